This is an optimization exercise on Yosys and OpenROAD, whose aim is small area, a short achievable clock period and few clock cycles per item, not a production implementation. The RTL was checked by simulation tests, not by an equivalence proof against the original design. Runs are listed by start time; runs that overlapped did not see each other's results, and the first one shown may already differ from the original design. Not every run is shown, and edits may drop behaviour that the tests do not exercise. Power figures rest on the tool's default switching activity, not on a simulated workload.

File: config.mk
export PLATFORM = sky130hd
export DESIGN_NAME = pulse_shape_fir
export DESIGN_NICKNAME = pulse_shape_fir
export VERILOG_FILES = /design/flow/design.v
export SDC_FILE = /design/flow/constraint.sdc
export NUM_CORES = 4
export LEC_CHECK = 0
export CAP_MARGIN = 20
export CORE_MARGIN = 2
export CORE_UTILIZATION = 40
export PLACE_DENSITY = 0.6
export SLEW_MARGIN = 20
File: design.v
package fir_pkg;
    localparam int NTAPS = 65;
    localparam int DW    = 16;
    localparam int FRAC  = 13;
    localparam int ACCW  = 40;
    localparam int CAW   = 7;
    typedef enum logic [1:0] {
        ST_IDLE  = 2'd0,
        ST_MAC   = 2'd1,
        ST_DRAIN = 2'd2,
        ST_OUT   = 2'd3
    } fir_state_e;
endpackage
module fir_sample_line
#(
    parameter int NTAPS = fir_pkg::NTAPS,
    parameter int DW    = fir_pkg::DW,
    parameter int CAW   = fir_pkg::CAW
) (
    input  logic           clk,
    input  logic           reset_n,
    input  logic           wr_en,
    input  logic [DW-1:0]  wr_dat,
    input  logic [CAW-1:0] rd_off,
    output logic [DW-1:0]  rd_dat
);
    localparam logic [CAW-1:0] LAST  = CAW'(NTAPS - 1);
    localparam logic [CAW-1:0] DEPTH = CAW'(NTAPS);
    logic [CAW-1:0] wr_ptr_q, wr_ptr_d;
    logic [DW-1:0]  mem_q [NTAPS];
    logic [CAW-1:0] newest;
    logic [CAW-1:0] rd_idx;
    always_comb begin
        wr_ptr_d = wr_ptr_q;
        if (wr_en) begin
            wr_ptr_d = (wr_ptr_q == LAST) ? '0 : wr_ptr_q + 1'b1;
        end
        newest = (wr_ptr_q == '0) ? LAST : wr_ptr_q - 1'b1;
        rd_idx = (newest >= rd_off) ? newest - rd_off : newest - rd_off + DEPTH;
        rd_dat = mem_q[rd_idx];
    end
    always_ff @(posedge clk or negedge reset_n) begin
        if (!reset_n) begin
            wr_ptr_q <= '0;
        end else begin
            wr_ptr_q <= wr_ptr_d;
        end
    end
    for (genvar i = 0; i < NTAPS; i++) begin : g_mem
        always_ff @(posedge clk or negedge reset_n) begin
            if (!reset_n) begin
                mem_q[i] <= '0;
            end else if (wr_en && (wr_ptr_q == CAW'(i))) begin
                mem_q[i] <= wr_dat;
            end
        end
    end
endmodule
import fir_pkg::*;
module pulse_shape_fir #(
    parameter int NTAPS = fir_pkg::NTAPS,
    parameter int DW    = fir_pkg::DW,
    parameter int ACCW  = fir_pkg::ACCW
) (
    input  logic                    clk,
    input  logic                    reset_n,
    input  logic [DW-1:0]           sample_in,
    input  logic                    sample_valid,
    output logic                    ready,
    output logic [fir_pkg::CAW-1:0] coef_addr,
    input  logic [DW-1:0]           coef_in,
    output logic [DW-1:0]           y_out,
    output logic                    y_valid,
    output logic                    sample_drop
);
    localparam int PW = 2 * DW;
    localparam logic [CAW-1:0]         LAST_TAP = CAW'(NTAPS - 1);
    localparam logic signed [ACCW-1:0] RND_BIAS = {{(ACCW-FRAC){1'b0}}, 1'b1, {(FRAC-1){1'b0}}};
    localparam logic signed [ACCW-1:0] YMAX     = {{(ACCW-DW+1){1'b0}}, {(DW-1){1'b1}}};
    localparam logic signed [ACCW-1:0] YMIN     = {{(ACCW-DW+1){1'b1}}, {(DW-1){1'b0}}};
    fir_pkg::fir_state_e    state_q, state_d;
    logic [CAW-1:0]         tap_q, tap_d;
    logic                   ready_q, ready_d;
    logic                   y_vld_q, y_vld_d;
    logic                   drop_q, drop_d;
    logic [DW-1:0]          y_q, y_d;
    logic signed [PW-1:0]   prod_q, prod_d;
    logic                   prod_vld_q, prod_vld_d;
    logic signed [ACCW-1:0] acc_q, acc_d;
    logic signed [ACCW-1:0] acc_sum, rnd_sh;
    logic [DW-1:0]          y_sat;
    logic [DW-1:0]          x_rd;
    logic                   accept;
    assign accept           = sample_valid && (state_q == ST_IDLE);
    assign ready        = ready_q;
    assign coef_addr    = tap_q;
    assign y_out        = y_q;
    assign y_valid      = y_vld_q;
    assign sample_drop  = drop_q;
    fir_sample_line #(
        .NTAPS (NTAPS),
        .DW    (DW),
        .CAW   (CAW)
    ) u_line (
        .clk     (clk),
        .reset_n (reset_n),
        .wr_en   (accept),
        .wr_dat  (sample_in),
        .rd_off  (tap_q),
        .rd_dat  (x_rd)
    );
    always_comb begin
        prod_d     = PW'($signed(x_rd)) * PW'($signed(coef_in));
        prod_vld_d = (state_q == ST_MAC);
        acc_sum    = acc_q + ACCW'(prod_q);
        acc_d      = acc_q;
        if (accept) begin
            acc_d = '0;
        end else if (prod_vld_q) begin
            acc_d = acc_sum;
        end
        rnd_sh = (acc_sum + RND_BIAS) >>> FRAC;
        if (rnd_sh > YMAX) begin
            y_sat = {1'b0, {(DW-1){1'b1}}};
        end else if (rnd_sh < YMIN) begin
            y_sat = {1'b1, {(DW-1){1'b0}}};
        end else begin
            y_sat = rnd_sh[DW-1:0];
        end
        state_d = state_q;
        tap_d   = tap_q;
        y_d     = y_q;
        y_vld_d = 1'b0;
        drop_d  = sample_valid && (state_q != ST_IDLE);
        case (state_q)
            ST_IDLE: begin
                if (accept) begin
                    state_d = ST_MAC;
                    tap_d   = '0;
                end
            end
            ST_MAC: begin
                if (tap_q == LAST_TAP) begin
                    state_d = ST_DRAIN;
                    tap_d   = '0;
                end else begin
                    tap_d = tap_q + 1'b1;
                end
            end
            ST_DRAIN: begin
                state_d = ST_OUT;
                y_d     = y_sat;
                y_vld_d = 1'b1;
            end
            ST_OUT:  state_d = ST_IDLE;
            default: state_d = ST_IDLE;
        endcase
        ready_d = (state_d == ST_IDLE);
    end
    always_ff @(posedge clk or negedge reset_n) begin
        if (!reset_n) begin
            state_q    <= ST_IDLE;
            tap_q      <= '0;
            ready_q    <= 1'b1;
            y_vld_q    <= 1'b0;
            drop_q     <= 1'b0;
            y_q        <= '0;
            prod_q     <= '0;
            prod_vld_q <= 1'b0;
            acc_q      <= '0;
        end else begin
            state_q    <= state_d;
            tap_q      <= tap_d;
            ready_q    <= ready_d;
            y_vld_q    <= y_vld_d;
            drop_q     <= drop_d;
            y_q        <= y_d;
            prod_q     <= prod_d;
            prod_vld_q <= prod_vld_d;
            acc_q      <= acc_d;
        end
    end
endmodule
File: constraint.sdc
create_clock -name core_clock -period 12.5 [get_ports {clk}]
set_input_delay 2.5000 -clock core_clock [delete_from_list [all_inputs] [get_ports {clk}]]
set_output_delay 2.5000 -clock core_clock [all_outputs]
set_load 0.01 [all_outputs]
File: run.sh
#!/bin/bash
# synth_recipe.tcl (not shown) runs the flow's synth.tcl, then flattens the netlist and writes it again
# the make line also repeats each setting of config.mk as NAME=value (left out here)
make -C /OpenROAD-flow-scripts/flow DESIGN_CONFIG=/design/flow/config.mk WORK_HOME=/design/flow/orfs CLKGATE_MAP_FILE= SYNTH_SCRIPT=/design/flow/synth_recipe.tcl finish
==> Implementation_results.wiki, run 1 <==
{| class="wikitable"
! Metric !! Value
|-
| Status || complete, no violations
|-
| Global route total overflow || 0
|-
| Number of remaining DRC errors || 0
|-
| Synth area leader || sky130_fd_sc_hd__dfrtp_1
|-
| 1st-iter DRT viols || 6,067
|-
| Clk slew on worst S/H paths || 0.05 ns
|-
| Total global routing track utilization || 29.05%
|-
| Critical-path top delay cell || sky130_fd_sc_hd__fa_2
|-
| Most used cells in the layout excluding fill and tap cells || 1,146 x sky130_fd_sc_hd__dfrtp_1, 1,041 x sky130_fd_sc_hd__mux2_2, 352 x sky130_fd_sc_hd__inv_1, 323 x sky130_fd_sc_hd__buf_4, 291 x sky130_fd_sc_hd__nor2_1
|-
| Routability congestion estimate from global placement || 0.9813
|-
| CTS tree || built
|-
| Initial standard-cell utilization of the core || 40.17%
|-
| Hold slack || 0.4860 ns
|-
| Cell types with the largest area share after synthesis || sky130_fd_sc_hd__dfrtp_1 44%, sky130_fd_sc_hd__mux2_2 18%, sky130_fd_sc_hd__fa_1 8.1%
|-
| Register bit count reported by yosys || 1,148
|-
| I/O Buffers || 60
|-
| Delay contributed by the slowest stage of the critical path || 0.64 ns
|-
| First-pass GRT wire length || 355.1 mm
|-
| Final number of max-transition violations || 0
|-
| Clk Tree Root Cell || sky130_fd_sc_hd__clkbuf_16
|-
| Share of synthesized cell area in full adder, half adder and majority cells || 10.73%
|-
| Ports placed on the boundary || 61
|-
| Core Box Area || 0.1624 sq mm
|-
| CTS Buf Count || 131
|-
| X dimension of the die || 407.8 um
|-
| Number of antenna violations at the first check in global routing || 9
|-
| Vertical die dimension || 407.8 um
|-
| Mapped cell area || 0.06523 sq mm
|-
| EDFF count, synth || 0
|-
| Fraction of registers with async set/reset || 100.0%
|-
| Mux cell area share after synthesis || 18.66%
|-
| Mapped Cells || 5,710
|-
| Portion of synthesized cell area occupied by the leading cell type || 44.00%
|-
| Endpoint class of the critical path || flip-flop
|-
| Distinct cells, synth || 110
|-
| Average wire per standard cell || 30.23 um
|-
| Total number of placement rows || 148
|-
| Complex-gate fraction of the synthesized area || 10.19%
|-
| Synth warnings || 3
|-
| Via count of the first global-routing pass || 49,624
|-
| Synthesized area divided by synthesized cell count || 11.42 sq um
|-
| Worst setup SP type || flip-flop
|-
| Hold crit path type || reg -> reg
|-
| Largest clock skew in the final design || 0.05711 ns
|-
| Fmax || 0.08330 GHz
|-
| Layout overhead on the synthesized area || 14.87%
|-
| HPWL after detailed placement || 164.1 mm
|-
| Number of violations of the max-capacitance limit || 0
|-
| Post-route clock period utilization || 96.04%
|-
| Total clock sinks || 1,148
|-
| Most common library cell in the layout ignoring fill and taps || sky130_fd_sc_hd__dfrtp_1
|-
| Share of the yosys chip area belonging to registers || 44.04%
|-
| Total Negative Setup Slacks || 0 ns
|-
| Worst EP required || 13.15 ns
|-
| Count of vias placed by the detailed router || 50,336
|-
| Die outline area || 0.1663 sq mm
|-
| Number of nets still failing antenna checks after routing || 0
|-
| Average via count per standard cell || 6.192
|-
| Placed instance count || 7,856
|-
| Crit path kind || reg -> reg
|-
| Net count of the mapped netlist || 6,146
|-
| CTS Buffer Depth || 3
|-
| Largest family of logic cells by synthesized area || multiplexers
|-
| Simple-gate area share of the yosys netlist || 10.48%
|-
| Final non-filler cell total || 8,129
|-
| Top fanout value on the critical path || 16
|-
| Layout cell share with drive strength beyond 1 || 30.49%
|-
| Final count of negative-setup-slack endpoints || 0
|-
| Utilization after layout || 46.14%
|-
| Worst-Margin Slew || 1.161 ns
|-
| Number of iterations in the first detailed-routing pass || 6
|-
| Worst endpoint data arrival time || 12.65 ns
|-
| Maximum number of pins on one net before global-route repair || 162
|-
| Post-synthesis xor/xnor area fraction || 1.260%
|-
| Clock period minus final worst setup slack || 12.01 ns
|-
| Post-synth top flop || sky130_fd_sc_hd__dfrtp_1
|-
| Routed wire length || 245.7 mm
|-
| Layout net count || 6,288
|-
| Endpoints failing hold || 0
|-
| Worst-case headroom to the max-slew limit || 22.41%
|-
| Number of levels the H-tree was split into || 4
|-
| Clock latency reported for the late side of the worst-skew pair || 0.82 ns
|}
synthesized netlist by cell type, types with 15 or more instances:
master	n
sky130_fd_sc_hd__a31oi_1	40
sky130_fd_sc_hd__buf_2	65
sky130_fd_sc_hd__mux2_2	1041
sky130_fd_sc_hd__nor4_1	30
sky130_fd_sc_hd__xnor2_1	69
sky130_fd_sc_hd__or2_2	52
sky130_fd_sc_hd__xor2_1	23
sky130_fd_sc_hd__inv_1	352
sky130_fd_sc_hd__mux2i_1	45
sky130_fd_sc_hd__fa_1	264
sky130_fd_sc_hd__and3_1	63
sky130_fd_sc_hd__nand2_1	283
sky130_fd_sc_hd__buf_1	25
sky130_fd_sc_hd__nor2b_1	15
sky130_fd_sc_hd__a32oi_1	40
sky130_fd_sc_hd__nor3_1	65
sky130_fd_sc_hd__a22oi_1	132
sky130_fd_sc_hd__a211oi_1	36
sky130_fd_sc_hd__dfrtp_1	1147
sky130_fd_sc_hd__o211ai_1	33
sky130_fd_sc_hd__and2_1	60
sky130_fd_sc_hd__nor2_1	313
sky130_fd_sc_hd__nand4_1	105
sky130_fd_sc_hd__o21ai_0	84
sky130_fd_sc_hd__a22o_1	58
sky130_fd_sc_hd__nand3_1	260
sky130_fd_sc_hd__a21oi_1	105
sky130_fd_sc_hd__nand2b_1	15
sky130_fd_sc_hd__and4_1	21
sky130_fd_sc_hd__o21a_1	21
sky130_fd_sc_hd__ha_1	137
sky130_fd_sc_hd__clkbuf_1	298
sky130_fd_sc_hd__a21o_1	23
sky130_fd_sc_hd__a222oi_1	42
sky130_fd_sc_hd__a221oi_1	29
sky130_fd_sc_hd__or3_1	23
sky130_fd_sc_hd__a32o_1	19
area by class of cell:
cell class / instances / area [sq um]
Sequential cell: 1148 / 28730
Clock inverter: 43 / 658.1
Fill cell: 14890 / 87470
Clock buffer: 188 / 3794
Timing Repair Buffer: 415 / 3543
Inverter: 355 / 1333
Antenna cell: 4 / 10.01
Multi-Input combinational cell: 3801 / 34140
Tap cell: 2175 / 2721
critical path, delay by kind of cell, from the launching register on:
kind                       cells  cell delay (ns)
adders and majority gates     11             4.51
AOI/OAI and AO/OA             15             3.35
and+or+nand+nor                9             2.21
buffers and inverters          8             1.34
DFF                            1             0.45
metal layers:
layer | global-route usage (%) | up-vias | wire (um)
li1 | - | 20779 | -
met1 | 38.74 | 26294 | 98440
met2 | 44.71 | 2638 | 110400
met3 | 6.215 | 621 | 22600
met4 | 14.64 | 4 | 14260
met5 | 0 | - | 21
state kept, by name, summed over array words and instances, names as in the netlist:
register,cells
acc_q,40
drop_q,1
prod_q,32
prod_vld_q,1
ready_q,1
state_q,2
tap_q,7
u_line.mem_q,1040
u_line.wr_ptr_q,7
y_q,16
y_vld_q,1
final timing paths:
kind / start / end / slack, ns / depth (start not counted)
max: u_line.wr_ptr_q[0] / prod_q[30] / 0.49 / 43
max reg2reg: u_line.wr_ptr_q[0] / prod_q[30] / 0.49 / 43
min: y_q[15] / y_q[15] / 0.49 / 2
min reg2reg: y_q[15] / y_q[15] / 0.49 / 2
max in group asynchronous: reset_n / u_line.mem_q[8][14] / 8.43 / 3
min in group asynchronous: reset_n / acc_q[38] / 1.70 / 1
cells by family (layout without fill, tap and decap cells):
logic type | after synthesis | after routing
simple gates | 1365 | 1365
flops | 1148 | 1148
mux | 1086 | 1086
compound gates | 856 | 856
buf+inv | 761 | 1001
fa+ha+maj | 401 | 401
xor+xnor | 93 | 93
other cells | 0 | 4
timing repair:
action,4_1_cts,5_1_grt
setup buffers,2,33
gates cloned,0,1
setup endpoints to repair,1,9
gates resized for setup,0,64
pin swaps,1,13
hold buffers,0,0
stage by stage:
stage	setup WS (ns)	cell area, sq um
global placement	-0.4634	69770
global route	-0.005052	74920
finish	0.4947	74930
floorplan	1.479	65230
CTS	0.09514	74280
detailed placement	-0.06082	69800
Testbench counts, summed over its fixed seeds: cycles 65,280, items 960.
Power of run 1 is left out: the tool's default activity adds up to more than one toggle a clock period on the data nets, which glitch-free logic cannot reach.
==> run 2: changes to the inputs <==
==> design.v (replaced) <==
package fir_pkg;
    localparam int NTAPS = 65;
    localparam int DW    = 16;
    localparam int FRAC  = 13;
    localparam int ACCW  = 38;    
    localparam int CAW   = 7;
    localparam int NLANE = 12;    
endpackage
module fir_sample_line
#(
    parameter int DW    = fir_pkg::DW,
    parameter int DEPTH = 64
) (
    input  logic                clk,
    input  logic                ins,
    input  logic                zero_fb,
    input  logic [DW-1:0]       wr_dat,
    output logic [DEPTH*DW-1:0] taps
);
    logic [DW-1:0] mem_q [DEPTH];
    always_ff @(posedge clk) begin
        if (ins) begin
            mem_q[0] <= wr_dat;
        end else begin
            mem_q[0] <= mem_q[DEPTH-1] & {DW{~zero_fb}};
        end
    end
    for (genvar i = 1; i < DEPTH; i++) begin : g_sh
        always_ff @(posedge clk) begin
            mem_q[i] <= mem_q[i-1];
        end
    end
    for (genvar i = 0; i < DEPTH; i++) begin : g_tap
        assign taps[i*DW +: DW] = mem_q[i];
    end
endmodule
module fir_lane (
    input  logic              clk,
    input  logic [15:0]       x,
    input  logic [7:0]        one,
    input  logic [7:0]        two,
    input  logic [7:0]        neg,
    input  logic              clr,
    output logic [37:0]       acc_s,
    output logic [37:0]       acc_c
);
    logic [37:0] sa, ca;
    logic [37:0] s_d, c_d;
    logic [16:0] xe, xe1;
    logic [16:0] pp0;
    logic [16:0] pp1;
    logic [16:0] pp2;
    logic [16:0] pp3;
    logic [16:0] pp4;
    logic [16:0] pp5;
    logic [16:0] pp6;
    logic [16:0] pp7;
    logic w0, w1, w2, w3, w4, w5, w6, w7, w8, w9, w10, w11, w12, w13, w14, w15, w16, w17, w18, w19, w20, w21, w22, w23, w24, w25, w26, w27, w28, w29, w30, w31, w32, w33, w34, w35, w36, w37, w38, w39, w40, w41, w42, w43, w44, w45, w46, w47, w48, w49, w50, w51, w52, w53, w54, w55, w56, w57, w58, w59, w60, w61, w62, w63, w64, w65, w66, w67, w68, w69, w70, w71, w72, w73, w74, w75, w76, w77, w78, w79, w80, w81, w82, w83, w84, w85, w86, w87, w88, w89, w90, w91, w92, w93, w94, w95, w96, w97, w98, w99, w100, w101, w102, w103, w104, w105, w106, w107, w108, w109, w110, w111, w112, w113, w114, w115, w116, w117, w118, w119, w120, w121, w122, w123, w124, w125, w126, w127, w128, w129, w130, w131, w132, w133, w134, w135, w136, w137, w138, w139, w140, w141, w142, w143, w144, w145, w146, w147, w148, w149, w150, w151, w152, w153, w154, w155, w156, w157, w158, w159, w160, w161, w162, w163, w164, w165, w166, w167, w168, w169, w170, w171, w172, w173, w174, w175, w176, w177, w178, w179, w180, w181, w182, w183, w184, w185, w186, w187, w188, w189, w190, w191, w192, w193, w194, w195, w196, w197, w198, w199, w200, w201, w202, w203, w204, w205, w206, w207, w208, w209, w210, w211, w212, w213, w214, w215, w216, w217, w218, w219, w220, w221, w222, w223, w224, w225, w226, w227, w228, w229, w230, w231, w232, w233, w234, w235, w236, w237, w238, w239, w240, w241, w242, w243, w244, w245, w246, w247, w248, w249, w250, w251, w252, w253, w254, w255, w256, w257, w258, w259, w260, w261, w262, w263, w264, w265, w266, w267, w268, w269, w270, w271, w272, w273, w274, w275, w276, w277, w278, w279, w280, w281, w282, w283, w284, w285, w286, w287, w288, w289, w290, w291, w292, w293, w294, w295, w296, w297, w298, w299, w300, w301, w302, w303, w304, w305, w306, w307, w308, w309, w310, w311, w312, w313, w314, w315, w316, w317, w318, w319, w320, w321, w322, w323, w324, w325, w326, w327, w328, w329, w330, w331, w332, w333, w334, w335, w336, w337, w338, w339, w340, w341, w342, w343, w344, w345, w346, w347;
    assign sa  = acc_s & {38{~clr}};
    assign ca  = acc_c & {38{~clr}};
    assign xe  = {x[15], x};
    assign xe1 = {x, 1'b0};
    assign pp0[15:0] = ({16{one[0]}} & xe[15:0] | {16{two[0]}} & xe1[15:0]) ^ {16{neg[0]}};
    assign pp0[16]   = ~((one[0] & xe[16] | two[0] & xe1[16]) ^ neg[0]);
    assign pp1[15:0] = ({16{one[1]}} & xe[15:0] | {16{two[1]}} & xe1[15:0]) ^ {16{neg[1]}};
    assign pp1[16]   = ~((one[1] & xe[16] | two[1] & xe1[16]) ^ neg[1]);
    assign pp2[15:0] = ({16{one[2]}} & xe[15:0] | {16{two[2]}} & xe1[15:0]) ^ {16{neg[2]}};
    assign pp2[16]   = ~((one[2] & xe[16] | two[2] & xe1[16]) ^ neg[2]);
    assign pp3[15:0] = ({16{one[3]}} & xe[15:0] | {16{two[3]}} & xe1[15:0]) ^ {16{neg[3]}};
    assign pp3[16]   = ~((one[3] & xe[16] | two[3] & xe1[16]) ^ neg[3]);
    assign pp4[15:0] = ({16{one[4]}} & xe[15:0] | {16{two[4]}} & xe1[15:0]) ^ {16{neg[4]}};
    assign pp4[16]   = ~((one[4] & xe[16] | two[4] & xe1[16]) ^ neg[4]);
    assign pp5[15:0] = ({16{one[5]}} & xe[15:0] | {16{two[5]}} & xe1[15:0]) ^ {16{neg[5]}};
    assign pp5[16]   = ~((one[5] & xe[16] | two[5] & xe1[16]) ^ neg[5]);
    assign pp6[15:0] = ({16{one[6]}} & xe[15:0] | {16{two[6]}} & xe1[15:0]) ^ {16{neg[6]}};
    assign pp6[16]   = ~((one[6] & xe[16] | two[6] & xe1[16]) ^ neg[6]);
    assign pp7[15:0] = ({16{one[7]}} & xe[15:0] | {16{two[7]}} & xe1[15:0]) ^ {16{neg[7]}};
    assign pp7[16]   = ~((one[7] & xe[16] | two[7] & xe1[16]) ^ neg[7]);
    assign w0 = sa[12] ^ ca[12];
    assign w1 = sa[12] & ca[12];
    assign w2 = sa[13] ^ ca[13];
    assign w3 = sa[13] & ca[13];
    assign w4 = sa[14] ^ ca[14] ^ neg[7];
    assign w5 = (sa[14] & ca[14]) | (sa[14] & neg[7]) | (ca[14] & neg[7]);
    assign w6 = pp0[14] ^ pp1[12];
    assign w7 = pp0[14] & pp1[12];
    assign w8 = sa[15] ^ ca[15] ^ pp0[15];
    assign w9 = (sa[15] & ca[15]) | (sa[15] & pp0[15]) | (ca[15] & pp0[15]);
    assign w10 = pp1[13] ^ pp2[11];
    assign w11 = pp1[13] & pp2[11];
    assign w12 = sa[16] ^ ca[16] ^ pp0[16];
    assign w13 = (sa[16] & ca[16]) | (sa[16] & pp0[16]) | (ca[16] & pp0[16]);
    assign w14 = pp1[14] ^ pp2[12];
    assign w15 = pp1[14] & pp2[12];
    assign w16 = sa[17] ^ ca[17] ^ pp1[15];
    assign w17 = (sa[17] & ca[17]) | (sa[17] & pp1[15]) | (ca[17] & pp1[15]);
    assign w18 = sa[18] ^ ca[18];
    assign w19 = sa[18] & ca[18];
    assign w20 = sa[6] ^ ca[6];
    assign w21 = sa[6] & ca[6];
    assign w22 = sa[7] ^ ca[7];
    assign w23 = sa[7] & ca[7];
    assign w24 = sa[8] ^ ca[8] ^ neg[4];
    assign w25 = (sa[8] & ca[8]) | (sa[8] & neg[4]) | (ca[8] & neg[4]);
    assign w26 = pp0[8] ^ pp1[6];
    assign w27 = pp0[8] & pp1[6];
    assign w28 = sa[9] ^ ca[9] ^ pp0[9];
    assign w29 = (sa[9] & ca[9]) | (sa[9] & pp0[9]) | (ca[9] & pp0[9]);
    assign w30 = pp1[7] ^ pp2[5];
    assign w31 = pp1[7] & pp2[5];
    assign w32 = sa[10] ^ ca[10] ^ neg[5];
    assign w33 = (sa[10] & ca[10]) | (sa[10] & neg[5]) | (ca[10] & neg[5]);
    assign w34 = pp0[10] ^ pp1[8] ^ pp2[6];
    assign w35 = (pp0[10] & pp1[8]) | (pp0[10] & pp2[6]) | (pp1[8] & pp2[6]);
    assign w36 = pp3[4] ^ pp4[2];
    assign w37 = pp3[4] & pp4[2];
    assign w38 = sa[11] ^ ca[11] ^ pp0[11];
    assign w39 = (sa[11] & ca[11]) | (sa[11] & pp0[11]) | (ca[11] & pp0[11]);
    assign w40 = pp1[9] ^ pp2[7] ^ pp3[5];
    assign w41 = (pp1[9] & pp2[7]) | (pp1[9] & pp3[5]) | (pp2[7] & pp3[5]);
    assign w42 = pp4[3] ^ pp5[1];
    assign w43 = pp4[3] & pp5[1];
    assign w44 = neg[6] ^ w0 ^ pp0[12];
    assign w45 = (neg[6] & w0) | (neg[6] & pp0[12]) | (w0 & pp0[12]);
    assign w46 = pp1[10] ^ pp2[8] ^ pp3[6];
    assign w47 = (pp1[10] & pp2[8]) | (pp1[10] & pp3[6]) | (pp2[8] & pp3[6]);
    assign w48 = pp4[4] ^ pp5[2] ^ pp6[0];
    assign w49 = (pp4[4] & pp5[2]) | (pp4[4] & pp6[0]) | (pp5[2] & pp6[0]);
    assign w50 = w1 ^ w2 ^ pp0[13];
    assign w51 = (w1 & w2) | (w1 & pp0[13]) | (w2 & pp0[13]);
    assign w52 = pp1[11] ^ pp2[9] ^ pp3[7];
    assign w53 = (pp1[11] & pp2[9]) | (pp1[11] & pp3[7]) | (pp2[9] & pp3[7]);
    assign w54 = pp4[5] ^ pp5[3] ^ pp6[1];
    assign w55 = (pp4[5] & pp5[3]) | (pp4[5] & pp6[1]) | (pp5[3] & pp6[1]);
    assign w56 = w3 ^ pp2[10] ^ pp3[8];
    assign w57 = (w3 & pp2[10]) | (w3 & pp3[8]) | (pp2[10] & pp3[8]);
    assign w58 = pp4[6] ^ pp5[4] ^ pp6[2];
    assign w59 = (pp4[6] & pp5[4]) | (pp4[6] & pp6[2]) | (pp5[4] & pp6[2]);
    assign w60 = pp7[0] ^ w4 ^ w6;
    assign w61 = (pp7[0] & w4) | (pp7[0] & w6) | (w4 & w6);
    assign w62 = pp3[9] ^ pp4[7] ^ pp5[5];
    assign w63 = (pp3[9] & pp4[7]) | (pp3[9] & pp5[5]) | (pp4[7] & pp5[5]);
    assign w64 = pp6[3] ^ pp7[1] ^ w5;
    assign w65 = (pp6[3] & pp7[1]) | (pp6[3] & w5) | (pp7[1] & w5);
    assign w66 = w7 ^ w10 ^ w8;
    assign w67 = (w7 & w10) | (w7 & w8) | (w10 & w8);
    assign w68 = pp3[10] ^ pp4[8] ^ pp5[6];
    assign w69 = (pp3[10] & pp4[8]) | (pp3[10] & pp5[6]) | (pp4[8] & pp5[6]);
    assign w70 = pp6[4] ^ pp7[2] ^ w11;
    assign w71 = (pp6[4] & pp7[2]) | (pp6[4] & w11) | (pp7[2] & w11);
    assign w72 = w14 ^ w9 ^ w12;
    assign w73 = (w14 & w9) | (w14 & w12) | (w9 & w12);
    assign w74 = pp2[13] ^ pp3[11] ^ pp4[9];
    assign w75 = (pp2[13] & pp3[11]) | (pp2[13] & pp4[9]) | (pp3[11] & pp4[9]);
    assign w76 = pp5[7] ^ pp6[5] ^ pp7[3];
    assign w77 = (pp5[7] & pp6[5]) | (pp5[7] & pp7[3]) | (pp6[5] & pp7[3]);
    assign w78 = w15 ^ w13 ^ w16;
    assign w79 = (w15 & w13) | (w15 & w16) | (w13 & w16);
    assign w80 = w18 ^ pp1[16] ^ pp2[14];
    assign w81 = (w18 & pp1[16]) | (w18 & pp2[14]) | (pp1[16] & pp2[14]);
    assign w82 = pp3[12] ^ pp4[10] ^ pp5[8];
    assign w83 = (pp3[12] & pp4[10]) | (pp3[12] & pp5[8]) | (pp4[10] & pp5[8]);
    assign w84 = pp6[6] ^ pp7[4] ^ w17;
    assign w85 = (pp6[6] & pp7[4]) | (pp6[6] & w17) | (pp7[4] & w17);
    assign w86 = sa[19] ^ ca[19] ^ w19;
    assign w87 = (sa[19] & ca[19]) | (sa[19] & w19) | (ca[19] & w19);
    assign w88 = pp2[15] ^ pp3[13] ^ pp4[11];
    assign w89 = (pp2[15] & pp3[13]) | (pp2[15] & pp4[11]) | (pp3[13] & pp4[11]);
    assign w90 = pp5[9] ^ pp6[7] ^ pp7[5];
    assign w91 = (pp5[9] & pp6[7]) | (pp5[9] & pp7[5]) | (pp6[7] & pp7[5]);
    assign w92 = sa[20] ^ ca[20] ^ pp2[16];
    assign w93 = (sa[20] & ca[20]) | (sa[20] & pp2[16]) | (ca[20] & pp2[16]);
    assign w94 = pp3[14] ^ pp4[12] ^ pp5[10];
    assign w95 = (pp3[14] & pp4[12]) | (pp3[14] & pp5[10]) | (pp4[12] & pp5[10]);
    assign w96 = pp6[8] ^ pp7[6];
    assign w97 = pp6[8] & pp7[6];
    assign w98 = sa[21] ^ ca[21] ^ pp3[15];
    assign w99 = (sa[21] & ca[21]) | (sa[21] & pp3[15]) | (ca[21] & pp3[15]);
    assign w100 = pp4[13] ^ pp5[11] ^ pp6[9];
    assign w101 = (pp4[13] & pp5[11]) | (pp4[13] & pp6[9]) | (pp5[11] & pp6[9]);
    assign w102 = sa[22] ^ ca[22] ^ pp3[16];
    assign w103 = (sa[22] & ca[22]) | (sa[22] & pp3[16]) | (ca[22] & pp3[16]);
    assign w104 = pp4[14] ^ pp5[12];
    assign w105 = pp4[14] & pp5[12];
    assign w106 = sa[23] ^ ca[23] ^ pp4[15];
    assign w107 = (sa[23] & ca[23]) | (sa[23] & pp4[15]) | (ca[23] & pp4[15]);
    assign w108 = sa[24] ^ ca[24];
    assign w109 = sa[24] & ca[24];
    assign w110 = sa[2] ^ ca[2];
    assign w111 = sa[2] & ca[2];
    assign w112 = sa[3] ^ ca[3];
    assign w113 = sa[3] & ca[3];
    assign w114 = sa[4] ^ ca[4] ^ neg[2];
    assign w115 = (sa[4] & ca[4]) | (sa[4] & neg[2]) | (ca[4] & neg[2]);
    assign w116 = pp0[4] ^ pp1[2];
    assign w117 = pp0[4] & pp1[2];
    assign w118 = sa[5] ^ ca[5] ^ pp0[5];
    assign w119 = (sa[5] & ca[5]) | (sa[5] & pp0[5]) | (ca[5] & pp0[5]);
    assign w120 = pp1[3] ^ pp2[1];
    assign w121 = pp1[3] & pp2[1];
    assign w122 = neg[3] ^ w20 ^ pp0[6];
    assign w123 = (neg[3] & w20) | (neg[3] & pp0[6]) | (w20 & pp0[6]);
    assign w124 = pp1[4] ^ pp2[2] ^ pp3[0];
    assign w125 = (pp1[4] & pp2[2]) | (pp1[4] & pp3[0]) | (pp2[2] & pp3[0]);
    assign w126 = w21 ^ w22 ^ pp0[7];
    assign w127 = (w21 & w22) | (w21 & pp0[7]) | (w22 & pp0[7]);
    assign w128 = pp1[5] ^ pp2[3] ^ pp3[1];
    assign w129 = (pp1[5] & pp2[3]) | (pp1[5] & pp3[1]) | (pp2[3] & pp3[1]);
    assign w130 = w23 ^ pp2[4] ^ pp3[2];
    assign w131 = (w23 & pp2[4]) | (w23 & pp3[2]) | (pp2[4] & pp3[2]);
    assign w132 = pp4[0] ^ w24 ^ w26;
    assign w133 = (pp4[0] & w24) | (pp4[0] & w26) | (w24 & w26);
    assign w134 = pp3[3] ^ pp4[1] ^ w25;
    assign w135 = (pp3[3] & pp4[1]) | (pp3[3] & w25) | (pp4[1] & w25);
    assign w136 = w27 ^ w30 ^ w28;
    assign w137 = (w27 & w30) | (w27 & w28) | (w30 & w28);
    assign w138 = pp5[0] ^ w32 ^ w31;
    assign w139 = (pp5[0] & w32) | (pp5[0] & w31) | (w32 & w31);
    assign w140 = w36 ^ w29 ^ w34;
    assign w141 = (w36 & w29) | (w36 & w34) | (w29 & w34);
    assign w142 = w33 ^ w37 ^ w42;
    assign w143 = (w33 & w37) | (w33 & w42) | (w37 & w42);
    assign w144 = w35 ^ w38 ^ w40;
    assign w145 = (w35 & w38) | (w35 & w40) | (w38 & w40);
    assign w146 = w43 ^ w39 ^ w41;
    assign w147 = (w43 & w39) | (w43 & w41) | (w39 & w41);
    assign w148 = w44 ^ w46 ^ w48;
    assign w149 = (w44 & w46) | (w44 & w48) | (w46 & w48);
    assign w150 = w45 ^ w47 ^ w49;
    assign w151 = (w45 & w47) | (w45 & w49) | (w47 & w49);
    assign w152 = w50 ^ w52 ^ w54;
    assign w153 = (w50 & w52) | (w50 & w54) | (w52 & w54);
    assign w154 = w51 ^ w53 ^ w55;
    assign w155 = (w51 & w53) | (w51 & w55) | (w53 & w55);
    assign w156 = w56 ^ w58 ^ w60;
    assign w157 = (w56 & w58) | (w56 & w60) | (w58 & w60);
    assign w158 = w57 ^ w59 ^ w62;
    assign w159 = (w57 & w59) | (w57 & w62) | (w59 & w62);
    assign w160 = w64 ^ w61 ^ w66;
    assign w161 = (w64 & w61) | (w64 & w66) | (w61 & w66);
    assign w162 = w63 ^ w65 ^ w68;
    assign w163 = (w63 & w65) | (w63 & w68) | (w65 & w68);
    assign w164 = w70 ^ w67 ^ w72;
    assign w165 = (w70 & w67) | (w70 & w72) | (w67 & w72);
    assign w166 = w69 ^ w74 ^ w76;
    assign w167 = (w69 & w74) | (w69 & w76) | (w74 & w76);
    assign w168 = w71 ^ w73 ^ w78;
    assign w169 = (w71 & w73) | (w71 & w78) | (w73 & w78);
    assign w170 = w75 ^ w77 ^ w80;
    assign w171 = (w75 & w77) | (w75 & w80) | (w77 & w80);
    assign w172 = w82 ^ w79 ^ w84;
    assign w173 = (w82 & w79) | (w82 & w84) | (w79 & w84);
    assign w174 = w86 ^ w81 ^ w83;
    assign w175 = (w86 & w81) | (w86 & w83) | (w81 & w83);
    assign w176 = w88 ^ w90 ^ w85;
    assign w177 = (w88 & w90) | (w88 & w85) | (w90 & w85);
    assign w178 = w87 ^ w96 ^ w89;
    assign w179 = (w87 & w96) | (w87 & w89) | (w96 & w89);
    assign w180 = w91 ^ w92 ^ w94;
    assign w181 = (w91 & w92) | (w91 & w94) | (w92 & w94);
    assign w182 = pp7[7] ^ w97 ^ w93;
    assign w183 = (pp7[7] & w97) | (pp7[7] & w93) | (w97 & w93);
    assign w184 = w95 ^ w98 ^ w100;
    assign w185 = (w95 & w98) | (w95 & w100) | (w98 & w100);
    assign w186 = pp6[10] ^ pp7[8] ^ w104;
    assign w187 = (pp6[10] & pp7[8]) | (pp6[10] & w104) | (pp7[8] & w104);
    assign w188 = w99 ^ w101 ^ w102;
    assign w189 = (w99 & w101) | (w99 & w102) | (w101 & w102);
    assign w190 = pp5[13] ^ pp6[11] ^ pp7[9];
    assign w191 = (pp5[13] & pp6[11]) | (pp5[13] & pp7[9]) | (pp6[11] & pp7[9]);
    assign w192 = w105 ^ w103 ^ w106;
    assign w193 = (w105 & w103) | (w105 & w106) | (w103 & w106);
    assign w194 = w108 ^ pp4[16] ^ pp5[14];
    assign w195 = (w108 & pp4[16]) | (w108 & pp5[14]) | (pp4[16] & pp5[14]);
    assign w196 = pp6[12] ^ pp7[10] ^ w107;
    assign w197 = (pp6[12] & pp7[10]) | (pp6[12] & w107) | (pp7[10] & w107);
    assign w198 = sa[25] ^ ca[25] ^ w109;
    assign w199 = (sa[25] & ca[25]) | (sa[25] & w109) | (ca[25] & w109);
    assign w200 = pp5[15] ^ pp6[13] ^ pp7[11];
    assign w201 = (pp5[15] & pp6[13]) | (pp5[15] & pp7[11]) | (pp6[13] & pp7[11]);
    assign w202 = sa[26] ^ ca[26] ^ pp5[16];
    assign w203 = (sa[26] & ca[26]) | (sa[26] & pp5[16]) | (ca[26] & pp5[16]);
    assign w204 = pp6[14] ^ pp7[12];
    assign w205 = pp6[14] & pp7[12];
    assign w206 = sa[27] ^ ca[27] ^ pp6[15];
    assign w207 = (sa[27] & ca[27]) | (sa[27] & pp6[15]) | (ca[27] & pp6[15]);
    assign w208 = sa[28] ^ ca[28];
    assign w209 = sa[28] & ca[28];
    assign w210 = sa[0] ^ ca[0];
    assign w211 = sa[0] & ca[0];
    assign w212 = sa[1] ^ ca[1];
    assign w213 = sa[1] & ca[1];
    assign w214 = neg[1] ^ w110 ^ pp0[2];
    assign w215 = (neg[1] & w110) | (neg[1] & pp0[2]) | (w110 & pp0[2]);
    assign w216 = w111 ^ w112 ^ pp0[3];
    assign w217 = (w111 & w112) | (w111 & pp0[3]) | (w112 & pp0[3]);
    assign w218 = w113 ^ pp2[0] ^ w114;
    assign w219 = (w113 & pp2[0]) | (w113 & w114) | (pp2[0] & w114);
    assign w220 = w115 ^ w117 ^ w120;
    assign w221 = (w115 & w117) | (w115 & w120) | (w117 & w120);
    assign w222 = w121 ^ w119 ^ w122;
    assign w223 = (w121 & w119) | (w121 & w122) | (w119 & w122);
    assign w224 = w123 ^ w125 ^ w126;
    assign w225 = (w123 & w125) | (w123 & w126) | (w125 & w126);
    assign w226 = w127 ^ w129 ^ w130;
    assign w227 = (w127 & w129) | (w127 & w130) | (w129 & w130);
    assign w228 = w131 ^ w134 ^ w133;
    assign w229 = (w131 & w134) | (w131 & w133) | (w134 & w133);
    assign w230 = w135 ^ w138 ^ w137;
    assign w231 = (w135 & w138) | (w135 & w137) | (w138 & w137);
    assign w232 = w139 ^ w142 ^ w141;
    assign w233 = (w139 & w142) | (w139 & w141) | (w142 & w141);
    assign w234 = w143 ^ w145 ^ w146;
    assign w235 = (w143 & w145) | (w143 & w146) | (w145 & w146);
    assign w236 = w147 ^ w149 ^ w150;
    assign w237 = (w147 & w149) | (w147 & w150) | (w149 & w150);
    assign w238 = w151 ^ w153 ^ w154;
    assign w239 = (w151 & w153) | (w151 & w154) | (w153 & w154);
    assign w240 = w155 ^ w158 ^ w157;
    assign w241 = (w155 & w158) | (w155 & w157) | (w158 & w157);
    assign w242 = w159 ^ w162 ^ w161;
    assign w243 = (w159 & w162) | (w159 & w161) | (w162 & w161);
    assign w244 = w163 ^ w166 ^ w165;
    assign w245 = (w163 & w166) | (w163 & w165) | (w166 & w165);
    assign w246 = w167 ^ w170 ^ w172;
    assign w247 = (w167 & w170) | (w167 & w172) | (w170 & w172);
    assign w248 = w171 ^ w174 ^ w173;
    assign w249 = (w171 & w174) | (w171 & w173) | (w174 & w173);
    assign w250 = w175 ^ w178 ^ w180;
    assign w251 = (w175 & w178) | (w175 & w180) | (w178 & w180);
    assign w252 = w179 ^ w181 ^ w182;
    assign w253 = (w179 & w181) | (w179 & w182) | (w181 & w182);
    assign w254 = w183 ^ w186 ^ w185;
    assign w255 = (w183 & w186) | (w183 & w185) | (w186 & w185);
    assign w256 = w190 ^ w187 ^ w189;
    assign w257 = (w190 & w187) | (w190 & w189) | (w187 & w189);
    assign w258 = w191 ^ w194 ^ w193;
    assign w259 = (w191 & w194) | (w191 & w193) | (w194 & w193);
    assign w260 = w198 ^ w195 ^ w200;
    assign w261 = (w198 & w195) | (w198 & w200) | (w195 & w200);
    assign w262 = w199 ^ w204 ^ w201;
    assign w263 = (w199 & w204) | (w199 & w201) | (w204 & w201);
    assign w264 = pp7[13] ^ w205 ^ w203;
    assign w265 = (pp7[13] & w205) | (pp7[13] & w203) | (w205 & w203);
    assign w266 = w208 ^ pp6[16] ^ pp7[14];
    assign w267 = (w208 & pp6[16]) | (w208 & pp7[14]) | (pp6[16] & pp7[14]);
    assign w268 = sa[29] ^ ca[29] ^ w209;
    assign w269 = (sa[29] & ca[29]) | (sa[29] & w209) | (ca[29] & w209);
    assign w270 = sa[30] ^ ca[30];
    assign w271 = sa[30] & ca[30];
    assign w272 = neg[0] ^ w210;
    assign w273 = neg[0] & w210;
    assign w274 = w211 ^ w212 ^ pp0[1];
    assign w275 = (w211 & w212) | (w211 & pp0[1]) | (w212 & pp0[1]);
    assign w276 = w213 ^ pp1[0] ^ w214;
    assign w277 = (w213 & pp1[0]) | (w213 & w214) | (pp1[0] & w214);
    assign w278 = pp1[1] ^ w215 ^ w216;
    assign w279 = (pp1[1] & w215) | (pp1[1] & w216) | (w215 & w216);
    assign w280 = w116 ^ w217 ^ w218;
    assign w281 = (w116 & w217) | (w116 & w218) | (w217 & w218);
    assign w282 = w118 ^ w219 ^ w220;
    assign w283 = (w118 & w219) | (w118 & w220) | (w219 & w220);
    assign w284 = w124 ^ w221 ^ w222;
    assign w285 = (w124 & w221) | (w124 & w222) | (w221 & w222);
    assign w286 = w128 ^ w223 ^ w224;
    assign w287 = (w128 & w223) | (w128 & w224) | (w223 & w224);
    assign w288 = w132 ^ w225 ^ w226;
    assign w289 = (w132 & w225) | (w132 & w226) | (w225 & w226);
    assign w290 = w227 ^ w136 ^ w228;
    assign w291 = (w227 & w136) | (w227 & w228) | (w136 & w228);
    assign w292 = w140 ^ w229 ^ w230;
    assign w293 = (w140 & w229) | (w140 & w230) | (w229 & w230);
    assign w294 = w144 ^ w231 ^ w232;
    assign w295 = (w144 & w231) | (w144 & w232) | (w231 & w232);
    assign w296 = w148 ^ w233 ^ w234;
    assign w297 = (w148 & w233) | (w148 & w234) | (w233 & w234);
    assign w298 = w152 ^ w235 ^ w236;
    assign w299 = (w152 & w235) | (w152 & w236) | (w235 & w236);
    assign w300 = w237 ^ w156 ^ w238;
    assign w301 = (w237 & w156) | (w237 & w238) | (w156 & w238);
    assign w302 = w239 ^ w160 ^ w240;
    assign w303 = (w239 & w160) | (w239 & w240) | (w160 & w240);
    assign w304 = w164 ^ w241 ^ w242;
    assign w305 = (w164 & w241) | (w164 & w242) | (w241 & w242);
    assign w306 = w168 ^ w243 ^ w244;
    assign w307 = (w168 & w243) | (w168 & w244) | (w243 & w244);
    assign w308 = w169 ^ w245 ^ w246;
    assign w309 = (w169 & w245) | (w169 & w246) | (w245 & w246);
    assign w310 = w176 ^ w248 ^ w247;
    assign w311 = (w176 & w248) | (w176 & w247) | (w248 & w247);
    assign w312 = w177 ^ w250 ^ w249;
    assign w313 = (w177 & w250) | (w177 & w249) | (w250 & w249);
    assign w314 = w184 ^ w252 ^ w251;
    assign w315 = (w184 & w252) | (w184 & w251) | (w252 & w251);
    assign w316 = w188 ^ w253 ^ w254;
    assign w317 = (w188 & w253) | (w188 & w254) | (w253 & w254);
    assign w318 = w192 ^ w255 ^ w256;
    assign w319 = (w192 & w255) | (w192 & w256) | (w255 & w256);
    assign w320 = w196 ^ w257 ^ w258;
    assign w321 = (w196 & w257) | (w196 & w258) | (w257 & w258);
    assign w322 = w197 ^ w260 ^ w259;
    assign w323 = (w197 & w260) | (w197 & w259) | (w260 & w259);
    assign w324 = w202 ^ w261 ^ w262;
    assign w325 = (w202 & w261) | (w202 & w262) | (w261 & w262);
    assign w326 = w206 ^ w263 ^ w264;
    assign w327 = (w206 & w263) | (w206 & w264) | (w263 & w264);
    assign w328 = w207 ^ w266 ^ w265;
    assign w329 = (w207 & w266) | (w207 & w265) | (w266 & w265);
    assign w330 = pp7[15] ^ w268 ^ w267;
    assign w331 = (pp7[15] & w268) | (pp7[15] & w267) | (w268 & w267);
    assign w332 = w270 ^ pp7[16] ^ w269;
    assign w333 = (w270 & pp7[16]) | (w270 & w269) | (pp7[16] & w269);
    assign w334 = sa[31] ^ ca[31] ^ w271;
    assign w335 = (sa[31] & ca[31]) | (sa[31] & w271) | (ca[31] & w271);
    assign w336 = sa[32] ^ ca[32];
    assign w337 = sa[32] & ca[32];
    assign w338 = sa[33] ^ ca[33];
    assign w339 = sa[33] & ca[33];
    assign w340 = sa[34] ^ ca[34];
    assign w341 = sa[34] & ca[34];
    assign w342 = sa[35] ^ ca[35];
    assign w343 = sa[35] & ca[35];
    assign w344 = sa[36] ^ ca[36];
    assign w345 = sa[36] & ca[36];
    assign w346 = sa[37] ^ ca[37];
    assign w347 = sa[37] & ca[37];
    assign s_d[0] = w272;
    assign c_d[0] = pp0[0];
    assign s_d[1] = w274;
    assign c_d[1] = w273;
    assign s_d[2] = w276;
    assign c_d[2] = w275;
    assign s_d[3] = w278;
    assign c_d[3] = w277;
    assign s_d[4] = w280;
    assign c_d[4] = w279;
    assign s_d[5] = w282;
    assign c_d[5] = w281;
    assign s_d[6] = w284;
    assign c_d[6] = w283;
    assign s_d[7] = w286;
    assign c_d[7] = w285;
    assign s_d[8] = w288;
    assign c_d[8] = w287;
    assign s_d[9] = w290;
    assign c_d[9] = w289;
    assign s_d[10] = w292;
    assign c_d[10] = w291;
    assign s_d[11] = w294;
    assign c_d[11] = w293;
    assign s_d[12] = w296;
    assign c_d[12] = w295;
    assign s_d[13] = w298;
    assign c_d[13] = w297;
    assign s_d[14] = w300;
    assign c_d[14] = w299;
    assign s_d[15] = w302;
    assign c_d[15] = w301;
    assign s_d[16] = w304;
    assign c_d[16] = w303;
    assign s_d[17] = w306;
    assign c_d[17] = w305;
    assign s_d[18] = w308;
    assign c_d[18] = w307;
    assign s_d[19] = w310;
    assign c_d[19] = w309;
    assign s_d[20] = w312;
    assign c_d[20] = w311;
    assign s_d[21] = w314;
    assign c_d[21] = w313;
    assign s_d[22] = w316;
    assign c_d[22] = w315;
    assign s_d[23] = w318;
    assign c_d[23] = w317;
    assign s_d[24] = w320;
    assign c_d[24] = w319;
    assign s_d[25] = w322;
    assign c_d[25] = w321;
    assign s_d[26] = w324;
    assign c_d[26] = w323;
    assign s_d[27] = w326;
    assign c_d[27] = w325;
    assign s_d[28] = w328;
    assign c_d[28] = w327;
    assign s_d[29] = w330;
    assign c_d[29] = w329;
    assign s_d[30] = w332;
    assign c_d[30] = w331;
    assign s_d[31] = w334;
    assign c_d[31] = w333;
    assign s_d[32] = w336;
    assign c_d[32] = w335;
    assign s_d[33] = w338;
    assign c_d[33] = w337;
    assign s_d[34] = w340;
    assign c_d[34] = w339;
    assign s_d[35] = w342;
    assign c_d[35] = w341;
    assign s_d[36] = w344;
    assign c_d[36] = w343;
    assign s_d[37] = w346;
    assign c_d[37] = w345;
    always_ff @(posedge clk) begin
        acc_s <= s_d;
        acc_c <= c_d;
    end
endmodule
import fir_pkg::*;
module pulse_shape_fir #(
    parameter int NTAPS = fir_pkg::NTAPS,
    parameter int DW    = fir_pkg::DW,
    parameter int ACCW  = fir_pkg::ACCW
) (
    input  logic                    clk,
    input  logic                    reset_n,
    input  logic [DW-1:0]           sample_in,
    input  logic                    sample_valid,
    output logic                    ready,
    output logic [fir_pkg::CAW-1:0] coef_addr,
    input  logic [DW-1:0]           coef_in,
    output logic [DW-1:0]           y_out,
    output logic                    y_valid,
    output logic                    sample_drop
);
    localparam int M  = fir_pkg::NLANE;
    localparam int KH = 22;                         
    localparam logic [KH-1:0] KBIAS = 22'h3faaab;    
    logic [5:0]       r_q, r_d;        
    logic [6:0]       k_q, k_d;        
    logic             win_q, win_d;    
    logic             open_q, open_d;  
    logic             ready_q, ready_d;
    logic             fw_q, fw_d;      
    logic [6:0]       n_q, n_d;        
    logic [5:0]       m_q, m_d;        
    logic             drop_q;
    logic             slot_q, slot_d;  
    logic             stv_q, stv_d;    
    logic [DW-1:0]    stg_q;
    logic             acc, ins, start, zero_fb;
    logic [6:0]       rn;
    logic [DW-1:0]    ring_in;
    assign acc     = ready_q & sample_valid;
    assign ins     = slot_q & (stv_q | sample_valid);
    assign ring_in = stv_q ? stg_q : sample_in;
    assign rn      = {1'b0, r_q} + n_q;
    assign zero_fb = ~rn[6];
    always_comb begin
        r_d    = ins ? 6'd0 : r_q + 6'd1;
        start  = ~ins & (r_q == 6'(M - 1));
        k_d    = k_q;
        win_d  = win_q;
        open_d = open_q;
        fw_d   = fw_q;
        m_d    = m_q;
        n_d    = n_q;
        if (ins) begin
            m_d = m_q + 6'd1;
            if (!n_q[6]) n_d = n_q + 7'd1;
        end
        if (slot_q & ~ins) open_d = 1'b0;
        if (win_q) begin
            if (k_q == 7'd0) win_d = 1'b0;
            else             k_d   = k_q - 7'd1;
        end
        if (start) begin
            k_d    = 7'd64;
            win_d  = 1'b1;
            open_d = 1'b1;
            m_d    = 6'd0;
            fw_d   = (n_q == 7'd0);
        end
        slot_d  = win_d & open_d & (k_d != 7'd0) & (k_d <= 7'(M));
        stv_d   = ins ? (stv_q & acc) : (stv_q | acc);
        ready_d = ~stv_d | slot_d;
    end
    always_ff @(posedge clk or negedge reset_n) begin
        if (!reset_n) begin
            r_q     <= '0;
            k_q     <= 7'(M);
            win_q   <= 1'b1;
            open_q  <= 1'b1;
            slot_q  <= 1'b1;
            stv_q   <= 1'b0;
            ready_q <= 1'b1;
            fw_q    <= 1'b1;
            n_q     <= '0;
            m_q     <= '0;
            drop_q  <= 1'b0;
        end else begin
            r_q     <= r_d;
            k_q     <= k_d;
            win_q   <= win_d;
            open_q  <= open_d;
            slot_q  <= slot_d;
            stv_q   <= stv_d;
            ready_q <= ready_d;
            fw_q    <= fw_d;
            n_q     <= n_d;
            m_q     <= m_d;
            drop_q  <= sample_valid & ~ready_q;
        end
    end
    always_ff @(posedge clk) begin
        if (acc & ~(ins & ~stv_q)) stg_q <= sample_in;
    end
    assign ready       = ready_q;
    assign coef_addr   = k_q;
    assign sample_drop = drop_q;
    logic [64*DW-1:0] taps;
    fir_sample_line #(.DW(DW), .DEPTH(64)) u_line (
        .clk     (clk),
        .ins     (ins),
        .zero_fb (zero_fb),
        .wr_dat  (ring_in),
        .taps    (taps)
    );
    logic [DW-1:0] coef_q;
    logic [6:0]    k1_q;
    logic          w1_q, fw1_q;
    logic [7:0]    one_q, two_q, neg_q;
    logic [M-1:0]  clr_q;
    logic [7:0]    one_d, two_d, neg_d;
    logic [M-1:0]  clr_d;
    logic [16:0]   cx;
    assign cx = {coef_q, 1'b0};
    always_comb begin
        for (int i = 0; i < 8; i++) begin
            one_d[i] = w1_q & (cx[2*i+1] ^ cx[2*i]);
            two_d[i] = w1_q & ((cx[2*i+2] & ~cx[2*i+1] & ~cx[2*i]) | (~cx[2*i+2] & cx[2*i+1] & cx[2*i]));
            neg_d[i] = w1_q & cx[2*i+2] & ~(cx[2*i+1] & cx[2*i]);
        end
        for (int j = 0; j < M; j++) begin
            clr_d[j] = w1_q & ((k1_q == 7'd64) | (fw1_q & (k1_q == 7'(j))));
        end
    end
    always_ff @(posedge clk or negedge reset_n) begin
        if (!reset_n) begin
            w1_q <= 1'b0;
        end else begin
            w1_q <= win_q;
        end
    end
    always_ff @(posedge clk) begin
        coef_q <= coef_in;
        k1_q   <= k_q;
        fw1_q  <= fw_q;
        one_q  <= one_d;
        two_q  <= two_d;
        neg_q  <= neg_d;
        clr_q  <= clr_d;
    end
    logic [ACCW-1:0] acc_s [M];
    logic [ACCW-1:0] acc_c [M];
    for (genvar j = 0; j < M; j++) begin : g_lane
        fir_lane u_lane (
            .clk   (clk),
            .x     (taps[(M+1-j)*DW +: DW]),
            .one   (one_q),
            .two   (two_q),
            .neg   (neg_q),
            .clr   (clr_q[j]),
            .acc_s (acc_s[j]),
            .acc_c (acc_c[j])
        );
    end
    logic          p1_q, p2_q;
    logic [M-1:0]  rsel_q;
    logic [5:0]    mrd_q;
    logic          fwr_q;
    logic [M-1:0]  rvm;
    logic          rv_q;
    logic [ACCW-1:0] rs_q, rc_q, rs_d, rc_d;
    logic [KH-1:0] cn_q, cn_d;
    logic [ACCW-1:0] cst, tot;
    logic [ACCW-1:0] t_s, t_c;
    logic [ACCW-FRAC-1:0] rnd;
    logic [DW-1:0] y_q, y_d;
    logic          yv_q;
    always_comb begin
        rs_d = '0;
        rc_d = '0;
        for (int j = 0; j < M; j++) begin
            rs_d = rs_d | (acc_s[j] & {ACCW{rsel_q[j]}});
            rc_d = rc_d | (acc_c[j] & {ACCW{rsel_q[j]}});
            rvm[j] = rsel_q[j] & (6'(j) < mrd_q);
        end
        if (rsel_q[0]) cn_d = fwr_q ? KBIAS : KH'(KBIAS * 65);
        else           cn_d = cn_q + (fwr_q ? KH'(KBIAS * 2) : KBIAS);
    end
    always_ff @(posedge clk or negedge reset_n) begin
        if (!reset_n) begin
            p1_q   <= 1'b0;
            p2_q   <= 1'b0;
            rsel_q <= '0;
            rv_q   <= 1'b0;
            yv_q   <= 1'b0;
            y_q    <= '0;
        end else begin
            p1_q   <= win_q & (k_q == 7'd0);
            p2_q   <= p1_q;
            rsel_q <= {rsel_q[M-2:0], p2_q};
            rv_q   <= |rvm;
            yv_q   <= rv_q;
            if (rv_q) y_q <= y_d;
        end
    end
    always_ff @(posedge clk) begin
        if (win_q & (k_q == 7'd0)) begin
            mrd_q <= m_q;
            fwr_q <= fw_q;
        end
        rs_q <= rs_d;
        rc_q <= rc_d;
        cn_q <= cn_d;
    end
    assign cst = {cn_q, 16'h1000};
    assign t_s = rs_q ^ rc_q ^ cst;
    assign t_c = {(rs_q[ACCW-2:0] & rc_q[ACCW-2:0]) | (rs_q[ACCW-2:0] & cst[ACCW-2:0]) | (rc_q[ACCW-2:0] & cst[ACCW-2:0]), 1'b0};
    assign tot = t_s + t_c;
    assign rnd = tot[ACCW-1:FRAC];
    always_comb begin
        if (!rnd[ACCW-FRAC-1] && (|rnd[ACCW-FRAC-2:DW-1]))      y_d = {1'b0, {(DW-1){1'b1}}};
        else if (rnd[ACCW-FRAC-1] && !(&rnd[ACCW-FRAC-2:DW-1])) y_d = {1'b1, {(DW-1){1'b0}}};
        else                                                    y_d = rnd[DW-1:0];
    end
    assign y_out   = y_q;
    assign y_valid = yv_q;
endmodule
==> run 2 against run 1 <==
  * Flip-flop and latch count increased by 1035
  * Still clean on timing, DRC and antenna
  * Via count increased by 84%
  * Final cell count increased by 100%
  * Utilization decreased by 2.3 points
  * Clock-buffer cell count increased by 135
  * Die area increased by 110%
  * Non-clock buffer count decreased by 83
==> Implementation_results.wiki, run 2 <==
{| class="wikitable"
! Metric !! Value
|-
| Status || complete, no violations
|-
| Routed wire length || 457.5 mm
|-
| Via count of the first global-routing pass || 98,068
|-
| CTS tree || built
|-
| Synthesized area divided by synthesized cell count || 10.89 sq um
|-
| Number of antenna violations at the first check in global routing || 41
|-
| Ports placed on the boundary || 61
|-
| Number of levels the H-tree was split into || 4
|-
| Synth area leader || sky130_fd_sc_hd__dfxtp_1
|-
| Layout cell share with drive strength beyond 1 || 6.450%
|-
| Library cell appearing most often on the critical path || sky130_fd_sc_hd__fa_1
|-
| Maximum number of pins on one net before global-route repair || 136
|-
| Setup repair after global routing missed its margin || no
|-
| Critical-path top delay cell || sky130_fd_sc_hd__buf_4
|-
| Share of the yosys chip area belonging to registers || 32.89%
|-
| Cell area power density || 229.2 mW/mm^2
|-
| Max rail drop VDD || 149.7 uV
|-
| Distinct cells, synth || 84
|-
| Worst-Margin Slew || 1.269 ns
|-
| Net count of the mapped netlist || 14,575
|-
| Top fanout value on the critical path || 56
|-
| Fraction of registers with async set/reset || 3.023%
|-
| Number of buffers and inverters on the critical path || 4
|-
| Final number of max-transition violations || 0
|-
| Portion of synthesized cell area occupied by the leading cell type || 31.14%
|-
| Global route total overflow || 0
|-
| Most used cells in the layout excluding fill and tap cells || 2,056 x sky130_fd_sc_hd__dfxtp_1, 1,737 x sky130_fd_sc_hd__fa_1, 1,513 x sky130_fd_sc_hd__inv_1, 1,441 x sky130_fd_sc_hd__a22oi_1, 1,125 x sky130_fd_sc_hd__xnor2_1
|-
| Total power consumption of the routed design || 33.74 mW
|-
| Largest register FFs || 1,024
|-
| Largest clock skew in the final design || 0.1130 ns
|-
| Layout overhead on the synthesized area || 9.383%
|-
| Number of nets still failing antenna checks after routing || 0
|-
| Total number of placement rows || 213
|-
| CTS Buf Count || 237
|-
| Initial standard-cell utilization of the core || 40.09%
|-
| Endpoint class of the critical path || flip-flop
|-
| Clk slew on worst S/H paths || 0.07 ns
|-
| Clock period minus final worst setup slack || 5.363 ns
|-
| Mapped cell area || 0.1346 sq mm
|-
| Synth warnings || 6
|-
| Register bit count reported by yosys || 2,183
|-
| Mapped Cells || 12,360
|-
| X dimension of the die || 584.1 um
|-
| Total clock sinks || 2,183
|-
| Number of violations of the max-capacitance limit || 0
|-
| Endpoints failing hold || 0
|-
| CTS Buffer Depth || 4
|-
| Average wire per standard cell || 27.90 um
|-
| Total global routing track utilization || 26.76%
|-
| Post-route clock period utilization || 42.91%
|-
| Cell types with the largest area share after synthesis || sky130_fd_sc_hd__dfxtp_1 31%, sky130_fd_sc_hd__fa_1 26%, sky130_fd_sc_hd__a22oi_1 8.0%
|-
| Fmax || 0.1865 GHz
|-
| Worst-case headroom to the max-slew limit || 15.40%
|-
| Final count of negative-setup-slack endpoints || 0
|-
| Crit path kind || reg -> reg
|-
| First-pass GRT wire length || 671.1 mm
|-
| Ordered list of cells on the worst path || inv_8, buf_4, buf_4, xnor2_1, fa_1, fa_1, fa_1, inv_1, fa_1
|-
| Cell class contributing the biggest share of worst-path delay || buffers and inverters
|-
| EDFF count, synth || 23
|-
| Top cell types by occurrence after synthesis || 2,094 x sky130_fd_sc_hd__dfxtp_1, 1,737 x sky130_fd_sc_hd__fa_1, 1,513 x sky130_fd_sc_hd__inv_1
|-
| Worst EP required || 13.25 ns
|-
| Delay contributed by the slowest stage of the critical path || 0.90 ns
|-
| Clock latency reported for the late side of the worst-skew pair || 0.97 ns
|-
| Number of remaining DRC errors || 0
|-
| Post-synth top flop || sky130_fd_sc_hd__dfxtp_1
|-
| Routability congestion estimate from global placement || 0.9315
|-
| Die outline area || 0.3412 sq mm
|-
| 1st-iter DRT viols || 9,403
|-
| I/O Buffers || 60
|-
| Vertical die dimension || 584.1 um
|-
| # resized after CTS || 0
|-
| Leakage power summed over all cells || 59.46 nW
|-
| HPWL after detailed placement || 309.1 mm
|-
| Total Negative Setup Slacks || 0 ns
|-
| Layout net count || 14,006
|-
| Number of iterations in the first detailed-routing pass || 9
|-
| Number of setup buffers added after CTS || 0
|-
| Count of vias placed by the detailed router || 92,793
|-
| Hold-fix buffer count after cts || 0
|-
| Core Box Area || 0.3358 sq mm
|-
| Most frequently used cell type in the post-synthesis netlist || sky130_fd_sc_hd__dfxtp_1
|-
| Average via count per standard cell || 5.658
|-
| Clk Tree Root Cell || sky130_fd_sc_hd__clkbuf_16
|-
| Biggest register || u_line.mem_q
|-
| Most common library cell in the layout ignoring fill and taps || sky130_fd_sc_hd__dfxtp_1
|-
| Hold crit path type || reg -> reg
|-
| Worst endpoint data arrival time || 6.11 ns
|-
| Worst setup SP type || flip-flop
|-
| Largest registers in the final layout || u_line.mem_q (1024), g_lane.u_lane.acc_c (456), g_lane.u_lane.acc_s (456)
|}
==> run 2: cell count changes after synthesis, moves of 309 or more <==
cell,delta
sky130_fd_sc_hd__xor2_1,+550
sky130_fd_sc_hd__a22oi_1,+1309
sky130_fd_sc_hd__mux2_2,-1041
sky130_fd_sc_hd__fa_1,+1473
sky130_fd_sc_hd__clkbuf_1,+600
sky130_fd_sc_hd__xnor2_1,+1056
sky130_fd_sc_hd__nand2b_1,+309
sky130_fd_sc_hd__dfrtp_1,-1088
sky130_fd_sc_hd__inv_1,+1161
sky130_fd_sc_hd__dfxtp_1,+2094
sky130_fd_sc_hd__nor2b_1,+573
==> run 2: final cells by class <==
type,instances,area (sq um)
antenna,8,20.02
clock buffer,323,6792
clock inverter,110,1483
fill,31425,188600
inverter,1515,5702
multi-input combinational,7522,80350
sequential,2183,44430
tap,4407,5514
timing repair buffer,332,2950
==> run 2: cell families (layout without fill, tap and decap cells) <==
logic type,after synthesis,after routing,share of synthesized area (%)
xor+xnor,1698,1698,11.05
mux,17,17,0.1264
simple gates,1480,1480,6.236
flops,2183,2183,32.89
compound gates,2146,2146,12.31
fa+ha+maj,2181,2181,29.96
buf+inv,2655,2280,7.432
other cells,0,8,0
==> run 2: worst reg2reg max path, delay by kind of cell (launching register included) <==
family | cells | cell delay (ns)
fa+ha+maj | 4 | 2.05
buf+inv | 4 | 2.37
flops | 1 | 0.46
xor+xnor | 1 | 0.27
==> run 2: where the power goes <==
part | internal, mW | leakage [nW] | total (mW) | switching [mW]
clock | 4.37 | 4.04 | 7.48 | 3.11
sequential | 9.01 | 18.2 | 10.9 | 1.88
combinational | 6.66 | 37.2 | 15.4 | 8.71
==> run 2: final timing paths <==
path,from,endpoint,slack [ns],cells past startpoint
worst max-delay path,neg_q[4],g_lane[6].u_lane.acc_s[24],7.14,9
worst min-delay path,u_line.mem_q[39][15],u_line.mem_q[40][15],0.26,0
worst max register to register,neg_q[4],g_lane[6].u_lane.acc_s[24],7.14,9
worst min register to register,u_line.mem_q[39][15],u_line.mem_q[40][15],0.26,0
max in group asynchronous,reset_n,rsel_q[9],10.26,1
min in group asynchronous,reset_n,rsel_q[7],1.61,1
==> run 2: stage by stage <==
step	std cells	cell area, sq um	hold slack, ns	util (%)	setup WS, ns
finish	16400	147200	0.2616	43.85	7.137
global route	16393	147200	0.2725	43.84	7.049
CTS	16390	147200	0.2560	43.83	7.171
detailed placement	15957	138900	0.3121	41.37	7.329
global placement	15957	138900	0.3095	41.37	7.426
floorplan	12360	134600	0.3096	-	7.888
==> run 2: metal layers <==
layer	wire length (um)	global-route usage, %	vias up	part of all wire, %
met5	256	0	-	0.056
met4	16650	9.569	38	3.6
met3	66350	11.98	1101	15
met2	193400	39.22	5152	42
met1	180900	34.68	47712	40
li1	-	-	38790	-
Testbench counts for the RTL of run 2, summed over its fixed seeds: cycles 5,704, items 960.
==> run 3: changes to the inputs <==
--- a/design.v
+++ b/design.v
@@ -80,338 +80,338 @@
     assign w1 = sa[12] & ca[12];
     assign w2 = sa[13] ^ ca[13];
     assign w3 = sa[13] & ca[13];
-    assign w4 = sa[14] ^ ca[14] ^ neg[7];
     assign w5 = (sa[14] & ca[14]) | (sa[14] & neg[7]) | (ca[14] & neg[7]);
+    assign w4 = (~w5 & (sa[14] | ca[14] | neg[7])) | (sa[14] & ca[14] & neg[7]);
     assign w6 = pp0[14] ^ pp1[12];
     assign w7 = pp0[14] & pp1[12];
-    assign w8 = sa[15] ^ ca[15] ^ pp0[15];
     assign w9 = (sa[15] & ca[15]) | (sa[15] & pp0[15]) | (ca[15] & pp0[15]);
+    assign w8 = (~w9 & (sa[15] | ca[15] | pp0[15])) | (sa[15] & ca[15] & pp0[15]);
     assign w10 = pp1[13] ^ pp2[11];
     assign w11 = pp1[13] & pp2[11];
-    assign w12 = sa[16] ^ ca[16] ^ pp0[16];
     assign w13 = (sa[16] & ca[16]) | (sa[16] & pp0[16]) | (ca[16] & pp0[16]);
+    assign w12 = (~w13 & (sa[16] | ca[16] | pp0[16])) | (sa[16] & ca[16] & pp0[16]);
     assign w14 = pp1[14] ^ pp2[12];
     assign w15 = pp1[14] & pp2[12];
-    assign w16 = sa[17] ^ ca[17] ^ pp1[15];
     assign w17 = (sa[17] & ca[17]) | (sa[17] & pp1[15]) | (ca[17] & pp1[15]);
+    assign w16 = (~w17 & (sa[17] | ca[17] | pp1[15])) | (sa[17] & ca[17] & pp1[15]);
     assign w18 = sa[18] ^ ca[18];
     assign w19 = sa[18] & ca[18];
     assign w20 = sa[6] ^ ca[6];
     assign w21 = sa[6] & ca[6];
     assign w22 = sa[7] ^ ca[7];
     assign w23 = sa[7] & ca[7];
-    assign w24 = sa[8] ^ ca[8] ^ neg[4];
     assign w25 = (sa[8] & ca[8]) | (sa[8] & neg[4]) | (ca[8] & neg[4]);
+    assign w24 = (~w25 & (sa[8] | ca[8] | neg[4])) | (sa[8] & ca[8] & neg[4]);
     assign w26 = pp0[8] ^ pp1[6];
     assign w27 = pp0[8] & pp1[6];
-    assign w28 = sa[9] ^ ca[9] ^ pp0[9];
     assign w29 = (sa[9] & ca[9]) | (sa[9] & pp0[9]) | (ca[9] & pp0[9]);
+    assign w28 = (~w29 & (sa[9] | ca[9] | pp0[9])) | (sa[9] & ca[9] & pp0[9]);
     assign w30 = pp1[7] ^ pp2[5];
     assign w31 = pp1[7] & pp2[5];
-    assign w32 = sa[10] ^ ca[10] ^ neg[5];
     assign w33 = (sa[10] & ca[10]) | (sa[10] & neg[5]) | (ca[10] & neg[5]);
-    assign w34 = pp0[10] ^ pp1[8] ^ pp2[6];
+    assign w32 = (~w33 & (sa[10] | ca[10] | neg[5])) | (sa[10] & ca[10] & neg[5]);
     assign w35 = (pp0[10] & pp1[8]) | (pp0[10] & pp2[6]) | (pp1[8] & pp2[6]);
+    assign w34 = (~w35 & (pp0[10] | pp1[8] | pp2[6])) | (pp0[10] & pp1[8] & pp2[6]);
     assign w36 = pp3[4] ^ pp4[2];
     assign w37 = pp3[4] & pp4[2];
-    assign w38 = sa[11] ^ ca[11] ^ pp0[11];
     assign w39 = (sa[11] & ca[11]) | (sa[11] & pp0[11]) | (ca[11] & pp0[11]);
-    assign w40 = pp1[9] ^ pp2[7] ^ pp3[5];
+    assign w38 = (~w39 & (sa[11] | ca[11] | pp0[11])) | (sa[11] & ca[11] & pp0[11]);
     assign w41 = (pp1[9] & pp2[7]) | (pp1[9] & pp3[5]) | (pp2[7] & pp3[5]);
+    assign w40 = (~w41 & (pp1[9] | pp2[7] | pp3[5])) | (pp1[9] & pp2[7] & pp3[5]);
     assign w42 = pp4[3] ^ pp5[1];
     assign w43 = pp4[3] & pp5[1];
-    assign w44 = neg[6] ^ w0 ^ pp0[12];
     assign w45 = (neg[6] & w0) | (neg[6] & pp0[12]) | (w0 & pp0[12]);
-    assign w46 = pp1[10] ^ pp2[8] ^ pp3[6];
+    assign w44 = (~w45 & (neg[6] | w0 | pp0[12])) | (neg[6] & w0 & pp0[12]);
     assign w47 = (pp1[10] & pp2[8]) | (pp1[10] & pp3[6]) | (pp2[8] & pp3[6]);
-    assign w48 = pp4[4] ^ pp5[2] ^ pp6[0];
+    assign w46 = (~w47 & (pp1[10] | pp2[8] | pp3[6])) | (pp1[10] & pp2[8] & pp3[6]);
     assign w49 = (pp4[4] & pp5[2]) | (pp4[4] & pp6[0]) | (pp5[2] & pp6[0]);
-    assign w50 = w1 ^ w2 ^ pp0[13];
+    assign w48 = (~w49 & (pp4[4] | pp5[2] | pp6[0])) | (pp4[4] & pp5[2] & pp6[0]);
     assign w51 = (w1 & w2) | (w1 & pp0[13]) | (w2 & pp0[13]);
-    assign w52 = pp1[11] ^ pp2[9] ^ pp3[7];
+    assign w50 = (~w51 & (w1 | w2 | pp0[13])) | (w1 & w2 & pp0[13]);
     assign w53 = (pp1[11] & pp2[9]) | (pp1[11] & pp3[7]) | (pp2[9] & pp3[7]);
-    assign w54 = pp4[5] ^ pp5[3] ^ pp6[1];
+    assign w52 = (~w53 & (pp1[11] | pp2[9] | pp3[7])) | (pp1[11] & pp2[9] & pp3[7]);
     assign w55 = (pp4[5] & pp5[3]) | (pp4[5] & pp6[1]) | (pp5[3] & pp6[1]);
-    assign w56 = w3 ^ pp2[10] ^ pp3[8];
+    assign w54 = (~w55 & (pp4[5] | pp5[3] | pp6[1])) | (pp4[5] & pp5[3] & pp6[1]);
     assign w57 = (w3 & pp2[10]) | (w3 & pp3[8]) | (pp2[10] & pp3[8]);
-    assign w58 = pp4[6] ^ pp5[4] ^ pp6[2];
+    assign w56 = (~w57 & (w3 | pp2[10] | pp3[8])) | (w3 & pp2[10] & pp3[8]);
     assign w59 = (pp4[6] & pp5[4]) | (pp4[6] & pp6[2]) | (pp5[4] & pp6[2]);
-    assign w60 = pp7[0] ^ w4 ^ w6;
+    assign w58 = (~w59 & (pp4[6] | pp5[4] | pp6[2])) | (pp4[6] & pp5[4] & pp6[2]);
     assign w61 = (pp7[0] & w4) | (pp7[0] & w6) | (w4 & w6);
-    assign w62 = pp3[9] ^ pp4[7] ^ pp5[5];
+    assign w60 = (~w61 & (pp7[0] | w4 | w6)) | (pp7[0] & w4 & w6);
     assign w63 = (pp3[9] & pp4[7]) | (pp3[9] & pp5[5]) | (pp4[7] & pp5[5]);
-    assign w64 = pp6[3] ^ pp7[1] ^ w5;
+    assign w62 = (~w63 & (pp3[9] | pp4[7] | pp5[5])) | (pp3[9] & pp4[7] & pp5[5]);
     assign w65 = (pp6[3] & pp7[1]) | (pp6[3] & w5) | (pp7[1] & w5);
-    assign w66 = w7 ^ w10 ^ w8;
+    assign w64 = (~w65 & (pp6[3] | pp7[1] | w5)) | (pp6[3] & pp7[1] & w5);
     assign w67 = (w7 & w10) | (w7 & w8) | (w10 & w8);
-    assign w68 = pp3[10] ^ pp4[8] ^ pp5[6];
+    assign w66 = (~w67 & (w7 | w10 | w8)) | (w7 & w10 & w8);
     assign w69 = (pp3[10] & pp4[8]) | (pp3[10] & pp5[6]) | (pp4[8] & pp5[6]);
-    assign w70 = pp6[4] ^ pp7[2] ^ w11;
+    assign w68 = (~w69 & (pp3[10] | pp4[8] | pp5[6])) | (pp3[10] & pp4[8] & pp5[6]);
     assign w71 = (pp6[4] & pp7[2]) | (pp6[4] & w11) | (pp7[2] & w11);
-    assign w72 = w14 ^ w9 ^ w12;
+    assign w70 = (~w71 & (pp6[4] | pp7[2] | w11)) | (pp6[4] & pp7[2] & w11);
     assign w73 = (w14 & w9) | (w14 & w12) | (w9 & w12);
-    assign w74 = pp2[13] ^ pp3[11] ^ pp4[9];
+    assign w72 = (~w73 & (w14 | w9 | w12)) | (w14 & w9 & w12);
     assign w75 = (pp2[13] & pp3[11]) | (pp2[13] & pp4[9]) | (pp3[11] & pp4[9]);
-    assign w76 = pp5[7] ^ pp6[5] ^ pp7[3];
+    assign w74 = (~w75 & (pp2[13] | pp3[11] | pp4[9])) | (pp2[13] & pp3[11] & pp4[9]);
     assign w77 = (pp5[7] & pp6[5]) | (pp5[7] & pp7[3]) | (pp6[5] & pp7[3]);
-    assign w78 = w15 ^ w13 ^ w16;
+    assign w76 = (~w77 & (pp5[7] | pp6[5] | pp7[3])) | (pp5[7] & pp6[5] & pp7[3]);
     assign w79 = (w15 & w13) | (w15 & w16) | (w13 & w16);
-    assign w80 = w18 ^ pp1[16] ^ pp2[14];
+    assign w78 = (~w79 & (w15 | w13 | w16)) | (w15 & w13 & w16);
     assign w81 = (w18 & pp1[16]) | (w18 & pp2[14]) | (pp1[16] & pp2[14]);
-    assign w82 = pp3[12] ^ pp4[10] ^ pp5[8];
+    assign w80 = (~w81 & (w18 | pp1[16] | pp2[14])) | (w18 & pp1[16] & pp2[14]);
     assign w83 = (pp3[12] & pp4[10]) | (pp3[12] & pp5[8]) | (pp4[10] & pp5[8]);
-    assign w84 = pp6[6] ^ pp7[4] ^ w17;
+    assign w82 = (~w83 & (pp3[12] | pp4[10] | pp5[8])) | (pp3[12] & pp4[10] & pp5[8]);
     assign w85 = (pp6[6] & pp7[4]) | (pp6[6] & w17) | (pp7[4] & w17);
-    assign w86 = sa[19] ^ ca[19] ^ w19;
+    assign w84 = (~w85 & (pp6[6] | pp7[4] | w17)) | (pp6[6] & pp7[4] & w17);
     assign w87 = (sa[19] & ca[19]) | (sa[19] & w19) | (ca[19] & w19);
-    assign w88 = pp2[15] ^ pp3[13] ^ pp4[11];
+    assign w86 = (~w87 & (sa[19] | ca[19] | w19)) | (sa[19] & ca[19] & w19);
     assign w89 = (pp2[15] & pp3[13]) | (pp2[15] & pp4[11]) | (pp3[13] & pp4[11]);
-    assign w90 = pp5[9] ^ pp6[7] ^ pp7[5];
+    assign w88 = (~w89 & (pp2[15] | pp3[13] | pp4[11])) | (pp2[15] & pp3[13] & pp4[11]);
     assign w91 = (pp5[9] & pp6[7]) | (pp5[9] & pp7[5]) | (pp6[7] & pp7[5]);
-    assign w92 = sa[20] ^ ca[20] ^ pp2[16];
+    assign w90 = (~w91 & (pp5[9] | pp6[7] | pp7[5])) | (pp5[9] & pp6[7] & pp7[5]);
     assign w93 = (sa[20] & ca[20]) | (sa[20] & pp2[16]) | (ca[20] & pp2[16]);
-    assign w94 = pp3[14] ^ pp4[12] ^ pp5[10];
+    assign w92 = (~w93 & (sa[20] | ca[20] | pp2[16])) | (sa[20] & ca[20] & pp2[16]);
     assign w95 = (pp3[14] & pp4[12]) | (pp3[14] & pp5[10]) | (pp4[12] & pp5[10]);
+    assign w94 = (~w95 & (pp3[14] | pp4[12] | pp5[10])) | (pp3[14] & pp4[12] & pp5[10]);
     assign w96 = pp6[8] ^ pp7[6];
     assign w97 = pp6[8] & pp7[6];
-    assign w98 = sa[21] ^ ca[21] ^ pp3[15];
     assign w99 = (sa[21] & ca[21]) | (sa[21] & pp3[15]) | (ca[21] & pp3[15]);
-    assign w100 = pp4[13] ^ pp5[11] ^ pp6[9];
+    assign w98 = (~w99 & (sa[21] | ca[21] | pp3[15])) | (sa[21] & ca[21] & pp3[15]);
     assign w101 = (pp4[13] & pp5[11]) | (pp4[13] & pp6[9]) | (pp5[11] & pp6[9]);
-    assign w102 = sa[22] ^ ca[22] ^ pp3[16];
+    assign w100 = (~w101 & (pp4[13] | pp5[11] | pp6[9])) | (pp4[13] & pp5[11] & pp6[9]);
     assign w103 = (sa[22] & ca[22]) | (sa[22] & pp3[16]) | (ca[22] & pp3[16]);
+    assign w102 = (~w103 & (sa[22] | ca[22] | pp3[16])) | (sa[22] & ca[22] & pp3[16]);
     assign w104 = pp4[14] ^ pp5[12];
     assign w105 = pp4[14] & pp5[12];
-    assign w106 = sa[23] ^ ca[23] ^ pp4[15];
     assign w107 = (sa[23] & ca[23]) | (sa[23] & pp4[15]) | (ca[23] & pp4[15]);
+    assign w106 = (~w107 & (sa[23] | ca[23] | pp4[15])) | (sa[23] & ca[23] & pp4[15]);
     assign w108 = sa[24] ^ ca[24];
     assign w109 = sa[24] & ca[24];
     assign w110 = sa[2] ^ ca[2];
     assign w111 = sa[2] & ca[2];
     assign w112 = sa[3] ^ ca[3];
     assign w113 = sa[3] & ca[3];
-    assign w114 = sa[4] ^ ca[4] ^ neg[2];
     assign w115 = (sa[4] & ca[4]) | (sa[4] & neg[2]) | (ca[4] & neg[2]);
+    assign w114 = (~w115 & (sa[4] | ca[4] | neg[2])) | (sa[4] & ca[4] & neg[2]);
     assign w116 = pp0[4] ^ pp1[2];
     assign w117 = pp0[4] & pp1[2];
-    assign w118 = sa[5] ^ ca[5] ^ pp0[5];
     assign w119 = (sa[5] & ca[5]) | (sa[5] & pp0[5]) | (ca[5] & pp0[5]);
+    assign w118 = (~w119 & (sa[5] | ca[5] | pp0[5])) | (sa[5] & ca[5] & pp0[5]);
     assign w120 = pp1[3] ^ pp2[1];
     assign w121 = pp1[3] & pp2[1];
-    assign w122 = neg[3] ^ w20 ^ pp0[6];
     assign w123 = (neg[3] & w20) | (neg[3] & pp0[6]) | (w20 & pp0[6]);
-    assign w124 = pp1[4] ^ pp2[2] ^ pp3[0];
+    assign w122 = (~w123 & (neg[3] | w20 | pp0[6])) | (neg[3] & w20 & pp0[6]);
     assign w125 = (pp1[4] & pp2[2]) | (pp1[4] & pp3[0]) | (pp2[2] & pp3[0]);
-    assign w126 = w21 ^ w22 ^ pp0[7];
+    assign w124 = (~w125 & (pp1[4] | pp2[2] | pp3[0])) | (pp1[4] & pp2[2] & pp3[0]);
     assign w127 = (w21 & w22) | (w21 & pp0[7]) | (w22 & pp0[7]);
-    assign w128 = pp1[5] ^ pp2[3] ^ pp3[1];
+    assign w126 = (~w127 & (w21 | w22 | pp0[7])) | (w21 & w22 & pp0[7]);
     assign w129 = (pp1[5] & pp2[3]) | (pp1[5] & pp3[1]) | (pp2[3] & pp3[1]);
-    assign w130 = w23 ^ pp2[4] ^ pp3[2];
+    assign w128 = (~w129 & (pp1[5] | pp2[3] | pp3[1])) | (pp1[5] & pp2[3] & pp3[1]);
     assign w131 = (w23 & pp2[4]) | (w23 & pp3[2]) | (pp2[4] & pp3[2]);
-    assign w132 = pp4[0] ^ w24 ^ w26;
+    assign w130 = (~w131 & (w23 | pp2[4] | pp3[2])) | (w23 & pp2[4] & pp3[2]);
     assign w133 = (pp4[0] & w24) | (pp4[0] & w26) | (w24 & w26);
-    assign w134 = pp3[3] ^ pp4[1] ^ w25;
+    assign w132 = (~w133 & (pp4[0] | w24 | w26)) | (pp4[0] & w24 & w26);
     assign w135 = (pp3[3] & pp4[1]) | (pp3[3] & w25) | (pp4[1] & w25);
-    assign w136 = w27 ^ w30 ^ w28;
+    assign w134 = (~w135 & (pp3[3] | pp4[1] | w25)) | (pp3[3] & pp4[1] & w25);
     assign w137 = (w27 & w30) | (w27 & w28) | (w30 & w28);
-    assign w138 = pp5[0] ^ w32 ^ w31;
+    assign w136 = (~w137 & (w27 | w30 | w28)) | (w27 & w30 & w28);
     assign w139 = (pp5[0] & w32) | (pp5[0] & w31) | (w32 & w31);
-    assign w140 = w36 ^ w29 ^ w34;
+    assign w138 = (~w139 & (pp5[0] | w32 | w31)) | (pp5[0] & w32 & w31);
     assign w141 = (w36 & w29) | (w36 & w34) | (w29 & w34);
-    assign w142 = w33 ^ w37 ^ w42;
+    assign w140 = (~w141 & (w36 | w29 | w34)) | (w36 & w29 & w34);
     assign w143 = (w33 & w37) | (w33 & w42) | (w37 & w42);
-    assign w144 = w35 ^ w38 ^ w40;
+    assign w142 = (~w143 & (w33 | w37 | w42)) | (w33 & w37 & w42);
     assign w145 = (w35 & w38) | (w35 & w40) | (w38 & w40);
-    assign w146 = w43 ^ w39 ^ w41;
+    assign w144 = (~w145 & (w35 | w38 | w40)) | (w35 & w38 & w40);
     assign w147 = (w43 & w39) | (w43 & w41) | (w39 & w41);
-    assign w148 = w44 ^ w46 ^ w48;
+    assign w146 = (~w147 & (w43 | w39 | w41)) | (w43 & w39 & w41);
     assign w149 = (w44 & w46) | (w44 & w48) | (w46 & w48);
-    assign w150 = w45 ^ w47 ^ w49;
+    assign w148 = (~w149 & (w44 | w46 | w48)) | (w44 & w46 & w48);
     assign w151 = (w45 & w47) | (w45 & w49) | (w47 & w49);
-    assign w152 = w50 ^ w52 ^ w54;
+    assign w150 = (~w151 & (w45 | w47 | w49)) | (w45 & w47 & w49);
     assign w153 = (w50 & w52) | (w50 & w54) | (w52 & w54);
-    assign w154 = w51 ^ w53 ^ w55;
+    assign w152 = (~w153 & (w50 | w52 | w54)) | (w50 & w52 & w54);
     assign w155 = (w51 & w53) | (w51 & w55) | (w53 & w55);
-    assign w156 = w56 ^ w58 ^ w60;
+    assign w154 = (~w155 & (w51 | w53 | w55)) | (w51 & w53 & w55);
     assign w157 = (w56 & w58) | (w56 & w60) | (w58 & w60);
-    assign w158 = w57 ^ w59 ^ w62;
+    assign w156 = (~w157 & (w56 | w58 | w60)) | (w56 & w58 & w60);
     assign w159 = (w57 & w59) | (w57 & w62) | (w59 & w62);
-    assign w160 = w64 ^ w61 ^ w66;
+    assign w158 = (~w159 & (w57 | w59 | w62)) | (w57 & w59 & w62);
     assign w161 = (w64 & w61) | (w64 & w66) | (w61 & w66);
-    assign w162 = w63 ^ w65 ^ w68;
+    assign w160 = (~w161 & (w64 | w61 | w66)) | (w64 & w61 & w66);
     assign w163 = (w63 & w65) | (w63 & w68) | (w65 & w68);
-    assign w164 = w70 ^ w67 ^ w72;
+    assign w162 = (~w163 & (w63 | w65 | w68)) | (w63 & w65 & w68);
     assign w165 = (w70 & w67) | (w70 & w72) | (w67 & w72);
-    assign w166 = w69 ^ w74 ^ w76;
+    assign w164 = (~w165 & (w70 | w67 | w72)) | (w70 & w67 & w72);
     assign w167 = (w69 & w74) | (w69 & w76) | (w74 & w76);
-    assign w168 = w71 ^ w73 ^ w78;
+    assign w166 = (~w167 & (w69 | w74 | w76)) | (w69 & w74 & w76);
     assign w169 = (w71 & w73) | (w71 & w78) | (w73 & w78);
-    assign w170 = w75 ^ w77 ^ w80;
+    assign w168 = (~w169 & (w71 | w73 | w78)) | (w71 & w73 & w78);
     assign w171 = (w75 & w77) | (w75 & w80) | (w77 & w80);
-    assign w172 = w82 ^ w79 ^ w84;
+    assign w170 = (~w171 & (w75 | w77 | w80)) | (w75 & w77 & w80);
     assign w173 = (w82 & w79) | (w82 & w84) | (w79 & w84);
-    assign w174 = w86 ^ w81 ^ w83;
+    assign w172 = (~w173 & (w82 | w79 | w84)) | (w82 & w79 & w84);
     assign w175 = (w86 & w81) | (w86 & w83) | (w81 & w83);
-    assign w176 = w88 ^ w90 ^ w85;
+    assign w174 = (~w175 & (w86 | w81 | w83)) | (w86 & w81 & w83);
     assign w177 = (w88 & w90) | (w88 & w85) | (w90 & w85);
-    assign w178 = w87 ^ w96 ^ w89;
+    assign w176 = (~w177 & (w88 | w90 | w85)) | (w88 & w90 & w85);
     assign w179 = (w87 & w96) | (w87 & w89) | (w96 & w89);
-    assign w180 = w91 ^ w92 ^ w94;
+    assign w178 = (~w179 & (w87 | w96 | w89)) | (w87 & w96 & w89);
     assign w181 = (w91 & w92) | (w91 & w94) | (w92 & w94);
-    assign w182 = pp7[7] ^ w97 ^ w93;
+    assign w180 = (~w181 & (w91 | w92 | w94)) | (w91 & w92 & w94);
     assign w183 = (pp7[7] & w97) | (pp7[7] & w93) | (w97 & w93);
-    assign w184 = w95 ^ w98 ^ w100;
+    assign w182 = (~w183 & (pp7[7] | w97 | w93)) | (pp7[7] & w97 & w93);
     assign w185 = (w95 & w98) | (w95 & w100) | (w98 & w100);
-    assign w186 = pp6[10] ^ pp7[8] ^ w104;
+    assign w184 = (~w185 & (w95 | w98 | w100)) | (w95 & w98 & w100);
     assign w187 = (pp6[10] & pp7[8]) | (pp6[10] & w104) | (pp7[8] & w104);
-    assign w188 = w99 ^ w101 ^ w102;
+    assign w186 = (~w187 & (pp6[10] | pp7[8] | w104)) | (pp6[10] & pp7[8] & w104);
     assign w189 = (w99 & w101) | (w99 & w102) | (w101 & w102);
-    assign w190 = pp5[13] ^ pp6[11] ^ pp7[9];
+    assign w188 = (~w189 & (w99 | w101 | w102)) | (w99 & w101 & w102);
     assign w191 = (pp5[13] & pp6[11]) | (pp5[13] & pp7[9]) | (pp6[11] & pp7[9]);
-    assign w192 = w105 ^ w103 ^ w106;
+    assign w190 = (~w191 & (pp5[13] | pp6[11] | pp7[9])) | (pp5[13] & pp6[11] & pp7[9]);
     assign w193 = (w105 & w103) | (w105 & w106) | (w103 & w106);
-    assign w194 = w108 ^ pp4[16] ^ pp5[14];
+    assign w192 = (~w193 & (w105 | w103 | w106)) | (w105 & w103 & w106);
     assign w195 = (w108 & pp4[16]) | (w108 & pp5[14]) | (pp4[16] & pp5[14]);
-    assign w196 = pp6[12] ^ pp7[10] ^ w107;
+    assign w194 = (~w195 & (w108 | pp4[16] | pp5[14])) | (w108 & pp4[16] & pp5[14]);
     assign w197 = (pp6[12] & pp7[10]) | (pp6[12] & w107) | (pp7[10] & w107);
-    assign w198 = sa[25] ^ ca[25] ^ w109;
+    assign w196 = (~w197 & (pp6[12] | pp7[10] | w107)) | (pp6[12] & pp7[10] & w107);
     assign w199 = (sa[25] & ca[25]) | (sa[25] & w109) | (ca[25] & w109);
-    assign w200 = pp5[15] ^ pp6[13] ^ pp7[11];
+    assign w198 = (~w199 & (sa[25] | ca[25] | w109)) | (sa[25] & ca[25] & w109);
     assign w201 = (pp5[15] & pp6[13]) | (pp5[15] & pp7[11]) | (pp6[13] & pp7[11]);
-    assign w202 = sa[26] ^ ca[26] ^ pp5[16];
+    assign w200 = (~w201 & (pp5[15] | pp6[13] | pp7[11])) | (pp5[15] & pp6[13] & pp7[11]);
     assign w203 = (sa[26] & ca[26]) | (sa[26] & pp5[16]) | (ca[26] & pp5[16]);
+    assign w202 = (~w203 & (sa[26] | ca[26] | pp5[16])) | (sa[26] & ca[26] & pp5[16]);
     assign w204 = pp6[14] ^ pp7[12];
     assign w205 = pp6[14] & pp7[12];
-    assign w206 = sa[27] ^ ca[27] ^ pp6[15];
     assign w207 = (sa[27] & ca[27]) | (sa[27] & pp6[15]) | (ca[27] & pp6[15]);
+    assign w206 = (~w207 & (sa[27] | ca[27] | pp6[15])) | (sa[27] & ca[27] & pp6[15]);
     assign w208 = sa[28] ^ ca[28];
     assign w209 = sa[28] & ca[28];
     assign w210 = sa[0] ^ ca[0];
     assign w211 = sa[0] & ca[0];
     assign w212 = sa[1] ^ ca[1];
     assign w213 = sa[1] & ca[1];
-    assign w214 = neg[1] ^ w110 ^ pp0[2];
     assign w215 = (neg[1] & w110) | (neg[1] & pp0[2]) | (w110 & pp0[2]);
-    assign w216 = w111 ^ w112 ^ pp0[3];
+    assign w214 = (~w215 & (neg[1] | w110 | pp0[2])) | (neg[1] & w110 & pp0[2]);
     assign w217 = (w111 & w112) | (w111 & pp0[3]) | (w112 & pp0[3]);
-    assign w218 = w113 ^ pp2[0] ^ w114;
+    assign w216 = (~w217 & (w111 | w112 | pp0[3])) | (w111 & w112 & pp0[3]);
     assign w219 = (w113 & pp2[0]) | (w113 & w114) | (pp2[0] & w114);
-    assign w220 = w115 ^ w117 ^ w120;
+    assign w218 = (~w219 & (w113 | pp2[0] | w114)) | (w113 & pp2[0] & w114);
     assign w221 = (w115 & w117) | (w115 & w120) | (w117 & w120);
-    assign w222 = w121 ^ w119 ^ w122;
+    assign w220 = (~w221 & (w115 | w117 | w120)) | (w115 & w117 & w120);
     assign w223 = (w121 & w119) | (w121 & w122) | (w119 & w122);
-    assign w224 = w123 ^ w125 ^ w126;
+    assign w222 = (~w223 & (w121 | w119 | w122)) | (w121 & w119 & w122);
     assign w225 = (w123 & w125) | (w123 & w126) | (w125 & w126);
-    assign w226 = w127 ^ w129 ^ w130;
+    assign w224 = (~w225 & (w123 | w125 | w126)) | (w123 & w125 & w126);
     assign w227 = (w127 & w129) | (w127 & w130) | (w129 & w130);
-    assign w228 = w131 ^ w134 ^ w133;
+    assign w226 = (~w227 & (w127 | w129 | w130)) | (w127 & w129 & w130);
     assign w229 = (w131 & w134) | (w131 & w133) | (w134 & w133);
-    assign w230 = w135 ^ w138 ^ w137;
+    assign w228 = (~w229 & (w131 | w134 | w133)) | (w131 & w134 & w133);
     assign w231 = (w135 & w138) | (w135 & w137) | (w138 & w137);
-    assign w232 = w139 ^ w142 ^ w141;
+    assign w230 = (~w231 & (w135 | w138 | w137)) | (w135 & w138 & w137);
     assign w233 = (w139 & w142) | (w139 & w141) | (w142 & w141);
-    assign w234 = w143 ^ w145 ^ w146;
+    assign w232 = (~w233 & (w139 | w142 | w141)) | (w139 & w142 & w141);
     assign w235 = (w143 & w145) | (w143 & w146) | (w145 & w146);
-    assign w236 = w147 ^ w149 ^ w150;
+    assign w234 = (~w235 & (w143 | w145 | w146)) | (w143 & w145 & w146);
     assign w237 = (w147 & w149) | (w147 & w150) | (w149 & w150);
-    assign w238 = w151 ^ w153 ^ w154;
+    assign w236 = (~w237 & (w147 | w149 | w150)) | (w147 & w149 & w150);
     assign w239 = (w151 & w153) | (w151 & w154) | (w153 & w154);
-    assign w240 = w155 ^ w158 ^ w157;
+    assign w238 = (~w239 & (w151 | w153 | w154)) | (w151 & w153 & w154);
     assign w241 = (w155 & w158) | (w155 & w157) | (w158 & w157);
-    assign w242 = w159 ^ w162 ^ w161;
+    assign w240 = (~w241 & (w155 | w158 | w157)) | (w155 & w158 & w157);
     assign w243 = (w159 & w162) | (w159 & w161) | (w162 & w161);
-    assign w244 = w163 ^ w166 ^ w165;
+    assign w242 = (~w243 & (w159 | w162 | w161)) | (w159 & w162 & w161);
     assign w245 = (w163 & w166) | (w163 & w165) | (w166 & w165);
-    assign w246 = w167 ^ w170 ^ w172;
+    assign w244 = (~w245 & (w163 | w166 | w165)) | (w163 & w166 & w165);
     assign w247 = (w167 & w170) | (w167 & w172) | (w170 & w172);
-    assign w248 = w171 ^ w174 ^ w173;
+    assign w246 = (~w247 & (w167 | w170 | w172)) | (w167 & w170 & w172);
     assign w249 = (w171 & w174) | (w171 & w173) | (w174 & w173);
-    assign w250 = w175 ^ w178 ^ w180;
+    assign w248 = (~w249 & (w171 | w174 | w173)) | (w171 & w174 & w173);
     assign w251 = (w175 & w178) | (w175 & w180) | (w178 & w180);
-    assign w252 = w179 ^ w181 ^ w182;
+    assign w250 = (~w251 & (w175 | w178 | w180)) | (w175 & w178 & w180);
     assign w253 = (w179 & w181) | (w179 & w182) | (w181 & w182);
-    assign w254 = w183 ^ w186 ^ w185;
+    assign w252 = (~w253 & (w179 | w181 | w182)) | (w179 & w181 & w182);
     assign w255 = (w183 & w186) | (w183 & w185) | (w186 & w185);
-    assign w256 = w190 ^ w187 ^ w189;
+    assign w254 = (~w255 & (w183 | w186 | w185)) | (w183 & w186 & w185);
     assign w257 = (w190 & w187) | (w190 & w189) | (w187 & w189);
-    assign w258 = w191 ^ w194 ^ w193;
+    assign w256 = (~w257 & (w190 | w187 | w189)) | (w190 & w187 & w189);
     assign w259 = (w191 & w194) | (w191 & w193) | (w194 & w193);
-    assign w260 = w198 ^ w195 ^ w200;
+    assign w258 = (~w259 & (w191 | w194 | w193)) | (w191 & w194 & w193);
     assign w261 = (w198 & w195) | (w198 & w200) | (w195 & w200);
-    assign w262 = w199 ^ w204 ^ w201;
+    assign w260 = (~w261 & (w198 | w195 | w200)) | (w198 & w195 & w200);
     assign w263 = (w199 & w204) | (w199 & w201) | (w204 & w201);
-    assign w264 = pp7[13] ^ w205 ^ w203;
+    assign w262 = (~w263 & (w199 | w204 | w201)) | (w199 & w204 & w201);
     assign w265 = (pp7[13] & w205) | (pp7[13] & w203) | (w205 & w203);
-    assign w266 = w208 ^ pp6[16] ^ pp7[14];
+    assign w264 = (~w265 & (pp7[13] | w205 | w203)) | (pp7[13] & w205 & w203);
     assign w267 = (w208 & pp6[16]) | (w208 & pp7[14]) | (pp6[16] & pp7[14]);
-    assign w268 = sa[29] ^ ca[29] ^ w209;
+    assign w266 = (~w267 & (w208 | pp6[16] | pp7[14])) | (w208 & pp6[16] & pp7[14]);
     assign w269 = (sa[29] & ca[29]) | (sa[29] & w209) | (ca[29] & w209);
+    assign w268 = (~w269 & (sa[29] | ca[29] | w209)) | (sa[29] & ca[29] & w209);
     assign w270 = sa[30] ^ ca[30];
     assign w271 = sa[30] & ca[30];
     assign w272 = neg[0] ^ w210;
     assign w273 = neg[0] & w210;
-    assign w274 = w211 ^ w212 ^ pp0[1];
     assign w275 = (w211 & w212) | (w211 & pp0[1]) | (w212 & pp0[1]);
-    assign w276 = w213 ^ pp1[0] ^ w214;
+    assign w274 = (~w275 & (w211 | w212 | pp0[1])) | (w211 & w212 & pp0[1]);
     assign w277 = (w213 & pp1[0]) | (w213 & w214) | (pp1[0] & w214);
-    assign w278 = pp1[1] ^ w215 ^ w216;
+    assign w276 = (~w277 & (w213 | pp1[0] | w214)) | (w213 & pp1[0] & w214);
     assign w279 = (pp1[1] & w215) | (pp1[1] & w216) | (w215 & w216);
-    assign w280 = w116 ^ w217 ^ w218;
+    assign w278 = (~w279 & (pp1[1] | w215 | w216)) | (pp1[1] & w215 & w216);
     assign w281 = (w116 & w217) | (w116 & w218) | (w217 & w218);
-    assign w282 = w118 ^ w219 ^ w220;
+    assign w280 = (~w281 & (w116 | w217 | w218)) | (w116 & w217 & w218);
     assign w283 = (w118 & w219) | (w118 & w220) | (w219 & w220);
-    assign w284 = w124 ^ w221 ^ w222;
+    assign w282 = (~w283 & (w118 | w219 | w220)) | (w118 & w219 & w220);
     assign w285 = (w124 & w221) | (w124 & w222) | (w221 & w222);
-    assign w286 = w128 ^ w223 ^ w224;
+    assign w284 = (~w285 & (w124 | w221 | w222)) | (w124 & w221 & w222);
     assign w287 = (w128 & w223) | (w128 & w224) | (w223 & w224);
-    assign w288 = w132 ^ w225 ^ w226;
+    assign w286 = (~w287 & (w128 | w223 | w224)) | (w128 & w223 & w224);
     assign w289 = (w132 & w225) | (w132 & w226) | (w225 & w226);
-    assign w290 = w227 ^ w136 ^ w228;
+    assign w288 = (~w289 & (w132 | w225 | w226)) | (w132 & w225 & w226);
     assign w291 = (w227 & w136) | (w227 & w228) | (w136 & w228);
-    assign w292 = w140 ^ w229 ^ w230;
+    assign w290 = (~w291 & (w227 | w136 | w228)) | (w227 & w136 & w228);
     assign w293 = (w140 & w229) | (w140 & w230) | (w229 & w230);
-    assign w294 = w144 ^ w231 ^ w232;
+    assign w292 = (~w293 & (w140 | w229 | w230)) | (w140 & w229 & w230);
     assign w295 = (w144 & w231) | (w144 & w232) | (w231 & w232);
-    assign w296 = w148 ^ w233 ^ w234;
+    assign w294 = (~w295 & (w144 | w231 | w232)) | (w144 & w231 & w232);
     assign w297 = (w148 & w233) | (w148 & w234) | (w233 & w234);
-    assign w298 = w152 ^ w235 ^ w236;
+    assign w296 = (~w297 & (w148 | w233 | w234)) | (w148 & w233 & w234);
     assign w299 = (w152 & w235) | (w152 & w236) | (w235 & w236);
-    assign w300 = w237 ^ w156 ^ w238;
+    assign w298 = (~w299 & (w152 | w235 | w236)) | (w152 & w235 & w236);
     assign w301 = (w237 & w156) | (w237 & w238) | (w156 & w238);
-    assign w302 = w239 ^ w160 ^ w240;
+    assign w300 = (~w301 & (w237 | w156 | w238)) | (w237 & w156 & w238);
     assign w303 = (w239 & w160) | (w239 & w240) | (w160 & w240);
-    assign w304 = w164 ^ w241 ^ w242;
+    assign w302 = (~w303 & (w239 | w160 | w240)) | (w239 & w160 & w240);
     assign w305 = (w164 & w241) | (w164 & w242) | (w241 & w242);
-    assign w306 = w168 ^ w243 ^ w244;
+    assign w304 = (~w305 & (w164 | w241 | w242)) | (w164 & w241 & w242);
     assign w307 = (w168 & w243) | (w168 & w244) | (w243 & w244);
-    assign w308 = w169 ^ w245 ^ w246;
+    assign w306 = (~w307 & (w168 | w243 | w244)) | (w168 & w243 & w244);
     assign w309 = (w169 & w245) | (w169 & w246) | (w245 & w246);
-    assign w310 = w176 ^ w248 ^ w247;
+    assign w308 = (~w309 & (w169 | w245 | w246)) | (w169 & w245 & w246);
     assign w311 = (w176 & w248) | (w176 & w247) | (w248 & w247);
-    assign w312 = w177 ^ w250 ^ w249;
+    assign w310 = (~w311 & (w176 | w248 | w247)) | (w176 & w248 & w247);
     assign w313 = (w177 & w250) | (w177 & w249) | (w250 & w249);
-    assign w314 = w184 ^ w252 ^ w251;
+    assign w312 = (~w313 & (w177 | w250 | w249)) | (w177 & w250 & w249);
     assign w315 = (w184 & w252) | (w184 & w251) | (w252 & w251);
-    assign w316 = w188 ^ w253 ^ w254;
+    assign w314 = (~w315 & (w184 | w252 | w251)) | (w184 & w252 & w251);
     assign w317 = (w188 & w253) | (w188 & w254) | (w253 & w254);
-    assign w318 = w192 ^ w255 ^ w256;
+    assign w316 = (~w317 & (w188 | w253 | w254)) | (w188 & w253 & w254);
     assign w319 = (w192 & w255) | (w192 & w256) | (w255 & w256);
-    assign w320 = w196 ^ w257 ^ w258;
+    assign w318 = (~w319 & (w192 | w255 | w256)) | (w192 & w255 & w256);
     assign w321 = (w196 & w257) | (w196 & w258) | (w257 & w258);
-    assign w322 = w197 ^ w260 ^ w259;
+    assign w320 = (~w321 & (w196 | w257 | w258)) | (w196 & w257 & w258);
     assign w323 = (w197 & w260) | (w197 & w259) | (w260 & w259);
-    assign w324 = w202 ^ w261 ^ w262;
+    assign w322 = (~w323 & (w197 | w260 | w259)) | (w197 & w260 & w259);
     assign w325 = (w202 & w261) | (w202 & w262) | (w261 & w262);
-    assign w326 = w206 ^ w263 ^ w264;
+    assign w324 = (~w325 & (w202 | w261 | w262)) | (w202 & w261 & w262);
     assign w327 = (w206 & w263) | (w206 & w264) | (w263 & w264);
-    assign w328 = w207 ^ w266 ^ w265;
+    assign w326 = (~w327 & (w206 | w263 | w264)) | (w206 & w263 & w264);
     assign w329 = (w207 & w266) | (w207 & w265) | (w266 & w265);
-    assign w330 = pp7[15] ^ w268 ^ w267;
+    assign w328 = (~w329 & (w207 | w266 | w265)) | (w207 & w266 & w265);
     assign w331 = (pp7[15] & w268) | (pp7[15] & w267) | (w268 & w267);
-    assign w332 = w270 ^ pp7[16] ^ w269;
+    assign w330 = (~w331 & (pp7[15] | w268 | w267)) | (pp7[15] & w268 & w267);
     assign w333 = (w270 & pp7[16]) | (w270 & w269) | (pp7[16] & w269);
-    assign w334 = sa[31] ^ ca[31] ^ w271;
+    assign w332 = (~w333 & (w270 | pp7[16] | w269)) | (w270 & pp7[16] & w269);
     assign w335 = (sa[31] & ca[31]) | (sa[31] & w271) | (ca[31] & w271);
+    assign w334 = (~w335 & (sa[31] | ca[31] | w271)) | (sa[31] & ca[31] & w271);
     assign w336 = sa[32] ^ ca[32];
     assign w337 = sa[32] & ca[32];
     assign w338 = sa[33] ^ ca[33];
@@ -618,7 +618,6 @@
     logic [DW-1:0] coef_q;
     logic [6:0]    k1_q;
     logic          w1_q, fw1_q;
-    logic [7:0]    one_q, two_q, neg_q;
     logic [M-1:0]  clr_q;
     logic [7:0]    one_d, two_d, neg_d;
     logic [M-1:0]  clr_d;
@@ -645,14 +644,17 @@
         coef_q <= coef_in;
         k1_q   <= k_q;
         fw1_q  <= fw_q;
-        one_q  <= one_d;
-        two_q  <= two_d;
-        neg_q  <= neg_d;
         clr_q  <= clr_d;
     end
     logic [ACCW-1:0] acc_s [M];
     logic [ACCW-1:0] acc_c [M];
     for (genvar j = 0; j < M; j++) begin : g_lane
+        logic [7:0] one_q, two_q, neg_q;
+        always_ff @(posedge clk) begin
+            one_q <= one_d;
+            two_q <= two_d;
+            neg_q <= neg_d;
+        end
         fir_lane u_lane (
             .clk   (clk),
             .x     (taps[(M+1-j)*DW +: DW]),
==> run 3 against run 2 <==
  * Non-clock buffer count grew 33
  * Global-route usage up 1.4 points
  * Via count rose by 5.2%
  * Wire length is 7.8% higher
  * Hold slack got worse by 0.026 ns
  * Register-to-register slack worse by 0.28 ns
  * Flip-flop and latch count unchanged
  * First-iteration DRC count grew 19%
  * Highest routed layer unchanged
  * Clock power is essentially flat
  * Synthesized cell count increased by 6.8%
  * Largest cell class unchanged
  * Worst setup slack got worse by 0.28 ns
  * Combinational power grew 16%
==> Implementation_results.wiki, run 3 <==
{| class="wikitable"
! Metric !! Value
|-
| Cell area power density || 241.2 mW/mm^2
|-
| Worst EP required || 13.30 ns
|-
| Placed instance count || 16,982
|-
| Crit path kind || reg -> reg
|-
| Switching Share || 42.13%
|-
| Top cell types by occurrence after synthesis || 2,366 x sky130_fd_sc_hd__inv_1, 2,094 x sky130_fd_sc_hd__dfxtp_1, 1,737 x sky130_fd_sc_hd__fa_1
|-
| Status || complete, no violations
|-
| Distinct cells, synth || 90
|-
| # resized after CTS || 0
|-
| Worst endpoint data arrival time || 6.45 ns
|-
| Total Negative Setup Slacks || 0 ns
|-
| Number of nets still failing antenna checks after routing || 0
|-
| Most used cells in the layout excluding fill and tap cells || 2,366 x sky130_fd_sc_hd__inv_1, 2,054 x sky130_fd_sc_hd__dfxtp_1, 1,737 x sky130_fd_sc_hd__fa_1, 1,443 x sky130_fd_sc_hd__a22oi_1, 1,442 x sky130_fd_sc_hd__xnor2_1
|-
| Cell class contributing the biggest share of worst-path delay || adder cells
|-
| Number of remaining DRC errors || 0
|-
| Total number of placement rows || 215
|-
| Mux cell area share after synthesis || 0.1310%
|-
| Total power consumption of the routed design || 36.35 mW
|-
| Maximum number of pins on one net before global-route repair || 139
|-
| Post-synth top flop || sky130_fd_sc_hd__dfxtp_1
|-
| Layout overhead on the synthesized area || 9.510%
|-
| Biggest register || u_line.mem_q
|-
| Most frequently used cell type in the post-synthesis netlist || sky130_fd_sc_hd__inv_1
|-
| Vertical die dimension || 590.5 um
|-
| X dimension of the die || 590.5 um
|-
| Total global routing track utilization || 28.21%
|-
| Share of the yosys chip area belonging to registers || 32.18%
|-
| Setup repair after global routing missed its margin || no
|-
| Number of fill cells || 32,399
|-
| Endpoints failing hold || 0
|-
| Core Box Area || 0.3427 sq mm
|-
| Top fanout value on the critical path || 50
|-
| Critical-path top delay cell || sky130_fd_sc_hd__dfxtp_4
|-
| Final non-filler cell total || 17,457
|-
| Synth area leader || sky130_fd_sc_hd__dfxtp_1
|-
| Worst setup SP type || flip-flop
|-
| Max rail drop VDD || 154.7 uV
|-
| First-pass GRT wire length || 716.6 mm
|-
| Synthesized area divided by synthesized cell count || 10.43 sq um
|-
| Number of antenna violations at the first check in global routing || 78
|-
| Worst-case headroom to the max-slew limit || 10.72%
|-
| Number of violations of the max-capacitance limit || 0
|-
| Hold crit path type || reg -> reg
|-
| Mapped Cells || 13,196
|-
| CTS Buffer Depth || 4
|-
| Flop pwr share || 30.0%
|-
| Library cell appearing most often on the critical path || sky130_fd_sc_hd__fa_1
|-
| Clock latency reported for the late side of the worst-skew pair || 1.00 ns
|-
| Number of levels the H-tree was split into || 4
|-
| Endpoint class of the critical path || flip-flop
|-
| HPWL after detailed placement || 338.9 mm
|-
| Post-synthesis xor/xnor area fraction || 10.76%
|-
| Simple-gate area share of the yosys netlist || 6.099%
|-
| CTS Buf Count || 240
|-
| Via count of the first global-routing pass || 100,746
|-
| Worst-Margin Slew || 1.339 ns
|-
| Switching Power || 15.31 mW
|-
| Global route total overflow || 0
|-
| Ordered list of cells on the worst path || buf_4, buf_4, or2_2, nand2_1, xnor2_1, fa_1, fa_1, inv_1, fa_1, fa_1, inv_1
|-
| Internal power summed over all cells || 21.03 mW
|-
| Layout net count || 14,883
|-
| Leakage power summed over all cells || 63.56 nW
|-
| Portion of synthesized cell area occupied by the leading cell type || 30.47%
|-
| Number of buffers and inverters on the critical path || 4
|-
| Mapped cell area || 0.1376 sq mm
|-
| Largest register FFs || 1,024
|-
| Combinational power share || 49.3%
|-
| Complex-gate fraction of the synthesized area || 11.92%
|-
| Hold-fix buffer count after cts || 0
|-
| CTS tree || built
|-
| Routability congestion estimate from global placement || 0.9673
|-
| Ports placed on the boundary || 61
|-
| 1st-iter DRT viols || 11,172
|-
| Clock share of power || 20.7%
|-
| Die outline area || 0.3487 sq mm
|-
| Post-route clock period utilization || 45.14%
|-
| Average via count per standard cell || 5.594
|-
| Number of setup buffers added after CTS || 0
|-
| Initial standard-cell utilization of the core || 40.14%
|-
| Largest registers in the final layout || u_line.mem_q (1024), g_lane.u_lane.acc_c (456), g_lane.u_lane.acc_s (456)
|-
| Utilization after layout || 43.96%
|-
| Fraction of registers with async set/reset || 3.023%
|-
| Clock period minus final worst setup slack || 5.643 ns
|-
| Most common library cell in the layout ignoring fill and taps || sky130_fd_sc_hd__inv_1
|-
| Cell types with the largest area share after synthesis || sky130_fd_sc_hd__dfxtp_1 30%, sky130_fd_sc_hd__fa_1 25%, sky130_fd_sc_hd__xnor2_1 9.2%
|-
| Average wire per standard cell || 28.26 um
|-
| Largest clock skew in the final design || 0.1326 ns
|-
| Final count of negative-setup-slack endpoints || 0
|-
| Total clock sinks || 2,183
|-
| Final number of max-transition violations || 0
|-
| Routed wire length || 493.4 mm
|-
| Layout cell share with drive strength beyond 1 || 6.418%
|-
| Net count of the mapped netlist || 15,411
|-
| Clk Tree Root Cell || sky130_fd_sc_hd__clkbuf_16
|-
| I/O Buffers || 60
|-
| Clk slew on worst S/H paths || 0.07 ns
|-
| Fmax || 0.1772 GHz
|-
| EDFF count, synth || 23
|-
| Share of synthesized cell area in full adder, half adder and majority cells || 29.30%
|-
| Synth warnings || 6
|-
| Count of vias placed by the detailed router || 97,659
|-
| Largest family of logic cells by synthesized area || adder cells
|-
| Register bit count reported by yosys || 2,183
|-
| Delay contributed by the slowest stage of the critical path || 0.91 ns
|-
| Number of iterations in the first detailed-routing pass || 8
|}
-- run 3: changes by cell type in the layout (fill, tap and decap cells not counted), sizes merged, moves of 12 or more --
cell	delta
xor2	-326
nor2b	+212
diode	+22
o2bb2ai	-16
nand2b	-216
clkbuf	+12
nand2	+23
buf	+34
inv	+864
o32ai	-15
xnor2	+317
-- run 3: final timing paths --
| kind | startpoint | end | slack (ns) | cells after the start |
|---|---|---|---|---|
| worst max-delay path | g_lane[0].one_q[3] | g_lane[5].u_lane.acc_s[23] | 6.86 | 11 |
| worst min-delay path | u_line.mem_q[32][10] | u_line.mem_q[33][10] | 0.24 | 0 |
| worst max register to register | g_lane[0].one_q[3] | g_lane[5].u_lane.acc_s[23] | 6.86 | 11 |
| worst min register to register | u_line.mem_q[32][10] | u_line.mem_q[33][10] | 0.24 | 0 |
| max in group asynchronous | reset_n | rsel_q[0] | 9.91 | 2 |
| min in group asynchronous | reset_n | y_q[1] | 1.44 | 1 |
-- run 3: power by group through the flow --
stage / sequential (mW) / clock (mW) / combinational (mW)
2_1_floorplan: 9.62 / 0 / 13.8
6_report: 10.9 / 7.51 / 17.9
4_1_cts: 10.8 / 7.62 / 18.0
3_5_place_dp: 10.9 / 0 / 17.9
3_3_place_gp: 10.9 / 0 / 17.3
5_1_grt: 10.9 / 7.89 / 21.4
-- run 3: per-stage QoR --
step / hold slack, ns / setup slack [ns] / area (sq um)
after floorplan: 0.3096 / 8.100 / 137600
after global placement: 0.3096 / 7.147 / 142200
after detailed placement: 0.3121 / 7.139 / 142200
after CTS: 0.2574 / 7.031 / 150600
after global routing: 0.2654 / 6.768 / 150600
final: 0.2352 / 6.857 / 150700
-- run 3: routing by layer --
layer | share of wire [%] | vias up | routed length (um) | GRT usage [%]
met1 | 39 | 49499 | 192000 | 36.82
met4 | 5.4 | 68 | 26670 | 13.26
met5 | 0.089 | - | 441 | 0.06842
met2 | 42 | 6141 | 209100 | 41.91
met3 | 13 | 1453 | 65170 | 9.586
li1 | - | 40498 | - | -
-- run 3: layout make-up --
| type | instances | area (sq um) | share of cell area [%] |
|---|---|---|---|
| timing repair buffer | 365 | 3075 | 2.041 |
| tap | 4557 | 5702 | 3.784 |
| inverter | 2371 | 8925 | 5.924 |
| multi-input combinational | 7507 | 80100 | 53.16 |
| clock inverter | 108 | 1359 | 0.9019 |
| antenna | 30 | 75.07 | 0.04983 |
| clock buffer | 336 | 6982 | 4.634 |
| sequential | 2183 | 44450 | 29.50 |
-- run 3: logic make-up (layout without fill, tap and decap cells) --
logic type / count (synthesis) / in the layout
compound gates: 2127 / 2127
xor+xnor: 1689 / 1689
flops: 2183 / 2183
mux: 18 / 18
buf+inv: 3506 / 3180
simple gates: 1493 / 1493
fa+ha+maj: 2180 / 2180
other cells: 0 / 30
Testbench counts for the RTL of run 3, summed over its fixed seeds: cycles 5,704, items 960.
==> run 4: changes to the inputs <==
--- a/design.v
+++ b/design.v
@@ -37,13 +37,14 @@
 module fir_lane (
     input  logic              clk,
     input  logic [15:0]       x,
-    input  logic [7:0]        one,
-    input  logic [7:0]        two,
-    input  logic [7:0]        neg,
+    input  logic [7:0]        one_d,
+    input  logic [7:0]        two_d,
+    input  logic [7:0]        neg_d,
     input  logic              clr,
     output logic [37:0]       acc_s,
     output logic [37:0]       acc_c
 );
+    logic [7:0] one, two, neg;    
     logic [37:0] sa, ca;
     logic [37:0] s_d, c_d;
     logic [16:0] xe, xe1;
@@ -501,6 +502,9 @@
     assign s_d[37] = w346;
     assign c_d[37] = w345;
     always_ff @(posedge clk) begin
+        one   <= one_d;
+        two   <= two_d;
+        neg   <= neg_d;
         acc_s <= s_d;
         acc_c <= c_d;
     end
@@ -649,18 +653,12 @@
     logic [ACCW-1:0] acc_s [M];
     logic [ACCW-1:0] acc_c [M];
     for (genvar j = 0; j < M; j++) begin : g_lane
-        logic [7:0] one_q, two_q, neg_q;
-        always_ff @(posedge clk) begin
-            one_q <= one_d;
-            two_q <= two_d;
-            neg_q <= neg_d;
-        end
         fir_lane u_lane (
             .clk   (clk),
             .x     (taps[(M+1-j)*DW +: DW]),
-            .one   (one_q),
-            .two   (two_q),
-            .neg   (neg_q),
+            .one_d (one_d),
+            .two_d (two_d),
+            .neg_d (neg_d),
             .clr   (clr_q[j]),
             .acc_s (acc_s[j]),
             .acc_c (acc_c[j])
--- a/config.mk
+++ b/config.mk
@@ -10,3 +10,4 @@
 export CORE_UTILIZATION = 40
 export PLACE_DENSITY = 0.6
 export SLEW_MARGIN = 20
+export SYNTH_HIERARCHICAL = 1
==> run 4 against run 3 <==
  * Now fails the layout checks on antenna rules
  * Global-route usage barely moved
  * Maximum frequency rose by 18%
  * Clock skew fell by 0.052 ns
  * Hold slack improved by 0.016 ns
  * Die area rose by 7.8%
  * Non-clock buffer count fell by 17
  * Power rose by 8.4%
  * Clock power rose by 12%
  * Design area rose by 5.4%
  * Via count rose by 0.87%
  * Worst setup slack improved by 0.86 ns
  * Sequential power rose by about 20%
  * Critical path type is now in -> reg
==> Implementation_results.wiki, run 4 <==
{| class="wikitable"
! Metric !! Value
|-
| Status || failed layout checks
|-
| Failing layout criteria || antenna rules
|-
| Fraction of registers with async set/reset || 2.697%
|-
| Worst R2R Path Depth || 13
|-
| Fmax || 0.2091 GHz
|-
| Most frequently used cell type in the post-synthesis netlist || sky130_fd_sc_hd__inv_1
|-
| Worst endpoint data arrival time || 5.62 ns
|-
| CTS tree || built
|-
| Average via count per standard cell || 5.390
|-
| Clock period minus final worst setup slack || 4.782 ns
|-
| Number of iterations in the first detailed-routing pass || 9
|-
| Most common library cell in the layout ignoring fill and taps || sky130_fd_sc_hd__inv_1
|-
| Register bit count reported by yosys || 2,447
|-
| Total clock sinks || 2,447
|-
| GR met3 Demand/Resource || 9.629%
|-
| Worst setup SP type || input pin
|-
| Met2 track demand over resource || 39.93%
|-
| Worst-case headroom to the max-slew limit || 13.47%
|-
| Number of nets still failing antenna checks after routing || 1
|-
| Vertical die dimension || 613.1 um
|-
| Combinational power share || 45.4%
|-
| Number of levels the H-tree was split into || 5
|-
| Max rail drop VDD || 131.1 uV
|-
| Total Negative Setup Slacks || 0 ns
|-
| Number of violations of the max-capacitance limit || 0
|-
| Post-route clock period utilization || 38.26%
|-
| Mapped Cells || 13,397
|-
| Hold slack || 0.2508 ns
|-
| Highest-utilization routing layer at the global route stage || met2
|-
| First-pass GRT wire length || 749.5 mm
|-
| Ports placed on the boundary || 61
|-
| Total number of placement rows || 223
|-
| Crit path kind || in -> reg
|-
| Worst EP required || 13.34 ns
|-
| Number of antenna violations at the first check in global routing || 77
|-
| HPWL after detailed placement || 394.9 mm
|-
| Distinct cells, synth || 92
|-
| Top fanout value on the critical path || 30
|-
| Library cell appearing most often on the critical path || sky130_fd_sc_hd__o21ai_0
|-
| Switching Power || 16.85 mW
|-
| Endpoints failing hold || 0
|-
| Internal power summed over all cells || 22.55 mW
|-
| Maximum number of pins on one net before global-route repair || 76
|-
| Clk Tree Root Cell || sky130_fd_sc_hd__clkbuf_16
|-
| Mapped cell area || 0.1484 sq mm
|-
| Switching Share || 42.77%
|-
| Biggest register || u_line.mem_q
|-
| Share of the yosys chip area belonging to registers || 33.39%
|-
| Clk slew on worst S/H paths || 0.06 ns
|-
| Routability congestion estimate from global placement || 1.090
|-
| Hold crit path type || reg -> reg
|-
| Routing usage on met1 || 36.52%
|-
| Core Box Area || 0.3691 sq mm
|-
| Layout net count || 15,192
|-
| Routed wire length || 531.3 mm
|-
| Layout overhead on the synthesized area || 7.041%
|-
| Cell area power density || 248.0 mW/mm^2
|-
| Leakage power summed over all cells || 66.28 nW
|-
| X dimension of the die || 613.1 um
|-
| Count of vias placed by the detailed router || 98,508
|-
| Number of setup buffers added after CTS || 0
|-
| Worst-Margin Slew || 1.295 ns
|-
| 1st-iter DRT viols || 11,494
|-
| Total global routing track utilization || 28.19%
|-
| Clock share of power || 21.3%
|-
| Clock latency reported for the late side of the worst-skew pair || 0.95 ns
|-
| Net count of the mapped netlist || 15,612
|-
| Initial standard-cell utilization of the core || 40.20%
|-
| Post-synth top flop || sky130_fd_sc_hd__dfxtp_1
|-
| Hold-fix buffer count after cts || 0
|-
| Top cell types by occurrence after synthesis || 2,374 x sky130_fd_sc_hd__inv_1, 2,358 x sky130_fd_sc_hd__dfxtp_1, 1,737 x sky130_fd_sc_hd__fa_1
|-
| Via count of the first global-routing pass || 98,250
|-
| Synthesized area divided by synthesized cell count || 11.08 sq um
|-
| Final non-filler cell total || 18,276
|-
| Largest clock skew in the final design || 0.08073 ns
|-
| # resized after CTS || 0
|-
| Average wire per standard cell || 29.07 um
|-
| Synth warnings || 12
|-
| CTS Buf Count || 272
|-
| Flop pwr share || 33.3%
|-
| I/O Buffers || 60
|-
| Die outline area || 0.3759 sq mm
|-
| Placed instance count || 17,650
|-
| EDFF count, synth || 23
|-
| Number of remaining DRC errors || 0
|-
| Synth area leader || sky130_fd_sc_hd__dfxtp_1
|-
| Portion of synthesized cell area occupied by the leading cell type || 31.81%
|-
| CTS Buffer Depth || 4
|-
| Largest registers in the final layout || u_line.mem_q (1024), g_lane.u_lane.acc_c (456), g_lane.u_lane.acc_s (456)
|-
| Cell types with the largest area share after synthesis || sky130_fd_sc_hd__dfxtp_1 32%, sky130_fd_sc_hd__fa_1 23%, sky130_fd_sc_hd__xnor2_1 8.6%
|-
| Endpoint class of the critical path || flip-flop
|-
| Number of instances on the worst hold path || 0
|-
| Ordered list of cells on the worst path || clkdlybuf4s50_1, o21ai_0, buf_4, clkinv_1, nor2_1, nor2_1, or3_1, o21ai_0, o21ai_0
|-
| Global route total overflow || 0
|-
| Layout cell share with drive strength beyond 1 || 8.529%
|-
| Largest register FFs || 1,024
|-
| Most used cells in the layout excluding fill and tap cells || 2,373 x sky130_fd_sc_hd__inv_1, 2,342 x sky130_fd_sc_hd__dfxtp_1, 1,737 x sky130_fd_sc_hd__fa_1, 1,450 x sky130_fd_sc_hd__xnor2_1, 1,200 x sky130_fd_sc_hd__a22oi_1
|-
| Delay contributed by the slowest stage of the critical path || 0.76 ns
|-
| Final number of max-transition violations || 0
|-
| Setup repair after global routing missed its margin || no
|-
| Critical-path top delay cell || sky130_fd_sc_hd__clkinv_1
|-
| Final count of negative-setup-slack endpoints || 0
|}
==> run 4: routing by layer <==
metal	up-vias	wire length, um	share of wire, %
met5	-	184	0.035
met4	28	37440	7.0
met3	1183	66280	12
met2	5602	220100	41
met1	50098	207300	39
li1	41597	-	-
==> run 4: cell type report <==
class / count / area, sq um
sequential: 2447 / 49620
clock inverter: 108 / 1380
clock buffer: 379 / 7889
inverter: 2434 / 9136
fill: 35154 / 210300
timing repair buffer: 348 / 2768
tap: 4950 / 6193
multi-input combinational: 7474 / 81530
antenna: 136 / 340.3
==> run 4: logic make-up (layout without fill, tap and decap cells) <==
| kind of cell | after synthesis | in the layout | share of synthesized area (%) |
|---|---|---|---|
| compound gates | 2223 | 2223 | 12.23 |
| xor+xnor | 1697 | 1697 | 10.02 |
| fa+ha+maj | 2180 | 2180 | 27.17 |
| buf+inv | 3476 | 3269 | 11.71 |
| flops | 2447 | 2447 | 33.39 |
| mux | 20 | 20 | 0.1492 |
| other cells | 0 | 136 | 0 |
| simple gates | 1354 | 1354 | 5.333 |
==> run 4: through the flow <==
stage	power [mW]	worst slack [ns]	cell area (sq um)	util (%)
floorplan	24.32	8.651	148400	-
global placement	30.33	7.172	149200	40.42
detailed placement	30.85	7.202	149200	40.42
CTS	39.41	7.840	158500	42.94
global route	43.06	7.344	158600	42.97
finish	39.40	7.718	158900	43.04
==> run 4: worst paths after layout <==
path                                       from                    to  slack (ns)
setup / recovery                   sample_valid               ready_q        7.72
hold / removal             u_line.mem_q[34][14]  u_line.mem_q[35][14]        0.25
setup reg to reg                        rs_q[2]                y_q[2]        7.95
hold reg to reg            u_line.mem_q[34][14]  u_line.mem_q[35][14]        0.25
max in group asynchronous               reset_n             rsel_q[0]        9.66
min in group asynchronous               reset_n            rsel_q[11]        1.70
==> run 4: critical path, delay by kind of cell <==
kind / cells / cell delay, ns
buffers and inverters: 3 / 1.43
AO/OA/AOI/OAI: 3 / 0.42
AND/OR/NAND/NOR: 3 / 1.26
==> run 4: power groups by stage <==
stage / clock network [mW] / logic (mW) / registers (mW)
4_1_cts: 8.51 / 18.0 / 12.9
6_report: 8.38 / 17.9 / 13.1
5_1_grt: 8.81 / 21.3 / 13.0
3_3_place_gp: 0 / 17.3 / 13.0
2_1_floorplan: 0 / 13.7 / 10.6
3_5_place_dp: 0 / 17.8 / 13.0
==> run 4: modules after synthesis (local to each module, per instance), a selection <==
module	cells inside	flip-flops and latches
fir_lane	897	100
pulse_shape_fir	1587	223
Testbench counts for the RTL of run 4, summed over its fixed seeds: cycles 5,704, items 960.
==> run 5: changes to the inputs <==
==> flow/run.sh (new file) <==
#!/bin/bash
set -uo pipefail
source flow/knobs.sh
sed 's/yosys synth -nofsm -noshare/yosys synth -nofsm -noshare -noabc/' synth_recipe.tcl > my_synth.tcl
bash standard.sh SYNTH_SCRIPT=$PWD/my_synth.tcl SETUP_SLACK_MARGIN=$REPAIR_MARGIN_NS TNS_END_PERCENT=$TNS_PCT finish > flow_make.log 2>&1
rc=$?
tail -30 flow_make.log
exit $rc
==> flow/knobs.sh (new file) <==
REPAIR_MARGIN_NS=8.0
TNS_PCT=20
==> standard.sh (new file) <==
#!/bin/bash
# synth_recipe.tcl (not shown) runs the flow's synth.tcl, then flattens the netlist and writes it again
# the make line also repeats each setting of config.mk as NAME=value (left out here)
make -C /OpenROAD-flow-scripts/flow DESIGN_CONFIG=/design/flow/config.mk WORK_HOME=/design/flow/orfs CLKGATE_MAP_FILE= SYNTH_SCRIPT=/design/flow/synth_recipe.tcl "${@:-finish}"
removed: run.sh
==> run 5 against run 4 <==
  * Die area fell by 5.8%
  * The layout still fails its checks (antenna rules)
  * Worst setup slack better by 0.29 ns
  * Design area down 5.7%
  * Maximum frequency rose by 6.5%
  * Utilization about the same
  * Highest routed layer unchanged
  * Flip-flop and latch count did not move
  * Critical path type is now reg -> out
  * Synthesized cell count is 18% lower
  * Wire length is 2.2% lower
  * Combinational power is 14% lower
  * Sequential share of layout area rose by 1.9 points
==> Implementation_results.wiki, run 5 <==
{| class="wikitable"
! Metric !! Value
|-
| Worst EP required || 10.00 ns
|-
| Most frequently used cell type in the post-synthesis netlist || sky130_fd_sc_hd__dfxtp_1
|-
| Number of levels the H-tree was split into || 5
|-
| Worst-Margin Slew || 1.310 ns
|-
| Max rail drop VDD || 133.2 uV
|-
| Delay contributed by the slowest stage of the critical path || 0.53 ns
|-
| Setup repair after global routing missed its margin || yes
|-
| Worst-case headroom to the max-slew limit || 12.65%
|-
| Clock latency reported for the late side of the worst-skew pair || 0.97 ns
|-
| Post-route standard cell area excluding fillers || 0.1499 sq mm
|-
| Count of vias placed by the detailed router || 90,305
|-
| Ports placed on the boundary || 61
|-
| Cell types with the largest area share after synthesis || sky130_fd_sc_hd__dfxtp_1 34%, sky130_fd_sc_hd__fa_1 25%, sky130_fd_sc_hd__xnor2_1 9.9%
|-
| Number of fill cells || 31,878
|-
| CTS tree || built
|-
| Number of remaining DRC errors || 0
|-
| Routed wire length || 519.5 mm
|-
| Fraction of registers with async set/reset || 2.697%
|-
| X dimension of the die || 595.1 um
|-
| Portion of synthesized cell area occupied by the leading cell type || 33.78%
|-
| Average wire per standard cell || 33.53 um
|-
| Layout net count || 12,777
|-
| Clk slew on worst S/H paths || 0.06 ns
|-
| Register bit count reported by yosys || 2,447
|-
| Biggest register || u_line.mem_q
|-
| Number of iterations in the first detailed-routing pass || 6
|-
| Share of the yosys chip area belonging to registers || 35.46%
|-
| Cell class contributing the biggest share of worst-path delay || flip-flops
|-
| Total global routing track utilization || 28.98%
|-
| Number of violations of the max-capacitance limit || 0
|-
| Worst endpoint data arrival time || 1.99 ns
|-
| Area of combinational cells with multiple inputs || 0.08191 sq mm
|-
| Top fanout value on the critical path || 2
|-
| Total number of placement rows || 217
|-
| Via count of the first global-routing pass || 92,233
|-
| Core Box Area || 0.3486 sq mm
|-
| Global route total overflow || 0
|-
| Total Negative Setup Slacks || 0 ns
|-
| Synthesized area divided by synthesized cell count || 12.67 sq um
|-
| I/O Buffers || 60
|-
| EDFF count, synth || 23
|-
| Number of buffers and inverters on the critical path || 1
|-
| Worst setup SP type || flip-flop
|-
| 1st-iter DRT viols || 10,523
|-
| Worst path setup slack after routing || 8.010 ns
|-
| Critical-path top delay cell || sky130_fd_sc_hd__dfstp_2
|-
| Average via count per standard cell || 5.828
|-
| First-pass GRT wire length || 727.7 mm
|-
| Endpoint class of the critical path || primary output
|-
| Hold-fix buffer count after cts || 0
|-
| Routability congestion estimate from global placement || 1.058
|-
| Die outline area || 0.3541 sq mm
|-
| Fmax || 0.2227 GHz
|-
| Largest clock skew in the final design || 0.09192 ns
|-
| Top cell types by occurrence after synthesis || 2,358 x sky130_fd_sc_hd__dfxtp_1, 1,737 x sky130_fd_sc_hd__fa_1, 1,580 x sky130_fd_sc_hd__xnor2_1
|-
| Sequential cell area in the final layout || 0.04964 sq mm
|-
| Vertical die dimension || 595.1 um
|-
| Hold crit path type || reg -> reg
|-
| Distinct cells, synth || 78
|-
| Net count of the mapped netlist || 13,243
|-
| CTS Buffer Depth || 4
|-
| CTS Buf Count || 276
|-
| Initial standard-cell utilization of the core || 40.08%
|-
| Largest registers in the final layout || u_line.mem_q (1024), g_lane.u_lane.acc_c (456), g_lane.u_lane.acc_s (456)
|-
| Cell area power density || 245.6 mW/mm^2
|-
| Most used cells in the layout excluding fill and tap cells || 2,329 x sky130_fd_sc_hd__dfxtp_1, 1,737 x sky130_fd_sc_hd__fa_1, 1,578 x sky130_fd_sc_hd__xnor2_1, 1,093 x sky130_fd_sc_hd__a22oi_1, 899 x sky130_fd_sc_hd__nor2b_1
|-
| Synth warnings || 12
|-
| Mapped cell area || 0.1397 sq mm
|-
| Failing layout criteria || antenna rules
|-
| Clk Tree Root Cell || sky130_fd_sc_hd__clkbuf_16
|-
| Most common library cell in the layout ignoring fill and taps || sky130_fd_sc_hd__dfxtp_1
|-
| Post-synth top flop || sky130_fd_sc_hd__dfxtp_1
|-
| Number of nets still failing antenna checks after routing || 1
|-
| Synth area leader || sky130_fd_sc_hd__dfxtp_1
|-
| Mapped Cells || 11,026
|-
| Post-route clock period utilization || 35.92%
|-
| Layout overhead on the synthesized area || 7.254%
|-
| Ordered list of cells on the worst path || clkdlybuf4s50_1
|-
| Endpoints failing hold || 0
|-
| Number of antenna violations at the first check in global routing || 91
|-
| Leakage power summed over all cells || 55.07 nW
|-
| Layout cell share with drive strength beyond 1 || 11.21%
|-
| Placement Setup Slack || 6.884 ns
|-
| HPWL after detailed placement || 383.4 mm
|-
| Final count of negative-setup-slack endpoints || 0
|-
| Final number of max-transition violations || 0
|-
| Clock period minus final worst setup slack || 4.490 ns
|-
| Largest register FFs || 1,024
|-
| Cell area reported after detailed placement || 0.1400 sq mm
|-
| Maximum number of pins on one net before global-route repair || 76
|-
| Total clock sinks || 2,447
|-
| Crit path kind || reg -> out
|-
| Status || failed layout checks
|}
[run 5: kinds of logic (layout without fill, tap and decap cells)]
group           after synthesis  after routing  synth area share [%]
flops                      2447           2447                 35.46
compound gates             2194           2194                 13.21
fa+ha+maj                  2182           2182                 28.87
xor+xnor                   1695           1695                 10.62
simple gates               1385           1385                 5.661
buf+inv                    1104            852                 6.022
mux                          19             19                0.1504
other cells                   0            122                     0
[run 5: power by group]
part / internal, mW / leakage (nW) / switching [mW]
Sequential: 9.92 / 20.4 / 3.01
Clock: 4.93 / 4.61 / 3.57
Combinational: 7.33 / 30.0 / 8.04
[run 5: per-module statistics from Yosys (local to each module, per instance), excerpt]
module           cells  copies in the design  flip-flops and latches  area (sq um)
fir_lane           700                    12                     100          8670
pulse_shape_fir   1550                     1                     223         14880
[run 5: repair_timing]
action	in CTS	in global routing
endpoints found under the setup margin	9	23
pin swaps	0	1
setup buffers	0	3
resized for setup	1	4
[run 5: path summary, 6_finish.rpt]
check	to	startpoint	cells after the start	slack, ns
setup / recovery	coef_addr[3]	k_q[3]	1	8.01
max in group asynchronous	rsel_q[11]	reset_n	1	10.07
hold / removal	u_line.mem_q[27][13]	u_line.mem_q[26][13]	0	0.29
hold reg to reg	u_line.mem_q[27][13]	u_line.mem_q[26][13]	0	0.29
setup reg to reg	y_q[2]	rs_q[16]	13	8.18
min in group asynchronous	rv_q	reset_n	1	1.72
[run 5: cell type report]
class | count | share of cell area, %
repair buffers | 333 | 1.793
clock buffers | 379 | 5.279
well taps | 4599 | 3.839
clock inverters | 113 | 1.046
inverters | 27 | 0.06762
diodes | 122 | 0.2037
multi-input cells | 7475 | 54.65
flip-flops and latches | 2447 | 33.12
[run 5: metrics by stage]
step | cells | util, % | power [mW] | hold WS, ns
2_1_floorplan | 11026 | - | 21.69 | 0.3096
3_3_place_gp | 14869 | 40.13 | 27.44 | 0.3096
3_5_place_dp | 14873 | 40.15 | 28.10 | 0.3121
4_1_cts | 15365 | 42.87 | 36.88 | 0.2962
5_1_grt | 15410 | 42.93 | 39.43 | 0.2894
6_report | 15495 | 42.99 | 36.81 | 0.2922
[run 5: routing by layer]
metal | vias to the layer above | global-route usage [%] | share of wire, %
met2 | 5531 | 41.93 | 42
met1 | 46891 | 37.10 | 39
met5 | - | 0 | 0.049
li1 | 36700 | - | -
met3 | 1147 | 10.53 | 12
met4 | 36 | 16.98 | 6.7
==> run 6: changes to the inputs <==
--- a/design.v
+++ b/design.v
@@ -538,6 +538,7 @@
     logic [6:0]       n_q, n_d;        
     logic [5:0]       m_q, m_d;        
     logic             drop_q;
+    logic             boot_q;          
     logic             slot_q, slot_d;  
     logic             stv_q, stv_d;    
     logic [DW-1:0]    stg_q;
@@ -567,7 +568,14 @@
             if (k_q == 7'd0) win_d = 1'b0;
             else             k_d   = k_q - 7'd1;
         end
-        if (start) begin
+        if (boot_q) begin
+            r_d    = 6'd0;
+            k_d    = 7'(M);
+            win_d  = 1'b1;
+            open_d = 1'b1;
+            m_d    = 6'd0;
+            fw_d   = 1'b1;
+        end else if (start) begin
             k_d    = 7'd64;
             win_d  = 1'b1;
             open_d = 1'b1;
@@ -580,18 +588,20 @@
     end
     always_ff @(posedge clk or negedge reset_n) begin
         if (!reset_n) begin
+            boot_q  <= 1'b1;
             r_q     <= '0;
-            k_q     <= 7'(M);
-            win_q   <= 1'b1;
-            open_q  <= 1'b1;
-            slot_q  <= 1'b1;
+            k_q     <= '0;
+            win_q   <= 1'b0;
+            open_q  <= 1'b0;
+            slot_q  <= 1'b0;
             stv_q   <= 1'b0;
-            ready_q <= 1'b1;
+            ready_q <= 1'b0;
             fw_q    <= 1'b1;
             n_q     <= '0;
             m_q     <= '0;
             drop_q  <= 1'b0;
         end else begin
+            boot_q  <= 1'b0;
             r_q     <= r_d;
             k_q     <= k_d;
             win_q   <= win_d;
@@ -677,6 +687,8 @@
     logic [ACCW-FRAC-1:0] rnd;
     logic [DW-1:0] y_q, y_d;
     logic          yv_q;
+    logic          rv2_q;
+    logic [ACCW-FRAC-1:0] rnd_q;
     always_comb begin
         rs_d = '0;
         rc_d = '0;
@@ -694,6 +706,7 @@
             p2_q   <= 1'b0;
             rsel_q <= '0;
             rv_q   <= 1'b0;
+            rv2_q  <= 1'b0;
             yv_q   <= 1'b0;
             y_q    <= '0;
         end else begin
@@ -701,8 +714,9 @@
             p2_q   <= p1_q;
             rsel_q <= {rsel_q[M-2:0], p2_q};
             rv_q   <= |rvm;
-            yv_q   <= rv_q;
-            if (rv_q) y_q <= y_d;
+            rv2_q  <= rv_q;
+            yv_q   <= rv2_q;
+            if (rv2_q) y_q <= y_d;
         end
     end
     always_ff @(posedge clk) begin
@@ -713,12 +727,13 @@
         rs_q <= rs_d;
         rc_q <= rc_d;
         cn_q <= cn_d;
+        rnd_q <= tot[ACCW-1:FRAC];
     end
     assign cst = {cn_q, 16'h1000};
     assign t_s = rs_q ^ rc_q ^ cst;
     assign t_c = {(rs_q[ACCW-2:0] & rc_q[ACCW-2:0]) | (rs_q[ACCW-2:0] & cst[ACCW-2:0]) | (rc_q[ACCW-2:0] & cst[ACCW-2:0]), 1'b0};
     assign tot = t_s + t_c;
-    assign rnd = tot[ACCW-1:FRAC];
+    assign rnd = rnd_q;
     always_comb begin
         if (!rnd[ACCW-FRAC-1] && (|rnd[ACCW-FRAC-2:DW-1]))      y_d = {1'b0, {(DW-1){1'b1}}};
         else if (rnd[ACCW-FRAC-1] && !(&rnd[ACCW-FRAC-2:DW-1])) y_d = {1'b1, {(DW-1){1'b0}}};
==> flow/run.sh (replaced) <==
#!/bin/bash
set -uo pipefail
source flow/knobs.sh
sed 's/yosys synth -nofsm -noshare/yosys synth -nofsm -noshare -noabc/' synth_recipe.tcl > my_synth.tcl
bash standard.sh SYNTH_SCRIPT=$PWD/my_synth.tcl SETUP_SLACK_MARGIN=$REPAIR_MARGIN_NS TNS_END_PERCENT=$TNS_PCT \
  MATCH_CELL_FOOTPRINT=0 "BUFFER_PORTS_ARGS=-buffer_cell $PORT_BUF" finish > flow_make.log 2>&1
rc=$?
tail -30 flow_make.log
exit $rc
==> flow/knobs.sh (replaced) <==
REPAIR_MARGIN_NS=8.5
TNS_PCT=30
PORT_BUF=sky130_fd_sc_hd__buf_4
==> run 6 against run 5 <==
  * Still fails the layout checks on antenna rules
  * Largest cell class unchanged
  * Sequential share of layout area grew 0.31 points
  * Via count shrank 0.59%
  * Critical path depth is the same
==> Implementation_results.wiki, run 6 <==
{| class="wikitable"
! Metric !! Value
|-
| Status || failed layout checks
|-
| Failing layout criteria || antenna rules
|-
| Worst-Margin Slew || 1.252 ns
|-
| Largest register FFs || 1,024
|-
| Worst endpoint data arrival time || 1.51 ns
|-
| Global route total overflow || 0
|-
| Number of antenna violations at the first check in global routing || 82
|-
| Die outline area || 0.3553 sq mm
|-
| Delay contributed by the slowest stage of the critical path || 0.45 ns
|-
| Cell class contributing the biggest share of worst-path delay || flip-flops
|-
| First-pass GRT wire length || 725.6 mm
|-
| Worst R2R Path Depth || 7
|-
| Layout cell share with drive strength beyond 1 || 11.41%
|-
| Number of nets still failing antenna checks after routing || 2
|-
| Portion of synthesized cell area occupied by the leading cell type || 34.03%
|-
| Synthesized area divided by synthesized cell count || 12.67 sq um
|-
| Final number of max-transition violations || 0
|-
| Routed wire length || 514.8 mm
|-
| 1st-iter DRT viols || 10,172
|-
| Most used cells in the layout excluding fill and tap cells || 2,360 x sky130_fd_sc_hd__dfxtp_1, 1,737 x sky130_fd_sc_hd__fa_1, 1,573 x sky130_fd_sc_hd__xnor2_1, 1,093 x sky130_fd_sc_hd__a22oi_1, 898 x sky130_fd_sc_hd__nor2b_1
|-
| Endpoints failing hold || 0
|-
| Largest clock skew in the final design || 0.08367 ns
|-
| Synth warnings || 12
|-
| Count of vias placed by the detailed router || 89,775
|-
| Clock latency reported for the late side of the worst-skew pair || 0.95 ns
|-
| Top fanout value on the critical path || 4
|-
| Ports placed on the boundary || 61
|-
| Largest registers in the final layout || u_line.mem_q (1024), g_lane.u_lane.acc_c (456), g_lane.u_lane.acc_s (456)
|-
| HPWL after detailed placement || 378.6 mm
|-
| Number of buffers and inverters on the critical path || 1
|-
| Vertical die dimension || 596.0 um
|-
| Share of the yosys chip area belonging to registers || 35.73%
|-
| Number of levels the H-tree was split into || 5
|-
| Distinct cells, synth || 82
|-
| Number of fill cells || 31,940
|-
| Synth area leader || sky130_fd_sc_hd__dfxtp_1
|-
| EDFF count, synth || 23
|-
| Post-synth top flop || sky130_fd_sc_hd__dfxtp_1
|-
| Sequential cell area in the final layout || 0.05017 sq mm
|-
| Clk Tree Root Cell || sky130_fd_sc_hd__clkbuf_16
|-
| Count of cell instances traversed by the critical path || 1
|-
| Register bit count reported by yosys || 2,474
|-
| Cell area reported after detailed placement || 0.1401 sq mm
|-
| Core Box Area || 0.3492 sq mm
|-
| Net count of the mapped netlist || 13,285
|-
| Number of violations of the max-capacitance limit || 0
|-
| Endpoint class of the critical path || primary output
|-
| Fmax || 0.2497 GHz
|-
| Final count of negative-setup-slack endpoints || 0
|-
| FF-to-FF End || g_lane[4].u_lane.acc_s[15]
|-
| I/O Buffers || 60
|-
| Critical-path top delay cell || sky130_fd_sc_hd__dfrtp_2
|-
| Total Negative Setup Slacks || 0 ns
|-
| Initial standard-cell utilization of the core || 40.15%
|-
| Top cell types by occurrence after synthesis || 2,383 x sky130_fd_sc_hd__dfxtp_1, 1,737 x sky130_fd_sc_hd__fa_1, 1,576 x sky130_fd_sc_hd__xnor2_1
|-
| Total clock sinks || 2,474
|-
| Most frequently used cell type in the post-synthesis netlist || sky130_fd_sc_hd__dfxtp_1
|-
| Worst setup SP type || flip-flop
|-
| Slack of the worst reg-to-reg path || 8.59 ns
|-
| Layout net count || 12,800
|-
| Clock period minus final worst setup slack || 4.005 ns
|-
| Via count of the first global-routing pass || 93,774
|-
| Worst Setup EP || coef_addr[6]
|-
| Mapped Cells || 11,068
|-
| Number of remaining DRC errors || 0
|-
| Routability congestion estimate from global placement || 1.074
|-
| Hold crit path type || reg -> reg
|-
| Layout overhead on the synthesized area || 7.059%
|-
| Clk slew on worst S/H paths || 0.06 ns
|-
| Total number of placement rows || 217
|-
| Number of iterations in the first detailed-routing pass || 8
|-
| Total global routing track utilization || 28.71%
|-
| Worst-case headroom to the max-slew limit || 16.44%
|-
| CTS tree || built
|-
| Area of combinational cells with multiple inputs || 0.08179 sq mm
|-
| Cell types with the largest area share after synthesis || sky130_fd_sc_hd__dfxtp_1 34%, sky130_fd_sc_hd__fa_1 25%, sky130_fd_sc_hd__xnor2_1 9.8%
|-
| Average via count per standard cell || 5.788
|-
| Start point of the critical path || k_q[6]
|-
| CTS Buf Count || 278
|-
| Fraction of registers with async set/reset || 2.749%
|-
| Worst EP required || 10.00 ns
|-
| Post-route standard cell area excluding fillers || 0.1501 sq mm
|-
| Maximum number of pins on one net before global-route repair || 78
|-
| Crit path kind || reg -> out
|-
| Average wire per standard cell || 33.19 um
|-
| Ordered list of cells on the worst path || buf_6
|-
| Biggest register || u_line.mem_q
|-
| Most common library cell in the layout ignoring fill and taps || sky130_fd_sc_hd__dfxtp_1
|-
| CTS Buffer Depth || 4
|-
| Post-route clock period utilization || 32.04%
|-
| Setup repair after global routing missed its margin || yes
|-
| Mapped cell area || 0.1402 sq mm
|-
| RR Startpoint || clr_q[4]
|-
| X dimension of the die || 596.0 um
|}
==> run 6: changes by cell type after synthesis, moves of 12 or more <==
cell / delta
sky130_fd_sc_hd__o21ai_0: -30
sky130_fd_sc_hd__dfxtp_1: +25
sky130_fd_sc_hd__o21ai_1: +22
sky130_fd_sc_hd__inv_1: +17
sky130_fd_sc_hd__o22ai_1: +13
sky130_fd_sc_hd__nor2_1: +12
==> run 6: per-stage QoR <==
stage	hold slack [ns]	setup slack, ns	instances	util, %
global placement	0.3101	7.814	14890	40.13
floorplan	0.3096	8.575	11068	-
finish	0.2999	8.495	15510	42.99
detailed placement	0.3121	7.828	14890	40.14
global route	0.3149	8.441	15431	42.93
CTS	0.3074	8.375	15386	42.87
==> run 6: worst min path at each step <==
stage / cells past startpoint / startpoint / endpoint
finish: 0 / u_line.mem_q[24][14] / u_line.mem_q[25][14]
global route: 0 / u_line.mem_q[51][8] / u_line.mem_q[52][8]
CTS: 0 / u_line.mem_q[61][7] / u_line.mem_q[62][7]
detailed placement: 0 / u_line.mem_q[17][0] / u_line.mem_q[18][0]
global placement: 0 / u_line.mem_q[42][8] / u_line.mem_q[43][8]
floorplan: 0 / u_line.mem_q[14][0] / u_line.mem_q[15][0]
==> run 6: logic make-up after synthesis <==
logic type,after synthesis,synth area share (%)
xor+xnor,1697,10.60
compound gates,2193,13.12
simple gates,1382,5.596
buf+inv,1121,6.030
flops,2474,35.73
mux,18,0.1437
other cells,1,0.002675
fa+ha+maj,2182,28.77
==> run 6: metal layers <==
metal,wire (um),track usage (%)
met4,36850,17.81
met2,218600,41.97
met5,189,0
met1,203400,36.81
met3,55790,9.162
==> run 6: final cells by class <==
class,instances,share of cell area [%]
antenna,116,0.1934
inverter,46,0.1150
tap,4599,3.834
clock inverter,103,0.8786
multi-input combinational,7473,54.49
timing repair buffer,310,1.620
sequential,2474,33.43
clock buffer,389,5.439
==> run 6: modules after synthesis (local to each module, per instance), excerpt <==
module,copies in the design,flops+latches,cells
fir_lane,12,100,700
pulse_shape_fir,1,250,1592
==> run 6: what timing repair did <==
item | CTS | global route
endpoints found under the setup margin | 16 | 19
setup buffers | 4 | 4
hold buffers | 0 | 0
pin swaps | 0 | 0
cloned | 0 | 0
resized for setup | 11 | 4
Testbench counts for the RTL of run 6, summed over its fixed seeds: cycles 5,720, items 960.
Power of run 6 is not shown: the default activity estimate is doubtful for this run.
==> run 7: changes to the inputs <==
==> flow/run.sh (replaced) <==
#!/bin/bash
set -uo pipefail
source flow/knobs.sh
sed 's/yosys synth -nofsm -noshare/yosys synth -nofsm -noshare -noabc/' synth_recipe.tcl > my_synth.tcl
bash standard.sh SYNTH_SCRIPT=$PWD/my_synth.tcl SETUP_SLACK_MARGIN=$REPAIR_MARGIN_NS TNS_END_PERCENT=$TNS_PCT \
  MATCH_CELL_FOOTPRINT=0 MAX_REPAIR_ANTENNAS_ITER_DRT=$ANT_ITERS MAX_REPAIR_ANTENNAS_ITER_GRT=$ANT_ITERS "BUFFER_PORTS_ARGS=-buffer_cell $PORT_BUF" finish > flow_make.log 2>&1
rc=$?
tail -30 flow_make.log
exit $rc
==> flow/knobs.sh (replaced) <==
REPAIR_MARGIN_NS=8.5
TNS_PCT=30
PORT_BUF=sky130_fd_sc_hd__buf_4
ANT_ITERS=15
--- a/config.mk
+++ b/config.mk
@@ -7,7 +7,7 @@
 export LEC_CHECK = 0
 export CAP_MARGIN = 20
 export CORE_MARGIN = 2
-export CORE_UTILIZATION = 40
-export PLACE_DENSITY = 0.6
+export CORE_UTILIZATION = 55
+export PLACE_DENSITY = 0.68
 export SLEW_MARGIN = 20
 export SYNTH_HIERARCHICAL = 1
==> run 7 against run 6 <==
  * The run now finishes clean
  * Largest cell class unchanged
  * Global-route usage is 11 points higher
  * Register-to-register slack worse by 0.09 ns
  * Synthesized cell count stayed put
  * Worst setup slack worse by 0.066 ns
  * Final cell count is 8.2% lower
  * Flip-flop and latch count stayed put
==> Implementation_results.wiki, run 7 <==
{| class="wikitable"
! Metric !! Value
|-
| Fraction of registers with async set/reset || 2.749%
|-
| Status || complete, no violations
|-
| Largest registers in the final layout || u_line.mem_q (1024), g_lane.u_lane.acc_c (456), g_lane.u_lane.acc_s (456)
|-
| Register bit count reported by yosys || 2,474
|-
| CTS Buf Count || 275
|-
| Clock period minus final worst setup slack || 4.071 ns
|-
| Endpoints failing hold || 0
|-
| Ordered list of cells on the worst path || buf_4
|-
| Via count of the first global-routing pass || 93,114
|-
| Maximum number of pins on one net before global-route repair || 76
|-
| Number of nets still failing antenna checks after routing || 0
|-
| Crit path kind || reg -> out
|-
| Total clock sinks || 2,474
|-
| CTS tree || built
|-
| Initial standard-cell utilization of the core || 55.26%
|-
| I/O Buffers || 60
|-
| Mapped cell area || 0.1402 sq mm
|-
| Top fanout value on the critical path || 8
|-
| Clock latency reported for the late side of the worst-skew pair || 0.89 ns
|-
| Layout cell share with drive strength beyond 1 || 11.13%
|-
| Worst-case headroom to the max-slew limit || 8.811%
|-
| Count of cell instances traversed by the critical path || 1
|-
| Worst Setup EP || coef_addr[5]
|-
| Worst endpoint data arrival time || 1.57 ns
|-
| Number of iterations in the first detailed-routing pass || 7
|-
| Global route total overflow || 0
|-
| Number of buffers and inverters on the critical path || 1
|-
| Worst EP required || 10.00 ns
|-
| Number of antenna violations at the first check in global routing || 99
|-
| X dimension of the die || 508.9 um
|-
| Top cell types by occurrence after synthesis || 2,383 x sky130_fd_sc_hd__dfxtp_1, 1,737 x sky130_fd_sc_hd__fa_1, 1,576 x sky130_fd_sc_hd__xnor2_1
|-
| Hold crit path type || reg -> reg
|-
| Fmax || 0.2456 GHz
|-
| Sequential cell area in the final layout || 0.05017 sq mm
|-
| RR Startpoint || u_line.mem_q[12][15]
|-
| Layout net count || 12,780
|-
| Clk slew on worst S/H paths || 0.06 ns
|-
| Final number of max-transition violations || 0
|-
| Most common library cell in the layout ignoring fill and taps || sky130_fd_sc_hd__dfxtp_1
|-
| HPWL after detailed placement || 383.6 mm
|-
| Delay contributed by the slowest stage of the critical path || 0.50 ns
|-
| Biggest register || u_line.mem_q
|-
| Slack of the worst reg-to-reg path || 8.50 ns
|-
| Number of levels the H-tree was split into || 5
|-
| Worst setup SP type || flip-flop
|-
| Average via count per standard cell || 6.379
|-
| Total Negative Setup Slacks || 0 ns
|-
| Layout overhead on the synthesized area || 5.693%
|-
| First-pass GRT wire length || 722.7 mm
|-
| Cell types with the largest area share after synthesis || sky130_fd_sc_hd__dfxtp_1 34%, sky130_fd_sc_hd__fa_1 25%, sky130_fd_sc_hd__xnor2_1 9.8%
|-
| Final count of negative-setup-slack endpoints || 0
|-
| Start point of the critical path || k_q[5]
|-
| Share of the yosys chip area belonging to registers || 35.73%
|-
| Number of remaining DRC errors || 0
|-
| CTS Buffer Depth || 4
|-
| Synth warnings || 12
|-
| Synth area leader || sky130_fd_sc_hd__dfxtp_1
|-
| Total global routing track utilization || 39.89%
|-
| Largest clock skew in the final design || 0.07605 ns
|-
| Setup repair after global routing missed its margin || yes
|-
| Routability congestion estimate from global placement || 1.099
|-
| Mapped Cells || 11,068
|-
| Routed wire length || 517.8 mm
|-
| Critical-path top delay cell || sky130_fd_sc_hd__dfrtp_1
|-
| Most frequently used cell type in the post-synthesis netlist || sky130_fd_sc_hd__dfxtp_1
|-
| Worst-Margin Slew || 1.368 ns
|-
| Clk Tree Root Cell || sky130_fd_sc_hd__clkbuf_16
|-
| Post-route standard cell area excluding fillers || 0.1482 sq mm
|-
| Worst R2R Path Depth || 7
|-
| Distinct cells, synth || 82
|-
| Cell area reported after detailed placement || 0.1385 sq mm
|-
| 1st-iter DRT viols || 11,407
|-
| Vertical die dimension || 508.9 um
|-
| Cell class contributing the biggest share of worst-path delay || flip-flops
|-
| FF-to-FF End || g_lane[1].u_lane.acc_s[17]
|-
| Count of vias placed by the detailed router || 90,833
|-
| Most used cells in the layout excluding fill and tap cells || 2,354 x sky130_fd_sc_hd__dfxtp_1, 1,737 x sky130_fd_sc_hd__fa_1, 1,575 x sky130_fd_sc_hd__xnor2_1, 1,093 x sky130_fd_sc_hd__a22oi_1, 898 x sky130_fd_sc_hd__nor2b_1
|-
| Portion of synthesized cell area occupied by the leading cell type || 34.03%
|-
| Utilization after layout || 58.41%
|-
| Number of violations of the max-capacitance limit || 0
|-
| Die outline area || 0.2590 sq mm
|-
| Largest register FFs || 1,024
|-
| Post-synth top flop || sky130_fd_sc_hd__dfxtp_1
|-
| Area of combinational cells with multiple inputs || 0.08180 sq mm
|-
| Total number of placement rows || 185
|-
| Core Box Area || 0.2537 sq mm
|-
| Post-route clock period utilization || 32.57%
|-
| EDFF count, synth || 23
|-
| Endpoint class of the critical path || primary output
|-
| Net count of the mapped netlist || 13,285
|-
| Average wire per standard cell || 36.36 um
|-
| Number of fill cells || 20,454
|-
| Hold slack || 0.2852 ns
|-
| Synthesized area divided by synthesized cell count || 12.67 sq um
|-
| Ports placed on the boundary || 61
|}
## run 7: final cells by class
class,instances,area share (%)
diodes,102,0.1723
clock inverters,120,1.103
inverters,46,0.1165
well taps,3366,2.842
flip-flops and latches,2474,33.86
multi-input cells,7473,55.21
clock buffers,366,5.177
repair buffers,293,1.524
## run 7: worst reg2reg max path, cell delays in order (launching register included)
cell and delay [ns]:
sky130_fd_sc_hd__dfxtp_1 0.91, sky130_fd_sc_hd__o21ai_0 0.28, sky130_fd_sc_hd__xor2_1 0.38, sky130_fd_sc_hd__fa_1 0.52, sky130_fd_sc_hd__fa_1 0.49, sky130_fd_sc_hd__fa_1 0.40, sky130_fd_sc_hd__fa_1 0.53, sky130_fd_sc_hd__fa_1 0.40
## run 7: worst min path at each step
stage	start	endpoint	slack, ns	cells after the start
6_report	u_line.mem_q[49][2]	u_line.mem_q[50][2]	0.29	0
5_1_grt	u_line.mem_q[47][2]	u_line.mem_q[48][2]	0.29	0
4_1_cts	u_line.mem_q[49][2]	u_line.mem_q[50][2]	0.28	0
3_5_place_dp	u_line.mem_q[50][3]	u_line.mem_q[51][3]	0.31	0
3_3_place_gp	u_line.mem_q[36][7]	u_line.mem_q[37][7]	0.31	0
2_1_floorplan	u_line.mem_q[14][0]	u_line.mem_q[15][0]	0.31	0
## run 7: modules after synthesis (local to each module, per instance), a selection
module	times used	cells	area (sq um)	flip-flops and latches
fir_lane	12	700	8670	100
pulse_shape_fir	1	1592	15340	250
## run 7: per-stage QoR
step	std cells	setup WS, ns
after global routing	14171	8.374
after floorplan	11068	8.575
after CTS	14131	8.339
after detailed placement	13645	7.957
final	14240	8.429
after global placement	13644	7.962
## run 7: cell families (layout without fill, tap and decap cells)
kind of cell | after synthesis | after routing | synth area share, %
flip-flops | 2474 | 2474 | 35.73
AO/OA/AOI/OAI | 2193 | 2193 | 13.12
adder cells (fa/ha/maj) | 2182 | 2182 | 28.77
XOR/XNOR | 1697 | 1697 | 10.60
AND/OR/NAND/NOR | 1382 | 1382 | 5.596
buffers and inverters | 1121 | 825 | 6.030
multiplexers | 18 | 18 | 0.1437
other | 1 | 103 | 0.002675
## run 7: timing repair
item / in CTS / in global routing
setup endpoints to repair: 55 / 71
hold buffers: 0 / 0
resized for setup: 5 / 9
setup buffers: 0 / 5
hold endpoints to repair: 0 / 0
## run 7: layer usage
layer / GRT usage [%] / share of wire [%] / up-vias
li1: - / - / 36709
met1: 50.77 / 38 / 46801
met2: 57.07 / 42 / 5906
met3: 14.68 / 13 / 1379
met4: 25.80 / 7.9 / 38
met5: 0 / 0.049 / -
Power of run 7 is not shown: the default activity estimate is doubtful for this run.
==> run 8: changes to the inputs <==
--- a/design.v
+++ b/design.v
@@ -40,11 +40,12 @@
     input  logic [7:0]        one_d,
     input  logic [7:0]        two_d,
     input  logic [7:0]        neg_d,
-    input  logic              clr,
+    input  logic              clr_d,
     output logic [37:0]       acc_s,
     output logic [37:0]       acc_c
 );
     logic [7:0] one, two, neg;    
+    logic clr_s, nclr_c;    
     logic [37:0] sa, ca;
     logic [37:0] s_d, c_d;
     logic [16:0] xe, xe1;
@@ -57,8 +58,8 @@
     logic [16:0] pp6;
     logic [16:0] pp7;
     logic w0, w1, w2, w3, w4, w5, w6, w7, w8, w9, w10, w11, w12, w13, w14, w15, w16, w17, w18, w19, w20, w21, w22, w23, w24, w25, w26, w27, w28, w29, w30, w31, w32, w33, w34, w35, w36, w37, w38, w39, w40, w41, w42, w43, w44, w45, w46, w47, w48, w49, w50, w51, w52, w53, w54, w55, w56, w57, w58, w59, w60, w61, w62, w63, w64, w65, w66, w67, w68, w69, w70, w71, w72, w73, w74, w75, w76, w77, w78, w79, w80, w81, w82, w83, w84, w85, w86, w87, w88, w89, w90, w91, w92, w93, w94, w95, w96, w97, w98, w99, w100, w101, w102, w103, w104, w105, w106, w107, w108, w109, w110, w111, w112, w113, w114, w115, w116, w117, w118, w119, w120, w121, w122, w123, w124, w125, w126, w127, w128, w129, w130, w131, w132, w133, w134, w135, w136, w137, w138, w139, w140, w141, w142, w143, w144, w145, w146, w147, w148, w149, w150, w151, w152, w153, w154, w155, w156, w157, w158, w159, w160, w161, w162, w163, w164, w165, w166, w167, w168, w169, w170, w171, w172, w173, w174, w175, w176, w177, w178, w179, w180, w181, w182, w183, w184, w185, w186, w187, w188, w189, w190, w191, w192, w193, w194, w195, w196, w197, w198, w199, w200, w201, w202, w203, w204, w205, w206, w207, w208, w209, w210, w211, w212, w213, w214, w215, w216, w217, w218, w219, w220, w221, w222, w223, w224, w225, w226, w227, w228, w229, w230, w231, w232, w233, w234, w235, w236, w237, w238, w239, w240, w241, w242, w243, w244, w245, w246, w247, w248, w249, w250, w251, w252, w253, w254, w255, w256, w257, w258, w259, w260, w261, w262, w263, w264, w265, w266, w267, w268, w269, w270, w271, w272, w273, w274, w275, w276, w277, w278, w279, w280, w281, w282, w283, w284, w285, w286, w287, w288, w289, w290, w291, w292, w293, w294, w295, w296, w297, w298, w299, w300, w301, w302, w303, w304, w305, w306, w307, w308, w309, w310, w311, w312, w313, w314, w315, w316, w317, w318, w319, w320, w321, w322, w323, w324, w325, w326, w327, w328, w329, w330, w331, w332, w333, w334, w335, w336, w337, w338, w339, w340, w341, w342, w343, w344, w345, w346, w347;
-    assign sa  = acc_s & {38{~clr}};
-    assign ca  = acc_c & {38{~clr}};
+    assign sa  = acc_s & {38{~clr_s}};
+    assign ca  = acc_c & {38{nclr_c}};
     assign xe  = {x[15], x};
     assign xe1 = {x, 1'b0};
     assign pp0[15:0] = ({16{one[0]}} & xe[15:0] | {16{two[0]}} & xe1[15:0]) ^ {16{neg[0]}};
@@ -502,6 +503,8 @@
     assign s_d[37] = w346;
     assign c_d[37] = w345;
     always_ff @(posedge clk) begin
+        clr_s  <= clr_d;
+        nclr_c <= ~clr_d;
         one   <= one_d;
         two   <= two_d;
         neg   <= neg_d;
@@ -539,10 +542,12 @@
     logic [5:0]       m_q, m_d;        
     logic             drop_q;
     logic             boot_q;          
+    logic [6:0]       kn_q, k_o;
+    logic             rdyn_q, ready_o;
     logic             slot_q, slot_d;  
     logic             stv_q, stv_d;    
     logic [DW-1:0]    stg_q;
-    logic             acc, ins, start, zero_fb;
+    logic             acc, ins, zero_fb;
     logic [6:0]       rn;
     logic [DW-1:0]    ring_in;
     assign acc     = ready_q & sample_valid;
@@ -550,52 +555,68 @@
     assign ring_in = stv_q ? stg_q : sample_in;
     assign rn      = {1'b0, r_q} + n_q;
     assign zero_fb = ~rn[6];
-    always_comb begin
-        r_d    = ins ? 6'd0 : r_q + 6'd1;
-        start  = ~ins & (r_q == 6'(M - 1));
-        k_d    = k_q;
-        win_d  = win_q;
-        open_d = open_q;
-        fw_d   = fw_q;
-        m_d    = m_q;
-        n_d    = n_q;
-        if (ins) begin
-            m_d = m_q + 6'd1;
-            if (!n_q[6]) n_d = n_q + 7'd1;
-        end
-        if (slot_q & ~ins) open_d = 1'b0;
-        if (win_q) begin
-            if (k_q == 7'd0) win_d = 1'b0;
-            else             k_d   = k_q - 7'd1;
-        end
-        if (boot_q) begin
-            r_d    = 6'd0;
-            k_d    = 7'(M);
-            win_d  = 1'b1;
-            open_d = 1'b1;
-            m_d    = 6'd0;
-            fw_d   = 1'b1;
-        end else if (start) begin
-            k_d    = 7'd64;
-            win_d  = 1'b1;
-            open_d = 1'b1;
-            m_d    = 6'd0;
-            fw_d   = (n_q == 7'd0);
+    for (genvar v = 0; v < 2; v++) begin : g_nx
+        logic [5:0] r_v;
+        logic [6:0] k_v;
+        logic       win_v, open_v, fw_v;
+        logic [5:0] m_v;
+        logic [6:0] n_v;
+        logic       slot_v, stv_v, ready_v, ins_v, acc_v, start_v;
+        logic [38:0] nx;
+        always_comb begin
+            acc_v   = ready_q & (v == 1);
+            ins_v   = slot_q & (stv_q | (v == 1));
+            r_v     = ins_v ? 6'd0 : r_q + 6'd1;
+            start_v = ~ins_v & (r_q == 6'(M - 1));
+            k_v     = k_q;
+            win_v   = win_q;
+            open_v  = open_q;
+            fw_v    = fw_q;
+            m_v     = m_q;
+            n_v     = n_q;
+            if (ins_v) begin
+                m_v = m_q + 6'd1;
+                if (!n_q[6]) n_v = n_q + 7'd1;
+            end
+            if (slot_q & ~ins_v) open_v = 1'b0;
+            if (win_q) begin
+                if (k_q == 7'd0) win_v = 1'b0;
+                else             k_v   = k_q - 7'd1;
+            end
+            if (boot_q) begin
+                r_v    = 6'd0;
+                k_v    = 7'(M);
+                win_v  = 1'b1;
+                open_v = 1'b1;
+                m_v    = 6'd0;
+                fw_v   = 1'b1;
+            end else if (start_v) begin
+                k_v    = 7'd64;
+                win_v  = 1'b1;
+                open_v = 1'b1;
+                m_v    = 6'd0;
+                fw_v   = (n_q == 7'd0);
+            end
+            slot_v  = win_v & open_v & (k_v != 7'd0) & (k_v <= 7'(M));
+            stv_v   = ins_v ? (stv_q & acc_v) : (stv_q | acc_v);
+            ready_v = ~stv_v | slot_v;
+            nx      = {r_v, k_v, win_v, open_v, fw_v, m_v, n_v, slot_v, stv_v, ready_v};
         end
-        slot_d  = win_d & open_d & (k_d != 7'd0) & (k_d <= 7'(M));
-        stv_d   = ins ? (stv_q & acc) : (stv_q | acc);
-        ready_d = ~stv_d | slot_d;
     end
+    assign {r_d, k_d, win_d, open_d, fw_d, m_d, n_d, slot_d, stv_d, ready_d} =
+        sample_valid ? g_nx[1].nx : g_nx[0].nx;
     always_ff @(posedge clk or negedge reset_n) begin
         if (!reset_n) begin
             boot_q  <= 1'b1;
             r_q     <= '0;
-            k_q     <= '0;
+            kn_q    <= '1;
+            k_o     <= '0;
             win_q   <= 1'b0;
             open_q  <= 1'b0;
             slot_q  <= 1'b0;
             stv_q   <= 1'b0;
-            ready_q <= 1'b0;
+            rdyn_q  <= 1'b1;
+            ready_o <= 1'b0;
             fw_q    <= 1'b1;
             n_q     <= '0;
             m_q     <= '0;
@@ -603,12 +624,14 @@
         end else begin
             boot_q  <= 1'b0;
             r_q     <= r_d;
-            k_q     <= k_d;
+            kn_q    <= ~k_d;
+            k_o     <= k_d;
             win_q   <= win_d;
             open_q  <= open_d;
             slot_q  <= slot_d;
             stv_q   <= stv_d;
-            ready_q <= ready_d;
+            rdyn_q  <= ~ready_d;
+            ready_o <= ready_d;
             fw_q    <= fw_d;
             n_q     <= n_d;
             m_q     <= m_d;
@@ -618,8 +641,10 @@
     always_ff @(posedge clk) begin
         if (acc & ~(ins & ~stv_q)) stg_q <= sample_in;
     end
-    assign ready       = ready_q;
-    assign coef_addr   = k_q;
+    assign k_q         = ~kn_q;
+    assign ready_q     = ~rdyn_q;
+    assign ready       = ready_o;
+    assign coef_addr   = k_o;
     assign sample_drop = drop_q;
     logic [64*DW-1:0] taps;
     fir_sample_line #(.DW(DW), .DEPTH(64)) u_line (
@@ -632,7 +657,6 @@
     logic [DW-1:0] coef_q;
     logic [6:0]    k1_q;
     logic          w1_q, fw1_q;
-    logic [M-1:0]  clr_q;
     logic [7:0]    one_d, two_d, neg_d;
     logic [M-1:0]  clr_d;
     logic [16:0]   cx;
@@ -658,7 +682,6 @@
         coef_q <= coef_in;
         k1_q   <= k_q;
         fw1_q  <= fw_q;
-        clr_q  <= clr_d;
     end
     logic [ACCW-1:0] acc_s [M];
     logic [ACCW-1:0] acc_c [M];
@@ -669,7 +692,7 @@
             .one_d (one_d),
             .two_d (two_d),
             .neg_d (neg_d),
-            .clr   (clr_q[j]),
+            .clr_d (clr_d[j]),
             .acc_s (acc_s[j]),
             .acc_c (acc_c[j])
         );
==> flow/knobs.sh (replaced) <==
REPAIR_MARGIN_NS=8.8
TNS_PCT=100
PORT_BUF=sky130_fd_sc_hd__buf_4
ANT_ITERS=15
==> run 8 against run 7 <==
  * Register-to-register slack better by 0.24 ns
  * Utilization shrank 0.15 points
  * Hold slack improved by 0.0090 ns
  * Sequential share of layout area rose by 0.14 points
  * Flip-flop and latch count is 20 higher
  * Non-clock buffer count increased by 17
  * Global-route usage decreased by 1.5 points
  * Final cell count rose by 0.80%
  * Via count grew 1.1%
  * Design area up 0.74%
  * Clock-buffer cell count unchanged
  * Critical path type unchanged
  * Highest routed layer unchanged
==> Implementation_results.wiki, run 8 <==
{| class="wikitable"
! Metric !! Value
|-
| Status || complete, no violations
|-
| Number of levels the H-tree was split into || 5
|-
| Most used cells in the layout excluding fill and tap cells || 2,271 x sky130_fd_sc_hd__dfxtp_1, 1,737 x sky130_fd_sc_hd__fa_1, 1,577 x sky130_fd_sc_hd__xnor2_1, 1,092 x sky130_fd_sc_hd__a22oi_1, 461 x sky130_fd_sc_hd__nor2b_1
|-
| Routed wire length || 505.7 mm
|-
| Portion of synthesized cell area occupied by the leading cell type || 33.95%
|-
| HPWL after detailed placement || 374.2 mm
|-
| Fraction of registers with async set/reset || 3.047%
|-
| Cell class contributing the biggest share of worst-path delay || flip-flops
|-
| Final number of max-transition violations || 0
|-
| Hold crit path type || reg -> reg
|-
| Critical-path top delay cell || sky130_fd_sc_hd__dfrtp_1
|-
| Ordered list of cells on the worst path || buf_6
|-
| Met2 track demand over resource || 53.20%
|-
| GR met3 Demand/Resource || 17.52%
|-
| First-pass GRT wire length || 713.1 mm
|-
| Net count of the mapped netlist || 13,352
|-
| Total Negative Setup Slacks || 0 ns
|-
| Initial standard-cell utilization of the core || 55.12%
|-
| Register bit count reported by yosys || 2,494
|-
| Top cell types by occurrence after synthesis || 2,395 x sky130_fd_sc_hd__dfxtp_1, 1,737 x sky130_fd_sc_hd__fa_1, 1,578 x sky130_fd_sc_hd__xnor2_1
|-
| Number of buffers and inverters on the critical path || 1
|-
| Endpoint class of the critical path || primary output
|-
| Share of the yosys chip area belonging to registers || 35.79%
|-
| Largest register FFs || 1,024
|-
| Worst-Margin Slew || 1.323 ns
|-
| Largest clock skew in the final design || 0.05706 ns
|-
| Routability congestion estimate from global placement || 1.092
|-
| Via count of the first global-routing pass || 94,493
|-
| Worst setup SP type || flip-flop
|-
| Worst endpoint data arrival time || 1.44 ns
|-
| Count of cell instances traversed by the critical path || 1
|-
| Crit path kind || reg -> out
|-
| Number of antenna violations at the first check in global routing || 114
|-
| X dimension of the die || 510.8 um
|-
| Synth warnings || 12
|-
| Number of instances on the worst hold path || 0
|-
| Number of fill cells || 20,386
|-
| Total clock sinks || 2,494
|-
| Endpoints failing hold || 0
|-
| Hold-fix buffer count after cts || 0
|-
| Most common library cell in the layout ignoring fill and taps || sky130_fd_sc_hd__dfxtp_1
|-
| Layout cell share with drive strength beyond 1 || 12.12%
|-
| Clock latency reported for the late side of the worst-skew pair || 0.89 ns
|-
| 1st-iter DRT viols || 11,927
|-
| Delay contributed by the slowest stage of the critical path || 0.42 ns
|-
| Number of nets still failing antenna checks after routing || 0
|-
| Slack of the worst reg-to-reg path || 8.74 ns
|-
| Final count of negative-setup-slack endpoints || 0
|-
| Clk Tree Root Cell || sky130_fd_sc_hd__clkbuf_16
|-
| Worst EP required || 10.00 ns
|-
| Distinct cells, synth || 79
|-
| Layout net count || 12,862
|-
| Layout overhead on the synthesized area || 5.686%
|-
| Count of vias placed by the detailed router || 91,867
|-
| Synth area leader || sky130_fd_sc_hd__dfxtp_1
|-
| Worst R2R Path Depth || 6
|-
| Worst-case headroom to the max-slew limit || 11.81%
|-
| Cell types with the largest area share after synthesis || sky130_fd_sc_hd__dfxtp_1 34%, sky130_fd_sc_hd__fa_1 25%, sky130_fd_sc_hd__xnor2_1 9.8%
|-
| Sequential cell area in the final layout || 0.05075 sq mm
|-
| Area of combinational cells with multiple inputs || 0.08202 sq mm
|-
| Number of violations of the max-capacitance limit || 0
|-
| Core Box Area || 0.2562 sq mm
|-
| Global route total overflow || 0
|-
| Most frequently used cell type in the post-synthesis netlist || sky130_fd_sc_hd__dfxtp_1
|-
| Synthesized area divided by synthesized cell count || 12.69 sq um
|-
| Highest-utilization routing layer at the global route stage || met2
|-
| Post-route clock period utilization || 31.55%
|-
| EDFF count, synth || 23
|-
| Mapped cell area || 0.1412 sq mm
|-
| Number of remaining DRC errors || 0
|-
| Fmax || 0.2536 GHz
|-
| Post-synth top flop || sky130_fd_sc_hd__dfxtp_1
|-
| CTS Buffer Depth || 4
|-
| Ports placed on the boundary || 61
|-
| CTS tree || built
|-
| Average via count per standard cell || 6.400
|-
| Top fanout value on the critical path || 2
|-
| Clock period minus final worst setup slack || 3.943 ns
|-
| Vertical die dimension || 510.8 um
|-
| Routing usage on met1 || 48.09%
|-
| Maximum number of pins on one net before global-route repair || 78
|-
| Clk slew on worst S/H paths || 0.06 ns
|-
| Average wire per standard cell || 35.23 um
|-
| Mapped Cells || 11,134
|-
| Number of iterations in the first detailed-routing pass || 9
|-
| Largest registers in the final layout || u_line.mem_q (1024), g_lane.u_lane.acc_c (456), g_lane.u_lane.acc_s (456)
|-
| Total number of placement rows || 186
|-
| Total global routing track utilization || 38.44%
|-
| I/O Buffers || 60
|-
| Biggest register || u_line.mem_q
|-
| Setup repair after global routing missed its margin || yes
|-
| Die outline area || 0.2609 sq mm
|-
| CTS Buf Count || 274
|}
run 8: cell count changes after synthesis, sizes merged, moves of 17 or more:
cell	previous run	this run
inv	46	65
and2	18	466
nand2	185	202
nor2b	899	462
clkbuf	202	185
buf	873	891
run 8: modules after synthesis, one instance, submodules excluded, a selection:
module | times used | area (sq um)
fir_lane | 12 | 8745
pulse_shape_fir | 1 | 15480
run 8: area by class of cell:
cell class | instances | area share [%]
Sequential cell | 2494 | 34.00
Timing Repair Buffer | 310 | 1.684
Inverter | 65 | 0.1634
Clock inverter | 120 | 1.043
Antenna cell | 116 | 0.1945
Clock buffer | 366 | 5.137
Multi-Input combinational cell | 7499 | 54.94
Tap cell | 3384 | 2.836
run 8: kinds of logic (layout without fill, tap and decap cells):
| kind of cell | count (synthesis) | in the layout | share of synthesized area, % |
|---|---|---|---|
| adder cells (fa/ha/maj) | 2183 | 2183 | 28.57 |
| XOR/XNOR | 1694 | 1694 | 10.50 |
| AND/OR/NAND/NOR | 1408 | 1408 | 5.663 |
| multiplexers | 18 | 18 | 0.1426 |
| other | 1 | 117 | 0.002655 |
| buffers and inverters | 1141 | 861 | 6.238 |
| AO/OA/AOI/OAI | 2195 | 2195 | 13.09 |
| flip-flops | 2494 | 2494 | 35.79 |
run 8: what timing repair did:
item	CTS	global route
pin swaps	0	1
setup buffers	5	7
resized for setup	92	54
setup endpoints to repair	109	115
run 8: path summary, 6_finish.rpt:
check	to	from
setup / recovery	y_out[0]	y_q[0]
hold / removal	u_line.mem_q[49][1]	u_line.mem_q[48][1]
setup reg to reg	g_lane[3].u_lane.acc_s[11]	u_line.mem_q[10][8]
hold reg to reg	u_line.mem_q[49][1]	u_line.mem_q[48][1]
max in group asynchronous	rsel_q[8]	reset_n
min in group asynchronous	k_o[6]	reset_n
run 8: layer usage:
layer / vias up / routed length (um) / part of all wire [%]
met3: 1391 / 73390 / 15
met5: - / 475 / 0.094
li1: 36953 / - / -
met2: 6418 / 206700 / 41
met1: 47055 / 186500 / 37
met4: 50 / 38660 / 7.6
run 8: through the flow:
step / hold slack (ns) / std cells / setup slack (ns) / util (%) / instance area [sq um]
finish: 0.2942 / 14354 / 8.557 / 58.26 / 149300
floorplan: 0.3096 / 11134 / 8.897 / - / 141200
global placement: 0.3095 / 13735 / 8.230 / 54.35 / 139300
global route: 0.2898 / 14281 / 8.525 / 58.19 / 149100
CTS: 0.2814 / 14228 / 8.498 / 58.05 / 148800
detailed placement: 0.3121 / 13737 / 8.207 / 54.36 / 139300
Testbench counts for the RTL of run 8, summed over its fixed seeds: cycles 5,720, items 960.
Power of run 8 is not shown: the default activity estimate is doubtful for this run.
==> run 9: changes to the inputs <==
--- a/design.v
+++ b/design.v
@@ -4,7 +4,7 @@
     localparam int FRAC  = 13;
     localparam int ACCW  = 38;    
     localparam int CAW   = 7;
-    localparam int NLANE = 12;    
+    localparam int NLANE = 20;    
 endpackage
 module fir_sample_line
 #(
@@ -37,14 +37,13 @@
 module fir_lane (
     input  logic              clk,
     input  logic [15:0]       x,
-    input  logic [7:0]        one_d,
-    input  logic [7:0]        two_d,
-    input  logic [7:0]        neg_d,
+    input  logic [7:0]        one,
+    input  logic [7:0]        two,
+    input  logic [7:0]        neg,
     input  logic              clr_d,
     output logic [37:0]       acc_s,
     output logic [37:0]       acc_c
 );
-    logic [7:0] one, two, neg;    
     logic clr_s, nclr_c;    
     logic [37:0] sa, ca;
     logic [37:0] s_d, c_d;
@@ -505,13 +504,33 @@
     always_ff @(posedge clk) begin
         clr_s  <= clr_d;
         nclr_c <= ~clr_d;
-        one   <= one_d;
-        two   <= two_d;
-        neg   <= neg_d;
         acc_s <= s_d;
         acc_c <= c_d;
     end
 endmodule
+module fir_lane2 (
+    input  logic              clk,
+    input  logic [15:0]       x0,
+    input  logic [15:0]       x1,
+    input  logic [7:0]        one_d,
+    input  logic [7:0]        two_d,
+    input  logic [7:0]        neg_d,
+    input  logic              clr0_d,
+    input  logic              clr1_d,
+    output logic [37:0]       acc_s0,
+    output logic [37:0]       acc_c0,
+    output logic [37:0]       acc_s1,
+    output logic [37:0]       acc_c1
+);
+    logic [7:0] one, two, neg;
+    always_ff @(posedge clk) begin
+        one <= one_d;
+        two <= two_d;
+        neg <= neg_d;
+    end
+    fir_lane u_l0 (.clk(clk), .x(x0), .one(one), .two(two), .neg(neg), .clr_d(clr0_d), .acc_s(acc_s0), .acc_c(acc_c0));
+    fir_lane u_l1 (.clk(clk), .x(x1), .one(one), .two(two), .neg(neg), .clr_d(clr1_d), .acc_s(acc_s1), .acc_c(acc_c1));
+endmodule
 import fir_pkg::*;
 module pulse_shape_fir #(
     parameter int NTAPS = fir_pkg::NTAPS,
@@ -685,16 +704,20 @@
     end
     logic [ACCW-1:0] acc_s [M];
     logic [ACCW-1:0] acc_c [M];
-    for (genvar j = 0; j < M; j++) begin : g_lane
-        fir_lane u_lane (
-            .clk   (clk),
-            .x     (taps[(M+1-j)*DW +: DW]),
-            .one_d (one_d),
-            .two_d (two_d),
-            .neg_d (neg_d),
-            .clr_d (clr_d[j]),
-            .acc_s (acc_s[j]),
-            .acc_c (acc_c[j])
+    for (genvar p = 0; p < M / 2; p++) begin : g_pair
+        fir_lane2 u_pair (
+            .clk    (clk),
+            .x0     (taps[(M+1-2*p)*DW +: DW]),
+            .x1     (taps[(M-2*p)*DW +: DW]),
+            .one_d  (one_d),
+            .two_d  (two_d),
+            .neg_d  (neg_d),
+            .clr0_d (clr_d[2*p]),
+            .clr1_d (clr_d[2*p+1]),
+            .acc_s0 (acc_s[2*p]),
+            .acc_c0 (acc_c[2*p]),
+            .acc_s1 (acc_s[2*p+1]),
+            .acc_c1 (acc_c[2*p+1])
         );
     end
     logic          p1_q, p2_q;
==> run 9 against run 8 <==
  * Design area rose by 47%
  * Clock skew rose by 0.018 ns
  * Via count rose by 63%
  * First-iteration DRC count rose by 82%
  * Synthesized cell count rose by 53%
  * Global-route usage rose by 11 points
  * Hold slack improved by 0.0052 ns
  * Register-to-register slack got worse by 0.36 ns
  * Utilization fell by 0.25 points
  * Clock-buffer cell count rose by 102
  * Flip-flop and latch count rose by 584
  * Critical endpoint is now rs_q[25]
  * Highest routed layer unchanged
==> Implementation_results.wiki, run 9 <==
{| class="wikitable"
! Metric !! Value
|-
| Worst EP required || 13.19 ns
|-
| Status || complete, no violations
|-
| Total clock sinks || 3,078
|-
| I/O Buffers || 60
|-
| 1st-iter DRT viols || 21,662
|-
| RR Startpoint || rsel_q[17]
|-
| Number of iterations in the first detailed-routing pass || 8
|-
| Placement Setup Slack || 8.371 ns
|-
| Biggest register || u_line.mem_q
|-
| Top cell types by occurrence after synthesis || 2,971 x sky130_fd_sc_hd__dfxtp_1, 2,881 x sky130_fd_sc_hd__fa_1, 2,610 x sky130_fd_sc_hd__xnor2_1
|-
| Mapped Cells || 16,998
|-
| Average via count per standard cell || 6.882
|-
| Share of synthesized cell area in full adder, half adder and majority cells || 31.56%
|-
| Ordered list of cells on the worst path || buf_4, buf_4, a22o_1, a221oi_1, and3_1, nand4_1
|-
| Post-synth top flop || sky130_fd_sc_hd__dfxtp_1
|-
| Hold crit path type || reg -> reg
|-
| EDFF count, synth || 23
|-
| Register bit count reported by yosys || 3,078
|-
| Final number of max-transition violations || 0
|-
| Worst Hold Launch || u_line.mem_q[1][3]
|-
| Worst endpoint data arrival time || 4.81 ns
|-
| Hold slack || 0.2995 ns
|-
| Worst setup SP type || flip-flop
|-
| Cell types with the largest area share after synthesis || sky130_fd_sc_hd__dfxtp_1 28%, sky130_fd_sc_hd__fa_1 27%, sky130_fd_sc_hd__xnor2_1 11%
|-
| Most frequently used cell type in the post-synthesis netlist || sky130_fd_sc_hd__dfxtp_1
|-
| Worst R2R Path Depth || 6
|-
| Critical-path top delay cell || sky130_fd_sc_hd__a221oi_1
|-
| Most used cells in the layout excluding fill and tap cells || 2,881 x sky130_fd_sc_hd__fa_1, 2,767 x sky130_fd_sc_hd__dfxtp_1, 2,608 x sky130_fd_sc_hd__xnor2_1, 2,031 x sky130_fd_sc_hd__a22oi_1, 770 x sky130_fd_sc_hd__nor2b_1
|-
| Start point of the critical path || rsel_q[17]
|-
| Post-route clock period utilization || 32.97%
|-
| Ports placed on the boundary || 61
|-
| Clock latency reported for the late side of the worst-skew pair || 1.02 ns
|-
| Total Negative Setup Slacks || 0 ns
|-
| Final count of negative-setup-slack endpoints || 0
|-
| CTS Buf Count || 346
|-
| Clk slew on worst S/H paths || 0.07 ns
|-
| Maximum number of pins on one net before global-route repair || 61
|-
| Average wire per standard cell || 44.10 um
|-
| Routability congestion estimate from global placement || 1.145
|-
| Crit path kind || reg -> reg
|-
| Most common library cell in the layout ignoring fill and taps || sky130_fd_sc_hd__fa_1
|-
| Synthesized area divided by synthesized cell count || 12.35 sq um
|-
| Number of instances on the worst hold path || 0
|-
| Core Box Area || 0.3795 sq mm
|-
| Initial standard-cell utilization of the core || 55.33%
|-
| Number of violations of the max-capacitance limit || 0
|-
| Share of the yosys chip area belonging to registers || 29.66%
|-
| Slack of the worst reg-to-reg path || 8.38 ns
|-
| Layout overhead on the synthesized area || 4.833%
|-
| Vertical die dimension || 621.9 um
|-
| Number of remaining DRC errors || 0
|-
| Simple-gate area share of the yosys netlist || 6.017%
|-
| Worst path setup slack after routing || 8.378 ns
|-
| Top fanout value on the critical path || 32
|-
| Clock period minus final worst setup slack || 4.122 ns
|-
| Utilization after layout || 58.01%
|-
| Synth warnings || 13
|-
| Layout cell share with drive strength beyond 1 || 12.28%
|-
| Number of antenna violations at the first check in global routing || 249
|-
| Delay contributed by the slowest stage of the critical path || 1.15 ns
|-
| Endpoints failing hold || 0
|-
| Worst-Margin Slew || 1.468 ns
|-
| Mapped cell area || 0.2100 sq mm
|-
| HPWL after detailed placement || 706.9 mm
|-
| Largest family of logic cells by synthesized area || adder cells
|-
| Distinct cells, synth || 75
|-
| Number of levels the H-tree was split into || 5
|-
| Routed wire length || 961.3 mm
|-
| Hold EP || u_line.mem_q[2][3]
|-
| CTS Buffer Depth || 4
|-
| Worst-case headroom to the max-slew limit || 2.143%
|-
| Count of vias placed by the detailed router || 149,999
|-
| Number of nets still failing antenna checks after routing || 0
|-
| Total number of placement rows || 226
|-
| Die outline area || 0.3867 sq mm
|-
| Largest clock skew in the final design || 0.07502 ns
|-
| Fmax || 0.2426 GHz
|-
| Fraction of registers with async set/reset || 2.729%
|-
| Post-synthesis xor/xnor area fraction || 11.62%
|-
| Portion of synthesized cell area occupied by the leading cell type || 28.33%
|-
| Mux cell area share after synthesis || 0.09117%
|-
| X dimension of the die || 621.9 um
|-
| Endpoint class of the critical path || flip-flop
|-
| Complex-gate fraction of the synthesized area || 13.96%
|-
| Number of fill cells || 31,354
|-
| Largest register FFs || 1,024
|-
| FF-to-FF End || rs_q[25]
|-
| Synth area leader || sky130_fd_sc_hd__dfxtp_1
|-
| Setup repair after global routing missed its margin || yes
|-
| Global route total overflow || 0
|-
| Library cell appearing most often on the critical path || sky130_fd_sc_hd__buf_4
|-
| Layout net count || 19,793
|-
| Clk Tree Root Cell || sky130_fd_sc_hd__clkbuf_16
|-
| Via count of the first global-routing pass || 146,757
|-
| Net count of the mapped netlist || 20,600
|-
| Total global routing track utilization || 49.11%
|-
| First-pass GRT wire length || 1294 mm
|-
| CTS tree || built
|}
## run 9: changes by cell type after synthesis, sizes merged, moves of 240 or more
cell and delta:
a22oi +1112, and2 +304, buf +552, dfxtp +576, fa +1144, ha +240
nor2b +309, xnor2 +1032
## run 9: layout make-up
type	instances	area, sq um	share of cell area, %
multi-input combinational	12064	132900	60.38
sequential	3078	62660	28.47
clock buffer	468	9802	4.453
tap	5016	6276	2.851
timing repair buffer	624	5141	2.336
clock inverter	169	2290	1.040
antenna	300	750.7	0.3410
inverter	77	292.8	0.1330
## run 9: worst max path at each step
stage / cells after the start / endpoint / slack (ns)
floorplan: 8 / m_q[5] / 8.83
detailed placement: 12 / rnd_q[19] / 8.37
global placement: 8 / m_q[5] / 8.34
global route: 1 / coef_addr[4] / 8.42
CTS: 1 / coef_addr[4] / 8.39
finish: 6 / rs_q[25] / 8.38
## run 9: cell families (layout without fill, tap and decap cells)
kind of cell | Yosys count | after routing
simple gates | 2164 | 2164
fa+ha+maj | 3568 | 3568
compound gates | 3529 | 3529
xor+xnor | 2785 | 2785
buf+inv | 1856 | 1338
other cells | 1 | 301
mux | 17 | 17
flops | 3078 | 3078
## run 9: repair_timing
item / in CTS / in global routing
gates resized for setup: 89 / 129
setup buffers: 5 / 11
hold buffers: 0 / 0
pin swaps: 0 / 1
setup endpoints to repair: 226 / 197
## run 9: metrics by stage
step / cell area (sq um) / instances
floorplan: 210000 / 16998
global placement: 206400 / 20830
detailed placement: 206500 / 20833
CTS: 218800 / 21475
global route: 219600 / 21592
finish: 220100 / 21796
## run 9: worst max-delay path: cells and delay by family, from the launching register on
family | cells | cell delay [ns]
flops | 1 | 0.57
compound gates | 2 | 1.54
buf+inv | 2 | 0.73
simple gates | 2 | 0.82
## run 9: modules after synthesis, one instance, submodules excluded, a selection
| module | cells inside | times used | area (sq um) |
|---|---|---|---|
| fir_lane | 680 | 20 | 8269 |
| fir_lane2 | 24 | 10 | 480.5 |
| pulse_shape_fir | 2082 | 1 | 18960 |
## run 9: routing by layer
metal	routed length (um)	vias to the layer above	share of wire [%]	global-route usage, %
met4	100000	100	10	42.79
li1	-	56603	-	-
met3	147500	3155	15	23.62
met5	1001	-	0.10	1.432
met2	377900	12758	39	65.16
met1	334800	77383	35	58.77
Testbench counts for the RTL of run 9, summed over its fixed seeds: cycles 3,736, items 960.
Power of run 9 is not shown: the default activity estimate is doubtful for this run.
==> run 10: changes to the inputs <==
--- a/design.v
+++ b/design.v
@@ -4,7 +4,7 @@
     localparam int FRAC  = 13;
     localparam int ACCW  = 38;    
     localparam int CAW   = 7;
-    localparam int NLANE = 20;    
+    localparam int NLANE = 12;    
 endpackage
 module fir_sample_line
 #(
==> config.mk (replaced) <==
export PLATFORM = sky130hd
export DESIGN_NAME = pulse_shape_fir
export DESIGN_NICKNAME = pulse_shape_fir
export VERILOG_FILES = /design/flow/design.v
export SDC_FILE = /design/flow/constraint.sdc
export NUM_CORES = 4
export LEC_CHECK = 0
export CAP_MARGIN = 30
export CORE_MARGIN = 2
export CORE_UTILIZATION = 58
export PLACE_DENSITY = 0.7
export SLEW_MARGIN = 35
export SYNTH_HIERARCHICAL = 1
==> run 10 against run 9 <==
  * Synthesized cell count fell by 35%
  * Flip-flop and latch count is 728 lower
  * First-iteration DRC count shrank 45%
  * Critical path type is now reg -> out
  * Highest routed layer unchanged
==> Implementation_results.wiki, run 10 <==
{| class="wikitable"
! Metric !! Value
|-
| Fraction of registers with async set/reset || 3.234%
|-
| Clock period minus final worst setup slack || 4.032 ns
|-
| Worst EP required || 10.00 ns
|-
| Number of levels the H-tree was split into || 4
|-
| Synth area leader || sky130_fd_sc_hd__dfxtp_1
|-
| Critical-path top delay cell || sky130_fd_sc_hd__dfrtp_1
|-
| Mapped Cells || 11,023
|-
| Register bit count reported by yosys || 2,350
|-
| Endpoints failing hold || 0
|-
| HPWL after detailed placement || 368.5 mm
|-
| Average wire per standard cell || 36.77 um
|-
| Endpoint class of the critical path || primary output
|-
| Number of nets still failing antenna checks after routing || 0
|-
| Largest clock skew in the final design || 0.07283 ns
|-
| Portion of synthesized cell area occupied by the leading cell type || 32.86%
|-
| Worst setup SP type || flip-flop
|-
| Setup repair after global routing missed its margin || yes
|-
| Sequential cell area in the final layout || 0.04793 sq mm
|-
| Crit path kind || reg -> out
|-
| Layout overhead on the synthesized area || 6.452%
|-
| Number of instances on the worst hold path || 0
|-
| Area of combinational cells with multiple inputs || 0.08171 sq mm
|-
| Core Box Area || 0.2352 sq mm
|-
| Clk Tree Root Cell || sky130_fd_sc_hd__clkbuf_16
|-
| Initial standard-cell utilization of the core || 58.32%
|-
| Delay contributed by the slowest stage of the critical path || 0.45 ns
|-
| EDFF count, synth || 23
|-
| Total number of placement rows || 178
|-
| Number of remaining DRC errors || 0
|-
| Cell class contributing the biggest share of worst-path delay || flip-flops
|-
| Post-synth top flop || sky130_fd_sc_hd__dfxtp_1
|-
| Synthesized area divided by synthesized cell count || 12.44 sq um
|-
| Final non-filler cell total || 14,008
|-
| Layout net count || 12,805
|-
| Hold-fix buffer count after cts || 0
|-
| Largest register FFs || 1,024
|-
| Hold crit path type || reg -> reg
|-
| Number of violations of the max-capacitance limit || 0
|-
| Total clock sinks || 2,350
|-
| Final count of negative-setup-slack endpoints || 0
|-
| Number of iterations in the first detailed-routing pass || 8
|-
| X dimension of the die || 490.3 um
|-
| Most used cells in the layout excluding fill and tap cells || 2,085 x sky130_fd_sc_hd__dfxtp_1, 1,737 x sky130_fd_sc_hd__fa_1, 1,577 x sky130_fd_sc_hd__xnor2_1, 1,176 x sky130_fd_sc_hd__a22oi_1, 463 x sky130_fd_sc_hd__nor2b_1
|-
| I/O Buffers || 60
|-
| Global route total overflow || 0
|-
| Placed instance count || 13,472
|-
| Ordered list of cells on the worst path || buf_6
|-
| Layout cell share with drive strength beyond 1 || 12.43%
|-
| Number of buffers and inverters on the critical path || 1
|-
| Post-route clock period utilization || 32.26%
|-
| Worst R2R Path Depth || 7
|-
| Top cell types by occurrence after synthesis || 2,251 x sky130_fd_sc_hd__dfxtp_1, 1,737 x sky130_fd_sc_hd__fa_1, 1,578 x sky130_fd_sc_hd__xnor2_1
|-
| Number of antenna violations at the first check in global routing || 96
|-
| Ports placed on the boundary || 61
|-
| First-pass GRT wire length || 729.8 mm
|-
| Number of fill cells || 18,301
|-
| CTS Buffer Depth || 3
|-
| Worst-Margin Slew || 1.150 ns
|-
| Routability congestion estimate from global placement || 1.086
|-
| Cell types with the largest area share after synthesis || sky130_fd_sc_hd__dfxtp_1 33%, sky130_fd_sc_hd__fa_1 25%, sky130_fd_sc_hd__xnor2_1 10%
|-
| Via count of the first global-routing pass || 95,750
|-
| Worst endpoint data arrival time || 1.53 ns
|-
| Count of vias placed by the detailed router || 93,081
|-
| Clk slew on worst S/H paths || 0.07 ns
|-
| Total Negative Setup Slacks || 0 ns
|-
| Mapped cell area || 0.1371 sq mm
|-
| Distinct cells, synth || 81
|-
| Count of cell instances traversed by the critical path || 1
|-
| Share of the yosys chip area belonging to registers || 34.76%
|-
| Synth warnings || 13
|-
| Biggest register || u_line.mem_q
|-
| Most common library cell in the layout ignoring fill and taps || sky130_fd_sc_hd__dfxtp_1
|-
| Die outline area || 0.2404 sq mm
|-
| Clock latency reported for the late side of the worst-skew pair || 0.93 ns
|-
| Maximum number of pins on one net before global-route repair || 77
|-
| Top fanout value on the critical path || 1
|-
| Average via count per standard cell || 6.645
|-
| 1st-iter DRT viols || 11,914
|-
| CTS Buf Count || 240
|-
| Total global routing track utilization || 42.65%
|-
| CTS tree || built
|-
| Final number of max-transition violations || 0
|-
| Most frequently used cell type in the post-synthesis netlist || sky130_fd_sc_hd__dfxtp_1
|-
| Net count of the mapped netlist || 13,241
|-
| Status || complete, no violations
|-
| Vertical die dimension || 490.3 um
|-
| Routed wire length || 515.1 mm
|-
| Worst-case headroom to the max-slew limit || 23.35%
|-
| Fmax || 0.2480 GHz
|}
-- run 10: cell types whose count changed in the layout (fill, tap and decap cells not counted), moves of 79 or more --
cell | before | now
sky130_fd_sc_hd__nand3_1 | 22 | 101
sky130_fd_sc_hd__ha_1 | 686 | 446
sky130_fd_sc_hd__clkbuf_16 | 351 | 243
sky130_fd_sc_hd__fa_1 | 2881 | 1737
sky130_fd_sc_hd__and2_1 | 766 | 458
sky130_fd_sc_hd__diode_2 | 300 | 61
sky130_fd_sc_hd__buf_4 | 520 | 313
sky130_fd_sc_hd__dfxtp_1 | 2767 | 2085
sky130_fd_sc_hd__and3_1 | 85 | 2
sky130_fd_sc_hd__a22oi_1 | 2031 | 1176
sky130_fd_sc_hd__nor2b_1 | 770 | 463
sky130_fd_sc_hd__a22oi_2 | 521 | 264
sky130_fd_sc_hd__xnor2_1 | 2608 | 1577
-- run 10: stage by stage --
step	setup slack, ns	hold slack (ns)	utilization [%]	area (sq um)
2_1_floorplan	8.851	0.3096	-	137200
3_3_place_gp	8.124	0.3096	58.00	136400
3_5_place_dp	8.154	0.3121	58.07	136600
4_1_cts	8.425	0.3010	61.88	145500
5_1_grt	8.445	0.3050	62.03	145900
6_report	8.468	0.3072	62.08	146000
-- run 10: cells by family after synthesis --
group / count (synthesis) / share of synthesized area [%]
other cells: 1 / 0.002734
compound gates: 2216 / 13.25
xor+xnor: 1694 / 10.82
flops: 2350 / 34.76
mux: 17 / 0.1396
fa+ha+maj: 2183 / 29.42
buf+inv: 1143 / 5.762
simple gates: 1419 / 5.851
-- run 10: area by class of cell --
cell class                      count  share of cell area (%)
Multi-Input combinational cell   7530                   55.96
Sequential cell                  2350                   32.83
Clock buffer                      318                   4.680
Inverter                           70                  0.1825
Clock inverter                    134                   1.289
Antenna cell                       61                  0.1046
Timing Repair inverter              1                0.003428
Tap cell                         3150                   2.700
Timing Repair Buffer              394                   2.248
-- run 10: per-module statistics from Yosys (local to each module, per instance), excerpt --
module           copies in the design  flops+latches  cell area (sq um)  cells inside
pulse_shape_fir                     1            246              15610          1643
fir_lane                           12             78               8153           680
fir_lane2                           6             24              480.5            24
-- run 10: per-layer routing --
layer	global-route usage [%]	up-vias	wire [um]
met4	28.58	43	41460
met1	54.04	47881	187100
met3	18.11	1535	76010
li1	-	36640	-
met5	0.5952	-	478
met2	59.08	6982	210100
-- run 10: path summary, 6_finish.rpt --
check / startpoint / slack (ns) / end
worst max-delay path: k_o[5] / 8.47 / coef_addr[5]
worst min-delay path: u_line.mem_q[27][1] / 0.31 / u_line.mem_q[28][1]
worst max register to register: g_pair[5].u_pair.one[3] / 8.81 / g_pair[5].u_pair.u_l0.acc_s[16]
min in group asynchronous: reset_n / 1.59 / m_q[5]
worst min register to register: u_line.mem_q[27][1] / 0.31 / u_line.mem_q[28][1]
max in group asynchronous: reset_n / 10.25 / rsel_q[2]
-- run 10: what timing repair did --
item | 4_1_cts | 5_1_grt
gates cloned | 0 | 1
setup endpoints to repair | 124 | 119
gates resized for setup | 62 | 56
setup buffers | 11 | 8
Testbench counts for the RTL of run 10, summed over its fixed seeds: cycles 5,720, items 960.
Power of run 10 is not shown: the default activity estimate is doubtful for this run.
==> run 11: changes to the inputs <==
--- a/config.mk
+++ b/config.mk
@@ -8,6 +8,7 @@
 export CAP_MARGIN = 30
 export CORE_MARGIN = 2
 export CORE_UTILIZATION = 58
+export CTS_BUF_LIST = sky130_fd_sc_hd__clkbuf_8
 export PLACE_DENSITY = 0.7
 export SLEW_MARGIN = 35
 export SYNTH_HIERARCHICAL = 1
==> run 11 against run 10 <==
  * Still clean
  * Final cell count increased by 1.8%
  * Non-clock buffer count decreased by 2
  * Clock skew increased by 0.041 ns
  * Worst setup slack worse by 0.18 ns
  * First-iteration DRC count is 0.32% higher
  * Register-to-register slack better by 0.03 ns
  * Hold slack got worse by 0.020 ns
  * Sequential share of layout area grew 0.16 points
  * Utilization down 0.31 points
  * Global-route usage shrank 0.064 points
  * Area after synthesis unchanged
==> Implementation_results.wiki, run 11 <==
{| class="wikitable"
! Metric !! Value
|-
| Routability congestion estimate from global placement || 1.086
|-
| Layout net count || 12,963
|-
| Fraction of registers with async set/reset || 3.234%
|-
| Mapped cell area || 0.1371 sq mm
|-
| Worst Hold Launch || u_line.mem_q[27][0]
|-
| Ordered list of cells on the worst path || buf_6
|-
| CTS tree || built
|-
| Ports placed on the boundary || 61
|-
| Largest clock skew in the final design || 0.1140 ns
|-
| Count of vias placed by the detailed router || 93,770
|-
| Net count of the mapped netlist || 13,241
|-
| Cell types with the largest area share after synthesis || sky130_fd_sc_hd__dfxtp_1 33%, sky130_fd_sc_hd__fa_1 25%, sky130_fd_sc_hd__xnor2_1 10%
|-
| Most used cells in the layout excluding fill and tap cells || 2,089 x sky130_fd_sc_hd__dfxtp_1, 1,737 x sky130_fd_sc_hd__fa_1, 1,576 x sky130_fd_sc_hd__xnor2_1, 1,176 x sky130_fd_sc_hd__a22oi_1, 496 x sky130_fd_sc_hd__clkbuf_8
|-
| Final number of max-transition violations || 0
|-
| Vertical die dimension || 490.3 um
|-
| I/O Buffers || 60
|-
| First-pass GRT wire length || 729.3 mm
|-
| Clock latency reported for the late side of the worst-skew pair || 1.15 ns
|-
| Maximum number of pins on one net before global-route repair || 77
|-
| Biggest register || u_line.mem_q
|-
| Total Negative Setup Slacks || 0 ns
|-
| Number of iterations in the first detailed-routing pass || 10
|-
| Number of antenna violations at the first check in global routing || 95
|-
| Endpoints failing hold || 0
|-
| Hold crit path type || reg -> reg
|-
| X dimension of the die || 490.3 um
|-
| Final count of negative-setup-slack endpoints || 0
|-
| Most frequently used cell type in the post-synthesis netlist || sky130_fd_sc_hd__dfxtp_1
|-
| Worst EP required || 10.00 ns
|-
| Post-synth top flop || sky130_fd_sc_hd__dfxtp_1
|-
| Initial standard-cell utilization of the core || 58.32%
|-
| Synth area leader || sky130_fd_sc_hd__dfxtp_1
|-
| Delay contributed by the slowest stage of the critical path || 0.46 ns
|-
| 1st-iter DRT viols || 11,952
|-
| Synth warnings || 13
|-
| Slack of the worst reg-to-reg path || 8.84 ns
|-
| Total number of placement rows || 178
|-
| Die outline area || 0.2404 sq mm
|-
| Clock period minus final worst setup slack || 4.209 ns
|-
| Global route total overflow || 0
|-
| Sequential cell area in the final layout || 0.04793 sq mm
|-
| Status || complete, no violations
|-
| EDFF count, synth || 23
|-
| Core Box Area || 0.2352 sq mm
|-
| Largest register FFs || 1,024
|-
| Register bit count reported by yosys || 2,350
|-
| Average via count per standard cell || 6.578
|-
| Worst R2R Path Depth || 7
|-
| Area of combinational cells with multiple inputs || 0.08172 sq mm
|-
| Hold-fix buffer count after cts || 0
|-
| Number of violations of the max-capacitance limit || 0
|-
| Routed wire length || 513.6 mm
|-
| Clk slew on worst S/H paths || 0.06 ns
|-
| Crit path kind || reg -> out
|-
| Critical-path top delay cell || sky130_fd_sc_hd__dfrtp_2
|-
| CTS Buffer Depth || 4
|-
| Worst endpoint data arrival time || 1.71 ns
|-
| Total global routing track utilization || 42.59%
|-
| Start point of the critical path || k_o[4]
|-
| Layout cell share with drive strength beyond 1 || 13.48%
|-
| Portion of synthesized cell area occupied by the leading cell type || 32.86%
|-
| Clk Tree Root Cell || sky130_fd_sc_hd__clkbuf_8
|-
| Cell class contributing the biggest share of worst-path delay || flip-flops
|-
| Number of buffers and inverters on the critical path || 1
|-
| Fmax || 0.2376 GHz
|-
| Layout overhead on the synthesized area || 5.924%
|-
| FF-to-FF End || g_pair[2].u_pair.u_l1.acc_s[18]
|-
| Mapped Cells || 11,023
|-
| Count of cell instances traversed by the critical path || 1
|-
| Worst-Margin Slew || 1.088 ns
|-
| Via count of the first global-routing pass || 96,773
|-
| Worst-case headroom to the max-slew limit || 27.38%
|-
| Total clock sinks || 2,350
|-
| Setup repair after global routing missed its margin || yes
|-
| Worst Setup EP || coef_addr[4]
|-
| Distinct cells, synth || 81
|-
| Number of fill cells || 18,478
|-
| Top cell types by occurrence after synthesis || 2,251 x sky130_fd_sc_hd__dfxtp_1, 1,737 x sky130_fd_sc_hd__fa_1, 1,578 x sky130_fd_sc_hd__xnor2_1
|-
| Share of the yosys chip area belonging to registers || 34.76%
|-
| Endpoint class of the critical path || primary output
|-
| Worst setup SP type || flip-flop
|-
| Number of levels the H-tree was split into || 5
|-
| Number of remaining DRC errors || 0
|-
| Average wire per standard cell || 36.03 um
|-
| RR Startpoint || u_line.mem_q[8][12]
|-
| CTS Buf Count || 401
|-
| HPWL after detailed placement || 368.5 mm
|-
| Top fanout value on the critical path || 1
|-
| Most common library cell in the layout ignoring fill and taps || sky130_fd_sc_hd__dfxtp_1
|-
| Number of nets still failing antenna checks after routing || 0
|-
| Post-route clock period utilization || 33.67%
|-
| Synthesized area divided by synthesized cell count || 12.44 sq um
|}
==> run 11: cell counts after synthesis <==
Identical to the previous run, type by type.
==> run 11: timing repair <==
action / CTS / global route
setup buffers: 11 / 7
endpoints found under the setup margin: 118 / 103
endpoints found under the hold margin: 0 / 0
resized for setup: 63 / 58
==> run 11: logic make-up (layout without fill, tap and decap cells) <==
| logic type | after synthesis | after routing | share of synthesized area [%] |
|---|---|---|---|
| flip-flops | 2350 | 2350 | 34.76 |
| AO/OA/AOI/OAI | 2216 | 2216 | 13.25 |
| adder cells (fa/ha/maj) | 2183 | 2183 | 29.42 |
| XOR/XNOR | 1694 | 1694 | 10.82 |
| AND/OR/NAND/NOR | 1419 | 1419 | 5.851 |
| buffers and inverters | 1143 | 1149 | 5.762 |
| multiplexers | 17 | 17 | 0.1396 |
| other | 1 | 78 | 0.002734 |
==> run 11: modules after synthesis (local to each module, per instance), a selection <==
module | area, sq um | flops+latches | times used | cells inside
fir_lane | 8153 | 78 | 12 | 680
fir_lane2 | 480.5 | 24 | 6 | 24
pulse_shape_fir | 15610 | 246 | 1 | 1643
==> run 11: worst register-to-register path, delay by kind of cell (launching register included) <==
family                   cells  cell delay [ns]
flip-flops                   1             0.95
adder cells (fa/ha/maj)      5             2.20
AO/OA/AOI/OAI                1             0.25
XOR/XNOR                     1             0.18
==> run 11: worst min path at each step <==
stage | slack [ns] | cells past startpoint | end
3_5_place_dp | 0.31 | 0 | u_line.mem_q[60][2]
2_1_floorplan | 0.31 | 0 | u_line.mem_q[15][0]
4_1_cts | 0.29 | 0 | u_line.mem_q[62][9]
6_report | 0.29 | 0 | u_line.mem_q[28][0]
5_1_grt | 0.29 | 0 | u_line.mem_q[28][0]
3_3_place_gp | 0.31 | 0 | u_line.mem_q[35][1]
==> run 11: metrics by stage <==
stage | instance area (sq um) | std cells | util, % | hold slack (ns) | worst slack, ns
global route | 145100 | 14201 | 61.71 | 0.2932 | 8.239
global placement | 136400 | 13464 | 58.00 | 0.3096 | 8.124
finish | 145300 | 14256 | 61.77 | 0.2872 | 8.291
CTS | 144800 | 14170 | 61.57 | 0.2912 | 8.252
detailed placement | 136600 | 13472 | 58.07 | 0.3121 | 8.154
floorplan | 137200 | 11023 | - | 0.3096 | 8.851
==> run 11: layout make-up <==
type                       instances  share of cell area [%]
antenna                           77                  0.1326
clock buffer                     494                   4.680
clock inverter                   193                  0.8105
inverter                          70                  0.1835
multi-input combinational       7530                   56.25
sequential                      2350                   32.99
tap                             3150                   2.713
timing repair buffer             392                   2.240
==> run 11: layer usage <==
metal	global-route usage [%]	vias up	wire, um
met5	0	-	423
li1	-	37004	-
met2	58.59	7026	208800
met3	18.40	1636	73940
met4	29.48	30	42300
met1	53.77	48074	188100
Power of run 11 is not shown: the default activity estimate is doubtful for this run.
==> run 12: changes to the inputs <==
--- a/design.v
+++ b/design.v
@@ -726,14 +726,13 @@
     logic          fwr_q;
     logic [M-1:0]  rvm;
     logic          rv_q;
-    logic [ACCW-1:0] rs_q, rc_q, rs_d, rc_d;
+    logic [ACCW-1:0] rs_d, rc_d;
     logic [KH-1:0] cn_q, cn_d;
     logic [ACCW-1:0] cst, tot;
     logic [ACCW-1:0] t_s, t_c;
     logic [ACCW-FRAC-1:0] rnd;
     logic [DW-1:0] y_q, y_d;
     logic          yv_q;
-    logic          rv2_q;
     logic [ACCW-FRAC-1:0] rnd_q;
     always_comb begin
         rs_d = '0;
@@ -743,7 +742,7 @@
             rc_d = rc_d | (acc_c[j] & {ACCW{rsel_q[j]}});
             rvm[j] = rsel_q[j] & (6'(j) < mrd_q);
         end
-        if (rsel_q[0]) cn_d = fwr_q ? KBIAS : KH'(KBIAS * 65);
+        if (p2_q) cn_d = fwr_q ? KBIAS : KH'(KBIAS * 65);
         else           cn_d = cn_q + (fwr_q ? KH'(KBIAS * 2) : KBIAS);
     end
     always_ff @(posedge clk or negedge reset_n) begin
@@ -752,7 +751,6 @@
             p2_q   <= 1'b0;
             rsel_q <= '0;
             rv_q   <= 1'b0;
-            rv2_q  <= 1'b0;
             yv_q   <= 1'b0;
             y_q    <= '0;
         end else begin
@@ -760,9 +758,8 @@
             p2_q   <= p1_q;
             rsel_q <= {rsel_q[M-2:0], p2_q};
             rv_q   <= |rvm;
-            rv2_q  <= rv_q;
-            yv_q   <= rv2_q;
-            if (rv2_q) y_q <= y_d;
+            yv_q   <= rv_q;
+            if (rv_q) y_q <= y_d;
         end
     end
     always_ff @(posedge clk) begin
@@ -770,14 +767,12 @@
             mrd_q <= m_q;
             fwr_q <= fw_q;
         end
-        rs_q <= rs_d;
-        rc_q <= rc_d;
         cn_q <= cn_d;
         rnd_q <= tot[ACCW-1:FRAC];
     end
     assign cst = {cn_q, 16'h1000};
-    assign t_s = rs_q ^ rc_q ^ cst;
-    assign t_c = {(rs_q[ACCW-2:0] & rc_q[ACCW-2:0]) | (rs_q[ACCW-2:0] & cst[ACCW-2:0]) | (rc_q[ACCW-2:0] & cst[ACCW-2:0]), 1'b0};
+    assign t_s = rs_d ^ rc_d ^ cst;
+    assign t_c = {(rs_d[ACCW-2:0] & rc_d[ACCW-2:0]) | (rs_d[ACCW-2:0] & cst[ACCW-2:0]) | (rc_d[ACCW-2:0] & cst[ACCW-2:0]), 1'b0};
     assign tot = t_s + t_c;
     assign rnd = rnd_q;
     always_comb begin
--- a/config.mk
+++ b/config.mk
@@ -8,7 +8,6 @@
 export CAP_MARGIN = 30
 export CORE_MARGIN = 2
 export CORE_UTILIZATION = 58
-export CTS_BUF_LIST = sky130_fd_sc_hd__clkbuf_8
 export PLACE_DENSITY = 0.7
 export SLEW_MARGIN = 35
 export SYNTH_HIERARCHICAL = 1
==> run 12 against run 11 <==
  * Still clean on timing, DRC and antenna
  * Sequential share of layout area decreased by 1.2 points
  * Die area decreased by 1.1%
  * Maximum frequency increased by 0.75%
  * Flip-flop and latch count decreased by 77
  * Critical endpoint is now rnd_q[13]
  * Largest cell class unchanged
==> Implementation_results.wiki, run 12 <==
{| class="wikitable"
! Metric !! Value
|-
| Post-route standard cell area excluding fillers || 0.1459 sq mm
|-
| Number of nets still failing antenna checks after routing || 0
|-
| Register bit count reported by yosys || 2,273
|-
| Top cell types by occurrence after synthesis || 2,175 x sky130_fd_sc_hd__dfxtp_1, 1,737 x sky130_fd_sc_hd__fa_1, 1,575 x sky130_fd_sc_hd__xnor2_1
|-
| Clk Tree Root Cell || sky130_fd_sc_hd__clkbuf_16
|-
| Synth area leader || sky130_fd_sc_hd__dfxtp_1
|-
| Routability congestion estimate from global placement || 1.090
|-
| Worst R2R Path Depth || 16
|-
| CTS Buffer Depth || 3
|-
| I/O Buffers || 60
|-
| Layout net count || 12,738
|-
| Mapped Cells || 10,933
|-
| Total Negative Setup Slacks || 0 ns
|-
| Total global routing track utilization || 46.65%
|-
| Status || complete, no violations
|-
| Slack of the worst reg-to-reg path || 8.32 ns
|-
| Hold-fix buffer count after cts || 0
|-
| Mapped cell area || 0.1356 sq mm
|-
| Crit path kind || reg -> reg
|-
| Number of violations of the max-capacitance limit || 0
|-
| Worst path setup slack after routing || 8.322 ns
|-
| Largest register FFs || 1,024
|-
| Number of remaining DRC errors || 0
|-
| Count of vias placed by the detailed router || 94,699
|-
| Synthesized area divided by synthesized cell count || 12.40 sq um
|-
| Portion of synthesized cell area occupied by the leading cell type || 32.12%
|-
| Largest clock skew in the final design || 0.1062 ns
|-
| Number of fill cells || 17,518
|-
| Clock period minus final worst setup slack || 4.178 ns
|-
| RR Startpoint || rsel_q[11]
|-
| Final number of max-transition violations || 0
|-
| CTS Buf Count || 230
|-
| Top fanout value on the critical path || 60
|-
| Cell types with the largest area share after synthesis || sky130_fd_sc_hd__dfxtp_1 32%, sky130_fd_sc_hd__fa_1 26%, sky130_fd_sc_hd__xnor2_1 10%
|-
| Worst EP required || 13.22 ns
|-
| 1st-iter DRT viols || 12,119
|-
| Final count of negative-setup-slack endpoints || 0
|-
| Average wire per standard cell || 40.11 um
|-
| Worst endpoint data arrival time || 4.90 ns
|-
| Die outline area || 0.2376 sq mm
|-
| Start point of the critical path || rsel_q[11]
|-
| Vertical die dimension || 487.5 um
|-
| Biggest register || u_line.mem_q
|-
| Setup repair after global routing missed its margin || yes
|-
| Ports placed on the boundary || 61
|-
| Most common library cell in the layout ignoring fill and taps || sky130_fd_sc_hd__dfxtp_1
|-
| Fmax || 0.2394 GHz
|-
| EDFF count, synth || 23
|-
| Cell area reported after detailed placement || 0.1345 sq mm
|-
| Post-synth top flop || sky130_fd_sc_hd__dfxtp_1
|-
| FF-to-FF End || rnd_q[13]
|-
| HPWL after detailed placement || 403.1 mm
|-
| First-pass GRT wire length || 771.2 mm
|-
| Post-route clock period utilization || 33.42%
|-
| Number of levels the H-tree was split into || 4
|-
| Number of iterations in the first detailed-routing pass || 7
|-
| Initial standard-cell utilization of the core || 58.30%
|-
| Clock latency reported for the late side of the worst-skew pair || 0.94 ns
|-
| CTS tree || built
|-
| Global route total overflow || 0
|-
| Core Box Area || 0.2325 sq mm
|-
| Most frequently used cell type in the post-synthesis netlist || sky130_fd_sc_hd__dfxtp_1
|-
| Via count of the first global-routing pass || 96,803
|-
| Fraction of registers with async set/reset || 3.300%
|-
| Area of combinational cells with multiple inputs || 0.08274 sq mm
|-
| Total number of placement rows || 177
|-
| X dimension of the die || 487.5 um
|-
| Number of antenna violations at the first check in global routing || 140
|-
| Share of the yosys chip area belonging to registers || 34.02%
|-
| Total clock sinks || 2,273
|-
| Worst setup SP type || flip-flop
|-
| Clk slew on worst S/H paths || 0.06 ns
|-
| Net count of the mapped netlist || 13,151
|-
| Sequential cell area in the final layout || 0.04642 sq mm
|-
| Worst-case headroom to the max-slew limit || 23.06%
|-
| Maximum number of pins on one net before global-route repair || 70
|-
| Worst-Margin Slew || 1.151 ns
|-
| Routed wire length || 556.4 mm
|-
| Hold crit path type || reg -> reg
|-
| Hold EP || u_line.mem_q[29][13]
|-
| Worst Hold Launch || u_line.mem_q[28][13]
|-
| Endpoint class of the critical path || flip-flop
|-
| Layout overhead on the synthesized area || 7.651%
|-
| Synth warnings || 13
|-
| Most used cells in the layout excluding fill and tap cells || 2,007 x sky130_fd_sc_hd__dfxtp_1, 1,736 x sky130_fd_sc_hd__fa_1, 1,574 x sky130_fd_sc_hd__xnor2_1, 1,188 x sky130_fd_sc_hd__a22oi_1, 467 x sky130_fd_sc_hd__nor2b_1
|-
| Layout cell share with drive strength beyond 1 || 13.72%
|-
| Placement Setup Slack || 7.078 ns
|-
| Average via count per standard cell || 6.827
|-
| Distinct cells, synth || 82
|-
| Endpoints failing hold || 0
|-
| Number of instances on the worst hold path || 0
|}
## run 12: changes by cell type after synthesis, sizes merged, moves of 8 or more
cell    previous run  this run
a22oi           1440      1452
dfxtp           2251      2175
xor2             116       124
a221oi           231       223
inv               69        60
## run 12: per-layer routing
metal	share of wire, %	GRT usage (%)
met1	35	56.63
met5	0.17	0.6940
met3	14	18.87
met2	41	65.88
met4	9.5	36.07
## run 12: logic make-up (layout without fill, tap and decap cells)
kind of cell             after synthesis  in the layout  synth area share [%]
AO/OA/AOI/OAI                       2221           2221                 13.39
XOR/XNOR                            1699           1699                 10.98
adder cells (fa/ha/maj)             2184           2184                 29.77
buffers and inverters               1128            910                 5.792
flip-flops                          2273           2273                 34.02
multiplexers                          18             18                0.1486
other                                  1            115              0.002766
AND/OR/NAND/NOR                     1409           1409                 5.898
## run 12: modules after synthesis, one instance, submodules excluded, excerpt
module | cells inside | flops+latches | times used | area [sq um]
pulse_shape_fir | 1553 | 169 | 1 | 14030
fir_lane | 680 | 78 | 12 | 8153
fir_lane2 | 24 | 24 | 6 | 480.5
## run 12: per-stage QoR
step	cells	hold slack [ns]	utilization, %
after floorplan	10933	0.3096	-
after CTS	13737	0.2945	62.27
after global routing	13780	0.3104	62.66
after global placement	13231	0.3095	57.78
final	13872	0.3009	62.76
after detailed placement	13234	0.3120	57.84
## run 12: area by class of cell
class	instances	area share (%)
multi-input combinational	7532	56.69
sequential	2273	31.80
clock buffer	315	4.473
timing repair buffer	422	2.965
tap	3043	2.609
clock inverter	112	1.101
antenna	114	0.1955
inverter	60	0.1569
timing repair inverter	1	0.003429
## run 12: worst max-delay path by stage
stage / to / cells past startpoint
3_3_place_gp: rnd_q[24] / 15
3_5_place_dp: rnd_q[24] / 15
5_1_grt: rnd_q[20] / 14
2_1_floorplan: rnd_q[21] / 16
4_1_cts: rnd_q[17] / 16
6_report: rnd_q[13] / 16
## run 12: what timing repair did
action                                  CTS  global route
setup buffers                            60            19
pin swaps                                62            44
endpoints found under the setup margin  197           155
gates resized for setup                 271           156
endpoints found under the hold margin     0             0
gates cloned                             16             2
## run 12: worst max-delay path, cell delays in order (launching register included)
cell                       delay, ns
sky130_fd_sc_hd__dfrtp_2        0.41
sky130_fd_sc_hd__buf_12         0.19
sky130_fd_sc_hd__buf_16         0.30
sky130_fd_sc_hd__a221oi_4       0.44
sky130_fd_sc_hd__nand3_2        0.23
sky130_fd_sc_hd__ha_4           0.28
sky130_fd_sc_hd__ha_4           0.28
sky130_fd_sc_hd__o21ai_4        0.06
sky130_fd_sc_hd__o21bai_4       0.19
sky130_fd_sc_hd__a21oi_2        0.10
sky130_fd_sc_hd__a211o_1        0.32
sky130_fd_sc_hd__o211a_4        0.17
sky130_fd_sc_hd__o31ai_4        0.24
sky130_fd_sc_hd__buf_6          0.16
sky130_fd_sc_hd__a41o_1         0.22
sky130_fd_sc_hd__buf_6          0.13
sky130_fd_sc_hd__a221oi_2       0.06
Testbench counts for the RTL of run 12, summed over its fixed seeds: cycles 5,712, items 960.
Power of run 12 is not shown: the default activity estimate is doubtful for this run.
==> run 13: changes to the inputs <==
==> design.v (replaced) <==
package fir_pkg;
    localparam int NTAPS = 65;
    localparam int DW    = 16;
    localparam int FRAC  = 13;
    localparam int ACCW  = 38;    
    localparam int CAW   = 7;
    localparam int NLANE = 12;    
endpackage
module fir_sample_line
#(
    parameter int DW    = fir_pkg::DW,
    parameter int DEPTH = 64
) (
    input  logic                clk,
    input  logic                ins,
    input  logic                zero_fb,
    input  logic [DW-1:0]       wr_dat,
    output logic [DEPTH*DW-1:0] taps
);
    logic [DW-1:0] mem_q [DEPTH];
    always_ff @(posedge clk) begin
        if (ins) begin
            mem_q[0] <= wr_dat;
        end else begin
            mem_q[0] <= mem_q[DEPTH-1] & {DW{~zero_fb}};
        end
    end
    for (genvar i = 1; i < DEPTH; i++) begin : g_sh
        always_ff @(posedge clk) begin
            mem_q[i] <= mem_q[i-1];
        end
    end
    for (genvar i = 0; i < DEPTH; i++) begin : g_tap
        assign taps[i*DW +: DW] = mem_q[i];
    end
endmodule
module fir_lane (
    input  logic              clk,
    input  logic [15:0]       x,
    input  logic [7:0]        one,
    input  logic [7:0]        two,
    input  logic [7:0]        neg,
    input  logic              clr_d,
    output logic [37:0]       acc_s,
    output logic [37:0]       acc_c
);
    logic clr_s, nclr_c;    
    logic [37:0] sa, ca;
    logic [37:0] s_d, c_d;
    logic [16:0] xe, xe1;
    logic [16:0] pp0;
    logic [16:0] pp1;
    logic [16:0] pp2;
    logic [16:0] pp3;
    logic [16:0] pp4;
    logic [16:0] pp5;
    logic [16:0] pp6;
    logic [16:0] pp7;
    logic w0, w1, w2, w3, w4, w5, w6, w7, w8, w9, w10, w11, w12, w13, w14, w15, w16, w17, w18, w19, w20, w21, w22, w23, w24, w25, w26, w27, w28, w29, w30, w31, w32, w33, w34, w35, w36, w37, w38, w39, w40, w41, w42, w43, w44, w45, w46, w47, w48, w49, w50, w51, w52, w53, w54, w55, w56, w57, w58, w59, w60, w61, w62, w63, w64, w65, w66, w67, w68, w69, w70, w71, w72, w73, w74, w75, w76, w77, w78, w79, w80, w81, w82, w83, w84, w85, w86, w87, w88, w89, w90, w91, w92, w93, w94, w95, w96, w97, w98, w99, w100, w101, w102, w103, w104, w105, w106, w107, w108, w109, w110, w111, w112, w113, w114, w115, w116, w117, w118, w119, w120, w121, w122, w123, w124, w125, w126, w127, w128, w129, w130, w131, w132, w133, w134, w135, w136, w137, w138, w139, w140, w141, w142, w143, w144, w145, w146, w147, w148, w149, w150, w151, w152, w153, w154, w155, w156, w157, w158, w159, w160, w161, w162, w163, w164, w165, w166, w167, w168, w169, w170, w171, w172, w173, w174, w175, w176, w177, w178, w179, w180, w181, w182, w183, w184, w185, w186, w187, w188, w189, w190, w191, w192, w193, w194, w195, w196, w197, w198, w199, w200, w201, w202, w203, w204, w205, w206, w207, w208, w209, w210, w211, w212, w213, w214, w215, w216, w217, w218, w219, w220, w221, w222, w223, w224, w225, w226, w227, w228, w229, w230, w231, w232, w233, w234, w235, w236, w237, w238, w239, w240, w241, w242, w243, w244, w245, w246, w247, w248, w249, w250, w251, w252, w253, w254, w255, w256, w257, w258, w259, w260, w261, w262, w263, w264, w265, w266, w267, w268, w269, w270, w271, w272, w273, w274, w275, w276, w277, w278, w279, w280, w281, w282, w283, w284, w285, w286, w287, w288, w289, w290, w291, w292, w293, w294, w295, w296, w297, w298, w299, w300, w301, w302, w303, w304, w305, w306, w307, w308, w309, w310, w311, w312, w313, w314, w315, w316, w317, w318, w319, w320, w321, w322, w323, w324, w325, w326, w327, w328, w329, w330, w331, w332, w333, w334, w335, w336, w337;
    assign sa  = acc_s & {38{~clr_s}};
    assign ca  = acc_c & {38{nclr_c}};
    assign xe  = {x[15], x};
    assign xe1 = {x, 1'b0};
    assign pp0[15:0] = ({16{one[0]}} & xe[15:0] | {16{two[0]}} & xe1[15:0]) ^ {16{neg[0]}};
    assign pp0[16]   = ~((one[0] & xe[16] | two[0] & xe1[16]) ^ neg[0]);
    assign pp1[15:0] = ({16{one[1]}} & xe[15:0] | {16{two[1]}} & xe1[15:0]) ^ {16{neg[1]}};
    assign pp1[16]   = ~((one[1] & xe[16] | two[1] & xe1[16]) ^ neg[1]);
    assign pp2[15:0] = ({16{one[2]}} & xe[15:0] | {16{two[2]}} & xe1[15:0]) ^ {16{neg[2]}};
    assign pp2[16]   = ~((one[2] & xe[16] | two[2] & xe1[16]) ^ neg[2]);
    assign pp3[15:0] = ({16{one[3]}} & xe[15:0] | {16{two[3]}} & xe1[15:0]) ^ {16{neg[3]}};
    assign pp3[16]   = ~((one[3] & xe[16] | two[3] & xe1[16]) ^ neg[3]);
    assign pp4[15:0] = ({16{one[4]}} & xe[15:0] | {16{two[4]}} & xe1[15:0]) ^ {16{neg[4]}};
    assign pp4[16]   = ~((one[4] & xe[16] | two[4] & xe1[16]) ^ neg[4]);
    assign pp5[15:0] = ({16{one[5]}} & xe[15:0] | {16{two[5]}} & xe1[15:0]) ^ {16{neg[5]}};
    assign pp5[16]   = ~((one[5] & xe[16] | two[5] & xe1[16]) ^ neg[5]);
    assign pp6[15:0] = ({16{one[6]}} & xe[15:0] | {16{two[6]}} & xe1[15:0]) ^ {16{neg[6]}};
    assign pp6[16]   = ~((one[6] & xe[16] | two[6] & xe1[16]) ^ neg[6]);
    assign pp7[15:0] = ({16{one[7]}} & xe[15:0] | {16{two[7]}} & xe1[15:0]) ^ {16{neg[7]}};
    assign pp7[16]   = ~((one[7] & xe[16] | two[7] & xe1[16]) ^ neg[7]);
    assign w1 = (sa[12] & ca[12]) | (sa[12] & neg[6]) | (ca[12] & neg[6]);
    assign w0 = (~w1 & (sa[12] | ca[12] | neg[6])) | (sa[12] & ca[12] & neg[6]);
    assign w3 = (sa[13] & ca[13]) | (sa[13] & pp0[13]) | (ca[13] & pp0[13]);
    assign w2 = (~w3 & (sa[13] | ca[13] | pp0[13])) | (sa[13] & ca[13] & pp0[13]);
    assign w5 = (sa[14] & ca[14]) | (sa[14] & neg[7]) | (ca[14] & neg[7]);
    assign w4 = (~w5 & (sa[14] | ca[14] | neg[7])) | (sa[14] & ca[14] & neg[7]);
    assign w7 = (pp0[14] & pp1[12]) | (pp0[14] & pp2[10]) | (pp1[12] & pp2[10]);
    assign w6 = (~w7 & (pp0[14] | pp1[12] | pp2[10])) | (pp0[14] & pp1[12] & pp2[10]);
    assign w9 = (sa[15] & ca[15]) | (sa[15] & pp0[15]) | (ca[15] & pp0[15]);
    assign w8 = (~w9 & (sa[15] | ca[15] | pp0[15])) | (sa[15] & ca[15] & pp0[15]);
    assign w11 = (pp1[13] & pp2[11]) | (pp1[13] & pp3[9]) | (pp2[11] & pp3[9]);
    assign w10 = (~w11 & (pp1[13] | pp2[11] | pp3[9])) | (pp1[13] & pp2[11] & pp3[9]);
    assign w13 = (sa[16] & ca[16]) | (sa[16] & pp0[16]) | (ca[16] & pp0[16]);
    assign w12 = (~w13 & (sa[16] | ca[16] | pp0[16])) | (sa[16] & ca[16] & pp0[16]);
    assign w15 = (pp1[14] & pp2[12]) | (pp1[14] & pp3[10]) | (pp2[12] & pp3[10]);
    assign w14 = (~w15 & (pp1[14] | pp2[12] | pp3[10])) | (pp1[14] & pp2[12] & pp3[10]);
    assign w17 = (sa[17] & ca[17]) | (sa[17] & pp1[15]) | (ca[17] & pp1[15]);
    assign w16 = (~w17 & (sa[17] | ca[17] | pp1[15])) | (sa[17] & ca[17] & pp1[15]);
    assign w19 = (sa[18] & ca[18]) | (sa[18] & pp1[16]) | (ca[18] & pp1[16]);
    assign w18 = (~w19 & (sa[18] | ca[18] | pp1[16])) | (sa[18] & ca[18] & pp1[16]);
    assign w21 = (sa[6] & ca[6]) | (sa[6] & neg[3]) | (ca[6] & neg[3]);
    assign w20 = (~w21 & (sa[6] | ca[6] | neg[3])) | (sa[6] & ca[6] & neg[3]);
    assign w23 = (sa[7] & ca[7]) | (sa[7] & pp0[7]) | (ca[7] & pp0[7]);
    assign w22 = (~w23 & (sa[7] | ca[7] | pp0[7])) | (sa[7] & ca[7] & pp0[7]);
    assign w25 = (sa[8] & ca[8]) | (sa[8] & neg[4]) | (ca[8] & neg[4]);
    assign w24 = (~w25 & (sa[8] | ca[8] | neg[4])) | (sa[8] & ca[8] & neg[4]);
    assign w27 = (pp0[8] & pp1[6]) | (pp0[8] & pp2[4]) | (pp1[6] & pp2[4]);
    assign w26 = (~w27 & (pp0[8] | pp1[6] | pp2[4])) | (pp0[8] & pp1[6] & pp2[4]);
    assign w29 = (sa[9] & ca[9]) | (sa[9] & pp0[9]) | (ca[9] & pp0[9]);
    assign w28 = (~w29 & (sa[9] | ca[9] | pp0[9])) | (sa[9] & ca[9] & pp0[9]);
    assign w31 = (pp1[7] & pp2[5]) | (pp1[7] & pp3[3]) | (pp2[5] & pp3[3]);
    assign w30 = (~w31 & (pp1[7] | pp2[5] | pp3[3])) | (pp1[7] & pp2[5] & pp3[3]);
    assign w33 = (sa[10] & ca[10]) | (sa[10] & neg[5]) | (ca[10] & neg[5]);
    assign w32 = (~w33 & (sa[10] | ca[10] | neg[5])) | (sa[10] & ca[10] & neg[5]);
    assign w35 = (pp0[10] & pp1[8]) | (pp0[10] & pp2[6]) | (pp1[8] & pp2[6]);
    assign w34 = (~w35 & (pp0[10] | pp1[8] | pp2[6])) | (pp0[10] & pp1[8] & pp2[6]);
    assign w37 = (pp3[4] & pp4[2]) | (pp3[4] & pp5[0]) | (pp4[2] & pp5[0]);
    assign w36 = (~w37 & (pp3[4] | pp4[2] | pp5[0])) | (pp3[4] & pp4[2] & pp5[0]);
    assign w39 = (sa[11] & ca[11]) | (sa[11] & pp0[11]) | (ca[11] & pp0[11]);
    assign w38 = (~w39 & (sa[11] | ca[11] | pp0[11])) | (sa[11] & ca[11] & pp0[11]);
    assign w41 = (pp1[9] & pp2[7]) | (pp1[9] & pp3[5]) | (pp2[7] & pp3[5]);
    assign w40 = (~w41 & (pp1[9] | pp2[7] | pp3[5])) | (pp1[9] & pp2[7] & pp3[5]);
    assign w42 = pp4[3] ^ pp5[1];
    assign w43 = pp4[3] & pp5[1];
    assign w45 = (pp0[12] & pp1[10]) | (pp0[12] & pp2[8]) | (pp1[10] & pp2[8]);
    assign w44 = (~w45 & (pp0[12] | pp1[10] | pp2[8])) | (pp0[12] & pp1[10] & pp2[8]);
    assign w47 = (pp3[6] & pp4[4]) | (pp3[6] & pp5[2]) | (pp4[4] & pp5[2]);
    assign w46 = (~w47 & (pp3[6] | pp4[4] | pp5[2])) | (pp3[6] & pp4[4] & pp5[2]);
    assign w48 = pp6[0] ^ w0;
    assign w49 = pp6[0] & w0;
    assign w51 = (pp1[11] & pp2[9]) | (pp1[11] & pp3[7]) | (pp2[9] & pp3[7]);
    assign w50 = (~w51 & (pp1[11] | pp2[9] | pp3[7])) | (pp1[11] & pp2[9] & pp3[7]);
    assign w53 = (pp4[5] & pp5[3]) | (pp4[5] & pp6[1]) | (pp5[3] & pp6[1]);
    assign w52 = (~w53 & (pp4[5] | pp5[3] | pp6[1])) | (pp4[5] & pp5[3] & pp6[1]);
    assign w54 = w1 ^ w2;
    assign w55 = w1 & w2;
    assign w57 = (pp3[8] & pp4[6]) | (pp3[8] & pp5[4]) | (pp4[6] & pp5[4]);
    assign w56 = (~w57 & (pp3[8] | pp4[6] | pp5[4])) | (pp3[8] & pp4[6] & pp5[4]);
    assign w59 = (pp6[2] & pp7[0]) | (pp6[2] & w4) | (pp7[0] & w4);
    assign w58 = (~w59 & (pp6[2] | pp7[0] | w4)) | (pp6[2] & pp7[0] & w4);
    assign w60 = w3 ^ w6;
    assign w61 = w3 & w6;
    assign w63 = (pp4[7] & pp5[5]) | (pp4[7] & pp6[3]) | (pp5[5] & pp6[3]);
    assign w62 = (~w63 & (pp4[7] | pp5[5] | pp6[3])) | (pp4[7] & pp5[5] & pp6[3]);
    assign w65 = (pp7[1] & w5) | (pp7[1] & w7) | (w5 & w7);
    assign w64 = (~w65 & (pp7[1] | w5 | w7)) | (pp7[1] & w5 & w7);
    assign w66 = w8 ^ w10;
    assign w67 = w8 & w10;
    assign w69 = (pp4[8] & pp5[6]) | (pp4[8] & pp6[4]) | (pp5[6] & pp6[4]);
    assign w68 = (~w69 & (pp4[8] | pp5[6] | pp6[4])) | (pp4[8] & pp5[6] & pp6[4]);
    assign w71 = (pp7[2] & w9) | (pp7[2] & w11) | (w9 & w11);
    assign w70 = (~w71 & (pp7[2] | w9 | w11)) | (pp7[2] & w9 & w11);
    assign w72 = w12 ^ w14;
    assign w73 = w12 & w14;
    assign w75 = (pp2[13] & pp3[11]) | (pp2[13] & pp4[9]) | (pp3[11] & pp4[9]);
    assign w74 = (~w75 & (pp2[13] | pp3[11] | pp4[9])) | (pp2[13] & pp3[11] & pp4[9]);
    assign w77 = (pp5[7] & pp6[5]) | (pp5[7] & pp7[3]) | (pp6[5] & pp7[3]);
    assign w76 = (~w77 & (pp5[7] | pp6[5] | pp7[3])) | (pp5[7] & pp6[5] & pp7[3]);
    assign w79 = (w13 & w15) | (w13 & w16) | (w15 & w16);
    assign w78 = (~w79 & (w13 | w15 | w16)) | (w13 & w15 & w16);
    assign w81 = (pp2[14] & pp3[12]) | (pp2[14] & pp4[10]) | (pp3[12] & pp4[10]);
    assign w80 = (~w81 & (pp2[14] | pp3[12] | pp4[10])) | (pp2[14] & pp3[12] & pp4[10]);
    assign w83 = (pp5[8] & pp6[6]) | (pp5[8] & pp7[4]) | (pp6[6] & pp7[4]);
    assign w82 = (~w83 & (pp5[8] | pp6[6] | pp7[4])) | (pp5[8] & pp6[6] & pp7[4]);
    assign w84 = w17 ^ w18;
    assign w85 = w17 & w18;
    assign w87 = (sa[19] & ca[19]) | (sa[19] & pp2[15]) | (ca[19] & pp2[15]);
    assign w86 = (~w87 & (sa[19] | ca[19] | pp2[15])) | (sa[19] & ca[19] & pp2[15]);
    assign w89 = (pp3[13] & pp4[11]) | (pp3[13] & pp5[9]) | (pp4[11] & pp5[9]);
    assign w88 = (~w89 & (pp3[13] | pp4[11] | pp5[9])) | (pp3[13] & pp4[11] & pp5[9]);
    assign w91 = (pp6[7] & pp7[5]) | (pp6[7] & w19) | (pp7[5] & w19);
    assign w90 = (~w91 & (pp6[7] | pp7[5] | w19)) | (pp6[7] & pp7[5] & w19);
    assign w93 = (sa[20] & ca[20]) | (sa[20] & pp2[16]) | (ca[20] & pp2[16]);
    assign w92 = (~w93 & (sa[20] | ca[20] | pp2[16])) | (sa[20] & ca[20] & pp2[16]);
    assign w95 = (pp3[14] & pp4[12]) | (pp3[14] & pp5[10]) | (pp4[12] & pp5[10]);
    assign w94 = (~w95 & (pp3[14] | pp4[12] | pp5[10])) | (pp3[14] & pp4[12] & pp5[10]);
    assign w96 = pp6[8] ^ pp7[6];
    assign w97 = pp6[8] & pp7[6];
    assign w99 = (sa[21] & ca[21]) | (sa[21] & pp3[15]) | (ca[21] & pp3[15]);
    assign w98 = (~w99 & (sa[21] | ca[21] | pp3[15])) | (sa[21] & ca[21] & pp3[15]);
    assign w101 = (pp4[13] & pp5[11]) | (pp4[13] & pp6[9]) | (pp5[11] & pp6[9]);
    assign w100 = (~w101 & (pp4[13] | pp5[11] | pp6[9])) | (pp4[13] & pp5[11] & pp6[9]);
    assign w103 = (sa[22] & ca[22]) | (sa[22] & pp3[16]) | (ca[22] & pp3[16]);
    assign w102 = (~w103 & (sa[22] | ca[22] | pp3[16])) | (sa[22] & ca[22] & pp3[16]);
    assign w105 = (pp4[14] & pp5[12]) | (pp4[14] & pp6[10]) | (pp5[12] & pp6[10]);
    assign w104 = (~w105 & (pp4[14] | pp5[12] | pp6[10])) | (pp4[14] & pp5[12] & pp6[10]);
    assign w107 = (sa[23] & ca[23]) | (sa[23] & pp4[15]) | (ca[23] & pp4[15]);
    assign w106 = (~w107 & (sa[23] | ca[23] | pp4[15])) | (sa[23] & ca[23] & pp4[15]);
    assign w109 = (sa[24] & ca[24]) | (sa[24] & pp4[16]) | (ca[24] & pp4[16]);
    assign w108 = (~w109 & (sa[24] | ca[24] | pp4[16])) | (sa[24] & ca[24] & pp4[16]);
    assign w111 = (sa[2] & ca[2]) | (sa[2] & neg[1]) | (ca[2] & neg[1]);
    assign w110 = (~w111 & (sa[2] | ca[2] | neg[1])) | (sa[2] & ca[2] & neg[1]);
    assign w113 = (sa[3] & ca[3]) | (sa[3] & pp0[3]) | (ca[3] & pp0[3]);
    assign w112 = (~w113 & (sa[3] | ca[3] | pp0[3])) | (sa[3] & ca[3] & pp0[3]);
    assign w115 = (sa[4] & ca[4]) | (sa[4] & neg[2]) | (ca[4] & neg[2]);
    assign w114 = (~w115 & (sa[4] | ca[4] | neg[2])) | (sa[4] & ca[4] & neg[2]);
    assign w117 = (pp0[4] & pp1[2]) | (pp0[4] & pp2[0]) | (pp1[2] & pp2[0]);
    assign w116 = (~w117 & (pp0[4] | pp1[2] | pp2[0])) | (pp0[4] & pp1[2] & pp2[0]);
    assign w119 = (sa[5] & ca[5]) | (sa[5] & pp0[5]) | (ca[5] & pp0[5]);
    assign w118 = (~w119 & (sa[5] | ca[5] | pp0[5])) | (sa[5] & ca[5] & pp0[5]);
    assign w120 = pp1[3] ^ pp2[1];
    assign w121 = pp1[3] & pp2[1];
    assign w123 = (pp0[6] & pp1[4]) | (pp0[6] & pp2[2]) | (pp1[4] & pp2[2]);
    assign w122 = (~w123 & (pp0[6] | pp1[4] | pp2[2])) | (pp0[6] & pp1[4] & pp2[2]);
    assign w124 = pp3[0] ^ w20;
    assign w125 = pp3[0] & w20;
    assign w127 = (pp1[5] & pp2[3]) | (pp1[5] & pp3[1]) | (pp2[3] & pp3[1]);
    assign w126 = (~w127 & (pp1[5] | pp2[3] | pp3[1])) | (pp1[5] & pp2[3] & pp3[1]);
    assign w128 = w21 ^ w22;
    assign w129 = w21 & w22;
    assign w131 = (pp3[2] & pp4[0]) | (pp3[2] & w24) | (pp4[0] & w24);
    assign w130 = (~w131 & (pp3[2] | pp4[0] | w24)) | (pp3[2] & pp4[0] & w24);
    assign w132 = w23 ^ w26;
    assign w133 = w23 & w26;
    assign w135 = (pp4[1] & w25) | (pp4[1] & w27) | (w25 & w27);
    assign w134 = (~w135 & (pp4[1] | w25 | w27)) | (pp4[1] & w25 & w27);
    assign w136 = w28 ^ w30;
    assign w137 = w28 & w30;
    assign w139 = (w32 & w29) | (w32 & w31) | (w29 & w31);
    assign w138 = (~w139 & (w32 | w29 | w31)) | (w32 & w29 & w31);
    assign w140 = w34 ^ w36;
    assign w141 = w34 & w36;
    assign w143 = (w33 & w42) | (w33 & w35) | (w42 & w35);
    assign w142 = (~w143 & (w33 | w42 | w35)) | (w33 & w42 & w35);
    assign w145 = (w37 & w38) | (w37 & w40) | (w38 & w40);
    assign w144 = (~w145 & (w37 | w38 | w40)) | (w37 & w38 & w40);
    assign w147 = (w43 & w39) | (w43 & w41) | (w39 & w41);
    assign w146 = (~w147 & (w43 | w39 | w41)) | (w43 & w39 & w41);
    assign w149 = (w44 & w46) | (w44 & w48) | (w46 & w48);
    assign w148 = (~w149 & (w44 | w46 | w48)) | (w44 & w46 & w48);
    assign w151 = (w45 & w47) | (w45 & w49) | (w47 & w49);
    assign w150 = (~w151 & (w45 | w47 | w49)) | (w45 & w47 & w49);
    assign w153 = (w50 & w52) | (w50 & w54) | (w52 & w54);
    assign w152 = (~w153 & (w50 | w52 | w54)) | (w50 & w52 & w54);
    assign w155 = (w51 & w53) | (w51 & w56) | (w53 & w56);
    assign w154 = (~w155 & (w51 | w53 | w56)) | (w51 & w53 & w56);
    assign w157 = (w58 & w55) | (w58 & w60) | (w55 & w60);
    assign w156 = (~w157 & (w58 | w55 | w60)) | (w58 & w55 & w60);
    assign w159 = (w57 & w62) | (w57 & w59) | (w62 & w59);
    assign w158 = (~w159 & (w57 | w62 | w59)) | (w57 & w62 & w59);
    assign w161 = (w61 & w66) | (w61 & w64) | (w66 & w64);
    assign w160 = (~w161 & (w61 | w66 | w64)) | (w61 & w66 & w64);
    assign w163 = (w63 & w68) | (w63 & w67) | (w68 & w67);
    assign w162 = (~w163 & (w63 | w68 | w67)) | (w63 & w68 & w67);
    assign w165 = (w65 & w72) | (w65 & w70) | (w72 & w70);
    assign w164 = (~w165 & (w65 | w72 | w70)) | (w65 & w72 & w70);
    assign w167 = (w69 & w74) | (w69 & w76) | (w74 & w76);
    assign w166 = (~w167 & (w69 | w74 | w76)) | (w69 & w74 & w76);
    assign w169 = (w73 & w71) | (w73 & w78) | (w71 & w78);
    assign w168 = (~w169 & (w73 | w71 | w78)) | (w73 & w71 & w78);
    assign w171 = (w75 & w77) | (w75 & w80) | (w77 & w80);
    assign w170 = (~w171 & (w75 | w77 | w80)) | (w75 & w77 & w80);
    assign w173 = (w82 & w84) | (w82 & w79) | (w84 & w79);
    assign w172 = (~w173 & (w82 | w84 | w79)) | (w82 & w84 & w79);
    assign w175 = (w81 & w83) | (w81 & w86) | (w83 & w86);
    assign w174 = (~w175 & (w81 | w83 | w86)) | (w81 & w83 & w86);
    assign w177 = (w88 & w85) | (w88 & w90) | (w85 & w90);
    assign w176 = (~w177 & (w88 | w85 | w90)) | (w88 & w85 & w90);
    assign w179 = (w96 & w87) | (w96 & w89) | (w87 & w89);
    assign w178 = (~w179 & (w96 | w87 | w89)) | (w96 & w87 & w89);
    assign w181 = (w92 & w94) | (w92 & w91) | (w94 & w91);
    assign w180 = (~w181 & (w92 | w94 | w91)) | (w92 & w94 & w91);
    assign w183 = (pp7[7] & w97) | (pp7[7] & w93) | (w97 & w93);
    assign w182 = (~w183 & (pp7[7] | w97 | w93)) | (pp7[7] & w97 & w93);
    assign w185 = (w95 & w98) | (w95 & w100) | (w98 & w100);
    assign w184 = (~w185 & (w95 | w98 | w100)) | (w95 & w98 & w100);
    assign w187 = (pp7[8] & w99) | (pp7[8] & w101) | (w99 & w101);
    assign w186 = (~w187 & (pp7[8] | w99 | w101)) | (pp7[8] & w99 & w101);
    assign w188 = w102 ^ w104;
    assign w189 = w102 & w104;
    assign w191 = (pp5[13] & pp6[11]) | (pp5[13] & pp7[9]) | (pp6[11] & pp7[9]);
    assign w190 = (~w191 & (pp5[13] | pp6[11] | pp7[9])) | (pp5[13] & pp6[11] & pp7[9]);
    assign w193 = (w103 & w105) | (w103 & w106) | (w105 & w106);
    assign w192 = (~w193 & (w103 | w105 | w106)) | (w103 & w105 & w106);
    assign w195 = (pp5[14] & pp6[12]) | (pp5[14] & pp7[10]) | (pp6[12] & pp7[10]);
    assign w194 = (~w195 & (pp5[14] | pp6[12] | pp7[10])) | (pp5[14] & pp6[12] & pp7[10]);
    assign w196 = w107 ^ w108;
    assign w197 = w107 & w108;
    assign w199 = (sa[25] & ca[25]) | (sa[25] & pp5[15]) | (ca[25] & pp5[15]);
    assign w198 = (~w199 & (sa[25] | ca[25] | pp5[15])) | (sa[25] & ca[25] & pp5[15]);
    assign w201 = (pp6[13] & pp7[11]) | (pp6[13] & w109) | (pp7[11] & w109);
    assign w200 = (~w201 & (pp6[13] | pp7[11] | w109)) | (pp6[13] & pp7[11] & w109);
    assign w203 = (sa[26] & ca[26]) | (sa[26] & pp5[16]) | (ca[26] & pp5[16]);
    assign w202 = (~w203 & (sa[26] | ca[26] | pp5[16])) | (sa[26] & ca[26] & pp5[16]);
    assign w204 = pp6[14] ^ pp7[12];
    assign w205 = pp6[14] & pp7[12];
    assign w207 = (sa[27] & ca[27]) | (sa[27] & pp6[15]) | (ca[27] & pp6[15]);
    assign w206 = (~w207 & (sa[27] | ca[27] | pp6[15])) | (sa[27] & ca[27] & pp6[15]);
    assign w209 = (sa[28] & ca[28]) | (sa[28] & pp6[16]) | (ca[28] & pp6[16]);
    assign w208 = (~w209 & (sa[28] | ca[28] | pp6[16])) | (sa[28] & ca[28] & pp6[16]);
    assign w211 = (sa[0] & ca[0]) | (sa[0] & neg[0]) | (ca[0] & neg[0]);
    assign w210 = (~w211 & (sa[0] | ca[0] | neg[0])) | (sa[0] & ca[0] & neg[0]);
    assign w213 = (sa[1] & ca[1]) | (sa[1] & pp0[1]) | (ca[1] & pp0[1]);
    assign w212 = (~w213 & (sa[1] | ca[1] | pp0[1])) | (sa[1] & ca[1] & pp0[1]);
    assign w215 = (pp0[2] & pp1[0]) | (pp0[2] & w110) | (pp1[0] & w110);
    assign w214 = (~w215 & (pp0[2] | pp1[0] | w110)) | (pp0[2] & pp1[0] & w110);
    assign w217 = (pp1[1] & w111) | (pp1[1] & w112) | (w111 & w112);
    assign w216 = (~w217 & (pp1[1] | w111 | w112)) | (pp1[1] & w111 & w112);
    assign w219 = (w114 & w113) | (w114 & w116) | (w113 & w116);
    assign w218 = (~w219 & (w114 | w113 | w116)) | (w114 & w113 & w116);
    assign w221 = (w115 & w120) | (w115 & w117) | (w120 & w117);
    assign w220 = (~w221 & (w115 | w120 | w117)) | (w115 & w120 & w117);
    assign w223 = (w121 & w119) | (w121 & w122) | (w119 & w122);
    assign w222 = (~w223 & (w121 | w119 | w122)) | (w121 & w119 & w122);
    assign w225 = (w123 & w125) | (w123 & w126) | (w125 & w126);
    assign w224 = (~w225 & (w123 | w125 | w126)) | (w123 & w125 & w126);
    assign w227 = (w127 & w130) | (w127 & w129) | (w130 & w129);
    assign w226 = (~w227 & (w127 | w130 | w129)) | (w127 & w130 & w129);
    assign w229 = (w131 & w133) | (w131 & w136) | (w133 & w136);
    assign w228 = (~w229 & (w131 | w133 | w136)) | (w131 & w133 & w136);
    assign w231 = (w137 & w135) | (w137 & w140) | (w135 & w140);
    assign w230 = (~w231 & (w137 | w135 | w140)) | (w137 & w135 & w140);
    assign w233 = (w141 & w139) | (w141 & w142) | (w139 & w142);
    assign w232 = (~w233 & (w141 | w139 | w142)) | (w141 & w139 & w142);
    assign w235 = (w143 & w145) | (w143 & w146) | (w145 & w146);
    assign w234 = (~w235 & (w143 | w145 | w146)) | (w143 & w145 & w146);
    assign w237 = (w147 & w149) | (w147 & w150) | (w149 & w150);
    assign w236 = (~w237 & (w147 | w149 | w150)) | (w147 & w149 & w150);
    assign w239 = (w151 & w154) | (w151 & w153) | (w154 & w153);
    assign w238 = (~w239 & (w151 | w154 | w153)) | (w151 & w154 & w153);
    assign w241 = (w155 & w158) | (w155 & w157) | (w158 & w157);
    assign w240 = (~w241 & (w155 | w158 | w157)) | (w155 & w158 & w157);
    assign w243 = (w159 & w162) | (w159 & w161) | (w162 & w161);
    assign w242 = (~w243 & (w159 | w162 | w161)) | (w159 & w162 & w161);
    assign w245 = (w166 & w163) | (w166 & w165) | (w163 & w165);
    assign w244 = (~w245 & (w166 | w163 | w165)) | (w166 & w163 & w165);
    assign w247 = (w167 & w170) | (w167 & w172) | (w170 & w172);
    assign w246 = (~w247 & (w167 | w170 | w172)) | (w167 & w170 & w172);
    assign w249 = (w171 & w174) | (w171 & w173) | (w174 & w173);
    assign w248 = (~w249 & (w171 | w174 | w173)) | (w171 & w174 & w173);
    assign w251 = (w175 & w178) | (w175 & w177) | (w178 & w177);
    assign w250 = (~w251 & (w175 | w178 | w177)) | (w175 & w178 & w177);
    assign w253 = (w179 & w182) | (w179 & w184) | (w182 & w184);
    assign w252 = (~w253 & (w179 | w182 | w184)) | (w179 & w182 & w184);
    assign w255 = (w183 & w188) | (w183 & w185) | (w188 & w185);
    assign w254 = (~w255 & (w183 | w188 | w185)) | (w183 & w188 & w185);
    assign w257 = (w190 & w189) | (w190 & w187) | (w189 & w187);
    assign w256 = (~w257 & (w190 | w189 | w187)) | (w190 & w189 & w187);
    assign w259 = (w191 & w194) | (w191 & w196) | (w194 & w196);
    assign w258 = (~w259 & (w191 | w194 | w196)) | (w191 & w194 & w196);
    assign w261 = (w195 & w198) | (w195 & w197) | (w198 & w197);
    assign w260 = (~w261 & (w195 | w198 | w197)) | (w195 & w198 & w197);
    assign w263 = (w204 & w199) | (w204 & w202) | (w199 & w202);
    assign w262 = (~w263 & (w204 | w199 | w202)) | (w204 & w199 & w202);
    assign w265 = (pp7[13] & w205) | (pp7[13] & w203) | (w205 & w203);
    assign w264 = (~w265 & (pp7[13] | w205 | w203)) | (pp7[13] & w205 & w203);
    assign w267 = (pp7[14] & w207) | (pp7[14] & w208) | (w207 & w208);
    assign w266 = (~w267 & (pp7[14] | w207 | w208)) | (pp7[14] & w207 & w208);
    assign w269 = (sa[29] & ca[29]) | (sa[29] & pp7[15]) | (ca[29] & pp7[15]);
    assign w268 = (~w269 & (sa[29] | ca[29] | pp7[15])) | (sa[29] & ca[29] & pp7[15]);
    assign w271 = (sa[30] & ca[30]) | (sa[30] & pp7[16]) | (ca[30] & pp7[16]);
    assign w270 = (~w271 & (sa[30] | ca[30] | pp7[16])) | (sa[30] & ca[30] & pp7[16]);
    assign w273 = (w118 & w219) | (w118 & w220) | (w219 & w220);
    assign w272 = (~w273 & (w118 | w219 | w220)) | (w118 & w219 & w220);
    assign w275 = (w124 & w221) | (w124 & w222) | (w221 & w222);
    assign w274 = (~w275 & (w124 | w221 | w222)) | (w124 & w221 & w222);
    assign w277 = (w128 & w223) | (w128 & w224) | (w223 & w224);
    assign w276 = (~w277 & (w128 | w223 | w224)) | (w128 & w223 & w224);
    assign w279 = (w132 & w225) | (w132 & w226) | (w225 & w226);
    assign w278 = (~w279 & (w132 | w225 | w226)) | (w132 & w225 & w226);
    assign w281 = (w134 & w227) | (w134 & w228) | (w227 & w228);
    assign w280 = (~w281 & (w134 | w227 | w228)) | (w134 & w227 & w228);
    assign w283 = (w138 & w229) | (w138 & w230) | (w229 & w230);
    assign w282 = (~w283 & (w138 | w229 | w230)) | (w138 & w229 & w230);
    assign w285 = (w144 & w231) | (w144 & w232) | (w231 & w232);
    assign w284 = (~w285 & (w144 | w231 | w232)) | (w144 & w231 & w232);
    assign w287 = (w148 & w233) | (w148 & w234) | (w233 & w234);
    assign w286 = (~w287 & (w148 | w233 | w234)) | (w148 & w233 & w234);
    assign w289 = (w235 & w152) | (w235 & w236) | (w152 & w236);
    assign w288 = (~w289 & (w235 | w152 | w236)) | (w235 & w152 & w236);
    assign w291 = (w237 & w156) | (w237 & w238) | (w156 & w238);
    assign w290 = (~w291 & (w237 | w156 | w238)) | (w237 & w156 & w238);
    assign w293 = (w160 & w239) | (w160 & w240) | (w239 & w240);
    assign w292 = (~w293 & (w160 | w239 | w240)) | (w160 & w239 & w240);
    assign w295 = (w164 & w241) | (w164 & w242) | (w241 & w242);
    assign w294 = (~w295 & (w164 | w241 | w242)) | (w164 & w241 & w242);
    assign w297 = (w168 & w243) | (w168 & w244) | (w243 & w244);
    assign w296 = (~w297 & (w168 | w243 | w244)) | (w168 & w243 & w244);
    assign w299 = (w169 & w245) | (w169 & w246) | (w245 & w246);
    assign w298 = (~w299 & (w169 | w245 | w246)) | (w169 & w245 & w246);
    assign w301 = (w176 & w248) | (w176 & w247) | (w248 & w247);
    assign w300 = (~w301 & (w176 | w248 | w247)) | (w176 & w248 & w247);
    assign w303 = (w180 & w249) | (w180 & w250) | (w249 & w250);
    assign w302 = (~w303 & (w180 | w249 | w250)) | (w180 & w249 & w250);
    assign w305 = (w181 & w252) | (w181 & w251) | (w252 & w251);
    assign w304 = (~w305 & (w181 | w252 | w251)) | (w181 & w252 & w251);
    assign w307 = (w186 & w254) | (w186 & w253) | (w254 & w253);
    assign w306 = (~w307 & (w186 | w254 | w253)) | (w186 & w254 & w253);
    assign w309 = (w192 & w255) | (w192 & w256) | (w255 & w256);
    assign w308 = (~w309 & (w192 | w255 | w256)) | (w192 & w255 & w256);
    assign w311 = (w193 & w257) | (w193 & w258) | (w257 & w258);
    assign w310 = (~w311 & (w193 | w257 | w258)) | (w193 & w257 & w258);
    assign w313 = (w200 & w259) | (w200 & w260) | (w259 & w260);
    assign w312 = (~w313 & (w200 | w259 | w260)) | (w200 & w259 & w260);
    assign w315 = (w201 & w262) | (w201 & w261) | (w262 & w261);
    assign w314 = (~w315 & (w201 | w262 | w261)) | (w201 & w262 & w261);
    assign w317 = (w206 & w263) | (w206 & w264) | (w263 & w264);
    assign w316 = (~w317 & (w206 | w263 | w264)) | (w206 & w263 & w264);
    assign w318 = w265 ^ w266;
    assign w319 = w265 & w266;
    assign w321 = (w209 & w268) | (w209 & w267) | (w268 & w267);
    assign w320 = (~w321 & (w209 | w268 | w267)) | (w209 & w268 & w267);
    assign w322 = w269 ^ w270;
    assign w323 = w269 & w270;
    assign w325 = (sa[31] & ca[31]) | (sa[31] & w271) | (ca[31] & w271);
    assign w324 = (~w325 & (sa[31] | ca[31] | w271)) | (sa[31] & ca[31] & w271);
    assign w326 = sa[32] ^ ca[32];
    assign w327 = sa[32] & ca[32];
    assign w328 = sa[33] ^ ca[33];
    assign w329 = sa[33] & ca[33];
    assign w330 = sa[34] ^ ca[34];
    assign w331 = sa[34] & ca[34];
    assign w332 = sa[35] ^ ca[35];
    assign w333 = sa[35] & ca[35];
    assign w334 = sa[36] ^ ca[36];
    assign w335 = sa[36] & ca[36];
    assign w336 = sa[37] ^ ca[37];
    assign w337 = sa[37] & ca[37];
    assign s_d[0] = pp0[0];
    assign c_d[0] = w210;
    assign s_d[1] = w211;
    assign c_d[1] = w212;
    assign s_d[2] = w213;
    assign c_d[2] = w214;
    assign s_d[3] = w215;
    assign c_d[3] = w216;
    assign s_d[4] = w217;
    assign c_d[4] = w218;
    assign s_d[5] = w272;
    assign c_d[5] = 1'b0;
    assign s_d[6] = w274;
    assign c_d[6] = w273;
    assign s_d[7] = w276;
    assign c_d[7] = w275;
    assign s_d[8] = w278;
    assign c_d[8] = w277;
    assign s_d[9] = w280;
    assign c_d[9] = w279;
    assign s_d[10] = w282;
    assign c_d[10] = w281;
    assign s_d[11] = w284;
    assign c_d[11] = w283;
    assign s_d[12] = w286;
    assign c_d[12] = w285;
    assign s_d[13] = w288;
    assign c_d[13] = w287;
    assign s_d[14] = w290;
    assign c_d[14] = w289;
    assign s_d[15] = w292;
    assign c_d[15] = w291;
    assign s_d[16] = w294;
    assign c_d[16] = w293;
    assign s_d[17] = w296;
    assign c_d[17] = w295;
    assign s_d[18] = w298;
    assign c_d[18] = w297;
    assign s_d[19] = w300;
    assign c_d[19] = w299;
    assign s_d[20] = w302;
    assign c_d[20] = w301;
    assign s_d[21] = w304;
    assign c_d[21] = w303;
    assign s_d[22] = w306;
    assign c_d[22] = w305;
    assign s_d[23] = w308;
    assign c_d[23] = w307;
    assign s_d[24] = w310;
    assign c_d[24] = w309;
    assign s_d[25] = w312;
    assign c_d[25] = w311;
    assign s_d[26] = w314;
    assign c_d[26] = w313;
    assign s_d[27] = w316;
    assign c_d[27] = w315;
    assign s_d[28] = w318;
    assign c_d[28] = w317;
    assign s_d[29] = w320;
    assign c_d[29] = w319;
    assign s_d[30] = w322;
    assign c_d[30] = w321;
    assign s_d[31] = w324;
    assign c_d[31] = w323;
    assign s_d[32] = w326;
    assign c_d[32] = w325;
    assign s_d[33] = w328;
    assign c_d[33] = w327;
    assign s_d[34] = w330;
    assign c_d[34] = w329;
    assign s_d[35] = w332;
    assign c_d[35] = w331;
    assign s_d[36] = w334;
    assign c_d[36] = w333;
    assign s_d[37] = w336;
    assign c_d[37] = w335;
    always_ff @(posedge clk) begin
        clr_s  <= clr_d;
        nclr_c <= ~clr_d;
        acc_s <= s_d;
        acc_c <= c_d;
    end
endmodule
module fir_lane2 (
    input  logic              clk,
    input  logic [15:0]       x0,
    input  logic [15:0]       x1,
    input  logic [7:0]        one_d,
    input  logic [7:0]        two_d,
    input  logic [7:0]        neg_d,
    input  logic              clr0_d,
    input  logic              clr1_d,
    output logic [37:0]       acc_s0,
    output logic [37:0]       acc_c0,
    output logic [37:0]       acc_s1,
    output logic [37:0]       acc_c1
);
    logic [7:0] one, two, neg;
    always_ff @(posedge clk) begin
        one <= one_d;
        two <= two_d;
        neg <= neg_d;
    end
    fir_lane u_l0 (.clk(clk), .x(x0), .one(one), .two(two), .neg(neg), .clr_d(clr0_d), .acc_s(acc_s0), .acc_c(acc_c0));
    fir_lane u_l1 (.clk(clk), .x(x1), .one(one), .two(two), .neg(neg), .clr_d(clr1_d), .acc_s(acc_s1), .acc_c(acc_c1));
endmodule
import fir_pkg::*;
module pulse_shape_fir #(
    parameter int NTAPS = fir_pkg::NTAPS,
    parameter int DW    = fir_pkg::DW,
    parameter int ACCW  = fir_pkg::ACCW
) (
    input  logic                    clk,
    input  logic                    reset_n,
    input  logic [DW-1:0]           sample_in,
    input  logic                    sample_valid,
    output logic                    ready,
    output logic [fir_pkg::CAW-1:0] coef_addr,
    input  logic [DW-1:0]           coef_in,
    output logic [DW-1:0]           y_out,
    output logic                    y_valid,
    output logic                    sample_drop
);
    localparam int M  = fir_pkg::NLANE;
    localparam int KH = 22;                         
    localparam logic [KH-1:0] KBIAS = 22'h3faaab;    
    logic [5:0]       r_q, r_d;        
    logic [6:0]       k_q, k_d;        
    logic             win_q, win_d;    
    logic             open_q, open_d;  
    logic             ready_q, ready_d;
    logic             fw_q, fw_d;      
    logic [6:0]       n_q, n_d;        
    logic [5:0]       m_q, m_d;        
    logic             drop_q;
    logic             boot_q;          
    logic [6:0]       kn_q, k_o;
    logic             rdyn_q, ready_o;
    logic             slot_q, slot_d;  
    logic             stv_q, stv_d;    
    logic [DW-1:0]    stg_q;
    logic             acc, ins, zero_fb;
    logic [6:0]       rn;
    logic [DW-1:0]    ring_in;
    assign acc     = ready_q & sample_valid;
    assign ins     = slot_q & (stv_q | sample_valid);
    assign ring_in = stv_q ? stg_q : sample_in;
    assign rn      = {1'b0, r_q} + n_q;
    assign zero_fb = ~rn[6];
    for (genvar v = 0; v < 2; v++) begin : g_nx
        logic [5:0] r_v;
        logic [6:0] k_v;
        logic       win_v, open_v, fw_v;
        logic [5:0] m_v;
        logic [6:0] n_v;
        logic       slot_v, stv_v, ready_v, ins_v, acc_v, start_v;
        logic [38:0] nx;
        always_comb begin
            acc_v   = ready_q & (v == 1);
            ins_v   = slot_q & (stv_q | (v == 1));
            r_v     = ins_v ? 6'd0 : r_q + 6'd1;
            start_v = ~ins_v & (r_q == 6'(M - 1));
            k_v     = k_q;
            win_v   = win_q;
            open_v  = open_q;
            fw_v    = fw_q;
            m_v     = m_q;
            n_v     = n_q;
            if (ins_v) begin
                m_v = m_q + 6'd1;
                if (!n_q[6]) n_v = n_q + 7'd1;
            end
            if (slot_q & ~ins_v) open_v = 1'b0;
            if (win_q) begin
                if (k_q == 7'd0) win_v = 1'b0;
                else             k_v   = k_q - 7'd1;
            end
            if (boot_q) begin
                r_v    = 6'd0;
                k_v    = 7'(M);
                win_v  = 1'b1;
                open_v = 1'b1;
                m_v    = 6'd0;
                fw_v   = 1'b1;
            end else if (start_v) begin
                k_v    = 7'd64;
                win_v  = 1'b1;
                open_v = 1'b1;
                m_v    = 6'd0;
                fw_v   = (n_q == 7'd0);
            end
            slot_v  = win_v & open_v & (k_v != 7'd0) & (k_v <= 7'(M));
            stv_v   = ins_v ? (stv_q & acc_v) : (stv_q | acc_v);
            ready_v = ~stv_v | slot_v;
            nx      = {r_v, k_v, win_v, open_v, fw_v, m_v, n_v, slot_v, stv_v, ready_v};
        end
    end
    assign {r_d, k_d, win_d, open_d, fw_d, m_d, n_d, slot_d, stv_d, ready_d} =
        sample_valid ? g_nx[1].nx : g_nx[0].nx;
    always_ff @(posedge clk or negedge reset_n) begin
        if (!reset_n) begin
            boot_q  <= 1'b1;
            r_q     <= '0;
            kn_q    <= '1;
            k_o     <= '0;
            win_q   <= 1'b0;
            open_q  <= 1'b0;
            slot_q  <= 1'b0;
            stv_q   <= 1'b0;
            rdyn_q  <= 1'b1;
            ready_o <= 1'b0;
            fw_q    <= 1'b1;
            n_q     <= '0;
            m_q     <= '0;
            drop_q  <= 1'b0;
        end else begin
            boot_q  <= 1'b0;
            r_q     <= r_d;
            kn_q    <= ~k_d;
            k_o     <= k_d;
            win_q   <= win_d;
            open_q  <= open_d;
            slot_q  <= slot_d;
            stv_q   <= stv_d;
            rdyn_q  <= ~ready_d;
            ready_o <= ready_d;
            fw_q    <= fw_d;
            n_q     <= n_d;
            m_q     <= m_d;
            drop_q  <= sample_valid & ~ready_q;
        end
    end
    always_ff @(posedge clk) begin
        if (acc & ~(ins & ~stv_q)) stg_q <= sample_in;
    end
    assign k_q         = ~kn_q;
    assign ready_q     = ~rdyn_q;
    assign ready       = ready_o;
    assign coef_addr   = k_o;
    assign sample_drop = drop_q;
    logic [64*DW-1:0] taps;
    fir_sample_line #(.DW(DW), .DEPTH(64)) u_line (
        .clk     (clk),
        .ins     (ins),
        .zero_fb (zero_fb),
        .wr_dat  (ring_in),
        .taps    (taps)
    );
    logic [DW-1:0] coef_q;
    logic [6:0]    k1_q;
    logic          w1_q, fw1_q;
    logic [7:0]    one_d, two_d, neg_d;
    logic [M-1:0]  clr_d;
    logic [16:0]   cx;
    assign cx = {coef_q, 1'b0};
    always_comb begin
        for (int i = 0; i < 8; i++) begin
            one_d[i] = w1_q & (cx[2*i+1] ^ cx[2*i]);
            two_d[i] = w1_q & ((cx[2*i+2] & ~cx[2*i+1] & ~cx[2*i]) | (~cx[2*i+2] & cx[2*i+1] & cx[2*i]));
            neg_d[i] = w1_q & cx[2*i+2] & ~(cx[2*i+1] & cx[2*i]);
        end
        for (int j = 0; j < M; j++) begin
            clr_d[j] = w1_q & ((k1_q == 7'd64) | (fw1_q & (k1_q == 7'(j))));
        end
    end
    always_ff @(posedge clk or negedge reset_n) begin
        if (!reset_n) begin
            w1_q <= 1'b0;
        end else begin
            w1_q <= win_q;
        end
    end
    always_ff @(posedge clk) begin
        coef_q <= coef_in;
        k1_q   <= k_q;
        fw1_q  <= fw_q;
    end
    logic [ACCW-1:0] acc_s [M];
    logic [ACCW-1:0] acc_c [M];
    for (genvar p = 0; p < M / 2; p++) begin : g_pair
        fir_lane2 u_pair (
            .clk    (clk),
            .x0     (taps[(M+1-2*p)*DW +: DW]),
            .x1     (taps[(M-2*p)*DW +: DW]),
            .one_d  (one_d),
            .two_d  (two_d),
            .neg_d  (neg_d),
            .clr0_d (clr_d[2*p]),
            .clr1_d (clr_d[2*p+1]),
            .acc_s0 (acc_s[2*p]),
            .acc_c0 (acc_c[2*p]),
            .acc_s1 (acc_s[2*p+1]),
            .acc_c1 (acc_c[2*p+1])
        );
    end
    logic          p1_q, p2_q;
    logic [M-1:0]  rsel_q;
    logic [5:0]    mrd_q;
    logic          fwr_q;
    logic [M-1:0]  rvm;
    logic          rv_q;
    logic [ACCW-1:0] rs_q, rc_q, rs_d, rc_d;
    logic [KH-1:0] cn_q, cn_d;
    logic [ACCW-1:0] cst, tot;
    logic [ACCW-1:0] t_s, t_c;
    logic [ACCW-FRAC-1:0] rnd;
    logic [DW-1:0] y_q, y_d;
    logic          yv_q;
    logic          rv2_q;
    logic [ACCW-FRAC-1:0] rnd_q;
    always_comb begin
        rs_d = '0;
        rc_d = '0;
        for (int j = 0; j < M; j++) begin
            rs_d = rs_d | (acc_s[j] & {ACCW{rsel_q[j]}});
            rc_d = rc_d | (acc_c[j] & {ACCW{rsel_q[j]}});
            rvm[j] = rsel_q[j] & (6'(j) < mrd_q);
        end
        if (rsel_q[0]) cn_d = fwr_q ? KBIAS : KH'(KBIAS * 65);
        else           cn_d = cn_q + (fwr_q ? KH'(KBIAS * 2) : KBIAS);
    end
    always_ff @(posedge clk or negedge reset_n) begin
        if (!reset_n) begin
            p1_q   <= 1'b0;
            p2_q   <= 1'b0;
            rsel_q <= '0;
            rv_q   <= 1'b0;
            rv2_q  <= 1'b0;
            yv_q   <= 1'b0;
            y_q    <= '0;
        end else begin
            p1_q   <= win_q & (k_q == 7'd0);
            p2_q   <= p1_q;
            rsel_q <= {rsel_q[M-2:0], p2_q};
            rv_q   <= |rvm;
            rv2_q  <= rv_q;
            yv_q   <= rv2_q;
            if (rv2_q) y_q <= y_d;
        end
    end
    always_ff @(posedge clk) begin
        if (win_q & (k_q == 7'd0)) begin
            mrd_q <= m_q;
            fwr_q <= fw_q;
        end
        rs_q <= rs_d;
        rc_q <= rc_d;
        cn_q <= cn_d;
        rnd_q <= tot[ACCW-1:FRAC];
    end
    assign cst = {cn_q, 16'h1000};
    assign t_s = rs_q ^ rc_q ^ cst;
    assign t_c = {(rs_q[ACCW-2:0] & rc_q[ACCW-2:0]) | (rs_q[ACCW-2:0] & cst[ACCW-2:0]) | (rc_q[ACCW-2:0] & cst[ACCW-2:0]), 1'b0};
    assign tot = t_s + t_c;
    assign rnd = rnd_q;
    always_comb begin
        if (!rnd[ACCW-FRAC-1] && (|rnd[ACCW-FRAC-2:DW-1]))      y_d = {1'b0, {(DW-1){1'b1}}};
        else if (rnd[ACCW-FRAC-1] && !(&rnd[ACCW-FRAC-2:DW-1])) y_d = {1'b1, {(DW-1){1'b0}}};
        else                                                    y_d = rnd[DW-1:0];
    end
    assign y_out   = y_q;
    assign y_valid = yv_q;
endmodule
--- a/config.mk
+++ b/config.mk
@@ -8,6 +8,7 @@
 export CAP_MARGIN = 30
 export CORE_MARGIN = 2
 export CORE_UTILIZATION = 58
+export CTS_CLUSTER_SIZE = 24
 export PLACE_DENSITY = 0.7
 export SLEW_MARGIN = 35
 export SYNTH_HIERARCHICAL = 1
==> run 13 against run 12 <==
  * Die area increased by 2.9%
  * Clock-buffer cell count increased by 10
  * Worst setup slack improved by 0.17 ns
  * Design area increased by 1.0%
  * First-iteration DRC count increased by 1.2%
  * Wire length decreased by 10%
  * Global-route usage decreased by 5.9 points
  * Via count decreased by 1.9%
  * Register-to-register slack improved by 0.46 ns
  * Flip-flop and latch count increased by 65
  * Hold slack got worse by 0.0094 ns
  * Critical endpoint is now y_out[13]
==> Implementation_results.wiki, run 13 <==
{| class="wikitable"
! Metric !! Value
|-
| Hold EP || u_line.mem_q[35][0]
|-
| Worst-Margin Slew || 1.145 ns
|-
| Largest clock skew in the final design || 0.1107 ns
|-
| Top fanout value on the critical path || 2
|-
| Status || complete, no violations
|-
| HPWL after detailed placement || 349.3 mm
|-
| Clk Tree Root Cell || sky130_fd_sc_hd__clkbuf_16
|-
| Worst setup SP type || flip-flop
|-
| Delay contributed by the slowest stage of the critical path || 0.41 ns
|-
| X dimension of the die || 494.5 um
|-
| I/O Buffers || 60
|-
| Number of levels the H-tree was split into || 4
|-
| Final number of max-transition violations || 0
|-
| Clock period minus final worst setup slack || 4.010 ns
|-
| Synth area leader || sky130_fd_sc_hd__dfxtp_1
|-
| Layout net count || 12,695
|-
| Share of the yosys chip area belonging to registers || 33.98%
|-
| Final count of negative-setup-slack endpoints || 0
|-
| CTS Buf Count || 236
|-
| Average via count per standard cell || 6.641
|-
| Initial standard-cell utilization of the core || 58.19%
|-
| 1st-iter DRT viols || 12,268
|-
| Number of nets still failing antenna checks after routing || 0
|-
| Net count of the mapped netlist || 13,153
|-
| EDFF count, synth || 23
|-
| Number of buffers and inverters on the critical path || 1
|-
| Hold crit path type || reg -> reg
|-
| Worst R2R Path Depth || 8
|-
| Clock latency reported for the late side of the worst-skew pair || 1.00 ns
|-
| Via count of the first global-routing pass || 95,343
|-
| Hold-fix buffer count after cts || 0
|-
| Worst endpoint data arrival time || 1.51 ns
|-
| Number of iterations in the first detailed-routing pass || 13
|-
| Core Box Area || 0.2399 sq mm
|-
| Number of instances on the worst hold path || 0
|-
| Post-synth top flop || sky130_fd_sc_hd__dfxtp_1
|-
| Mapped cell area || 0.1396 sq mm
|-
| Ordered list of cells on the worst path || buf_6
|-
| Routability congestion estimate from global placement || 1.149
|-
| Register bit count reported by yosys || 2,338
|-
| Fraction of registers with async set/reset || 3.251%
|-
| Vertical die dimension || 494.5 um
|-
| Top cell types by occurrence after synthesis || 2,239 x sky130_fd_sc_hd__dfxtp_1, 1,737 x sky130_fd_sc_hd__fa_1, 1,579 x sky130_fd_sc_hd__xnor2_1
|-
| First-pass GRT wire length || 707.8 mm
|-
| Worst-case headroom to the max-slew limit || 23.14%
|-
| Largest registers in the final layout || u_line.mem_q (1024), g_pair.u_pair.u_l0.acc_s (228), g_pair.u_pair.u_l1.acc_s (228)
|-
| Endpoints failing hold || 0
|-
| Maximum number of pins on one net before global-route repair || 77
|-
| Synth warnings || 13
|-
| Layout overhead on the synthesized area || 5.666%
|-
| Biggest register || u_line.mem_q
|-
| Crit path kind || reg -> out
|-
| Fmax || 0.2494 GHz
|-
| Total number of placement rows || 180
|-
| Average wire per standard cell || 35.69 um
|-
| Cell class contributing the biggest share of worst-path delay || flip-flops
|-
| Ports placed on the boundary || 61
|-
| Distinct cells, synth || 78
|-
| Setup repair after global routing missed its margin || yes
|-
| Total global routing track utilization || 40.71%
|-
| Most common library cell in the layout ignoring fill and taps || sky130_fd_sc_hd__dfxtp_1
|-
| Clk slew on worst S/H paths || 0.07 ns
|-
| Worst EP required || 10.00 ns
|-
| Global route total overflow || 0
|-
| Routed wire length || 499.1 mm
|-
| Total Negative Setup Slacks || 0 ns
|-
| CTS Buffer Depth || 3
|-
| Number of antenna violations at the first check in global routing || 90
|-
| Worst Hold Launch || u_line.mem_q[34][0]
|-
| Total clock sinks || 2,338
|-
| Slack of the worst reg-to-reg path || 8.78 ns
|-
| Synthesized area divided by synthesized cell count || 12.71 sq um
|-
| Largest register FFs || 1,024
|-
| Mapped Cells || 10,983
|-
| Number of violations of the max-capacitance limit || 0
|-
| Endpoint class of the critical path || primary output
|-
| Layout cell share with drive strength beyond 1 || 16.45%
|-
| Die outline area || 0.2446 sq mm
|-
| Cell types with the largest area share after synthesis || sky130_fd_sc_hd__dfxtp_1 32%, sky130_fd_sc_hd__fa_1 25%, sky130_fd_sc_hd__xnor2_1 9.9%
|-
| Most used cells in the layout excluding fill and tap cells || 2,039 x sky130_fd_sc_hd__dfxtp_1, 1,737 x sky130_fd_sc_hd__fa_1, 1,574 x sky130_fd_sc_hd__xnor2_1, 756 x sky130_fd_sc_hd__a22oi_1, 684 x sky130_fd_sc_hd__a22oi_2
|-
| Most frequently used cell type in the post-synthesis netlist || sky130_fd_sc_hd__dfxtp_1
|-
| Post-route clock period utilization || 32.08%
|-
| Critical-path top delay cell || sky130_fd_sc_hd__dfrtp_1
|-
| Portion of synthesized cell area occupied by the leading cell type || 32.12%
|-
| RR Startpoint || g_pair[4].u_pair.one[1]
|-
| Number of remaining DRC errors || 0
|-
| CTS tree || built
|-
| Count of vias placed by the detailed router || 92,868
|-
| FF-to-FF End || g_pair[4].u_pair.u_l1.acc_s[18]
|}
[run 13: cell type report]
| type | instances | area (sq um) |
|---|---|---|
| fill | 18373 | 92380 |
| multi-input combinational | 7489 | 83280 |
| sequential | 2338 | 47760 |
| clock buffer | 325 | 6735 |
| tap | 3185 | 3985 |
| timing repair buffer | 380 | 3257 |
| clock inverter | 123 | 1996 |
| inverter | 80 | 300.3 |
| antenna | 65 | 162.7 |
[run 13: Yosys stat by module (local to each module, per instance), excerpt]
module / cells / area [sq um] / times used
fir_lane: 677 / 8354 / 12
fir_lane2: 24 / 480.5 / 6
pulse_shape_fir: 1639 / 15610 / 1
[run 13: through the flow]
stage / cell area, sq um / util (%) / hold WS [ns] / setup WS [ns] / std cells
after floorplan: 139600 / - / 0.3096 / 8.897 / 10983
after global placement: 137600 / 57.35 / 0.3095 / 8.433 / 13430
after detailed placement: 137800 / 57.44 / 0.3120 / 8.428 / 13437
after CTS: 146800 / 61.22 / 0.2892 / 8.468 / 13891
after global routing: 147300 / 61.43 / 0.2858 / 8.458 / 13931
final: 147500 / 61.48 / 0.2915 / 8.490 / 13985
[run 13: timing repair]
| item | 4_1_cts | 5_1_grt |
|---|---|---|
| endpoints found under the hold margin | 0 | 0 |
| resized for setup | 112 | 71 |
| setup buffers | 6 | 25 |
| setup endpoints to repair | 146 | 108 |
[run 13: kinds of logic after synthesis]
| group | after synthesis | synth area share (%) |
|---|---|---|
| adder cells (fa/ha/maj) | 2135 | 28.48 |
| flip-flops | 2338 | 33.98 |
| AO/OA/AOI/OAI | 2217 | 14.51 |
| AND/OR/NAND/NOR | 1400 | 5.700 |
| XOR/XNOR | 1706 | 10.71 |
| multiplexers | 18 | 0.1443 |
| buffers and inverters | 1156 | 6.440 |
| other | 13 | 0.03497 |
[run 13: per-layer routing]
| layer | vias to the layer above | track usage [%] | wire length [um] |
|---|---|---|---|
| li1 | 36383 | - | - |
| met1 | 47498 | 48.47 | 174800 |
| met2 | 7123 | 55.36 | 201200 |
| met3 | 1808 | 21.71 | 77880 |
| met4 | 56 | 29.76 | 43880 |
| met5 | - | 0.9002 | 1270 |
[run 13: worst max-delay path by stage]
stage	start	endpoint	slack, ns	depth (start not counted)
final	y_q[13]	y_out[13]	8.49	1
after global routing	y_q[13]	y_out[13]	8.46	1
after CTS	y_q[13]	y_out[13]	8.47	1
after detailed placement	g_pair[4].u_pair.neg[1]	g_pair[4].u_pair.u_l1.acc_s[18]	8.43	7
after global placement	sample_valid	ready_o	8.43	5
after floorplan	sample_valid	u_line.mem_q[0][4]	8.90	7
Testbench counts for the RTL of run 13, summed over its fixed seeds: cycles 5,720, items 960.
Power of run 13 is not shown: the default activity estimate is doubtful for this run.
==> run 14: changes to the inputs <==
==> config.mk (replaced) <==
export PLATFORM = sky130hd
export DESIGN_NAME = pulse_shape_fir
export DESIGN_NICKNAME = pulse_shape_fir
export VERILOG_FILES = /design/flow/design.v
export SDC_FILE = /design/flow/constraint.sdc
export NUM_CORES = 4
export LEC_CHECK = 0
export CAP_MARGIN = 35
export CORE_MARGIN = 2
export CORE_UTILIZATION = 66
export PLACE_DENSITY = 0.76
export SLEW_MARGIN = 40
export SYNTH_HIERARCHICAL = 1
==> run 14 against run 13 <==
  * Via count up 1.4%
  * Non-clock buffer count up 1
  * First-iteration DRC count up 8.7%
  * Hold slack worse by 0.0071 ns
  * Final cell count down 2.6%
  * Largest cell class unchanged
  * Worst setup slack better by 0.080 ns
  * Flip-flop and latch count unchanged
  * Still clean
  * Die area down 12%
  * Maximum frequency up 2.0%
==> Implementation_results.wiki, run 14 <==
{| class="wikitable"
! Metric !! Value
|-
| Status || complete, no violations
|-
| Largest register FFs || 1,024
|-
| HPWL after detailed placement || 364.7 mm
|-
| Critical-path top delay cell || sky130_fd_sc_hd__dfrtp_1
|-
| Vertical die dimension || 463.9 um
|-
| Fraction of registers with async set/reset || 3.251%
|-
| Synth warnings || 13
|-
| Placed instance count || 13,070
|-
| Routed wire length || 519.9 mm
|-
| Top cell types by occurrence after synthesis || 2,239 x sky130_fd_sc_hd__dfxtp_1, 1,737 x sky130_fd_sc_hd__fa_1, 1,579 x sky130_fd_sc_hd__xnor2_1
|-
| Number of iterations in the first detailed-routing pass || 7
|-
| Average via count per standard cell || 6.916
|-
| Number of levels the H-tree was split into || 4
|-
| Register bit count reported by yosys || 2,338
|-
| Fmax || 0.2545 GHz
|-
| Portion of synthesized cell area occupied by the leading cell type || 32.12%
|-
| Most common library cell in the layout ignoring fill and taps || sky130_fd_sc_hd__dfxtp_1
|-
| Final number of max-transition violations || 0
|-
| Number of violations of the max-capacitance limit || 0
|-
| Clock period minus final worst setup slack || 3.929 ns
|-
| Ordered list of cells on the worst path || buf_6
|-
| I/O Buffers || 60
|-
| Mapped cell area || 0.1396 sq mm
|-
| CTS tree || built
|-
| Share of the yosys chip area belonging to registers || 33.98%
|-
| Worst-case headroom to the max-slew limit || 30.23%
|-
| Worst EP required || 10.00 ns
|-
| Hold crit path type || reg -> reg
|-
| Worst endpoint data arrival time || 1.43 ns
|-
| CTS Buffer Depth || 3
|-
| Cell types with the largest area share after synthesis || sky130_fd_sc_hd__dfxtp_1 32%, sky130_fd_sc_hd__fa_1 25%, sky130_fd_sc_hd__xnor2_1 9.9%
|-
| Maximum number of pins on one net before global-route repair || 80
|-
| Cell class contributing the biggest share of worst-path delay || flip-flops
|-
| Total clock sinks || 2,338
|-
| Net count of the mapped netlist || 13,153
|-
| Number of antenna violations at the first check in global routing || 105
|-
| Clock latency reported for the late side of the worst-skew pair || 0.93 ns
|-
| Distinct cells, synth || 78
|-
| Layout cell share with drive strength beyond 1 || 16.46%
|-
| First-pass GRT wire length || 736.6 mm
|-
| Layout overhead on the synthesized area || 5.271%
|-
| Core Box Area || 0.2100 sq mm
|-
| Via count of the first global-routing pass || 97,118
|-
| Most frequently used cell type in the post-synthesis netlist || sky130_fd_sc_hd__dfxtp_1
|-
| 1st-iter DRT viols || 13,336
|-
| X dimension of the die || 463.9 um
|-
| Total Negative Setup Slacks || 0 ns
|-
| Top fanout value on the critical path || 2
|-
| Clk Tree Root Cell || sky130_fd_sc_hd__clkbuf_16
|-
| CTS Buf Count || 230
|-
| Number of remaining DRC errors || 0
|-
| Delay contributed by the slowest stage of the critical path || 0.41 ns
|-
| EDFF count, synth || 23
|-
| Biggest register || u_line.mem_q
|-
| Ports placed on the boundary || 61
|-
| Final count of negative-setup-slack endpoints || 0
|-
| Clk slew on worst S/H paths || 0.07 ns
|-
| Number of nets still failing antenna checks after routing || 0
|-
| Largest clock skew in the final design || 0.08965 ns
|-
| Post-route clock period utilization || 31.43%
|-
| Post-synth top flop || sky130_fd_sc_hd__dfxtp_1
|-
| Utilization after layout || 69.97%
|-
| Worst-Margin Slew || 1.047 ns
|-
| Layout net count || 12,690
|-
| Mapped Cells || 10,983
|-
| Final non-filler cell total || 13,619
|-
| Synthesized area divided by synthesized cell count || 12.71 sq um
|-
| Total global routing track utilization || 48.35%
|-
| Hold-fix buffer count after cts || 0
|-
| Initial standard-cell utilization of the core || 66.46%
|-
| Global route total overflow || 0
|-
| Endpoint class of the critical path || primary output
|-
| Number of buffers and inverters on the critical path || 1
|-
| Worst setup SP type || flip-flop
|-
| Endpoints failing hold || 0
|-
| Count of vias placed by the detailed router || 94,183
|-
| Setup repair after global routing missed its margin || yes
|-
| Total number of placement rows || 168
|-
| Most used cells in the layout excluding fill and tap cells || 2,041 x sky130_fd_sc_hd__dfxtp_1, 1,737 x sky130_fd_sc_hd__fa_1, 1,575 x sky130_fd_sc_hd__xnor2_1, 756 x sky130_fd_sc_hd__a22oi_1, 684 x sky130_fd_sc_hd__a22oi_2
|-
| Largest registers in the final layout || u_line.mem_q (1024), g_pair.u_pair.u_l0.acc_s (228), g_pair.u_pair.u_l1.acc_s (228)
|-
| Die outline area || 0.2152 sq mm
|-
| Synth area leader || sky130_fd_sc_hd__dfxtp_1
|-
| Routability congestion estimate from global placement || 1.119
|-
| Crit path kind || reg -> out
|-
| Average wire per standard cell || 38.18 um
|}
==> run 14: worst paths after layout <==
| check | from | end | slack [ns] | cells past startpoint |
|---|---|---|---|---|
| max | y_q[1] | y_out[1] | 8.57 | 1 |
| min | u_line.mem_q[42][15] | u_line.mem_q[43][15] | 0.28 | 0 |
| max reg2reg | rc_q[17] | rnd_q[18] | 8.83 | 9 |
| min reg2reg | u_line.mem_q[42][15] | u_line.mem_q[43][15] | 0.28 | 0 |
| max in group asynchronous | reset_n | rsel_q[8] | 10.33 | 1 |
| min in group asynchronous | reset_n | r_q[1] | 1.58 | 1 |
==> run 14: logic make-up (layout without fill, tap and decap cells) <==
kind of cell	after synthesis	in the layout	share of synthesized area, %
other	13	104	0.03497
and+or+nand+nor	1400	1400	5.700
adders and majority gates	2135	2135	28.48
AOI/OAI and AO/OA	2217	2217	14.51
buffers and inverters	1156	896	6.440
xor gates and xnor gates	1706	1706	10.71
muxes	18	18	0.1443
DFF	2338	2338	33.98
==> run 14: Yosys stat by module (local to each module, per instance), excerpt <==
module	copies in the design	flip-flops and latches	cell area (sq um)	cells inside
fir_lane	12	77	8354	677
pulse_shape_fir	1	246	15610	1639
fir_lane2	6	24	480.5	24
==> run 14: layout make-up <==
cell class	count	area, sq um
Inverter	80	300.3
Timing Repair Buffer	381	3321
Tap cell	2805	3510
Fill cell	14392	63070
Clock buffer	312	6661
Multi-Input combinational cell	7489	83270
Antenna cell	91	227.7
Clock inverter	123	1884
Sequential cell	2338	47750
==> run 14: per-layer routing <==
metal  track usage, %  routed length, um  up-vias
li1                 -                  -    36389
met1            59.28             180700    47879
met2            66.51             210600     7947
met3            24.09              83900     1904
met4            32.75              43810       64
met5           0.7353                860        -
==> run 14: per-stage QoR <==
| stage | setup WS, ns | hold slack (ns) | area, sq um |
|---|---|---|---|
| after floorplan | 8.897 | 0.3096 | 139600 |
| after global placement | 8.455 | 0.3095 | 137200 |
| after detailed placement | 8.497 | 0.3121 | 137500 |
| after CTS | 8.570 | 0.2865 | 146300 |
| after global routing | 8.547 | 0.2896 | 146700 |
| final | 8.571 | 0.2844 | 146900 |
==> run 14: timing repair <==
action	in CTS	in global routing
setup buffers	5	16
pin swaps	0	0
endpoints found under the setup margin	155	117
resized for setup	80	70
cloned	0	0
Power of run 14 is not shown: the default activity estimate is doubtful for this run.
==> run 15: changes to the inputs <==
==> design.v: back to that of run 10 <==
==> run 15 against run 14 <==
  * Still clean on timing, DRC and antenna
  * Design area decreased by 1.4%
  * Clock skew is 0.023 ns lower
  * Final cell count decreased by 0.54%
  * Clock-buffer cell count grew 19
  * Flip-flop and latch count increased by 12
  * Via count up 0.55%
  * Critical endpoint is now coef_addr[1]
  * Highest routed layer unchanged
==> Implementation_results.wiki, run 15 <==
{| class="wikitable"
! Metric !! Value
|-
| Maximum number of pins on one net before global-route repair || 77
|-
| Setup repair after global routing missed its margin || yes
|-
| Worst EP required || 10.00 ns
|-
| Total clock sinks || 2,350
|-
| Count of cell instances traversed by the critical path || 1
|-
| Average via count per standard cell || 6.991
|-
| Top fanout value on the critical path || 1
|-
| Worst-case headroom to the max-slew limit || 22.58%
|-
| Layout overhead on the synthesized area || 5.606%
|-
| Final number of max-transition violations || 0
|-
| Start point of the critical path || k_o[1]
|-
| Core Box Area || 0.2069 sq mm
|-
| Most common library cell in the layout ignoring fill and taps || sky130_fd_sc_hd__dfxtp_1
|-
| Ordered list of cells on the worst path || buf_6
|-
| Number of levels the H-tree was split into || 4
|-
| Layout net count || 12,781
|-
| First-pass GRT wire length || 720.9 mm
|-
| Most frequently used cell type in the post-synthesis netlist || sky130_fd_sc_hd__dfxtp_1
|-
| Clk Tree Root Cell || sky130_fd_sc_hd__clkbuf_16
|-
| Post-route clock period utilization || 32.14%
|-
| Number of fill cells || 14,501
|-
| Worst Setup EP || coef_addr[1]
|-
| Total Negative Setup Slacks || 0 ns
|-
| Initial standard-cell utilization of the core || 66.30%
|-
| Sequential cell area in the final layout || 0.04796 sq mm
|-
| Crit path kind || reg -> out
|-
| Most used cells in the layout excluding fill and tap cells || 2,058 x sky130_fd_sc_hd__dfxtp_1, 1,737 x sky130_fd_sc_hd__fa_1, 1,576 x sky130_fd_sc_hd__xnor2_1, 1,176 x sky130_fd_sc_hd__a22oi_1, 463 x sky130_fd_sc_hd__nor2b_1
|-
| Worst setup SP type || flip-flop
|-
| Layout cell share with drive strength beyond 1 || 12.32%
|-
| Routed wire length || 509.1 mm
|-
| Number of nets still failing antenna checks after routing || 0
|-
| EDFF count, synth || 23
|-
| CTS tree || built
|-
| Number of violations of the max-capacitance limit || 0
|-
| Total global routing track utilization || 48.33%
|-
| Die outline area || 0.2115 sq mm
|-
| Count of vias placed by the detailed router || 94,702
|-
| Clock latency reported for the late side of the worst-skew pair || 0.96 ns
|-
| Average wire per standard cell || 37.59 um
|-
| Status || complete, no violations
|-
| RR Startpoint || g_pair[1].u_pair.two[6]
|-
| Distinct cells, synth || 81
|-
| FF-to-FF End || g_pair[1].u_pair.u_l1.acc_s[20]
|-
| Worst-Margin Slew || 1.161 ns
|-
| Fmax || 0.2489 GHz
|-
| Largest register FFs || 1,024
|-
| Post-synth top flop || sky130_fd_sc_hd__dfxtp_1
|-
| Mapped cell area || 0.1371 sq mm
|-
| Post-route standard cell area excluding fillers || 0.1448 sq mm
|-
| Share of the yosys chip area belonging to registers || 34.76%
|-
| Vertical die dimension || 459.9 um
|-
| Area of combinational cells with multiple inputs || 0.08178 sq mm
|-
| Top cell types by occurrence after synthesis || 2,251 x sky130_fd_sc_hd__dfxtp_1, 1,737 x sky130_fd_sc_hd__fa_1, 1,578 x sky130_fd_sc_hd__xnor2_1
|-
| I/O Buffers || 60
|-
| Final count of negative-setup-slack endpoints || 0
|-
| Hold crit path type || reg -> reg
|-
| Register bit count reported by yosys || 2,350
|-
| Mapped Cells || 11,023
|-
| Number of antenna violations at the first check in global routing || 103
|-
| Clock period minus final worst setup slack || 4.018 ns
|-
| Placement Setup Slack || 8.170 ns
|-
| Synthesized area divided by synthesized cell count || 12.44 sq um
|-
| Endpoint class of the critical path || primary output
|-
| Clk slew on worst S/H paths || 0.07 ns
|-
| 1st-iter DRT viols || 13,592
|-
| Number of buffers and inverters on the critical path || 1
|-
| CTS Buf Count || 235
|-
| Cell types with the largest area share after synthesis || sky130_fd_sc_hd__dfxtp_1 33%, sky130_fd_sc_hd__fa_1 25%, sky130_fd_sc_hd__xnor2_1 10%
|-
| Delay contributed by the slowest stage of the critical path || 0.42 ns
|-
| Endpoints failing hold || 0
|-
| CTS Buffer Depth || 3
|-
| Worst path setup slack after routing || 8.482 ns
|-
| Critical-path top delay cell || sky130_fd_sc_hd__dfrtp_1
|-
| Number of remaining DRC errors || 0
|-
| Largest clock skew in the final design || 0.06684 ns
|-
| Fraction of registers with async set/reset || 3.234%
|-
| Routability congestion estimate from global placement || 1.144
|-
| X dimension of the die || 459.9 um
|-
| Number of iterations in the first detailed-routing pass || 8
|-
| Cell class contributing the biggest share of worst-path delay || flip-flops
|-
| Global route total overflow || 0
|-
| Worst R2R Path Depth || 7
|-
| Slack of the worst reg-to-reg path || 8.82 ns
|-
| Total number of placement rows || 167
|-
| Synth warnings || 13
|-
| Ports placed on the boundary || 61
|-
| Synth area leader || sky130_fd_sc_hd__dfxtp_1
|-
| Biggest register || u_line.mem_q
|-
| Cell area reported after detailed placement || 0.1360 sq mm
|-
| Worst endpoint data arrival time || 1.52 ns
|-
| Portion of synthesized cell area occupied by the leading cell type || 32.86%
|-
| Net count of the mapped netlist || 13,241
|-
| HPWL after detailed placement || 361.3 mm
|-
| Via count of the first global-routing pass || 97,350
|}
==> run 15: routing by layer <==
| metal | vias to the layer above | share of wire, % | GRT usage, % |
|---|---|---|---|
| li1 | 36620 | - | - |
| met4 | 56 | 9.0 | 35.43 |
| met1 | 48111 | 35 | 58.97 |
| met2 | 7885 | 41 | 66.65 |
| met5 | - | 0.12 | 0 |
| met3 | 2030 | 16 | 22.74 |
==> run 15: cell families (layout without fill, tap and decap cells) <==
logic type,after synthesis,count (layout),synth area share (%)
multiplexers,17,17,0.1396
other,1,82,0.002734
flip-flops,2350,2350,34.76
AO/OA/AOI/OAI,2216,2216,13.25
XOR/XNOR,1694,1694,10.82
buffers and inverters,1143,881,5.762
adder cells (fa/ha/maj),2183,2183,29.42
AND/OR/NAND/NOR,1419,1419,5.851
==> run 15: through the flow <==
stage	utilization, %	hold slack, ns	instances
after floorplan	-	0.3096	11023
after global placement	65.59	0.3096	13002
after detailed placement	65.73	0.3121	13007
after CTS	69.77	0.3020	13452
after global routing	69.94	0.3049	13485
final	70.02	0.3000	13546
==> run 15: timing repair <==
item | CTS | global route
resized for setup | 46 | 46
hold endpoints to repair | 0 | 0
endpoints found under the setup margin | 102 | 109
setup buffers | 10 | 8
hold buffers | 0 | 0
==> run 15: how the worst min path moves through the flow <==
stage          depth (start not counted)  slack (ns)                    to                  from
2_1_floorplan                          0        0.31   u_line.mem_q[15][0]   u_line.mem_q[14][0]
3_3_place_gp                           0        0.31   u_line.mem_q[48][3]   u_line.mem_q[47][3]
3_5_place_dp                           0        0.31   u_line.mem_q[23][6]   u_line.mem_q[22][6]
4_1_cts                                0        0.30   u_line.mem_q[26][3]   u_line.mem_q[25][3]
5_1_grt                                0        0.30  u_line.mem_q[48][13]  u_line.mem_q[47][13]
6_report                               0        0.30   u_line.mem_q[55][4]   u_line.mem_q[54][4]
==> run 15: layout make-up <==
class                           instances  area share, %
Multi-Input combinational cell       7530          56.47
Sequential cell                      2350          33.11
Clock buffer                          331          4.683
Tap cell                             2704          2.336
Timing Repair Buffer                  376          2.155
Clock inverter                        104         0.9252
Inverter                               70         0.1814
Antenna cell                           81         0.1399
==> run 15: per-module statistics from Yosys (local to each module, per instance), a selection <==
module,flops+latches,times used
fir_lane,78,12
pulse_shape_fir,246,1
fir_lane2,24,6
Testbench counts for the RTL of run 15, summed over its fixed seeds: cycles 5,720, items 960.
Power of run 15 is not shown: the default activity estimate is doubtful for this run.
==> run 16: changes to the inputs <==
--- a/config.mk
+++ b/config.mk
@@ -7,7 +7,7 @@
 export LEC_CHECK = 0
 export CAP_MARGIN = 35
 export CORE_MARGIN = 2
-export CORE_UTILIZATION = 66
-export PLACE_DENSITY = 0.76
+export CORE_UTILIZATION = 70
+export PLACE_DENSITY = 0.8
 export SLEW_MARGIN = 40
 export SYNTH_HIERARCHICAL = 1
==> run 16 against run 15 <==
  * Utilization grew 4.5 points
  * Worst setup slack improved by 0.069 ns
  * Die area shrank 5.7%
  * Still clean
  * Global-route usage grew 3.2 points
  * Critical path type unchanged
  * Design area is 0.17% higher
  * Clock skew rose by 0.00084 ns
==> Implementation_results.wiki, run 16 <==
{| class="wikitable"
! Metric !! Value
|-
| Status || complete, no violations
|-
| Ordered list of cells on the worst path || buf_6
|-
| Number of iterations in the first detailed-routing pass || 10
|-
| Layout cell share with drive strength beyond 1 || 12.42%
|-
| Most common library cell in the layout ignoring fill and taps || sky130_fd_sc_hd__dfxtp_1
|-
| Number of antenna violations at the first check in global routing || 118
|-
| Clock period minus final worst setup slack || 3.949 ns
|-
| Register bit count reported by yosys || 2,350
|-
| Number of levels the H-tree was split into || 4
|-
| Number of fill cells || 12,580
|-
| Cell class contributing the biggest share of worst-path delay || flip-flops
|-
| Layout overhead on the synthesized area || 5.783%
|-
| Complex-gate fraction of the synthesized area || 13.25%
|-
| Total number of placement rows || 162
|-
| Critical-path top delay cell || sky130_fd_sc_hd__dfrtp_1
|-
| Ports placed on the boundary || 61
|-
| Area of combinational cells with multiple inputs || 0.08185 sq mm
|-
| Mux cell area share after synthesis || 0.1396%
|-
| EDFF count, synth || 23
|-
| Post-synthesis xor/xnor area fraction || 10.82%
|-
| 1st-iter DRT viols || 15,064
|-
| Biggest register || u_line.mem_q
|-
| Routability congestion estimate from global placement || 1.221
|-
| Mapped Cells || 11,023
|-
| Crit path kind || reg -> out
|-
| Post-synth top flop || sky130_fd_sc_hd__dfxtp_1
|-
| Core Box Area || 0.1948 sq mm
|-
| Die outline area || 0.1995 sq mm
|-
| Top fanout value on the critical path || 1
|-
| Worst EP required || 10.00 ns
|-
| Largest register FFs || 1,024
|-
| Mapped cell area || 0.1371 sq mm
|-
| Post-route clock period utilization || 31.59%
|-
| Delay contributed by the slowest stage of the critical path || 0.41 ns
|-
| Number of violations of the max-capacitance limit || 0
|-
| Final count of negative-setup-slack endpoints || 0
|-
| Average via count per standard cell || 7.175
|-
| Total clock sinks || 2,350
|-
| Worst-case headroom to the max-slew limit || 24.59%
|-
| Routed wire length || 513.2 mm
|-
| Net count of the mapped netlist || 13,241
|-
| Endpoints failing hold || 0
|-
| Layout net count || 12,770
|-
| Clk Tree Root Cell || sky130_fd_sc_hd__clkbuf_16
|-
| Worst setup SP type || flip-flop
|-
| Setup repair after global routing missed its margin || yes
|-
| Most frequently used cell type in the post-synthesis netlist || sky130_fd_sc_hd__dfxtp_1
|-
| HPWL after detailed placement || 356.9 mm
|-
| Cell types with the largest area share after synthesis || sky130_fd_sc_hd__dfxtp_1 33%, sky130_fd_sc_hd__fa_1 25%, sky130_fd_sc_hd__xnor2_1 10%
|-
| CTS tree || built
|-
| Synth warnings || 13
|-
| Count of vias placed by the detailed router || 96,973
|-
| CTS Buffer Depth || 3
|-
| Initial standard-cell utilization of the core || 70.41%
|-
| Endpoint class of the critical path || primary output
|-
| Portion of synthesized cell area occupied by the leading cell type || 32.86%
|-
| Largest family of logic cells by synthesized area || adder cells
|-
| Worst-Margin Slew || 1.131 ns
|-
| Clock latency reported for the late side of the worst-skew pair || 0.93 ns
|-
| Number of remaining DRC errors || 0
|-
| Fmax || 0.2532 GHz
|-
| Fraction of registers with async set/reset || 3.234%
|-
| CTS Buf Count || 231
|-
| Share of synthesized cell area in full adder, half adder and majority cells || 29.42%
|-
| I/O Buffers || 60
|-
| Synth area leader || sky130_fd_sc_hd__dfxtp_1
|-
| Average wire per standard cell || 37.97 um
|-
| Hold crit path type || reg -> reg
|-
| Total Negative Setup Slacks || 0 ns
|-
| Worst endpoint data arrival time || 1.45 ns
|-
| First-pass GRT wire length || 723.8 mm
|-
| Simple-gate area share of the yosys netlist || 5.851%
|-
| Total global routing track utilization || 51.53%
|-
| X dimension of the die || 446.6 um
|-
| Share of the yosys chip area belonging to registers || 34.76%
|-
| Number of nets still failing antenna checks after routing || 0
|-
| Number of buffers and inverters on the critical path || 1
|-
| Synthesized area divided by synthesized cell count || 12.44 sq um
|-
| Vertical die dimension || 446.6 um
|-
| Clk slew on worst S/H paths || 0.07 ns
|-
| Hold-fix buffer count after cts || 0
|-
| Via count of the first global-routing pass || 98,727
|-
| Global route total overflow || 0
|-
| Top cell types by occurrence after synthesis || 2,251 x sky130_fd_sc_hd__dfxtp_1, 1,737 x sky130_fd_sc_hd__fa_1, 1,578 x sky130_fd_sc_hd__xnor2_1
|-
| Utilization after layout || 74.48%
|-
| Maximum number of pins on one net before global-route repair || 80
|-
| Sequential cell area in the final layout || 0.04798 sq mm
|-
| Largest clock skew in the final design || 0.06767 ns
|-
| Final number of max-transition violations || 0
|-
| Most used cells in the layout excluding fill and tap cells || 2,048 x sky130_fd_sc_hd__dfxtp_1, 1,737 x sky130_fd_sc_hd__fa_1, 1,574 x sky130_fd_sc_hd__xnor2_1, 1,176 x sky130_fd_sc_hd__a22oi_1, 463 x sky130_fd_sc_hd__nor2b_1
|-
| Distinct cells, synth || 81
|}
==> run 16: cell counts after synthesis <==
Identical to the previous run, type by type.
==> run 16: through the flow <==
step	setup slack (ns)	cells	cell area [sq um]	hold slack, ns
after CTS	8.514	13358	144400	0.2954
after global routing	8.508	13415	144800	0.3088
after floorplan	8.851	11023	137200	0.3096
final	8.551	13515	145100	0.3164
after global placement	8.190	12916	135500	0.3095
after detailed placement	8.126	12922	135800	0.3121
==> run 16: modules after synthesis, one instance, submodules excluded, excerpt <==
module | cells | area [sq um] | flops+latches
fir_lane | 680 | 8153 | 78
fir_lane2 | 24 | 480.5 | 24
pulse_shape_fir | 1643 | 15610 | 246
==> run 16: metal layers <==
| metal | global-route usage [%] | wire length, um | vias to the layer above |
|---|---|---|---|
| li1 | - | - | 36647 |
| met1 | 61.52 | 171600 | 48513 |
| met2 | 69.64 | 205600 | 9214 |
| met3 | 26.92 | 85850 | 2553 |
| met4 | 39.33 | 49060 | 46 |
| met5 | 2.784 | 1028 | - |
==> run 16: cell families after synthesis <==
logic type	after synthesis
buffers and inverters	1143
multiplexers	17
AND/OR/NAND/NOR	1419
XOR/XNOR	1694
other	1
adder cells (fa/ha/maj)	2183
AO/OA/AOI/OAI	2216
flip-flops	2350
==> run 16: layout make-up <==
class,instances,area share (%)
clock inverters,103,1.093
clock buffers,327,4.629
flip-flops and latches,2350,33.07
diodes,142,0.2449
multi-input cells,7530,56.41
repair buffers,369,2.105
inverters,70,0.1811
well taps,2624,2.263
==> run 16: timing repair <==
item                       4_1_cts  5_1_grt
setup buffers                    6        8
setup endpoints to repair      113      114
resized for setup               57       51
==> run 16: path summary, 6_finish.rpt <==
| kind | from | to | slack [ns] | depth (start not counted) |
|---|---|---|---|---|
| max | k_o[1] | coef_addr[1] | 8.55 | 1 |
| min | u_line.mem_q[27][11] | u_line.mem_q[28][11] | 0.32 | 0 |
| max reg2reg | g_pair[4].u_pair.neg[6] | g_pair[4].u_pair.u_l1.acc_s[21] | 8.76 | 6 |
| min reg2reg | u_line.mem_q[27][11] | u_line.mem_q[28][11] | 0.32 | 0 |
| max in group asynchronous | reset_n | fw_q | 10.42 | 2 |
| min in group asynchronous | reset_n | k_o[2] | 1.48 | 1 |
Power of run 16 is not shown: the default activity estimate is doubtful for this run.

static timing again, ports no longer ideal:
Ports are ideal in the flow. The routed layouts listed here were re-timed in OpenROAD.
Step 1 (the two cells are an assumption about what drives the block):
set clk [get_ports {clk}]
set_driving_cell -lib_cell sky130_fd_sc_hd__clkbuf_16 $clk
set_driving_cell -lib_cell sky130_fd_sc_hd__buf_2 [delete_from_list [all_inputs] $clk]
Step 2 also shifts input and output timing later by t, the mid clock arrival at the registers, as if the neighbouring blocks saw the same clock.
Slacks: ideal / step 1 / step 2; pairs: ideal / step 1.
| run | shift t [ns] | slack for setup (ns) | latest minus earliest clock arrival (ns) | cell pins on the clock port's net |
|---|---|---|---|---|
| run 1 | 0.876 | 0.495 / 0.495 / 0.495 | 0.061 / 0.060 | 1 |
| run 2 | 1.028 | 7.137 / 7.137 / 7.137 | 0.113 / 0.113 | 1 |
| run 3 | 1.042 | 6.857 / 6.857 / 6.857 | 0.134 / 0.134 | 1 |
| run 4 | 1.016 | 7.718 / 7.804 / 6.798 | 0.101 / 0.101 | 1 |
| run 5 | 1.033 | 8.010 / 7.901 / 7.167 | 0.094 / 0.094 | 1 |
| run 6 | 1.014 | 8.495 / 8.401 / 7.792 | 0.099 / 0.100 | 1 |
| run 7 | 0.963 | 8.429 / 8.322 / 7.903 | 0.082 / 0.083 | 1 |
| run 8 | 0.966 | 8.557 / 8.457 / 8.216 | 0.059 / 0.059 | 1 |
| run 9 | 1.106 | 8.378 / 8.325 / 8.378 | 0.082 / 0.082 | 1 |
| run 10 | 0.996 | 8.468 / 8.361 / 8.151 | 0.082 / 0.082 | 1 |
| run 11 | 1.192 | 8.291 / 8.193 / 8.096 | 0.117 / 0.117 | 1 |
| run 12 | 1.003 | 8.322 / 8.322 / 8.098 | 0.114 / 0.115 | 1 |
| run 13 | 1.036 | 8.490 / 8.396 / 8.445 | 0.118 / 0.119 | 1 |
| run 14 | 0.979 | 8.571 / 8.478 / 8.445 | 0.092 / 0.092 | 1 |
| run 15 | 1.028 | 8.482 / 8.386 / 8.466 | 0.079 / 0.079 | 1 |
| run 16 | 0.998 | 8.551 / 8.445 / 8.335 | 0.078 / 0.078 | 1 |
For run 4, which loses most, drivers alone change the setup slack by +0.086 ns; drivers and shift together by -0.920 ns.
